Source: an optimization exercise on an open RTL-to-GDS flow (aim: small area and a short achievable clock period). Production flows keep margins and buffers that such runs may drop.
At most, simulation tests tie the RTL to the original design; equivalence was not proved.
The runs stand in the order in which they began. Some may have run side by side, so a run need not build on the results above it, and the first need not be the original design.
Not every run is shown, and edits may drop behaviour that the tests do not exercise.
No functional check of the RTL was part of runs 7, 9 to 11, 14, 16, 19, 22 to 24, 28 and 37.

**design/flow/run.sh**
```bash
#!/bin/bash
# synth_recipe.tcl (not shown) runs the flow's synth.tcl, then flattens the netlist and writes it again
# the make line also repeats each setting of config.mk as NAME=value (left out here)
make -C /OpenROAD-flow-scripts/flow DESIGN_CONFIG=/design/flow/config.mk WORK_HOME=/design/flow/orfs CLKGATE_MAP_FILE= SYNTH_SCRIPT=/design/flow/synth_recipe.tcl finish
```
**design/flow/config.mk**
```make
export PLATFORM = sky130hd
export DESIGN_NAME = sb_top
export DESIGN_NICKNAME = sb_top
export VERILOG_FILES = /design/flow/design.v
export SDC_FILE = /design/flow/constraint.sdc
export NUM_CORES = 4
export LEC_CHECK = 0
export CAP_MARGIN = 20
export CORE_MARGIN = 2
export CORE_UTILIZATION = 40
export SLEW_MARGIN = 20
```
**design/flow/constraint.sdc**
```tcl
create_clock -name core_clock -period 6.0 [get_ports {clk}]
set_input_delay 1.2000 -clock core_clock [delete_from_list [all_inputs] [get_ports {clk}]]
set_output_delay 1.2000 -clock core_clock [all_outputs]
set_load 0.01 [all_outputs]
```
**design/flow/design.v**
```verilog
package sb_pkg;
    localparam int NUM_FU   = 4;
    localparam int NUM_REGS = 32;
    typedef logic [31:0]       inst_t;
    typedef logic [4:0]        reg_idx_t;    
    typedef logic [2:0]        fu_id_t;
    typedef logic [NUM_FU-1:0] fu_vec_t;     
    typedef logic [4:0]        fu_op_t;
    localparam fu_id_t FU_NONE = 3'd0;
    localparam fu_id_t FU_ALU  = 3'd1;
    localparam fu_id_t FU_MEM  = 3'd2;
    localparam fu_id_t FU_MUL  = 3'd3;
    localparam fu_id_t FU_DIV  = 3'd4;
    localparam logic [6:0] OPC_OP     = 7'b0110011;
    localparam logic [6:0] OPC_OP_IMM = 7'b0010011;
    localparam logic [6:0] OPC_LOAD   = 7'b0000011;
    localparam logic [6:0] OPC_STORE  = 7'b0100011;
    localparam logic [6:0] F7_BASE   = 7'b0000000;
    localparam logic [6:0] F7_ALT    = 7'b0100000;
    localparam logic [6:0] F7_MULDIV = 7'b0000001;
    localparam fu_op_t ALU_ADD   = 5'h00;
    localparam fu_op_t ALU_SUB   = 5'h01;
    localparam fu_op_t ALU_SLL   = 5'h02;
    localparam fu_op_t ALU_SLT   = 5'h03;
    localparam fu_op_t ALU_SLTU  = 5'h04;
    localparam fu_op_t ALU_XOR   = 5'h05;
    localparam fu_op_t ALU_SRL   = 5'h06;
    localparam fu_op_t ALU_SRA   = 5'h07;
    localparam fu_op_t ALU_OR    = 5'h08;
    localparam fu_op_t ALU_AND   = 5'h09;
    localparam fu_op_t ALU_ADDI  = 5'h10;
    localparam fu_op_t ALU_SLLI  = 5'h12;
    localparam fu_op_t ALU_SLTI  = 5'h13;
    localparam fu_op_t ALU_SLTIU = 5'h14;
    localparam fu_op_t ALU_XORI  = 5'h15;
    localparam fu_op_t ALU_SRLI  = 5'h16;
    localparam fu_op_t ALU_SRAI  = 5'h17;
    localparam fu_op_t ALU_ORI   = 5'h18;
    localparam fu_op_t ALU_ANDI  = 5'h19;
    localparam fu_op_t MEM_LB  = 5'b00000;
    localparam fu_op_t MEM_LH  = 5'b00010;
    localparam fu_op_t MEM_LW  = 5'b00100;
    localparam fu_op_t MEM_LBU = 5'b01000;
    localparam fu_op_t MEM_LHU = 5'b01010;
    localparam fu_op_t MEM_SB  = 5'b00001;
    localparam fu_op_t MEM_SH  = 5'b00011;
    localparam fu_op_t MEM_SW  = 5'b00101;
    localparam fu_op_t MUL_MUL    = 5'd0;
    localparam fu_op_t MUL_MULH   = 5'd1;
    localparam fu_op_t MUL_MULHSU = 5'd2;
    localparam fu_op_t MUL_MULHU  = 5'd3;
    localparam fu_op_t DIV_DIV  = 5'd0;
    localparam fu_op_t DIV_DIVU = 5'd1;
    localparam fu_op_t DIV_REM  = 5'd2;
    localparam fu_op_t DIV_REMU = 5'd3;
endpackage
`timescale 1ns/1ps
module inst_decode (
    input  sb_pkg::inst_t    inst,
    output sb_pkg::fu_id_t   fu_sel,
    output sb_pkg::fu_op_t   op,
    output sb_pkg::reg_idx_t dst,
    output sb_pkg::reg_idx_t src1,
    output sb_pkg::reg_idx_t src2
);
    logic [6:0] opcode;
    logic [2:0] funct3;
    logic [6:0] funct7;
    logic       alt_en;
    logic       use_rd;
    logic       use_rs2;
    sb_pkg::fu_op_t alu_op;
    assign opcode = inst[6:0];
    assign funct3 = inst[14:12];
    assign funct7 = inst[31:25];
    assign alt_en = (funct7 == sb_pkg::F7_ALT) &&
                    (opcode == sb_pkg::OPC_OP || funct3 == 3'd5);
    always_comb begin
        case (funct3)
            3'd0:    alu_op = alt_en ? sb_pkg::ALU_SUB : sb_pkg::ALU_ADD;
            3'd1:    alu_op = sb_pkg::ALU_SLL;
            3'd2:    alu_op = sb_pkg::ALU_SLT;
            3'd3:    alu_op = sb_pkg::ALU_SLTU;
            3'd4:    alu_op = sb_pkg::ALU_XOR;
            3'd5:    alu_op = alt_en ? sb_pkg::ALU_SRA : sb_pkg::ALU_SRL;
            3'd6:    alu_op = sb_pkg::ALU_OR;
            default: alu_op = sb_pkg::ALU_AND;
        endcase
    end
    always_comb begin
        fu_sel  = sb_pkg::FU_NONE;
        op      = '0;
        use_rd  = 1'b0;
        use_rs2 = 1'b0;
        case (opcode)
            sb_pkg::OPC_OP: begin
                use_rd  = 1'b1;
                use_rs2 = 1'b1;
                if (funct7 == sb_pkg::F7_MULDIV) begin
                    fu_sel = funct3[2] ? sb_pkg::FU_DIV : sb_pkg::FU_MUL;
                    op     = {3'b000, funct3[1:0]};
                end else if (funct7 == sb_pkg::F7_BASE ||
                             (alt_en && (funct3 == 3'd0 || funct3 == 3'd5))) begin
                    fu_sel = sb_pkg::FU_ALU;
                    op     = alu_op;
                end
            end
            sb_pkg::OPC_OP_IMM: begin
                use_rd = 1'b1;
                if ((funct3 != 3'd1 && funct3 != 3'd5) ||
                    funct7 == sb_pkg::F7_BASE || alt_en) begin
                    fu_sel = sb_pkg::FU_ALU;
                    op     = {1'b1, alu_op[3:0]};
                end
            end
            sb_pkg::OPC_LOAD: begin
                use_rd = 1'b1;
                if (funct3 != 3'd3 && funct3 < 3'd6) begin
                    fu_sel = sb_pkg::FU_MEM;
                    op     = {1'b0, funct3, 1'b0};
                end
            end
            sb_pkg::OPC_STORE: begin
                use_rs2 = 1'b1;
                if (funct3 < 3'd3) begin
                    fu_sel = sb_pkg::FU_MEM;
                    op     = {1'b0, funct3, 1'b1};
                end
            end
            default: ;
        endcase
    end
    assign dst  = (fu_sel != sb_pkg::FU_NONE && use_rd) ? inst[11:7] : '0;
    assign src1 = (fu_sel != sb_pkg::FU_NONE) ? inst[19:15] : '0;
    assign src2 = (fu_sel != sb_pkg::FU_NONE && use_rs2) ? inst[24:20] : '0;
endmodule
`timescale 1ns/1ps
module fu_status_table (
    input  logic                                     clk,
    input  logic                                     rst,
    input  logic                                     inst_valid,
    input  sb_pkg::fu_id_t                           fu_sel,
    input  sb_pkg::fu_op_t                           op,
    input  sb_pkg::reg_idx_t                         dst,
    input  sb_pkg::reg_idx_t                         src1,
    input  sb_pkg::reg_idx_t                         src2,
    input  sb_pkg::fu_vec_t                          dispatch_grant,
    input  sb_pkg::fu_id_t                           retire_fu,
    input  sb_pkg::fu_vec_t                          done_in,
    output logic                                     issue_ready,
    output sb_pkg::fu_vec_t                          busy,
    output sb_pkg::fu_vec_t                          rdy1,
    output sb_pkg::fu_vec_t                          rdy2,
    output sb_pkg::fu_vec_t                          done_q,
    output sb_pkg::fu_op_t   [sb_pkg::NUM_FU-1:0]    op_q,
    output sb_pkg::reg_idx_t [sb_pkg::NUM_FU-1:0]    dst_q,
    output sb_pkg::reg_idx_t [sb_pkg::NUM_FU-1:0]    src1_q,
    output sb_pkg::reg_idx_t [sb_pkg::NUM_FU-1:0]    src2_q,
    output sb_pkg::fu_id_t   [sb_pkg::NUM_FU-1:0]    qj,
    output sb_pkg::fu_id_t   [sb_pkg::NUM_FU-1:0]    qk
);
    sb_pkg::fu_id_t  rrs [sb_pkg::NUM_REGS];    
    sb_pkg::fu_vec_t sel_vec;
    sb_pkg::fu_vec_t retire_vec;
    sb_pkg::fu_id_t  tag1;
    sb_pkg::fu_id_t  tag2;
    logic            struct_hz;
    logic            waw_hz;
    logic            issue;
    always_comb begin
        for (int i = 0; i < sb_pkg::NUM_FU; i++) begin
            sel_vec[i]    = fu_sel == sb_pkg::fu_id_t'(i + 1);
            retire_vec[i] = retire_fu == sb_pkg::fu_id_t'(i + 1);
        end
    end
    assign struct_hz   = |(sel_vec & busy);
    assign waw_hz      = (dst != '0) && (rrs[dst] != sb_pkg::FU_NONE);
    assign issue_ready = ~struct_hz & ~waw_hz;
    assign issue       = inst_valid & issue_ready & (fu_sel != sb_pkg::FU_NONE);
    assign tag1 = (rrs[src1] == retire_fu) ? sb_pkg::FU_NONE : rrs[src1];
    assign tag2 = (rrs[src2] == retire_fu) ? sb_pkg::FU_NONE : rrs[src2];
    always_ff @(posedge clk or posedge rst) begin
        if (rst) begin
            busy   <= '0;
            rdy1   <= '0;
            rdy2   <= '0;
            done_q <= '0;
            op_q   <= '0;
            dst_q  <= '0;
            src1_q <= '0;
            src2_q <= '0;
            qj     <= '0;
            qk     <= '0;
            for (int r = 0; r < sb_pkg::NUM_REGS; r++) begin
                rrs[r] <= sb_pkg::FU_NONE;
            end
        end else begin
            done_q <= done_in & busy & ~retire_vec;    
            for (int i = 0; i < sb_pkg::NUM_FU; i++) begin
                if (dispatch_grant[i]) begin
                    rdy1[i]   <= 1'b0;
                    rdy2[i]   <= 1'b0;
                    src1_q[i] <= '0;
                    src2_q[i] <= '0;
                end
                if (retire_vec[i]) begin
                    busy[i]   <= 1'b0;
                    rdy1[i]   <= 1'b0;
                    rdy2[i]   <= 1'b0;
                    op_q[i]   <= '0;
                    dst_q[i]  <= '0;
                    src1_q[i] <= '0;
                    src2_q[i] <= '0;
                    qj[i]     <= sb_pkg::FU_NONE;
                    qk[i]     <= sb_pkg::FU_NONE;
                    rrs[dst_q[i]] <= sb_pkg::FU_NONE;
                end
                if (retire_fu != sb_pkg::FU_NONE && qj[i] == retire_fu) begin
                    qj[i]   <= sb_pkg::FU_NONE;
                    rdy1[i] <= 1'b1;
                end
                if (retire_fu != sb_pkg::FU_NONE && qk[i] == retire_fu) begin
                    qk[i]   <= sb_pkg::FU_NONE;
                    rdy2[i] <= 1'b1;
                end
                if (issue && sel_vec[i]) begin
                    busy[i]   <= 1'b1;
                    op_q[i]   <= op;
                    dst_q[i]  <= dst;
                    src1_q[i] <= src1;
                    src2_q[i] <= src2;
                    qj[i]     <= tag1;
                    qk[i]     <= tag2;
                    rdy1[i]   <= tag1 == sb_pkg::FU_NONE;
                    rdy2[i]   <= tag2 == sb_pkg::FU_NONE;
                end
            end
            if (issue && dst != '0) begin
                rrs[dst] <= fu_sel;
            end
        end
    end
endmodule
`timescale 1ns/1ps
module operand_dispatch (
    input  sb_pkg::fu_vec_t                          rdy1,
    input  sb_pkg::fu_vec_t                          rdy2,
    input  sb_pkg::fu_op_t   [sb_pkg::NUM_FU-1:0]    op_q,
    input  sb_pkg::reg_idx_t [sb_pkg::NUM_FU-1:0]    src1_q,
    input  sb_pkg::reg_idx_t [sb_pkg::NUM_FU-1:0]    src2_q,
    output sb_pkg::fu_vec_t                          dispatch_grant,
    output sb_pkg::fu_vec_t                          fu_en,
    output sb_pkg::fu_op_t                           op_ctrl,
    output sb_pkg::reg_idx_t                         rs1_ctrl,
    output sb_pkg::reg_idx_t                         rs2_ctrl
);
    always_comb begin
        dispatch_grant = '0;
        op_ctrl        = '0;
        rs1_ctrl       = '0;
        rs2_ctrl       = '0;
        for (int i = sb_pkg::NUM_FU - 1; i >= 0; i--) begin
            if (rdy1[i] && rdy2[i]) begin
                dispatch_grant    = '0;
                dispatch_grant[i] = 1'b1;
                op_ctrl           = op_q[i];
                rs1_ctrl          = src1_q[i];
                rs2_ctrl          = src2_q[i];
            end
        end
    end
    assign fu_en = dispatch_grant;    
endmodule
`timescale 1ns/1ps
module writeback_arbiter (
    input  sb_pkg::fu_vec_t                          done_q,
    input  sb_pkg::fu_vec_t                          busy,
    input  sb_pkg::reg_idx_t [sb_pkg::NUM_FU-1:0]    dst_q,
    input  sb_pkg::reg_idx_t [sb_pkg::NUM_FU-1:0]    src1_q,
    input  sb_pkg::reg_idx_t [sb_pkg::NUM_FU-1:0]    src2_q,
    input  sb_pkg::fu_id_t   [sb_pkg::NUM_FU-1:0]    qj,
    input  sb_pkg::fu_id_t   [sb_pkg::NUM_FU-1:0]    qk,
    output sb_pkg::fu_id_t                           retire_fu,
    output logic                                     reg_write,
    output sb_pkg::reg_idx_t                         rd_ctrl
);
    sb_pkg::fu_vec_t war_ok;
    sb_pkg::fu_vec_t can_retire;
    always_comb begin
        for (int i = 0; i < sb_pkg::NUM_FU; i++) begin
            war_ok[i] = 1'b1;
            for (int j = 0; j < sb_pkg::NUM_FU; j++) begin
                if (j != i && busy[j] && dst_q[i] != '0) begin
                    if ((qj[j] == sb_pkg::FU_NONE && src1_q[j] == dst_q[i]) ||
                        (qk[j] == sb_pkg::FU_NONE && src2_q[j] == dst_q[i])) begin
                        war_ok[i] = 1'b0;
                    end
                end
            end
        end
    end
    assign can_retire = done_q & busy & war_ok;
    always_comb begin
        retire_fu = sb_pkg::FU_NONE;
        rd_ctrl   = '0;
        for (int i = sb_pkg::NUM_FU - 1; i >= 0; i--) begin
            if (can_retire[i]) begin
                retire_fu = sb_pkg::fu_id_t'(i + 1);
                rd_ctrl   = dst_q[i];
            end
        end
    end
    assign reg_write = rd_ctrl != '0;    
endmodule
`timescale 1ns/1ps
module sb_top (
    input  logic             clk,
    input  logic             rst,
    input  sb_pkg::inst_t    inst,
    input  logic             inst_valid,
    input  sb_pkg::fu_vec_t  fu_done,
    output logic             issue_ready,
    output sb_pkg::fu_vec_t  fu_en,
    output sb_pkg::fu_op_t   op_ctrl,
    output sb_pkg::reg_idx_t rs1_ctrl,
    output sb_pkg::reg_idx_t rs2_ctrl,
    output sb_pkg::fu_id_t   write_sel,
    output logic             reg_write,
    output sb_pkg::reg_idx_t rd_ctrl
);
    sb_pkg::fu_id_t   fu_sel;
    sb_pkg::fu_op_t   op;
    sb_pkg::reg_idx_t dst;
    sb_pkg::reg_idx_t src1;
    sb_pkg::reg_idx_t src2;
    sb_pkg::fu_vec_t  dispatch_grant;
    sb_pkg::fu_vec_t  busy;
    sb_pkg::fu_vec_t  rdy1;
    sb_pkg::fu_vec_t  rdy2;
    sb_pkg::fu_vec_t  done_q;
    sb_pkg::fu_op_t   [sb_pkg::NUM_FU-1:0] op_q;
    sb_pkg::reg_idx_t [sb_pkg::NUM_FU-1:0] dst_q;
    sb_pkg::reg_idx_t [sb_pkg::NUM_FU-1:0] src1_q;
    sb_pkg::reg_idx_t [sb_pkg::NUM_FU-1:0] src2_q;
    sb_pkg::fu_id_t   [sb_pkg::NUM_FU-1:0] qj;
    sb_pkg::fu_id_t   [sb_pkg::NUM_FU-1:0] qk;
    inst_decode inst_decode_inst (
        .inst(inst), .fu_sel(fu_sel), .op(op), .dst(dst), .src1(src1), .src2(src2)
    );
    fu_status_table fu_status_table_inst (
        .clk(clk), .rst(rst), .inst_valid(inst_valid),
        .fu_sel(fu_sel), .op(op), .dst(dst), .src1(src1), .src2(src2),
        .dispatch_grant(dispatch_grant), .retire_fu(write_sel), .done_in(fu_done),
        .issue_ready(issue_ready), .busy(busy), .rdy1(rdy1), .rdy2(rdy2), .done_q(done_q),
        .op_q(op_q), .dst_q(dst_q), .src1_q(src1_q), .src2_q(src2_q), .qj(qj), .qk(qk)
    );
    operand_dispatch operand_dispatch_inst (
        .rdy1(rdy1), .rdy2(rdy2), .op_q(op_q), .src1_q(src1_q), .src2_q(src2_q),
        .dispatch_grant(dispatch_grant), .fu_en(fu_en), .op_ctrl(op_ctrl),
        .rs1_ctrl(rs1_ctrl), .rs2_ctrl(rs2_ctrl)
    );
    writeback_arbiter writeback_arbiter_inst (
        .done_q(done_q), .busy(busy), .dst_q(dst_q), .src1_q(src1_q), .src2_q(src2_q),
        .qj(qj), .qk(qk), .retire_fu(write_sel), .reg_write(reg_write), .rd_ctrl(rd_ctrl)
    );
endmodule
```
==> flow_metrics.tcl, run 1 <==
set metrics [dict create \
    worst-endpoint-required_ns 4.80 \
    worst_slew_pin_slew_ns 1.10 \
    synth-compound-area-share_pct 25.0 \
    whs_path_depth 2 \
    hpwl_um 60300 \
    grt_pass1_vias 16459 \
    clock_latency_ns 0.56 \
    min_to "fu_status_table_inst.op_q[8]" \
    core_um2 39800 \
    die_area_um2 42200 \
    crit_chain "clkdlybuf4s50_1 > nor2_1 > o2bb2ai_1 > a221oi_1 > o21ai_0 > a211oi_1 > buf_4 > nand4_1 > a221o_1 > a221oi_2 > buf_4 > clkdlybuf4s50_1" \
    synth_enable_flop_cells 0 \
    period_minus_slack_ns 5.87 \
    grt_max_degree 180 \
    htreeDepth 1 \
    timing.rr.end "fu_status_table_inst.rrs[16][2]" \
    fp.dieW_um 205 \
    hp-class "register to register" \
    place_ws_ns 0.118 \
    timing.hold.ws_ns 0.500 \
    ys.flop_type "dfrtp_1" \
    crit_slowest_cell "clkdlybuf4s50_1" \
    setup_tns_ns 0 \
    timing.rr.start "fu_status_table_inst.dst_q[9]" \
    end_kind "output pin" \
    drc_errors 0 \
    clkSinkCount 216 \
    layout_setup_ws_ns 0.125 \
    cts-root-buf "clkbuf_16" \
    io_pins 68 \
    cts_resized 0 \
    io_buffers 67 \
    syn_area_um2 16200 \
    drtIter0Drc 2128 \
    hold_viol_final 0 \
    synth-adder-area-share_pct 0 \
    clockBufferDepth 3 \
    vias 17250 \
    num_rows 73 \
    final_nets 2041 \
    ys_warn_count 5 \
    min_from "fu_status_table_inst.op_q[8]" \
    die_h_um 205 \
    synth_seq_cells 216 \
    wl_per_cell_um 31.4 \
    drt-vias-per-instance 6.78 \
    maxSlewViolCount 0 \
    cts_made_buffers 26 \
    syn_avg_cell_area_um2 8.25 \
    synthCells 1964 \
    startpoint_type "input pin" \
    run_status "finished clean" \
    hold_buffers 0 \
    synthMuxAreaShare_pct 2.57 \
    yosysTopAreaCellShare_pct 33.3 \
    synth_cell_types 102 \
    drive_gt1_share_pct 12.3 \
    cts_tree "done" \
    grt_overflow_total 0 \
    area_growth_pct 15.6 \
    drt-pass1-iter-count 5 \
    synth-async-reset-ratio_pct 100 \
    synth_comb_area_leader "simple AND/OR/NAND/NOR gates" \
    yosysSeqAreaShare_pct 33.3 \
    antenna_found_initial 0 \
    fin_skew_ns 0.0179 \
    setup_violations 0 \
    slowest_delay_ns 0.82 \
    postRouteWirelength_um 80000 \
    synth-simple-area-share_pct 25.5 \
    synth_top_area_cell "dfrtp_1" \
    critical_path_class "input pin to output pin" \
    synthTopCellsByCount "dfrtp_1 (216), nand2_1 (159), nand3_1 (157), o21ai_0 (156), clkbuf_1 (127)" \
    slew_headroom_pct 25.3 \
    cp_data_arrival_time_ns 4.67 \
    worst-r2r-cell-count 11 \
    maxCapViolCount 0 \
    rrSetupSlack_ns 1.48 \
    grt_pass1_wl_um 117000 \
    cp_max_fo 11 \
    synth.most_common_cell "dfrtp_1" \
    num_antenna_cells 0 \
    cts_setup_buffers 0 \
    place.gp.congestion 1.02 \
    synth_nets 2003 \
    drtAntennaViolNets 0 \
    clkTransAtPathRegs_ns 0.06 \
    track_usage_pct 38.0 \
    synthTopCellsByArea "dfrtp_1 (33%), nand3_1 (4.8%), o21ai_0 (4.8%)" \
    timing.fmax_mhz 170 \
    finalCritPeriodShare_pct 97.9 \
    synthXorXnorAreaFrac_pct 7.24 \
    start_util_pct 40.7 \
]
-- layout make-up --
class / instances / area (um2)
multi-input cells: 1508 / 9820
fillers: 3971 / 21100
repair buffers: 208 / 1820
clock inverters: 7 / 105
flip-flops and latches: 216 / 5410
clock buffers: 39 / 769
well taps: 525 / 657
inverters: 42 / 161
-- worst max-delay path, delay by kind of cell --
family / cells / cell delay, ns
buffers and inverters: 4 / 1.65
AOI/OAI and AO/OA: 6 / 1.39
and+or+nand+nor: 2 / 0.42
-- placed cells by master (no fill, tap or decap), drive strengths merged, types with 39 or more instances in the layout --
cell type / count
clkbuf: 39
a22o: 54
nand2: 162
nand3: 158
clkdlybuf4s50: 66
nor3: 70
xor2: 62
nor2b: 39
o21ai: 157
buf: 141
xnor2: 72
nor4: 52
nor2: 98
o22ai: 43
dfrtp: 216
-- flip-flops by register name, summed over array words and instances, names as in the netlist, 12 cells and up --
name / cells
fu_status_table_inst.rrs: 96
fu_status_table_inst.op_q: 20
fu_status_table_inst.qj: 12
fu_status_table_inst.qk: 12
fu_status_table_inst.src2_q: 20
fu_status_table_inst.dst_q: 20
fu_status_table_inst.src1_q: 20
-- per-layer routing --
metal	part of all wire [%]	track usage, %
met5	0	0
met4	8.9	26.4
met3	8.0	5.84
met2	44	59.4
met1	39	48.1
-- per-stage QoR --
stage	cell area [um2]	utilization [%]	instances
6_report	18700	47.0	2545
5_1_grt	18700	47.0	2545
4_1_cts	18700	46.9	2544
3_5_place_dp	17800	44.7	2498
3_3_place_gp	17800	44.7	2498
2_1_floorplan	16200	-	1964
-- worst max path at each step --
stage	start	to	slack [ns]	depth (start not counted)
after floorplan	inst[14]	issue_ready	1.08	10
after global placement	inst[29]	issue_ready	0.14	12
after detailed placement	inst[29]	issue_ready	0.12	12
after CTS	inst[29]	issue_ready	0.1	12
after global routing	inst[28]	issue_ready	-0.04	13
final	inst[9]	issue_ready	0.13	12
-- cells by family (layout without fill, tap and decap cells) --
| logic type | count (synthesis) | count (layout) |
|---|---|---|
| xor gates and xnor gates | 134 | 134 |
| DFF | 216 | 216 |
| and+or+nand+nor | 775 | 775 |
| muxes | 39 | 39 |
| AOI/OAI and AO/OA | 560 | 560 |
| buffers and inverters | 240 | 296 |
Power of run 1 is not shown: the default activity estimate is doubtful for this run.
==> run 2, diff against run 1 <==
==> design/flow/design.v (replaced) <==
package sb_pkg;
    localparam int NUM_FU   = 4;
    localparam int NUM_REGS = 32;
    typedef logic [31:0]       inst_t;
    typedef logic [4:0]        reg_idx_t;    
    typedef logic [2:0]        fu_id_t;
    typedef logic [NUM_FU-1:0] fu_vec_t;     
    typedef logic [4:0]        fu_op_t;
    localparam fu_id_t FU_NONE = 3'd0;
    localparam fu_id_t FU_ALU  = 3'd1;
    localparam fu_id_t FU_MEM  = 3'd2;
    localparam fu_id_t FU_MUL  = 3'd3;
    localparam fu_id_t FU_DIV  = 3'd4;
    localparam logic [6:0] OPC_OP     = 7'b0110011;
    localparam logic [6:0] OPC_OP_IMM = 7'b0010011;
    localparam logic [6:0] OPC_LOAD   = 7'b0000011;
    localparam logic [6:0] OPC_STORE  = 7'b0100011;
    localparam logic [6:0] F7_BASE   = 7'b0000000;
    localparam logic [6:0] F7_ALT    = 7'b0100000;
    localparam logic [6:0] F7_MULDIV = 7'b0000001;
    localparam fu_op_t ALU_ADD   = 5'h00;
    localparam fu_op_t ALU_SUB   = 5'h01;
    localparam fu_op_t ALU_SLL   = 5'h02;
    localparam fu_op_t ALU_SLT   = 5'h03;
    localparam fu_op_t ALU_SLTU  = 5'h04;
    localparam fu_op_t ALU_XOR   = 5'h05;
    localparam fu_op_t ALU_SRL   = 5'h06;
    localparam fu_op_t ALU_SRA   = 5'h07;
    localparam fu_op_t ALU_OR    = 5'h08;
    localparam fu_op_t ALU_AND   = 5'h09;
    localparam fu_op_t ALU_ADDI  = 5'h10;
    localparam fu_op_t ALU_SLLI  = 5'h12;
    localparam fu_op_t ALU_SLTI  = 5'h13;
    localparam fu_op_t ALU_SLTIU = 5'h14;
    localparam fu_op_t ALU_XORI  = 5'h15;
    localparam fu_op_t ALU_SRLI  = 5'h16;
    localparam fu_op_t ALU_SRAI  = 5'h17;
    localparam fu_op_t ALU_ORI   = 5'h18;
    localparam fu_op_t ALU_ANDI  = 5'h19;
    localparam fu_op_t MEM_LB  = 5'b00000;
    localparam fu_op_t MEM_LH  = 5'b00010;
    localparam fu_op_t MEM_LW  = 5'b00100;
    localparam fu_op_t MEM_LBU = 5'b01000;
    localparam fu_op_t MEM_LHU = 5'b01010;
    localparam fu_op_t MEM_SB  = 5'b00001;
    localparam fu_op_t MEM_SH  = 5'b00011;
    localparam fu_op_t MEM_SW  = 5'b00101;
    localparam fu_op_t MUL_MUL    = 5'd0;
    localparam fu_op_t MUL_MULH   = 5'd1;
    localparam fu_op_t MUL_MULHSU = 5'd2;
    localparam fu_op_t MUL_MULHU  = 5'd3;
    localparam fu_op_t DIV_DIV  = 5'd0;
    localparam fu_op_t DIV_DIVU = 5'd1;
    localparam fu_op_t DIV_REM  = 5'd2;
    localparam fu_op_t DIV_REMU = 5'd3;
endpackage
`timescale 1ns/1ps
module sb_top (
    input  logic             clk,
    input  logic             rst,
    input  sb_pkg::inst_t    inst,
    input  logic             inst_valid,
    input  sb_pkg::fu_vec_t  fu_done,
    output logic             issue_ready,
    output sb_pkg::fu_vec_t  fu_en,
    output sb_pkg::fu_op_t   op_ctrl,
    output sb_pkg::reg_idx_t rs1_ctrl,
    output sb_pkg::reg_idx_t rs2_ctrl,
    output sb_pkg::fu_id_t   write_sel,
    output logic             reg_write,
    output sb_pkg::reg_idx_t rd_ctrl
);
    localparam int N = sb_pkg::NUM_FU;
    logic [6:0] opc;
    logic [2:0] f3;
    logic [6:0] f7;
    logic [4:0] rd, rs1, rs2;
    logic       is_op, is_imm, is_ld, is_st;
    logic       f7_base, f7_alt, f7_md, alt_en;
    logic [3:0] alu_lo;
    logic [N-1:0] sel;
    logic       has_rd, use_rs2;
    logic       rd_nz, rs1_nz, rs2_nz;
    assign opc = inst[6:0];
    assign f3  = inst[14:12];
    assign f7  = inst[31:25];
    assign rd  = inst[11:7];
    assign rs1 = inst[19:15];
    assign rs2 = inst[24:20];
    assign is_op   = opc == sb_pkg::OPC_OP;
    assign is_imm  = opc == sb_pkg::OPC_OP_IMM;
    assign is_ld   = opc == sb_pkg::OPC_LOAD;
    assign is_st   = opc == sb_pkg::OPC_STORE;
    assign f7_base = f7 == sb_pkg::F7_BASE;
    assign f7_alt  = f7 == sb_pkg::F7_ALT;
    assign f7_md   = f7 == sb_pkg::F7_MULDIV;
    assign alt_en  = f7_alt & (is_op | f3 == 3'd5);
    always_comb begin
        case (f3)
            3'd0:    alu_lo = alt_en ? 4'd1 : 4'd0;
            3'd1:    alu_lo = 4'd2;
            3'd2:    alu_lo = 4'd3;
            3'd3:    alu_lo = 4'd4;
            3'd4:    alu_lo = 4'd5;
            3'd5:    alu_lo = alt_en ? 4'd7 : 4'd6;
            3'd6:    alu_lo = 4'd8;
            default: alu_lo = 4'd9;
        endcase
    end
    assign sel[0] = (is_op & (f7_base | (f7_alt & (f3 == 3'd0 | f3 == 3'd5)))) |
                    (is_imm & ((f3 != 3'd1 & f3 != 3'd5) | f7_base | alt_en));
    assign sel[1] = (is_ld & f3 != 3'd3 & f3 < 3'd6) | (is_st & f3 < 3'd3);
    assign sel[2] = is_op & f7_md & ~f3[2];
    assign sel[3] = is_op & f7_md &  f3[2];
    assign has_rd  = sel[0] | sel[2] | sel[3] | (sel[1] & ~is_st);
    assign use_rs2 = is_op | is_st;
    assign rd_nz   = rd  != '0;
    assign rs1_nz  = rs1 != '0;
    assign rs2_nz  = rs2 != '0;
    logic [N-1:0] busy, unread, done_q;
    logic [N-1:0][N-1:0] waitm;      
    logic [N-1:0][N-1:0] warm;       
    logic [4:0] op_a;             
    logic [3:0] op_m;             
    logic [1:0] op_x, op_y;       
    logic [4:0] dst_a, dst_x, dst_y;
    logic [4:0] fld_m;            
    logic [N-1:0][4:0] s1_q;
    logic [4:0] s2_a, s2_x, s2_y;
    logic [N-1:0][4:0] op_e;
    logic [N-1:0][4:0] dst_e;
    logic [N-1:0][4:0] s1_e;
    logic [N-1:0][4:0] s2_e;
    logic [N-1:0] pend;
    assign op_e[0]  = op_a;
    assign op_e[1]  = {1'b0, op_m};
    assign op_e[2]  = {3'b000, op_x};
    assign op_e[3]  = {3'b000, op_y};
    assign dst_e[0] = dst_a;
    assign dst_e[1] = op_m[0] ? 5'd0 : fld_m;
    assign dst_e[2] = dst_x;
    assign dst_e[3] = dst_y;
    assign s2_e[0]  = op_a[4] ? 5'd0 : s2_a;
    assign s2_e[1]  = op_m[0] ? fld_m : 5'd0;
    assign s2_e[2]  = s2_x;
    assign s2_e[3]  = s2_y;
    assign pend[0]  = busy[0];
    assign pend[1]  = busy[1] & ~op_m[0];
    assign pend[2]  = busy[2];
    assign pend[3]  = busy[3];
    assign s1_e = s1_q;
    logic [N-1:0] rdy, grant, can, ret;
    always_comb begin
        for (int u = 0; u < N; u++) begin
            rdy[u] = unread[u] & ~|waitm[u];
            can[u] = done_q[u] & ~|warm[u];
        end
    end
    assign grant = rdy & ~(rdy - 1'b1);
    assign ret   = can & ~(can - 1'b1);
    logic [N-1:0] raw, waw_k, war_c;
    logic         struct_hz, waw_hz;
    logic [N-1:0] issue;
    always_comb begin
        for (int k = 0; k < N; k++) begin
            raw[k]   = pend[k] & ((rs1_nz & dst_e[k] == rs1) |
                                  (use_rs2 & rs2_nz & dst_e[k] == rs2));
            waw_k[k] = pend[k] & dst_e[k] == rd;
            war_c[k] = unread[k] & ~grant[k] & ~ret[k] & rd_nz &
                       (s1_e[k] == rd | s2_e[k] == rd);
        end
    end
    assign struct_hz   = |(sel & busy);
    assign waw_hz      = has_rd & rd_nz & |waw_k;
    assign issue_ready = ~struct_hz & ~waw_hz;
    assign issue       = sel & {N{inst_valid & issue_ready}};
    always_ff @(posedge clk or posedge rst) begin
        if (rst) begin
            busy   <= '0;
            unread <= '0;
            done_q <= '0;
        end else begin
            busy   <= issue | (busy & ~ret);
            unread <= issue | (unread & ~grant & ~ret);
            done_q <= fu_done & busy & ~ret;
        end
    end
    for (genvar u = 0; u < N; u++) begin : g_unit
        for (genvar k = 0; k < N; k++) begin : g_pair
            if (k == u) begin : g_self
                assign waitm[u][k] = 1'b0;
                assign warm[u][k]  = 1'b0;
            end else begin : g_other
                logic wait_q, war_q;
                always_ff @(posedge clk) begin
                    if (busy[u]) begin
                        wait_q <= wait_q & ~ret[k];
                        war_q  <= war_q & ~grant[k] & ~ret[k];
                    end else begin
                        wait_q <= raw[k] & ~ret[k];
                        war_q  <= war_c[k] & ((u != 1) | ~is_st);
                    end
                end
                assign waitm[u][k] = wait_q;
                assign warm[u][k]  = war_q;
            end
        end
    end
    always_ff @(posedge clk) begin
        for (int u = 0; u < N; u++) begin
            if (!busy[u]) s1_q[u] <= rs1;
        end
    end
    always_ff @(posedge clk) begin
        if (!busy[0]) begin
            op_a  <= {is_imm, alu_lo};
            dst_a <= rd;
            s2_a  <= rs2;
        end
        if (!busy[1]) begin
            op_m  <= {f3, is_st};
            fld_m <= is_st ? rs2 : rd;
        end
        if (!busy[2]) begin
            op_x  <= f3[1:0];
            dst_x <= rd;
            s2_x  <= rs2;
        end
        if (!busy[3]) begin
            op_y  <= f3[1:0];
            dst_y <= rd;
            s2_y  <= rs2;
        end
    end
    always_comb begin
        op_ctrl  = '0;
        rs1_ctrl = '0;
        rs2_ctrl = '0;
        rd_ctrl  = '0;
        for (int u = 0; u < N; u++) begin
            op_ctrl  = op_ctrl  | (op_e[u] & {5{grant[u]}});
            rs1_ctrl = rs1_ctrl | (s1_e[u] & {5{grant[u]}});
            rs2_ctrl = rs2_ctrl | (s2_e[u] & {5{grant[u]}});
            rd_ctrl  = rd_ctrl  | (dst_e[u] & {5{ret[u]}});
        end
    end
    assign fu_en     = grant;
    assign write_sel = {ret[3], ret[1] | ret[2], ret[0] | ret[2]};
    assign reg_write = rd_ctrl != '0;
endmodule
==> flow_metrics.tcl, run 2 <==
set metrics [dict create \
    worst-endpoint-required_ns 4.80 \
    syn_avg_cell_area_um2 10.1 \
    synthCells 581 \
    grt_pass1_vias 4759 \
    num_rows 44 \
    critical_path_class "input pin to output pin" \
    io_pins 68 \
    hold_buffers 0 \
    finalCritPeriodShare_pct 87.3 \
    clkSinkCount 104 \
    final_common_cell "edfxtp_1" \
    maxCapViolCount 0 \
    clockBufferDepth 2 \
    setup_tns_ns 0 \
    area_growth_pct 19.5 \
    final_cell_mix "edfxtp_1 (68), clkdlybuf4s50_1 (67), xnor2_1 (61)" \
    synthTopCellsByArea "edfxtp_1 (35%), xnor2_1 (9.1%), dfxtp_1 (8.2%)" \
    grt_max_degree 26 \
    worst_slew_pin_slew_ns 0.760 \
    die_area_um2 15600 \
    num_antenna_cells 0 \
    yosysTopAreaCellShare_pct 34.9 \
    io_buffers 67 \
    antenna_found_initial 0 \
    ys_warn_count 1 \
    timing.rr.start "fld_m[0]" \
    yosysSeqAreaShare_pct 48.3 \
    min_to "g_unit[3].g_pair[2].g_other.war_q" \
    top_register "s1_q" \
    hp-class "register to register" \
    final_nets 667 \
    start_util_pct 40.5 \
    reg_top3 "s1_q x20, g_unit.g_pair.g_other.wait_q x12, g_unit.g_pair.g_other.war_q x12" \
    grt_pass1_wl_um 27500 \
    syn_area_um2 5840 \
    cts-root-buf "clkbuf_16" \
    drive_gt1_share_pct 7.74 \
    drt-vias-per-instance 5.85 \
    synth_nets 620 \
    maxSlewViolCount 0 \
    timing.rr.end "unread[3]" \
    whs_path_depth 2 \
    postRouteWirelength_um 17700 \
    run_status "finished clean" \
    cp_data_arrival_time_ns 4.04 \
    drtAntennaViolNets 0 \
    core_um2 14400 \
    hpwl_um 12600 \
    rrSetupSlack_ns 3.40 \
    drc_errors 0 \
    drtIter0Drc 355 \
    cts_setup_buffers 0 \
    timing.fmax_mhz 191 \
    synth_cell_types 63 \
    fin_skew_ns 0.00791 \
    grt_overflow_total 0 \
    ys.flop_type "edfxtp_1" \
    rsz0062_at_grt "no" \
    track_usage_pct 23.1 \
    drt-pass1-iter-count 7 \
    setup_violations 0 \
    worst-r2r-cell-count 6 \
    cts_made_buffers 9 \
    wl_per_cell_um 21.7 \
    die_h_um 125 \
    cp_max_fo 11 \
    synth_enable_flop_cells 68 \
    synth_seq_cells 104 \
    min_from "g_unit[3].g_pair[2].g_other.war_q" \
    clock_latency_ns 0.36 \
    synth.most_common_cell "edfxtp_1" \
    fp.dieW_um 125 \
    slew_headroom_pct 49.2 \
    cts_resized 0 \
    cts_tree "done" \
    clkTransAtPathRegs_ns 0.07 \
    synth-async-reset-ratio_pct 11.5 \
    vias 4780 \
    synth_top_area_cell "edfxtp_1" \
    period_minus_slack_ns 5.24 \
    largest_reg_flops 20 \
    htreeDepth 3 \
    hold_viol_final 0 \
    end_kind "output pin" \
    startpoint_type "input pin" \
    place.gp.congestion 0.941 \
    synthTopCellsByCount "edfxtp_1 (68), xnor2_1 (61), nand2_1 (59), o21ai_0 (49), nand3_1 (34)" \
]
-- run 2: worst max path at each step --
stage	from	end	cells past startpoint
after floorplan	inst[9]	issue_ready	7
after global placement	inst[9]	issue_ready	8
after detailed placement	inst[9]	issue_ready	8
after CTS	inst[9]	issue_ready	8
after global routing	inst[9]	issue_ready	8
final	inst[9]	issue_ready	8
-- run 2: through the flow --
step | hold WS [ns] | cells | utilization [%] | instance area, um2 | setup WS [ns]
2_1_floorplan | 0.440 | 581 | - | 5840 | 2.11
3_3_place_gp | 0.460 | 801 | 46.3 | 6680 | 0.757
3_5_place_dp | 0.468 | 801 | 46.4 | 6690 | 0.744
4_1_cts | 0.484 | 817 | 48.4 | 6980 | 0.746
5_1_grt | 0.507 | 817 | 48.4 | 6990 | 0.603
6_report | 0.480 | 817 | 48.4 | 6990 | 0.761
-- run 2: logic make-up after synthesis --
logic type	count (synthesis)	synth area share, %
xor gates and xnor gates	90	13.5
muxes	7	1.31
buffers and inverters	53	3.81
AOI/OAI and AO/OA	124	14.2
DFF	104	48.3
and+or+nand+nor	203	18.9
-- run 2: metal layers --
layer	vias to the layer above	track usage (%)	routed length (um)
li1	2230	-	-
met1	2336	30.2	7760
met2	180	37.6	8370
met3	34	5.46	1100
met4	0	8.24	494
met5	-	0	0
-- run 2: layout make-up --
cell class | instances | area [um2]
fill | 1349 | 7440
multi-input combinational | 424 | 2840
sequential | 104 | 2820
timing repair buffer | 80 | 768
tap | 184 | 230
clock buffer | 9 | 225
clock inverter | 7 | 61.3
inverter | 9 | 33.8
-- run 2: critical path: stages --
cell and delay (ns):
clkdlybuf4s50_1 0.58, buf_4 0.29, or2_2 0.33, or4_1 0.54, nand2_1 0.10, o21ai_0 0.08
a21boi_0 0.31, clkdlybuf4s50_1 0.60
Power of run 2 is not shown: the default activity estimate is doubtful for this run.
==> run 3, diff against run 2 <==
==> design/flow/flow/run.sh (new file) <==
#!/bin/bash
# Standard layout, with plain buffers (not delay cells) on the ports.
set -euo pipefail
bash standard.sh BUFFER_PORTS_ARGS="-buffer_cell sky130_fd_sc_hd__buf_2" > standard.log 2>&1
==> design/flow/standard.sh (new file) <==
#!/bin/bash
# synth_recipe.tcl (not shown) runs the flow's synth.tcl, then flattens the netlist and writes it again
# the make line also repeats each setting of config.mk as NAME=value (left out here)
make -C /OpenROAD-flow-scripts/flow DESIGN_CONFIG=/design/flow/config.mk WORK_HOME=/design/flow/orfs CLKGATE_MAP_FILE= SYNTH_SCRIPT=/design/flow/synth_recipe.tcl "${@:-finish}"
--- a/design/flow/config.mk
+++ b/design/flow/config.mk
@@ -8,4 +8,5 @@
 export CAP_MARGIN = 20
 export CORE_MARGIN = 2
 export CORE_UTILIZATION = 40
+export SETUP_SLACK_MARGIN = 2.5
 export SLEW_MARGIN = 20
removed: design/flow/run.sh
==> flow_metrics.tcl, run 3 <==
set metrics [dict create \
    postRouteWirelength_um 18000 \
    cts-root-buf "clkbuf_16" \
    hpwl_um 12200 \
    place.gp.congestion 0.864 \
    top_register "s1_q" \
    critical_path_class "input pin to output pin" \
    largest_reg_flops 20 \
    cp_data_arrival_time_ns 2.62 \
    die_h_um 125 \
    die_area_um2 15600 \
    seq_area_um2 2820 \
    timing.hold.ws_ns 0.475 \
    hold_buffers 0 \
    clock_latency_ns 0.36 \
    grt_pass1_wl_um 27400 \
    timing.rr.start "fld_m[0]" \
    fin_skew_ns 0.00637 \
    fp.dieW_um 125 \
    maxSlewViolCount 0 \
    synth_top_area_cell "edfxtp_1" \
    setup_tns_ns 0 \
    drc_errors 0 \
    drt-vias-per-instance 5.87 \
    startpoint_type "input pin" \
    clkTransAtPathRegs_ns 0.07 \
    drtIter0Drc 488 \
    place_ws_ns 1.65 \
    timing.rr.end "busy[3]" \
    synthCells 581 \
    synthTopCellsByArea "edfxtp_1 (35%), xnor2_1 (9.1%), dfxtp_1 (8.2%)" \
    final_nets 688 \
    hp-class "register to register" \
    synth_nets 620 \
    slew_headroom_pct 53.4 \
    period_minus_slack_ns 3.82 \
    io_buffers 67 \
    vias 4919 \
    synth-async-reset-ratio_pct 11.5 \
    rrSetupSlack_ns 3.45 \
    timing.fmax_mhz 262 \
    wl_per_cell_um 21.5 \
    synth_enable_flop_cells 68 \
    synthTopCellsByCount "edfxtp_1 (68), xnor2_1 (61), nand2_1 (59), o21ai_0 (49), nand3_1 (34)" \
    finalCritPeriodShare_pct 63.7 \
    run_status "finished clean" \
    rsz0062_at_grt "yes" \
    yosysTopAreaCellShare_pct 34.9 \
    clockBufferDepth 2 \
    final_common_cell "edfxtp_1" \
    drive_gt1_share_pct 25.2 \
    synth_cell_types 63 \
    htreeDepth 3 \
    antenna_found_initial 0 \
    syn_avg_cell_area_um2 10.1 \
    worst_slew_pin_slew_ns 0.698 \
    grt_pass1_vias 4756 \
    ys.flop_type "edfxtp_1" \
    fillers 1328 \
    worst-r2r-cell-count 6 \
    io_pins 68 \
    yosysSeqAreaShare_pct 48.3 \
    grt_max_degree 26 \
    track_usage_pct 23.2 \
    cts_tree "done" \
    final_cell_mix "edfxtp_1 (68), buf_2 (62), xnor2_1 (61)" \
    synth.most_common_cell "edfxtp_1" \
    num_rows 44 \
    area_growth_pct 22.6 \
    end_kind "output pin" \
    layout_setup_ws_ns 2.18 \
    worst-endpoint-required_ns 4.80 \
    cp_max_fo 12 \
    num_antenna_cells 0 \
    drt-pass1-iter-count 5 \
    synth_seq_cells 104 \
    setup_violations 0 \
    multiInputGateArea_um2 3010 \
    core_um2 14400 \
    cts_made_buffers 9 \
    clkSinkCount 104 \
    grt_overflow_total 0 \
    drtAntennaViolNets 0 \
    whs_path_depth 2 \
    ys_warn_count 1 \
    reg_top3 "s1_q x20, g_unit.g_pair.g_other.wait_q x12, g_unit.g_pair.g_other.war_q x12" \
    syn_area_um2 5840 \
    start_util_pct 40.5 \
    maxCapViolCount 0 \
    hold_viol_final 0 \
    min_from "g_unit[0].g_pair[2].g_other.war_q" \
    min_to "g_unit[0].g_pair[2].g_other.war_q" \
]
==> run 3: cell count changes in the layout (fill, tap and decap cells not counted), sizes merged, moves of 2 or more <==
| cell | previous run | this run |
|---|---|---|
| inv | 13 | 10 |
| bufbuf | 0 | 2 |
| buf | 13 | 98 |
| clkdlybuf4s50 | 67 | 0 |
==> run 3: timing repair <==
action                     4_1_cts  5_1_grt
pin swaps                       11        7
gates cloned                     2        1
setup buffers                   17        8
gates resized for setup         46       13
setup endpoints to repair       20       11
==> run 3: worst max-delay path, stage by stage <==
cell and delay (ns):
buf_16 0.13, nor4bb_4 0.28, a22oi_2 0.13, a211oi_2 0.29
nor4_2 0.06, buf_4 0.16, o21ai_4 0.13, a21boi_2 0.09
buf_2 0.14
==> run 3: per-stage QoR <==
stage	util (%)	instances	instance area, um2
final	49.7	838	7160
after global routing	49.7	838	7160
after CTS	48.8	829	7030
after detailed placement	43.7	794	6310
after global placement	43.7	794	6310
after floorplan	-	581	5890
==> run 3: cell type report <==
class	count	share of cell area, %
clock inverters	7	1.08
repair buffers	101	10.5
well taps	184	3.21
inverters	9	0.576
clock buffers	9	3.14
multi-input cells	424	42.0
flip-flops and latches	104	39.4
==> run 3: cell families (layout without fill, tap and decap cells) <==
family	Yosys count	after routing	share of synthesized area (%)
AOI/OAI and AO/OA	124	124	14.2
muxes	7	7	1.31
DFF	104	104	48.3
and+or+nand+nor	203	203	18.9
buffers and inverters	53	126	3.81
xor gates and xnor gates	90	90	13.5
==> run 3: layer usage <==
| metal | GRT usage (%) | part of all wire (%) | wire length, um |
|---|---|---|---|
| met1 | 30.8 | 43 | 7710 |
| met2 | 36.7 | 47 | 8450 |
| met3 | 5.50 | 7.2 | 1300 |
| met4 | 9.54 | 3.1 | 567 |
| met5 | 0 | 0 | 0 |
==> run 3: worst max-delay path by stage <==
stage / start / endpoint / slack (ns) / depth (start not counted)
CTS: inst[7] / issue_ready / 2.20 / 7
finish: inst[10] / issue_ready / 2.18 / 9
floorplan: inst[7] / issue_ready / 2.38 / 7
global route: inst[7] / issue_ready / 2.07 / 10
global placement: inst[10] / issue_ready / 1.73 / 8
detailed placement: inst[10] / issue_ready / 1.65 / 8
Power of run 3 is not shown: the default activity estimate is doubtful for this run.
==> run 4, diff against run 3 <==
==> design/flow/run.sh (new file) <==
#!/bin/bash
# synth_recipe.tcl (not shown) runs the flow's synth.tcl, then flattens the netlist and writes it again
# the make line also repeats each setting of config.mk as NAME=value (left out here)
make -C /OpenROAD-flow-scripts/flow DESIGN_CONFIG=/design/flow/config.mk WORK_HOME=/design/flow/orfs CLKGATE_MAP_FILE= SYNTH_SCRIPT=/design/flow/synth_recipe.tcl finish
removed: design/flow/flow/run.sh
removed: design/flow/standard.sh
==> flow_metrics.tcl, run 4 <==
set metrics [dict create \
    clkSinkCount 104 \
    maxSlewViolCount 0 \
    timing.rr.end "busy[3]" \
    setup_violations 0 \
    slowest_delay_ns 0.29 \
    hold_buffers 0 \
    grt_use_met1_pct 31.6 \
    syn_avg_cell_area_um2 10.1 \
    place.gp.congestion 0.933 \
    clockBufferDepth 2 \
    top_usage_layer "met2" \
    run_status "finished clean" \
    drtIter0Drc 445 \
    clkTransAtPathRegs_ns 0.07 \
    crit_slowest_cell "nor4_2" \
    grtUsageMet3_pct 3.91 \
    maxCapViolCount 0 \
    track_usage_pct 24.5 \
    synth_enable_flop_cells 68 \
    seq_area_um2 2830 \
    cp_data_arrival_time_ns 2.69 \
    reg_top3 "s1_q x20, g_unit.g_pair.g_other.wait_q x12, g_unit.g_pair.g_other.war_q x12" \
    cp_max_fo 8 \
    htreeDepth 3 \
    rrSetupSlack_ns 3.39 \
    startpoint_type "input pin" \
    final_nets 711 \
    setup_tns_ns 0 \
    io_pins 68 \
    grt_pass1_wl_um 29100 \
    postRouteWirelength_um 19100 \
    critical_path_class "input pin to output pin" \
    clock_latency_ns 0.36 \
    worst-r2r-cell-count 6 \
    final_common_cell "edfxtp_1" \
    hpwl_um 12400 \
    period_minus_slack_ns 3.89 \
    whs_path_depth 2 \
    synth.most_common_cell "edfxtp_1" \
    antenna_found_initial 0 \
    drtAntennaViolNets 0 \
    syn_area_um2 5840 \
    die_h_um 125 \
    yosysTopAreaCellShare_pct 34.9 \
    area_growth_pct 31.4 \
    hold_viol_final 0 \
    fin_skew_ns 0.00791 \
    num_rows 44 \
    drt-vias-per-instance 5.96 \
    fillers 1284 \
    layout_setup_ws_ns 2.11 \
    timing.fmax_mhz 257 \
    ys_warn_count 1 \
    vias 5134 \
    drt-pass1-iter-count 7 \
    fp.dieW_um 125 \
    synth_cell_types 63 \
    finalCritPeriodShare_pct 64.9 \
    synth-async-reset-ratio_pct 11.5 \
    synth_top_area_cell "edfxtp_1" \
    synth_seq_cells 104 \
    grt_pass1_vias 5088 \
    timing.rr.start "fld_m[0]" \
    grt_overflow_total 0 \
    io_buffers 67 \
    synthCells 581 \
    worst_slew_pin_slew_ns 0.845 \
    min_to "g_unit[3].g_pair[0].g_other.war_q" \
    crit_chain "buf_6 > and3b_1 > a22oi_2 > a211oi_2 > nor4_2 > buf_4 > o21ai_4 > a21boi_2 > buf_2" \
    core_um2 14400 \
    drive_gt1_share_pct 21.1 \
    wl_per_cell_um 22.2 \
    top_register "s1_q" \
    grt_max_degree 24 \
    place_ws_ns 0.869 \
    worst-endpoint-required_ns 4.80 \
    hp-class "register to register" \
    synthTopCellsByCount "edfxtp_1 (68), xnor2_1 (61), nand2_1 (59), o21ai_0 (49), nand3_1 (34)" \
    die_area_um2 15600 \
    use_met2_pct 41.2 \
    final_cell_mix "edfxtp_1 (68), xnor2_1 (60), nand2_1 (55)" \
    min_from "g_unit[3].g_pair[0].g_other.war_q" \
    synth_nets 620 \
    cts_made_buffers 9 \
    multiInputGateArea_um2 3100 \
    end_kind "output pin" \
    drc_errors 0 \
    synthTopCellsByArea "edfxtp_1 (35%), xnor2_1 (9.1%), dfxtp_1 (8.2%)" \
    ys.flop_type "edfxtp_1" \
    cts_tree "done" \
    yosysSeqAreaShare_pct 48.3 \
    start_util_pct 40.5 \
    largest_reg_flops 20 \
    num_antenna_cells 0 \
    rsz0062_at_grt "yes" \
    cts-root-buf "clkbuf_16" \
    slew_headroom_pct 43.6 \
]
-- run 4: changes by cell type in the layout (fill, tap and decap cells not counted), sizes merged --
cell	before	now
clkdlybuf4s50	0	24
clkinvlp	3	1
dlygate4sd2	0	26
inv	10	12
clkdlybuf4s15	0	5
clkbuf	10	12
dlymetal6s2s	0	2
buf	98	62
-- run 4: final cells by class --
type / instances / share of cell area (%)
Multi-Input combinational cell: 424 / 40.4
Tap cell: 184 / 3.00
Sequential cell: 104 / 36.8
Clock buffer: 9 / 2.93
Clock inverter: 7 / 1.01
Timing Repair Buffer: 124 / 15.4
Inverter: 9 / 0.440
-- run 4: per-layer routing --
| layer | part of all wire, % | vias up | routed length [um] |
|---|---|---|---|
| met4 | 3.2 | 0 | 605 |
| met5 | 0 | - | 0 |
| met2 | 49 | 241 | 9370 |
| met1 | 41 | 2533 | 7870 |
| met3 | 6.4 | 46 | 1230 |
| li1 | - | 2314 | - |
-- run 4: metrics by stage --
step	utilization (%)	cells	hold WS, ns	cell area (um2)
3_3_place_gp	46.4	801	0.457	6700
2_1_floorplan	-	581	0.440	5890
5_1_grt	53.2	861	0.506	7680
3_5_place_dp	46.5	802	0.460	6700
6_report	53.2	861	0.485	7680
4_1_cts	52.9	858	0.477	7630
-- run 4: worst max path at each step --
| stage | startpoint | cells past startpoint | endpoint | slack [ns] |
|---|---|---|---|---|
| floorplan | inst[7] | 7 | issue_ready | 2.38 |
| global placement | inst[11] | 8 | issue_ready | 0.94 |
| detailed placement | inst[11] | 8 | issue_ready | 0.87 |
| CTS | inst[9] | 8 | issue_ready | 2.15 |
| global route | inst[10] | 9 | issue_ready | 2.06 |
| finish | inst[10] | 9 | issue_ready | 2.11 |
-- run 4: logic make-up after synthesis --
family	share of synthesized area, %
and+or+nand+nor	18.9
AOI/OAI and AO/OA	14.2
DFF	48.3
xor gates and xnor gates	13.5
buffers and inverters	3.81
muxes	1.31
-- run 4: timing repair --
item | in CTS | in global routing
setup buffers | 37 | 3
resized for setup | 143 | 18
cloned | 3 | 0
pin swaps | 28 | 11
endpoints found under the setup margin | 23 | 13
-- run 4: worst max-delay path: cells and delay by family --
| family | cells | cell delay, ns |
|---|---|---|
| AO/OA/AOI/OAI | 4 | 0.56 |
| buffers and inverters | 3 | 0.45 |
| AND/OR/NAND/NOR | 2 | 0.48 |
Power of run 4 is not shown: the default activity estimate is doubtful for this run.
==> run 5, diff against run 4 <==
==> design/flow/flow/run.sh (new file) <==
#!/bin/bash
# Standard layout, with plain buffers (not delay cells) on the ports.
set -euo pipefail
bash standard.sh BUFFER_PORTS_ARGS="-buffer_cell sky130_fd_sc_hd__buf_2" > standard.log 2>&1
==> design/flow/standard.sh (new file) <==
#!/bin/bash
# synth_recipe.tcl (not shown) runs the flow's synth.tcl, then flattens the netlist and writes it again
# the make line also repeats each setting of config.mk as NAME=value (left out here)
make -C /OpenROAD-flow-scripts/flow DESIGN_CONFIG=/design/flow/config.mk WORK_HOME=/design/flow/orfs CLKGATE_MAP_FILE= SYNTH_SCRIPT=/design/flow/synth_recipe.tcl "${@:-finish}"
--- a/design/flow/config.mk
+++ b/design/flow/config.mk
@@ -8,5 +8,6 @@
 export CAP_MARGIN = 20
 export CORE_MARGIN = 2
 export CORE_UTILIZATION = 40
+export CTS_BUF_LIST = sky130_fd_sc_hd__clkbuf_4 sky130_fd_sc_hd__clkbuf_8
 export SETUP_SLACK_MARGIN = 2.5
 export SLEW_MARGIN = 20
removed: design/flow/run.sh
==> flow_metrics.tcl, run 5 <==
set metrics [dict create \
    finalNonFillerCells 842 \
    ys.flop_type "edfxtp_1" \
    top_usage_layer "met2" \
    final_cell_mix "edfxtp_1 (68), buf_2 (62), xnor2_1 (61)" \
    synth_enable_flop_cells 68 \
    grt_overflow_total 0 \
    grt_pass1_vias 4779 \
    htreeDepth 3 \
    cp_max_fo 3 \
    grt_max_degree 26 \
    grtUsageMet3_pct 6.19 \
    num_antenna_cells 0 \
    synth_cell_types 63 \
    drc_errors 0 \
    timing.rr.start "fld_m[0]" \
    synthTopCellsByCount "edfxtp_1 (68), xnor2_1 (61), nand2_1 (59), o21ai_0 (49), nand3_1 (34)" \
    grt_use_met1_pct 30.8 \
    area_growth_pct 22.1 \
    place_ws_ns 1.65 \
    critical_path_class "input pin to output pin" \
    io_pins 68 \
    die_area_um2 15600 \
    synthCells 581 \
    track_usage_pct 23.4 \
    worst_slew_pin_slew_ns 0.705 \
    final_nets 692 \
    num_rows 44 \
    clkTransAtPathRegs_ns 0.09 \
    final_core_util_pct 49.5 \
    clockBufferDepth 2 \
    multiInputGateArea_um2 3050 \
    fin_skew_ns 0.0105 \
    cp_data_arrival_time_ns 2.64 \
    hp-class "register to register" \
    die_h_um 125 \
    start_util_pct 40.5 \
    maxCapViolCount 0 \
    wl_per_cell_um 21.6 \
    place.gp.congestion 0.864 \
    startpoint_type "input pin" \
    synth.most_common_cell "edfxtp_1" \
    slew_headroom_pct 53.0 \
    hpwl_um 12200 \
    layout_setup_ws_ns 2.16 \
    fp.dieW_um 125 \
    maxSlewViolCount 0 \
    drt-pass1-iter-count 6 \
    syn_area_um2 5840 \
    end_kind "output pin" \
    vias 4919 \
    largest_reg_flops 20 \
    reg_top3 "s1_q x20, g_unit.g_pair.g_other.wait_q x12, g_unit.g_pair.g_other.war_q x12" \
    yosysSeqAreaShare_pct 48.3 \
    postRouteWirelength_um 18200 \
    clkSinkCount 104 \
    ys_warn_count 1 \
    cts_made_buffers 9 \
    yosysTopAreaCellShare_pct 34.9 \
    min_from "g_unit[2].g_pair[3].g_other.wait_q" \
    use_met2_pct 37.5 \
    drtAntennaViolNets 0 \
    syn_avg_cell_area_um2 10.1 \
    rsz0062_at_grt "yes" \
    startpoint "inst[30]" \
    timing.fmax_mhz 260 \
    place_inst 794 \
    synth_top_area_cell "edfxtp_1" \
    seq_area_um2 2830 \
    core_um2 14400 \
    worst-endpoint-required_ns 4.80 \
    antenna_found_initial 0 \
    drive_gt1_share_pct 26.0 \
    clock_latency_ns 0.40 \
    run_status "finished clean" \
    period_minus_slack_ns 3.84 \
    hold_viol_final 0 \
    io_buffers 67 \
    cts-root-buf "clkbuf_8" \
    fillers 1339 \
    finalCritPeriodShare_pct 64.0 \
    synth_seq_cells 104 \
    drt-vias-per-instance 5.84 \
    setup_tns_ns 0 \
    synthTopCellsByArea "edfxtp_1 (35%), xnor2_1 (9.1%), dfxtp_1 (8.2%)" \
    final_common_cell "edfxtp_1" \
    setup_violations 0 \
    grt_pass1_wl_um 27500 \
    top_register "s1_q" \
    drtIter0Drc 536 \
    synth-async-reset-ratio_pct 11.5 \
    synth_nets 620 \
    cts_tree "done" \
]
-- run 5: cell type report --
class / count / share of cell area, %
multi-input combinational: 425 / 42.7
tap: 184 / 3.23
timing repair buffer: 104 / 11.0
inverter: 9 / 0.579
sequential: 104 / 39.6
clock buffer: 9 / 1.74
clock inverter: 7 / 1.09
-- run 5: routing by layer --
metal	routed length (um)	vias to the layer above	share of wire, %
li1	-	2287	-
met1	7850	2399	43
met2	8630	189	47
met3	1210	44	6.6
met4	535	0	2.9
met5	0	-	0
-- run 5: worst paths after layout --
kind | endpoint | slack [ns] | depth (start not counted)
min reg2reg | g_unit[2].g_pair[3].g_other.wait_q | 0.48 | 2
min | g_unit[2].g_pair[3].g_other.wait_q | 0.48 | 2
max reg2reg | busy[2] | 3.42 | 6
min in group asynchronous | unread[2] | 0.82 | 2
max in group asynchronous | busy[0] | 4.84 | 2
max | issue_ready | 2.16 | 6
-- run 5: per-stage QoR --
| stage | cell area (um2) | hold WS (ns) |
|---|---|---|
| finish | 7140 | 0.485 |
| floorplan | 5890 | 0.440 |
| global placement | 6310 | 0.457 |
| detailed placement | 6310 | 0.471 |
| global route | 7140 | 0.519 |
| CTS | 6990 | 0.486 |
-- run 5: repair_timing --
| action | 4_1_cts | 5_1_grt |
|---|---|---|
| hold endpoints to repair | 0 | 0 |
| gates resized for setup | 50 | 17 |
| pin swaps | 15 | 6 |
| hold buffers | 0 | 0 |
| setup buffers | 19 | 9 |
| setup endpoints to repair | 21 | 10 |
| cloned | 3 | 1 |
-- run 5: logic make-up after synthesis --
group	share of synthesized area, %
buffers and inverters	3.81
AOI/OAI and AO/OA	14.2
muxes	1.31
xor gates and xnor gates	13.5
DFF	48.3
and+or+nand+nor	18.9
-- run 5: worst max-delay path: stages --
cell      delay, ns
buf_2          0.11
nor4b_2        0.35
nand4_1        0.24
o32a_1         0.41
a21boi_2       0.18
buf_2          0.14
Power of run 5 is not shown: the default activity estimate is doubtful for this run.
==> run 6, diff against run 5 <==
--- a/design/flow/config.mk
+++ b/design/flow/config.mk
@@ -8,6 +8,5 @@
 export CAP_MARGIN = 20
 export CORE_MARGIN = 2
 export CORE_UTILIZATION = 40
-export CTS_BUF_LIST = sky130_fd_sc_hd__clkbuf_4 sky130_fd_sc_hd__clkbuf_8
-export SETUP_SLACK_MARGIN = 2.5
+export SETUP_SLACK_MARGIN = 3.5
 export SLEW_MARGIN = 20
==> flow_metrics.tcl, run 6 <==
set metrics [dict create \
    die_area_um2 15600 \
    synth-async-reset-ratio_pct 11.5 \
    antenna_found_initial 0 \
    hpwl_um 12100 \
    maxSlewViolCount 0 \
    cp_data_arrival_time_ns 2.58 \
    final_cell_mix "edfxtp_1 (68), xnor2_1 (58), buf_2 (54)" \
    top_register "s1_q" \
    slew_headroom_pct 51.2 \
    ys_warn_count 1 \
    run_status "finished clean" \
    clockBufferDepth 2 \
    finalNonFillerCells 879 \
    drive_gt1_share_pct 36.8 \
    vias 5152 \
    critical_path_class "input pin to output pin" \
    drtAntennaViolNets 0 \
    grt_overflow_total 0 \
    grt_pass1_vias 4970 \
    timing.fmax_mhz 265 \
    grt_max_degree 24 \
    place.gp.congestion 0.887 \
    synth_seq_cells 104 \
    drt-vias-per-instance 5.86 \
    postRouteWirelength_um 19400 \
    yosysTopAreaCellShare_pct 34.9 \
    clkSinkCount 104 \
    core_um2 14400 \
    htreeDepth 3 \
    yosysSeqAreaShare_pct 48.3 \
    cts_tree "done" \
    drt-pass1-iter-count 5 \
    grt_pass1_wl_um 29100 \
    syn_area_um2 5840 \
    cts_made_buffers 9 \
    period_minus_slack_ns 3.78 \
    finalCritPeriodShare_pct 63.0 \
    clock_latency_ns 0.36 \
    ys.flop_type "edfxtp_1" \
    setup_tns_ns 0 \
    fillers 1230 \
    place_inst 791 \
    area_growth_pct 38.1 \
    synthCells 581 \
    synth_top_area_cell "edfxtp_1" \
    num_antenna_cells 0 \
    num_rows 44 \
    synth_nets 620 \
    die_h_um 125 \
    reg_top3 "s1_q x20, g_unit.g_pair.g_other.wait_q x12, g_unit.g_pair.g_other.war_q x12" \
    cp_max_fo 3 \
    start_util_pct 40.5 \
    fin_skew_ns 0.00832 \
    wl_per_cell_um 22.1 \
    synth_enable_flop_cells 68 \
    hp-class "register to register" \
    io_pins 68 \
    maxCapViolCount 0 \
    track_usage_pct 24.5 \
    cts-root-buf "clkbuf_16" \
    io_buffers 67 \
    clkTransAtPathRegs_ns 0.07 \
    worst_slew_pin_slew_ns 0.723 \
    end_kind "output pin" \
    rsz0062_at_grt "yes" \
    drc_errors 0 \
    synth_cell_types 63 \
    final_nets 729 \
    synthTopCellsByCount "edfxtp_1 (68), xnor2_1 (61), nand2_1 (59), o21ai_0 (49), nand3_1 (34)" \
    hold_viol_final 0 \
    final_common_cell "edfxtp_1" \
    setup_violations 0 \
    synthTopCellsByArea "edfxtp_1 (35%), xnor2_1 (9.1%), dfxtp_1 (8.2%)" \
    synth.most_common_cell "edfxtp_1" \
    startpoint_type "input pin" \
    hold_buffers 0 \
    syn_avg_cell_area_um2 10.1 \
    largest_reg_flops 20 \
    fp.dieW_um 125 \
    drtIter0Drc 438 \
    worst-endpoint-required_ns 4.80 \
]
run 6: cell counts after synthesis:
No cell type changed its count.
run 6: metal layers:
| metal | global-route usage (%) | share of wire, % | vias up |
|---|---|---|---|
| li1 | - | - | 2369 |
| met1 | 32.5 | 42 | 2561 |
| met2 | 40.4 | 49 | 191 |
| met3 | 4.98 | 6.7 | 31 |
| met4 | 7.45 | 2.2 | 0 |
| met5 | 0 | 0 | - |
run 6: repair_timing:
action / 4_1_cts / 5_1_grt
setup buffers: 47 / 19
resized for setup: 111 / 55
pin swaps: 41 / 28
endpoints found under the hold margin: 0 / 0
gates cloned: 4 / 2
setup endpoints to repair: 61 / 63
run 6: path summary, 6_finish.rpt:
check | from | to | slack [ns] | cells past startpoint
min reg2reg | g_unit[3].g_pair[2].g_other.war_q | g_unit[3].g_pair[2].g_other.war_q | 0.49 | 2
min in group asynchronous | rst | unread[2] | 0.87 | 2
min | g_unit[3].g_pair[2].g_other.war_q | g_unit[3].g_pair[2].g_other.war_q | 0.49 | 2
max reg2reg | busy[0] | busy[0] | 2.51 | 20
max in group asynchronous | rst | busy[2] | 4.78 | 2
max | inst[30] | issue_ready | 2.22 | 6
run 6: logic make-up (layout without fill, tap and decap cells):
logic type                after synthesis  after routing  synth area share [%]
and+or+nand+nor                       203            203                  18.9
DFF                                   104            104                  48.3
AOI/OAI and AO/OA                     124            124                  14.2
buffers and inverters                  53            167                  3.81
muxes                                   7              7                  1.31
xor gates and xnor gates               90             90                  13.5
run 6: metrics by stage:
step | instance area [um2] | hold slack (ns) | setup slack [ns] | utilization [%]
finish | 8070 | 0.486 | 2.22 | 56.0
floorplan | 6140 | 0.445 | 2.38 | -
detailed placement | 6390 | 0.472 | 1.70 | 44.3
global placement | 6390 | 0.453 | 1.72 | 44.3
global route | 8070 | 0.509 | 2.18 | 56.0
CTS | 7590 | 0.483 | 2.26 | 52.6
run 6: layout make-up:
type | count | area [um2] | area share (%)
Clock buffer | 9 | 225 | 2.79
Clock inverter | 7 | 68.8 | 0.853
Inverter | 9 | 41.3 | 0.512
Multi-Input combinational cell | 424 | 3420 | 42.3
Sequential cell | 104 | 2830 | 35.1
Tap cell | 184 | 230 | 2.85
Timing Repair Buffer | 142 | 1250 | 15.6
run 6: critical path, stage by stage:
cell,delay (ns)
buf_2,0.13
nor4b_4,0.30
nand4_1,0.22
o32a_1,0.41
a21boi_2,0.17
buf_2,0.14
Power of run 6 is not shown: the default activity estimate is doubtful for this run.
==> run 7, diff against run 6 <==
--- a/design/flow/design.v
+++ b/design/flow/design.v
@@ -117,7 +117,8 @@
     assign rd_nz   = rd  != '0;
     assign rs1_nz  = rs1 != '0;
     assign rs2_nz  = rs2 != '0;
-    logic [N-1:0] busy, unread, done_q;
+    logic [N-1:0] busy, unread;
+    logic [N-1:0] can_q;          
     logic [N-1:0][N-1:0] waitm;      
     logic [N-1:0][N-1:0] warm;       
     logic [4:0] op_a;             
@@ -153,10 +154,10 @@
     always_comb begin
         for (int u = 0; u < N; u++) begin
             rdy[u] = unread[u] & ~|waitm[u];
-            can[u] = done_q[u] & ~|warm[u];
         end
     end
     assign grant = rdy & ~(rdy - 1'b1);
+    assign can   = can_q;
     assign ret   = can & ~(can - 1'b1);
     logic [N-1:0] raw, waw_k, war_c;
     logic         struct_hz, waw_hz;
@@ -174,15 +175,19 @@
     assign waw_hz      = has_rd & rd_nz & |waw_k;
     assign issue_ready = ~struct_hz & ~waw_hz;
     assign issue       = sel & {N{inst_valid & issue_ready}};
+    logic [N-1:0] war_left;
+    always_comb begin
+        for (int u = 0; u < N; u++) war_left[u] = |(warm[u] & ~grant & ~ret);
+    end
     always_ff @(posedge clk or posedge rst) begin
         if (rst) begin
             busy   <= '0;
             unread <= '0;
-            done_q <= '0;
+            can_q  <= '0;
         end else begin
             busy   <= issue | (busy & ~ret);
             unread <= issue | (unread & ~grant & ~ret);
-            done_q <= fu_done & busy & ~ret;
+            can_q  <= fu_done & busy & ~ret & ~war_left;
         end
     end
     for (genvar u = 0; u < N; u++) begin : g_unit
@@ -246,5 +251,9 @@
     end
     assign fu_en     = grant;
     assign write_sel = {ret[3], ret[1] | ret[2], ret[0] | ret[2]};
-    assign reg_write = rd_ctrl != '0;
+    logic [N-1:0] dst_nz;
+    always_comb begin
+        for (int u = 0; u < N; u++) dst_nz[u] = dst_e[u] != '0;
+    end
+    assign reg_write = |(ret & dst_nz);
 endmodule
--- a/design/flow/config.mk
+++ b/design/flow/config.mk
@@ -8,5 +8,5 @@
 export CAP_MARGIN = 20
 export CORE_MARGIN = 2
 export CORE_UTILIZATION = 40
-export SETUP_SLACK_MARGIN = 3.5
+export SETUP_SLACK_MARGIN = 2.5
 export SLEW_MARGIN = 20
==> flow_metrics.tcl, run 7 <==
set metrics [dict create \
    run_status "finished clean" \
    synth_cell_types 77 \
    clkSinkCount 104 \
    io_pins 68 \
    startpoint_type "input pin" \
    clkTransAtPathRegs_ns 0.08 \
    cts_tree "done" \
    grt_max_degree 25 \
    setup_violations 0 \
    area_growth_pct 15.7 \
    drtIter0Drc 476 \
    grtUsageMet3_pct 4.77 \
    die_h_um 127 \
    use_met2_pct 36.7 \
    clockBufferDepth 2 \
    num_rows 44 \
    synthTopCellsByArea "edfxtp_1 (34%), dfxtp_1 (8.0%), xnor2_1 (7.7%)" \
    critical_path_class "input pin to output pin" \
    htreeDepth 3 \
    cts-root-buf "clkbuf_16" \
    setup_tns_ns 0 \
    cp_max_fo 3 \
    syn_area_um2 6030 \
    drtAntennaViolNets 0 \
    synth_top_area_cell "edfxtp_1" \
    antenna_found_initial 0 \
    fin_skew_ns 0.0110 \
    grt_overflow_total 0 \
    cp_data_arrival_time_ns 2.64 \
    fillers 1355 \
    crit_chain "buf_6 > or4_4 > nor3_4 > a21o_1 > a21oi_4 > o221ai_1 > nor2_1 > buf_2" \
    wl_per_cell_um 21.7 \
    start_util_pct 41.2 \
    rsz0062_at_grt "yes" \
    syn_avg_cell_area_um2 10.6 \
    maxCapViolCount 0 \
    synth_nets 609 \
    grt_use_met1_pct 29.5 \
    place.gp.congestion 0.916 \
    track_usage_pct 22.6 \
    crit_slowest_cell "or4_4" \
    seq_area_um2 2820 \
    synthCells 570 \
    reg_top3 "s1_q x20, g_unit.g_pair.g_other.wait_q x12, g_unit.g_pair.g_other.war_q x12" \
    die_area_um2 16100 \
    end_kind "output pin" \
    timing.fmax_mhz 260 \
    period_minus_slack_ns 3.84 \
    synth_seq_cells 104 \
    final_core_util_pct 47.7 \
    final_common_cell "edfxtp_1" \
    finalCritPeriodShare_pct 64.0 \
    yosysTopAreaCellShare_pct 33.9 \
    synth_enable_flop_cells 68 \
    hpwl_um 12300 \
    hp-class "register to register" \
    grt_pass1_vias 4733 \
    vias 4841 \
    fp.dieW_um 127 \
    worst-r2r-cell-count 9 \
    synth.most_common_cell "edfxtp_1" \
    drive_gt1_share_pct 25.2 \
    layout_setup_ws_ns 2.16 \
    hold_viol_final 0 \
    rrSetupSlack_ns 3.72 \
    worst_slew_pin_slew_ns 1.08 \
    clock_latency_ns 0.36 \
    drc_errors 0 \
    whs_path_depth 1 \
    grt_pass1_wl_um 27600 \
    drt-pass1-iter-count 5 \
    ys.flop_type "edfxtp_1" \
    num_antenna_cells 0 \
    top_register "s1_q" \
    slowest_delay_ns 0.55 \
    drt-vias-per-instance 5.92 \
    postRouteWirelength_um 17800 \
    ys_warn_count 1 \
    place_ws_ns 1.90 \
    slew_headroom_pct 28.2 \
    cts_made_buffers 9 \
    multiInputGateArea_um2 3020 \
    largest_reg_flops 20 \
    synthTopCellsByCount "edfxtp_1 (68), xnor2_1 (53), nand2_1 (48), xor2_1 (40), nor2_1 (32)" \
    maxSlewViolCount 0 \
    yosysSeqAreaShare_pct 46.8 \
    io_buffers 67 \
    synth-async-reset-ratio_pct 11.5 \
    core_um2 14600 \
    top_usage_layer "met2" \
    final_cell_mix "edfxtp_1 (68), buf_2 (61), xnor2_1 (53)" \
    final_nets 668 \
    worst-endpoint-required_ns 4.80 \
]
==> run 7: cell types whose count changed in the layout (fill, tap and decap cells not counted), sizes merged, moves of 6 or more <==
cell and change:
xnor2 -8, a21oi +12, buf -46, xor2 +11, o21ai -23, nor4bb -6, nor2 +12, nand2 -10
nand3 -6
==> run 7: worst paths after layout <==
path,start,end
worst max-delay path,inst[28],issue_ready
worst min-delay path,g_unit[2].g_pair[1].g_other.war_q,can_q[2]
worst max register to register,g_unit[0].g_pair[3].g_other.wait_q,g_unit[1].g_pair[3].g_other.war_q
worst min register to register,g_unit[2].g_pair[1].g_other.war_q,can_q[2]
max in group asynchronous,rst,unread[3]
min in group asynchronous,rst,can_q[3]
==> run 7: area by class of cell <==
| cell class | instances | area share [%] |
|---|---|---|
| Multi-Input combinational cell | 416 | 43.3 |
| Sequential cell | 104 | 40.4 |
| Timing Repair Buffer | 92 | 8.05 |
| Clock buffer | 10 | 3.42 |
| Tap cell | 184 | 3.30 |
| Clock inverter | 6 | 0.968 |
| Inverter | 6 | 0.484 |
==> run 7: cells by family after synthesis <==
logic type      Yosys count  synth area share (%)
xor+xnor                 93                  13.5
flops                   104                  46.8
mux                       9                  1.64
simple gates            201                  19.6
buf+inv                  50                  4.75
compound gates          113                  13.7
==> run 7: per-layer routing <==
metal | up-vias | part of all wire, %
li1 | 2211 | -
met1 | 2381 | 42
met2 | 206 | 48
met3 | 43 | 6.6
met4 | 0 | 2.9
met5 | - | 0
==> run 7: per-stage QoR <==
step | cell area, um2 | cells | hold slack (ns)
6_report | 6980 | 818 | 0.456
5_1_grt | 6980 | 818 | 0.467
4_1_cts | 6860 | 806 | 0.457
3_5_place_dp | 6380 | 781 | 0.438
3_3_place_gp | 6380 | 781 | 0.429
2_1_floorplan | 6040 | 570 | 0.407
==> run 7: repair_timing <==
action | 4_1_cts | 5_1_grt
gates resized for setup | 22 | 4
hold buffers | 0 | 0
setup buffers | 9 | 12
pin swaps | 4 | 3
endpoints found under the setup margin | 16 | 6
==> run 7: worst max-delay path: cells and delay by family <==
family                 cells  cell delay [ns]
buffers and inverters      2             0.22
AOI/OAI and AO/OA          3             0.45
and+or+nand+nor            3             0.77
Power of run 7 is not shown: the default activity estimate is doubtful for this run.
==> run 8, diff against run 7 <==
--- a/design/flow/design.v
+++ b/design/flow/design.v
@@ -55,6 +55,46 @@
     localparam fu_op_t DIV_REMU = 5'd3;
 endpackage
 `timescale 1ns/1ps
+module sb_issue_check (
+    input  sb_pkg::inst_t                         inst,
+    input  sb_pkg::fu_vec_t                       busy,
+    input  sb_pkg::fu_vec_t                       pend,     
+    input  sb_pkg::reg_idx_t [sb_pkg::NUM_FU-1:0] dst,
+    output logic                                  issue_ready
+);
+    logic [6:0] opc;
+    logic [2:0] f3;
+    logic [6:0] f7;
+    logic [4:0] rd;
+    logic       is_op, is_imm, is_ld, is_st;
+    logic       f7_base, f7_alt, f7_md, alt_en;
+    logic [3:0] sel;
+    logic       has_rd;
+    logic [3:0] waw_k;
+    assign opc = inst[6:0];
+    assign f3  = inst[14:12];
+    assign f7  = inst[31:25];
+    assign rd  = inst[11:7];
+    assign is_op   = opc == sb_pkg::OPC_OP;
+    assign is_imm  = opc == sb_pkg::OPC_OP_IMM;
+    assign is_ld   = opc == sb_pkg::OPC_LOAD;
+    assign is_st   = opc == sb_pkg::OPC_STORE;
+    assign f7_base = f7 == sb_pkg::F7_BASE;
+    assign f7_alt  = f7 == sb_pkg::F7_ALT;
+    assign f7_md   = f7 == sb_pkg::F7_MULDIV;
+    assign alt_en  = f7_alt & (is_op | f3 == 3'd5);
+    assign sel[0] = (is_op & (f7_base | (f7_alt & (f3 == 3'd0 | f3 == 3'd5)))) |
+                    (is_imm & ((f3 != 3'd1 & f3 != 3'd5) | f7_base | alt_en));
+    assign sel[1] = (is_ld & f3 != 3'd3 & f3 < 3'd6) | (is_st & f3 < 3'd3);
+    assign sel[2] = is_op & f7_md & ~f3[2];
+    assign sel[3] = is_op & f7_md &  f3[2];
+    assign has_rd = sel[0] | sel[2] | sel[3] | (sel[1] & ~is_st);
+    always_comb begin
+        for (int k = 0; k < 4; k++) waw_k[k] = pend[k] & dst[k] == rd;
+    end
+    assign issue_ready = ~(|(sel & busy)) & ~(has_rd & (rd != '0) & |waw_k);
+endmodule
+`timescale 1ns/1ps
 module sb_top (
     input  logic             clk,
     input  logic             rst,
@@ -159,21 +199,19 @@
     assign grant = rdy & ~(rdy - 1'b1);
     assign can   = can_q;
     assign ret   = can & ~(can - 1'b1);
-    logic [N-1:0] raw, waw_k, war_c;
-    logic         struct_hz, waw_hz;
+    logic [N-1:0] raw, war_c;
     logic [N-1:0] issue;
     always_comb begin
         for (int k = 0; k < N; k++) begin
             raw[k]   = pend[k] & ((rs1_nz & dst_e[k] == rs1) |
                                   (use_rs2 & rs2_nz & dst_e[k] == rs2));
-            waw_k[k] = pend[k] & dst_e[k] == rd;
             war_c[k] = unread[k] & ~grant[k] & ~ret[k] & rd_nz &
                        (s1_e[k] == rd | s2_e[k] == rd);
         end
     end
-    assign struct_hz   = |(sel & busy);
-    assign waw_hz      = has_rd & rd_nz & |waw_k;
-    assign issue_ready = ~struct_hz & ~waw_hz;
+    sb_issue_check issue_check (
+        .inst(inst), .busy(busy), .pend(pend), .dst(dst_e), .issue_ready(issue_ready)
+    );
     assign issue       = sel & {N{inst_valid & issue_ready}};
     logic [N-1:0] war_left;
     always_comb begin
--- a/design/flow/config.mk
+++ b/design/flow/config.mk
@@ -10,3 +10,5 @@
 export CORE_UTILIZATION = 40
 export SETUP_SLACK_MARGIN = 2.5
 export SLEW_MARGIN = 20
+export SYNTH_HIERARCHICAL = 1
+export SYNTH_MINIMUM_KEEP_SIZE = 0
==> flow_metrics.tcl, run 8 <==
set metrics [dict create \
    hpwl_um 12900 \
    cp_num_buf_inv 2 \
    worst-endpoint-required_ns 4.80 \
    setup_tns_ns 0 \
    crit_family "simple AND/OR/NAND/NOR gates" \
    top_register "s1_q" \
    wl_per_cell_um 21.8 \
    core_um2 15100 \
    slowest_delay_ns 0.25 \
    num_antenna_cells 0 \
    die_area_um2 16400 \
    fillers 1396 \
    multiInputGateArea_um2 3090 \
    startpoint_type "input pin" \
    synthTopCellsByArea "edfxtp_1 (33%), dfxtp_1 (7.8%), xor2_1 (7.0%)" \
    ys_warn_count 8 \
    clock_latency_ns 0.36 \
    cts_made_buffers 9 \
    fin_skew_ns 0.0116 \
    synthCells 602 \
    synth_seq_cells 104 \
    maxSlewViolCount 0 \
    drive_gt1_share_pct 20.1 \
    area_growth_pct 17.2 \
    synthTopCellsByCount "edfxtp_1 (68), nand2_1 (54), xor2_1 (49), xnor2_1 (44), nor2_1 (34)" \
    timing.fmax_mhz 279 \
    ys.flop_type "edfxtp_1" \
    place.gp.congestion 0.964 \
    final_common_cell "edfxtp_1" \
    cp_max_fo 11 \
    drc_errors 0 \
    clockBufferDepth 2 \
    num_rows 45 \
    io_buffers 67 \
    finalCritPeriodShare_pct 59.7 \
    die_h_um 128 \
    end_kind "output pin" \
    yosysTopAreaCellShare_pct 33.3 \
    period_minus_slack_ns 3.58 \
    post_dp_cell_area_um2 6500 \
    fp.dieW_um 128 \
    drt-pass1-iter-count 5 \
    run_status "finished clean" \
    cts_tree "done" \
    cts-root-buf "clkbuf_16" \
    hp-class "register to register" \
    setup_violations 0 \
    drtAntennaViolNets 0 \
    grt_pass1_wl_um 28600 \
    vias 5025 \
    cp_data_arrival_time_ns 2.38 \
    worst_slew_pin_slew_ns 0.730 \
    synth_enable_flop_cells 68 \
    start_util_pct 40.7 \
    drt-vias-per-instance 5.90 \
    synth_cell_types 68 \
    grt_max_degree 28 \
    final_core_util_pct 47.7 \
    syn_avg_cell_area_um2 10.2 \
    synth_nets 641 \
    io_pins 68 \
    maxCapViolCount 0 \
    slew_headroom_pct 51.1 \
    largest_reg_flops 20 \
    clkTransAtPathRegs_ns 0.07 \
    final_cell_mix "edfxtp_1 (68), buf_2 (59), nand2_1 (54)" \
    reg_top3 "s1_q x20, g_unit.g_pair.g_other.wait_q x12, g_unit.g_pair.g_other.war_q x12" \
    clkSinkCount 104 \
    timing.hold.ws_ns 0.445 \
    synth-async-reset-ratio_pct 11.5 \
    yosysSeqAreaShare_pct 46.0 \
    synth.most_common_cell "edfxtp_1" \
    synth_top_area_cell "edfxtp_1" \
    grt_overflow_total 0 \
    rsz0062_at_grt "yes" \
    grt_pass1_vias 4918 \
    crit_chain "buf_16 > xor2_2 > nor4_1 > and3_1 > a31oi_1 > nand3_1 > a31oi_2 > buf_2" \
    syn_area_um2 6140 \
    postRouteWirelength_um 18500 \
    final_nets 697 \
    track_usage_pct 23.3 \
    htreeDepth 3 \
    hold_viol_final 0 \
    antenna_found_initial 0 \
    critical_path_class "input pin to output pin" \
    seq_area_um2 2820 \
    drtIter0Drc 448 \
    crit_slowest_cell "nor4_1" \
    final_cell_area_um2 7190 \
]
[run 8: cell families (layout without fill, tap and decap cells)]
family | count (synthesis) | in the layout | synth area share [%]
buffers and inverters | 53 | 114 | 4.56
DFF | 104 | 104 | 46.0
AOI/OAI and AO/OA | 128 | 128 | 14.1
muxes | 9 | 9 | 1.59
and+or+nand+nor | 213 | 213 | 20.0
xor gates and xnor gates | 95 | 95 | 13.8
[run 8: worst paths after layout]
kind / startpoint / to / slack (ns) / depth (start not counted)
max in group asynchronous: rst / can_q[0] / 4.77 / 2
hold reg to reg: g_unit[0].g_pair[3].g_other.war_q / can_q[0] / 0.45 / 1
setup reg to reg: fld_m[2] / busy[3] / 3.36 / 10
min in group asynchronous: rst / can_q[2] / 0.86 / 2
setup / recovery: inst[9] / issue_ready / 2.42 / 8
hold / removal: g_unit[0].g_pair[3].g_other.war_q / can_q[0] / 0.45 / 1
[run 8: routing by layer]
metal  routed length [um]  vias up  global-route usage [%]
li1                     -     2321                       -
met1                 8340     2482                    32.5
met2                 8580      186                    36.3
met3                 1070       36                    3.96
met4                  533        0                    8.99
met5                    0        -                       0
[run 8: layout make-up]
cell class / count / share of cell area, %
flip-flops and latches: 104 / 39.3
clock buffers: 14 / 4.12
well taps: 188 / 3.27
multi-input cells: 445 / 43.0
clock inverters: 2 / 0.244
inverters: 11 / 0.678
repair buffers: 87 / 9.41
[run 8: stage by stage]
step	worst slack, ns	std cells
floorplan	2.64	602
global placement	2.08	817
detailed placement	2.04	817
CTS	2.38	847
global route	2.34	851
finish	2.42	851
[run 8: what timing repair did]
item                                    4_1_cts  5_1_grt
cloned                                        3        0
hold buffers                                  0        0
pin swaps                                     5        3
endpoints found under the setup margin       14       18
gates resized for setup                      28       10
setup buffers                                11        4
[run 8: modules after synthesis, one instance, submodules excluded]
| module | copies in the design | flops+latches | cell area (um2) |
|---|---|---|---|
| sb_top | 1 | 104 | 5650 |
| sb_issue_check | 1 | 0 | 489 |
Power of run 8 is not shown: the default activity estimate is doubtful for this run.
==> run 9, diff against run 8 <==
--- a/design/flow/design.v
+++ b/design/flow/design.v
@@ -69,7 +69,7 @@
     logic       is_op, is_imm, is_ld, is_st;
     logic       f7_base, f7_alt, f7_md, alt_en;
     logic [3:0] sel;
-    logic       has_rd;
+    logic       waw;
     logic [3:0] waw_k;
     assign opc = inst[6:0];
     assign f3  = inst[14:12];
@@ -88,11 +88,14 @@
     assign sel[1] = (is_ld & f3 != 3'd3 & f3 < 3'd6) | (is_st & f3 < 3'd3);
     assign sel[2] = is_op & f7_md & ~f3[2];
     assign sel[3] = is_op & f7_md &  f3[2];
-    assign has_rd = sel[0] | sel[2] | sel[3] | (sel[1] & ~is_st);
     always_comb begin
         for (int k = 0; k < 4; k++) waw_k[k] = pend[k] & dst[k] == rd;
     end
-    assign issue_ready = ~(|(sel & busy)) & ~(has_rd & (rd != '0) & |waw_k);
+    assign waw = |waw_k;
+    assign issue_ready = ~((sel[0] & (busy[0] | waw)) |
+                           (sel[1] & (busy[1] | (~is_st & waw))) |
+                           (sel[2] & (busy[2] | waw)) |
+                           (sel[3] & (busy[3] | waw)));
 endmodule
 `timescale 1ns/1ps
 module sb_top (
@@ -209,8 +212,12 @@
                        (s1_e[k] == rd | s2_e[k] == rd);
         end
     end
+    logic [N-1:0] pend_nz;
+    always_comb begin
+        for (int k = 0; k < N; k++) pend_nz[k] = pend[k] & (dst_e[k] != '0);
+    end
     sb_issue_check issue_check (
-        .inst(inst), .busy(busy), .pend(pend), .dst(dst_e), .issue_ready(issue_ready)
+        .inst(inst), .busy(busy), .pend(pend_nz), .dst(dst_e), .issue_ready(issue_ready)
     );
     assign issue       = sel & {N{inst_valid & issue_ready}};
     logic [N-1:0] war_left;
==> flow_metrics.tcl, run 9 <==
set metrics [dict create \
    slowest_delay_ns 0.55 \
    ys_warn_count 8 \
    setup_tns_ns 0 \
    worst_slew_pin_slew_ns 0.975 \
    maxSlewViolCount 0 \
    synth_nets 630 \
    drive_gt1_share_pct 20.2 \
    synthTopCellsByArea "edfxtp_1 (34%), dfxtp_1 (7.9%), xnor2_1 (6.8%)" \
    startpoint_type "input pin" \
    reg_top3 "s1_q x20, g_unit.g_pair.g_other.wait_q x12, g_unit.g_pair.g_other.war_q x12" \
    syn_area_um2 6070 \
    synth-async-reset-ratio_pct 11.5 \
    core_um2 15000 \
    period_minus_slack_ns 3.82 \
    io_buffers 67 \
    io_pins 68 \
    finalCritPeriodShare_pct 63.7 \
    track_usage_pct 22.1 \
    fin_skew_ns 0.0120 \
    crit_slowest_cell "or4_4" \
    post_dp_cell_area_um2 6490 \
    clockBufferDepth 2 \
    hpwl_um 12100 \
    cp_max_fo 2 \
    min_from "g_unit[1].g_pair[2].g_other.war_q" \
    synth_cell_types 65 \
    final_core_util_pct 46.6 \
    timing.fmax_mhz 262 \
    rsz0062_at_grt "yes" \
    slew_headroom_pct 34.4 \
    crit_chain "buf_6 > or4_4 > nor4_4 > a32o_2 > a31oi_1 > o2bb2ai_2 > buf_2" \
    vias 5110 \
    fp.dieW_um 127 \
    wl_per_cell_um 21.4 \
    grt_pass1_wl_um 27300 \
    drt-pass1-iter-count 5 \
    die_area_um2 16200 \
    hold_buffers 0 \
    startpoint "inst[28]" \
    grt_overflow_total 0 \
    drc_errors 0 \
    grt_max_degree 29 \
    cp_data_arrival_time_ns 2.62 \
    yosysSeqAreaShare_pct 46.5 \
    htreeDepth 3 \
    start_util_pct 40.4 \
    die_h_um 127 \
    clock_latency_ns 0.36 \
    end_kind "output pin" \
    cts_made_buffers 9 \
    drt-vias-per-instance 6.10 \
    grt_pass1_vias 4835 \
    final_cell_mix "edfxtp_1 (68), buf_2 (57), xnor2_1 (47)" \
    antenna_found_initial 0 \
    final_cell_area_um2 7010 \
    place.gp.congestion 0.853 \
    top_register "s1_q" \
    postRouteWirelength_um 17900 \
    critical_path_class "input pin to output pin" \
    area_growth_pct 15.5 \
    ys.flop_type "edfxtp_1" \
    num_rows 45 \
    maxCapViolCount 0 \
    yosysTopAreaCellShare_pct 33.7 \
    final_nets 684 \
    num_antenna_cells 0 \
    final_common_cell "edfxtp_1" \
    fillers 1375 \
    synth_top_area_cell "edfxtp_1" \
    run_status "finished clean" \
    synthCells 591 \
    clkSinkCount 104 \
    timing.rr.start "fld_m[2]" \
    synthTopCellsByCount "edfxtp_1 (68), xnor2_1 (47), xor2_1 (45), nor2_1 (41), nand2_1 (35)" \
    clkTransAtPathRegs_ns 0.07 \
    worst-endpoint-required_ns 4.80 \
    setup_violations 0 \
    synth_seq_cells 104 \
    drtAntennaViolNets 0 \
    cts_tree "done" \
    synth.most_common_cell "edfxtp_1" \
    hold_viol_final 0 \
    hp-class "register to register" \
    synth_enable_flop_cells 68 \
    largest_reg_flops 20 \
    syn_avg_cell_area_um2 10.3 \
    drtIter0Drc 584 \
    cts-root-buf "clkbuf_16" \
]
==> run 9: cell types whose count changed after synthesis, moves of 7 or more <==
| cell | change |
|---|---|
| nor2b_1 | +8 |
| buf_2 | +7 |
| nand2_1 | -19 |
| nor2_1 | +7 |
| a221o_1 | +8 |
| o21ai_1 | -17 |
| a22oi_1 | +7 |
| nor3_1 | -7 |
==> run 9: final cells by class <==
type,instances,area (um2),share of cell area [%]
clock buffers,9,225,3.21
clock inverters,7,86.3,1.23
inverters,10,48.8,0.697
multi-input cells,435,3040,43.4
flip-flops and latches,104,2830,40.3
well taps,188,235,3.36
repair buffers,84,536,7.64
repair inverters,1,5.00,0.0714
==> run 9: final timing paths <==
check	endpoint	slack, ns	cells after the start
worst max-delay path	issue_ready	2.18	7
worst min-delay path	can_q[1]	0.45	1
worst max register to register	busy[3]	2.69	12
worst min register to register	can_q[1]	0.45	1
max in group asynchronous	can_q[0]	4.75	2
min in group asynchronous	busy[2]	0.86	2
==> run 9: cells by family (layout without fill, tap and decap cells) <==
| family | Yosys count | in the layout | share of synthesized area [%] |
|---|---|---|---|
| multiplexers | 7 | 7 | 1.28 |
| buffers and inverters | 52 | 111 | 3.77 |
| flip-flops | 104 | 104 | 46.5 |
| AND/OR/NAND/NOR | 204 | 204 | 19.2 |
| XOR/XNOR | 92 | 92 | 13.3 |
| AO/OA/AOI/OAI | 132 | 132 | 16.0 |
==> run 9: worst max-delay path, delay by kind of cell <==
kind            cells  cell delay [ns]
simple gates        2             0.74
compound gates      3             0.44
buf+inv             2             0.23
==> run 9: per-module statistics from Yosys (local to each module, per instance) <==
module,cells,flip-flops and latches
sb_issue_check,51,0
sb_top,540,104
==> run 9: stage by stage <==
stage / hold WS (ns) / std cells / worst slack [ns]
2_1_floorplan: 0.416 / 591 / 2.48
3_3_place_gp: 0.424 / 808 / 2.13
3_5_place_dp: 0.441 / 808 / 2.07
4_1_cts: 0.445 / 831 / 2.21
5_1_grt: 0.451 / 838 / 2.16
6_report: 0.452 / 838 / 2.18
==> run 9: routing by layer <==
layer	track usage [%]	wire length, um	part of all wire (%)	up-vias
li1	-	-	-	2322
met1	30.0	7670	43	2502
met2	35.2	8400	47	259
met3	5.57	1520	8.5	27
met4	6.27	305	1.7	0
met5	0	0	0	-
==> run 9: what timing repair did <==
| item | 4_1_cts | 5_1_grt |
|---|---|---|
| cloned | 1 | 0 |
| setup buffers | 6 | 7 |
| setup endpoints to repair | 23 | 7 |
| pin swaps | 1 | 5 |
| gates resized for setup | 16 | 10 |
Power of run 9 is not shown: the default activity estimate is doubtful for this run.
==> run 10, diff against run 9 <==
==> design/flow/design.v: back to that of run 7 <==
==> design/flow/config.mk (replaced) <==
export PLATFORM = sky130hd
export DESIGN_NAME = sb_top
export DESIGN_NICKNAME = sb_top
export VERILOG_FILES = /design/flow/design.v
export SDC_FILE = /design/flow/constraint.sdc
export NUM_CORES = 4
export LEC_CHECK = 0
export ABC_AREA = 1
export CAP_MARGIN = 20
export CORE_MARGIN = 2
export CORE_UTILIZATION = 40
export SETUP_SLACK_MARGIN = 2.5
export SLEW_MARGIN = 20
==> flow_metrics.tcl, run 10 <==
set metrics [dict create \
    synth_top_area_cell "edfxtp_1" \
    cts_made_buffers 9 \
    period_minus_slack_ns 3.55 \
    grt_pass1_vias 5471 \
    drc_errors 0 \
    clkTransAtPathRegs_ns 0.07 \
    hp-class "register to register" \
    io_buffers 67 \
    cts-root-buf "clkbuf_16" \
    synth_nets 775 \
    clock_latency_ns 0.36 \
    synthTopCellsByArea "edfxtp_1 (34%), nand2_1 (13%), dfxtp_1 (8.0%)" \
    top_register "s1_q" \
    timing.fmax_mhz 282 \
    wl_per_cell_um 20.0 \
    synth_enable_flop_cells 68 \
    worst-endpoint-required_ns 4.80 \
    rrSetupSlack_ns 3.90 \
    antenna_found_initial 0 \
    reg_top3 "s1_q x20, g_unit.g_pair.g_other.wait_q x12, g_unit.g_pair.g_other.war_q x12" \
    grt_pass1_wl_um 31400 \
    die_area_um2 16100 \
    grt_max_degree 25 \
    whs_path_depth 2 \
    largest_reg_flops 20 \
    startpoint_type "input pin" \
    start_util_pct 41.2 \
    drt-pass1-iter-count 5 \
    fin_skew_ns 0.0111 \
    num_antenna_cells 0 \
    syn_avg_cell_area_um2 8.19 \
    cp_data_arrival_time_ns 2.35 \
    fillers 1434 \
    crit_chain "buf_12 > clkinvlp_4 > buf_6 > o21ai_1 > nor2_1 > nand3_1 > nand2_1 > clkinv_2 > nand2_4 > nand3_4 > and2_4 > buf_6" \
    ys.flop_type "edfxtp_1" \
    hold_viol_final 0 \
    final_cell_mix "nand2_1 (190), inv_1 (71), edfxtp_1 (68)" \
    synth_seq_cells 104 \
    clockBufferDepth 2 \
    core_um2 14600 \
    critical_path_class "input pin to output pin" \
    timing.rr.start "op_m[0]" \
    hpwl_um 14700 \
    final_nets 860 \
    synth_cell_types 46 \
    synthCells 736 \
    hold_buffers 0 \
    startpoint "inst[8]" \
    crit_slowest_cell "and2_4" \
    drive_gt1_share_pct 22.3 \
    num_rows 44 \
    die_h_um 127 \
    min_to "g_unit[1].g_pair[0].g_other.wait_q" \
    drtIter0Drc 524 \
    place.gp.congestion 0.924 \
    cts_tree "done" \
    fp.dieW_um 127 \
    cp_max_fo 5 \
    rsz0062_at_grt "yes" \
    area_growth_pct 21.4 \
    min_from "g_unit[1].g_pair[0].g_other.wait_q" \
    final_common_cell "nand2_1" \
    drt-vias-per-instance 5.55 \
    synthTopCellsByCount "nand2_1 (203), inv_1 (78), edfxtp_1 (68), nor2_1 (67), nand3_1 (61)" \
    finalCritPeriodShare_pct 59.1 \
    yosysSeqAreaShare_pct 46.8 \
    drtAntennaViolNets 0 \
    synth.most_common_cell "nand2_1" \
    vias 5605 \
    synth-async-reset-ratio_pct 11.5 \
    run_status "finished clean" \
    slew_headroom_pct 43.6 \
    yosysTopAreaCellShare_pct 33.9 \
    io_pins 68 \
    maxSlewViolCount 0 \
    setup_tns_ns 0 \
    syn_area_um2 6030 \
    grt_overflow_total 0 \
    path_common_cell "buf_6" \
    worst_slew_pin_slew_ns 0.839 \
    track_usage_pct 26.1 \
    worst-r2r-cell-count 13 \
    slowest_delay_ns 0.15 \
    ys_warn_count 1 \
    end_kind "output pin" \
    maxCapViolCount 0 \
    htreeDepth 3 \
    clkSinkCount 104 \
    postRouteWirelength_um 20200 \
    setup_violations 0 \
    timing.rr.end "unread[1]" \
]
run 10: worst max-delay path by stage:
stage	to	slack (ns)	depth (start not counted)
3_5_place_dp	issue_ready	1.98	12
3_3_place_gp	issue_ready	2.01	12
5_1_grt	issue_ready	2.35	12
4_1_cts	op_ctrl[0]	2.42	7
6_report	issue_ready	2.45	12
2_1_floorplan	issue_ready	2.60	11
run 10: critical path: cells and delay by family:
family,cells,cell delay (ns)
buffers and inverters,5,0.52
AND/OR/NAND/NOR,6,0.58
AO/OA/AOI/OAI,1,0.05
run 10: per-stage QoR:
step                instance area [um2]  hold WS [ns]  instances  worst slack, ns  util [%]
floorplan                          6030         0.447        736             2.60         -
global placement                   6410         0.462        962             2.01      43.8
detailed placement                 6410         0.467        962             1.98      43.8
CTS                                7210         0.479       1004             2.42      49.2
global route                       7320         0.505       1010             2.35      50.0
finish                             7320         0.477       1010             2.45      50.0
run 10: routing by layer:
metal | global-route usage, % | share of wire, % | vias to the layer above
met1 | 35.9 | 44 | 2664
met2 | 40.9 | 46 | 273
met4 | 9.95 | 2.3 | 0
met3 | 4.93 | 8.2 | 37
li1 | - | - | 2631
met5 | 0 | 0 | -
run 10: cells by family after synthesis:
kind of cell              count (synthesis)  share of synthesized area, %
buffers and inverters                   115                          8.84
DFF                                     104                          46.8
AOI/OAI and AO/OA                        74                          8.28
xor gates and xnor gates                 53                          7.70
and+or+nand+nor                         390                          28.4
run 10: area by class of cell:
type / count / area [um2] / share of cell area [%]
tap: 184 / 230 / 3.15
multi-input combinational: 517 / 2850 / 39.0
timing repair buffer: 103 / 731 / 9.98
inverter: 86 / 350 / 4.79
sequential: 104 / 2820 / 38.6
clock buffer: 12 / 289 / 3.95
clock inverter: 4 / 43.8 / 0.598
run 10: repair_timing:
item / 4_1_cts / 5_1_grt
endpoints found under the setup margin: 18 / 15
resized for setup: 77 / 18
pin swaps: 27 / 11
setup buffers: 26 / 5
Power of run 10 is not shown: the default activity estimate is doubtful for this run.
==> run 11, diff against run 10 <==
--- a/design/flow/design.v
+++ b/design/flow/design.v
@@ -55,6 +55,106 @@
     localparam fu_op_t DIV_REMU = 5'd3;
 endpackage
 `timescale 1ns/1ps
+module sb_issue_check (
+    input  sb_pkg::inst_t                         inst,
+    input  sb_pkg::fu_vec_t                       busy,
+    input  sb_pkg::fu_vec_t                       pend,     
+    input  sb_pkg::reg_idx_t [sb_pkg::NUM_FU-1:0] dst,
+    output logic                                  issue_ready
+);
+    logic [6:0] opc;
+    logic [2:0] f3;
+    logic [6:0] f7;
+    logic [4:0] rd;
+    logic       is_op, is_imm, is_ld, is_st;
+    logic       f7_base, f7_alt, f7_md, alt_en;
+    logic [3:0] sel;
+    logic       waw;
+    logic [3:0] waw_k;
+    assign opc = inst[6:0];
+    assign f3  = inst[14:12];
+    assign f7  = inst[31:25];
+    assign rd  = inst[11:7];
+    assign is_op   = opc == sb_pkg::OPC_OP;
+    assign is_imm  = opc == sb_pkg::OPC_OP_IMM;
+    assign is_ld   = opc == sb_pkg::OPC_LOAD;
+    assign is_st   = opc == sb_pkg::OPC_STORE;
+    assign f7_base = f7 == sb_pkg::F7_BASE;
+    assign f7_alt  = f7 == sb_pkg::F7_ALT;
+    assign f7_md   = f7 == sb_pkg::F7_MULDIV;
+    assign alt_en  = f7_alt & (is_op | f3 == 3'd5);
+    assign sel[0] = (is_op & (f7_base | (f7_alt & (f3 == 3'd0 | f3 == 3'd5)))) |
+                    (is_imm & ((f3 != 3'd1 & f3 != 3'd5) | f7_base | alt_en));
+    assign sel[1] = (is_ld & f3 != 3'd3 & f3 < 3'd6) | (is_st & f3 < 3'd3);
+    assign sel[2] = is_op & f7_md & ~f3[2];
+    assign sel[3] = is_op & f7_md &  f3[2];
+    always_comb begin
+        for (int k = 0; k < 4; k++) waw_k[k] = pend[k] & dst[k] == rd;
+    end
+    assign waw = |waw_k;
+    assign issue_ready = ~((sel[0] & (busy[0] | waw)) |
+                           (sel[1] & (busy[1] | (~is_st & waw))) |
+                           (sel[2] & (busy[2] | waw)) |
+                           (sel[3] & (busy[3] | waw)));
+endmodule
+`timescale 1ns/1ps
+module sb_out_mux (
+    input  sb_pkg::fu_vec_t                       rdy,
+    input  sb_pkg::fu_vec_t                       can,
+    input  logic [4:0]                            op_a,
+    input  logic [3:0]                            op_m,
+    input  logic [1:0]                            op_x,
+    input  logic [1:0]                            op_y,
+    input  logic [4:0]                            dst_a,
+    input  logic [4:0]                            dst_x,
+    input  logic [4:0]                            dst_y,
+    input  logic [4:0]                            fld_m,
+    input  sb_pkg::reg_idx_t [sb_pkg::NUM_FU-1:0] s1_q,
+    input  logic [4:0]                            s2_a,
+    input  logic [4:0]                            s2_x,
+    input  logic [4:0]                            s2_y,
+    output sb_pkg::fu_vec_t                       grant,
+    output sb_pkg::fu_vec_t                       ret,
+    output sb_pkg::fu_op_t                        op_ctrl,
+    output sb_pkg::reg_idx_t                      rs1_ctrl,
+    output sb_pkg::reg_idx_t                      rs2_ctrl,
+    output sb_pkg::fu_id_t                        write_sel,
+    output logic                                  reg_write,
+    output sb_pkg::reg_idx_t                      rd_ctrl
+);
+    logic [3:0][4:0] op_e, dst_e, s2_e;
+    logic [3:0]      dst_nz;
+    assign op_e[0]  = op_a;
+    assign op_e[1]  = {1'b0, op_m};
+    assign op_e[2]  = {3'b000, op_x};
+    assign op_e[3]  = {3'b000, op_y};
+    assign dst_e[0] = dst_a;
+    assign dst_e[1] = op_m[0] ? 5'd0 : fld_m;
+    assign dst_e[2] = dst_x;
+    assign dst_e[3] = dst_y;
+    assign s2_e[0]  = op_a[4] ? 5'd0 : s2_a;
+    assign s2_e[1]  = op_m[0] ? fld_m : 5'd0;
+    assign s2_e[2]  = s2_x;
+    assign s2_e[3]  = s2_y;
+    assign grant = rdy & ~(rdy - 1'b1);
+    assign ret   = can & ~(can - 1'b1);
+    always_comb begin
+        op_ctrl  = '0;
+        rs1_ctrl = '0;
+        rs2_ctrl = '0;
+        rd_ctrl  = '0;
+        for (int u = 0; u < 4; u++) begin
+            op_ctrl  = op_ctrl  | (op_e[u]  & {5{grant[u]}});
+            rs1_ctrl = rs1_ctrl | (s1_q[u]  & {5{grant[u]}});
+            rs2_ctrl = rs2_ctrl | (s2_e[u]  & {5{grant[u]}});
+            rd_ctrl  = rd_ctrl  | (dst_e[u] & {5{ret[u]}});
+            dst_nz[u] = dst_e[u] != '0;
+        end
+    end
+    assign write_sel = {ret[3], ret[1] | ret[2], ret[0] | ret[2]};
+    assign reg_write = |(ret & dst_nz);
+endmodule
+`timescale 1ns/1ps
 module sb_top (
     input  logic             clk,
     input  logic             rst,
@@ -118,6 +218,9 @@
     assign rs1_nz  = rs1 != '0;
     assign rs2_nz  = rs2 != '0;
     logic [N-1:0] busy, unread;
+    logic [N-1:0] rdy_q;          
+    logic [N-1:0][N-1:0] wait_nx;
+    logic [N-1:0] unread_nx;
     logic [N-1:0] can_q;          
     logic [N-1:0][N-1:0] waitm;      
     logic [N-1:0][N-1:0] warm;       
@@ -153,28 +256,33 @@
     logic [N-1:0] rdy, grant, can, ret;
     always_comb begin
         for (int u = 0; u < N; u++) begin
-            rdy[u] = unread[u] & ~|waitm[u];
         end
     end
-    assign grant = rdy & ~(rdy - 1'b1);
+    assign rdy   = rdy_q;
     assign can   = can_q;
-    assign ret   = can & ~(can - 1'b1);
-    logic [N-1:0] raw, waw_k, war_c;
-    logic         struct_hz, waw_hz;
+    logic [N-1:0] raw, war_c;
     logic [N-1:0] issue;
     always_comb begin
         for (int k = 0; k < N; k++) begin
             raw[k]   = pend[k] & ((rs1_nz & dst_e[k] == rs1) |
                                   (use_rs2 & rs2_nz & dst_e[k] == rs2));
-            waw_k[k] = pend[k] & dst_e[k] == rd;
             war_c[k] = unread[k] & ~grant[k] & ~ret[k] & rd_nz &
                        (s1_e[k] == rd | s2_e[k] == rd);
         end
     end
-    assign struct_hz   = |(sel & busy);
-    assign waw_hz      = has_rd & rd_nz & |waw_k;
-    assign issue_ready = ~struct_hz & ~waw_hz;
+    logic [N-1:0] pend_nz;
+    always_comb begin
+        for (int k = 0; k < N; k++) pend_nz[k] = pend[k] & (dst_e[k] != '0);
+    end
+    sb_issue_check issue_check (
+        .inst(inst), .busy(busy), .pend(pend_nz), .dst(dst_e), .issue_ready(issue_ready)
+    );
     assign issue       = sel & {N{inst_valid & issue_ready}};
+    logic [N-1:0] rdy_nx;
+    assign unread_nx = issue | (unread & ~grant & ~ret);
+    always_comb begin
+        for (int u = 0; u < N; u++) rdy_nx[u] = unread_nx[u] & ~|wait_nx[u];
+    end
     logic [N-1:0] war_left;
     always_comb begin
         for (int u = 0; u < N; u++) war_left[u] = |(warm[u] & ~grant & ~ret);
@@ -183,10 +291,12 @@
         if (rst) begin
             busy   <= '0;
             unread <= '0;
+            rdy_q  <= '0;
             can_q  <= '0;
         end else begin
             busy   <= issue | (busy & ~ret);
-            unread <= issue | (unread & ~grant & ~ret);
+            unread <= unread_nx;
+            rdy_q  <= rdy_nx;
             can_q  <= fu_done & busy & ~ret & ~war_left;
         end
     end
@@ -194,15 +304,16 @@
         for (genvar k = 0; k < N; k++) begin : g_pair
             if (k == u) begin : g_self
                 assign waitm[u][k] = 1'b0;
+                assign wait_nx[u][k] = 1'b0;
                 assign warm[u][k]  = 1'b0;
             end else begin : g_other
                 logic wait_q, war_q;
+                assign wait_nx[u][k] = (busy[u] ? wait_q : raw[k]) & ~ret[k];
                 always_ff @(posedge clk) begin
+                    wait_q <= wait_nx[u][k];
                     if (busy[u]) begin
-                        wait_q <= wait_q & ~ret[k];
                         war_q  <= war_q & ~grant[k] & ~ret[k];
                     end else begin
-                        wait_q <= raw[k] & ~ret[k];
                         war_q  <= war_c[k] & ((u != 1) | ~is_st);
                     end
                 end
@@ -237,23 +348,12 @@
             s2_y  <= rs2;
         end
     end
-    always_comb begin
-        op_ctrl  = '0;
-        rs1_ctrl = '0;
-        rs2_ctrl = '0;
-        rd_ctrl  = '0;
-        for (int u = 0; u < N; u++) begin
-            op_ctrl  = op_ctrl  | (op_e[u] & {5{grant[u]}});
-            rs1_ctrl = rs1_ctrl | (s1_e[u] & {5{grant[u]}});
-            rs2_ctrl = rs2_ctrl | (s2_e[u] & {5{grant[u]}});
-            rd_ctrl  = rd_ctrl  | (dst_e[u] & {5{ret[u]}});
-        end
-    end
-    assign fu_en     = grant;
-    assign write_sel = {ret[3], ret[1] | ret[2], ret[0] | ret[2]};
-    logic [N-1:0] dst_nz;
-    always_comb begin
-        for (int u = 0; u < N; u++) dst_nz[u] = dst_e[u] != '0;
-    end
-    assign reg_write = |(ret & dst_nz);
+    sb_out_mux out_mux (
+        .rdy(rdy), .can(can), .op_a(op_a), .op_m(op_m), .op_x(op_x), .op_y(op_y),
+        .dst_a(dst_a), .dst_x(dst_x), .dst_y(dst_y), .fld_m(fld_m), .s1_q(s1_q),
+        .s2_a(s2_a), .s2_x(s2_x), .s2_y(s2_y), .grant(grant), .ret(ret),
+        .op_ctrl(op_ctrl), .rs1_ctrl(rs1_ctrl), .rs2_ctrl(rs2_ctrl),
+        .write_sel(write_sel), .reg_write(reg_write), .rd_ctrl(rd_ctrl)
+    );
+    assign fu_en = grant;
 endmodule
--- a/design/flow/config.mk
+++ b/design/flow/config.mk
@@ -11,3 +11,5 @@
 export CORE_UTILIZATION = 40
 export SETUP_SLACK_MARGIN = 2.5
 export SLEW_MARGIN = 20
+export SYNTH_HIERARCHICAL = 1
+export SYNTH_MINIMUM_KEEP_SIZE = 0
==> flow_metrics.tcl, run 11 <==
set metrics [dict create \
    drc_errors 0 \
    core_um2 15900 \
    largest_reg_flops 20 \
    wl_per_cell_um 16.9 \
    worst-endpoint-required_ns 4.80 \
    setup_tns_ns 0 \
    num_rows 46 \
    drtAntennaViolNets 0 \
    yosysSeqAreaShare_pct 45.0 \
    clkTransAtPathRegs_ns 0.08 \
    period_minus_slack_ns 3.48 \
    htreeDepth 3 \
    synth_nets 925 \
    hold_buffers 0 \
    setup_violations 0 \
    synth-async-reset-ratio_pct 14.8 \
    ys.flop_type "edfxtp_1" \
    timing.fmax_mhz 288 \
    clockBufferDepth 2 \
    area_growth_pct 19.8 \
    grt_pass1_vias 5655 \
    drt-vias-per-instance 5.08 \
    num_antenna_cells 0 \
    cp_max_fo 14 \
    io_pins 68 \
    place_inst 1155 \
    yosysTopAreaCellShare_pct 31.4 \
    synth_comb_area_leader "simple AND/OR/NAND/NOR gates" \
    vias 6069 \
    synth_top_area_cell "edfxtp_1" \
    finalCritPeriodShare_pct 57.9 \
    antenna_found_initial 0 \
    worst_slew_pin_slew_ns 0.673 \
    maxCapViolCount 0 \
    synthTopCellsByArea "edfxtp_1 (31%), nand2_1 (19%), dfxtp_1 (7.4%)" \
    cp_data_arrival_time_ns 2.28 \
    syn_area_um2 6500 \
    track_usage_pct 23.3 \
    ys_warn_count 9 \
    layout_setup_ws_ns 2.52 \
    synth_enable_flop_cells 68 \
    drtIter0Drc 588 \
    fin_skew_ns 0.00934 \
    fp.dieW_um 131 \
    grt_pass1_wl_um 30900 \
    io_buffers 67 \
    final_common_cell "nand2_1" \
    critical_path_class "input pin to output pin" \
    place.gp.congestion 0.951 \
    place_ws_ns 2.24 \
    rsz0062_at_grt "yes" \
    die_area_um2 17300 \
    synth.most_common_cell "nand2_1" \
    hold_viol_final 0 \
    cts-root-buf "clkbuf_16" \
    postRouteWirelength_um 20100 \
    die_h_um 131 \
    drive_gt1_share_pct 16.6 \
    use_met2_pct 36.5 \
    maxSlewViolCount 0 \
    synth-adder-area-share_pct 0 \
    synth_seq_cells 108 \
    grtUsageMet3_pct 3.20 \
    timing.hold.ws_ns 0.446 \
    reg_top3 "s1_q x20, g_unit.g_pair.g_other.wait_q x12, g_unit.g_pair.g_other.war_q x12" \
    synthMuxAreaShare_pct 0 \
    grt_use_met1_pct 32.1 \
    synth-compound-area-share_pct 5.47 \
    synthCells 886 \
    synthXorXnorAreaFrac_pct 6.20 \
    top_register "s1_q" \
    finalNonFillerCells 1195 \
    grt_overflow_total 0 \
    end_kind "output pin" \
    top_usage_layer "met2" \
    grt_max_degree 27 \
    synthTopCellsByCount "nand2_1 (323), nor2_1 (109), inv_1 (103), edfxtp_1 (68), nand3_1 (49)" \
    hpwl_um 14400 \
    final_cell_mix "nand2_1 (316), nor2_1 (102), inv_1 (99)" \
    slew_headroom_pct 55.1 \
    clkSinkCount 108 \
    start_util_pct 40.9 \
    final_nets 1013 \
    hp-class "register to register" \
    cts_tree "done" \
    run_status "finished clean" \
    synth-simple-area-share_pct 35.1 \
    syn_avg_cell_area_um2 7.33 \
    synth_cell_types 45 \
    drt-pass1-iter-count 5 \
    startpoint_type "input pin" \
    clock_latency_ns 0.36 \
    cts_made_buffers 9 \
]
## run 11: cell count changes after synthesis, moves of 6 or more
cell / change
xor2_1: -13
clkbuf_1: -6
nand2_1: +120
nand3_1: -12
inv_1: +25
xnor2_1: +6
nor2_1: +42
a22oi_1: -6
inv_2: +10
## run 11: per-module statistics from Yosys (local to each module, per instance)
module / flip-flops and latches / area, um2
sb_issue_check: 0 / 571
sb_out_mux: 0 / 654
sb_top: 108 / 5270
## run 11: final cells by class
| cell class | count | area [um2] |
|---|---|---|
| flip-flops and latches | 108 | 2920 |
| multi-input cells | 643 | 3120 |
| inverters | 118 | 490 |
| repair buffers | 94 | 657 |
| well taps | 216 | 270 |
| fillers | 1664 | 8100 |
| clock inverters | 4 | 33.8 |
| clock buffers | 12 | 289 |
## run 11: what timing repair did
action	4_1_cts	5_1_grt
endpoints found under the setup margin	1	2
cloned	0	1
resized for setup	32	38
pin swaps	5	19
setup buffers	11	12
## run 11: final timing paths
kind	startpoint	endpoint	slack [ns]	cells past startpoint
setup reg to reg	op_m[0]	rdy_q[3]	3.14	19
min in group asynchronous	rst	can_q[0]	0.91	2
max in group asynchronous	rst	rdy_q[0]	4.63	2
setup / recovery	inst[10]	issue_ready	2.52	11
hold / removal	g_unit[2].g_pair[1].g_other.war_q	can_q[2]	0.45	1
hold reg to reg	g_unit[2].g_pair[1].g_other.war_q	can_q[2]	0.45	1
## run 11: through the flow
step                      utilization, %  instance area, um2
after floorplan                        -                6500
after global placement              44.3                7030
after detailed placement            44.3                7030
after CTS                           47.4                7530
after global routing                49.0                7780
final                               49.0                7780
## run 11: cells by family after synthesis
logic type                after synthesis
DFF                                   108
AOI/OAI and AO/OA                      55
xor gates and xnor gates               46
buffers and inverters                 135
and+or+nand+nor                       542
## run 11: routing by layer
layer	vias to the layer above	routed length, um	share of wire, %
li1	3023	-	-
met1	2760	9060	45
met2	246	9020	45
met3	40	1470	7.3
met4	0	595	3.0
met5	-	0	0
## run 11: worst max-delay path, cell delays in order
cell     delay, ns
buf_12        0.13
inv_8         0.06
nand2_1       0.05
nand2_2       0.08
nor2_2        0.05
nand3_2       0.08
nand3_1       0.11
o21ai_2       0.14
nand2_1       0.07
nor2_2        0.15
buf_2         0.15
Power of run 11 is not shown: the default activity estimate is doubtful for this run.
==> run 12, diff against run 11 <==
==> design/flow/design.v: back to that of run 8 <==
==> design/flow/config.mk (replaced) <==
export PLATFORM = sky130hd
export DESIGN_NAME = sb_top
export DESIGN_NICKNAME = sb_top
export VERILOG_FILES = /design/flow/design.v
export SDC_FILE = /design/flow/constraint.sdc
export NUM_CORES = 4
export LEC_CHECK = 0
export CAP_MARGIN = 20
export CORE_MARGIN = 2
export CORE_UTILIZATION = 40
export SETUP_SLACK_MARGIN = 2.0
export SLEW_MARGIN = 20
export SYNTH_HIERARCHICAL = 1
export SYNTH_MINIMUM_KEEP_SIZE = 0
==> flow_metrics.tcl, run 12 <==
set metrics [dict create \
    grt_pass1_vias 4807 \
    postRouteWirelength_um 18100 \
    io_buffers 67 \
    startpoint_type "register" \
    num_antenna_cells 0 \
    worst_slew_pin_slew_ns 0.921 \
    clock_latency_ns 0.36 \
    clkSinkCount 104 \
    syn_area_um2 6140 \
    grt_max_degree 28 \
    synthTopCellsByArea "edfxtp_1 (33%), dfxtp_1 (7.8%), xor2_1 (7.0%)" \
    drt-pass1-iter-count 5 \
    synth_enable_flop_cells 68 \
    cts_made_buffers 9 \
    end_kind "output pin" \
    hold_viol_final 0 \
    finalCritPeriodShare_pct 64.1 \
    antenna_found_initial 0 \
    start_util_pct 40.7 \
    ys.flop_type "edfxtp_1" \
    yosysSeqAreaShare_pct 46.0 \
    hold_buffers 0 \
    htreeDepth 3 \
    synth_nets 641 \
    cp_data_arrival_time_ns 2.64 \
    core_um2 15100 \
    timing.fmax_mhz 260 \
    track_usage_pct 22.8 \
    place.gp.congestion 0.964 \
    drc_errors 0 \
    hpwl_um 12900 \
    synth_top_area_cell "edfxtp_1" \
    grt_pass1_wl_um 28100 \
    drtAntennaViolNets 0 \
    cts-root-buf "clkbuf_16" \
    drtIter0Drc 547 \
    maxSlewViolCount 0 \
    drt-vias-per-instance 5.94 \
    synth_cell_types 68 \
    clockBufferDepth 2 \
    setup_tns_ns 0 \
    die_h_um 128 \
    synthCells 602 \
    syn_avg_cell_area_um2 10.2 \
    ys_warn_count 8 \
    slew_headroom_pct 38.3 \
    synth.most_common_cell "edfxtp_1" \
    final_core_util_pct 45.5 \
    run_status "finished clean" \
    final_cell_area_um2 6860 \
    synth-async-reset-ratio_pct 11.5 \
    die_area_um2 16400 \
    synthTopCellsByCount "edfxtp_1 (68), nand2_1 (54), xor2_1 (49), xnor2_1 (44), nor2_1 (34)" \
    final_nets 682 \
    setup_violations 0 \
    vias 4968 \
    final_common_cell "edfxtp_1" \
    worst-endpoint-required_ns 4.80 \
    cp_max_fo 12 \
    top_register "s1_q" \
    critical_path_class "register to output pin" \
    hp-class "register to register" \
    grt_overflow_total 0 \
    rsz0062_at_grt "no" \
    cts_tree "done" \
    final_cell_mix "edfxtp_1 (68), buf_2 (63), nand2_1 (54)" \
    yosysTopAreaCellShare_pct 33.3 \
    reg_top3 "s1_q x20, g_unit.g_pair.g_other.wait_q x12, g_unit.g_pair.g_other.war_q x12" \
    num_rows 45 \
    post_dp_cell_area_um2 6500 \
    period_minus_slack_ns 3.84 \
    fin_skew_ns 0.0131 \
    timing.hold.ws_ns 0.449 \
    wl_per_cell_um 21.7 \
    maxCapViolCount 0 \
    largest_reg_flops 20 \
    synth_seq_cells 104 \
    io_pins 68 \
    fp.dieW_um 128 \
    drive_gt1_share_pct 16.7 \
    clkTransAtPathRegs_ns 0.07 \
    area_growth_pct 11.7 \
]
run 12: critical path, cell delays in order, from the launching register on:
cell      delay (ns)
dfrtp_1         0.41
or4b_4          0.52
nor2_1          0.72
a21oi_1         0.16
o21ai_1         0.15
o21bai_1        0.14
buf_2           0.17
run 12: area by class of cell:
type,instances,area (um2)
Fill cell,1428,8230
Timing Repair Buffer,72,395
Tap cell,188,235
Multi-Input combinational cell,445,3040
Clock buffer,14,297
Inverter,11,55.1
Sequential cell,104,2820
Clock inverter,2,17.5
run 12: cell families after synthesis:
family	Yosys count	share of synthesized area (%)
buffers and inverters	53	4.56
multiplexers	9	1.59
XOR/XNOR	95	13.8
AO/OA/AOI/OAI	128	14.1
AND/OR/NAND/NOR	213	20.0
flip-flops	104	46.0
run 12: final timing paths:
check | startpoint | to | slack (ns) | cells after the start
min | g_unit[0].g_pair[3].g_other.war_q | can_q[0] | 0.45 | 1
max reg2reg | op_m[0] | busy[3] | 3.04 | 10
max | unread[2] | rs2_ctrl[3] | 2.16 | 6
min reg2reg | g_unit[0].g_pair[3].g_other.war_q | can_q[0] | 0.45 | 1
min in group asynchronous | rst | can_q[3] | 0.86 | 2
max in group asynchronous | rst | busy[1] | 4.79 | 2
run 12: what timing repair did:
action / in CTS / in global routing
gates cloned: 0 / 0
setup buffers: 3 / 0
pin swaps: 1 / 0
setup endpoints to repair: 1 / 1
resized for setup: 0 / 4
run 12: metal layers:
layer	vias up	wire length, um	GRT usage (%)
met2	204	8390	35.0
met4	0	460	8.66
met1	2445	8170	32.0
met3	33	1120	4.13
li1	2286	-	-
met5	-	0	0
run 12: metrics by stage:
step	std cells	setup slack (ns)
floorplan	602	2.64
global placement	817	2.08
detailed placement	817	2.04
CTS	836	2.04
global route	836	2.03
finish	836	2.16
run 12: modules after synthesis (local to each module, per instance):
module	cells	flip-flops and latches
sb_issue_check	66	0
sb_top	536	104
Power of run 12 is not shown: the default activity estimate is doubtful for this run.
==> run 13, diff against run 12 <==
--- a/design/flow/config.mk
+++ b/design/flow/config.mk
@@ -7,8 +7,10 @@
 export LEC_CHECK = 0
 export CAP_MARGIN = 20
 export CORE_MARGIN = 2
-export CORE_UTILIZATION = 40
-export SETUP_SLACK_MARGIN = 2.0
+export CORE_UTILIZATION = 60
+export CTS_BUF_LIST = sky130_fd_sc_hd__clkbuf_8
+export CTS_CLUSTER_SIZE = 30
+export SETUP_SLACK_MARGIN = 2.5
 export SLEW_MARGIN = 20
 export SYNTH_HIERARCHICAL = 1
 export SYNTH_MINIMUM_KEEP_SIZE = 0
==> flow_metrics.tcl, run 13 <==
set metrics [dict create \
    cp_num_buf_inv 2 \
    ys_warn_count 8 \
    largest_reg_flops 20 \
    synth_top_area_cell "edfxtp_1" \
    reg_top3 "s1_q x20, g_unit.g_pair.g_other.wait_q x12, g_unit.g_pair.g_other.war_q x12" \
    core_um2 9860 \
    final_cell_mix "edfxtp_1 (68), buf_2 (60), nand2_1 (54)" \
    clock_latency_ns 0.40 \
    grt_overflow_total 0 \
    critical_path_class "input pin to output pin" \
    synth_nets 641 \
    run_status "finished clean" \
    die_area_um2 11100 \
    place_ws_ns 2.11 \
    layout_setup_ws_ns 2.39 \
    whs_path_depth 1 \
    crit_slowest_cell "nor4_1" \
    worst_slew_pin_slew_ns 0.773 \
    final_common_cell "edfxtp_1" \
    drtAntennaViolNets 0 \
    hold_buffers 0 \
    yosysTopAreaCellShare_pct 33.3 \
    setup_tns_ns 0 \
    num_antenna_cells 0 \
    yosysSeqAreaShare_pct 46.0 \
    vias 5177 \
    track_usage_pct 32.9 \
    num_rows 36 \
    maxSlewViolCount 0 \
    grt_pass1_wl_um 27700 \
    clkTransAtPathRegs_ns 0.11 \
    postRouteWirelength_um 17600 \
    top_register "s1_q" \
    place_inst 761 \
    synth_cell_types 68 \
    end_kind "output pin" \
    area_growth_pct 14.7 \
    synth.most_common_cell "edfxtp_1" \
    period_minus_slack_ns 3.61 \
    startpoint_type "input pin" \
    timing.fmax_mhz 277 \
    wl_per_cell_um 21.8 \
    antenna_found_initial 0 \
    clockBufferDepth 2 \
    syn_avg_cell_area_um2 10.2 \
    cts_made_buffers 9 \
    drtIter0Drc 614 \
    synthTopCellsByArea "edfxtp_1 (33%), dfxtp_1 (7.8%), xor2_1 (7.0%)" \
    place.gp.congestion 0.907 \
    slew_headroom_pct 48.2 \
    setup_violations 0 \
    ys.flop_type "edfxtp_1" \
    fillers 727 \
    synthTopCellsByCount "edfxtp_1 (68), nand2_1 (54), xor2_1 (49), xnor2_1 (44), nor2_1 (34)" \
    io_buffers 67 \
    start_util_pct 62.2 \
    synth_enable_flop_cells 68 \
    cts-root-buf "clkbuf_8" \
    synth-async-reset-ratio_pct 11.5 \
    io_pins 68 \
    drive_gt1_share_pct 20.5 \
    htreeDepth 3 \
    hp-class "register to register" \
    rsz0062_at_grt "yes" \
    cts_tree "done" \
    crit_family "simple AND/OR/NAND/NOR gates" \
    fin_skew_ns 0.0140 \
    drt-pass1-iter-count 5 \
    grt_max_degree 28 \
    hold_viol_final 0 \
    path_common_cell "a31oi_1" \
    fp.dieW_um 105 \
    clkSinkCount 104 \
    synth_seq_cells 104 \
    maxCapViolCount 0 \
    worst-endpoint-required_ns 4.80 \
    syn_area_um2 6140 \
    cp_data_arrival_time_ns 2.41 \
    die_h_um 105 \
    drc_errors 0 \
    finalNonFillerCells 805 \
    drt-vias-per-instance 6.43 \
    grt_pass1_vias 4922 \
    crit_cells 8 \
    synthCells 602 \
    worst-r2r-cell-count 10 \
    slowest_delay_ns 0.30 \
    finalCritPeriodShare_pct 60.1 \
    cp_max_fo 10 \
    crit_chain "buf_16 > xor2_2 > nor4_1 > and3_1 > a31oi_1 > nand3_1 > a31oi_1 > buf_2" \
    final_nets 706 \
    hpwl_um 12000 \
]
run 13: metal layers:
layer / GRT usage, % / wire (um)
met1: 45.8 / 7350
met2: 51.2 / 8160
met3: 5.74 / 1590
met4: 13.0 / 482
met5: 0 / 0
run 13: worst reg2reg max path, delay by kind of cell (launching register included):
family                    cells  cell delay, ns
AOI/OAI and AO/OA             3            0.55
DFF                           1            0.56
and+or+nand+nor               6            1.15
xor gates and xnor gates      1            0.27
run 13: final cells by class:
class                      instances  area, um2  area share [%]
clock buffer                       9        124            1.76
tap                              133        166            2.36
timing repair buffer              96        751            10.7
inverter                          11       48.8           0.693
sequential                       104       2820            40.1
clock inverter                     7       66.3           0.942
multi-input combinational        445       3060            43.5
run 13: timing repair:
action | CTS | global route
resized for setup | 25 | 7
cloned | 2 | 1
endpoints found under the setup margin | 14 | 18
setup buffers | 10 | 15
pin swaps | 6 | 6
run 13: modules after synthesis, one instance, submodules excluded:
module | copies in the design | flip-flops and latches
sb_issue_check | 1 | 0
sb_top | 1 | 104
run 13: cell families after synthesis:
| logic type | synth area share, % |
|---|---|
| AO/OA/AOI/OAI | 14.1 |
| AND/OR/NAND/NOR | 20.0 |
| flip-flops | 46.0 |
| buffers and inverters | 4.56 |
| multiplexers | 1.59 |
| XOR/XNOR | 13.8 |
run 13: final timing paths:
path	startpoint	endpoint	slack [ns]
max	inst[9]	issue_ready	2.39
min in group asynchronous	rst	can_q[2]	0.81
min	g_unit[3].g_pair[1].g_other.war_q	can_q[3]	0.44
min reg2reg	g_unit[3].g_pair[1].g_other.war_q	can_q[3]	0.44
max reg2reg	op_m[0]	busy[3]	3.40
max in group asynchronous	rst	can_q[0]	4.81
run 13: through the flow:
| stage | hold WS [ns] | utilization (%) | cell area [um2] |
|---|---|---|---|
| final | 0.443 | 71.4 | 7040 |
| after global routing | 0.459 | 71.4 | 7040 |
| after CTS | 0.441 | 69.6 | 6870 |
| after detailed placement | 0.426 | 65.1 | 6420 |
| after global placement | 0.431 | 65.1 | 6420 |
| after floorplan | 0.410 | - | 6140 |
Power of run 13 is not shown: the default activity estimate is doubtful for this run.
==> run 14, diff against run 13 <==
==> design/flow/design.v: back to that of run 11 <==
==> flow_metrics.tcl, run 14 <==
set metrics [dict create \
    final_cell_mix "edfxtp_1 (68), buf_2 (64), xnor2_1 (53)" \
    final_common_cell "edfxtp_1" \
    grt_max_degree 29 \
    fp.dieW_um 105 \
    cts-root-buf "clkbuf_8" \
    track_usage_pct 30.0 \
    synthCells 589 \
    rsz0062_at_grt "yes" \
    largest_reg_flops 20 \
    syn_area_um2 6160 \
    postRouteWirelength_um 16500 \
    cp_data_arrival_time_ns 2.66 \
    wl_met2_um 7490 \
    hold_buffers 0 \
    grt_overflow_total 0 \
    worst-endpoint-required_ns 4.80 \
    synth_enable_flop_cells 68 \
    setup_violations 0 \
    top_register "s1_q" \
    final_nets 677 \
    synthTopCellsByCount "edfxtp_1 (68), xnor2_1 (53), xor2_1 (40), nor2_1 (32)" \
    layout_setup_ws_ns 2.14 \
    cp_max_fo 3 \
    start_util_pct 62.5 \
    drive_gt1_share_pct 19.1 \
    clkTransAtPathRegs_ns 0.10 \
    vias 5046 \
    grt_pass1_wl_um 25300 \
    worst_slew_pin_slew_ns 0.823 \
    num_antenna_cells 0 \
    antenna_found_initial 1 \
    maxCapViolCount 0 \
    place.gp.congestion 0.923 \
    hold_viol_final 0 \
    drt-pass1-iter-count 5 \
    die_area_um2 11100 \
    run_status "finished clean" \
    synth-async-reset-ratio_pct 14.8 \
    fin_skew_ns 0.0114 \
    synth_cell_types 67 \
    period_minus_slack_ns 3.86 \
    cts_made_buffers 9 \
    path_common_cell "buf_2" \
    wl_met1_um 6970 \
    hpwl_um 11300 \
    routed.top_layer "met5" \
    io_buffers 67 \
    io_pins 68 \
    clkSinkCount 108 \
    timing.fmax_mhz 259 \
    drtAntennaViolNets 0 \
    core_um2 9860 \
    synth_top_area_cell "edfxtp_1" \
    synth_nets 628 \
    yosysSeqAreaShare_pct 47.4 \
    cts_tree "done" \
    cp_num_buf_inv 2 \
    setup_tns_ns 0 \
    synthTopCellsByArea "edfxtp_1 (33%), dfxtp_1 (7.8%), xnor2_1 (7.5%)" \
    drtIter0Drc 456 \
    slowest_delay_ns 0.55 \
    grt_pass1_vias 4656 \
    crit_family "simple AND/OR/NAND/NOR gates" \
    maxSlewViolCount 0 \
    synth.most_common_cell "edfxtp_1" \
    reg_top3 "s1_q x20, g_unit.g_pair.g_other.wait_q x12, g_unit.g_pair.g_other.war_q x12" \
    ys_warn_count 9 \
    slew_headroom_pct 44.9 \
    die_h_um 105 \
    finalCritPeriodShare_pct 64.4 \
    syn_avg_cell_area_um2 10.5 \
    clockBufferDepth 2 \
    startpoint_type "input pin" \
    wl_met3_um 1660 \
    htreeDepth 3 \
    clock_latency_ns 0.39 \
    end_kind "output pin" \
    crit_slowest_cell "or4_4" \
    critical_path_class "input pin to output pin" \
    synth_seq_cells 108 \
    area_growth_pct 10.2 \
    rrSetupSlack_ns 2.97 \
    drt-vias-per-instance 6.50 \
    num_rows 36 \
    drc_errors 0 \
    place_ws_ns 2.13 \
    yosysTopAreaCellShare_pct 33.1 \
    hp-class "register to register" \
    ys.flop_type "edfxtp_1" \
    crit_chain "buf_2 > or4_4 > nor4_4 > a32o_2 > a31oi_1 > o2bb2ai_2 > buf_2" \
    wl_per_cell_um 21.3 \
]
run 14: changes by cell type after synthesis, sizes merged, moves of 7 or more:
| cell | change |
|---|---|
| xnor2 | +8 |
| a221oi | -10 |
| inv | +8 |
| o41ai | -7 |
| clkbuf | -7 |
| a22oi | +26 |
| xor2 | -10 |
| nand2 | -25 |
run 14: worst paths after layout:
check,cells after the start,to,start
setup / recovery,7,issue_ready,inst[28]
hold reg to reg,1,can_q[3],g_unit[3].g_pair[1].g_other.war_q
hold / removal,1,can_q[3],g_unit[3].g_pair[1].g_other.war_q
max in group asynchronous,2,can_q[0],rst
setup reg to reg,11,rdy_q[2],op_m[0]
min in group asynchronous,2,busy[0],rst
run 14: final cells by class:
class | count | area [um2]
fill | 768 | 3080
multi-input combinational | 426 | 3020
sequential | 108 | 2920
timing repair buffer | 75 | 415
tap | 133 | 166
clock buffer | 9 | 124
clock inverter | 7 | 67.6
inverter | 18 | 67.6
run 14: routing by layer:
metal,global-route usage [%],vias to the layer above
li1,-,2288
met1,42.2,2432
met2,46.1,285
met3,7.79,39
met4,8.67,2
met5,0,-
run 14: what timing repair did:
action,in CTS,in global routing
endpoints found under the setup margin,21,4
gates cloned,0,0
gates resized for setup,4,5
pin swaps,1,0
setup buffers,2,0
run 14: cells by family (layout without fill, tap and decap cells):
group / after synthesis / count (layout) / synth area share (%)
DFF: 108 / 108 / 47.4
muxes: 9 / 9 / 1.60
xor gates and xnor gates: 93 / 93 / 13.2
AOI/OAI and AO/OA: 132 / 132 / 15.1
buffers and inverters: 55 / 109 / 4.00
and+or+nand+nor: 192 / 192 / 18.6
run 14: stage by stage:
step / instance area (um2) / util (%) / hold WS [ns] / std cells
global route: 6790 / 68.8 / 0.461 / 776
global placement: 6540 / 66.3 / 0.414 / 758
finish: 6790 / 68.8 / 0.432 / 776
detailed placement: 6540 / 66.3 / 0.423 / 758
floorplan: 6180 / - / 0.396 / 589
CTS: 6780 / 68.7 / 0.438 / 776
run 14: Yosys stat by module, one instance, submodules excluded:
module / cell area, um2 / copies in the design
sb_top: 5130 / 1
sb_issue_check: 400 / 1
sb_out_mux: 633 / 1
Power of run 14 is not shown: the default activity estimate is doubtful for this run.
==> run 15, diff against run 14 <==
==> design/flow/design.v: back to that of run 8 <==
--- a/design/flow/config.mk
+++ b/design/flow/config.mk
@@ -10,7 +10,7 @@
 export CORE_UTILIZATION = 60
 export CTS_BUF_LIST = sky130_fd_sc_hd__clkbuf_8
 export CTS_CLUSTER_SIZE = 30
-export SETUP_SLACK_MARGIN = 2.5
+export SETUP_SLACK_MARGIN = 2.8
 export SLEW_MARGIN = 20
 export SYNTH_HIERARCHICAL = 1
 export SYNTH_MINIMUM_KEEP_SIZE = 0
==> flow_metrics.tcl, run 15 <==
set metrics [dict create \
    reg_top3 "s1_q x20, g_unit.g_pair.g_other.wait_q x12, g_unit.g_pair.g_other.war_q x12" \
    final_common_cell "edfxtp_1" \
    synth-async-reset-ratio_pct 11.5 \
    cts_tree "done" \
    synth_seq_cells 104 \
    drc_errors 0 \
    num_rows 36 \
    postRouteWirelength_um 18200 \
    drive_gt1_share_pct 25.0 \
    setup_violations 0 \
    run_status "finished clean" \
    final_nets 709 \
    cp_max_fo 5 \
    synth_nets 641 \
    io_buffers 67 \
    critical_path_class "input pin to output pin" \
    synthCells 602 \
    io_pins 68 \
    fin_skew_ns 0.00978 \
    synth_enable_flop_cells 68 \
    worst-endpoint-required_ns 4.80 \
    antenna_found_initial 0 \
    slew_headroom_pct 53.1 \
    top_register "s1_q" \
    syn_area_um2 6140 \
    clockBufferDepth 2 \
    grt_pass1_vias 4869 \
    worst-r2r-cell-count 10 \
    vias 5240 \
    largest_reg_flops 20 \
    cp_data_arrival_time_ns 2.39 \
    maxCapViolCount 0 \
    synth_cell_types 68 \
    htreeDepth 3 \
    hp-class "register to register" \
    num_antenna_cells 0 \
    cts-root-buf "clkbuf_8" \
    die_h_um 105 \
    synthTopCellsByCount "edfxtp_1 (68), nand2_1 (54), xor2_1 (49), xnor2_1 (44), nor2_1 (34)" \
    clkTransAtPathRegs_ns 0.10 \
    whs_path_depth 1 \
    clock_latency_ns 0.38 \
    rrSetupSlack_ns 3.40 \
    hpwl_um 12000 \
    area_growth_pct 18.9 \
    synth_top_area_cell "edfxtp_1" \
    startpoint_type "input pin" \
    hold_viol_final 0 \
    track_usage_pct 33.0 \
    clkSinkCount 104 \
    core_um2 9860 \
    grt_max_degree 28 \
    place.gp.congestion 0.914 \
    min_from "g_unit[0].g_pair[3].g_other.war_q" \
    cts_made_buffers 9 \
    min_to "can_q[0]" \
    start_util_pct 62.2 \
    yosysSeqAreaShare_pct 46.0 \
    grt_pass1_wl_um 27500 \
    final_cell_mix "edfxtp_1 (68), buf_2 (57), xor2_1 (49)" \
    worst_slew_pin_slew_ns 0.701 \
    end_kind "output pin" \
    finalCritPeriodShare_pct 59.9 \
    drtIter0Drc 552 \
    synth.most_common_cell "edfxtp_1" \
    yosysTopAreaCellShare_pct 33.3 \
    die_area_um2 11100 \
    grt_overflow_total 0 \
    period_minus_slack_ns 3.59 \
    timing.fmax_mhz 278 \
    drt-vias-per-instance 6.49 \
    setup_tns_ns 0 \
    wl_per_cell_um 22.6 \
    maxSlewViolCount 0 \
    drtAntennaViolNets 0 \
    ys.flop_type "edfxtp_1" \
    fp.dieW_um 105 \
    synthTopCellsByArea "edfxtp_1 (33%), dfxtp_1 (7.8%), xor2_1 (7.0%)" \
    timing.rr.start "fld_m[1]" \
    drt-pass1-iter-count 5 \
    ys_warn_count 8 \
    timing.rr.end "busy[2]" \
    syn_avg_cell_area_um2 10.2 \
    rsz0062_at_grt "yes" \
]
[run 15: cell types whose count changed after synthesis, sizes merged, moves of 6 or more]
cell | before | now
inv | 18 | 10
a22oi | 30 | 4
nor2b | 15 | 9
xnor2 | 53 | 45
nor4 | 14 | 8
nand2 | 30 | 55
o41ai | 0 | 7
clkbuf | 21 | 28
xor2 | 40 | 50
a22o | 6 | 0
a221oi | 1 | 11
[run 15: repair_timing]
| item | CTS | global route |
|---|---|---|
| pin swaps | 7 | 17 |
| resized for setup | 30 | 52 |
| setup buffers | 11 | 16 |
| endpoints found under the setup margin | 24 | 20 |
| hold buffers | 0 | 0 |
| hold endpoints to repair | 0 | 0 |
| gates cloned | 2 | 2 |
[run 15: final cells by class]
| class | count | area, um2 |
|---|---|---|
| Inverter | 11 | 58.8 |
| Tap cell | 133 | 166 |
| Clock buffer | 10 | 138 |
| Clock inverter | 6 | 88.8 |
| Sequential cell | 104 | 2830 |
| Fill cell | 689 | 2560 |
| Timing Repair Buffer | 99 | 821 |
| Multi-Input combinational cell | 445 | 3200 |
[run 15: critical path, stage by stage]
cell,delay [ns]
buf_16,0.11
xor2_1,0.15
nor4_1,0.31
and3_1,0.20
a31oi_1,0.05
nand3_2,0.12
a31oi_2,0.10
buf_2,0.15
[run 15: cells by family (layout without fill, tap and decap cells)]
group           count (synthesis)  in the layout  share of synthesized area (%)
xor+xnor                       95             95                           13.8
buf+inv                        53            126                           4.56
mux                             9              9                           1.59
simple gates                  213            213                           20.0
flops                         104            104                           46.0
compound gates                128            128                           14.1
[run 15: worst max-delay path by stage]
stage                        start  slack [ns]  cells after the start          end
after floorplan           inst[11]        2.69                      7  issue_ready
after CTS                 inst[11]        2.37                      8  issue_ready
after detailed placement  inst[11]        2.08                      8  issue_ready
after global routing      inst[11]        2.35                      8  issue_ready
after global placement    inst[11]        2.14                      8  issue_ready
final                     inst[11]        2.41                      8  issue_ready
[run 15: modules after synthesis, one instance, submodules excluded]
| module | area (um2) | flops+latches |
|---|---|---|
| sb_issue_check | 489 | 0 |
| sb_top | 5650 | 104 |
[run 15: layer usage]
metal	global-route usage, %	wire (um)	share of wire (%)	up-vias
met2	51.3	8730	48	319
met3	5.30	1770	9.7	34
met1	45.6	7340	40	2529
met5	0	0	0	-
met4	14.4	399	2.2	0
li1	-	-	-	2358
[run 15: through the flow]
step | cell area (um2) | utilization (%) | instances | worst slack, ns | hold WS, ns
final | 7300 | 74.0 | 808 | 2.41 | 0.447
after global routing | 7300 | 74.0 | 808 | 2.35 | 0.457
after CTS | 6930 | 70.2 | 790 | 2.37 | 0.452
after detailed placement | 6430 | 65.2 | 761 | 2.08 | 0.429
after global placement | 6430 | 65.2 | 761 | 2.14 | 0.431
after floorplan | 6150 | - | 602 | 2.69 | 0.410
Power of run 15 is not shown: the default activity estimate is doubtful for this run.
==> run 16, diff against run 15 <==
--- a/design/flow/design.v
+++ b/design/flow/design.v
@@ -95,6 +95,63 @@
     assign issue_ready = ~(|(sel & busy)) & ~(has_rd & (rd != '0) & |waw_k);
 endmodule
 `timescale 1ns/1ps
+module sb_out_mux (
+    input  sb_pkg::fu_vec_t                       rdy,
+    input  sb_pkg::fu_vec_t                       can,
+    input  logic [4:0]                            op_a,
+    input  logic [3:0]                            op_m,
+    input  logic [1:0]                            op_x,
+    input  logic [1:0]                            op_y,
+    input  logic [4:0]                            dst_a,
+    input  logic [4:0]                            dst_x,
+    input  logic [4:0]                            dst_y,
+    input  logic [4:0]                            fld_m,
+    input  sb_pkg::reg_idx_t [sb_pkg::NUM_FU-1:0] s1_q,
+    input  logic [4:0]                            s2_a,
+    input  logic [4:0]                            s2_x,
+    input  logic [4:0]                            s2_y,
+    output sb_pkg::fu_vec_t                       grant,
+    output sb_pkg::fu_vec_t                       ret,
+    output sb_pkg::fu_op_t                        op_ctrl,
+    output sb_pkg::reg_idx_t                      rs1_ctrl,
+    output sb_pkg::reg_idx_t                      rs2_ctrl,
+    output sb_pkg::fu_id_t                        write_sel,
+    output logic                                  reg_write,
+    output sb_pkg::reg_idx_t                      rd_ctrl
+);
+    logic [3:0][4:0] op_e, dst_e, s2_e;
+    logic [3:0]      dst_nz;
+    assign op_e[0]  = op_a;
+    assign op_e[1]  = {1'b0, op_m};
+    assign op_e[2]  = {3'b000, op_x};
+    assign op_e[3]  = {3'b000, op_y};
+    assign dst_e[0] = dst_a;
+    assign dst_e[1] = op_m[0] ? 5'd0 : fld_m;
+    assign dst_e[2] = dst_x;
+    assign dst_e[3] = dst_y;
+    assign s2_e[0]  = op_a[4] ? 5'd0 : s2_a;
+    assign s2_e[1]  = op_m[0] ? fld_m : 5'd0;
+    assign s2_e[2]  = s2_x;
+    assign s2_e[3]  = s2_y;
+    assign grant = rdy & ~(rdy - 1'b1);
+    assign ret   = can & ~(can - 1'b1);
+    always_comb begin
+        op_ctrl  = '0;
+        rs1_ctrl = '0;
+        rs2_ctrl = '0;
+        rd_ctrl  = '0;
+        for (int u = 0; u < 4; u++) begin
+            op_ctrl  = op_ctrl  | (op_e[u]  & {5{grant[u]}});
+            rs1_ctrl = rs1_ctrl | (s1_q[u]  & {5{grant[u]}});
+            rs2_ctrl = rs2_ctrl | (s2_e[u]  & {5{grant[u]}});
+            rd_ctrl  = rd_ctrl  | (dst_e[u] & {5{ret[u]}});
+            dst_nz[u] = dst_e[u] != '0;
+        end
+    end
+    assign write_sel = {ret[3], ret[1] | ret[2], ret[0] | ret[2]};
+    assign reg_write = |(ret & dst_nz);
+endmodule
+`timescale 1ns/1ps
 module sb_top (
     input  logic             clk,
     input  logic             rst,
@@ -158,6 +215,9 @@
     assign rs1_nz  = rs1 != '0;
     assign rs2_nz  = rs2 != '0;
     logic [N-1:0] busy, unread;
+    logic [N-1:0] rdy_q;          
+    logic [N-1:0][N-1:0] wait_nx;
+    logic [N-1:0] unread_nx;
     logic [N-1:0] can_q;          
     logic [N-1:0][N-1:0] waitm;      
     logic [N-1:0][N-1:0] warm;       
@@ -193,12 +253,10 @@
     logic [N-1:0] rdy, grant, can, ret;
     always_comb begin
         for (int u = 0; u < N; u++) begin
-            rdy[u] = unread[u] & ~|waitm[u];
         end
     end
-    assign grant = rdy & ~(rdy - 1'b1);
+    assign rdy   = rdy_q;
     assign can   = can_q;
-    assign ret   = can & ~(can - 1'b1);
     logic [N-1:0] raw, war_c;
     logic [N-1:0] issue;
     always_comb begin
@@ -213,6 +271,11 @@
         .inst(inst), .busy(busy), .pend(pend), .dst(dst_e), .issue_ready(issue_ready)
     );
     assign issue       = sel & {N{inst_valid & issue_ready}};
+    logic [N-1:0] rdy_nx;
+    assign unread_nx = issue | (unread & ~grant & ~ret);
+    always_comb begin
+        for (int u = 0; u < N; u++) rdy_nx[u] = unread_nx[u] & ~|wait_nx[u];
+    end
     logic [N-1:0] war_left;
     always_comb begin
         for (int u = 0; u < N; u++) war_left[u] = |(warm[u] & ~grant & ~ret);
@@ -221,10 +284,12 @@
         if (rst) begin
             busy   <= '0;
             unread <= '0;
+            rdy_q  <= '0;
             can_q  <= '0;
         end else begin
             busy   <= issue | (busy & ~ret);
-            unread <= issue | (unread & ~grant & ~ret);
+            unread <= unread_nx;
+            rdy_q  <= rdy_nx;
             can_q  <= fu_done & busy & ~ret & ~war_left;
         end
     end
@@ -232,15 +297,16 @@
         for (genvar k = 0; k < N; k++) begin : g_pair
             if (k == u) begin : g_self
                 assign waitm[u][k] = 1'b0;
+                assign wait_nx[u][k] = 1'b0;
                 assign warm[u][k]  = 1'b0;
             end else begin : g_other
                 logic wait_q, war_q;
+                assign wait_nx[u][k] = (busy[u] ? wait_q : raw[k]) & ~ret[k];
                 always_ff @(posedge clk) begin
+                    wait_q <= wait_nx[u][k];
                     if (busy[u]) begin
-                        wait_q <= wait_q & ~ret[k];
                         war_q  <= war_q & ~grant[k] & ~ret[k];
                     end else begin
-                        wait_q <= raw[k] & ~ret[k];
                         war_q  <= war_c[k] & ((u != 1) | ~is_st);
                     end
                 end
@@ -275,23 +341,12 @@
             s2_y  <= rs2;
         end
     end
-    always_comb begin
-        op_ctrl  = '0;
-        rs1_ctrl = '0;
-        rs2_ctrl = '0;
-        rd_ctrl  = '0;
-        for (int u = 0; u < N; u++) begin
-            op_ctrl  = op_ctrl  | (op_e[u] & {5{grant[u]}});
-            rs1_ctrl = rs1_ctrl | (s1_e[u] & {5{grant[u]}});
-            rs2_ctrl = rs2_ctrl | (s2_e[u] & {5{grant[u]}});
-            rd_ctrl  = rd_ctrl  | (dst_e[u] & {5{ret[u]}});
-        end
-    end
-    assign fu_en     = grant;
-    assign write_sel = {ret[3], ret[1] | ret[2], ret[0] | ret[2]};
-    logic [N-1:0] dst_nz;
-    always_comb begin
-        for (int u = 0; u < N; u++) dst_nz[u] = dst_e[u] != '0;
-    end
-    assign reg_write = |(ret & dst_nz);
+    sb_out_mux out_mux (
+        .rdy(rdy), .can(can), .op_a(op_a), .op_m(op_m), .op_x(op_x), .op_y(op_y),
+        .dst_a(dst_a), .dst_x(dst_x), .dst_y(dst_y), .fld_m(fld_m), .s1_q(s1_q),
+        .s2_a(s2_a), .s2_x(s2_x), .s2_y(s2_y), .grant(grant), .ret(ret),
+        .op_ctrl(op_ctrl), .rs1_ctrl(rs1_ctrl), .rs2_ctrl(rs2_ctrl),
+        .write_sel(write_sel), .reg_write(reg_write), .rd_ctrl(rd_ctrl)
+    );
+    assign fu_en = grant;
 endmodule
--- a/design/flow/config.mk
+++ b/design/flow/config.mk
@@ -10,7 +10,7 @@
 export CORE_UTILIZATION = 60
 export CTS_BUF_LIST = sky130_fd_sc_hd__clkbuf_8
 export CTS_CLUSTER_SIZE = 30
-export SETUP_SLACK_MARGIN = 2.8
+export SETUP_SLACK_MARGIN = 2.5
 export SLEW_MARGIN = 20
 export SYNTH_HIERARCHICAL = 1
 export SYNTH_MINIMUM_KEEP_SIZE = 0
==> flow_metrics.tcl, run 16 <==
set metrics [dict create \
    run_status "finished clean" \
    layout_setup_ws_ns 2.39 \
    vias 5119 \
    clock_latency_ns 0.38 \
    synth_enable_flop_cells 68 \
    timing.rr.start "fld_m[1]" \
    wl_per_cell_um 22.8 \
    syn_area_um2 6250 \
    min_from "g_unit[1].g_pair[0].g_other.war_q" \
    cts_tree "done" \
    synth_cell_types 77 \
    postRouteWirelength_um 18100 \
    startpoint_type "input pin" \
    synth_top_area_cell "edfxtp_1" \
    final_common_cell "edfxtp_1" \
    ys.flop_type "edfxtp_1" \
    yosysTopAreaCellShare_pct 32.6 \
    grt_max_degree 29 \
    grt_pass1_vias 4891 \
    rsz0062_at_grt "yes" \
    setup_violations 0 \
    start_util_pct 61.1 \
    drtIter0Drc 434 \
    htreeDepth 3 \
    maxSlewViolCount 0 \
    final_cell_mix "edfxtp_1 (68), buf_2 (59), xor2_1 (45)" \
    whs_path_depth 1 \
    synthTopCellsByArea "edfxtp_1 (33%), dfxtp_1 (7.7%), xor2_1 (6.4%)" \
    critical_path_class "input pin to output pin" \
    cts-root-buf "clkbuf_8" \
    synth_seq_cells 108 \
    yosysSeqAreaShare_pct 46.7 \
    io_pins 68 \
    die_area_um2 11300 \
    clkSinkCount 108 \
    place.gp.congestion 1.00 \
    drc_errors 0 \
    setup_tns_ns 0 \
    clkTransAtPathRegs_ns 0.11 \
    num_rows 37 \
    drt-pass1-iter-count 5 \
    clockBufferDepth 2 \
    drtAntennaViolNets 0 \
    maxCapViolCount 0 \
    place_ws_ns 2.01 \
    final_nets 689 \
    grt_pass1_wl_um 27700 \
    fillers 809 \
    num_antenna_cells 0 \
    slew_headroom_pct 33.1 \
    min_to "can_q[1]" \
    synth-async-reset-ratio_pct 14.8 \
    timing.rr.end "rdy_q[3]" \
    end_kind "output pin" \
    timing.fmax_mhz 277 \
    fin_skew_ns 0.0105 \
    fp.dieW_um 106 \
    synthCells 586 \
    largest_reg_flops 20 \
    hold_viol_final 0 \
    worst-endpoint-required_ns 4.80 \
    antenna_found_initial 0 \
    synthTopCellsByCount "edfxtp_1 (68), xor2_1 (46), xnor2_1 (43), nand2_1 (33)" \
    seq_area_um2 2920 \
    period_minus_slack_ns 3.61 \
    hp-class "register to register" \
    worst-r2r-cell-count 12 \
    die_h_um 106 \
    area_growth_pct 13.1 \
    drive_gt1_share_pct 23.8 \
    cts_made_buffers 9 \
    drt-vias-per-instance 6.47 \
    cp_max_fo 7 \
    rrSetupSlack_ns 2.92 \
    multiInputGateArea_um2 3050 \
    synth_nets 625 \
    grt_overflow_total 0 \
    track_usage_pct 32.9 \
    io_buffers 67 \
    finalCritPeriodShare_pct 60.1 \
    cp_data_arrival_time_ns 2.41 \
    top_register "s1_q" \
    synth.most_common_cell "edfxtp_1" \
    core_um2 10200 \
    ys_warn_count 9 \
    hpwl_um 12300 \
    hold_buffers 0 \
    syn_avg_cell_area_um2 10.7 \
    worst_slew_pin_slew_ns 1.00 \
    reg_top3 "s1_q x20, g_unit.g_pair.g_other.wait_q x12, g_unit.g_pair.g_other.war_q x12" \
]
==> run 16: changes by cell type after synthesis, moves of 7 or more <==
cell,before,now
a22oi_1,4,29
nand2_1,54,33
clkbuf_1,25,9
a21oi_1,20,8
buf_2,7,18
inv_1,8,19
nor2_1,34,23
nand3b_1,9,1
a22o_1,0,7
o21ai_0,23,30
o41ai_1,7,0
==> run 16: per-stage QoR <==
| stage | util [%] | area (um2) | hold WS, ns | std cells |
|---|---|---|---|---|
| global placement | 63.7 | 6520 | 0.418 | 750 |
| CTS | 68.0 | 6960 | 0.435 | 780 |
| detailed placement | 63.7 | 6520 | 0.426 | 750 |
| floorplan | - | 6250 | 0.405 | 586 |
| finish | 69.2 | 7080 | 0.437 | 791 |
| global route | 69.2 | 7080 | 0.453 | 791 |
==> run 16: Yosys stat by module, one instance, submodules excluded <==
module | flip-flops and latches | times used | cell area [um2] | cells inside
sb_issue_check | 0 | 1 | 489 | 66
sb_out_mux | 0 | 1 | 633 | 86
sb_top | 108 | 1 | 5130 | 434
==> run 16: worst max-delay path by stage <==
| stage | from | end | slack [ns] | depth (start not counted) |
|---|---|---|---|---|
| 2_1_floorplan | inst[11] | issue_ready | 2.57 | 7 |
| 3_3_place_gp | inst[10] | issue_ready | 2.04 | 8 |
| 3_5_place_dp | inst[10] | issue_ready | 2.01 | 8 |
| 4_1_cts | inst[8] | issue_ready | 2.41 | 8 |
| 5_1_grt | inst[10] | issue_ready | 2.34 | 8 |
| 6_report | inst[10] | issue_ready | 2.39 | 8 |
==> run 16: repair_timing <==
action	4_1_cts	5_1_grt
pin swaps	6	7
setup endpoints to repair	17	7
gates cloned	1	1
setup buffers	13	8
gates resized for setup	27	9
==> run 16: cell families after synthesis <==
logic type,Yosys count,synth area share [%]
compound gates,143,16.5
flops,108,46.7
simple gates,177,17.4
mux,6,1.06
buf+inv,61,5.32
xor+xnor,91,13.0
==> run 16: metal layers <==
layer	part of all wire (%)	global-route usage (%)	routed length [um]	vias to the layer above
met1	41	46.9	7400	2510
li1	-	-	-	2301
met4	1.9	11.0	346	0
met2	47	50.0	8420	279
met3	10	7.23	1890	29
met5	0	0	0	-
==> run 16: final cells by class <==
cell class / instances / share of cell area (%)
clock buffer: 9 / 1.75
multi-input combinational: 417 / 43.1
timing repair inverter: 1 / 0.0707
tap: 136 / 2.40
inverter: 20 / 1.11
sequential: 108 / 41.3
clock inverter: 7 / 0.725
timing repair buffer: 93 / 9.55
==> run 16: worst max-delay path: stages <==
cell and delay, ns:
buf_16 0.12, xor2_1 0.20, nor4_2 0.06, and3_1 0.17, a31oi_1 0.15, nand3_1 0.14, a31oi_2 0.21, buf_2 0.16
Power of run 16 is not shown: the default activity estimate is doubtful for this run.
==> run 17, diff against run 16 <==
==> design/flow/design.v: back to that of run 8 <==
==> design/flow/flow/run.sh (replaced) <==
#!/bin/bash
# Standard layout, with plain buffers (not delay cells) on the ports.
set -euo pipefail
bash standard.sh BUFFER_PORTS_ARGS="-buffer_cell sky130_fd_sc_hd__buf_1" > standard.log 2>&1
==> flow_metrics.tcl, run 17 <==
set metrics [dict create \
    final_common_cell "edfxtp_1" \
    ys.flop_type "edfxtp_1" \
    vias 5151 \
    slew_headroom_pct 46.8 \
    track_usage_pct 33.0 \
    crit_chain "buf_8 > buf_12 > buf_6 > xor2_1 > nor4_1 > nand3_1 > nand3_2 > a31oi_4 > buf_2" \
    end_kind "output pin" \
    postRouteWirelength_um 17900 \
    io_pins 68 \
    slowest_delay_ns 0.30 \
    startpoint_type "input pin" \
    crit_family "simple AND/OR/NAND/NOR gates" \
    maxCapViolCount 0 \
    htreeDepth 3 \
    run_status "finished clean" \
    clkSinkCount 104 \
    drt-pass1-iter-count 5 \
    synth_cell_types 68 \
    drive_gt1_share_pct 12.8 \
    drtAntennaViolNets 0 \
    cp_data_arrival_time_ns 2.52 \
    clockBufferDepth 2 \
    hpwl_um 11700 \
    hold_viol_final 0 \
    hold_buffers 0 \
    synth.most_common_cell "edfxtp_1" \
    cts_tree "done" \
    die_area_um2 11100 \
    syn_area_um2 6140 \
    setup_tns_ns 0 \
    largest_reg_flops 20 \
    synth_top_area_cell "edfxtp_1" \
    grt_pass1_vias 4991 \
    synth_enable_flop_cells 68 \
    final_nets 705 \
    ys_warn_count 8 \
    grt_overflow_total 0 \
    yosysTopAreaCellShare_pct 33.3 \
    hp-class "register to register" \
    wl_per_cell_um 22.3 \
    place.gp.congestion 0.946 \
    crit_cells 9 \
    yosysSeqAreaShare_pct 46.0 \
    area_growth_pct 14.1 \
    worst-endpoint-required_ns 4.80 \
    period_minus_slack_ns 3.72 \
    antenna_found_initial 0 \
    start_util_pct 62.2 \
    core_um2 9860 \
    cts_made_buffers 9 \
    cp_num_buf_inv 4 \
    drc_errors 0 \
    crit_slowest_cell "nor4_1" \
    io_buffers 67 \
    cts-root-buf "clkbuf_8" \
    fp.dieW_um 105 \
    clock_latency_ns 0.38 \
    num_rows 36 \
    fin_skew_ns 0.0115 \
    whs_path_depth 1 \
    synthTopCellsByCount "edfxtp_1 (68), nand2_1 (54), xor2_1 (49), xnor2_1 (44), nor2_1 (34)" \
    final_cell_mix "edfxtp_1 (68), buf_1 (58), nand2_1 (54)" \
    die_h_um 105 \
    synth_nets 641 \
    critical_path_class "input pin to output pin" \
    top_register "s1_q" \
    synth_seq_cells 104 \
    setup_violations 0 \
    synthCells 602 \
    rsz0062_at_grt "yes" \
    grt_pass1_wl_um 27700 \
    syn_avg_cell_area_um2 10.2 \
    clkTransAtPathRegs_ns 0.10 \
    grt_max_degree 28 \
    synthTopCellsByArea "edfxtp_1 (33%), dfxtp_1 (7.8%), xor2_1 (7.0%)" \
    worst_slew_pin_slew_ns 0.795 \
    cp_max_fo 6 \
    reg_top3 "s1_q x20, g_unit.g_pair.g_other.wait_q x12, g_unit.g_pair.g_other.war_q x12" \
    synth-async-reset-ratio_pct 11.5 \
    maxSlewViolCount 0 \
    drtIter0Drc 608 \
    finalCritPeriodShare_pct 62.0 \
    num_antenna_cells 0 \
    timing.fmax_mhz 269 \
    drt-vias-per-instance 6.41 \
    worst-r2r-cell-count 10 \
]
run 17: changes by cell type after synthesis, sizes merged, moves of 10 or more:
cell / change
a22oi: -26
nor2: +11
inv: -10
buf: -17
nand2: +22
clkbuf: +18
run 17: area by class of cell:
type | instances | area, um2
clock buffers | 9 | 124
clock inverters | 7 | 57.6
fillers | 756 | 2860
inverters | 11 | 48.8
multi-input cells | 445 | 3110
flip-flops and latches | 104 | 2820
well taps | 133 | 166
repair buffers | 95 | 674
run 17: cells by family (layout without fill, tap and decap cells):
logic type	after synthesis	count (layout)	share of synthesized area, %
muxes	9	9	1.59
and+or+nand+nor	213	213	20.0
xor gates and xnor gates	95	95	13.8
DFF	104	104	46.0
AOI/OAI and AO/OA	128	128	14.1
buffers and inverters	53	122	4.56
run 17: through the flow:
step	util (%)	worst slack [ns]	hold slack [ns]	instance area, um2	std cells
2_1_floorplan	-	2.64	0.410	6140	602
3_3_place_gp	64.6	1.73	0.431	6370	765
3_5_place_dp	64.6	1.71	0.433	6370	765
4_1_cts	69.7	2.29	0.444	6880	797
5_1_grt	71.0	2.22	0.457	7010	804
6_report	71.0	2.28	0.448	7010	804
run 17: per-module statistics from Yosys, one instance, submodules excluded:
module	cell area (um2)	flops+latches
sb_issue_check	489	0
sb_top	5650	104
run 17: metal layers:
layer	share of wire [%]	up-vias	GRT usage (%)	routed length (um)
met5	0	-	0	0
met4	2.3	0	12.3	416
met3	8.6	35	7.67	1550
met2	48	265	51.9	8610
met1	41	2512	44.7	7370
li1	-	2339	-	-
run 17: worst reg2reg max path, stage by stage, from the launching register on:
cell and delay [ns]:
edfxtp_1 0.63, nor2b_1 0.36, xor2_2 0.23, nor4_4 0.05
a31oi_1 0.19, nand3_2 0.14, a31oi_4 0.19, nand2_1 0.13
nor3b_1 0.27, nand4_1 0.22, o21ai_1 0.15
run 17: path summary, 6_finish.rpt:
check	startpoint	endpoint	slack [ns]
worst max-delay path	inst[11]	issue_ready	2.28
worst min-delay path	g_unit[2].g_pair[1].g_other.war_q	can_q[2]	0.45
worst max register to register	op_m[0]	busy[3]	3.38
worst min register to register	g_unit[2].g_pair[1].g_other.war_q	can_q[2]	0.45
max in group asynchronous	rst	can_q[0]	4.81
min in group asynchronous	rst	can_q[2]	0.82
run 17: what timing repair did:
| action | in CTS | in global routing |
|---|---|---|
| setup endpoints to repair | 14 | 19 |
| resized for setup | 35 | 17 |
| pin swaps | 5 | 8 |
| gates cloned | 3 | 0 |
| setup buffers | 13 | 7 |
Power of run 17 is not shown: the default activity estimate is doubtful for this run.
==> run 18, diff against run 17 <==
==> design/flow/flow/run.sh (replaced) <==
#!/bin/bash
# Standard layout, with plain buffers (not delay cells) on the ports.
set -euo pipefail
bash standard.sh BUFFER_PORTS_ARGS="-buffer_cell sky130_fd_sc_hd__buf_2" > standard.log 2>&1
--- a/design/flow/config.mk
+++ b/design/flow/config.mk
@@ -7,7 +7,7 @@
 export LEC_CHECK = 0
 export CAP_MARGIN = 20
 export CORE_MARGIN = 2
-export CORE_UTILIZATION = 60
+export CORE_UTILIZATION = 75
 export CTS_BUF_LIST = sky130_fd_sc_hd__clkbuf_8
 export CTS_CLUSTER_SIZE = 30
 export SETUP_SLACK_MARGIN = 2.5
==> flow_metrics.tcl, run 18 <==
set metrics [dict create \
    run_status "finished clean" \
    yosysTopAreaCellShare_pct 33.3 \
    period_minus_slack_ns 3.89 \
    postRouteWirelength_um 19900 \
    post_dp_cell_area_um2 6380 \
    grt_pass1_wl_um 28900 \
    io_pins 68 \
    drt-vias-per-instance 7.40 \
    setup_violations 0 \
    fin_skew_ns 0.0146 \
    grt_overflow_total 0 \
    clock_latency_ns 0.38 \
    cp_max_fo 6 \
    min_to "can_q[0]" \
    core_um2 7850 \
    worst_slew_pin_slew_ns 0.755 \
    synth_seq_cells 104 \
    synthCells 602 \
    drive_gt1_share_pct 21.1 \
    finalCritPeriodShare_pct 64.9 \
    start_util_pct 78.2 \
    clkSinkCount 104 \
    hold_viol_final 0 \
    htreeDepth 3 \
    setup_tns_ns 0 \
    die_h_um 94.5 \
    track_usage_pct 43.9 \
    worst-endpoint-required_ns 4.80 \
    maxCapViolCount 0 \
    timing.rr.start "fld_m[1]" \
    startpoint_type "input pin" \
    worst-r2r-cell-count 11 \
    synthTopCellsByCount "edfxtp_1 (68), nand2_1 (54), xor2_1 (49), xnor2_1 (44), nor2_1 (34)" \
    grt_pass1_vias 5232 \
    critical_path_class "input pin to output pin" \
    wl_per_cell_um 25.9 \
    hp-class "register to register" \
    yosysSeqAreaShare_pct 46.0 \
    synthTopCellsByArea "edfxtp_1 (33%), dfxtp_1 (7.8%), xor2_1 (7.0%)" \
    cts-root-buf "clkbuf_8" \
    top_register "s1_q" \
    cts_tree "done" \
    hold_buffers 0 \
    grt_max_degree 28 \
    ys_warn_count 8 \
    rrSetupSlack_ns 2.99 \
    rsz0062_at_grt "yes" \
    slew_headroom_pct 49.5 \
    timing.rr.end "busy[3]" \
    hpwl_um 12000 \
    end_kind "output pin" \
    num_antenna_cells 0 \
    min_from "g_unit[0].g_pair[2].g_other.war_q" \
    synth_nets 641 \
    final_nets 702 \
    place.gp.congestion 0.986 \
    fp.dieW_um 94.5 \
    cts_made_buffers 9 \
    antenna_found_initial 0 \
    maxSlewViolCount 0 \
    num_rows 32 \
    fillers 355 \
    syn_avg_cell_area_um2 10.2 \
    synth.most_common_cell "edfxtp_1" \
    reg_top3 "s1_q x20, g_unit.g_pair.g_other.wait_q x12, g_unit.g_pair.g_other.war_q x12" \
    vias 5695 \
    drt-pass1-iter-count 6 \
    clkTransAtPathRegs_ns 0.10 \
    clockBufferDepth 2 \
    die_area_um2 8930 \
    io_buffers 67 \
    synth-async-reset-ratio_pct 11.5 \
    timing.fmax_mhz 257 \
    area_growth_pct 14.4 \
    final_cell_mix "edfxtp_1 (68), buf_2 (61), nand2_1 (54)" \
    synth_top_area_cell "edfxtp_1" \
    cp_data_arrival_time_ns 2.69 \
    whs_path_depth 1 \
    ys.flop_type "edfxtp_1" \
    synth_enable_flop_cells 68 \
    timing.hold.ws_ns 0.449 \
    final_cell_area_um2 7020 \
    drc_errors 0 \
    final_common_cell "edfxtp_1" \
    largest_reg_flops 20 \
    syn_area_um2 6140 \
    drtIter0Drc 745 \
    synth_cell_types 68 \
    drtAntennaViolNets 0 \
]
## run 18: logic make-up after synthesis
family,share of synthesized area (%)
simple gates,20.0
compound gates,14.1
flops,46.0
xor+xnor,13.8
buf+inv,4.56
mux,1.59
## run 18: worst max path at each step
stage,start,endpoint
global route,inst[9],issue_ready
finish,inst[10],issue_ready
global placement,inst[11],issue_ready
floorplan,inst[11],issue_ready
CTS,inst[10],issue_ready
detailed placement,inst[11],issue_ready
## run 18: final cells by class
class / count / area, um2 / area share [%]
Clock buffer: 9 / 124 / 1.76
Clock inverter: 7 / 53.8 / 0.766
Inverter: 11 / 48.8 / 0.695
Multi-Input combinational cell: 445 / 3110 / 44.3
Sequential cell: 104 / 2830 / 40.3
Tap cell: 102 / 128 / 1.82
Timing Repair Buffer: 92 / 731 / 10.4
## run 18: modules after synthesis (local to each module, per instance)
module,flops+latches,times used
sb_issue_check,0,1
sb_top,104,1
## run 18: routing by layer
layer	wire length, um	vias to the layer above	GRT usage, %
li1	-	2331	-
met2	8970	587	67.4
met3	2900	160	9.82
met1	6720	2617	57.4
met5	0	-	0
met4	1360	0	26.2
## run 18: metrics by stage
| stage | instances | setup WS (ns) | utilization [%] |
|---|---|---|---|
| floorplan | 602 | 2.64 | - |
| global placement | 729 | 2.13 | 81.3 |
| detailed placement | 729 | 2.12 | 81.3 |
| CTS | 760 | 2.42 | 87.6 |
| global route | 770 | 2.12 | 89.5 |
| finish | 770 | 2.11 | 89.5 |
## run 18: critical path, cell delays in order
cell and delay (ns):
buf_16 0.12, xor2_2 0.19, nor4_2 0.08, and3_1 0.26
a31oi_1 0.25, nand3_1 0.19, a31oi_2 0.23, buf_2 0.16
## run 18: what timing repair did
action | 4_1_cts | 5_1_grt
endpoints found under the setup margin | 14 | 18
cloned | 3 | 0
setup buffers | 12 | 9
gates resized for setup | 27 | 16
pin swaps | 7 | 5
Power of run 18 is not shown: the default activity estimate is doubtful for this run.
==> run 19, diff against run 18 <==
--- a/design/flow/design.v
+++ b/design/flow/design.v
@@ -89,11 +89,20 @@
     assign sel[2] = is_op & f7_md & ~f3[2];
     assign sel[3] = is_op & f7_md &  f3[2];
     assign has_rd = sel[0] | sel[2] | sel[3] | (sel[1] & ~is_st);
-    always_comb begin
-        for (int k = 0; k < 4; k++) waw_k[k] = pend[k] & dst[k] == rd;
+    logic [3:0] eq_k;
+    for (genvar k = 0; k < 4; k++) begin : g_cmp
+        sb_eq5 cmp (.a(rd), .b(dst[k]), .eq(eq_k[k]));
     end
+    assign waw_k = pend & eq_k;
     assign issue_ready = ~(|(sel & busy)) & ~(has_rd & (rd != '0) & |waw_k);
 endmodule
+module sb_eq5 (
+    input  logic [4:0] a,
+    input  logic [4:0] b,
+    output logic       eq
+);
+    assign eq = a == b;
+endmodule
 `timescale 1ns/1ps
 module sb_top (
     input  logic             clk,
==> design/flow/flow/run.sh (replaced) <==
#!/bin/bash
# Standard layout, with plain buffers (not delay cells) on the ports, and slow
# many-input cells added to the platform's don't-use list.
set -euo pipefail
DU="sky130_fd_sc_hd__lpflow_bleeder_1 sky130_fd_sc_hd__lpflow_clkbufkapwr_1 sky130_fd_sc_hd__lpflow_clkbufkapwr_16 sky130_fd_sc_hd__lpflow_clkbufkapwr_2 sky130_fd_sc_hd__lpflow_clkbufkapwr_4 sky130_fd_sc_hd__lpflow_clkbufkapwr_8 sky130_fd_sc_hd__lpflow_clkinvkapwr_1 sky130_fd_sc_hd__lpflow_clkinvkapwr_16 sky130_fd_sc_hd__lpflow_clkinvkapwr_2 sky130_fd_sc_hd__lpflow_clkinvkapwr_4 sky130_fd_sc_hd__lpflow_clkinvkapwr_8 sky130_fd_sc_hd__lpflow_decapkapwr_12 sky130_fd_sc_hd__lpflow_decapkapwr_3 sky130_fd_sc_hd__lpflow_decapkapwr_4 sky130_fd_sc_hd__lpflow_decapkapwr_6 sky130_fd_sc_hd__lpflow_decapkapwr_8 sky130_fd_sc_hd__lpflow_inputiso0n_1 sky130_fd_sc_hd__lpflow_inputiso0p_1 sky130_fd_sc_hd__lpflow_inputiso1n_1 sky130_fd_sc_hd__lpflow_inputiso1p_1 sky130_fd_sc_hd__lpflow_inputisolatch_1 sky130_fd_sc_hd__lpflow_isobufsrc_1 sky130_fd_sc_hd__lpflow_isobufsrc_16 sky130_fd_sc_hd__lpflow_isobufsrc_2 sky130_fd_sc_hd__lpflow_isobufsrc_4 sky130_fd_sc_hd__lpflow_isobufsrc_8 sky130_fd_sc_hd__lpflow_isobufsrckapwr_16 sky130_fd_sc_hd__lpflow_lsbuf_lh_hl_isowell_tap_1 sky130_fd_sc_hd__lpflow_lsbuf_lh_hl_isowell_tap_2 sky130_fd_sc_hd__lpflow_lsbuf_lh_hl_isowell_tap_4 sky130_fd_sc_hd__lpflow_lsbuf_lh_isowell_4 sky130_fd_sc_hd__lpflow_lsbuf_lh_isowell_tap_1 sky130_fd_sc_hd__lpflow_lsbuf_lh_isowell_tap_2 sky130_fd_sc_hd__lpflow_lsbuf_lh_isowell_tap_4 sky130_fd_sc_hd__probe_p_8 sky130_fd_sc_hd__probec_p_8  sky130_fd_sc_hd__a2111o_1 sky130_fd_sc_hd__a2111o_2 sky130_fd_sc_hd__a2111o_4 sky130_fd_sc_hd__a2111oi_0 sky130_fd_sc_hd__a2111oi_1 sky130_fd_sc_hd__a2111oi_2 sky130_fd_sc_hd__a2111oi_4 sky130_fd_sc_hd__a221o_1 sky130_fd_sc_hd__a221o_2 sky130_fd_sc_hd__a221o_4 sky130_fd_sc_hd__a2bb2o_1 sky130_fd_sc_hd__a2bb2o_2 sky130_fd_sc_hd__a2bb2o_4 sky130_fd_sc_hd__a311o_1 sky130_fd_sc_hd__a311o_2 sky130_fd_sc_hd__a311o_4 sky130_fd_sc_hd__a311oi_1 sky130_fd_sc_hd__a311oi_2 sky130_fd_sc_hd__a311oi_4 sky130_fd_sc_hd__a32o_1 sky130_fd_sc_hd__a32o_2 sky130_fd_sc_hd__a32o_4 sky130_fd_sc_hd__a32oi_1 sky130_fd_sc_hd__a32oi_2 sky130_fd_sc_hd__a32oi_4 sky130_fd_sc_hd__a41o_1 sky130_fd_sc_hd__a41o_2 sky130_fd_sc_hd__a41o_4 sky130_fd_sc_hd__a41oi_1 sky130_fd_sc_hd__a41oi_2 sky130_fd_sc_hd__a41oi_4 sky130_fd_sc_hd__and4_1 sky130_fd_sc_hd__and4_2 sky130_fd_sc_hd__and4_4 sky130_fd_sc_hd__and4b_1 sky130_fd_sc_hd__and4b_2 sky130_fd_sc_hd__and4b_4 sky130_fd_sc_hd__and4bb_1 sky130_fd_sc_hd__and4bb_2 sky130_fd_sc_hd__and4bb_4 sky130_fd_sc_hd__nor4_1 sky130_fd_sc_hd__nor4_2 sky130_fd_sc_hd__nor4_4 sky130_fd_sc_hd__nor4b_1 sky130_fd_sc_hd__nor4b_2 sky130_fd_sc_hd__nor4b_4 sky130_fd_sc_hd__nor4bb_1 sky130_fd_sc_hd__nor4bb_2 sky130_fd_sc_hd__nor4bb_4 sky130_fd_sc_hd__o2111a_1 sky130_fd_sc_hd__o2111a_2 sky130_fd_sc_hd__o2111a_4 sky130_fd_sc_hd__o2111ai_1 sky130_fd_sc_hd__o2111ai_2 sky130_fd_sc_hd__o2111ai_4 sky130_fd_sc_hd__o221a_1 sky130_fd_sc_hd__o221a_2 sky130_fd_sc_hd__o221a_4 sky130_fd_sc_hd__o2bb2a_1 sky130_fd_sc_hd__o2bb2a_2 sky130_fd_sc_hd__o2bb2a_4 sky130_fd_sc_hd__o311a_1 sky130_fd_sc_hd__o311a_2 sky130_fd_sc_hd__o311a_4 sky130_fd_sc_hd__o311ai_0 sky130_fd_sc_hd__o311ai_1 sky130_fd_sc_hd__o311ai_2 sky130_fd_sc_hd__o311ai_4 sky130_fd_sc_hd__o32a_1 sky130_fd_sc_hd__o32a_2 sky130_fd_sc_hd__o32a_4 sky130_fd_sc_hd__o32ai_1 sky130_fd_sc_hd__o32ai_2 sky130_fd_sc_hd__o32ai_4 sky130_fd_sc_hd__o41a_1 sky130_fd_sc_hd__o41a_2 sky130_fd_sc_hd__o41a_4 sky130_fd_sc_hd__o41ai_1 sky130_fd_sc_hd__o41ai_2 sky130_fd_sc_hd__o41ai_4 sky130_fd_sc_hd__or3_1 sky130_fd_sc_hd__or3_2 sky130_fd_sc_hd__or3_4 sky130_fd_sc_hd__or3b_1 sky130_fd_sc_hd__or3b_2 sky130_fd_sc_hd__or3b_4 sky130_fd_sc_hd__or4_1 sky130_fd_sc_hd__or4_2 sky130_fd_sc_hd__or4_4 sky130_fd_sc_hd__or4b_1 sky130_fd_sc_hd__or4b_2 sky130_fd_sc_hd__or4b_4 sky130_fd_sc_hd__or4bb_1 sky130_fd_sc_hd__or4bb_2 sky130_fd_sc_hd__or4bb_4 "
bash standard.sh BUFFER_PORTS_ARGS="-buffer_cell sky130_fd_sc_hd__buf_2" DONT_USE_CELLS="$DU" > standard.log 2>&1
--- a/design/flow/config.mk
+++ b/design/flow/config.mk
@@ -7,7 +7,7 @@
 export LEC_CHECK = 0
 export CAP_MARGIN = 20
 export CORE_MARGIN = 2
-export CORE_UTILIZATION = 75
+export CORE_UTILIZATION = 60
 export CTS_BUF_LIST = sky130_fd_sc_hd__clkbuf_8
 export CTS_CLUSTER_SIZE = 30
 export SETUP_SLACK_MARGIN = 2.5
==> flow_metrics.tcl, run 19 <==
set metrics [dict create \
    run_status "finished clean" \
    whs_path_depth 1 \
    hpwl_um 12400 \
    drtIter0Drc 510 \
    top_register "s1_q" \
    num_rows 37 \
    timing.rr.end "busy[2]" \
    crit_slowest_cell "a22oi_1" \
    worst-endpoint-required_ns 4.80 \
    io_pins 68 \
    num_antenna_cells 0 \
    synth_top_area_cell "edfxtp_1" \
    cts-root-buf "clkbuf_8" \
    place.gp.congestion 0.992 \
    wl_per_cell_um 22.1 \
    die_h_um 106 \
    synthCells 630 \
    drt-pass1-iter-count 5 \
    synth_enable_flop_cells 68 \
    yosysSeqAreaShare_pct 45.5 \
    start_util_pct 60.8 \
    crit_end "issue_ready" \
    reg_top3 "s1_q x20, g_unit.g_pair.g_other.wait_q x12, g_unit.g_pair.g_other.war_q x12" \
    setup_violations 0 \
    largest_reg_flops 20 \
    hold_buffers 0 \
    fp.dieW_um 106 \
    drt-vias-per-instance 6.34 \
    fin_skew_ns 0.00871 \
    drtAntennaViolNets 0 \
    timing.rr.start "op_m[0]" \
    grt_overflow_total 0 \
    synthTopCellsByCount "edfxtp_1 (68), nand2_1 (68), xnor2_1 (55), xor2_1 (41), nor2_1 (37)" \
    period_minus_slack_ns 3.77 \
    hp-class "register to register" \
    critical_path_class "input pin to output pin" \
    synth-async-reset-ratio_pct 11.5 \
    timing.fmax_mhz 265 \
    setup_tns_ns 0 \
    antenna_found_initial 0 \
    ys_warn_count 7 \
    grt_pass1_vias 5080 \
    final_nets 718 \
    clkTransAtPathRegs_ns 0.09 \
    cp_data_arrival_time_ns 2.57 \
    cp_max_fo 10 \
    path_common_cell "a22oi_1" \
    clockBufferDepth 2 \
    cts_tree "done" \
    yosysTopAreaCellShare_pct 32.9 \
    slew_headroom_pct 28.5 \
    cts_made_buffers 9 \
    area_growth_pct 13.4 \
    synth_cell_types 56 \
    io_buffers 67 \
    synth_nets 669 \
    worst-r2r-cell-count 14 \
    maxCapViolCount 0 \
    slowest_delay_ns 0.25 \
    finalCritPeriodShare_pct 62.9 \
    min_from "g_unit[3].g_pair[1].g_other.war_q" \
    clkSinkCount 104 \
    final_cell_mix "nand2_1 (68), edfxtp_1 (68), buf_2 (62)" \
    maxSlewViolCount 0 \
    rsz0062_at_grt "yes" \
    postRouteWirelength_um 18100 \
    grt_max_degree 27 \
    syn_area_um2 6200 \
    track_usage_pct 33.7 \
    synthTopCellsByArea "edfxtp_1 (33%), xnor2_1 (7.8%), dfxtp_1 (7.8%)" \
    ys.flop_type "edfxtp_1" \
    end_kind "output pin" \
    core_um2 10200 \
    htreeDepth 3 \
    syn_avg_cell_area_um2 9.84 \
    startpoint_type "input pin" \
    crit_chain "buf_16 > xnor2_2 > nand3_1 > nor3_2 > a22oi_1 > a22oi_1 > nand2_1 > a2bb2oi_1 > o21a_1 > buf_2" \
    drc_errors 0 \
    grt_pass1_wl_um 28200 \
    vias 5197 \
    hold_viol_final 0 \
    startpoint "inst[7]" \
    rrSetupSlack_ns 3.18 \
    clock_latency_ns 0.38 \
    die_area_um2 11200 \
    worst_slew_pin_slew_ns 1.07 \
    drive_gt1_share_pct 19.0 \
    synth_seq_cells 104 \
]
-- run 19: cell count changes after synthesis, moves of 7 or more --
cell | before | now
nand2_1 | 54 | 68
o41ai_1 | 7 | 0
o21ai_1 | 17 | 6
o211ai_1 | 5 | 12
a22oi_1 | 4 | 14
nor4_1 | 7 | 0
clkbuf_1 | 25 | 15
xnor2_1 | 44 | 55
xor2_1 | 49 | 41
buf_2 | 7 | 16
-- run 19: layout make-up --
| class | instances | area (um2) |
|---|---|---|
| Clock buffer | 9 | 124 |
| Clock inverter | 7 | 38.8 |
| Fill cell | 791 | 3160 |
| Inverter | 12 | 55.1 |
| Multi-Input combinational cell | 476 | 3230 |
| Sequential cell | 104 | 2820 |
| Tap cell | 136 | 170 |
| Timing Repair Buffer | 76 | 579 |
-- run 19: logic make-up (layout without fill, tap and decap cells) --
group / count (synthesis) / count (layout) / synth area share [%]
DFF: 104 / 104 / 45.5
and+or+nand+nor: 239 / 239 / 20.8
buffers and inverters: 50 / 104 / 3.84
AOI/OAI and AO/OA: 132 / 132 / 14.7
muxes: 9 / 9 / 1.55
xor gates and xnor gates: 96 / 96 / 13.6
-- run 19: per-stage QoR --
step | utilization (%) | worst slack, ns | instance area (um2) | hold slack (ns) | cells
2_1_floorplan | - | 2.59 | 6200 | 0.410 | 630
3_3_place_gp | 64.1 | 1.87 | 6530 | 0.421 | 797
3_5_place_dp | 64.1 | 1.83 | 6530 | 0.436 | 797
4_1_cts | 68.8 | 2.26 | 7010 | 0.451 | 820
5_1_grt | 69.0 | 2.13 | 7030 | 0.475 | 820
6_report | 69.0 | 2.23 | 7030 | 0.454 | 820
-- run 19: per-layer routing --
layer  vias to the layer above  track usage [%]  routed length, um
met5                         -                0                  0
met4                         0             14.6                561
met3                        46             5.75               1750
met2                       280             54.1               8500
met1                      2505             45.1               7320
li1                       2366                -                  -
-- run 19: timing repair --
item	4_1_cts	5_1_grt
endpoints found under the hold margin	0	0
setup endpoints to repair	18	4
gates cloned	3	0
pin swaps	13	1
resized for setup	37	4
setup buffers	4	0
-- run 19: worst min path at each step --
stage	slack (ns)	to
3_5_place_dp	0.44	can_q[3]
2_1_floorplan	0.41	can_q[3]
3_3_place_gp	0.42	can_q[3]
5_1_grt	0.47	can_q[3]
6_report	0.45	can_q[3]
4_1_cts	0.45	can_q[3]
-- run 19: modules after synthesis, one instance, submodules excluded --
module | area, um2 | flip-flops and latches
sb_eq5 | 58.8 | 0
sb_issue_check | 191 | 0
sb_top | 5770 | 104
-- run 19: worst max-delay path: cells and delay by family --
family | cells | cell delay (ns)
AOI/OAI and AO/OA | 4 | 0.61
xor gates and xnor gates | 1 | 0.14
and+or+nand+nor | 3 | 0.35
buffers and inverters | 2 | 0.27
Power of run 19 is not shown: the default activity estimate is doubtful for this run.
==> run 20, diff against run 19 <==
--- a/design/flow/design.v
+++ b/design/flow/design.v
@@ -89,20 +89,11 @@
     assign sel[2] = is_op & f7_md & ~f3[2];
     assign sel[3] = is_op & f7_md &  f3[2];
     assign has_rd = sel[0] | sel[2] | sel[3] | (sel[1] & ~is_st);
-    logic [3:0] eq_k;
-    for (genvar k = 0; k < 4; k++) begin : g_cmp
-        sb_eq5 cmp (.a(rd), .b(dst[k]), .eq(eq_k[k]));
+    always_comb begin
+        for (int k = 0; k < 4; k++) waw_k[k] = pend[k] & dst[k] == rd;
     end
-    assign waw_k = pend & eq_k;
     assign issue_ready = ~(|(sel & busy)) & ~(has_rd & (rd != '0) & |waw_k);
 endmodule
-module sb_eq5 (
-    input  logic [4:0] a,
-    input  logic [4:0] b,
-    output logic       eq
-);
-    assign eq = a == b;
-endmodule
 `timescale 1ns/1ps
 module sb_top (
     input  logic             clk,
==> flow_metrics.tcl, run 20 <==
set metrics [dict create \
    area_growth_pct 12.0 \
    synthTopCellsByCount "nand2_1 (71), edfxtp_1 (68), xnor2_1 (63), nor2_1 (36), xor2_1 (32)" \
    timing.fmax_mhz 280 \
    hp-class "register to register" \
    timing.hold.ws_ns 0.439 \
    min_to "can_q[1]" \
    critical_path_class "input pin to output pin" \
    drtAntennaViolNets 0 \
    grt_pass1_wl_um 26600 \
    hold_viol_final 0 \
    post_dp_cell_area_um2 6500 \
    postRouteWirelength_um 17300 \
    fin_skew_ns 0.0164 \
    worst_slew_pin_slew_ns 1.06 \
    yosysSeqAreaShare_pct 45.3 \
    num_antenna_cells 0 \
    worst-endpoint-required_ns 4.80 \
    timing.rr.end "unread[2]" \
    synth_cell_types 57 \
    crit_family "simple AND/OR/NAND/NOR gates" \
    final_cell_area_um2 6980 \
    clkTransAtPathRegs_ns 0.10 \
    slew_headroom_pct 28.9 \
    io_pins 68 \
    io_buffers 67 \
    synth_seq_cells 104 \
    ys_warn_count 8 \
    drt-pass1-iter-count 5 \
    drive_gt1_share_pct 19.4 \
    cts_made_buffers 9 \
    final_core_util_pct 68.6 \
    antenna_found_initial 0 \
    synth-async-reset-ratio_pct 11.5 \
    timing.rr.start "op_m[0]" \
    maxCapViolCount 0 \
    clkSinkCount 104 \
    num_rows 37 \
    die_h_um 106 \
    run_status "finished clean" \
    cp_num_buf_inv 2 \
    clock_latency_ns 0.39 \
    yosysTopAreaCellShare_pct 32.7 \
    cp_max_fo 6 \
    top_register "s1_q" \
    startpoint_type "input pin" \
    worst-r2r-cell-count 12 \
    track_usage_pct 31.3 \
    finalCritPeriodShare_pct 59.6 \
    ys.flop_type "edfxtp_1" \
    fp.dieW_um 106 \
    final_nets 715 \
    startpoint "inst[4]" \
    synth_nets 676 \
    hpwl_um 12200 \
    reg_top3 "s1_q x20, g_unit.g_pair.g_other.wait_q x12, g_unit.g_pair.g_other.war_q x12" \
    die_area_um2 11200 \
    final_common_cell "nand2_1" \
    period_minus_slack_ns 3.58 \
    rsz0062_at_grt "yes" \
    grt_overflow_total 0 \
    setup_violations 0 \
    cp_data_arrival_time_ns 2.38 \
    largest_reg_flops 20 \
    end_kind "output pin" \
    drt-vias-per-instance 6.30 \
    htreeDepth 3 \
    cts_tree "done" \
    synth_top_area_cell "edfxtp_1" \
    syn_avg_cell_area_um2 9.79 \
    synthTopCellsByArea "edfxtp_1 (33%), xnor2_1 (8.8%), dfxtp_1 (7.7%)" \
    synthCells 637 \
    slowest_delay_ns 0.22 \
    clockBufferDepth 2 \
    grt_pass1_vias 4861 \
    rrSetupSlack_ns 3.44 \
    synth.most_common_cell "nand2_1" \
    cts-root-buf "clkbuf_8" \
    place.gp.congestion 0.903 \
    grt_max_degree 27 \
    crit_chain "buf_2 > nor2_1 > nand4_1 > nor3_2 > a21oi_1 > o31ai_1 > a21oi_1 > buf_2" \
    final_cell_mix "nand2_1 (71), edfxtp_1 (68), buf_2 (58)" \
    whs_path_depth 1 \
    maxSlewViolCount 0 \
    wl_per_cell_um 21.2 \
    syn_area_um2 6240 \
    setup_tns_ns 0 \
    drtIter0Drc 442 \
    start_util_pct 61.2 \
    core_um2 10200 \
    vias 5144 \
    min_from "g_unit[1].g_pair[3].g_other.war_q" \
    synth_enable_flop_cells 68 \
    drc_errors 0 \
    crit_slowest_cell "o31ai_1" \
]
==> run 20: timing repair <==
action                                  CTS  global route
endpoints found under the setup margin   18             6
setup buffers                             1             2
gates resized for setup                  15            41
pin swaps                                 1            13
hold buffers                              0             0
==> run 20: how the worst max path moves through the flow <==
stage / end / slack [ns] / depth (start not counted)
floorplan: issue_ready / 2.67 / 7
global placement: issue_ready / 2.17 / 8
detailed placement: issue_ready / 2.13 / 8
CTS: issue_ready / 2.33 / 8
global route: issue_ready / 2.36 / 8
finish: issue_ready / 2.42 / 8
==> run 20: routing by layer <==
layer	GRT usage (%)	wire [um]
met1	43.2	7380
met2	48.9	8190
met3	5.89	1300
met4	12.8	445
met5	0	0
==> run 20: cell type report <==
| cell class | count | area, um2 |
|---|---|---|
| multi-input combinational | 479 | 3270 |
| fill | 823 | 3200 |
| sequential | 104 | 2820 |
| timing repair buffer | 71 | 474 |
| tap | 136 | 170 |
| clock buffer | 10 | 138 |
| clock inverter | 6 | 60.1 |
| inverter | 11 | 51.3 |
==> run 20: logic make-up after synthesis <==
family,count (synthesis),synth area share (%)
buf+inv,54,4.65
xor+xnor,95,13.3
mux,9,1.54
compound gates,133,14.5
simple gates,242,20.7
flops,104,45.3
==> run 20: modules after synthesis (local to each module, per instance) <==
module          cells  flip-flops and latches  area (um2)
sb_top            570                     104        5770
sb_issue_check     67                       0         465
==> run 20: per-stage QoR <==
| step | std cells | setup slack [ns] |
|---|---|---|
| after floorplan | 637 | 2.67 |
| after global placement | 798 | 2.17 |
| after detailed placement | 798 | 2.13 |
| after CTS | 815 | 2.33 |
| after global routing | 817 | 2.36 |
| final | 817 | 2.42 |
Power of run 20 is not shown: the default activity estimate is doubtful for this run.
==> run 21, diff against run 20 <==
--- a/design/flow/config.mk
+++ b/design/flow/config.mk
@@ -10,7 +10,7 @@
 export CORE_UTILIZATION = 60
 export CTS_BUF_LIST = sky130_fd_sc_hd__clkbuf_8
 export CTS_CLUSTER_SIZE = 30
-export SETUP_SLACK_MARGIN = 2.5
+export SETUP_SLACK_MARGIN = 2.2
 export SLEW_MARGIN = 20
 export SYNTH_HIERARCHICAL = 1
 export SYNTH_MINIMUM_KEEP_SIZE = 0
==> flow_metrics.tcl, run 21 <==
set metrics [dict create \
    final_common_cell "nand2_1" \
    die_area_um2 11200 \
    clockBufferDepth 2 \
    min_from "g_unit[1].g_pair[3].g_other.war_q" \
    synth.most_common_cell "nand2_1" \
    setup_violations 0 \
    largest_reg_flops 20 \
    worst-endpoint-required_ns 4.80 \
    start_util_pct 61.2 \
    clkTransAtPathRegs_ns 0.10 \
    grt_max_degree 27 \
    end_kind "output pin" \
    die_h_um 106 \
    hpwl_um 12200 \
    area_growth_pct 8.05 \
    grt_pass1_wl_um 26500 \
    drt-vias-per-instance 6.23 \
    wl_per_cell_um 20.8 \
    crit_family "compound AO/OA/AOI/OAI gates" \
    yosysTopAreaCellShare_pct 32.7 \
    cts_made_buffers 9 \
    final_cell_mix "nand2_1 (71), edfxtp_1 (68), xnor2_1 (63)" \
    synthCells 637 \
    slowest_delay_ns 0.30 \
    setup_tns_ns 0 \
    finalCritPeriodShare_pct 62.3 \
    drc_errors 0 \
    num_rows 37 \
    drt-pass1-iter-count 5 \
    vias 5081 \
    top_register "s1_q" \
    drive_gt1_share_pct 15.9 \
    startpoint_type "input pin" \
    synth_enable_flop_cells 68 \
    io_pins 68 \
    synth_nets 676 \
    slew_headroom_pct 28.5 \
    crit_chain "clkbuf_4 > xnor2_1 > nand4_1 > o22ai_1 > nor2_1 > o31ai_1 > a21oi_1 > buf_2" \
    synth_top_area_cell "edfxtp_1" \
    yosysSeqAreaShare_pct 45.3 \
    cp_max_fo 21 \
    track_usage_pct 31.2 \
    worst_slew_pin_slew_ns 1.07 \
    period_minus_slack_ns 3.74 \
    syn_area_um2 6240 \
    num_antenna_cells 0 \
    synthTopCellsByCount "nand2_1 (71), edfxtp_1 (68), xnor2_1 (63), nor2_1 (36), xor2_1 (32)" \
    run_status "finished clean" \
    fp.dieW_um 106 \
    hp-class "register to register" \
    synthTopCellsByArea "edfxtp_1 (33%), xnor2_1 (8.8%), dfxtp_1 (7.7%)" \
    final_nets 713 \
    syn_avg_cell_area_um2 9.79 \
    grt_overflow_total 0 \
    rsz0062_at_grt "yes" \
    ys.flop_type "edfxtp_1" \
    crit_slowest_cell "clkbuf_4" \
    htreeDepth 3 \
    cp_num_buf_inv 2 \
    clock_latency_ns 0.39 \
    drtAntennaViolNets 0 \
    synth_cell_types 57 \
    antenna_found_initial 0 \
    postRouteWirelength_um 16900 \
    reg_top3 "s1_q x20, g_unit.g_pair.g_other.wait_q x12, g_unit.g_pair.g_other.war_q x12" \
    timing.fmax_mhz 267 \
    fillers 853 \
    hold_buffers 0 \
    cts-root-buf "clkbuf_8" \
    ys_warn_count 8 \
    hold_viol_final 0 \
    synth-async-reset-ratio_pct 11.5 \
    critical_path_class "input pin to output pin" \
    cts_tree "done" \
    io_buffers 67 \
    place.gp.congestion 0.903 \
    clkSinkCount 104 \
    maxSlewViolCount 0 \
    synth_seq_cells 104 \
    core_um2 10200 \
    grt_pass1_vias 4833 \
    startpoint "inst[8]" \
    timing.rr.start "op_m[0]" \
    maxCapViolCount 0 \
    drtIter0Drc 375 \
    fin_skew_ns 0.0161 \
    cp_data_arrival_time_ns 2.54 \
]
==> run 21: cell counts after synthesis <==
Identical to the previous run, type by type.
==> run 21: final timing paths <==
kind	cells after the start	endpoint	slack, ns
worst max register to register	12	unread[2]	3.21
worst min-delay path	1	can_q[1]	0.44
worst max-delay path	8	issue_ready	2.26
min in group asynchronous	2	unread[1]	0.83
worst min register to register	1	can_q[1]	0.44
max in group asynchronous	2	busy[1]	4.83
==> run 21: cell families after synthesis <==
logic type,synth area share [%]
compound gates,14.5
simple gates,20.7
buf+inv,4.65
xor+xnor,13.3
mux,1.54
flops,45.3
==> run 21: modules after synthesis (local to each module, per instance) <==
module | flops+latches | area (um2) | times used | cells inside
sb_top | 104 | 5770 | 1 | 570
sb_issue_check | 0 | 465 | 1 | 67
==> run 21: per-layer routing <==
layer	vias up	routed length (um)	global-route usage [%]	share of wire, %
met2	246	7950	48.7	47
met1	2454	7310	43.3	43
met3	32	1200	5.82	7.1
li1	2349	-	-	-
met5	-	0	0	0
met4	0	454	12.8	2.7
==> run 21: layout make-up <==
type	count	area, um2	area share (%)
Timing Repair Buffer	69	375	5.57
Clock buffer	10	138	2.04
Clock inverter	6	60.1	0.891
Sequential cell	104	2820	41.9
Inverter	11	43.8	0.650
Tap cell	136	170	2.53
Multi-Input combinational cell	479	3130	46.4
==> run 21: timing repair <==
| action | 4_1_cts | 5_1_grt |
|---|---|---|
| cloned | 0 | 0 |
| pin swaps | 1 | 0 |
| gates resized for setup | 3 | 4 |
| setup buffers | 1 | 0 |
| endpoints found under the setup margin | 11 | 4 |
==> run 21: stage by stage <==
step,setup slack [ns],cell area (um2),hold slack (ns),std cells,util [%]
2_1_floorplan,2.67,6240,0.410,637,-
3_3_place_gp,2.17,6500,0.425,798,63.8
3_5_place_dp,2.13,6500,0.430,798,63.8
4_1_cts,2.16,6730,0.440,815,66.0
5_1_grt,2.14,6740,0.466,815,66.2
6_report,2.26,6740,0.443,815,66.2
==> run 21: worst reg2reg max path: stages (launching register included) <==
cell and delay (ns):
edfxtp_1 0.68, nor2b_1 0.42, xnor2_1 0.18, nand2_1 0.09, o22ai_1 0.13, nor2_1 0.08, o31ai_1 0.22, a21oi_1 0.12
nand2_1 0.13, nor3b_1 0.06, and3_1 0.19, and3b_1 0.24, a21o_1 0.17
Power of run 21 is not shown: the default activity estimate is doubtful for this run.
==> run 22, diff against run 21 <==
==> design/flow/design.v: back to that of run 7 <==
--- a/design/flow/config.mk
+++ b/design/flow/config.mk
@@ -10,7 +10,5 @@
 export CORE_UTILIZATION = 60
 export CTS_BUF_LIST = sky130_fd_sc_hd__clkbuf_8
 export CTS_CLUSTER_SIZE = 30
-export SETUP_SLACK_MARGIN = 2.2
+export SETUP_SLACK_MARGIN = 2.5
 export SLEW_MARGIN = 20
-export SYNTH_HIERARCHICAL = 1
-export SYNTH_MINIMUM_KEEP_SIZE = 0
==> flow_metrics.tcl, run 22 <==
set metrics [dict create \
    vias 5053 \
    die_h_um 104 \
    io_buffers 67 \
    fin_skew_ns 0.00937 \
    end_kind "output pin" \
    postRouteWirelength_um 17100 \
    clock_latency_ns 0.38 \
    clockBufferDepth 2 \
    synth_nets 661 \
    cts_tree "done" \
    synth_cell_types 57 \
    wl_per_cell_um 21.0 \
    ys_warn_count 1 \
    rsz0062_at_grt "yes" \
    clkTransAtPathRegs_ns 0.10 \
    synth_enable_flop_cells 68 \
    worst_slew_pin_slew_ns 0.972 \
    drive_gt1_share_pct 22.2 \
    drt-pass1-iter-count 6 \
    drt-vias-per-instance 6.21 \
    maxCapViolCount 0 \
    place.gp.congestion 0.951 \
    grt_overflow_total 0 \
    syn_avg_cell_area_um2 9.73 \
    antenna_found_initial 0 \
    cp_max_fo 11 \
    final_core_util_pct 71.2 \
    yosysTopAreaCellShare_pct 33.7 \
    core_um2 9770 \
    area_growth_pct 14.9 \
    ys.flop_type "edfxtp_1" \
    setup_violations 0 \
    num_rows 36 \
    synth_top_area_cell "edfxtp_1" \
    drc_errors 0 \
    maxSlewViolCount 0 \
    grt_pass1_vias 4842 \
    die_area_um2 10900 \
    num_antenna_cells 0 \
    slew_headroom_pct 35.1 \
    fillers 757 \
    cts-root-buf "clkbuf_8" \
    synth.most_common_cell "nand2_1" \
    hold_buffers 0 \
    largest_reg_flops 20 \
    grt_pass1_wl_um 26300 \
    hp-class "register to register" \
    synthTopCellsByCount "nand2_1 (75), edfxtp_1 (68), xnor2_1 (49), nand3_1 (46), xor2_1 (43)" \
    final_common_cell "nand2_1" \
    final_nets 715 \
    synthTopCellsByArea "edfxtp_1 (34%), dfxtp_1 (7.9%), xnor2_1 (7.1%)" \
    period_minus_slack_ns 3.67 \
    reg_top3 "s1_q x20, g_unit.g_pair.g_other.wait_q x12, g_unit.g_pair.g_other.war_q x12" \
    hpwl_um 11700 \
    yosysSeqAreaShare_pct 46.6 \
    final_cell_mix "nand2_1 (74), edfxtp_1 (68), buf_2 (61)" \
    hold_viol_final 0 \
    top_register "s1_q" \
    drtIter0Drc 365 \
    finalCritPeriodShare_pct 61.2 \
    grt_max_degree 22 \
    drtAntennaViolNets 0 \
    synthCells 622 \
    syn_area_um2 6050 \
    run_status "finished clean" \
    clkSinkCount 104 \
    start_util_pct 61.9 \
    cp_data_arrival_time_ns 2.47 \
    io_pins 68 \
    setup_tns_ns 0 \
    cts_made_buffers 9 \
    startpoint_type "input pin" \
    synth_seq_cells 104 \
    htreeDepth 3 \
    fp.dieW_um 104 \
    track_usage_pct 31.5 \
    timing.fmax_mhz 272 \
    synth-async-reset-ratio_pct 11.5 \
    worst-endpoint-required_ns 4.80 \
    critical_path_class "input pin to output pin" \
]
## run 22: cell types whose count changed in the layout (fill, tap and decap cells not counted), moves of 10 or more
cell / previous run / this run
xnor2_1: 63 / 49
nand3_1: 25 / 45
xor2_1: 32 / 42
nor2_1: 36 / 26
a21oi_1: 28 / 13
buf_4: 3 / 32
## run 22: cells by family (layout without fill, tap and decap cells)
| group | Yosys count | count (layout) | share of synthesized area, % |
|---|---|---|---|
| AND/OR/NAND/NOR | 244 | 244 | 20.6 |
| AO/OA/AOI/OAI | 108 | 108 | 12.2 |
| flip-flops | 104 | 104 | 46.6 |
| XOR/XNOR | 92 | 92 | 13.3 |
| buffers and inverters | 67 | 126 | 6.04 |
| multiplexers | 7 | 7 | 1.26 |
## run 22: timing repair
action                     CTS  global route
cloned                       1             1
setup buffers               23             7
setup endpoints to repair   20            16
gates resized for setup     36             9
pin swaps                    8             8
## run 22: layer usage
layer  share of wire, %  GRT usage (%)
met1                 42           44.4
met2                 46           47.7
met3                9.7           6.64
met4                2.8           12.3
met5                  0              0
## run 22: through the flow
step | cells | area, um2 | setup slack, ns | hold WS (ns)
floorplan | 622 | 6070 | 2.51 | 0.408
global placement | 765 | 6250 | 2.07 | 0.426
detailed placement | 766 | 6280 | 2.05 | 0.438
CTS | 806 | 6830 | 2.37 | 0.451
global route | 814 | 6960 | 2.26 | 0.461
finish | 814 | 6960 | 2.33 | 0.452
## run 22: layout make-up
type	count	area (um2)	area share [%]
clock inverter	7	63.8	0.917
clock buffer	9	124	1.78
timing repair buffer	101	753	10.8
multi-input combinational	451	2990	43.0
inverter	9	36.3	0.522
sequential	104	2820	40.6
tap	133	166	2.39
## run 22: worst paths after layout
| check | to | slack, ns | cells past startpoint | from |
|---|---|---|---|---|
| min in group asynchronous | can_q[3] | 0.82 | 2 | rst |
| min reg2reg | can_q[2] | 0.45 | 1 | g_unit[2].g_pair[3].g_other.war_q |
| max in group asynchronous | can_q[0] | 4.83 | 2 | rst |
| min | can_q[2] | 0.45 | 1 | g_unit[2].g_pair[3].g_other.war_q |
| max | issue_ready | 2.33 | 8 | inst[9] |
| max reg2reg | g_unit[1].g_pair[3].g_other.war_q | 3.64 | 9 | g_unit[0].g_pair[2].g_other.wait_q |
## run 22: critical path, stage by stage
cell	delay (ns)
buf_16	0.11
or2_0	0.13
a211o_1	0.14
o211ai_1	0.15
a2bb2oi_4	0.22
nand2_2	0.10
a221oi_4	0.24
buf_2	0.17
Power of run 22 is not shown: the default activity estimate is doubtful for this run.
==> run 23, diff against run 22 <==
==> design/flow/design.v: back to that of run 16 <==
--- a/design/flow/config.mk
+++ b/design/flow/config.mk
@@ -12,3 +12,5 @@
 export CTS_CLUSTER_SIZE = 30
 export SETUP_SLACK_MARGIN = 2.5
 export SLEW_MARGIN = 20
+export SYNTH_HIERARCHICAL = 1
+export SYNTH_MINIMUM_KEEP_SIZE = 0
==> flow_metrics.tcl, run 23 <==
set metrics [dict create \
    run_status "finished clean" \
    vias 5309 \
    place.gp.congestion 0.964 \
    antenna_found_initial 0 \
    worst-r2r-cell-count 15 \
    slew_headroom_pct 27.9 \
    syn_avg_cell_area_um2 10.0 \
    drtAntennaViolNets 0 \
    syn_area_um2 6140 \
    synth-async-reset-ratio_pct 14.8 \
    cts_tree "done" \
    synthTopCellsByCount "edfxtp_1 (68), xnor2_1 (67), nand2_1 (36), nor2_1 (36), nand3_1 (34)" \
    clkTransAtPathRegs_ns 0.10 \
    fillers 707 \
    clockBufferDepth 2 \
    cts-root-buf "clkbuf_8" \
    cp_num_buf_inv 2 \
    fin_skew_ns 0.00955 \
    maxSlewViolCount 0 \
    synth_top_area_cell "edfxtp_1" \
    ys_warn_count 9 \
    maxCapViolCount 0 \
    clock_latency_ns 0.37 \
    ys.flop_type "edfxtp_1" \
    drt-pass1-iter-count 6 \
    worst-endpoint-required_ns 4.80 \
    hpwl_um 11800 \
    timing.fmax_mhz 279 \
    io_pins 68 \
    synthTopCellsByArea "edfxtp_1 (33%), xnor2_1 (9.6%), dfxtp_1 (7.8%)" \
    drt-vias-per-instance 6.53 \
    postRouteWirelength_um 18500 \
    grt_overflow_total 0 \
    slowest_delay_ns 0.22 \
    core_um2 9860 \
    synth_cell_types 54 \
    num_rows 36 \
    rsz0062_at_grt "yes" \
    start_util_pct 62.2 \
    setup_violations 0 \
    die_area_um2 11100 \
    top_register "s1_q" \
    whs_path_depth 1 \
    drtIter0Drc 753 \
    htreeDepth 3 \
    final_common_cell "edfxtp_1" \
    routed.top_layer "met4" \
    area_growth_pct 17.9 \
    cp_max_fo 8 \
    crit_cells 8 \
    track_usage_pct 31.5 \
    grt_pass1_vias 4773 \
    end_kind "output pin" \
    startpoint_type "input pin" \
    yosysSeqAreaShare_pct 47.6 \
    finalCritPeriodShare_pct 59.7 \
    critical_path_class "input pin to output pin" \
    final_nets 715 \
    hp-class "register to register" \
    die_h_um 105 \
    final_cell_mix "edfxtp_1 (68), buf_2 (57), xnor2_1 (49)" \
    crit_family "compound AO/OA/AOI/OAI gates" \
    fp.dieW_um 105 \
    drive_gt1_share_pct 23.4 \
    drc_errors 0 \
    largest_reg_flops 20 \
    cts_made_buffers 9 \
    io_buffers 67 \
    crit_slowest_cell "o31ai_4" \
    hold_buffers 0 \
    num_antenna_cells 0 \
    grt_max_degree 30 \
    wl_met2_um 8600 \
    grt_pass1_wl_um 26500 \
    synth_enable_flop_cells 68 \
    synth_seq_cells 108 \
    period_minus_slack_ns 3.58 \
    synthCells 612 \
    clkSinkCount 108 \
    crit_chain "buf_16 > xnor2_2 > nand4_1 > o22ai_2 > nor2_4 > o31ai_4 > a21oi_2 > buf_2" \
    reg_top3 "s1_q x20, g_unit.g_pair.g_other.wait_q x12, g_unit.g_pair.g_other.war_q x12" \
    wl_met1_um 7380 \
    wl_per_cell_um 22.8 \
    synth_nets 651 \
    yosysTopAreaCellShare_pct 33.3 \
    synth.most_common_cell "edfxtp_1" \
    worst_slew_pin_slew_ns 1.08 \
    hold_viol_final 0 \
    wl_met3_um 1990 \
    cp_data_arrival_time_ns 2.38 \
    setup_tns_ns 0 \
]
==> run 23: changes by cell type after synthesis, sizes merged, moves of 11 or more <==
cell and delta:
a22oi +13, xor2 -19, clkbuf -22, nand3 -12
xnor2 +18, nand2 -41, o21ai +11
==> run 23: routing by layer <==
layer  up-vias  global-route usage [%]
met5         -                       0
met4         0                    11.0
met3        55                    4.62
met2       373                    48.1
met1      2528                    46.0
li1       2353                       -
==> run 23: layout make-up <==
cell class	instances	area, um2	area share (%)
multi-input cells	448	3170	43.8
flip-flops and latches	108	2920	40.4
inverters	17	68.8	0.950
repair buffers	92	751	10.4
well taps	133	166	2.30
clock buffers	9	124	1.71
clock inverters	6	33.8	0.467
==> run 23: stage by stage <==
stage,instances,area (um2),setup slack [ns],util [%],hold WS [ns]
6_report,813,7240,2.42,73.4,0.439
5_1_grt,813,7240,2.38,73.4,0.463
4_1_cts,792,6670,2.36,67.6,0.444
3_5_place_dp,776,6430,2.07,65.1,0.427
3_3_place_gp,776,6430,2.11,65.1,0.417
2_1_floorplan,612,6140,2.66,-,0.405
==> run 23: timing repair <==
item                                    in CTS  in global routing
cloned                                       0                  5
pin swaps                                    2                 25
hold endpoints to repair                     0                  0
setup buffers                                1                 16
resized for setup                           23                 55
endpoints found under the setup margin      13                  2
==> run 23: final timing paths <==
kind,from,endpoint,slack [ns]
worst max-delay path,inst[11],issue_ready,2.42
worst min-delay path,g_unit[3].g_pair[2].g_other.war_q,can_q[3],0.44
worst max register to register,fld_m[2],rdy_q[3],3.04
worst min register to register,g_unit[3].g_pair[2].g_other.war_q,can_q[3],0.44
max in group asynchronous,rst,busy[1],4.65
min in group asynchronous,rst,busy[0],0.90
==> run 23: Yosys stat by module (local to each module, per instance) <==
module	flops+latches	cell area, um2	times used
sb_top	108	5030	1
sb_out_mux	0	639	1
sb_issue_check	0	465	1
==> run 23: cell families (layout without fill, tap and decap cells) <==
logic type / after synthesis / after routing / synth area share, %
buffers and inverters: 56 / 124 / 4.91
XOR/XNOR: 91 / 91 / 13.0
multiplexers: 6 / 6 / 1.08
AO/OA/AOI/OAI: 143 / 143 / 15.1
flip-flops: 108 / 108 / 47.6
AND/OR/NAND/NOR: 208 / 208 / 18.3
Power of run 23 is not shown: the default activity estimate is doubtful for this run.
==> run 24, diff against run 23 <==
--- a/design/flow/design.v
+++ b/design/flow/design.v
@@ -60,6 +60,7 @@
     input  sb_pkg::fu_vec_t                       busy,
     input  sb_pkg::fu_vec_t                       pend,     
     input  sb_pkg::reg_idx_t [sb_pkg::NUM_FU-1:0] dst,
+    output logic [3:0]                            sel,      
     output logic                                  issue_ready
 );
     logic [6:0] opc;
@@ -68,7 +69,6 @@
     logic [4:0] rd;
     logic       is_op, is_imm, is_ld, is_st;
     logic       f7_base, f7_alt, f7_md, alt_en;
-    logic [3:0] sel;
     logic       has_rd;
     logic [3:0] waw_k;
     assign opc = inst[6:0];
@@ -95,63 +95,6 @@
     assign issue_ready = ~(|(sel & busy)) & ~(has_rd & (rd != '0) & |waw_k);
 endmodule
 `timescale 1ns/1ps
-module sb_out_mux (
-    input  sb_pkg::fu_vec_t                       rdy,
-    input  sb_pkg::fu_vec_t                       can,
-    input  logic [4:0]                            op_a,
-    input  logic [3:0]                            op_m,
-    input  logic [1:0]                            op_x,
-    input  logic [1:0]                            op_y,
-    input  logic [4:0]                            dst_a,
-    input  logic [4:0]                            dst_x,
-    input  logic [4:0]                            dst_y,
-    input  logic [4:0]                            fld_m,
-    input  sb_pkg::reg_idx_t [sb_pkg::NUM_FU-1:0] s1_q,
-    input  logic [4:0]                            s2_a,
-    input  logic [4:0]                            s2_x,
-    input  logic [4:0]                            s2_y,
-    output sb_pkg::fu_vec_t                       grant,
-    output sb_pkg::fu_vec_t                       ret,
-    output sb_pkg::fu_op_t                        op_ctrl,
-    output sb_pkg::reg_idx_t                      rs1_ctrl,
-    output sb_pkg::reg_idx_t                      rs2_ctrl,
-    output sb_pkg::fu_id_t                        write_sel,
-    output logic                                  reg_write,
-    output sb_pkg::reg_idx_t                      rd_ctrl
-);
-    logic [3:0][4:0] op_e, dst_e, s2_e;
-    logic [3:0]      dst_nz;
-    assign op_e[0]  = op_a;
-    assign op_e[1]  = {1'b0, op_m};
-    assign op_e[2]  = {3'b000, op_x};
-    assign op_e[3]  = {3'b000, op_y};
-    assign dst_e[0] = dst_a;
-    assign dst_e[1] = op_m[0] ? 5'd0 : fld_m;
-    assign dst_e[2] = dst_x;
-    assign dst_e[3] = dst_y;
-    assign s2_e[0]  = op_a[4] ? 5'd0 : s2_a;
-    assign s2_e[1]  = op_m[0] ? fld_m : 5'd0;
-    assign s2_e[2]  = s2_x;
-    assign s2_e[3]  = s2_y;
-    assign grant = rdy & ~(rdy - 1'b1);
-    assign ret   = can & ~(can - 1'b1);
-    always_comb begin
-        op_ctrl  = '0;
-        rs1_ctrl = '0;
-        rs2_ctrl = '0;
-        rd_ctrl  = '0;
-        for (int u = 0; u < 4; u++) begin
-            op_ctrl  = op_ctrl  | (op_e[u]  & {5{grant[u]}});
-            rs1_ctrl = rs1_ctrl | (s1_q[u]  & {5{grant[u]}});
-            rs2_ctrl = rs2_ctrl | (s2_e[u]  & {5{grant[u]}});
-            rd_ctrl  = rd_ctrl  | (dst_e[u] & {5{ret[u]}});
-            dst_nz[u] = dst_e[u] != '0;
-        end
-    end
-    assign write_sel = {ret[3], ret[1] | ret[2], ret[0] | ret[2]};
-    assign reg_write = |(ret & dst_nz);
-endmodule
-`timescale 1ns/1ps
 module sb_top (
     input  logic             clk,
     input  logic             rst,
@@ -176,7 +119,7 @@
     logic       f7_base, f7_alt, f7_md, alt_en;
     logic [3:0] alu_lo;
     logic [N-1:0] sel;
-    logic       has_rd, use_rs2;
+    logic       use_rs2;
     logic       rd_nz, rs1_nz, rs2_nz;
     assign opc = inst[6:0];
     assign f3  = inst[14:12];
@@ -204,20 +147,11 @@
             default: alu_lo = 4'd9;
         endcase
     end
-    assign sel[0] = (is_op & (f7_base | (f7_alt & (f3 == 3'd0 | f3 == 3'd5)))) |
-                    (is_imm & ((f3 != 3'd1 & f3 != 3'd5) | f7_base | alt_en));
-    assign sel[1] = (is_ld & f3 != 3'd3 & f3 < 3'd6) | (is_st & f3 < 3'd3);
-    assign sel[2] = is_op & f7_md & ~f3[2];
-    assign sel[3] = is_op & f7_md &  f3[2];
-    assign has_rd  = sel[0] | sel[2] | sel[3] | (sel[1] & ~is_st);
     assign use_rs2 = is_op | is_st;
     assign rd_nz   = rd  != '0;
     assign rs1_nz  = rs1 != '0;
     assign rs2_nz  = rs2 != '0;
     logic [N-1:0] busy, unread;
-    logic [N-1:0] rdy_q;          
-    logic [N-1:0][N-1:0] wait_nx;
-    logic [N-1:0] unread_nx;
     logic [N-1:0] can_q;          
     logic [N-1:0][N-1:0] waitm;      
     logic [N-1:0][N-1:0] warm;       
@@ -253,10 +187,12 @@
     logic [N-1:0] rdy, grant, can, ret;
     always_comb begin
         for (int u = 0; u < N; u++) begin
+            rdy[u] = unread[u] & ~|waitm[u];
         end
     end
-    assign rdy   = rdy_q;
+    assign grant = rdy & ~(rdy - 1'b1);
     assign can   = can_q;
+    assign ret   = can & ~(can - 1'b1);
     logic [N-1:0] raw, war_c;
     logic [N-1:0] issue;
     always_comb begin
@@ -268,14 +204,10 @@
         end
     end
     sb_issue_check issue_check (
-        .inst(inst), .busy(busy), .pend(pend), .dst(dst_e), .issue_ready(issue_ready)
+        .inst(inst), .busy(busy), .pend(pend), .dst(dst_e), .sel(sel),
+        .issue_ready(issue_ready)
     );
     assign issue       = sel & {N{inst_valid & issue_ready}};
-    logic [N-1:0] rdy_nx;
-    assign unread_nx = issue | (unread & ~grant & ~ret);
-    always_comb begin
-        for (int u = 0; u < N; u++) rdy_nx[u] = unread_nx[u] & ~|wait_nx[u];
-    end
     logic [N-1:0] war_left;
     always_comb begin
         for (int u = 0; u < N; u++) war_left[u] = |(warm[u] & ~grant & ~ret);
@@ -284,12 +216,10 @@
         if (rst) begin
             busy   <= '0;
             unread <= '0;
-            rdy_q  <= '0;
             can_q  <= '0;
         end else begin
             busy   <= issue | (busy & ~ret);
-            unread <= unread_nx;
-            rdy_q  <= rdy_nx;
+            unread <= issue | (unread & ~grant & ~ret);
             can_q  <= fu_done & busy & ~ret & ~war_left;
         end
     end
@@ -297,16 +227,15 @@
         for (genvar k = 0; k < N; k++) begin : g_pair
             if (k == u) begin : g_self
                 assign waitm[u][k] = 1'b0;
-                assign wait_nx[u][k] = 1'b0;
                 assign warm[u][k]  = 1'b0;
             end else begin : g_other
                 logic wait_q, war_q;
-                assign wait_nx[u][k] = (busy[u] ? wait_q : raw[k]) & ~ret[k];
                 always_ff @(posedge clk) begin
-                    wait_q <= wait_nx[u][k];
                     if (busy[u]) begin
+                        wait_q <= wait_q & ~ret[k];
                         war_q  <= war_q & ~grant[k] & ~ret[k];
                     end else begin
+                        wait_q <= raw[k] & ~ret[k];
                         war_q  <= war_c[k] & ((u != 1) | ~is_st);
                     end
                 end
@@ -341,12 +270,23 @@
             s2_y  <= rs2;
         end
     end
-    sb_out_mux out_mux (
-        .rdy(rdy), .can(can), .op_a(op_a), .op_m(op_m), .op_x(op_x), .op_y(op_y),
-        .dst_a(dst_a), .dst_x(dst_x), .dst_y(dst_y), .fld_m(fld_m), .s1_q(s1_q),
-        .s2_a(s2_a), .s2_x(s2_x), .s2_y(s2_y), .grant(grant), .ret(ret),
-        .op_ctrl(op_ctrl), .rs1_ctrl(rs1_ctrl), .rs2_ctrl(rs2_ctrl),
-        .write_sel(write_sel), .reg_write(reg_write), .rd_ctrl(rd_ctrl)
-    );
-    assign fu_en = grant;
+    always_comb begin
+        op_ctrl  = '0;
+        rs1_ctrl = '0;
+        rs2_ctrl = '0;
+        rd_ctrl  = '0;
+        for (int u = 0; u < N; u++) begin
+            op_ctrl  = op_ctrl  | (op_e[u] & {5{grant[u]}});
+            rs1_ctrl = rs1_ctrl | (s1_e[u] & {5{grant[u]}});
+            rs2_ctrl = rs2_ctrl | (s2_e[u] & {5{grant[u]}});
+            rd_ctrl  = rd_ctrl  | (dst_e[u] & {5{ret[u]}});
+        end
+    end
+    assign fu_en     = grant;
+    assign write_sel = {ret[3], ret[1] | ret[2], ret[0] | ret[2]};
+    logic [N-1:0] dst_nz;
+    always_comb begin
+        for (int u = 0; u < N; u++) dst_nz[u] = dst_e[u] != '0;
+    end
+    assign reg_write = |(ret & dst_nz);
 endmodule
==> flow_metrics.tcl, run 24 <==
set metrics [dict create \
    ys.flop_type "edfxtp_1" \
    area_growth_pct 14.3 \
    place.gp.congestion 0.979 \
    period_minus_slack_ns 3.59 \
    core_um2 9860 \
    synth_seq_cells 104 \
    drt-pass1-iter-count 5 \
    clkSinkCount 104 \
    critical_path_class "input pin to output pin" \
    clkTransAtPathRegs_ns 0.10 \
    clockBufferDepth 2 \
    worst-endpoint-required_ns 4.80 \
    syn_area_um2 6130 \
    hpwl_um 11800 \
    final_nets 715 \
    layout_setup_ws_ns 2.41 \
    yosysSeqAreaShare_pct 46.0 \
    drtAntennaViolNets 0 \
    grt_max_degree 28 \
    syn_avg_cell_area_um2 9.83 \
    drc_errors 0 \
    antenna_found_initial 0 \
    setup_violations 0 \
    start_util_pct 62.2 \
    timing.rr.end "unread[0]" \
    rrSetupSlack_ns 3.55 \
    ys_warn_count 8 \
    postRouteWirelength_um 17200 \
    min_from "g_unit[0].g_pair[2].g_other.war_q" \
    final_cell_mix "nand2_1 (70), edfxtp_1 (68), buf_2 (57)" \
    cp_max_fo 20 \
    synth-async-reset-ratio_pct 11.5 \
    yosysTopAreaCellShare_pct 33.3 \
    io_buffers 67 \
    cts_tree "done" \
    fin_skew_ns 0.00897 \
    hold_viol_final 0 \
    die_area_um2 11000 \
    synth.most_common_cell "nand2_1" \
    grt_overflow_total 0 \
    cts-root-buf "clkbuf_8" \
    synthTopCellsByCount "nand2_1 (70), edfxtp_1 (68), xnor2_1 (63), nor2_1 (40), xor2_1 (31)" \
    crit_cells 8 \
    synth_cell_types 63 \
    num_rows 36 \
    top_register "s1_q" \
    seq_area_um2 2820 \
    clock_latency_ns 0.39 \
    fillers 767 \
    slew_headroom_pct 46.9 \
    run_status "finished clean" \
    crit_slowest_cell "o21a_1" \
    cts_made_buffers 9 \
    startpoint_type "input pin" \
    timing.rr.start "fld_m[3]" \
    vias 5169 \
    worst_slew_pin_slew_ns 0.795 \
    die_h_um 105 \
    drtIter0Drc 483 \
    final_common_cell "nand2_1" \
    synthTopCellsByArea "edfxtp_1 (33%), xnor2_1 (9.0%), dfxtp_1 (7.8%)" \
    htreeDepth 3 \
    synthCells 624 \
    setup_tns_ns 0 \
    multiInputGateArea_um2 3190 \
    maxCapViolCount 0 \
    place_ws_ns 2.13 \
    io_pins 68 \
    crit_family "compound AO/OA/AOI/OAI gates" \
    worst-r2r-cell-count 10 \
    synth_enable_flop_cells 68 \
    end_kind "output pin" \
    finalCritPeriodShare_pct 59.8 \
    min_to "can_q[0]" \
    drive_gt1_share_pct 21.3 \
    grt_pass1_wl_um 26500 \
    grt_pass1_vias 4808 \
    fp.dieW_um 105 \
    hp-class "register to register" \
    slowest_delay_ns 0.20 \
    rsz0062_at_grt "yes" \
    whs_path_depth 1 \
    largest_reg_flops 20 \
    drt-vias-per-instance 6.35 \
    crit_chain "buf_12 > xnor2_1 > nand4_1 > o22ai_1 > or2_1 > a21oi_2 > o21a_1 > buf_2" \
    maxSlewViolCount 0 \
    cp_num_buf_inv 2 \
    track_usage_pct 31.3 \
    wl_per_cell_um 21.2 \
    synth_nets 663 \
    cp_data_arrival_time_ns 2.39 \
    hold_buffers 0 \
    num_antenna_cells 0 \
    synth_top_area_cell "edfxtp_1" \
    timing.fmax_mhz 279 \
    reg_top3 "s1_q x20, g_unit.g_pair.g_other.wait_q x12, g_unit.g_pair.g_other.war_q x12" \
]
-- run 24: cell types whose count changed after synthesis, moves of 9 or more --
cell     delta
o21ai_1    -16
nand2_1    +34
a22oi_1    -13
o31ai_1     -9
nand3_1    -11
-- run 24: cell families (layout without fill, tap and decap cells) --
family	count (synthesis)	count (layout)	synth area share, %
mux	10	10	1.77
xor+xnor	94	94	13.4
flops	104	104	46.0
buf+inv	53	110	4.49
compound gates	125	125	14.0
simple gates	238	238	20.3
-- run 24: timing repair --
action / 4_1_cts / 5_1_grt
setup buffers: 4 / 7
gates resized for setup: 23 / 33
setup endpoints to repair: 14 / 7
pin swaps: 4 / 12
hold endpoints to repair: 0 / 0
-- run 24: layout make-up --
| type | count | share of cell area, % |
|---|---|---|
| Multi-Input combinational cell | 467 | 45.4 |
| Inverter | 13 | 0.803 |
| Timing Repair Buffer | 81 | 8.10 |
| Sequential cell | 104 | 40.3 |
| Clock inverter | 7 | 1.21 |
| Clock buffer | 9 | 1.77 |
| Tap cell | 133 | 2.37 |
-- run 24: how the worst max path moves through the flow --
stage | endpoint | from | slack [ns]
3_5_place_dp | issue_ready | inst[11] | 2.13
5_1_grt | issue_ready | inst[26] | 2.30
6_report | issue_ready | inst[9] | 2.41
2_1_floorplan | issue_ready | inst[11] | 2.65
4_1_cts | issue_ready | inst[11] | 2.44
3_3_place_gp | issue_ready | inst[11] | 2.17
-- run 24: worst register-to-register path: cells and delay by family (launching register included) --
kind                      cells  cell delay (ns)
and+or+nand+nor               5             1.08
AOI/OAI and AO/OA             4             0.55
xor gates and xnor gates      1             0.14
DFF                           1             0.57
-- run 24: per-layer routing --
layer	vias to the layer above	part of all wire [%]	track usage (%)	wire (um)
met5	-	0	0	0
met4	0	2.2	8.57	371
li1	2339	-	-	-
met3	33	8.5	7.42	1460
met2	264	48	50.7	8190
met1	2533	42	42.1	7210
-- run 24: per-stage QoR --
stage	hold WS (ns)	instance area (um2)	instances	utilization, %
6_report	0.445	7010	814	71.1
2_1_floorplan	0.410	6130	624	-
4_1_cts	0.445	6760	806	68.6
3_3_place_gp	0.430	6430	786	65.1
3_5_place_dp	0.433	6430	786	65.1
5_1_grt	0.465	7010	814	71.1
-- run 24: per-module statistics from Yosys, one instance, submodules excluded --
module | cell area, um2 | cells inside | copies in the design
sb_issue_check | 485 | 70 | 1
sb_top | 5650 | 554 | 1
Power of run 24 is not shown: the default activity estimate is doubtful for this run.
==> run 25, diff against run 24 <==
--- a/design/flow/design.v
+++ b/design/flow/design.v
@@ -60,7 +60,6 @@
     input  sb_pkg::fu_vec_t                       busy,
     input  sb_pkg::fu_vec_t                       pend,     
     input  sb_pkg::reg_idx_t [sb_pkg::NUM_FU-1:0] dst,
-    output logic [3:0]                            sel,      
     output logic                                  issue_ready
 );
     logic [6:0] opc;
@@ -69,6 +68,7 @@
     logic [4:0] rd;
     logic       is_op, is_imm, is_ld, is_st;
     logic       f7_base, f7_alt, f7_md, alt_en;
+    logic [3:0] sel;
     logic       has_rd;
     logic [3:0] waw_k;
     assign opc = inst[6:0];
@@ -119,7 +119,7 @@
     logic       f7_base, f7_alt, f7_md, alt_en;
     logic [3:0] alu_lo;
     logic [N-1:0] sel;
-    logic       use_rs2;
+    logic       has_rd, use_rs2;
     logic       rd_nz, rs1_nz, rs2_nz;
     assign opc = inst[6:0];
     assign f3  = inst[14:12];
@@ -147,6 +147,12 @@
             default: alu_lo = 4'd9;
         endcase
     end
+    assign sel[0] = (is_op & (f7_base | (f7_alt & (f3 == 3'd0 | f3 == 3'd5)))) |
+                    (is_imm & ((f3 != 3'd1 & f3 != 3'd5) | f7_base | alt_en));
+    assign sel[1] = (is_ld & f3 != 3'd3 & f3 < 3'd6) | (is_st & f3 < 3'd3);
+    assign sel[2] = is_op & f7_md & ~f3[2];
+    assign sel[3] = is_op & f7_md &  f3[2];
+    assign has_rd  = sel[0] | sel[2] | sel[3] | (sel[1] & ~is_st);
     assign use_rs2 = is_op | is_st;
     assign rd_nz   = rd  != '0;
     assign rs1_nz  = rs1 != '0;
@@ -204,8 +210,7 @@
         end
     end
     sb_issue_check issue_check (
-        .inst(inst), .busy(busy), .pend(pend), .dst(dst_e), .sel(sel),
-        .issue_ready(issue_ready)
+        .inst(inst), .busy(busy), .pend(pend), .dst(dst_e), .issue_ready(issue_ready)
     );
     assign issue       = sel & {N{inst_valid & issue_ready}};
     logic [N-1:0] war_left;
--- a/design/flow/config.mk
+++ b/design/flow/config.mk
@@ -9,7 +9,8 @@
 export CORE_MARGIN = 2
 export CORE_UTILIZATION = 60
 export CTS_BUF_LIST = sky130_fd_sc_hd__clkbuf_8
-export CTS_CLUSTER_SIZE = 30
+export CTS_CLUSTER_DIAMETER = 150
+export CTS_CLUSTER_SIZE = 40
 export SETUP_SLACK_MARGIN = 2.5
 export SLEW_MARGIN = 20
 export SYNTH_HIERARCHICAL = 1
==> flow_metrics.tcl, run 25 <==
set metrics [dict create \
    run_status "finished clean" \
    end_kind "output pin" \
    area_growth_pct 12.0 \
    io_pins 68 \
    syn_area_um2 6240 \
    grt_pass1_wl_um 26600 \
    clkSinkCount 104 \
    cp_data_arrival_time_ns 2.38 \
    reg_top3 "s1_q x20, g_unit.g_pair.g_other.wait_q x12, g_unit.g_pair.g_other.war_q x12" \
    place.gp.congestion 0.903 \
    drive_gt1_share_pct 19.4 \
    fillers 823 \
    ys_warn_count 8 \
    worst-endpoint-required_ns 4.80 \
    largest_reg_flops 20 \
    timing.hold.ws_ns 0.439 \
    num_rows 37 \
    synthTopCellsByArea "edfxtp_1 (33%), xnor2_1 (8.8%), dfxtp_1 (7.7%)" \
    hold_viol_final 0 \
    synth-async-reset-ratio_pct 11.5 \
    worst_slew_pin_slew_ns 1.06 \
    final_nets 715 \
    synth.most_common_cell "nand2_1" \
    worst-r2r-cell-count 12 \
    finalCritPeriodShare_pct 59.6 \
    rrSetupSlack_ns 3.44 \
    cts_tree "done" \
    drtIter0Drc 442 \
    io_buffers 67 \
    final_cell_mix "nand2_1 (71), edfxtp_1 (68), buf_2 (58)" \
    track_usage_pct 31.3 \
    period_minus_slack_ns 3.58 \
    slew_headroom_pct 28.9 \
    synth_seq_cells 104 \
    hpwl_um 12200 \
    drt-pass1-iter-count 5 \
    yosysSeqAreaShare_pct 45.3 \
    synth_nets 676 \
    cp_max_fo 6 \
    synth_cell_types 57 \
    clockBufferDepth 2 \
    timing.fmax_mhz 280 \
    timing.rr.end "unread[2]" \
    startpoint_type "input pin" \
    fp.dieW_um 106 \
    grt_max_degree 27 \
    maxCapViolCount 0 \
    start_util_pct 61.2 \
    wl_per_cell_um 21.2 \
    critical_path_class "input pin to output pin" \
    synth_top_area_cell "edfxtp_1" \
    hp-class "register to register" \
    syn_avg_cell_area_um2 9.79 \
    hold_buffers 0 \
    cts_made_buffers 9 \
    synthTopCellsByCount "nand2_1 (71), edfxtp_1 (68), xnor2_1 (63), nor2_1 (36), xor2_1 (32)" \
    drtAntennaViolNets 0 \
    vias 5144 \
    clock_latency_ns 0.39 \
    fin_skew_ns 0.0164 \
    core_um2 10200 \
    postRouteWirelength_um 17300 \
    maxSlewViolCount 0 \
    clkTransAtPathRegs_ns 0.10 \
    die_h_um 106 \
    timing.rr.start "op_m[0]" \
    drt-vias-per-instance 6.30 \
    die_area_um2 11200 \
    setup_tns_ns 0 \
    num_antenna_cells 0 \
    synth_enable_flop_cells 68 \
    whs_path_depth 1 \
    ys.flop_type "edfxtp_1" \
    htreeDepth 3 \
    drc_errors 0 \
    synthCells 637 \
    min_to "can_q[1]" \
    grt_pass1_vias 4861 \
    grt_overflow_total 0 \
    top_register "s1_q" \
    yosysTopAreaCellShare_pct 32.7 \
    cts-root-buf "clkbuf_8" \
    rsz0062_at_grt "yes" \
    antenna_found_initial 0 \
    final_common_cell "nand2_1" \
    min_from "g_unit[1].g_pair[3].g_other.war_q" \
    setup_violations 0 \
]
-- run 25: cell count changes in the layout (fill, tap and decap cells not counted), sizes merged, moves of 3 or more --
cell,change
nor2,-5
a22oi,-5
o211ai,+7
o31ai,+3
a21o,+4
clkinv,-3
nand3b,+3
buf,-9
-- run 25: worst max-delay path by stage --
stage | from | depth (start not counted) | end | slack, ns
6_report | inst[4] | 8 | issue_ready | 2.42
5_1_grt | inst[4] | 8 | issue_ready | 2.36
4_1_cts | inst[9] | 8 | issue_ready | 2.33
3_5_place_dp | inst[11] | 8 | issue_ready | 2.13
3_3_place_gp | inst[11] | 8 | issue_ready | 2.17
2_1_floorplan | inst[8] | 7 | issue_ready | 2.67
-- run 25: per-layer routing --
metal	GRT usage [%]	share of wire (%)	up-vias
li1	-	-	2358
met4	12.8	2.6	0
met1	43.2	43	2514
met2	48.9	47	242
met5	0	0	-
met3	5.89	7.5	30
-- run 25: timing repair --
action / CTS / global route
setup endpoints to repair: 18 / 6
gates resized for setup: 15 / 41
setup buffers: 1 / 2
pin swaps: 1 / 13
-- run 25: logic make-up (layout without fill, tap and decap cells) --
logic type / count (synthesis) / count (layout) / synth area share [%]
and+or+nand+nor: 242 / 242 / 20.7
AOI/OAI and AO/OA: 133 / 133 / 14.5
DFF: 104 / 104 / 45.3
muxes: 9 / 9 / 1.54
xor gates and xnor gates: 95 / 95 / 13.3
buffers and inverters: 54 / 98 / 4.65
-- run 25: Yosys stat by module, one instance, submodules excluded --
module | times used | area, um2 | cells
sb_issue_check | 1 | 465 | 67
sb_top | 1 | 5770 | 570
-- run 25: metrics by stage --
stage / instance area [um2] / worst slack, ns / instances / utilization [%]
after floorplan: 6240 / 2.67 / 637 / -
after global placement: 6500 / 2.17 / 798 / 63.8
after detailed placement: 6500 / 2.13 / 798 / 63.8
after CTS: 6760 / 2.33 / 815 / 66.4
after global routing: 6980 / 2.36 / 817 / 68.6
final: 6980 / 2.42 / 817 / 68.6
-- run 25: cell type report --
cell class | instances | area [um2] | share of cell area, %
tap | 136 | 170 | 2.44
clock buffer | 10 | 138 | 1.97
timing repair buffer | 71 | 474 | 6.79
multi-input combinational | 479 | 3270 | 46.8
inverter | 11 | 51.3 | 0.735
sequential | 104 | 2820 | 40.4
clock inverter | 6 | 60.1 | 0.860
-- run 25: worst max-delay path, stage by stage --
cell and delay, ns:
buf_2 0.15, nor2_1 0.11, nand4_1 0.16, nor3_2 0.21
a21oi_1 0.06, o31ai_1 0.22, a21oi_1 0.11, buf_2 0.15
Power of run 25 is not shown: the default activity estimate is doubtful for this run.
==> run 26, diff against run 25 <==
==> design/flow/flow/run.sh (replaced) <==
#!/bin/bash
# Standard layout, with plain buffers (not delay cells) on the ports, and slow
# many-input cells added to the platform's don't-use list.
set -euo pipefail
DU="sky130_fd_sc_hd__lpflow_bleeder_1 sky130_fd_sc_hd__lpflow_clkbufkapwr_1 sky130_fd_sc_hd__lpflow_clkbufkapwr_16 sky130_fd_sc_hd__lpflow_clkbufkapwr_2 sky130_fd_sc_hd__lpflow_clkbufkapwr_4 sky130_fd_sc_hd__lpflow_clkbufkapwr_8 sky130_fd_sc_hd__lpflow_clkinvkapwr_1 sky130_fd_sc_hd__lpflow_clkinvkapwr_16 sky130_fd_sc_hd__lpflow_clkinvkapwr_2 sky130_fd_sc_hd__lpflow_clkinvkapwr_4 sky130_fd_sc_hd__lpflow_clkinvkapwr_8 sky130_fd_sc_hd__lpflow_decapkapwr_12 sky130_fd_sc_hd__lpflow_decapkapwr_3 sky130_fd_sc_hd__lpflow_decapkapwr_4 sky130_fd_sc_hd__lpflow_decapkapwr_6 sky130_fd_sc_hd__lpflow_decapkapwr_8 sky130_fd_sc_hd__lpflow_inputiso0n_1 sky130_fd_sc_hd__lpflow_inputiso0p_1 sky130_fd_sc_hd__lpflow_inputiso1n_1 sky130_fd_sc_hd__lpflow_inputiso1p_1 sky130_fd_sc_hd__lpflow_inputisolatch_1 sky130_fd_sc_hd__lpflow_isobufsrc_1 sky130_fd_sc_hd__lpflow_isobufsrc_16 sky130_fd_sc_hd__lpflow_isobufsrc_2 sky130_fd_sc_hd__lpflow_isobufsrc_4 sky130_fd_sc_hd__lpflow_isobufsrc_8 sky130_fd_sc_hd__lpflow_isobufsrckapwr_16 sky130_fd_sc_hd__lpflow_lsbuf_lh_hl_isowell_tap_1 sky130_fd_sc_hd__lpflow_lsbuf_lh_hl_isowell_tap_2 sky130_fd_sc_hd__lpflow_lsbuf_lh_hl_isowell_tap_4 sky130_fd_sc_hd__lpflow_lsbuf_lh_isowell_4 sky130_fd_sc_hd__lpflow_lsbuf_lh_isowell_tap_1 sky130_fd_sc_hd__lpflow_lsbuf_lh_isowell_tap_2 sky130_fd_sc_hd__lpflow_lsbuf_lh_isowell_tap_4 sky130_fd_sc_hd__probe_p_8 sky130_fd_sc_hd__probec_p_8  sky130_fd_sc_hd__a2111o_1 sky130_fd_sc_hd__a2111o_2 sky130_fd_sc_hd__a2111o_4 sky130_fd_sc_hd__a2111oi_0 sky130_fd_sc_hd__a2111oi_1 sky130_fd_sc_hd__a2111oi_2 sky130_fd_sc_hd__a2111oi_4 sky130_fd_sc_hd__a221o_1 sky130_fd_sc_hd__a221o_2 sky130_fd_sc_hd__a221o_4 sky130_fd_sc_hd__a2bb2o_1 sky130_fd_sc_hd__a2bb2o_2 sky130_fd_sc_hd__a2bb2o_4 sky130_fd_sc_hd__a311o_1 sky130_fd_sc_hd__a311o_2 sky130_fd_sc_hd__a311o_4 sky130_fd_sc_hd__a311oi_1 sky130_fd_sc_hd__a311oi_2 sky130_fd_sc_hd__a311oi_4 sky130_fd_sc_hd__a32o_1 sky130_fd_sc_hd__a32o_2 sky130_fd_sc_hd__a32o_4 sky130_fd_sc_hd__a32oi_1 sky130_fd_sc_hd__a32oi_2 sky130_fd_sc_hd__a32oi_4 sky130_fd_sc_hd__a41o_1 sky130_fd_sc_hd__a41o_2 sky130_fd_sc_hd__a41o_4 sky130_fd_sc_hd__a41oi_1 sky130_fd_sc_hd__a41oi_2 sky130_fd_sc_hd__a41oi_4 sky130_fd_sc_hd__and4_1 sky130_fd_sc_hd__and4_2 sky130_fd_sc_hd__and4_4 sky130_fd_sc_hd__and4b_1 sky130_fd_sc_hd__and4b_2 sky130_fd_sc_hd__and4b_4 sky130_fd_sc_hd__and4bb_1 sky130_fd_sc_hd__and4bb_2 sky130_fd_sc_hd__and4bb_4 sky130_fd_sc_hd__nor4_1 sky130_fd_sc_hd__nor4_2 sky130_fd_sc_hd__nor4_4 sky130_fd_sc_hd__nor4b_1 sky130_fd_sc_hd__nor4b_2 sky130_fd_sc_hd__nor4b_4 sky130_fd_sc_hd__nor4bb_1 sky130_fd_sc_hd__nor4bb_2 sky130_fd_sc_hd__nor4bb_4 sky130_fd_sc_hd__o2111a_1 sky130_fd_sc_hd__o2111a_2 sky130_fd_sc_hd__o2111a_4 sky130_fd_sc_hd__o2111ai_1 sky130_fd_sc_hd__o2111ai_2 sky130_fd_sc_hd__o2111ai_4 sky130_fd_sc_hd__o221a_1 sky130_fd_sc_hd__o221a_2 sky130_fd_sc_hd__o221a_4 sky130_fd_sc_hd__o2bb2a_1 sky130_fd_sc_hd__o2bb2a_2 sky130_fd_sc_hd__o2bb2a_4 sky130_fd_sc_hd__o311a_1 sky130_fd_sc_hd__o311a_2 sky130_fd_sc_hd__o311a_4 sky130_fd_sc_hd__o311ai_0 sky130_fd_sc_hd__o311ai_1 sky130_fd_sc_hd__o311ai_2 sky130_fd_sc_hd__o311ai_4 sky130_fd_sc_hd__o32a_1 sky130_fd_sc_hd__o32a_2 sky130_fd_sc_hd__o32a_4 sky130_fd_sc_hd__o32ai_1 sky130_fd_sc_hd__o32ai_2 sky130_fd_sc_hd__o32ai_4 sky130_fd_sc_hd__o41a_1 sky130_fd_sc_hd__o41a_2 sky130_fd_sc_hd__o41a_4 sky130_fd_sc_hd__o41ai_1 sky130_fd_sc_hd__o41ai_2 sky130_fd_sc_hd__o41ai_4 sky130_fd_sc_hd__or3_1 sky130_fd_sc_hd__or3_2 sky130_fd_sc_hd__or3_4 sky130_fd_sc_hd__or3b_1 sky130_fd_sc_hd__or3b_2 sky130_fd_sc_hd__or3b_4 sky130_fd_sc_hd__or4_1 sky130_fd_sc_hd__or4_2 sky130_fd_sc_hd__or4_4 sky130_fd_sc_hd__or4b_1 sky130_fd_sc_hd__or4b_2 sky130_fd_sc_hd__or4b_4 sky130_fd_sc_hd__or4bb_1 sky130_fd_sc_hd__or4bb_2 sky130_fd_sc_hd__or4bb_4  sky130_fd_sc_hd__a211o_1 sky130_fd_sc_hd__a211o_2 sky130_fd_sc_hd__a211o_4 sky130_fd_sc_hd__a211oi_1 sky130_fd_sc_hd__a211oi_2 sky130_fd_sc_hd__a211oi_4 sky130_fd_sc_hd__a21o_1 sky130_fd_sc_hd__a21o_2 sky130_fd_sc_hd__a21o_4 sky130_fd_sc_hd__a22o_1 sky130_fd_sc_hd__a22o_2 sky130_fd_sc_hd__a22o_4 sky130_fd_sc_hd__a31o_1 sky130_fd_sc_hd__a31o_2 sky130_fd_sc_hd__a31o_4 sky130_fd_sc_hd__a31oi_1 sky130_fd_sc_hd__a31oi_2 sky130_fd_sc_hd__a31oi_4 sky130_fd_sc_hd__and3_1 sky130_fd_sc_hd__and3_2 sky130_fd_sc_hd__and3_4 sky130_fd_sc_hd__and3b_1 sky130_fd_sc_hd__and3b_2 sky130_fd_sc_hd__and3b_4 sky130_fd_sc_hd__mux2_1 sky130_fd_sc_hd__mux2_2 sky130_fd_sc_hd__mux2_4 sky130_fd_sc_hd__mux2_8 sky130_fd_sc_hd__mux2i_1 sky130_fd_sc_hd__mux2i_2 sky130_fd_sc_hd__mux2i_4 sky130_fd_sc_hd__mux4_1 sky130_fd_sc_hd__mux4_2 sky130_fd_sc_hd__mux4_4 sky130_fd_sc_hd__nand4_1 sky130_fd_sc_hd__nand4_2 sky130_fd_sc_hd__nand4_4 sky130_fd_sc_hd__nand4b_1 sky130_fd_sc_hd__nand4b_2 sky130_fd_sc_hd__nand4b_4 sky130_fd_sc_hd__nand4bb_1 sky130_fd_sc_hd__nand4bb_2 sky130_fd_sc_hd__nand4bb_4 sky130_fd_sc_hd__nor3_1 sky130_fd_sc_hd__nor3_2 sky130_fd_sc_hd__nor3_4 sky130_fd_sc_hd__nor3b_1 sky130_fd_sc_hd__nor3b_2 sky130_fd_sc_hd__nor3b_4 sky130_fd_sc_hd__o211a_1 sky130_fd_sc_hd__o211a_2 sky130_fd_sc_hd__o211a_4 sky130_fd_sc_hd__o211ai_1 sky130_fd_sc_hd__o211ai_2 sky130_fd_sc_hd__o211ai_4 sky130_fd_sc_hd__o21a_1 sky130_fd_sc_hd__o21a_2 sky130_fd_sc_hd__o21a_4 sky130_fd_sc_hd__o22a_1 sky130_fd_sc_hd__o22a_2 sky130_fd_sc_hd__o22a_4 sky130_fd_sc_hd__o31a_1 sky130_fd_sc_hd__o31a_2 sky130_fd_sc_hd__o31a_4 sky130_fd_sc_hd__o31ai_1 sky130_fd_sc_hd__o31ai_2 sky130_fd_sc_hd__o31ai_4 "
bash standard.sh BUFFER_PORTS_ARGS="-buffer_cell sky130_fd_sc_hd__buf_2" DONT_USE_CELLS="$DU" > standard.log 2>&1
--- a/design/flow/config.mk
+++ b/design/flow/config.mk
@@ -9,8 +9,7 @@
 export CORE_MARGIN = 2
 export CORE_UTILIZATION = 60
 export CTS_BUF_LIST = sky130_fd_sc_hd__clkbuf_8
-export CTS_CLUSTER_DIAMETER = 150
-export CTS_CLUSTER_SIZE = 40
+export CTS_CLUSTER_SIZE = 30
 export SETUP_SLACK_MARGIN = 2.5
 export SLEW_MARGIN = 20
 export SYNTH_HIERARCHICAL = 1
==> flow_metrics.tcl, run 26 <==
set metrics [dict create \
    synth.most_common_cell "nand2_1" \
    startpoint_type "input pin" \
    run_status "finished clean" \
    synth_top_area_cell "edfxtp_1" \
    clkSinkCount 104 \
    fp.dieW_um 106 \
    timing.fmax_mhz 284 \
    largest_reg_flops 20 \
    cp_max_fo 2 \
    wl_met3_um 1530 \
    yosysTopAreaCellShare_pct 32.5 \
    synthCells 689 \
    reg_top3 "s1_q x20, g_unit.g_pair.g_other.wait_q x12, g_unit.g_pair.g_other.war_q x12" \
    final_nets 777 \
    finalCritPeriodShare_pct 58.7 \
    synth_seq_cells 104 \
    ys.flop_type "edfxtp_1" \
    grt_overflow_total 0 \
    post_dp_cell_area_um2 6570 \
    drive_gt1_share_pct 16.7 \
    final_common_cell "nand2_1" \
    setup_tns_ns 0 \
    worst-endpoint-required_ns 4.80 \
    fin_skew_ns 0.0120 \
    maxCapViolCount 0 \
    cp_data_arrival_time_ns 2.32 \
    track_usage_pct 33.1 \
    start_util_pct 61.3 \
    synthTopCellsByArea "edfxtp_1 (33%), xnor2_1 (8.8%), dfxtp_1 (7.7%)" \
    num_rows 37 \
    yosysSeqAreaShare_pct 45.0 \
    final_cell_area_um2 7070 \
    antenna_found_initial 0 \
    clkTransAtPathRegs_ns 0.10 \
    worst_slew_pin_slew_ns 1.15 \
    startpoint "inst[3]" \
    drt-pass1-iter-count 6 \
    hp-class "register to register" \
    grt_pass1_wl_um 28000 \
    min_from "g_unit[2].g_pair[3].g_other.war_q" \
    cts-root-buf "clkbuf_8" \
    htreeDepth 3 \
    postRouteWirelength_um 18000 \
    top_register "s1_q" \
    slew_headroom_pct 23.0 \
    drt-vias-per-instance 6.14 \
    drtAntennaViolNets 0 \
    layout_setup_ws_ns 2.48 \
    routed.top_layer "met4" \
    core_um2 10200 \
    synth_nets 728 \
    synth-async-reset-ratio_pct 11.5 \
    clockBufferDepth 2 \
    cts_made_buffers 9 \
    timing.rr.start "busy[3]" \
    cts_tree "done" \
    synthTopCellsByCount "nand2_1 (89), nor2_1 (81), edfxtp_1 (68), xnor2_1 (63), nand3_1 (58)" \
    ys_warn_count 8 \
    end_kind "output pin" \
    hold_viol_final 0 \
    synth_cell_types 47 \
    vias 5395 \
    grt_pass1_vias 5195 \
    num_antenna_cells 0 \
    clock_latency_ns 0.40 \
    hpwl_um 12400 \
    wl_per_cell_um 20.5 \
    io_buffers 67 \
    drtIter0Drc 471 \
    maxSlewViolCount 0 \
    place_ws_ns 2.22 \
    place.gp.congestion 0.925 \
    die_area_um2 11300 \
    wl_met1_um 7370 \
    critical_path_class "input pin to output pin" \
    area_growth_pct 12.6 \
    period_minus_slack_ns 3.52 \
    io_pins 68 \
    final_core_util_pct 69.1 \
    setup_violations 0 \
    synth_enable_flop_cells 68 \
    grt_max_degree 25 \
    wl_met2_um 8520 \
    die_h_um 106 \
    syn_avg_cell_area_um2 9.11 \
    syn_area_um2 6280 \
    hold_buffers 0 \
    drc_errors 0 \
    final_cell_mix "nand2_1 (89), nor2_1 (77), edfxtp_1 (68)" \
    rsz0062_at_grt "yes" \
]
==> run 26: cell count changes in the layout (fill, tap and decap cells not counted), sizes merged, moves of 12 or more <==
| cell | previous run | this run |
|---|---|---|
| nand2 | 72 | 91 |
| nand3b | 12 | 26 |
| nand4 | 13 | 0 |
| nand3 | 25 | 58 |
| nor2 | 37 | 82 |
| o21ai | 31 | 43 |
| nor3 | 33 | 0 |
==> run 26: worst paths after layout <==
check,to,slack (ns),cells after the start
max,issue_ready,2.48,8
min,can_q[2],0.44,1
max reg2reg,can_q[3],3.32,4
min reg2reg,can_q[2],0.44,1
max in group asynchronous,busy[2],4.71,2
min in group asynchronous,can_q[1],0.87,2
==> run 26: final cells by class <==
cell class                 instances  area [um2]
clock inverter                     7        55.1
sequential                       104        2820
timing repair inverter             1        5.00
tap                              136         170
multi-input combinational        529        3210
clock buffer                       9         124
timing repair buffer              79         621
inverter                          14        57.6
fill                             835        3160
==> run 26: layer usage <==
metal | vias to the layer above | global-route usage (%)
li1 | 2471 | -
met1 | 2610 | 43.9
met2 | 270 | 52.7
met3 | 44 | 6.19
met4 | 0 | 15.7
met5 | - | 0
==> run 26: metrics by stage <==
stage	cells	hold slack, ns
floorplan	689	0.410
global placement	851	0.424
detailed placement	852	0.431
CTS	875	0.445
global route	879	0.464
finish	879	0.444
==> run 26: worst max-delay path, stage by stage <==
cell and delay [ns]:
buf_2 0.12, nor2_4 0.12, nand3_2 0.08, nand3b_1 0.18, and2_1 0.17, o2bb2ai_1 0.11, o21ba_2 0.22, buf_6 0.12
==> run 26: cell families (layout without fill, tap and decap cells) <==
| logic type | count (synthesis) | count (layout) | synth area share [%] |
|---|---|---|---|
| buffers and inverters | 56 | 110 | 4.76 |
| xor gates and xnor gates | 95 | 95 | 13.3 |
| AOI/OAI and AO/OA | 127 | 127 | 13.4 |
| and+or+nand+nor | 307 | 307 | 23.6 |
| DFF | 104 | 104 | 45.0 |
==> run 26: per-module statistics from Yosys, one instance, submodules excluded <==
module          cells inside  times used  flops+latches
sb_top                   611           1            104
sb_issue_check            78           1              0
==> run 26: timing repair <==
action / CTS / global route
setup buffers: 5 / 3
gates cloned: 2 / 1
gates resized for setup: 36 / 11
pin swaps: 8 / 5
endpoints found under the setup margin: 13 / 13
Power of run 26 is not shown: the default activity estimate is doubtful for this run.
==> run 27, diff against run 26 <==
==> design/flow/flow/run.sh (replaced) <==
#!/bin/bash
# Own flow: the standard layout with three changes.
#  1. Ports get plain buf_2 buffers (not the delay cells buffer_ports picks).
#  2. Slow many-input cells are added to the platform's don't-use list.
#  3. Synthesis maps the top module with a delay-relaxed ABC script (its paths
#     have slack to spare) and every other module, which holds the paths to the
#     outputs, with ORFS's speed script. Registers are untouched: dfflibmap runs
#     before ABC, so names and cell types are those of the standard synthesis.
set -euo pipefail
here=$(pwd)
rm -rf "$here/scripts"
cp -r "$FLOW_HOME/scripts" "$here/scripts"
cp "$here/flow/abc_relax.script" "$here/scripts/abc_relax.script"
python3 - "$here/scripts/synth.tcl" <<'PY'
import sys
p = sys.argv[1]
s = open(p).read()
old = "  log_cmd abc {*}$abc_args\n"
new = """  set relax_args [lreplace $abc_args 1 1 $::env(SCRIPTS_DIR)/abc_relax.script]
  foreach m [split [string trim [tee -q -s result.string select -list-mod *]] "\\n"] {
    if { $m eq $::env(DESIGN_NAME) } {
      log_cmd abc {*}$relax_args $m
    } else {
      log_cmd abc {*}$abc_args $m
    }
  }
"""
assert s.count(old) == 1
open(p, "w").write(s.replace(old, new))
PY
DU="sky130_fd_sc_hd__lpflow_bleeder_1 sky130_fd_sc_hd__lpflow_clkbufkapwr_1 sky130_fd_sc_hd__lpflow_clkbufkapwr_16 sky130_fd_sc_hd__lpflow_clkbufkapwr_2 sky130_fd_sc_hd__lpflow_clkbufkapwr_4 sky130_fd_sc_hd__lpflow_clkbufkapwr_8 sky130_fd_sc_hd__lpflow_clkinvkapwr_1 sky130_fd_sc_hd__lpflow_clkinvkapwr_16 sky130_fd_sc_hd__lpflow_clkinvkapwr_2 sky130_fd_sc_hd__lpflow_clkinvkapwr_4 sky130_fd_sc_hd__lpflow_clkinvkapwr_8 sky130_fd_sc_hd__lpflow_decapkapwr_12 sky130_fd_sc_hd__lpflow_decapkapwr_3 sky130_fd_sc_hd__lpflow_decapkapwr_4 sky130_fd_sc_hd__lpflow_decapkapwr_6 sky130_fd_sc_hd__lpflow_decapkapwr_8 sky130_fd_sc_hd__lpflow_inputiso0n_1 sky130_fd_sc_hd__lpflow_inputiso0p_1 sky130_fd_sc_hd__lpflow_inputiso1n_1 sky130_fd_sc_hd__lpflow_inputiso1p_1 sky130_fd_sc_hd__lpflow_inputisolatch_1 sky130_fd_sc_hd__lpflow_isobufsrc_1 sky130_fd_sc_hd__lpflow_isobufsrc_16 sky130_fd_sc_hd__lpflow_isobufsrc_2 sky130_fd_sc_hd__lpflow_isobufsrc_4 sky130_fd_sc_hd__lpflow_isobufsrc_8 sky130_fd_sc_hd__lpflow_isobufsrckapwr_16 sky130_fd_sc_hd__lpflow_lsbuf_lh_hl_isowell_tap_1 sky130_fd_sc_hd__lpflow_lsbuf_lh_hl_isowell_tap_2 sky130_fd_sc_hd__lpflow_lsbuf_lh_hl_isowell_tap_4 sky130_fd_sc_hd__lpflow_lsbuf_lh_isowell_4 sky130_fd_sc_hd__lpflow_lsbuf_lh_isowell_tap_1 sky130_fd_sc_hd__lpflow_lsbuf_lh_isowell_tap_2 sky130_fd_sc_hd__lpflow_lsbuf_lh_isowell_tap_4 sky130_fd_sc_hd__probe_p_8 sky130_fd_sc_hd__probec_p_8  sky130_fd_sc_hd__a2111o_1 sky130_fd_sc_hd__a2111o_2 sky130_fd_sc_hd__a2111o_4 sky130_fd_sc_hd__a2111oi_0 sky130_fd_sc_hd__a2111oi_1 sky130_fd_sc_hd__a2111oi_2 sky130_fd_sc_hd__a2111oi_4 sky130_fd_sc_hd__a221o_1 sky130_fd_sc_hd__a221o_2 sky130_fd_sc_hd__a221o_4 sky130_fd_sc_hd__a2bb2o_1 sky130_fd_sc_hd__a2bb2o_2 sky130_fd_sc_hd__a2bb2o_4 sky130_fd_sc_hd__a311o_1 sky130_fd_sc_hd__a311o_2 sky130_fd_sc_hd__a311o_4 sky130_fd_sc_hd__a311oi_1 sky130_fd_sc_hd__a311oi_2 sky130_fd_sc_hd__a311oi_4 sky130_fd_sc_hd__a32o_1 sky130_fd_sc_hd__a32o_2 sky130_fd_sc_hd__a32o_4 sky130_fd_sc_hd__a32oi_1 sky130_fd_sc_hd__a32oi_2 sky130_fd_sc_hd__a32oi_4 sky130_fd_sc_hd__a41o_1 sky130_fd_sc_hd__a41o_2 sky130_fd_sc_hd__a41o_4 sky130_fd_sc_hd__a41oi_1 sky130_fd_sc_hd__a41oi_2 sky130_fd_sc_hd__a41oi_4 sky130_fd_sc_hd__and4_1 sky130_fd_sc_hd__and4_2 sky130_fd_sc_hd__and4_4 sky130_fd_sc_hd__and4b_1 sky130_fd_sc_hd__and4b_2 sky130_fd_sc_hd__and4b_4 sky130_fd_sc_hd__and4bb_1 sky130_fd_sc_hd__and4bb_2 sky130_fd_sc_hd__and4bb_4 sky130_fd_sc_hd__nor4_1 sky130_fd_sc_hd__nor4_2 sky130_fd_sc_hd__nor4_4 sky130_fd_sc_hd__nor4b_1 sky130_fd_sc_hd__nor4b_2 sky130_fd_sc_hd__nor4b_4 sky130_fd_sc_hd__nor4bb_1 sky130_fd_sc_hd__nor4bb_2 sky130_fd_sc_hd__nor4bb_4 sky130_fd_sc_hd__o2111a_1 sky130_fd_sc_hd__o2111a_2 sky130_fd_sc_hd__o2111a_4 sky130_fd_sc_hd__o2111ai_1 sky130_fd_sc_hd__o2111ai_2 sky130_fd_sc_hd__o2111ai_4 sky130_fd_sc_hd__o221a_1 sky130_fd_sc_hd__o221a_2 sky130_fd_sc_hd__o221a_4 sky130_fd_sc_hd__o2bb2a_1 sky130_fd_sc_hd__o2bb2a_2 sky130_fd_sc_hd__o2bb2a_4 sky130_fd_sc_hd__o311a_1 sky130_fd_sc_hd__o311a_2 sky130_fd_sc_hd__o311a_4 sky130_fd_sc_hd__o311ai_0 sky130_fd_sc_hd__o311ai_1 sky130_fd_sc_hd__o311ai_2 sky130_fd_sc_hd__o311ai_4 sky130_fd_sc_hd__o32a_1 sky130_fd_sc_hd__o32a_2 sky130_fd_sc_hd__o32a_4 sky130_fd_sc_hd__o32ai_1 sky130_fd_sc_hd__o32ai_2 sky130_fd_sc_hd__o32ai_4 sky130_fd_sc_hd__o41a_1 sky130_fd_sc_hd__o41a_2 sky130_fd_sc_hd__o41a_4 sky130_fd_sc_hd__o41ai_1 sky130_fd_sc_hd__o41ai_2 sky130_fd_sc_hd__o41ai_4 sky130_fd_sc_hd__or3_1 sky130_fd_sc_hd__or3_2 sky130_fd_sc_hd__or3_4 sky130_fd_sc_hd__or3b_1 sky130_fd_sc_hd__or3b_2 sky130_fd_sc_hd__or3b_4 sky130_fd_sc_hd__or4_1 sky130_fd_sc_hd__or4_2 sky130_fd_sc_hd__or4_4 sky130_fd_sc_hd__or4b_1 sky130_fd_sc_hd__or4b_2 sky130_fd_sc_hd__or4b_4 sky130_fd_sc_hd__or4bb_1 sky130_fd_sc_hd__or4bb_2 sky130_fd_sc_hd__or4bb_4 "
bash standard.sh SCRIPTS_DIR="$here/scripts" BUFFER_PORTS_ARGS="-buffer_cell sky130_fd_sc_hd__buf_2" DONT_USE_CELLS="$DU" > standard.log 2>&1
==> design/flow/flow/abc_relax.script (new file) <==
&get -n
&st
&dch
&nf -R 1000
&st
&syn2
&if -g -K 6
&synch2
&nf -R 1000
&put
buffer -c
topo
stime -c
dnsize -c
==> flow_metrics.tcl, run 27 <==
set metrics [dict create \
    synth-simple-area-share_pct 21.0 \
    maxSlewViolCount 0 \
    run_status "finished clean" \
    cts_made_buffers 9 \
    period_minus_slack_ns 3.63 \
    hold_buffers 0 \
    die_area_um2 10500 \
    grt_pass1_vias 4805 \
    top_register "s1_q" \
    synth_comb_area_leader "simple AND/OR/NAND/NOR gates" \
    grt_max_degree 21 \
    grt_pass1_wl_um 26200 \
    timing.rr.end "busy[2]" \
    synthCells 617 \
    reg_top3 "s1_q x20, g_unit.g_pair.g_other.wait_q x12, g_unit.g_pair.g_other.war_q x12" \
    cts-root-buf "clkbuf_8" \
    yosysSeqAreaShare_pct 48.5 \
    ys_warn_count 8 \
    synthXorXnorAreaFrac_pct 13.8 \
    rrSetupSlack_ns 3.47 \
    critical_path_class "input pin to output pin" \
    io_pins 68 \
    hpwl_um 11800 \
    seq_area_um2 2820 \
    fp.dieW_um 102 \
    vias 5069 \
    maxCapViolCount 0 \
    synth-adder-area-share_pct 0 \
    crit_slowest_cell "o22ai_2" \
    postRouteWirelength_um 17000 \
    syn_avg_cell_area_um2 9.43 \
    area_growth_pct 15.8 \
    drtAntennaViolNets 0 \
    setup_violations 0 \
    setup_tns_ns 0 \
    drt-pass1-iter-count 5 \
    synth-compound-area-share_pct 12.5 \
    antenna_found_initial 0 \
    synth_seq_cells 104 \
    drt-vias-per-instance 6.31 \
    cp_max_fo 18 \
    slowest_delay_ns 0.22 \
    rsz0062_at_grt "yes" \
    drive_gt1_share_pct 19.4 \
    fillers 709 \
    ys.flop_type "edfxtp_1" \
    num_rows 35 \
    htreeDepth 3 \
    final_common_cell "nand2_1" \
    synthMuxAreaShare_pct 0.172 \
    crit_end "issue_ready" \
    start_util_pct 62.4 \
    track_usage_pct 34.0 \
    worst-r2r-cell-count 12 \
    crit_cells 8 \
    fin_skew_ns 0.00992 \
    drc_errors 0 \
    cp_num_buf_inv 2 \
    grt_overflow_total 0 \
    end_kind "output pin" \
    synthTopCellsByCount "nand2_1 (82), edfxtp_1 (68), xnor2_1 (56), nor2_1 (55), o21ai_0 (40)" \
    synth.most_common_cell "nand2_1" \
    cp_data_arrival_time_ns 2.43 \
    yosysTopAreaCellShare_pct 35.1 \
    synth_nets 656 \
    finalCritPeriodShare_pct 60.5 \
    timing.fmax_mhz 276 \
    die_h_um 102 \
    worst_slew_pin_slew_ns 0.941 \
    clock_latency_ns 0.38 \
    hold_viol_final 0 \
    clkTransAtPathRegs_ns 0.10 \
    hp-class "register to register" \
    wl_per_cell_um 21.1 \
    synth_cell_types 43 \
    core_um2 9330 \
    timing.rr.start "op_m[0]" \
    crit_family "compound AO/OA/AOI/OAI gates" \
    num_antenna_cells 0 \
    synth-async-reset-ratio_pct 11.5 \
    final_nets 708 \
    drtIter0Drc 576 \
    synth_top_area_cell "edfxtp_1" \
    multiInputGateArea_um2 2960 \
    slew_headroom_pct 37.2 \
    io_buffers 67 \
    clockBufferDepth 2 \
    startpoint "inst[10]" \
    cts_tree "done" \
    clkSinkCount 104 \
    synthTopCellsByArea "edfxtp_1 (35%), xnor2_1 (8.4%), dfxtp_1 (8.3%)" \
    final_cell_mix "nand2_1 (80), edfxtp_1 (68), buf_2 (60)" \
    synth_enable_flop_cells 68 \
    startpoint_type "input pin" \
    syn_area_um2 5820 \
    crit_chain "buf_12 > xnor2_2 > nand4_1 > o22ai_2 > nor2_2 > o31ai_2 > a21oi_1 > buf_2" \
    worst-endpoint-required_ns 4.80 \
    place.gp.congestion 1.03 \
    largest_reg_flops 20 \
]
[run 27: cell count changes in the layout (fill, tap and decap cells not counted), moves of 12 or more]
cell,change
nand3_1,-23
nor2_1,-23
nand3b_1,-20
nor3_1,+20
nor2b_1,-18
xnor2_1,-18
a222oi_1,+12
nand4_1,+12
[run 27: repair_timing]
item	4_1_cts	5_1_grt
setup buffers	7	2
pin swaps	15	8
endpoints found under the setup margin	14	18
gates cloned	0	0
resized for setup	49	11
[run 27: how the worst min path moves through the flow]
stage	start	endpoint	slack, ns	depth (start not counted)
detailed placement	g_unit[2].g_pair[1].g_other.war_q	can_q[2]	0.43	1
CTS	g_unit[2].g_pair[1].g_other.war_q	can_q[2]	0.45	1
floorplan	g_unit[0].g_pair[2].g_other.war_q	can_q[0]	0.42	1
global placement	g_unit[2].g_pair[1].g_other.war_q	can_q[2]	0.43	1
global route	g_unit[2].g_pair[1].g_other.war_q	can_q[2]	0.46	1
finish	g_unit[2].g_pair[1].g_other.war_q	can_q[2]	0.44	1
[run 27: metrics by stage]
| stage | setup slack [ns] | cell area [um2] | hold WS, ns | cells | util, % |
|---|---|---|---|---|---|
| floorplan | 2.66 | 5820 | 0.415 | 617 | - |
| global placement | 2.13 | 6160 | 0.429 | 778 | 66.0 |
| detailed placement | 2.09 | 6160 | 0.433 | 778 | 66.0 |
| CTS | 2.45 | 6670 | 0.446 | 801 | 71.5 |
| global route | 2.30 | 6740 | 0.456 | 803 | 72.2 |
| finish | 2.37 | 6740 | 0.444 | 803 | 72.2 |
[run 27: final cells by class]
class                           instances  share of cell area, %
Clock inverter                          6                   1.37
Sequential cell                       104                   41.9
Timing Repair Buffer                   78                   7.43
Inverter                               13                  0.836
Tap cell                              129                   2.40
Clock buffer                           10                   2.04
Multi-Input combinational cell        463                   44.0
[run 27: per-layer routing]
metal  wire, um  GRT usage [%]  vias to the layer above
met2       7990           53.6                      251
met5          0              0                        -
li1           -              -                     2301
met3       1710           5.95                       39
met1       6770           46.8                     2478
met4        491           13.4                        0
[run 27: per-module statistics from Yosys (local to each module, per instance)]
module,cells,times used
sb_top,550,1
sb_issue_check,67,1
[run 27: cells by family after synthesis]
logic type,after synthesis
xor+xnor,92
simple gates,257
flops,104
buf+inv,50
mux,1
compound gates,113
Power of run 27 is not shown: the default activity estimate is doubtful for this run.
==> run 28, diff against run 27 <==
==> design/flow/design.v: back to that of run 16 <==
==> flow_metrics.tcl, run 28 <==
set metrics [dict create \
    rrSetupSlack_ns 3.03 \
    setup_tns_ns 0 \
    top_register "s1_q" \
    timing.fmax_mhz 273 \
    min_to "can_q[3]" \
    timing.rr.start "fld_m[1]" \
    vias 5317 \
    maxSlewViolCount 0 \
    finalCritPeriodShare_pct 61.1 \
    timing.rr.end "rdy_q[2]" \
    worst-endpoint-required_ns 4.80 \
    worst-r2r-cell-count 15 \
    clock_latency_ns 0.38 \
    clkTransAtPathRegs_ns 0.10 \
    synthTopCellsByArea "edfxtp_1 (34%), xnor2_1 (8.2%), dfxtp_1 (7.9%)" \
    drtAntennaViolNets 0 \
    antenna_found_initial 0 \
    synth-async-reset-ratio_pct 14.8 \
    hold_viol_final 0 \
    postRouteWirelength_um 18100 \
    startpoint "inst[10]" \
    grt_max_degree 30 \
    synth_seq_cells 108 \
    drtIter0Drc 647 \
    cp_data_arrival_time_ns 2.46 \
    drive_gt1_share_pct 22.8 \
    synth_cell_types 48 \
    critical_path_class "input pin to output pin" \
    hpwl_um 11400 \
    syn_avg_cell_area_um2 9.83 \
    track_usage_pct 30.9 \
    end_kind "output pin" \
    synth.most_common_cell "edfxtp_1" \
    wl_met1_um 7210 \
    whs_path_depth 1 \
    final_nets 727 \
    synthCells 616 \
    yosysTopAreaCellShare_pct 33.7 \
    wl_per_cell_um 21.9 \
    place.gp.congestion 0.911 \
    reg_top3 "s1_q x20, g_unit.g_pair.g_other.wait_q x12, g_unit.g_pair.g_other.war_q x12" \
    wl_met2_um 8360 \
    yosysSeqAreaShare_pct 48.3 \
    io_buffers 67 \
    grt_overflow_total 0 \
    slowest_delay_ns 0.27 \
    final_common_cell "edfxtp_1" \
    cts_made_buffers 9 \
    run_status "finished clean" \
    synthTopCellsByCount "edfxtp_1 (68), xnor2_1 (57), nor2_1 (55), o21ai_0 (37), nand2_1 (36)" \
    startpoint_type "input pin" \
    drt-vias-per-instance 6.44 \
    period_minus_slack_ns 3.66 \
    hp-class "register to register" \
    rsz0062_at_grt "yes" \
    cts_tree "done" \
    htreeDepth 3 \
    area_growth_pct 19.5 \
    finalNonFillerCells 826 \
    grt_pass1_vias 4742 \
    io_pins 68 \
    setup_violations 0 \
    slew_headroom_pct 34.5 \
    routed.top_layer "met4" \
    hold_buffers 0 \
    drt-pass1-iter-count 7 \
    crit_chain "buf_16 > xnor2_1 > nand4_1 > o22ai_2 > nor2_2 > o31ai_2 > a21oi_2 > buf_2" \
    cts-root-buf "clkbuf_8" \
    clockBufferDepth 2 \
    die_h_um 104 \
    min_from "g_unit[3].g_pair[1].g_other.war_q" \
    ys.flop_type "edfxtp_1" \
    synth_nets 655 \
    largest_reg_flops 20 \
    ys_warn_count 9 \
    maxCapViolCount 0 \
    wl_met3_um 1970 \
    fin_skew_ns 0.00913 \
    synth_enable_flop_cells 68 \
    synth_top_area_cell "edfxtp_1" \
    drc_errors 0 \
    final_cell_mix "edfxtp_1 (68), buf_2 (58), nor2_1 (54)" \
    syn_area_um2 6050 \
    worst_slew_pin_slew_ns 0.981 \
    num_rows 36 \
    start_util_pct 61.9 \
    fp.dieW_um 104 \
    num_antenna_cells 0 \
    grt_pass1_wl_um 25900 \
    die_area_um2 10900 \
    clkSinkCount 108 \
    crit_slowest_cell "o31ai_2" \
    cp_max_fo 5 \
    core_um2 9770 \
    place_inst 779 \
]
run 28: cell families (layout without fill, tap and decap cells):
| family | Yosys count | count (layout) | synth area share (%) |
|---|---|---|---|
| simple gates | 218 | 218 | 18.5 |
| compound gates | 135 | 135 | 13.8 |
| flops | 108 | 108 | 48.3 |
| xor+xnor | 89 | 89 | 12.9 |
| buf+inv | 54 | 131 | 4.42 |
| mux | 12 | 12 | 2.09 |
run 28: worst max-delay path by stage:
stage	endpoint	slack [ns]	cells past startpoint
after CTS	issue_ready	2.32	8
after floorplan	issue_ready	2.66	7
after global placement	issue_ready	2.11	8
after detailed placement	issue_ready	2.01	8
final	issue_ready	2.34	8
after global routing	issue_ready	2.31	8
run 28: worst max-delay path, delay by kind of cell:
kind | cells | cell delay (ns)
AO/OA/AOI/OAI | 3 | 0.54
buffers and inverters | 2 | 0.28
XOR/XNOR | 1 | 0.20
AND/OR/NAND/NOR | 2 | 0.24
run 28: routing by layer:
layer	track usage, %	up-vias
li1	-	2361
met1	43.4	2532
met2	47.3	374
met3	6.39	50
met4	11.2	0
met5	0	-
run 28: timing repair:
action | 4_1_cts | 5_1_grt
setup endpoints to repair | 13 | 4
setup buffers | 2 | 24
gates cloned | 0 | 5
pin swaps | 2 | 22
gates resized for setup | 28 | 40
hold endpoints to repair | 0 | 0
run 28: cell type report:
cell class,count,area (um2)
Clock inverter,7,50.0
Timing Repair Buffer,101,848
Inverter,14,56.3
Fill cell,693,2540
Multi-Input combinational cell,454,3070
Sequential cell,108,2920
Clock buffer,9,124
Tap cell,133,166
run 28: through the flow:
step	hold WS [ns]	utilization, %	setup slack, ns	instance area [um2]
5_1_grt	0.453	74.0	2.31	7240
4_1_cts	0.437	68.3	2.32	6680
3_3_place_gp	0.413	65.0	2.11	6360
2_1_floorplan	0.405	-	2.66	6050
6_report	0.434	74.0	2.34	7240
3_5_place_dp	0.422	65.3	2.01	6380
run 28: per-module statistics from Yosys (local to each module, per instance):
module,flip-flops and latches,area [um2],cells
sb_top,108,4950,449
sb_out_mux,0,639,100
sb_issue_check,0,465,67
Power of run 28 is not shown: the default activity estimate is doubtful for this run.
==> run 29, diff against run 28 <==
==> design/flow/design.v: back to that of run 8 <==
==> design/flow/flow/run.sh (replaced) <==
#!/bin/bash
# Own flow: the standard layout with these changes.
#  1. Ports get plain buf_2 buffers (not the delay cells buffer_ports picks).
#  2. Synthesis maps the top module with an area-oriented ABC script (its
#     paths have slack to spare), and every other module, which holds the
#     paths from the inputs or to the outputs, with ORFS's speed script and
#     without slow many-input cells. Registers are untouched: dfflibmap runs
#     before ABC, so their names and cell types are the standard synthesis's.
set -euo pipefail
here=$(pwd)
rm -rf "$here/scripts"
cp -r "$FLOW_HOME/scripts" "$here/scripts"
cp "$here/flow/abc_top.script" "$here/scripts/abc_top.script"
export ABC_FAST_DONT_USE=" sky130_fd_sc_hd__a2111o_1 sky130_fd_sc_hd__a2111o_2 sky130_fd_sc_hd__a2111o_4 sky130_fd_sc_hd__a2111oi_0 sky130_fd_sc_hd__a2111oi_1 sky130_fd_sc_hd__a2111oi_2 sky130_fd_sc_hd__a2111oi_4 sky130_fd_sc_hd__a221o_1 sky130_fd_sc_hd__a221o_2 sky130_fd_sc_hd__a221o_4 sky130_fd_sc_hd__a2bb2o_1 sky130_fd_sc_hd__a2bb2o_2 sky130_fd_sc_hd__a2bb2o_4 sky130_fd_sc_hd__a311o_1 sky130_fd_sc_hd__a311o_2 sky130_fd_sc_hd__a311o_4 sky130_fd_sc_hd__a311oi_1 sky130_fd_sc_hd__a311oi_2 sky130_fd_sc_hd__a311oi_4 sky130_fd_sc_hd__a32o_1 sky130_fd_sc_hd__a32o_2 sky130_fd_sc_hd__a32o_4 sky130_fd_sc_hd__a32oi_1 sky130_fd_sc_hd__a32oi_2 sky130_fd_sc_hd__a32oi_4 sky130_fd_sc_hd__a41o_1 sky130_fd_sc_hd__a41o_2 sky130_fd_sc_hd__a41o_4 sky130_fd_sc_hd__a41oi_1 sky130_fd_sc_hd__a41oi_2 sky130_fd_sc_hd__a41oi_4 sky130_fd_sc_hd__and4_1 sky130_fd_sc_hd__and4_2 sky130_fd_sc_hd__and4_4 sky130_fd_sc_hd__and4b_1 sky130_fd_sc_hd__and4b_2 sky130_fd_sc_hd__and4b_4 sky130_fd_sc_hd__and4bb_1 sky130_fd_sc_hd__and4bb_2 sky130_fd_sc_hd__and4bb_4 sky130_fd_sc_hd__nor4_1 sky130_fd_sc_hd__nor4_2 sky130_fd_sc_hd__nor4_4 sky130_fd_sc_hd__nor4b_1 sky130_fd_sc_hd__nor4b_2 sky130_fd_sc_hd__nor4b_4 sky130_fd_sc_hd__nor4bb_1 sky130_fd_sc_hd__nor4bb_2 sky130_fd_sc_hd__nor4bb_4 sky130_fd_sc_hd__o2111a_1 sky130_fd_sc_hd__o2111a_2 sky130_fd_sc_hd__o2111a_4 sky130_fd_sc_hd__o2111ai_1 sky130_fd_sc_hd__o2111ai_2 sky130_fd_sc_hd__o2111ai_4 sky130_fd_sc_hd__o221a_1 sky130_fd_sc_hd__o221a_2 sky130_fd_sc_hd__o221a_4 sky130_fd_sc_hd__o2bb2a_1 sky130_fd_sc_hd__o2bb2a_2 sky130_fd_sc_hd__o2bb2a_4 sky130_fd_sc_hd__o311a_1 sky130_fd_sc_hd__o311a_2 sky130_fd_sc_hd__o311a_4 sky130_fd_sc_hd__o311ai_0 sky130_fd_sc_hd__o311ai_1 sky130_fd_sc_hd__o311ai_2 sky130_fd_sc_hd__o311ai_4 sky130_fd_sc_hd__o32a_1 sky130_fd_sc_hd__o32a_2 sky130_fd_sc_hd__o32a_4 sky130_fd_sc_hd__o32ai_1 sky130_fd_sc_hd__o32ai_2 sky130_fd_sc_hd__o32ai_4 sky130_fd_sc_hd__o41a_1 sky130_fd_sc_hd__o41a_2 sky130_fd_sc_hd__o41a_4 sky130_fd_sc_hd__o41ai_1 sky130_fd_sc_hd__o41ai_2 sky130_fd_sc_hd__o41ai_4 sky130_fd_sc_hd__or3_1 sky130_fd_sc_hd__or3_2 sky130_fd_sc_hd__or3_4 sky130_fd_sc_hd__or3b_1 sky130_fd_sc_hd__or3b_2 sky130_fd_sc_hd__or3b_4 sky130_fd_sc_hd__or4_1 sky130_fd_sc_hd__or4_2 sky130_fd_sc_hd__or4_4 sky130_fd_sc_hd__or4b_1 sky130_fd_sc_hd__or4b_2 sky130_fd_sc_hd__or4b_4 sky130_fd_sc_hd__or4bb_1 sky130_fd_sc_hd__or4bb_2 sky130_fd_sc_hd__or4bb_4  sky130_fd_sc_hd__a211o_1 sky130_fd_sc_hd__a211o_2 sky130_fd_sc_hd__a211o_4 sky130_fd_sc_hd__a211oi_1 sky130_fd_sc_hd__a211oi_2 sky130_fd_sc_hd__a211oi_4 sky130_fd_sc_hd__a21o_1 sky130_fd_sc_hd__a21o_2 sky130_fd_sc_hd__a21o_4 sky130_fd_sc_hd__a22o_1 sky130_fd_sc_hd__a22o_2 sky130_fd_sc_hd__a22o_4 sky130_fd_sc_hd__a31o_1 sky130_fd_sc_hd__a31o_2 sky130_fd_sc_hd__a31o_4 sky130_fd_sc_hd__a31oi_1 sky130_fd_sc_hd__a31oi_2 sky130_fd_sc_hd__a31oi_4 sky130_fd_sc_hd__and3_1 sky130_fd_sc_hd__and3_2 sky130_fd_sc_hd__and3_4 sky130_fd_sc_hd__and3b_1 sky130_fd_sc_hd__and3b_2 sky130_fd_sc_hd__and3b_4 sky130_fd_sc_hd__mux2_1 sky130_fd_sc_hd__mux2_2 sky130_fd_sc_hd__mux2_4 sky130_fd_sc_hd__mux2_8 sky130_fd_sc_hd__mux2i_1 sky130_fd_sc_hd__mux2i_2 sky130_fd_sc_hd__mux2i_4 sky130_fd_sc_hd__mux4_1 sky130_fd_sc_hd__mux4_2 sky130_fd_sc_hd__mux4_4 sky130_fd_sc_hd__nand4_1 sky130_fd_sc_hd__nand4_2 sky130_fd_sc_hd__nand4_4 sky130_fd_sc_hd__nand4b_1 sky130_fd_sc_hd__nand4b_2 sky130_fd_sc_hd__nand4b_4 sky130_fd_sc_hd__nand4bb_1 sky130_fd_sc_hd__nand4bb_2 sky130_fd_sc_hd__nand4bb_4 sky130_fd_sc_hd__nor3_1 sky130_fd_sc_hd__nor3_2 sky130_fd_sc_hd__nor3_4 sky130_fd_sc_hd__nor3b_1 sky130_fd_sc_hd__nor3b_2 sky130_fd_sc_hd__nor3b_4 sky130_fd_sc_hd__o211a_1 sky130_fd_sc_hd__o211a_2 sky130_fd_sc_hd__o211a_4 sky130_fd_sc_hd__o211ai_1 sky130_fd_sc_hd__o211ai_2 sky130_fd_sc_hd__o211ai_4 sky130_fd_sc_hd__o21a_1 sky130_fd_sc_hd__o21a_2 sky130_fd_sc_hd__o21a_4 sky130_fd_sc_hd__o22a_1 sky130_fd_sc_hd__o22a_2 sky130_fd_sc_hd__o22a_4 sky130_fd_sc_hd__o31a_1 sky130_fd_sc_hd__o31a_2 sky130_fd_sc_hd__o31a_4 sky130_fd_sc_hd__o31ai_1 sky130_fd_sc_hd__o31ai_2 sky130_fd_sc_hd__o31ai_4  "
python3 - "$here/scripts/synth.tcl" <<'PY'
import sys
p = sys.argv[1]
s = open(p).read()
old = "  log_cmd abc {*}$abc_args\n"
new = """  set top_args [lreplace $abc_args 1 1 $::env(SCRIPTS_DIR)/abc_top.script]
  set fast_args $abc_args
  foreach cell $::env(ABC_FAST_DONT_USE) {
    lappend fast_args -dont_use $cell
  }
  foreach m [split [string trim [tee -q -s result.string select -list-mod *]] "\\n"] {
    if { $m eq $::env(DESIGN_NAME) } {
      log_cmd abc {*}$top_args $m
    } else {
      log_cmd abc {*}$fast_args $m
    }
  }
"""
assert s.count(old) == 1
open(p, "w").write(s.replace(old, new))
PY
bash standard.sh SCRIPTS_DIR="$here/scripts" BUFFER_PORTS_ARGS="-buffer_cell sky130_fd_sc_hd__buf_2" > standard.log 2>&1
==> design/flow/flow/abc_top.script (new file) <==
strash
dch
amap
topo
stime -c
buffer -c
dnsize -c
removed: design/flow/flow/abc_relax.script
==> flow_metrics.tcl, run 29 <==
set metrics [dict create \
    run_status "finished clean" \
    worst-endpoint-required_ns 4.80 \
    synthCells 600 \
    timing.hold.ws_ns 0.498 \
    die_h_um 101 \
    fin_skew_ns 0.0239 \
    synth-async-reset-ratio_pct 11.5 \
    hold_viol_final 0 \
    io_buffers 67 \
    htreeDepth 3 \
    cts_made_buffers 9 \
    timing.fmax_mhz 280 \
    syn_avg_cell_area_um2 9.35 \
    cts-root-buf "clkbuf_8" \
    ys.flop_type "edfxtp_1" \
    grt_pass1_vias 5226 \
    setup_tns_ns 0 \
    synth_top_area_cell "edfxtp_1" \
    drt-pass1-iter-count 5 \
    io_pins 68 \
    clockBufferDepth 2 \
    core_um2 9150 \
    drtIter0Drc 633 \
    finalCritPeriodShare_pct 59.5 \
    hp-class "register to register" \
    cp_data_arrival_time_ns 2.37 \
    worst-r2r-cell-count 9 \
    reg_top3 "s1_q x20, g_unit.g_pair.g_other.wait_q x12, g_unit.g_pair.g_other.war_q x12" \
    wl_per_cell_um 23.4 \
    min_to "g_unit[3].g_pair[1].g_other.wait_q" \
    drtAntennaViolNets 0 \
    synth_cell_types 54 \
    drt-vias-per-instance 6.87 \
    num_rows 35 \
    clkTransAtPathRegs_ns 0.11 \
    hpwl_um 12400 \
    synthTopCellsByCount "inv_1 (81), o22ai_1 (74), edfxtp_1 (68), nor2_1 (57)" \
    place.gp.congestion 1.00 \
    top_register "s1_q" \
    largest_reg_flops 20 \
    synthTopCellsByArea "edfxtp_1 (36%), dfxtp_1 (8.6%), o22ai_1 (8.2%)" \
    ys_warn_count 8 \
    die_area_um2 10100 \
    end_kind "output pin" \
    yosysSeqAreaShare_pct 50.3 \
    synth.most_common_cell "inv_1" \
    clock_latency_ns 0.39 \
    antenna_found_initial 0 \
    post_dp_cell_area_um2 6010 \
    clkSinkCount 104 \
    synth_seq_cells 104 \
    syn_area_um2 5610 \
    critical_path_class "input pin to output pin" \
    drc_errors 0 \
    setup_violations 0 \
    fp.dieW_um 101 \
    period_minus_slack_ns 3.57 \
    cts_tree "done" \
    track_usage_pct 36.4 \
    layout_setup_ws_ns 2.43 \
    synth_nets 639 \
    drive_gt1_share_pct 21.0 \
    rsz0062_at_grt "yes" \
    worst_slew_pin_slew_ns 1.04 \
    place_ws_ns 2.03 \
    final_common_cell "inv_1" \
    timing.rr.start "op_m[0]" \
    final_nets 714 \
    rrSetupSlack_ns 3.42 \
    whs_path_depth 2 \
    postRouteWirelength_um 18500 \
    maxSlewViolCount 0 \
    final_cell_mix "inv_1 (79), o22ai_1 (72), edfxtp_1 (68)" \
    final_cell_area_um2 6640 \
    startpoint_type "input pin" \
    num_antenna_cells 0 \
    start_util_pct 61.3 \
    fillers 681 \
    vias 5431 \
    cp_max_fo 2 \
    grt_max_degree 27 \
    maxCapViolCount 0 \
    grt_pass1_wl_um 27700 \
    timing.rr.end "g_unit[0].g_pair[1].g_other.wait_q" \
    grt_overflow_total 0 \
    slew_headroom_pct 30.3 \
    min_from "g_unit[3].g_pair[1].g_other.wait_q" \
    area_growth_pct 18.4 \
    synth_enable_flop_cells 68 \
    yosysTopAreaCellShare_pct 36.4 \
]
## run 29: per-module statistics from Yosys, one instance, submodules excluded
module / copies in the design / flops+latches
sb_top: 1 / 104
sb_issue_check: 1 / 0
## run 29: how the worst max path moves through the flow
stage / start / endpoint / slack, ns / cells past startpoint
floorplan: inst[9] / issue_ready / 2.74 / 7
global placement: g_unit[0].g_pair[2].g_other.wait_q / rs2_ctrl[3] / 2.22 / 8
detailed placement: g_unit[0].g_pair[2].g_other.wait_q / rs2_ctrl[4] / 2.03 / 8
CTS: inst[7] / issue_ready / 2.51 / 7
global route: inst[31] / issue_ready / 2.37 / 8
finish: inst[31] / issue_ready / 2.43 / 8
## run 29: worst max-delay path: stages
cell and delay, ns:
buf_6 0.10, nor2_4 0.12, nand3b_1 0.10, o22ai_1 0.17, nand3b_1 0.18, o2bb2ai_4 0.18, o21ba_4 0.20, buf_6 0.11
## run 29: cell families after synthesis
logic type,count (synthesis),share of synthesized area [%]
xor+xnor,20,3.12
compound gates,185,22.8
flops,104,50.3
buf+inv,108,7.65
simple gates,183,16.1
## run 29: per-stage QoR
stage / std cells / utilization, %
after floorplan: 600 / -
after global placement: 759 / 65.6
after detailed placement: 759 / 65.6
after CTS: 783 / 70.1
after global routing: 791 / 72.6
final: 791 / 72.6
## run 29: layout make-up
class | instances | area [um2] | area share (%)
repair buffers | 85 | 602 | 9.06
flip-flops and latches | 104 | 2830 | 42.6
well taps | 111 | 139 | 2.09
clock inverters | 6 | 50.0 | 0.753
multi-input cells | 388 | 2550 | 38.4
clock buffers | 10 | 138 | 2.07
inverters | 87 | 337 | 5.07
## run 29: what timing repair did
item	CTS	global route
setup buffers	8	8
hold buffers	0	0
resized for setup	47	39
setup endpoints to repair	24	21
pin swaps	17	18
## run 29: per-layer routing
metal / up-vias / GRT usage, % / share of wire [%]
met3: 86 / 8.11 / 10
met1: 2557 / 48.1 / 39
met4: 0 / 20.0 / 5.2
met2: 369 / 55.9 / 46
met5: - / 0 / 0
li1: 2419 / - / -
Power of run 29 is not shown: the default activity estimate is doubtful for this run.
==> run 30, diff against run 29 <==
==> design/flow/flow/run.sh (replaced) <==
#!/bin/bash
# Own flow: the standard layout with three changes.
#  1. Ports get plain buf_2 buffers (not the delay cells buffer_ports picks).
#  2. Slow many-input cells are added to the platform's don't-use list.
#  3. Synthesis maps the top module with a area-oriented ABC script, amap (its paths
#     have slack to spare) and every other module, which holds the paths to the
#     outputs, with ORFS's speed script. Registers are untouched: dfflibmap runs
#     before ABC, so names and cell types are those of the standard synthesis.
set -euo pipefail
here=$(pwd)
rm -rf "$here/scripts"
cp -r "$FLOW_HOME/scripts" "$here/scripts"
cp "$here/flow/abc_relax.script" "$here/scripts/abc_relax.script"
python3 - "$here/scripts/synth.tcl" <<'PY'
import sys
p = sys.argv[1]
s = open(p).read()
old = "  log_cmd abc {*}$abc_args\n"
new = """  set relax_args [lreplace $abc_args 1 1 $::env(SCRIPTS_DIR)/abc_relax.script]
  foreach m [split [string trim [tee -q -s result.string select -list-mod *]] "\\n"] {
    if { $m eq $::env(DESIGN_NAME) } {
      log_cmd abc {*}$relax_args $m
    } else {
      log_cmd abc {*}$abc_args $m
    }
  }
"""
assert s.count(old) == 1
open(p, "w").write(s.replace(old, new))
PY
DU="sky130_fd_sc_hd__lpflow_bleeder_1 sky130_fd_sc_hd__lpflow_clkbufkapwr_1 sky130_fd_sc_hd__lpflow_clkbufkapwr_16 sky130_fd_sc_hd__lpflow_clkbufkapwr_2 sky130_fd_sc_hd__lpflow_clkbufkapwr_4 sky130_fd_sc_hd__lpflow_clkbufkapwr_8 sky130_fd_sc_hd__lpflow_clkinvkapwr_1 sky130_fd_sc_hd__lpflow_clkinvkapwr_16 sky130_fd_sc_hd__lpflow_clkinvkapwr_2 sky130_fd_sc_hd__lpflow_clkinvkapwr_4 sky130_fd_sc_hd__lpflow_clkinvkapwr_8 sky130_fd_sc_hd__lpflow_decapkapwr_12 sky130_fd_sc_hd__lpflow_decapkapwr_3 sky130_fd_sc_hd__lpflow_decapkapwr_4 sky130_fd_sc_hd__lpflow_decapkapwr_6 sky130_fd_sc_hd__lpflow_decapkapwr_8 sky130_fd_sc_hd__lpflow_inputiso0n_1 sky130_fd_sc_hd__lpflow_inputiso0p_1 sky130_fd_sc_hd__lpflow_inputiso1n_1 sky130_fd_sc_hd__lpflow_inputiso1p_1 sky130_fd_sc_hd__lpflow_inputisolatch_1 sky130_fd_sc_hd__lpflow_isobufsrc_1 sky130_fd_sc_hd__lpflow_isobufsrc_16 sky130_fd_sc_hd__lpflow_isobufsrc_2 sky130_fd_sc_hd__lpflow_isobufsrc_4 sky130_fd_sc_hd__lpflow_isobufsrc_8 sky130_fd_sc_hd__lpflow_isobufsrckapwr_16 sky130_fd_sc_hd__lpflow_lsbuf_lh_hl_isowell_tap_1 sky130_fd_sc_hd__lpflow_lsbuf_lh_hl_isowell_tap_2 sky130_fd_sc_hd__lpflow_lsbuf_lh_hl_isowell_tap_4 sky130_fd_sc_hd__lpflow_lsbuf_lh_isowell_4 sky130_fd_sc_hd__lpflow_lsbuf_lh_isowell_tap_1 sky130_fd_sc_hd__lpflow_lsbuf_lh_isowell_tap_2 sky130_fd_sc_hd__lpflow_lsbuf_lh_isowell_tap_4 sky130_fd_sc_hd__probe_p_8 sky130_fd_sc_hd__probec_p_8  sky130_fd_sc_hd__a2111o_1 sky130_fd_sc_hd__a2111o_2 sky130_fd_sc_hd__a2111o_4 sky130_fd_sc_hd__a2111oi_0 sky130_fd_sc_hd__a2111oi_1 sky130_fd_sc_hd__a2111oi_2 sky130_fd_sc_hd__a2111oi_4 sky130_fd_sc_hd__a221o_1 sky130_fd_sc_hd__a221o_2 sky130_fd_sc_hd__a221o_4 sky130_fd_sc_hd__a2bb2o_1 sky130_fd_sc_hd__a2bb2o_2 sky130_fd_sc_hd__a2bb2o_4 sky130_fd_sc_hd__a311o_1 sky130_fd_sc_hd__a311o_2 sky130_fd_sc_hd__a311o_4 sky130_fd_sc_hd__a311oi_1 sky130_fd_sc_hd__a311oi_2 sky130_fd_sc_hd__a311oi_4 sky130_fd_sc_hd__a32o_1 sky130_fd_sc_hd__a32o_2 sky130_fd_sc_hd__a32o_4 sky130_fd_sc_hd__a32oi_1 sky130_fd_sc_hd__a32oi_2 sky130_fd_sc_hd__a32oi_4 sky130_fd_sc_hd__a41o_1 sky130_fd_sc_hd__a41o_2 sky130_fd_sc_hd__a41o_4 sky130_fd_sc_hd__a41oi_1 sky130_fd_sc_hd__a41oi_2 sky130_fd_sc_hd__a41oi_4 sky130_fd_sc_hd__and4_1 sky130_fd_sc_hd__and4_2 sky130_fd_sc_hd__and4_4 sky130_fd_sc_hd__and4b_1 sky130_fd_sc_hd__and4b_2 sky130_fd_sc_hd__and4b_4 sky130_fd_sc_hd__and4bb_1 sky130_fd_sc_hd__and4bb_2 sky130_fd_sc_hd__and4bb_4 sky130_fd_sc_hd__nor4_1 sky130_fd_sc_hd__nor4_2 sky130_fd_sc_hd__nor4_4 sky130_fd_sc_hd__nor4b_1 sky130_fd_sc_hd__nor4b_2 sky130_fd_sc_hd__nor4b_4 sky130_fd_sc_hd__nor4bb_1 sky130_fd_sc_hd__nor4bb_2 sky130_fd_sc_hd__nor4bb_4 sky130_fd_sc_hd__o2111a_1 sky130_fd_sc_hd__o2111a_2 sky130_fd_sc_hd__o2111a_4 sky130_fd_sc_hd__o2111ai_1 sky130_fd_sc_hd__o2111ai_2 sky130_fd_sc_hd__o2111ai_4 sky130_fd_sc_hd__o221a_1 sky130_fd_sc_hd__o221a_2 sky130_fd_sc_hd__o221a_4 sky130_fd_sc_hd__o2bb2a_1 sky130_fd_sc_hd__o2bb2a_2 sky130_fd_sc_hd__o2bb2a_4 sky130_fd_sc_hd__o311a_1 sky130_fd_sc_hd__o311a_2 sky130_fd_sc_hd__o311a_4 sky130_fd_sc_hd__o311ai_0 sky130_fd_sc_hd__o311ai_1 sky130_fd_sc_hd__o311ai_2 sky130_fd_sc_hd__o311ai_4 sky130_fd_sc_hd__o32a_1 sky130_fd_sc_hd__o32a_2 sky130_fd_sc_hd__o32a_4 sky130_fd_sc_hd__o32ai_1 sky130_fd_sc_hd__o32ai_2 sky130_fd_sc_hd__o32ai_4 sky130_fd_sc_hd__o41a_1 sky130_fd_sc_hd__o41a_2 sky130_fd_sc_hd__o41a_4 sky130_fd_sc_hd__o41ai_1 sky130_fd_sc_hd__o41ai_2 sky130_fd_sc_hd__o41ai_4 sky130_fd_sc_hd__or3_1 sky130_fd_sc_hd__or3_2 sky130_fd_sc_hd__or3_4 sky130_fd_sc_hd__or3b_1 sky130_fd_sc_hd__or3b_2 sky130_fd_sc_hd__or3b_4 sky130_fd_sc_hd__or4_1 sky130_fd_sc_hd__or4_2 sky130_fd_sc_hd__or4_4 sky130_fd_sc_hd__or4b_1 sky130_fd_sc_hd__or4b_2 sky130_fd_sc_hd__or4b_4 sky130_fd_sc_hd__or4bb_1 sky130_fd_sc_hd__or4bb_2 sky130_fd_sc_hd__or4bb_4 "
bash standard.sh SCRIPTS_DIR="$here/scripts" BUFFER_PORTS_ARGS="-buffer_cell sky130_fd_sc_hd__buf_2" DONT_USE_CELLS="$DU" > standard.log 2>&1
==> design/flow/flow/abc_relax.script (new file) <==
strash
dch
amap
topo
stime -c
buffer -c
dnsize -c
--- a/design/flow/config.mk
+++ b/design/flow/config.mk
@@ -8,8 +8,6 @@
 export CAP_MARGIN = 20
 export CORE_MARGIN = 2
 export CORE_UTILIZATION = 60
-export CTS_BUF_LIST = sky130_fd_sc_hd__clkbuf_8
-export CTS_CLUSTER_SIZE = 30
 export SETUP_SLACK_MARGIN = 2.5
 export SLEW_MARGIN = 20
 export SYNTH_HIERARCHICAL = 1
removed: design/flow/flow/abc_top.script
==> flow_metrics.tcl, run 30 <==
set metrics [dict create \
    postRouteWirelength_um 18700 \
    area_growth_pct 15.8 \
    hold_viol_final 0 \
    clkTransAtPathRegs_ns 0.12 \
    worst-endpoint-required_ns 4.80 \
    clock_latency_ns 0.37 \
    rrSetupSlack_ns 3.49 \
    fp.dieW_um 100 \
    min_from "g_unit[3].g_pair[2].g_other.wait_q" \
    drc_errors 0 \
    multiInputGateArea_um2 2510 \
    drtAntennaViolNets 0 \
    whs_path_depth 2 \
    io_buffers 67 \
    drive_gt1_share_pct 18.7 \
    yosysTopAreaCellShare_pct 36.6 \
    drt-pass1-iter-count 8 \
    drtIter0Drc 742 \
    finalCritPeriodShare_pct 58.9 \
    startpoint_type "input pin" \
    vias 5594 \
    cts_made_buffers 9 \
    num_antenna_cells 0 \
    grt_pass1_vias 5092 \
    grt_max_degree 27 \
    period_minus_slack_ns 3.53 \
    hpwl_um 13100 \
    cp_max_fo 17 \
    yosysSeqAreaShare_pct 50.6 \
    largest_reg_flops 20 \
    worst-r2r-cell-count 8 \
    start_util_pct 61.3 \
    synth_top_area_cell "edfxtp_1" \
    worst_slew_pin_slew_ns 1.09 \
    core_um2 9110 \
    synthTopCellsByArea "edfxtp_1 (37%), dfxtp_1 (8.6%), o22ai_1 (6.5%)" \
    crit_slowest_cell "o22ai_2" \
    setup_tns_ns 0 \
    slowest_delay_ns 0.22 \
    io_pins 68 \
    synth.most_common_cell "inv_1" \
    fin_skew_ns 0.0170 \
    antenna_found_initial 0 \
    seq_area_um2 2820 \
    fillers 757 \
    cp_num_buf_inv 2 \
    synthTopCellsByCount "inv_1 (71), edfxtp_1 (68), nand2_1 (64), nor2_1 (58), o22ai_1 (58)" \
    rsz0062_at_grt "yes" \
    min_to "g_unit[3].g_pair[2].g_other.wait_q" \
    final_cell_mix "inv_1 (70), edfxtp_1 (68), nand2_1 (63)" \
    cts_tree "done" \
    synth_cell_types 40 \
    place.gp.congestion 1.02 \
    end_kind "output pin" \
    maxSlewViolCount 0 \
    synthCells 618 \
    top_register "s1_q" \
    timing.rr.end "g_unit[3].g_pair[1].g_other.wait_q" \
    syn_avg_cell_area_um2 9.03 \
    ys.flop_type "edfxtp_1" \
    timing.rr.start "op_m[0]" \
    clockBufferDepth 2 \
    critical_path_class "input pin to output pin" \
    run_status "finished clean" \
    reg_top3 "s1_q x20, g_unit.g_pair.g_other.wait_q x12, g_unit.g_pair.g_other.war_q x12" \
    hold_buffers 0 \
    wl_per_cell_um 23.3 \
    drt-vias-per-instance 6.98 \
    crit_family "compound AO/OA/AOI/OAI gates" \
    synth-async-reset-ratio_pct 11.5 \
    die_h_um 100 \
    timing.fmax_mhz 283 \
    setup_violations 0 \
    clkSinkCount 104 \
    slew_headroom_pct 27.5 \
    synth_seq_cells 104 \
    final_nets 724 \
    final_common_cell "inv_1" \
    num_rows 35 \
    hp-class "register to register" \
    cp_data_arrival_time_ns 2.33 \
    cts-root-buf "clkbuf_8" \
    crit_chain "buf_12 > xnor2_2 > nand2_1 > o22ai_2 > nor2_2 > o31ai_1 > a21oi_1 > buf_2" \
    htreeDepth 3 \
    ys_warn_count 8 \
    track_usage_pct 36.7 \
    maxCapViolCount 0 \
    synth_enable_flop_cells 68 \
    synth_nets 657 \
    syn_area_um2 5580 \
    grt_overflow_total 0 \
    grt_pass1_wl_um 27700 \
    die_area_um2 10100 \
]
[run 30: repair_timing]
item                                    4_1_cts  5_1_grt
resized for setup                            47        9
pin swaps                                    13        1
setup buffers                                 4        2
cloned                                        1        0
endpoints found under the setup margin       24       13
[run 30: cell type report]
class	instances	share of cell area [%]
flip-flops and latches	104	43.7
multi-input cells	419	38.8
repair buffers	75	7.44
inverters	75	4.59
well taps	111	2.15
clock buffers	9	1.92
clock inverters	7	1.30
repair inverters	1	0.0775
[run 30: logic make-up after synthesis]
| group | Yosys count | share of synthesized area, % |
|---|---|---|
| compound gates | 176 | 20.4 |
| xor+xnor | 20 | 3.14 |
| simple gates | 222 | 18.6 |
| buf+inv | 95 | 7.09 |
| flops | 104 | 50.6 |
| mux | 1 | 0.179 |
[run 30: metal layers]
| metal | up-vias | global-route usage [%] | wire length, um |
|---|---|---|---|
| met5 | - | 0 | 0 |
| met4 | 0 | 16.0 | 833 |
| met3 | 70 | 5.50 | 2180 |
| met2 | 441 | 57.2 | 8640 |
| met1 | 2648 | 51.4 | 7000 |
| li1 | 2435 | - | - |
[run 30: worst max-delay path by stage]
stage / startpoint / endpoint / slack, ns / depth (start not counted)
after floorplan: inst[8] / issue_ready / 2.68 / 7
after global placement: inst[9] / issue_ready / 2.22 / 8
after detailed placement: inst[10] / issue_ready / 2.21 / 8
after CTS: can_q[0] / reg_write / 2.49 / 6
after global routing: inst[26] / issue_ready / 2.41 / 8
final: inst[7] / issue_ready / 2.47 / 8
[run 30: worst register-to-register path: stages, from the launching register on]
cell and delay, ns:
edfxtp_1 0.56, nor2_2 0.41, inv_1 0.14, o22ai_1 0.16, o221ai_1 0.14, nor3_1 0.39, a31oi_1 0.19, nand3b_1 0.28
o21ai_0 0.18
[run 30: through the flow]
stage          instance area, um2  hold WS (ns)  util, %  setup WS [ns]  cells
2_1_floorplan                5580         0.445        -           2.68    618
3_3_place_gp                 5950         0.457     65.3           2.22    777
3_5_place_dp                 5950         0.468     65.3           2.21    777
4_1_cts                      6390         0.489     70.2           2.49    798
5_1_grt                      6460         0.510     70.9           2.41    801
6_report                     6460         0.494     70.9           2.47    801
[run 30: Yosys stat by module (local to each module, per instance)]
module          area (um2)  cells
sb_top                5110    551
sb_issue_check         465     67
Power of run 30 is not shown: the default activity estimate is doubtful for this run.
==> run 31, diff against run 30 <==
--- a/design/flow/config.mk
+++ b/design/flow/config.mk
@@ -8,6 +8,8 @@
 export CAP_MARGIN = 20
 export CORE_MARGIN = 2
 export CORE_UTILIZATION = 60
+export CTS_BUF_LIST = sky130_fd_sc_hd__clkbuf_8
+export CTS_CLUSTER_SIZE = 30
 export SETUP_SLACK_MARGIN = 2.5
 export SLEW_MARGIN = 20
 export SYNTH_HIERARCHICAL = 1
==> flow_metrics.tcl, run 31 <==
set metrics [dict create \
    run_status "finished clean" \
    die_area_um2 10100 \
    ys.flop_type "edfxtp_1" \
    grt_overflow_total 0 \
    synth_seq_cells 104 \
    place.gp.congestion 1.02 \
    drive_gt1_share_pct 18.7 \
    postRouteWirelength_um 18700 \
    period_minus_slack_ns 3.53 \
    final_cell_area_um2 6460 \
    synthTopCellsByCount "inv_1 (71), edfxtp_1 (68), nand2_1 (64), nor2_1 (58), o22ai_1 (58)" \
    drt-vias-per-instance 6.98 \
    startpoint_type "input pin" \
    cts_tree "done" \
    critical_path_class "input pin to output pin" \
    crit_family "compound AO/OA/AOI/OAI gates" \
    fillers 757 \
    grt_max_degree 27 \
    die_h_um 100 \
    area_growth_pct 15.8 \
    num_rows 35 \
    htreeDepth 3 \
    worst_slew_pin_slew_ns 1.09 \
    min_to "g_unit[3].g_pair[2].g_other.wait_q" \
    end_kind "output pin" \
    worst-endpoint-required_ns 4.80 \
    final_common_cell "inv_1" \
    reg_top3 "s1_q x20, g_unit.g_pair.g_other.wait_q x12, g_unit.g_pair.g_other.war_q x12" \
    layout_setup_ws_ns 2.47 \
    io_buffers 67 \
    ys_warn_count 8 \
    clkSinkCount 104 \
    maxCapViolCount 0 \
    yosysTopAreaCellShare_pct 36.6 \
    drt-pass1-iter-count 8 \
    timing.rr.end "g_unit[3].g_pair[1].g_other.wait_q" \
    hpwl_um 13100 \
    cts-root-buf "clkbuf_8" \
    clkTransAtPathRegs_ns 0.12 \
    fp.dieW_um 100 \
    num_antenna_cells 0 \
    setup_tns_ns 0 \
    cts_made_buffers 9 \
    fin_skew_ns 0.0170 \
    timing.rr.start "op_m[0]" \
    track_usage_pct 36.7 \
    drc_errors 0 \
    synthTopCellsByArea "edfxtp_1 (37%), dfxtp_1 (8.6%), o22ai_1 (6.5%)" \
    synth_cell_types 40 \
    cp_num_buf_inv 2 \
    grt_pass1_vias 5092 \
    maxSlewViolCount 0 \
    rrSetupSlack_ns 3.49 \
    core_um2 9110 \
    synth_top_area_cell "edfxtp_1" \
    setup_violations 0 \
    slowest_delay_ns 0.22 \
    top_register "s1_q" \
    synthCells 618 \
    drtAntennaViolNets 0 \
    io_pins 68 \
    rsz0062_at_grt "yes" \
    yosysSeqAreaShare_pct 50.6 \
    finalCritPeriodShare_pct 58.9 \
    cp_data_arrival_time_ns 2.33 \
    antenna_found_initial 0 \
    synth_enable_flop_cells 68 \
    grt_pass1_wl_um 27700 \
    synth.most_common_cell "inv_1" \
    worst-r2r-cell-count 8 \
    crit_chain "buf_12 > xnor2_2 > nand2_1 > o22ai_2 > nor2_2 > o31ai_1 > a21oi_1 > buf_2" \
    synth_nets 657 \
    synth-async-reset-ratio_pct 11.5 \
    vias 5594 \
    largest_reg_flops 20 \
    clock_latency_ns 0.37 \
    whs_path_depth 2 \
    crit_slowest_cell "o22ai_2" \
    hp-class "register to register" \
    hold_viol_final 0 \
    final_core_util_pct 70.9 \
    final_nets 724 \
    min_from "g_unit[3].g_pair[2].g_other.wait_q" \
    start_util_pct 61.3 \
    clockBufferDepth 2 \
    slew_headroom_pct 27.5 \
    post_dp_cell_area_um2 5950 \
    syn_area_um2 5580 \
    wl_per_cell_um 23.3 \
    timing.fmax_mhz 283 \
    place_ws_ns 2.21 \
    final_cell_mix "inv_1 (70), edfxtp_1 (68), nand2_1 (63)" \
    drtIter0Drc 742 \
    cp_max_fo 17 \
    syn_avg_cell_area_um2 9.03 \
]
==> run 31: logic make-up (layout without fill, tap and decap cells) <==
kind of cell    count (synthesis)  in the layout  synth area share (%)
xor+xnor                       20             20                  3.14
flops                         104            104                  50.6
compound gates                176            176                  20.4
simple gates                  222            222                  18.6
mux                             1              1                 0.179
buf+inv                        95            167                  7.09
==> run 31: per-stage QoR <==
stage	hold WS [ns]	instances
global placement	0.457	777
floorplan	0.445	618
finish	0.494	801
detailed placement	0.468	777
CTS	0.489	798
global route	0.510	801
==> run 31: how the worst max path moves through the flow <==
stage                   from           to  cells after the start
global route        inst[26]  issue_ready                      8
detailed placement  inst[10]  issue_ready                      8
global placement     inst[9]  issue_ready                      8
floorplan            inst[8]  issue_ready                      7
finish               inst[7]  issue_ready                      8
CTS                 can_q[0]    reg_write                      6
==> run 31: final cells by class <==
cell class | instances | area [um2] | area share, %
sequential | 104 | 2820 | 43.7
multi-input combinational | 419 | 2510 | 38.8
timing repair buffer | 75 | 480 | 7.44
inverter | 75 | 297 | 4.59
tap | 111 | 139 | 2.15
clock buffer | 9 | 124 | 1.92
clock inverter | 7 | 83.8 | 1.30
timing repair inverter | 1 | 5.00 | 0.0775
==> run 31: routing by layer <==
layer,part of all wire (%),GRT usage [%]
met5,0,0
met4,4.5,16.0
met3,12,5.50
met2,46,57.2
met1,38,51.4
==> run 31: repair_timing <==
action                                  4_1_cts  5_1_grt
endpoints found under the setup margin       24       13
hold buffers                                  0        0
setup buffers                                 4        2
resized for setup                            47        9
pin swaps                                    13        1
cloned                                        1        0
==> run 31: modules after synthesis (local to each module, per instance) <==
module | flip-flops and latches | area (um2) | cells | times used
sb_issue_check | 0 | 465 | 67 | 1
sb_top | 104 | 5110 | 551 | 1
==> run 31: worst min-delay path: stages (launching register included) <==
cell and delay [ns]:
dfxtp_1 0.33, nand3_1 0.06, o21ai_0 0.07
Power of run 31 is not shown: the default activity estimate is doubtful for this run.
==> run 32, diff against run 31 <==
--- a/design/flow/config.mk
+++ b/design/flow/config.mk
@@ -8,8 +8,7 @@
 export CAP_MARGIN = 20
 export CORE_MARGIN = 2
 export CORE_UTILIZATION = 60
-export CTS_BUF_LIST = sky130_fd_sc_hd__clkbuf_8
-export CTS_CLUSTER_SIZE = 30
+export CTS_BUF_LIST = sky130_fd_sc_hd__clkbuf_16
 export SETUP_SLACK_MARGIN = 2.5
 export SLEW_MARGIN = 20
 export SYNTH_HIERARCHICAL = 1
==> flow_metrics.tcl, run 32 <==
set metrics [dict create \
    clockBufferDepth 2 \
    place.gp.congestion 1.02 \
    reg_top3 "s1_q x20, g_unit.g_pair.g_other.wait_q x12, g_unit.g_pair.g_other.war_q x12" \
    setup_violations 0 \
    num_antenna_cells 0 \
    layout_setup_ws_ns 2.47 \
    track_usage_pct 37.2 \
    place_inst 777 \
    synth-async-reset-ratio_pct 11.5 \
    crit_family "simple AND/OR/NAND/NOR gates" \
    synth_seq_cells 104 \
    slew_headroom_pct 26.6 \
    crit_chain "buf_2 > nor3_2 > nand2_1 > nor3_2 > a21oi_1 > o31ai_1 > a21oi_1 > buf_2" \
    htreeDepth 3 \
    yosysSeqAreaShare_pct 50.6 \
    crit_slowest_cell "o31ai_1" \
    clock_latency_ns 0.35 \
    drtIter0Drc 653 \
    yosysTopAreaCellShare_pct 36.6 \
    ys.flop_type "edfxtp_1" \
    hp-class "register to register" \
    fin_skew_ns 0.0116 \
    drt-vias-per-instance 6.98 \
    cp_num_buf_inv 2 \
    grt_overflow_total 0 \
    grt_pass1_wl_um 28100 \
    place_ws_ns 2.21 \
    final_common_cell "inv_1" \
    synthCells 618 \
    run_status "finished clean" \
    io_pins 68 \
    antenna_found_initial 0 \
    die_area_um2 10100 \
    grt_max_degree 27 \
    syn_avg_cell_area_um2 9.03 \
    drc_errors 0 \
    synthTopCellsByCount "inv_1 (71), edfxtp_1 (68), nand2_1 (64), nor2_1 (58), o22ai_1 (58)" \
    worst_slew_pin_slew_ns 1.10 \
    finalNonFillerCells 802 \
    final_nets 725 \
    wl_per_cell_um 23.5 \
    synth_top_area_cell "edfxtp_1" \
    cp_data_arrival_time_ns 2.33 \
    setup_tns_ns 0 \
    largest_reg_flops 20 \
    synth.most_common_cell "inv_1" \
    die_h_um 100 \
    synthTopCellsByArea "edfxtp_1 (37%), dfxtp_1 (8.6%), o22ai_1 (6.5%)" \
    drt-pass1-iter-count 6 \
    finalCritPeriodShare_pct 58.9 \
    ys_warn_count 8 \
    num_rows 35 \
    hold_viol_final 0 \
    synth_nets 657 \
    slowest_delay_ns 0.23 \
    final_cell_mix "inv_1 (70), edfxtp_1 (68), nand2_1 (63)" \
    synth_cell_types 40 \
    top_register "s1_q" \
    maxCapViolCount 0 \
    startpoint_type "input pin" \
    grt_pass1_vias 5166 \
    cts_made_buffers 9 \
    drive_gt1_share_pct 19.0 \
    hpwl_um 13100 \
    period_minus_slack_ns 3.53 \
    fp.dieW_um 100 \
    drtAntennaViolNets 0 \
    io_buffers 67 \
    cp_max_fo 2 \
    timing.hold.ws_ns 0.484 \
    syn_area_um2 5580 \
    timing.fmax_mhz 283 \
    cts_tree "done" \
    start_util_pct 61.3 \
    maxSlewViolCount 0 \
    postRouteWirelength_um 18800 \
    clkSinkCount 104 \
    vias 5597 \
    area_growth_pct 17.4 \
    clkTransAtPathRegs_ns 0.09 \
    core_um2 9110 \
    rsz0062_at_grt "yes" \
    end_kind "output pin" \
    synth_enable_flop_cells 68 \
    critical_path_class "input pin to output pin" \
    cts-root-buf "clkbuf_16" \
    worst-endpoint-required_ns 4.80 \
]
-- run 32: cell types whose count changed in the layout (fill, tap and decap cells not counted), sizes merged --
cell	previous run	this run
buf	75	76
-- run 32: per-stage QoR --
stage	cell area, um2	util [%]
floorplan	5580	-
global placement	5950	65.3
detailed placement	5950	65.3
CTS	6480	71.2
global route	6550	71.9
finish	6550	71.9
-- run 32: worst register-to-register path, cell delays in order, from the launching register on --
cell      delay (ns)
edfxtp_1        0.55
nor2_2          0.37
xnor2_1         0.12
nand4_1         0.09
o22ai_2         0.09
nor2_2          0.15
o21bai_1        0.08
a21oi_1         0.17
nand2_1         0.15
nand4b_1        0.38
o21ai_0         0.27
-- run 32: kinds of logic after synthesis --
kind of cell	Yosys count	synth area share, %
simple gates	222	18.6
buf+inv	95	7.09
xor+xnor	20	3.14
flops	104	50.6
compound gates	176	20.4
mux	1	0.179
-- run 32: path summary, 6_finish.rpt --
kind	start	end	slack [ns]	cells past startpoint
worst max-delay path	inst[26]	issue_ready	2.47	8
worst min-delay path	g_unit[3].g_pair[2].g_other.wait_q	g_unit[3].g_pair[2].g_other.wait_q	0.48	2
worst max register to register	op_m[0]	unread[3]	3.49	10
worst min register to register	g_unit[3].g_pair[2].g_other.wait_q	g_unit[3].g_pair[2].g_other.wait_q	0.48	2
max in group asynchronous	rst	can_q[0]	4.74	2
min in group asynchronous	rst	busy[2]	0.87	2
-- run 32: Yosys stat by module, one instance, submodules excluded --
module | cell area (um2) | times used
sb_top | 5110 | 1
sb_issue_check | 465 | 1
-- run 32: cell type report --
| class | count | area, um2 |
|---|---|---|
| Clock buffer | 9 | 225 |
| Clock inverter | 7 | 83.8 |
| Fill cell | 731 | 2560 |
| Inverter | 75 | 297 |
| Multi-Input combinational cell | 419 | 2510 |
| Sequential cell | 104 | 2820 |
| Tap cell | 111 | 139 |
| Timing Repair Buffer | 76 | 468 |
| Timing Repair inverter | 1 | 5.00 |
-- run 32: layer usage --
layer,routed length [um],vias up,track usage (%)
met5,0,-,0
met4,885,0,16.4
met1,7130,2660,50.9
met3,2040,78,5.71
li1,-,2434,-
met2,8770,425,58.9
-- run 32: timing repair --
action | CTS | global route
setup buffers | 3 | 5
hold buffers | 0 | 0
pin swaps | 13 | 2
resized for setup | 45 | 10
setup endpoints to repair | 23 | 14
cloned | 1 | 0
Power of run 32 is not shown: the default activity estimate is doubtful for this run.
==> run 33, diff against run 32 <==
--- a/design/flow/config.mk
+++ b/design/flow/config.mk
@@ -8,7 +8,8 @@
 export CAP_MARGIN = 20
 export CORE_MARGIN = 2
 export CORE_UTILIZATION = 60
-export CTS_BUF_LIST = sky130_fd_sc_hd__clkbuf_16
+export CTS_BUF_LIST = sky130_fd_sc_hd__clkbuf_8 sky130_fd_sc_hd__clkbuf_16
+export CTS_CLUSTER_SIZE = 10
 export SETUP_SLACK_MARGIN = 2.5
 export SLEW_MARGIN = 20
 export SYNTH_HIERARCHICAL = 1
==> flow_metrics.tcl, run 33 <==
set metrics [dict create \
    postRouteWirelength_um 18700 \
    num_antenna_cells 0 \
    synthCells 618 \
    die_area_um2 10100 \
    setup_violations 0 \
    yosysTopAreaCellShare_pct 36.6 \
    synthMuxAreaShare_pct 0.179 \
    fp.dieW_um 100 \
    drt-vias-per-instance 6.98 \
    maxSlewViolCount 0 \
    track_usage_pct 36.7 \
    syn_area_um2 5580 \
    worst_slew_pin_slew_ns 1.09 \
    synth-simple-area-share_pct 18.6 \
    synthTopCellsByCount "inv_1 (71), edfxtp_1 (68), nand2_1 (64), nor2_1 (58), o22ai_1 (58)" \
    place.gp.congestion 1.02 \
    setup_tns_ns 0 \
    synth_nets 657 \
    finalCritPeriodShare_pct 58.9 \
    drc_errors 0 \
    synth-async-reset-ratio_pct 11.5 \
    cp_max_fo 17 \
    drtAntennaViolNets 0 \
    reg_top3 "s1_q x20, g_unit.g_pair.g_other.wait_q x12, g_unit.g_pair.g_other.war_q x12" \
    core_um2 9110 \
    synthTopCellsByArea "edfxtp_1 (37%), dfxtp_1 (8.6%), o22ai_1 (6.5%)" \
    worst-endpoint-required_ns 4.80 \
    run_status "finished clean" \
    crit_chain "buf_12 > xnor2_2 > nand2_1 > o22ai_2 > nor2_2 > o31ai_1 > a21oi_1 > buf_2" \
    cts_made_buffers 9 \
    synth_comb_area_leader "compound AO/OA/AOI/OAI gates" \
    hp-class "register to register" \
    ys.flop_type "edfxtp_1" \
    hpwl_um 13100 \
    grt_max_degree 27 \
    timing.fmax_mhz 283 \
    drive_gt1_share_pct 18.7 \
    fillers 757 \
    yosysSeqAreaShare_pct 50.6 \
    hold_buffers 0 \
    clkTransAtPathRegs_ns 0.12 \
    startpoint_type "input pin" \
    cts_tree "done" \
    io_pins 68 \
    period_minus_slack_ns 3.53 \
    end_kind "output pin" \
    synth.most_common_cell "inv_1" \
    synth_cell_types 40 \
    top_register "s1_q" \
    slowest_delay_ns 0.22 \
    crit_slowest_cell "o22ai_2" \
    syn_avg_cell_area_um2 9.03 \
    synth_seq_cells 104 \
    rsz0062_at_grt "yes" \
    wl_per_cell_um 23.3 \
    synthXorXnorAreaFrac_pct 3.14 \
    io_buffers 67 \
    synth_top_area_cell "edfxtp_1" \
    grt_pass1_vias 5092 \
    final_cell_mix "inv_1 (70), edfxtp_1 (68), nand2_1 (63)" \
    cts-root-buf "clkbuf_8" \
    synth-compound-area-share_pct 20.4 \
    cp_data_arrival_time_ns 2.33 \
    seq_area_um2 2820 \
    final_nets 724 \
    hold_viol_final 0 \
    grt_pass1_wl_um 27700 \
    synth_enable_flop_cells 68 \
    htreeDepth 3 \
    top_usage_layer "met2" \
    drtIter0Drc 742 \
    grt_use_met1_pct 51.4 \
    use_met2_pct 57.2 \
    slew_headroom_pct 27.5 \
    synth-adder-area-share_pct 0 \
    clock_latency_ns 0.37 \
    ys_warn_count 8 \
    vias 5594 \
    final_common_cell "inv_1" \
    grtUsageMet3_pct 5.50 \
    maxCapViolCount 0 \
    antenna_found_initial 0 \
    fin_skew_ns 0.0170 \
    area_growth_pct 15.8 \
    critical_path_class "input pin to output pin" \
    multiInputGateArea_um2 2510 \
    num_rows 35 \
    clockBufferDepth 2 \
    drt-pass1-iter-count 8 \
    start_util_pct 61.3 \
    largest_reg_flops 20 \
    whs_path_depth 2 \
    worst-r2r-cell-count 8 \
    grt_overflow_total 0 \
    die_h_um 100 \
    clkSinkCount 104 \
]
==> run 33: cell counts after synthesis <==
Identical to the previous run, type by type.
==> run 33: area by class of cell <==
cell class | instances | area share, %
Sequential cell | 104 | 43.7
Inverter | 75 | 4.59
Multi-Input combinational cell | 419 | 38.8
Clock buffer | 9 | 1.92
Tap cell | 111 | 2.15
Timing Repair Buffer | 75 | 7.44
Clock inverter | 7 | 1.30
Timing Repair inverter | 1 | 0.0775
==> run 33: critical path, delay by kind of cell <==
| kind | cells | cell delay (ns) |
|---|---|---|
| buffers and inverters | 2 | 0.28 |
| and+or+nand+nor | 2 | 0.16 |
| AOI/OAI and AO/OA | 3 | 0.53 |
| xor gates and xnor gates | 1 | 0.16 |
==> run 33: through the flow <==
stage	util (%)	instance area [um2]	std cells	hold WS (ns)	worst slack, ns
global placement	65.3	5950	777	0.457	2.22
global route	70.9	6460	801	0.510	2.41
detailed placement	65.3	5950	777	0.468	2.21
finish	70.9	6460	801	0.494	2.47
floorplan	-	5580	618	0.445	2.68
CTS	70.2	6390	798	0.489	2.49
==> run 33: cell families (layout without fill, tap and decap cells) <==
group	count (synthesis)	after routing
XOR/XNOR	20	20
multiplexers	1	1
AO/OA/AOI/OAI	176	176
buffers and inverters	95	167
flip-flops	104	104
AND/OR/NAND/NOR	222	222
==> run 33: what timing repair did <==
| item | in CTS | in global routing |
|---|---|---|
| hold endpoints to repair | 0 | 0 |
| setup buffers | 4 | 2 |
| setup endpoints to repair | 24 | 13 |
| gates cloned | 1 | 0 |
| pin swaps | 13 | 1 |
| gates resized for setup | 47 | 9 |
==> run 33: path summary, 6_finish.rpt <==
check / startpoint / slack (ns) / end
worst max-delay path: inst[7] / 2.47 / issue_ready
worst min-delay path: g_unit[3].g_pair[2].g_other.wait_q / 0.49 / g_unit[3].g_pair[2].g_other.wait_q
worst max register to register: op_m[0] / 3.49 / g_unit[3].g_pair[1].g_other.wait_q
worst min register to register: g_unit[3].g_pair[2].g_other.wait_q / 0.49 / g_unit[3].g_pair[2].g_other.wait_q
max in group asynchronous: rst / 4.80 / can_q[0]
min in group asynchronous: rst / 0.83 / busy[1]
==> run 33: Yosys stat by module (local to each module, per instance) <==
| module | cells inside | times used |
|---|---|---|
| sb_issue_check | 67 | 1 |
| sb_top | 551 | 1 |
==> run 33: metal layers <==
layer | part of all wire, % | up-vias
met1 | 38 | 2648
met2 | 46 | 441
met3 | 12 | 70
li1 | - | 2435
met5 | 0 | -
met4 | 4.5 | 0
Power of run 33 is not shown: the default activity estimate is doubtful for this run.
==> run 34, diff against run 33 <==
==> design/flow/config.mk (replaced) <==
export PLATFORM = sky130hd
export DESIGN_NAME = sb_top
export DESIGN_NICKNAME = sb_top
export VERILOG_FILES = /design/flow/design.v
export SDC_FILE = /design/flow/constraint.sdc
export NUM_CORES = 4
export LEC_CHECK = 0
export CAP_MARGIN = 20
export CORE_MARGIN = 2
export CORE_UTILIZATION = 60
export CTS_BUF_LIST = sky130_fd_sc_hd__clkbuf_8
export CTS_CLUSTER_SIZE = 30
export SETUP_SLACK_MARGIN = 2.3
export SLEW_MARGIN = 20
export SYNTH_HIERARCHICAL = 1
export SYNTH_MINIMUM_KEEP_SIZE = 0
==> flow_metrics.tcl, run 34 <==
set metrics [dict create \
    crit_family "compound AO/OA/AOI/OAI gates" \
    grt_overflow_total 0 \
    setup_tns_ns 0 \
    cts-root-buf "clkbuf_8" \
    timing.fmax_mhz 271 \
    num_antenna_cells 0 \
    slew_headroom_pct 26.3 \
    ys.flop_type "edfxtp_1" \
    ys_warn_count 8 \
    hold_viol_final 0 \
    place.gp.congestion 1.02 \
    end_kind "output pin" \
    clkTransAtPathRegs_ns 0.12 \
    synthCells 618 \
    grt_pass1_wl_um 27400 \
    setup_violations 0 \
    io_buffers 67 \
    final_nets 721 \
    drtIter0Drc 700 \
    top_register "s1_q" \
    drtAntennaViolNets 0 \
    yosysSeqAreaShare_pct 50.6 \
    htreeDepth 3 \
    startpoint_type "input pin" \
    cts_tree "done" \
    synth_seq_cells 104 \
    rsz0062_at_grt "yes" \
    synthTopCellsByArea "edfxtp_1 (37%), dfxtp_1 (8.6%), o22ai_1 (6.5%)" \
    clockBufferDepth 2 \
    worst-endpoint-required_ns 4.80 \
    reg_top3 "s1_q x20, g_unit.g_pair.g_other.wait_q x12, g_unit.g_pair.g_other.war_q x12" \
    final_common_cell "inv_1" \
    die_area_um2 10100 \
    cp_max_fo 15 \
    cts_made_buffers 9 \
    clkSinkCount 104 \
    postRouteWirelength_um 18400 \
    syn_avg_cell_area_um2 9.03 \
    slowest_delay_ns 0.23 \
    fillers 782 \
    synth-async-reset-ratio_pct 11.5 \
    maxCapViolCount 0 \
    io_pins 68 \
    synth_nets 657 \
    fp.dieW_um 100 \
    crit_slowest_cell "o31ai_1" \
    num_rows 35 \
    wl_per_cell_um 23.1 \
    clock_latency_ns 0.38 \
    drive_gt1_share_pct 15.1 \
    critical_path_class "input pin to output pin" \
    finalCritPeriodShare_pct 61.6 \
    run_status "finished clean" \
    hp-class "register to register" \
    worst_slew_pin_slew_ns 1.10 \
    hold_buffers 0 \
    track_usage_pct 36.3 \
    synth.most_common_cell "inv_1" \
    synth_top_area_cell "edfxtp_1" \
    die_h_um 100 \
    yosysTopAreaCellShare_pct 36.6 \
    grt_pass1_vias 5004 \
    drt-vias-per-instance 6.96 \
    core_um2 9110 \
    maxSlewViolCount 0 \
    area_growth_pct 12.5 \
    drc_errors 0 \
    cp_num_buf_inv 2 \
    syn_area_um2 5580 \
    start_util_pct 61.3 \
    cp_data_arrival_time_ns 2.50 \
    fin_skew_ns 0.0163 \
    grt_max_degree 27 \
    synthTopCellsByCount "inv_1 (71), edfxtp_1 (68), nand2_1 (64), nor2_1 (58), o22ai_1 (58)" \
    hpwl_um 13100 \
    antenna_found_initial 0 \
    period_minus_slack_ns 3.70 \
    vias 5553 \
    final_cell_mix "inv_1 (70), edfxtp_1 (68), nand2_1 (64)" \
    largest_reg_flops 20 \
    synth_cell_types 40 \
    drt-pass1-iter-count 6 \
    crit_chain "buf_4 > xnor2_1 > nand4_1 > o22ai_2 > nor2_1 > o31ai_1 > a21oi_1 > buf_2" \
    synth_enable_flop_cells 68 \
]
-- run 34: logic make-up (layout without fill, tap and decap cells) --
logic type                after synthesis  in the layout  synth area share [%]
AOI/OAI and AO/OA                     176            176                  20.4
buffers and inverters                  95            164                  7.09
xor gates and xnor gates               20             20                  3.14
and+or+nand+nor                       222            222                  18.6
muxes                                   1              1                 0.179
DFF                                   104            104                  50.6
-- run 34: final timing paths --
| check | startpoint | end | slack [ns] | cells past startpoint |
|---|---|---|---|---|
| max reg2reg | op_m[0] | unread[3] | 3.31 | 10 |
| max | inst[9] | issue_ready | 2.30 | 8 |
| min in group asynchronous | rst | busy[2] | 0.83 | 2 |
| min | g_unit[3].g_pair[2].g_other.wait_q | g_unit[3].g_pair[2].g_other.wait_q | 0.49 | 2 |
| min reg2reg | g_unit[3].g_pair[2].g_other.wait_q | g_unit[3].g_pair[2].g_other.wait_q | 0.49 | 2 |
| max in group asynchronous | rst | unread[2] | 4.82 | 2 |
-- run 34: layer usage --
| metal | wire length, um | track usage, % | vias to the layer above |
|---|---|---|---|
| li1 | - | - | 2429 |
| met1 | 7220 | 51.6 | 2610 |
| met2 | 8380 | 56.4 | 442 |
| met3 | 2070 | 4.87 | 72 |
| met4 | 773 | 15.0 | 0 |
| met5 | 0 | 0 | - |
-- run 34: modules after synthesis, one instance, submodules excluded --
| module | flops+latches | cell area (um2) | copies in the design | cells inside |
|---|---|---|---|---|
| sb_issue_check | 0 | 465 | 1 | 67 |
| sb_top | 104 | 5110 | 1 | 551 |
-- run 34: per-stage QoR --
step / area [um2] / hold slack, ns / setup slack [ns] / cells / utilization (%)
5_1_grt: 6280 / 0.510 / 2.27 / 798 / 68.9
2_1_floorplan: 5580 / 0.445 / 2.68 / 618 / -
3_3_place_gp: 5950 / 0.457 / 2.22 / 777 / 65.3
3_5_place_dp: 5950 / 0.468 / 2.21 / 777 / 65.3
6_report: 6280 / 0.495 / 2.30 / 798 / 68.9
4_1_cts: 6200 / 0.489 / 2.30 / 796 / 68.1
-- run 34: repair_timing --
item / CTS / global route
endpoints found under the setup margin: 20 / 7
cloned: 0 / 1
pin swaps: 1 / 0
resized for setup: 9 / 9
setup buffers: 3 / 0
-- run 34: worst min-delay path: cells and delay by family (launching register included) --
family	cells	cell delay [ns]
DFF	1	0.33
AOI/OAI and AO/OA	1	0.07
and+or+nand+nor	1	0.06
-- run 34: cell type report --
| class | instances | area [um2] | share of cell area [%] |
|---|---|---|---|
| sequential | 104 | 2820 | 45.0 |
| timing repair buffer | 72 | 409 | 6.52 |
| multi-input combinational | 419 | 2400 | 38.3 |
| clock buffer | 9 | 124 | 1.97 |
| timing repair inverter | 1 | 5.00 | 0.0797 |
| inverter | 75 | 290 | 4.63 |
| tap | 111 | 139 | 2.21 |
| clock inverter | 7 | 83.8 | 1.34 |
Power of run 34 is not shown: the default activity estimate is doubtful for this run.
==> run 35, diff against run 34 <==
--- a/design/flow/config.mk
+++ b/design/flow/config.mk
@@ -10,7 +10,7 @@
 export CORE_UTILIZATION = 60
 export CTS_BUF_LIST = sky130_fd_sc_hd__clkbuf_8
 export CTS_CLUSTER_SIZE = 30
-export SETUP_SLACK_MARGIN = 2.3
+export SETUP_SLACK_MARGIN = 2.7
 export SLEW_MARGIN = 20
 export SYNTH_HIERARCHICAL = 1
 export SYNTH_MINIMUM_KEEP_SIZE = 0
==> flow_metrics.tcl, run 35 <==
set metrics [dict create \
    run_status "finished clean" \
    postRouteWirelength_um 18300 \
    finalCritPeriodShare_pct 59.4 \
    drtIter0Drc 614 \
    hold_buffers 0 \
    setup_tns_ns 0 \
    clockBufferDepth 2 \
    synth_cell_types 40 \
    top_register "s1_q" \
    synth_seq_cells 104 \
    ys.flop_type "edfxtp_1" \
    area_growth_pct 18.7 \
    yosysTopAreaCellShare_pct 36.6 \
    hp-class "register to register" \
    drtAntennaViolNets 0 \
    die_area_um2 10100 \
    synth-async-reset-ratio_pct 11.5 \
    cts-root-buf "clkbuf_8" \
    drc_errors 0 \
    io_buffers 67 \
    synth.most_common_cell "inv_1" \
    core_um2 9110 \
    vias 5545 \
    hold_viol_final 0 \
    worst-endpoint-required_ns 4.80 \
    drt-vias-per-instance 6.81 \
    grt_pass1_vias 5274 \
    place.gp.congestion 0.993 \
    startpoint_type "input pin" \
    worst-r2r-cell-count 4 \
    cts_tree "done" \
    crit_slowest_cell "o31ai_2" \
    drt-pass1-iter-count 7 \
    num_antenna_cells 0 \
    whs_path_depth 2 \
    num_rows 35 \
    htreeDepth 3 \
    final_nets 737 \
    synth_top_area_cell "edfxtp_1" \
    final_cell_mix "inv_1 (68), edfxtp_1 (68), nand2_1 (62)" \
    slowest_delay_ns 0.26 \
    clkSinkCount 104 \
    slew_headroom_pct 23.2 \
    yosysSeqAreaShare_pct 50.6 \
    drive_gt1_share_pct 21.2 \
    grt_pass1_wl_um 28300 \
    hpwl_um 12400 \
    end_kind "output pin" \
    period_minus_slack_ns 3.56 \
    reg_top3 "s1_q x20, g_unit.g_pair.g_other.wait_q x12, g_unit.g_pair.g_other.war_q x12" \
    clkTransAtPathRegs_ns 0.11 \
    antenna_found_initial 0 \
    start_util_pct 61.3 \
    crit_chain "buf_2 > nor2_1 > nand4_1 > nor3_1 > a21oi_2 > o31ai_2 > a21oi_2 > buf_2" \
    setup_violations 0 \
    timing.fmax_mhz 281 \
    rsz0062_at_grt "yes" \
    clock_latency_ns 0.39 \
    ys_warn_count 8 \
    cp_data_arrival_time_ns 2.36 \
    synthCells 618 \
    io_pins 68 \
    wl_per_cell_um 22.5 \
    maxSlewViolCount 0 \
    cts_made_buffers 9 \
    syn_avg_cell_area_um2 9.03 \
    critical_path_class "input pin to output pin" \
    fp.dieW_um 100 \
    fillers 714 \
    die_h_um 100 \
    grt_max_degree 27 \
    grt_overflow_total 0 \
    cp_max_fo 5 \
    maxCapViolCount 0 \
    synth_enable_flop_cells 68 \
    synthTopCellsByCount "inv_1 (71), edfxtp_1 (68), nand2_1 (64), nor2_1 (58), o22ai_1 (58)" \
    fin_skew_ns 0.0146 \
    synth_nets 657 \
    syn_area_um2 5580 \
    largest_reg_flops 20 \
    worst_slew_pin_slew_ns 1.15 \
    synthTopCellsByArea "edfxtp_1 (37%), dfxtp_1 (8.6%), o22ai_1 (6.5%)" \
    track_usage_pct 37.7 \
]
==> run 35: changes by cell type in the layout (fill, tap and decap cells not counted), sizes merged <==
cell | previous run | this run
buf | 72 | 87
bufbuf | 0 | 1
clkinv | 8 | 7
clkinvlp | 2 | 3
==> run 35: kinds of logic after synthesis <==
logic type                after synthesis  share of synthesized area, %
AOI/OAI and AO/OA                     176                          20.4
buffers and inverters                  95                          7.09
and+or+nand+nor                       222                          18.6
xor gates and xnor gates               20                          3.14
DFF                                   104                          50.6
muxes                                   1                         0.179
==> run 35: metal layers <==
| metal | track usage, % | wire length [um] | up-vias | share of wire (%) |
|---|---|---|---|---|
| met5 | 0 | 0 | - | 0 |
| met2 | 58.2 | 8540 | 388 | 47 |
| met4 | 19.9 | 856 | 0 | 4.7 |
| li1 | - | - | 2464 | - |
| met3 | 7.80 | 2130 | 77 | 12 |
| met1 | 50.4 | 6790 | 2616 | 37 |
==> run 35: layout make-up <==
class | instances | area, um2 | share of cell area [%]
multi-input combinational | 419 | 2550 | 38.5
timing repair buffer | 88 | 623 | 9.41
timing repair inverter | 1 | 5.00 | 0.0756
tap | 111 | 139 | 2.10
sequential | 104 | 2820 | 42.6
clock buffer | 9 | 124 | 1.87
clock inverter | 7 | 61.3 | 0.926
inverter | 75 | 295 | 4.46
==> run 35: Yosys stat by module, one instance, submodules excluded <==
module / area, um2 / flops+latches / copies in the design / cells inside
sb_top: 5110 / 104 / 1 / 551
sb_issue_check: 465 / 0 / 1 / 67
==> run 35: path summary, 6_finish.rpt <==
kind / from / end / slack (ns)
max: inst[4] / issue_ready / 2.44
min: g_unit[3].g_pair[2].g_other.wait_q / g_unit[3].g_pair[2].g_other.wait_q / 0.48
max reg2reg: busy[0] / g_unit[1].g_pair[0].g_other.wait_q / 3.36
min reg2reg: g_unit[3].g_pair[2].g_other.wait_q / g_unit[3].g_pair[2].g_other.wait_q / 0.48
max in group asynchronous: rst / can_q[0] / 4.81
min in group asynchronous: rst / can_q[3] / 0.82
==> run 35: stage by stage <==
| stage | worst slack [ns] | std cells | utilization [%] | area [um2] | hold WS, ns |
|---|---|---|---|---|---|
| CTS | 2.48 | 810 | 71.7 | 6530 | 0.481 |
| detailed placement | 2.01 | 776 | 65.2 | 5940 | 0.465 |
| floorplan | 2.71 | 618 | - | 5580 | 0.445 |
| global route | 2.36 | 814 | 72.7 | 6620 | 0.507 |
| global placement | 2.25 | 776 | 65.2 | 5940 | 0.455 |
| finish | 2.44 | 814 | 72.7 | 6620 | 0.483 |
==> run 35: timing repair <==
| action | CTS | global route |
|---|---|---|
| pin swaps | 16 | 10 |
| gates resized for setup | 53 | 15 |
| cloned | 2 | 0 |
| setup buffers | 16 | 4 |
| endpoints found under the setup margin | 26 | 9 |
==> run 35: worst max-delay path: cells and delay by family <==
family	cells	cell delay [ns]
buffers and inverters	2	0.27
AND/OR/NAND/NOR	3	0.49
AO/OA/AOI/OAI	3	0.40
Power of run 35 is not shown: the default activity estimate is doubtful for this run.
==> run 36, diff against run 35 <==
==> design/flow/flow/abc_relax.script (replaced) <==
strash
dch
amap
topo
stime -c
dnsize -c
--- a/design/flow/config.mk
+++ b/design/flow/config.mk
@@ -10,7 +10,7 @@
 export CORE_UTILIZATION = 60
 export CTS_BUF_LIST = sky130_fd_sc_hd__clkbuf_8
 export CTS_CLUSTER_SIZE = 30
-export SETUP_SLACK_MARGIN = 2.7
+export SETUP_SLACK_MARGIN = 2.5
 export SLEW_MARGIN = 20
 export SYNTH_HIERARCHICAL = 1
 export SYNTH_MINIMUM_KEEP_SIZE = 0
==> flow_metrics.tcl, run 36 <==
set metrics [dict create \
    start_util_pct 62.7 \
    timing.fmax_mhz 280 \
    setup_tns_ns 0 \
    synth-async-reset-ratio_pct 11.5 \
    clkSinkCount 104 \
    io_pins 68 \
    period_minus_slack_ns 3.58 \
    cp_data_arrival_time_ns 2.38 \
    antenna_found_initial 0 \
    rsz0062_at_grt "yes" \
    clock_latency_ns 0.38 \
    cts_tree "done" \
    vias 5534 \
    slew_headroom_pct 32.8 \
    yosysTopAreaCellShare_pct 37.0 \
    num_antenna_cells 0 \
    syn_area_um2 5520 \
    synth_top_area_cell "edfxtp_1" \
    ys_warn_count 8 \
    reg_top3 "s1_q x20, g_unit.g_pair.g_other.wait_q x12, g_unit.g_pair.g_other.war_q x12" \
    io_buffers 67 \
    synth.most_common_cell "clkinv_1" \
    postRouteWirelength_um 17500 \
    final_cell_mix "clkinv_1 (71), edfxtp_1 (68), nand2_1 (63)" \
    hold_viol_final 0 \
    drtAntennaViolNets 0 \
    place.gp.congestion 0.973 \
    synth_seq_cells 104 \
    synthTopCellsByCount "clkinv_1 (75), edfxtp_1 (68), nand2_1 (64), nor2_1 (59), o22ai_1 (58)" \
    maxSlewViolCount 0 \
    crit_slowest_cell "nor3_1" \
    hp-class "register to register" \
    cts_made_buffers 9 \
    htreeDepth 3 \
    finalCritPeriodShare_pct 59.6 \
    largest_reg_flops 20 \
    synth_nets 642 \
    yosysSeqAreaShare_pct 51.2 \
    cts-root-buf "clkbuf_8" \
    rrSetupSlack_ns 3.52 \
    startpoint_type "input pin" \
    final_nets 737 \
    final_common_cell "clkinv_1" \
    cp_max_fo 5 \
    setup_violations 0 \
    critical_path_class "input pin to output pin" \
    drive_gt1_share_pct 20.2 \
    grt_overflow_total 0 \
    wl_per_cell_um 21.6 \
    drtIter0Drc 617 \
    top_register "s1_q" \
    ys.flop_type "edfxtp_1" \
    grt_pass1_vias 5131 \
    fin_skew_ns 0.0175 \
    clockBufferDepth 2 \
    drc_errors 0 \
    die_area_um2 9980 \
    fillers 641 \
    num_rows 34 \
    area_growth_pct 20.3 \
    synth_enable_flop_cells 68 \
    track_usage_pct 35.6 \
    die_h_um 99.9 \
    maxCapViolCount 0 \
    worst-endpoint-required_ns 4.80 \
    worst_slew_pin_slew_ns 1.00 \
    syn_avg_cell_area_um2 9.15 \
    hpwl_um 12300 \
    grt_pass1_wl_um 27000 \
    grt_max_degree 26 \
    hold_buffers 0 \
    fp.dieW_um 99.9 \
    drt-vias-per-instance 6.82 \
    crit_chain "buf_2 > nor2_1 > nand4_1 > nor3_1 > a21oi_1 > o31ai_1 > a21oi_1 > buf_2" \
    core_um2 8810 \
    slowest_delay_ns 0.23 \
    synth_cell_types 36 \
    clkTransAtPathRegs_ns 0.11 \
    end_kind "output pin" \
    synthTopCellsByArea "edfxtp_1 (37%), dfxtp_1 (8.7%), o22ai_1 (6.6%)" \
    synthCells 603 \
    run_status "finished clean" \
    drt-pass1-iter-count 6 \
]
run 36: changes by cell type after synthesis:
| cell | before | now |
|---|---|---|
| buf_2 | 1 | 0 |
| nor2_2 | 1 | 0 |
| o31a_2 | 1 | 0 |
| clkbuf_1 | 14 | 0 |
| or2_2 | 2 | 0 |
| clkinv_1 | 4 | 75 |
| or2_0 | 0 | 2 |
| o31a_1 | 0 | 1 |
| inv_1 | 71 | 0 |
| nor2_1 | 58 | 59 |
run 36: kinds of logic (layout without fill, tap and decap cells):
logic type	Yosys count	count (layout)	synth area share, %
buf+inv	80	180	6.12
flops	104	104	51.2
mux	1	1	0.181
simple gates	222	222	18.7
xor+xnor	20	20	3.17
compound gates	176	176	20.6
run 36: modules after synthesis, one instance, submodules excluded:
module	cell area [um2]	cells	times used
sb_issue_check	465	67	1
sb_top	5050	536	1
run 36: layout make-up:
class                   instances  area (um2)  area share [%]
flip-flops and latches        104        2820            42.6
multi-input cells             419        2530            38.2
repair buffers                 89         646            9.73
inverters                      75         299            4.51
well taps                     108         135            2.04
clock buffers                   9         124            1.87
clock inverters                 7        75.1            1.13
run 36: worst paths after layout:
kind                                                 endpoint  depth (start not counted)                                from
min in group asynchronous                            can_q[3]                          2                                 rst
hold / removal             g_unit[2].g_pair[3].g_other.wait_q                          2  g_unit[2].g_pair[3].g_other.wait_q
setup / recovery                                  issue_ready                          8                             inst[4]
setup reg to reg            g_unit[1].g_pair[2].g_other.war_q                          8                           unread[0]
max in group asynchronous                            can_q[0]                          2                                 rst
hold reg to reg            g_unit[2].g_pair[3].g_other.wait_q                          2  g_unit[2].g_pair[3].g_other.wait_q
run 36: what timing repair did:
item	in CTS	in global routing
pin swaps	18	1
cloned	1	0
setup buffers	11	7
gates resized for setup	64	6
endpoints found under the setup margin	25	9
run 36: metrics by stage:
stage / instances / instance area [um2] / setup WS [ns] / hold slack (ns) / util (%)
after detailed placement: 776 / 5950 / 2.17 / 0.465 / 67.6
after floorplan: 603 / 5520 / 2.68 / 0.445 / -
after global routing: 811 / 6640 / 2.37 / 0.513 / 75.4
after CTS: 804 / 6560 / 2.48 / 0.486 / 74.4
after global placement: 776 / 5950 / 2.22 / 0.457 / 67.6
final: 811 / 6640 / 2.42 / 0.485 / 75.4
run 36: worst max-delay path: cells and delay by family:
kind / cells / cell delay, ns
AOI/OAI and AO/OA: 3 / 0.43
buffers and inverters: 2 / 0.28
and+or+nand+nor: 3 / 0.47
run 36: routing by layer:
metal	global-route usage, %	vias up	routed length (um)
met5	0	-	0
met4	15.3	0	612
met3	7.03	70	2200
met2	53.8	437	7770
met1	50.5	2548	6940
li1	-	2479	-
Power of run 36 is not shown: the default activity estimate is doubtful for this run.
==> run 37, diff against run 36 <==
--- a/design/flow/design.v
+++ b/design/flow/design.v
@@ -120,7 +120,7 @@
     logic [3:0] alu_lo;
     logic [N-1:0] sel;
     logic       has_rd, use_rs2;
-    logic       rd_nz, rs1_nz, rs2_nz;
+    logic       rd_nz;
     assign opc = inst[6:0];
     assign f3  = inst[14:12];
     assign f7  = inst[31:25];
@@ -155,8 +155,6 @@
     assign has_rd  = sel[0] | sel[2] | sel[3] | (sel[1] & ~is_st);
     assign use_rs2 = is_op | is_st;
     assign rd_nz   = rd  != '0;
-    assign rs1_nz  = rs1 != '0;
-    assign rs2_nz  = rs2 != '0;
     logic [N-1:0] busy, unread;
     logic [N-1:0] can_q;          
     logic [N-1:0][N-1:0] waitm;      
@@ -203,8 +201,8 @@
     logic [N-1:0] issue;
     always_comb begin
         for (int k = 0; k < N; k++) begin
-            raw[k]   = pend[k] & ((rs1_nz & dst_e[k] == rs1) |
-                                  (use_rs2 & rs2_nz & dst_e[k] == rs2));
+            raw[k]   = pend[k] & (dst_e[k] != '0) &
+                       ((dst_e[k] == rs1) | (use_rs2 & dst_e[k] == rs2));
             war_c[k] = unread[k] & ~grant[k] & ~ret[k] & rd_nz &
                        (s1_e[k] == rd | s2_e[k] == rd);
         end
==> design/flow/flow/abc_relax.script (replaced) <==
strash
dch
amap
topo
stime -c
buffer -c
dnsize -c
==> flow_metrics.tcl, run 37 <==
set metrics [dict create \
    run_status "finished clean" \
    grt_max_degree 26 \
    synthTopCellsByCount "nor2_1 (71), edfxtp_1 (68), nand2_1 (67), inv_1 (65), o21ai_0 (47)" \
    final_common_cell "edfxtp_1" \
    worst_slew_pin_slew_ns 1.02 \
    clkTransAtPathRegs_ns 0.10 \
    postRouteWirelength_um 17300 \
    final_nets 734 \
    critical_path_class "input pin to output pin" \
    rrSetupSlack_ns 3.42 \
    setup_tns_ns 0 \
    hp-class "register to register" \
    die_h_um 101 \
    antenna_found_initial 0 \
    cts_tree "done" \
    top_register "s1_q" \
    syn_avg_cell_area_um2 8.97 \
    core_um2 9150 \
    fp.dieW_um 101 \
    cp_max_fo 2 \
    slew_headroom_pct 31.6 \
    clockBufferDepth 2 \
    drtIter0Drc 696 \
    synth_enable_flop_cells 68 \
    worst-endpoint-required_ns 4.80 \
    drt-vias-per-instance 6.73 \
    place_inst 785 \
    io_buffers 67 \
    synth_cell_types 39 \
    reg_top3 "s1_q x20, g_unit.g_pair.g_other.wait_q x12, g_unit.g_pair.g_other.war_q x12" \
    synthTopCellsByArea "edfxtp_1 (36%), dfxtp_1 (8.6%), dfrtp_1 (5.4%)" \
    period_minus_slack_ns 3.54 \
    htreeDepth 3 \
    io_pins 68 \
    num_antenna_cells 0 \
    grt_pass1_vias 4962 \
    clock_latency_ns 0.38 \
    hold_viol_final 0 \
    seq_area_um2 2820 \
    track_usage_pct 34.6 \
    maxCapViolCount 0 \
    vias 5462 \
    place.gp.congestion 1.05 \
    synth_top_area_cell "edfxtp_1" \
    multiInputGateArea_um2 2530 \
    cts-root-buf "clkbuf_8" \
    syn_area_um2 5610 \
    hold_buffers 0 \
    fillers 762 \
    finalCritPeriodShare_pct 58.9 \
    hpwl_um 12400 \
    startpoint_type "input pin" \
    maxSlewViolCount 0 \
    num_rows 35 \
    synth.most_common_cell "nor2_1" \
    grt_overflow_total 0 \
    timing.hold.ws_ns 0.488 \
    timing.rr.end "unread[2]" \
    yosysSeqAreaShare_pct 50.3 \
    start_util_pct 61.3 \
    clkSinkCount 104 \
    setup_violations 0 \
    startpoint "inst[28]" \
    drt-pass1-iter-count 8 \
    synth_seq_cells 104 \
    ys.flop_type "edfxtp_1" \
    rsz0062_at_grt "yes" \
    drive_gt1_share_pct 18.9 \
    largest_reg_flops 20 \
    timing.fmax_mhz 283 \
    timing.rr.start "op_m[0]" \
    end_kind "output pin" \
    synth-async-reset-ratio_pct 11.5 \
    yosysTopAreaCellShare_pct 36.4 \
    cts_made_buffers 9 \
    whs_path_depth 2 \
    drc_errors 0 \
    ys_warn_count 8 \
    area_growth_pct 15.3 \
    worst-r2r-cell-count 10 \
    cp_data_arrival_time_ns 2.34 \
    finalNonFillerCells 811 \
    wl_per_cell_um 21.4 \
    synth_nets 664 \
    final_cell_mix "edfxtp_1 (68), nand2_1 (66), nor2_1 (64)" \
    crit_end "issue_ready" \
    synthCells 625 \
    grt_pass1_wl_um 26300 \
    die_area_um2 10100 \
    drtAntennaViolNets 0 \
    fin_skew_ns 0.0174 \
]
run 37: what timing repair did:
item | in CTS | in global routing
pin swaps | 16 | 5
setup buffers | 5 | 4
cloned | 1 | 0
setup endpoints to repair | 20 | 7
gates resized for setup | 44 | 10
run 37: per-stage QoR:
stage,utilization [%],setup WS [ns],cell area (um2)
after floorplan,-,2.68,5610
after global placement,65.2,2.27,5970
after detailed placement,65.2,2.18,5970
after CTS,69.8,2.46,6390
after global routing,70.7,2.38,6470
final,70.7,2.46,6470
run 37: logic make-up after synthesis:
| family | count (synthesis) | synth area share (%) |
|---|---|---|
| AOI/OAI and AO/OA | 173 | 20.1 |
| and+or+nand+nor | 236 | 19.1 |
| DFF | 104 | 50.3 |
| buffers and inverters | 91 | 7.16 |
| muxes | 1 | 0.178 |
| xor gates and xnor gates | 20 | 3.12 |
run 37: worst min path at each step:
stage	start	end	slack, ns
floorplan	g_unit[2].g_pair[3].g_other.wait_q	g_unit[2].g_pair[3].g_other.wait_q	0.44
global placement	g_unit[0].g_pair[2].g_other.wait_q	g_unit[0].g_pair[2].g_other.wait_q	0.46
detailed placement	g_unit[2].g_pair[1].g_other.wait_q	g_unit[2].g_pair[1].g_other.wait_q	0.46
CTS	g_unit[2].g_pair[1].g_other.wait_q	g_unit[2].g_pair[1].g_other.wait_q	0.48
global route	g_unit[2].g_pair[3].g_other.wait_q	g_unit[2].g_pair[3].g_other.wait_q	0.51
finish	g_unit[1].g_pair[3].g_other.wait_q	g_unit[1].g_pair[3].g_other.wait_q	0.49
run 37: worst max-delay path, cell delays in order:
cell and delay (ns):
buf_2 0.11, nor3_2 0.13, nand2_1 0.10, nor3_2 0.19
a21oi_1 0.10, o31ai_1 0.23, a21oi_1 0.12, buf_2 0.15
run 37: per-layer routing:
| layer | track usage, % | part of all wire [%] |
|---|---|---|
| met5 | 0 | 0 |
| met4 | 13.3 | 3.9 |
| met3 | 7.42 | 11 |
| met2 | 54.2 | 46 |
| met1 | 47.3 | 39 |
run 37: Yosys stat by module (local to each module, per instance):
module	cells	cell area [um2]	flops+latches
sb_issue_check	67	465	0
sb_top	558	5140	104
run 37: area by class of cell:
| cell class | instances | share of cell area [%] |
|---|---|---|
| Clock inverter | 7 | 0.987 |
| Sequential cell | 104 | 43.7 |
| Timing Repair inverter | 1 | 0.0774 |
| Tap cell | 111 | 2.15 |
| Timing Repair Buffer | 80 | 7.89 |
| Multi-Input combinational cell | 430 | 39.1 |
| Clock buffer | 9 | 1.92 |
| Inverter | 69 | 4.20 |
Power of run 37 is not shown: the default activity estimate is doubtful for this run.
==> run 38, diff against run 37 <==
--- a/design/flow/design.v
+++ b/design/flow/design.v
@@ -120,7 +120,7 @@
     logic [3:0] alu_lo;
     logic [N-1:0] sel;
     logic       has_rd, use_rs2;
-    logic       rd_nz;
+    logic       rd_nz, rs1_nz, rs2_nz;
     assign opc = inst[6:0];
     assign f3  = inst[14:12];
     assign f7  = inst[31:25];
@@ -155,6 +155,8 @@
     assign has_rd  = sel[0] | sel[2] | sel[3] | (sel[1] & ~is_st);
     assign use_rs2 = is_op | is_st;
     assign rd_nz   = rd  != '0;
+    assign rs1_nz  = rs1 != '0;
+    assign rs2_nz  = rs2 != '0;
     logic [N-1:0] busy, unread;
     logic [N-1:0] can_q;          
     logic [N-1:0][N-1:0] waitm;      
@@ -201,8 +203,8 @@
     logic [N-1:0] issue;
     always_comb begin
         for (int k = 0; k < N; k++) begin
-            raw[k]   = pend[k] & (dst_e[k] != '0) &
-                       ((dst_e[k] == rs1) | (use_rs2 & dst_e[k] == rs2));
+            raw[k]   = pend[k] & ((rs1_nz & dst_e[k] == rs1) |
+                                  (use_rs2 & rs2_nz & dst_e[k] == rs2));
             war_c[k] = unread[k] & ~grant[k] & ~ret[k] & rd_nz &
                        (s1_e[k] == rd | s2_e[k] == rd);
         end
--- a/design/flow/config.mk
+++ b/design/flow/config.mk
@@ -7,7 +7,7 @@
 export LEC_CHECK = 0
 export CAP_MARGIN = 20
 export CORE_MARGIN = 2
-export CORE_UTILIZATION = 60
+export CORE_UTILIZATION = 50
 export CTS_BUF_LIST = sky130_fd_sc_hd__clkbuf_8
 export CTS_CLUSTER_SIZE = 30
 export SETUP_SLACK_MARGIN = 2.5
==> flow_metrics.tcl, run 38 <==
set metrics [dict create \
    synth_nets 657 \
    crit_slowest_cell "o31ai_1" \
    cp_data_arrival_time_ns 2.38 \
    layout_setup_ws_ns 2.42 \
    num_rows 38 \
    hold_viol_final 0 \
    clockBufferDepth 2 \
    drtAntennaViolNets 0 \
    drc_errors 0 \
    post_dp_cell_area_um2 5990 \
    crit_chain "buf_12 > xnor2_1 > nand4_1 > o22ai_2 > nor2_2 > o31ai_1 > a21oi_1 > buf_2" \
    synth_enable_flop_cells 68 \
    num_antenna_cells 0 \
    synth.most_common_cell "inv_1" \
    clkSinkCount 104 \
    track_usage_pct 31.8 \
    grt_pass1_wl_um 27600 \
    antenna_found_initial 0 \
    place_ws_ns 2.18 \
    fillers 944 \
    place.gp.congestion 0.997 \
    cp_num_buf_inv 2 \
    drtIter0Drc 610 \
    start_util_pct 51.5 \
    largest_reg_flops 20 \
    synthTopCellsByCount "inv_1 (71), edfxtp_1 (68), nand2_1 (64), nor2_1 (58), o22ai_1 (58)" \
    die_area_um2 12000 \
    ys.flop_type "edfxtp_1" \
    postRouteWirelength_um 18500 \
    min_to "g_unit[1].g_pair[2].g_other.wait_q" \
    slew_headroom_pct 37.1 \
    slowest_delay_ns 0.22 \
    htreeDepth 3 \
    synth_top_area_cell "edfxtp_1" \
    reg_top3 "s1_q x20, g_unit.g_pair.g_other.wait_q x12, g_unit.g_pair.g_other.war_q x12" \
    yosysSeqAreaShare_pct 50.6 \
    whs_path_depth 2 \
    maxSlewViolCount 0 \
    drive_gt1_share_pct 18.4 \
    clkTransAtPathRegs_ns 0.11 \
    min_from "g_unit[1].g_pair[2].g_other.wait_q" \
    final_cell_mix "inv_1 (71), edfxtp_1 (68), nand2_1 (63)" \
    critical_path_class "input pin to output pin" \
    syn_area_um2 5580 \
    cts_tree "done" \
    worst_slew_pin_slew_ns 0.943 \
    core_um2 10800 \
    worst-endpoint-required_ns 4.80 \
    crit_cells 8 \
    grt_overflow_total 0 \
    fin_skew_ns 0.0195 \
    rsz0062_at_grt "yes" \
    startpoint_type "input pin" \
    final_common_cell "inv_1" \
    fp.dieW_um 110 \
    timing.rr.end "busy[2]" \
    io_pins 68 \
    drt-pass1-iter-count 6 \
    grt_pass1_vias 4888 \
    timing.rr.start "op_m[0]" \
    ys_warn_count 8 \
    synth-async-reset-ratio_pct 11.5 \
    maxCapViolCount 0 \
    run_status "finished clean" \
    syn_avg_cell_area_um2 9.03 \
    cp_max_fo 15 \
    hold_buffers 0 \
    wl_per_cell_um 22.3 \
    drt-vias-per-instance 6.40 \
    end_kind "output pin" \
    hpwl_um 13100 \
    setup_violations 0 \
    yosysTopAreaCellShare_pct 36.6 \
    synth_cell_types 40 \
    vias 5316 \
    grt_max_degree 27 \
    io_buffers 67 \
    final_core_util_pct 59.8 \
    synth_seq_cells 104 \
    synthCells 618 \
    worst-r2r-cell-count 10 \
    die_h_um 110 \
    synthTopCellsByArea "edfxtp_1 (37%), dfxtp_1 (8.6%), o22ai_1 (6.5%)" \
    timing.fmax_mhz 279 \
    cts-root-buf "clkbuf_8" \
    area_growth_pct 16.2 \
    cts_made_buffers 9 \
    final_cell_area_um2 6480 \
    final_nets 724 \
    crit_family "compound AO/OA/AOI/OAI gates" \
    finalCritPeriodShare_pct 59.7 \
    hp-class "register to register" \
    setup_tns_ns 0 \
    period_minus_slack_ns 3.58 \
    rrSetupSlack_ns 3.49 \
    clock_latency_ns 0.39 \
    top_register "s1_q" \
]
==> run 38: cell types whose count changed after synthesis, moves of 3 or more <==
cell	before	now
nand2_1	67	64
o22ai_1	42	58
a222oi_1	7	12
nor3_1	22	19
nor2_1	71	58
nand3_1	38	35
and3_1	0	3
a221oi_1	17	8
inv_1	65	71
a22oi_1	12	3
==> run 38: how the worst max path moves through the flow <==
stage	startpoint	end	slack, ns
after floorplan	inst[8]	issue_ready	2.68
after global placement	g_unit[0].g_pair[2].g_other.wait_q	rs1_ctrl[0]	2.19
after detailed placement	inst[9]	issue_ready	2.18
after CTS	inst[10]	issue_ready	2.47
after global routing	inst[11]	issue_ready	2.38
final	inst[10]	issue_ready	2.42
==> run 38: cells by family after synthesis <==
| kind of cell | Yosys count | share of synthesized area, % |
|---|---|---|
| and+or+nand+nor | 222 | 18.6 |
| AOI/OAI and AO/OA | 176 | 20.4 |
| DFF | 104 | 50.6 |
| buffers and inverters | 95 | 7.09 |
| xor gates and xnor gates | 20 | 3.14 |
| muxes | 1 | 0.179 |
==> run 38: per-module statistics from Yosys (local to each module, per instance) <==
module / flops+latches / copies in the design / cell area, um2 / cells inside
sb_issue_check: 0 / 1 / 465 / 67
sb_top: 104 / 1 / 5110 / 551
==> run 38: worst min-delay path, delay by kind of cell (launching register included) <==
family             cells  cell delay [ns]
DFF                    1             0.33
AOI/OAI and AO/OA      1             0.06
and+or+nand+nor        1             0.06
==> run 38: area by class of cell <==
class	count	area [um2]	area share (%)
flip-flops and latches	104	2820	43.6
multi-input cells	419	2510	38.7
repair buffers	75	492	7.59
inverters	75	297	4.58
well taps	140	175	2.70
clock buffers	9	124	1.91
clock inverters	7	55.1	0.849
repair inverters	1	5.00	0.0772
==> run 38: what timing repair did <==
action / 4_1_cts / 5_1_grt
setup buffers: 4 / 1
gates resized for setup: 34 / 22
cloned: 1 / 0
pin swaps: 12 / 11
endpoints found under the setup margin: 24 / 14
==> run 38: metrics by stage <==
stage / cells / hold WS [ns]
after floorplan: 618 / 0.445
after global routing: 830 / 0.504
after CTS: 828 / 0.487
after global placement: 806 / 0.458
after detailed placement: 807 / 0.466
final: 830 / 0.488
==> run 38: metal layers <==
| layer | track usage (%) | vias to the layer above | part of all wire (%) |
|---|---|---|---|
| met4 | 12.5 | 0 | 3.4 |
| met1 | 44.0 | 2569 | 42 |
| li1 | - | 2431 | - |
| met5 | 0 | - | 0 |
| met2 | 48.8 | 274 | 46 |
| met3 | 6.82 | 42 | 8.1 |
Power of run 38 is not shown: the default activity estimate is doubtful for this run.

-- port drivers added, routing unchanged --
The flow's constraints put no driver on any port. The routed layouts listed below were extracted and timed again, unchanged, in two steps.
Step 1 (the two cells are an assumption about what drives the block):
set clk [get_ports {clk}]
set_driving_cell -lib_cell sky130_fd_sc_hd__clkbuf_16 $clk
set_driving_cell -lib_cell sky130_fd_sc_hd__buf_2 [delete_from_list [all_inputs] $clk]
Step 2 times the ports against the registers' clock, not the clock port: input delays grow and output delays shrink by t, the midpoint of the rising clock arrivals with the driver on.
Three values: no drivers, after step 1, after step 2; two values: the first two.
run | t, ns | setup WS [ns] | clock arrival spread, ns
run 1 | 0.609 | 0.125 / 0.102 / 0.102 | 0.018 / 0.018
run 2 | 0.392 | 0.761 / 0.738 / 0.738 | 0.008 / 0.008
run 3 | 0.404 | 2.180 / 2.091 / 2.091 | 0.007 / 0.008
run 4 | 0.399 | 2.105 / 2.073 / 2.073 | 0.009 / 0.008
run 5 | 0.431 | 2.159 / 2.077 / 2.077 | 0.013 / 0.012
run 6 | 0.398 | 2.223 / 2.122 / 1.865 | 0.009 / 0.009
run 7 | 0.401 | 2.161 / 2.130 / 2.130 | 0.011 / 0.011
run 8 | 0.394 | 2.418 / 2.339 / 2.339 | 0.012 / 0.011
run 9 | 0.394 | 2.180 / 2.150 / 2.150 | 0.012 / 0.012
run 10 | 0.398 | 2.453 / 2.394 / 2.394 | 0.011 / 0.011
run 11 | 0.398 | 2.524 / 2.408 / 2.408 | 0.010 / 0.009
run 12 | 0.394 | 2.157 / 2.116 / 2.143 | 0.013 / 0.013
run 13 | 0.434 | 2.395 / 2.301 / 2.301 | 0.015 / 0.016
run 14 | 0.416 | 2.136 / 2.118 / 2.118 | 0.012 / 0.012
run 15 | 0.409 | 2.405 / 2.315 / 2.315 | 0.010 / 0.010
run 16 | 0.411 | 2.394 / 2.299 / 2.299 | 0.012 / 0.011
run 17 | 0.410 | 2.279 / 2.225 / 2.225 | 0.017 / 0.017
run 18 | 0.411 | 2.106 / 2.014 / 2.014 | 0.015 / 0.015
run 19 | 0.414 | 2.227 / 2.109 / 2.109 | 0.009 / 0.009
run 20 | 0.415 | 2.425 / 2.405 / 2.405 | 0.017 / 0.017
run 21 | 0.414 | 2.259 / 2.237 / 2.237 | 0.016 / 0.017
run 22 | 0.413 | 2.329 / 2.171 / 2.171 | 0.012 / 0.011
run 23 | 0.401 | 2.419 / 2.279 / 2.279 | 0.011 / 0.011
run 24 | 0.416 | 2.412 / 2.364 / 2.364 | 0.009 / 0.009
run 25 | 0.415 | 2.425 / 2.405 / 2.405 | 0.017 / 0.017
run 26 | 0.429 | 2.478 / 2.404 / 2.404 | 0.012 / 0.012
run 27 | 0.412 | 2.372 / 2.309 / 2.309 | 0.013 / 0.012
run 28 | 0.413 | 2.337 / 2.215 / 2.215 | 0.009 / 0.009
run 29 | 0.413 | 2.430 / 2.399 / 2.399 | 0.024 / 0.024
run 30 | 0.402 | 2.465 / 2.419 / 2.419 | 0.018 / 0.018
run 31 | 0.402 | 2.465 / 2.419 / 2.419 | 0.018 / 0.018
run 32 | 0.382 | 2.466 / 2.418 / 2.418 | 0.012 / 0.012
run 33 | 0.402 | 2.465 / 2.419 / 2.419 | 0.018 / 0.018
run 34 | 0.405 | 2.305 / 2.275 / 2.275 | 0.017 / 0.017
run 35 | 0.420 | 2.435 / 2.408 / 2.408 | 0.015 / 0.015
run 36 | 0.409 | 2.423 / 2.387 / 2.387 | 0.018 / 0.018
run 37 | 0.399 | 2.465 / 2.404 / 2.386 | 0.017 / 0.017
run 38 | 0.419 | 2.420 / 2.375 / 2.375 | 0.020 / 0.020
After both steps every run listed still meets setup and hold. For run 6, which loses most, drivers alone change the setup slack by -0.101 ns; drivers and shift together by -0.358 ns.
